What follows belongs to an exercise in optimizing a design on an open flow for small area, a short achievable clock period and few clock cycles per item; a production flow would make more cautious choices.
RTL that was checked went through simulation tests only; none was proved equivalent to the original.
Runs are listed by start time; runs that overlapped did not see each other's results, and the first one shown may already differ from the original design.
Not every run is shown, and edits may drop behaviour that the tests do not exercise.
No functional check of the RTL was part of runs 3, 4, 7, 8, 10, 12 to 14, 17 to 19, 25, 26 and 33.
Power figures rest on the tool's default switching activity, not on a simulated workload.

[design/flow/run.sh]
#!/bin/bash
# synth_recipe.tcl (not shown) runs the flow's synth.tcl, then flattens the netlist and writes it again
# the make line also repeats each setting of config.mk as NAME=value (left out here)
make -C /OpenROAD-flow-scripts/flow DESIGN_CONFIG=/design/flow/config.mk WORK_HOME=/design/flow/orfs CLKGATE_MAP_FILE= SYNTH_SCRIPT=/design/flow/synth_recipe.tcl finish
[design/flow/config.mk]
export PLATFORM = sky130hd
export DESIGN_NAME = multichannel_to_mono_pcm16_unit
export DESIGN_NICKNAME = multichannel_to_mono_pcm16_unit
export VERILOG_FILES = /design/flow/design.v
export SDC_FILE = /design/flow/constraint.sdc
export NUM_CORES = 4
export LEC_CHECK = 0
export CAP_MARGIN = 20
export CORE_MARGIN = 2
export CORE_UTILIZATION = 40
export SLEW_MARGIN = 20
[design/flow/constraint.sdc]
create_clock -name core_clock -period 10.0 [get_ports {i_clk}]
set_input_delay 2.0000 -clock core_clock [delete_from_list [all_inputs] [get_ports {i_clk}]]
set_output_delay 2.0000 -clock core_clock [all_outputs]
set_load 0.01 [all_outputs]
[design/flow/design.v]
`default_nettype none
package mcmono_pkg;
    localparam int MAX_CHANNELS = 8;
    localparam int                 CFG_IDX_W    = 1;
    localparam int                 CFG_W        = 4;
    localparam int                 CFG_FMT_W    = 2;
    localparam int                 CFG_CH_W     = 4;
    localparam logic [CFG_IDX_W-1:0] CFG_FORMAT   = 1'd0;
    localparam logic [CFG_IDX_W-1:0] CFG_CHANNELS = 1'd1;
    localparam logic [CFG_FMT_W-1:0] FMT_INT16   = 2'd0;
    localparam logic [CFG_FMT_W-1:0] FMT_FLOAT32 = 2'd1;
    localparam logic [CFG_FMT_W-1:0] FMT_RESET   = FMT_FLOAT32;
    localparam logic [CFG_CH_W-1:0]  CH_RESET    = 4'd2;
    localparam int CH_W   = $clog2(MAX_CHANNELS + 1);
    localparam int POS_W  = (MAX_CHANNELS > 1) ? $clog2(MAX_CHANNELS) : 1;
    localparam int SUM_W  = 36;
    localparam int MAG_W  = SUM_W - 1;
    localparam int MUL_W  = 24 + $clog2(MAX_CHANNELS);
    localparam int PROD_W = MUL_W + 15;
    localparam int NUM_W  = MUL_W + 17;
    localparam int DIV_W  = 16 + $clog2(MAX_CHANNELS);
    localparam int CNT_W  = $clog2(DIV_W);
    localparam int FIFO_DEPTH = 2;
    localparam logic [14:0]        PCM_SCALE = 15'd32767;
    localparam logic signed [15:0] PCM_MAX   = 16'sh7FFF;
    localparam logic signed [15:0] PCM_MIN   = 16'sh8000;
    typedef struct packed {
        logic signed [SUM_W-1:0] sum;
        logic                    zero;
        logic                    is_int;
        logic [CH_W-1:0]         ch;
        logic                    pkt_end;
    } t_frame;
endpackage
`default_nettype wire
`default_nettype none
import mcmono_pkg::*;
module mcmono_front (
    input  wire                            i_clk,
    input  wire                            i_rst_n,
    input  wire                            i_cfg_we,
    input  wire [mcmono_pkg::CFG_IDX_W-1:0] i_cfg_index,
    input  wire [mcmono_pkg::CFG_W-1:0]    i_cfg_data,
    input  wire                            i_in_valid,
    output logic                           o_in_ready,
    input  wire [31:0]                     i_sample_bits,
    input  wire                            i_silent,
    input  wire                            i_packet_last,
    input  wire                            i_fifo_full,
    output logic                           o_push,
    output mcmono_pkg::t_frame             o_frame
);
    logic [CFG_FMT_W-1:0]    r_fmt;
    logic [CFG_CH_W-1:0]     r_cc;
    logic signed [SUM_W-1:0] r_sum;
    logic [POS_W-1:0]        r_pos;
    logic                    r_sil;
    logic                    r_pend;
    logic [CH_W-1:0]         ch_act;
    logic signed [SUM_W-1:0] sample_val;
    logic signed [SUM_W-1:0] n_sum;
    logic [31:0]             fmag;
    logic                    accept;
    logic                    last;
    function automatic logic [31:0] flt_mag(input logic [31:0] b);
        logic [7:0]  e;
        logic [31:0] sig;
        logic [31:0] m;
        e   = b[30:23];
        sig = {9'b1, b[22:0]};
        m   = '0;
        if (e == 8'hFF) begin
            m = (b[22:0] != 23'd0) ? 32'd0 : 32'h8000_0000;
        end else if (e == 8'd0) begin
            m = '0;
        end else if (e >= 8'd134) begin
            m = 32'h8000_0000;
        end else if (e >= 8'd126) begin
            m = sig << (e - 8'd126);
        end else if (e > 8'd102) begin
            m = sig >> (8'd126 - e);
        end else begin
            m = '0;
        end
        flt_mag = m;
    endfunction
    always_comb begin
        if (r_cc == '0) begin
            ch_act = CH_W'(1);
        end else if (int'(r_cc) > MAX_CHANNELS) begin
            ch_act = CH_W'(MAX_CHANNELS);
        end else begin
            ch_act = CH_W'(r_cc);
        end
    end
    assign fmag = flt_mag(i_sample_bits);
    always_comb begin
        case (r_fmt)
            FMT_INT16: begin
                sample_val = {{(SUM_W-16){i_sample_bits[15]}}, i_sample_bits[15:0]};
            end
            FMT_FLOAT32: begin
                sample_val = i_sample_bits[31] ? -(SUM_W'(fmag)) : SUM_W'(fmag);
            end
            default: begin
                sample_val = '0;
            end
        endcase
    end
    assign n_sum      = r_sum + sample_val;
    assign o_in_ready = !i_fifo_full;
    assign accept     = i_in_valid && o_in_ready;
    assign last       = (r_pos == POS_W'(ch_act - CH_W'(1)));
    assign o_push     = accept && last;
    always_comb begin
        o_frame.sum     = n_sum;
        o_frame.zero    = i_silent || r_sil ||
                          ((r_fmt != FMT_INT16) && (r_fmt != FMT_FLOAT32));
        o_frame.is_int  = (r_fmt == FMT_INT16);
        o_frame.ch      = ch_act;
        o_frame.pkt_end = i_packet_last || r_pend;
    end
    always_ff @(posedge i_clk) begin
        if (!i_rst_n) begin
            r_fmt  <= FMT_RESET;
            r_cc   <= CH_RESET;
            r_sum  <= '0;
            r_pos  <= '0;
            r_sil  <= 1'b0;
            r_pend <= 1'b0;
        end else if (i_cfg_we) begin
            if (i_cfg_index == CFG_FORMAT) begin
                r_fmt <= i_cfg_data[CFG_FMT_W-1:0];
            end
            if (i_cfg_index == CFG_CHANNELS) begin
                r_cc <= i_cfg_data[CFG_CH_W-1:0];
            end
            r_sum  <= '0;
            r_pos  <= '0;
            r_sil  <= 1'b0;
            r_pend <= 1'b0;
        end else if (accept) begin
            if (last) begin
                r_sum  <= '0;
                r_pos  <= '0;
                r_sil  <= 1'b0;
                r_pend <= 1'b0;
            end else begin
                r_sum  <= n_sum;
                r_pos  <= r_pos + POS_W'(1);
                r_sil  <= r_sil || i_silent;
                r_pend <= r_pend || i_packet_last;
            end
        end
    end
endmodule
`default_nettype wire
`default_nettype none
import mcmono_pkg::*;
module mcmono_fifo (
    input  wire                i_clk,
    input  wire                i_rst_n,
    input  wire                i_push,
    input  mcmono_pkg::t_frame i_din,
    output logic               o_full,
    input  wire                i_pop,
    output mcmono_pkg::t_frame o_dout,
    output logic               o_empty
);
    localparam int PTR_W = (FIFO_DEPTH > 1) ? $clog2(FIFO_DEPTH) : 1;
    localparam int CNT_Q = $clog2(FIFO_DEPTH + 1);
    logic [SUM_W+CH_W+2:0] r_mem [0:FIFO_DEPTH-1];
    logic [PTR_W-1:0]   r_wptr;
    logic [PTR_W-1:0]   r_rptr;
    logic [CNT_Q-1:0]   r_count;
    logic               do_push;
    logic               do_pop;
    assign o_full  = (r_count == CNT_Q'(FIFO_DEPTH));
    assign o_empty = (r_count == '0);
    assign o_dout  = r_mem[r_rptr];
    assign do_push = i_push && !o_full;
    assign do_pop  = i_pop && !o_empty;
    always_ff @(posedge i_clk) begin
        if (do_push) begin
            r_mem[r_wptr] <= i_din;
        end
    end
    always_ff @(posedge i_clk) begin
        if (!i_rst_n) begin
            r_wptr  <= '0;
            r_rptr  <= '0;
            r_count <= '0;
        end else begin
            if (do_push) begin
                r_wptr <= (r_wptr == PTR_W'(FIFO_DEPTH - 1)) ? '0 : r_wptr + PTR_W'(1);
            end
            if (do_pop) begin
                r_rptr <= (r_rptr == PTR_W'(FIFO_DEPTH - 1)) ? '0 : r_rptr + PTR_W'(1);
            end
            if (do_push && !do_pop) begin
                r_count <= r_count + CNT_Q'(1);
            end else if (do_pop && !do_push) begin
                r_count <= r_count - CNT_Q'(1);
            end
        end
    end
endmodule
`default_nettype wire
`default_nettype none
import mcmono_pkg::*;
module mcmono_back (
    input  wire                i_clk,
    input  wire                i_rst_n,
    input  wire                i_empty,
    input  mcmono_pkg::t_frame i_frame,
    output logic               o_pop,
    output logic               o_out_valid,
    input  wire                i_out_ready,
    output logic signed [15:0] o_mono_sample,
    output logic               o_packet_end
);
    typedef enum logic [2:0] {
        ST_IDLE,
        ST_ABS,
        ST_MUL,
        ST_PREP,
        ST_DIV,
        ST_FIN
    } t_state;
    t_state                  r_state;
    logic signed [SUM_W-1:0] r_sum;
    logic                    r_zero;
    logic                    r_int;
    logic [CH_W-1:0]         r_ch;
    logic                    r_pend;
    logic                    r_neg;
    logic [MAG_W-1:0]        r_mag;
    logic                    r_sat;
    logic [PROD_W-1:0]       r_prod;
    logic [DIV_W-1:0]        r_quo;
    logic [POS_W-1:0]        r_rem;
    logic [CNT_W-1:0]        r_cnt;
    logic                    r_out_valid;
    logic signed [15:0]      r_out_sample;
    logic                    r_out_pend;
    logic [NUM_W-1:0]        num;
    logic [POS_W:0]          trial;
    logic                    qbit;
    logic [POS_W:0]          n_rem;
    logic signed [15:0]      result;
    logic                    out_load;
    assign o_pop         = (r_state == ST_IDLE) && !i_empty;
    assign o_out_valid   = r_out_valid;
    assign o_mono_sample = r_out_sample;
    assign o_packet_end  = r_out_pend;
    assign out_load      = (r_state == ST_FIN) && (!r_out_valid || i_out_ready);
    assign num = NUM_W'({r_prod, 1'b0}) +
                 (r_int ? (NUM_W'(r_ch) << 15) : (NUM_W'(r_ch) << 24));
    assign trial = {r_rem, r_quo[DIV_W-1]};
    assign qbit  = (trial >= (POS_W+1)'(r_ch));
    assign n_rem = qbit ? (trial - (POS_W+1)'(r_ch)) : trial;
    always_comb begin
        if (r_zero) begin
            result = '0;
        end else if (r_sat) begin
            result = r_neg ? -PCM_MAX : PCM_MAX;
        end else if (r_quo > DIV_W'(PCM_MAX)) begin
            result = r_neg ? PCM_MIN : PCM_MAX;
        end else begin
            result = r_neg ? -signed'(r_quo[15:0]) : signed'(r_quo[15:0]);
        end
    end
    always_ff @(posedge i_clk) begin
        if (!i_rst_n) begin
            r_state     <= ST_IDLE;
            r_out_valid <= 1'b0;
        end else begin
            if (out_load) begin
                r_out_valid <= 1'b1;
            end else if (r_out_valid && i_out_ready) begin
                r_out_valid <= 1'b0;
            end
            case (r_state)
                ST_IDLE: begin
                    if (!i_empty) begin
                        r_sum   <= i_frame.sum;
                        r_zero  <= i_frame.zero;
                        r_int   <= i_frame.is_int;
                        r_ch    <= i_frame.ch;
                        r_pend  <= i_frame.pkt_end;
                        r_state <= ST_ABS;
                    end
                end
                ST_ABS: begin
                    r_neg   <= r_sum[SUM_W-1];
                    r_mag   <= r_sum[SUM_W-1] ? MAG_W'(-r_sum) : MAG_W'(r_sum);
                    r_state <= ST_MUL;
                end
                ST_MUL: begin
                    r_prod  <= PROD_W'(r_mag[MUL_W-1:0]) * PROD_W'(PCM_SCALE);
                    r_sat   <= !r_int && (r_mag >= (MAG_W'(r_ch) << 24));
                    r_state <= ST_PREP;
                end
                ST_PREP: begin
                    r_quo   <= r_int ? num[16 +: DIV_W] : num[25 +: DIV_W];
                    r_rem   <= '0;
                    r_cnt   <= '0;
                    r_state <= ST_DIV;
                end
                ST_DIV: begin
                    r_rem <= n_rem[POS_W-1:0];
                    r_quo <= {r_quo[DIV_W-2:0], qbit};
                    r_cnt <= r_cnt + CNT_W'(1);
                    if (r_cnt == CNT_W'(DIV_W - 1)) begin
                        r_state <= ST_FIN;
                    end
                end
                ST_FIN: begin
                    if (out_load) begin
                        r_out_sample <= result;
                        r_out_pend   <= r_pend;
                        r_state      <= ST_IDLE;
                    end
                end
                default: begin
                    r_state <= ST_IDLE;
                end
            endcase
        end
    end
endmodule
`default_nettype wire
`default_nettype none
import mcmono_pkg::*;
module multichannel_to_mono_pcm16_unit (
    input  wire                             i_clk,
    input  wire                             i_rst_n,
    input  wire                             i_cfg_we,
    input  wire [mcmono_pkg::CFG_IDX_W-1:0] i_cfg_index,
    input  wire [mcmono_pkg::CFG_W-1:0]     i_cfg_data,
    input  wire                             i_in_valid,
    output logic                            o_in_ready,
    input  wire [31:0]                      i_sample_bits,
    input  wire                             i_silent,
    input  wire                             i_packet_last,
    output logic                            o_out_valid,
    input  wire                             i_out_ready,
    output logic signed [15:0]              o_mono_sample,
    output logic                            o_packet_end
);
    mcmono_pkg::t_frame push_frame;
    mcmono_pkg::t_frame pop_frame;
    logic   push;
    logic   pop;
    logic   fifo_full;
    logic   fifo_empty;
    mcmono_front u_front (
        .i_clk         (i_clk),
        .i_rst_n       (i_rst_n),
        .i_cfg_we      (i_cfg_we),
        .i_cfg_index   (i_cfg_index),
        .i_cfg_data    (i_cfg_data),
        .i_in_valid    (i_in_valid),
        .o_in_ready    (o_in_ready),
        .i_sample_bits (i_sample_bits),
        .i_silent      (i_silent),
        .i_packet_last (i_packet_last),
        .i_fifo_full   (fifo_full),
        .o_push        (push),
        .o_frame       (push_frame)
    );
    mcmono_fifo u_fifo (
        .i_clk   (i_clk),
        .i_rst_n (i_rst_n),
        .i_push  (push),
        .i_din   (push_frame),
        .o_full  (fifo_full),
        .i_pop   (pop),
        .o_dout  (pop_frame),
        .o_empty (fifo_empty)
    );
    mcmono_back u_back (
        .i_clk         (i_clk),
        .i_rst_n       (i_rst_n),
        .i_empty       (fifo_empty),
        .i_frame       (pop_frame),
        .o_pop         (pop),
        .o_out_valid   (o_out_valid),
        .i_out_ready   (i_out_ready),
        .o_mono_sample (o_mono_sample),
        .o_packet_end  (o_packet_end)
    );
endmodule
`default_nettype wire
==> run notes, run 1 <==
Pins Over Slew Limit 0; core footprint 0.06446 sq mm; net total in the final layout 2919; ports placed on the boundary 63; highest fanout seen on the critical path 27; number of distinct library cell variants in the gate-level netlist after synthesis 91; flip-flop cell with the highest count after synthesis sky130_fd_sc_hd__edfxtp_1; Global Route Usage Sum 0.1991; final WL 66.56 mm; number of diodes 0; standard cell with the maximum stage delay on the critical path sky130_fd_sc_hd__ha_1; Worst Hold Class reg2reg; length of the first detailed-routing pass in iterations 6; aggregate negative setup slack 0 ns; wire length of the first global-routing pass 106.7 mm; fraction of the yosys area taken by sequential cells 0.3164; synthesis-stage register bit count 293; transition time of the tightest slew-check pin 1.139 ns; capture endpoint of the worst hold path u_front.r_cc[0]$_SDFFE_PN0P_; Final Cycle Share 0.8828; clock period minus worst slack between 8 and 9 ns; Slew headroom 0.2378; setup slack on the worst flop-to-flop path 2.67 ns; detail-routed via count per cell 5.570; number of H-tree levels 2; area of the die 0.06722 sq mm; crit path kind in2reg; leading cell types in the layout, fill and taps excluded 245 x sky130_fd_sc_hd__inv_1, 238 x sky130_fd_sc_hd__edfxtp_1, 201 x sky130_fd_sc_hd__fa_1; number of buffers inserted to repair setup after CTS 0; row count 93; data arrival time at the worst-slack endpoint about 9.3 ns; number of fill cells 6021; total of warnings raised by yosys 3; pin count of the biggest net entering global routing 54; endpoint of the worst-slack reg-to-reg timing path u_back.r_prod[41]$_DFFE_PP_; post-synthesis area per instance 10.41 sq um; final clock skew 0.03618 ns; detailed placer's ending HPWL 52.40 mm; count of antenna-violating nets left after detailed routing 0; sink count of the clock tree slightly below 300; outcome finished clean; vias in the first global route 19.17k; antenna violations before repair 0; hold path startpoint u_front.r_cc[0]$_SDFFE_PN0P_; CTS Root Buffer Type sky130_fd_sc_hd__clkbuf_16; GRT overflow 0; count of routing violations after the opening detailed-route iteration 1404; combined area of the multi-input logic cells 0.01635 sq mm; clock input transition at the sequential cells of the worst setup and hold paths about 0.060 ns; Max-Cap Viols 0; Max Freq ~110 MHz; post-synthesis cell count 2503; clock tree from TritonCTS built; Max stage delay on crit path 0.53 ns; reg2reg path depth 22; proportion of layout cells with a drive suffix above 1 0.09015; kind of launch point of the worst setup path input pin; number of hold buffers added after cts 0; starting density of the core 0.4043; hold violation count in the final report 0; port buffer count 62; share of async-settable or async-resettable flops after synthesis 0; commonest non-fill, non-tap cell in the layout sky130_fd_sc_hd__inv_1; RSZ-0062 raised after global routing false; source of the worst register-to-register timing path u_back.r_mag[7]$_DFFE_PP_; required arrival time at the worst endpoint 10.45 ns; Avg WL per Cell roughly 20 um; pre-CTS worst setup slack 0.7022 ns; critical path endpoint category flip-flop; width of the chip 259.3 um; Skew-Pair Late Insertion Delay 0.56 ns; clk buf depth 3; # DRC 0; total standard cell area after synthesis 0.02606 sq mm; post-synthesis net count 2918; number of cells traversed by the worst hold path 2; number of synthesized flops with an enable pin 238; final critical-path setup slack 1.172 ns; Num CTS Buffers 34; Sequential cell area 0.008252 sq mm; number of endpoints failing setup at the final stage 0; Vias 18.85k; P&R area growth vs syn 9.514%; Die H approximately 260 um; post_cts resized 0; GP Congestion 0.9999
kinds of logic after synthesis:
kind of cell | synth area share
adder cells (fa/ha/maj) | 0.2360
multiplexers | 0.08636
AO/OA/AOI/OAI | 0.1261
buffers and inverters | 0.05794
XOR/XNOR | 0.05751
flip-flops | 0.3164
AND/OR/NAND/NOR | 0.1197
how the worst max path moves through the flow:
stage                            startpoint  slack [ns]                        endpoint  depth (start not counted)
after CTS                 i_sample_bits[23]        1.28  u_front.r_sum[34]$_SDFFE_PP0P_                         29
final                     i_sample_bits[23]        1.17  u_front.r_sum[34]$_SDFFE_PP0P_                         29
after floorplan           i_sample_bits[23]        1.53  u_front.r_sum[35]$_SDFFE_PP0P_                         31
after detailed placement  i_sample_bits[23]        0.70  u_front.r_sum[34]$_SDFFE_PP0P_                         29
after global routing      i_sample_bits[25]        0.70  u_front.r_sum[35]$_SDFFE_PP0P_                         27
after global placement    i_sample_bits[25]        0.85  u_front.r_sum[34]$_SDFFE_PP0P_                         28
worst max-delay path: cells and delay by family:
family	cells	cell delay, ns
mux	2	0.46
buf+inv	3	1.08
simple gates	6	1.08
compound gates	14	3.51
fa+ha+maj	2	0.83
xor+xnor	2	0.28
sequential cells by signal, indices dropped and copies added (netlist names), 2 cells and up:
register	cells
u_back.r_state	3
u_back.r_out_sample	16
u_front.r_pos	3
u_back.r_mag	35
u_back.r_rem	3
u_fifo.r_mem	86
u_front.r_sum	36
u_back.r_prod	28
u_back.r_quo	19
u_back.r_cnt	5
u_fifo.r_count	2
u_front.r_cc	4
u_back.r_ch	4
u_front.r_fmt	2
u_back.r_sum	36
area by class of cell:
type                       count  share of cell area
multi-input combinational   1840              0.5727
clock buffer                  46             0.03498
timing repair buffer          88             0.02805
inverter                     247             0.03248
clock inverter                15            0.005260
tap                          855             0.03748
sequential                   293              0.2891
metal layers:
metal  wire, um  track usage  up-vias  share of wire
met1      29700       0.2659     9376           0.45
met3       2433      0.02158      116          0.037
met4       2086      0.06370        0          0.031
li1           -            -     8934              -
met5          0            0        -              0
met2      32340       0.3389      422           0.49
synthesized netlist by cell type (21+ instances only):
library cell	number	area, sq um
sky130_fd_sc_hd__a211oi_1	31	232.7
sky130_fd_sc_hd__a21o_1	21	157.7
sky130_fd_sc_hd__a21oi_1	106	530.5
sky130_fd_sc_hd__a22oi_1	31	232.7
sky130_fd_sc_hd__buf_2	22	110.1
sky130_fd_sc_hd__clkbuf_1	81	304.0
sky130_fd_sc_hd__dfxtp_1	55	1101
sky130_fd_sc_hd__edfxtp_1	238	7147
sky130_fd_sc_hd__fa_1	201	4024
sky130_fd_sc_hd__ha_1	170	2127
sky130_fd_sc_hd__inv_1	245	919.6
sky130_fd_sc_hd__mux2_2	62	698.2
sky130_fd_sc_hd__mux2i_1	55	550.5
sky130_fd_sc_hd__mux4_2	42	945.9
sky130_fd_sc_hd__nand2_1	139	521.8
sky130_fd_sc_hd__nand2b_1	28	175.2
sky130_fd_sc_hd__nand3_1	62	310.3
sky130_fd_sc_hd__nor2_1	198	743.2
sky130_fd_sc_hd__nor2b_1	24	150.1
sky130_fd_sc_hd__nor3_1	53	265.3
sky130_fd_sc_hd__o21ai_0	111	555.5
sky130_fd_sc_hd__o31ai_1	28	210.2
sky130_fd_sc_hd__or3_1	24	150.1
sky130_fd_sc_hd__xnor2_1	111	972.2
sky130_fd_sc_hd__xor2_1	57	499.2
through the flow:
step / std cells / hold WS (ns) / instance area [sq um] / utilization
after global routing: 3384 / 0.4858 / 28540 / 0.4428
after global placement: 3323 / 0.4483 / 27400 / 0.4250
final: 3384 / 0.4641 / 28540 / 0.4428
after floorplan: 2503 / 0.4003 / 26070 / -
after detailed placement: 3323 / 0.4567 / 27400 / 0.4250
after CTS: 3384 / 0.4652 / 28540 / 0.4428
Testbench counts, summed over its fixed seeds: cycles 73,786, frames 3,072.
Power of run 1 is not shown: default switching activity piles up to over one toggle a cycle in this logic, so the estimate is an artifact.
==> run 2, diff against run 1 <==
==> design/flow/design.v (replaced) <==
`default_nettype none
package mcmono_pkg;
    localparam int MAX_CHANNELS = 8;
    localparam int                 CFG_IDX_W    = 1;
    localparam int                 CFG_W        = 4;
    localparam int                 CFG_FMT_W    = 2;
    localparam int                 CFG_CH_W     = 4;
    localparam logic [CFG_IDX_W-1:0] CFG_FORMAT   = 1'd0;
    localparam logic [CFG_IDX_W-1:0] CFG_CHANNELS = 1'd1;
    localparam logic [CFG_FMT_W-1:0] FMT_INT16   = 2'd0;
    localparam logic [CFG_FMT_W-1:0] FMT_FLOAT32 = 2'd1;
    localparam logic [CFG_FMT_W-1:0] FMT_RESET   = FMT_FLOAT32;
    localparam logic [CFG_CH_W-1:0]  CH_RESET    = 4'd2;
    localparam int CH_W   = $clog2(MAX_CHANNELS + 1);
    localparam int POS_W  = (MAX_CHANNELS > 1) ? $clog2(MAX_CHANNELS) : 1;
    localparam int SUM_W  = 36;
    localparam int MAG_W  = SUM_W - 1;
    localparam int MUL_W  = 24 + $clog2(MAX_CHANNELS);
    localparam int PROD_W = MUL_W + 15;
    localparam int NUM_W  = MUL_W + 17;
    localparam int DIV_W  = 16 + $clog2(MAX_CHANNELS);
    localparam int CNT_W  = $clog2(DIV_W);
    localparam int FIFO_DEPTH = 2;
    localparam logic [14:0]        PCM_SCALE = 15'd32767;
    localparam logic signed [15:0] PCM_MAX   = 16'sh7FFF;
    localparam logic signed [15:0] PCM_MIN   = 16'sh8000;
    typedef struct packed {
        logic signed [SUM_W-1:0] sum;
        logic                    zero;
        logic                    is_int;
        logic [CH_W-1:0]         ch;
        logic                    pkt_end;
    } t_frame;
endpackage
`default_nettype wire
`default_nettype none
module multichannel_to_mono_pcm16_unit (
    input  wire         i_clk,
    input  wire         i_rst_n,
    input  wire         i_cfg_we,
    input  wire [0:0]   i_cfg_index,
    input  wire [3:0]   i_cfg_data,
    input  wire         i_in_valid,
    output logic        o_in_ready,
    input  wire  [31:0] i_sample_bits,
    input  wire         i_silent,
    input  wire         i_packet_last,
    output logic        o_out_valid,
    input  wire         i_out_ready,
    output logic signed [15:0] o_mono_sample,
    output logic        o_packet_end
);
    logic       r_int;       
    logic       r_bad;       
    logic [2:0] r_nm1;       
    logic       r_ready;
    logic [2:0] r_pos;
    logic       r_fsil;
    logic       r_fpend;
    logic [1:0] r_count;     
    logic       accept;
    logic       last;
    logic       commit;
    logic       xfer;
    assign accept = i_rst_n && i_in_valid && r_ready;
    assign last   = (r_pos == r_nm1);
    assign commit = accept && last;
    assign xfer   = i_rst_n && o_out_valid && i_out_ready;
    logic [7:0]  e;
    logic        f_big;
    logic        f_inr;
    logic [4:0]  f_sh;
    logic [30:0] f_shv;
    logic [31:0] f_mag;
    logic [31:0] i_val;
    assign e     = i_sample_bits[30:23];
    assign f_big = (e >= 8'd134) && !((e == 8'hFF) && (i_sample_bits[22:0] != 23'd0));
    assign f_inr = (e >= 8'd103) && (e <= 8'd133);
    assign f_sh  = 5'd5 - e[4:0];                        
    assign f_shv = {1'b1, i_sample_bits[22:0], 7'b0} >> f_sh;
    assign f_mag = f_big ? 32'h8000_0000 : (f_inr ? {1'b0, f_shv} : 32'd0);
    assign i_val = {{7{i_sample_bits[15]}}, i_sample_bits[15:0], 9'b0};
    logic [31:0] v_op;
    logic        v_inv;
    logic        v_ext;
    logic        v_first;
    logic        v_last;
    logic        v_zero;
    logic        v_pend;
    logic [2:0]  v_nm1;
    always_ff @(posedge i_clk) begin
        v_op    <= accept ? (r_int ? i_val : f_mag) : 32'd0;
        v_inv   <= accept && !r_int && i_sample_bits[31];
        v_ext   <= accept && (r_int ? i_sample_bits[15] : i_sample_bits[31]);
        v_first <= accept && (r_pos == 3'd0);
        v_last  <= commit;
        v_zero  <= r_fsil || i_silent || r_bad;
        v_pend  <= r_fpend || i_packet_last;
        v_nm1   <= r_nm1;
    end
    logic [35:0] r_acc;
    logic [35:0] sum;
    logic [35:0] addend;
    logic        s_neg;
    logic [34:0] s_u;
    logic        s_sat;
    assign addend = {{4{v_ext}}, v_op ^ {32{v_inv}}};
    assign sum    = (v_first ? 36'd0 : r_acc) + addend + {35'd0, v_inv};
    assign s_neg  = sum[35];
    assign s_u    = sum[34:0] ^ {35{s_neg}};
    assign s_sat  = (s_u[34:27] != 8'd0) || (s_u[26:24] > v_nm1);
    always_ff @(posedge i_clk) begin
        r_acc <= sum;
    end
    logic        p_valid;
    logic [27:0] p_u;
    logic        p_neg;
    logic        p_sat;
    logic        p_zero;
    logic        p_pend;
    logic [2:0]  p_nm1;
    logic        p_move;
    always_ff @(posedge i_clk) begin
        if (v_last) begin
            p_u    <= s_u[27:0];
            p_neg  <= s_neg;
            p_sat  <= s_sat;
            p_zero <= v_zero;
            p_pend <= v_pend;
            p_nm1  <= v_nm1;
        end
    end
    logic [3:0]  p_n;
    logic [43:0] y;
    logic [18:0] x;
    logic [17:0] xs;
    logic [1:0]  p_k;
    logic        p_d1;
    logic [1:0]  p_dsel;         
    logic        zero_eff;
    logic        neg_eff;
    logic        fast;
    logic [14:0] fast_q;
    assign p_n = {1'b0, p_nm1} + 4'd1;
    assign y = ({16'd0, p_u} << 15) - {16'd0, p_u}
             + (p_neg ? (44'd32767 - ({40'd0, p_n} << 23)) : ({40'd0, p_n} << 23));
    assign x = y[42:24];
    always_comb begin
        case (p_nm1)
            3'd1, 3'd5: p_k = 2'd1;
            3'd3:       p_k = 2'd2;
            3'd7:       p_k = 2'd3;
            default:    p_k = 2'd0;
        endcase
        case (p_nm1)
            3'd0, 3'd1, 3'd3, 3'd7: p_d1 = 1'b1;
            default:                p_d1 = 1'b0;
        endcase
        case (p_nm1)
            3'd4:    p_dsel = 2'd1;
            3'd6:    p_dsel = 2'd2;
            default: p_dsel = 2'd0;
        endcase
    end
    assign xs       = x[17:0] >> p_k;
    assign zero_eff = p_zero || (y[43] && !p_sat);
    assign neg_eff  = p_neg && !zero_eff;
    assign fast     = zero_eff || p_sat || p_d1;
    assign fast_q   = zero_eff ? 15'd0 :
                      p_sat    ? (p_neg ? 15'd1 : 15'h7FFF) :
                                 (xs[14:0] ^ {15{p_neg}});
    logic        o_valid;
    logic        o_busy;
    logic [14:0] o_sh;
    logic        o_sign;
    logic        o_pend;
    logic [2:0]  o_rem;
    logic [1:0]  o_dsel;
    logic [2:0]  o_cnt;
    logic        out_take;
    assign out_take = !o_busy && (!o_valid || i_out_ready);
    assign p_move   = p_valid && out_take;
    logic [2:0] dv;
    logic [3:0] t0, t1, t2;
    logic [2:0] r1, r2, r3;
    logic       q0, q1, q2;
    always_comb begin
        case (o_dsel)
            2'd1:    dv = 3'd5;
            2'd2:    dv = 3'd7;
            default: dv = 3'd3;
        endcase
        t0 = {o_rem, o_sh[14]};
        q0 = (t0 >= {1'b0, dv});
        r1 = q0 ? 3'(t0 - {1'b0, dv}) : t0[2:0];
        t1 = {r1, o_sh[13]};
        q1 = (t1 >= {1'b0, dv});
        r2 = q1 ? 3'(t1 - {1'b0, dv}) : t1[2:0];
        t2 = {r2, o_sh[12]};
        q2 = (t2 >= {1'b0, dv});
        r3 = q2 ? 3'(t2 - {1'b0, dv}) : t2[2:0];
    end
    always_ff @(posedge i_clk) begin
        if (!i_rst_n) begin
            o_valid <= 1'b0;
            o_busy  <= 1'b0;
        end else if (p_move) begin
            o_pend <= p_pend;
            o_sign <= neg_eff;
            if (fast) begin
                o_sh    <= fast_q;
                o_valid <= 1'b1;
                o_busy  <= 1'b0;
            end else begin
                o_sh    <= xs[14:0];
                o_rem   <= xs[17:15];
                o_dsel  <= p_dsel;
                o_cnt   <= 3'd4;
                o_valid <= 1'b0;
                o_busy  <= 1'b1;
            end
        end else if (o_busy) begin
            o_sh  <= {o_sh[11:0], {q0, q1, q2} ^ {3{o_sign}}};
            o_rem <= r3;
            o_cnt <= o_cnt - 3'd1;
            if (o_cnt == 3'd0) begin
                o_busy  <= 1'b0;
                o_valid <= 1'b1;
            end
        end else if (i_out_ready) begin
            o_valid <= 1'b0;
        end
    end
    assign o_out_valid   = o_valid;
    assign o_mono_sample = {o_sign, o_sh};
    assign o_packet_end  = o_pend;
    logic [2:0] pos_n;
    logic [2:0] nm1_n;
    logic [1:0] count_n;
    logic       int_n;
    logic       bad_n;
    always_comb begin
        int_n = r_int;
        bad_n = r_bad;
        nm1_n = r_nm1;
        pos_n = r_pos;
        if (i_cfg_we) begin
            if (i_cfg_index == 1'b0) begin
                int_n = (i_cfg_data[1:0] == 2'd0);
                bad_n = i_cfg_data[1];
            end else begin
                nm1_n = (i_cfg_data == 4'd0) ? 3'd0 :
                        (i_cfg_data > 4'd8)  ? 3'd7 : 3'(i_cfg_data - 4'd1);
            end
            pos_n = 3'd0;
        end else if (accept) begin
            pos_n = last ? 3'd0 : r_pos + 3'd1;
        end
        count_n = r_count + {1'b0, commit} - {1'b0, xfer};
    end
    always_ff @(posedge i_clk) begin
        if (!i_rst_n) begin
            r_int   <= 1'b0;
            r_bad   <= 1'b0;
            r_nm1   <= 3'd1;
            r_pos   <= 3'd0;
            r_fsil  <= 1'b0;
            r_fpend <= 1'b0;
            r_count <= 2'd0;
            r_ready <= 1'b1;
            p_valid <= 1'b0;
        end else begin
            r_int   <= int_n;
            r_bad   <= bad_n;
            r_nm1   <= nm1_n;
            r_pos   <= pos_n;
            r_count <= count_n;
            r_ready <= (count_n < 2'd2) || (pos_n != nm1_n);
            if (i_cfg_we || (accept && last)) begin
                r_fsil  <= 1'b0;
                r_fpend <= 1'b0;
            end else if (accept) begin
                r_fsil  <= r_fsil || i_silent;
                r_fpend <= r_fpend || i_packet_last;
            end
            if (v_last) begin
                p_valid <= 1'b1;
            end else if (p_move) begin
                p_valid <= 1'b0;
            end
        end
    end
    assign o_in_ready = r_ready;
endmodule
`default_nettype wire
==> run notes, run 2 <==
outcome finished clean; aggregate negative setup slack 0 ns (unchanged); ports placed on the boundary 63 (unchanged); # DRC 0 (unchanged); placed cell count 1912 (-42%); count of antenna-violating nets left after detailed routing 0 (unchanged); starting density of the core 0.4073 (+0.003005); sink count of the clock tree 153 (-48%); Top delay family on crit path compound AO/OA/AOI/OAI gates; buffer and inverter count on the worst path 2 (-1); commonest non-fill, non-tap cell in the layout sky130_fd_sc_hd__nand2_1; post_cts resized 0 (unchanged); flip-flop count of the largest register after layout 36 (-58%); Final Cycle Share 0.5897 (-0.2931); antenna violations before repair 0 (unchanged); most common cell in the synthesized netlist sky130_fd_sc_hd__nand2_1; detailed placer's ending HPWL 24.28 mm (-54%); number of buffers inserted to repair setup after CTS 0 (unchanged); GRT overflow 0 (unchanged); hold path startpoint r_nm1[1]$_SDFF_PN0_; cell with the most instances on the worst path sky130_fd_sc_hd__inv_1; number of distinct library cell variants in the gate-level netlist after synthesis 82 (-9.9%); critical path endpoint category flip-flop; wire length of the first global-routing pass 51.52 mm (-52%); post-synthesis net count 1696 (-42%); count of routing violations after the opening detailed-route iteration 569 (-59%); Avg WL per Cell 15.92 um (-19%); largest voltage drop on the vdd net 0.1338 mV; Max-Cap Viols 0 (unchanged); Max stage delay on crit path 1.05 ns (+0.52 ns); Num CTS Buffers 17 (-50%); post-synthesis area per instance 8.596 sq um (-17%); clk buf depth 2 (-1); setup slack on the worst flop-to-flop path 4.10 ns (+1.43 ns); area of the die 0.03375 sq mm (-50%); net total in the final layout 1722 (-41%); Leakage Power 6.475 nW; share of async-settable or async-resettable flops after synthesis 0 (unchanged); proportion of layout cells with a drive suffix above 1 0.05642 (-0.03373); Worst Hold Class reg2reg; Max Freq 169.6 MHz (+50%); final WL 30.95 mm (-54%); clock tree from TritonCTS built; Design Power 0.002474 W; highest fanout seen on the critical path 27 (unchanged); leading cell types in the layout, fill and taps excluded 146 x sky130_fd_sc_hd__nand2_1, 140 x sky130_fd_sc_hd__ha_1, 119 x sky130_fd_sc_hd__inv_1; area leader, netlist sky130_fd_sc_hd__dfxtp_1; width of the chip 183.7 um (-29%); portion of synthesized cell area occupied by the leading cell type 0.1441 (-0.1301); flip-flop cell with the highest count after synthesis sky130_fd_sc_hd__dfxtp_1; number of endpoints failing setup at the final stage 0 (unchanged); detail-routed via count per cell 5.490 (-1.4%); GP Congestion 0.8984 (-10%); number of cells traversed by the worst hold path 0 (-2); post-synthesis cell count 1503 (-40%); capture endpoint of the worst hold path v_nm1[1]$_DFF_P_; utilization after layout 0.4558 (+0.01302); pin count of the biggest net entering global routing 38 (-30%); final instance count without filler cells 1944 (-43%); Die H 183.7 um (-29%); Pins Over Slew Limit 0 (unchanged); Global Route Usage Sum 0.1867 (-0.01231); crit path kind reg2reg; Skew-Pair Late Insertion Delay 0.43 ns (-0.13 ns); clock input transition at the sequential cells of the worst setup and hold paths 0.07 ns (about the same); core footprint 0.03172 sq mm (-51%); P&R area growth vs syn 11.90%; kind of launch point of the worst setup path flip-flop; largest registers ranked by flip-flop count r_acc x36, v_op x32, p_u x28; length of the first detailed-routing pass in iterations 5 (-1); cells along the critical path inv_1, nor2_1, xnor2_1, fa_1, inv_1, ha_1, nand4_2, nor4_2, and3_1, a32o_2, o2111ai_2, o211ai_2, a31oi_4, o211ai_4, o21bai_1, mux2i_1, a21o_1; total standard cell area after synthesis 0.01292 sq mm (-50%); number of H-tree levels 4 (+2); port buffer count 62 (unchanged); number of diodes 0 (unchanged); number of synthesized flops with an enable pin 60 (-75%); PD cells between 150 and 200 mW/mm^2; standard cell with the maximum stage delay on the critical path sky130_fd_sc_hd__edfxtp_1; Vias 10.67k (-43%); most flop-heavy register r_acc; reg2reg path depth 17 (-23%); vias in the first global route 10.34k (-46%); commonest cells in the netlist 146 x sky130_fd_sc_hd__nand2_1, 140 x sky130_fd_sc_hd__ha_1, 119 x sky130_fd_sc_hd__inv_1; clock period minus worst slack 5.897 ns (-2.931 ns); source of the worst register-to-register timing path p_neg$_DFFE_PP_; CTS Root Buffer Type sky130_fd_sc_hd__clkbuf_16; number of hold buffers added after cts 0 (unchanged); fraction of the yosys area taken by sequential cells 0.2836 (-0.03288); endpoint of the worst-slack reg-to-reg timing path o_sh[14]$_DFFE_PP_; data arrival time at the worst-slack endpoint 6.08 ns (-3.20 ns); transition time of the tightest slew-check pin 1.061 ns (-0.07838 ns); Slew headroom 0.2927 (+0.05483); row count 65 (-30%); synthesis-stage register bit count 153 (-48%); RSZ-0062 raised after global routing false; total of warnings raised by yosys 1 (-2); hold violation count in the final report 0 (unchanged); ranking of synthesized cells by area sky130_fd_sc_hd__dfxtp_1 14%, sky130_fd_sc_hd__edfxtp_1 14%, sky130_fd_sc_hd__ha_1 14%; required arrival time at the worst endpoint 10.19 ns (-0.26 ns); final clock skew 0.01862 ns (-0.01756 ns)
==> run 2: per-stage QoR <==
stage | hold WS (ns) | area, sq um | setup slack [ns]
after floorplan | 0.3625 | 12920 | 5.131
after global placement | 0.3904 | 13860 | 4.314
after detailed placement | 0.3892 | 13860 | 4.220
after CTS | 0.4052 | 14460 | 4.175
after global routing | 0.4084 | 14460 | 3.741
final | 0.4057 | 14460 | 4.103
==> run 2: area by class of cell <==
| class | count | area (sq um) |
|---|---|---|
| Inverter | 120 | 450.4 |
| Sequential cell | 153 | 3664 |
| Clock inverter | 13 | 147.6 |
| Multi-Input combinational cell | 1164 | 8546 |
| Tap cell | 402 | 503.0 |
| Fill cell | 3125 | 17260 |
| Clock buffer | 19 | 454.2 |
| Timing Repair Buffer | 73 | 693.2 |
==> run 2: layer usage <==
| layer | GRT usage | wire, um | part of all wire |
|---|---|---|---|
| met4 | 0.05792 | 625 | 0.020 |
| met3 | 0.02021 | 915 | 0.030 |
| met1 | 0.2455 | 14590 | 0.47 |
| met5 | 0 | 0 | 0 |
| met2 | 0.3218 | 14820 | 0.48 |
==> run 2: worst max-delay path by stage <==
stage | start | end | slack, ns | cells after the start
6_report | p_neg$_DFFE_PP_ | o_sh[14]$_DFFE_PP_ | 4.10 | 17
5_1_grt | p_neg$_DFFE_PP_ | o_sh[12]$_DFFE_PP_ | 3.74 | 17
4_1_cts | p_neg$_DFFE_PP_ | o_sh[14]$_DFFE_PP_ | 4.17 | 17
3_5_place_dp | p_neg$_DFFE_PP_ | o_sh[11]$_DFFE_PP_ | 4.22 | 17
3_3_place_gp | p_neg$_DFFE_PP_ | o_sh[12]$_DFFE_PP_ | 4.31 | 17
2_1_floorplan | p_nm1[0]$_DFFE_PP_ | o_sh[9]$_DFFE_PP_ | 5.13 | 22
==> run 2: cell families (layout without fill, tap and decap cells) <==
family	Yosys count	count (layout)	synth area share
compound gates	377	377	0.1917
xor+xnor	135	135	0.09152
fa+ha+maj	150	150	0.1503
buf+inv	186	225	0.05597
flops	153	153	0.2836
mux	62	62	0.06401
simple gates	440	440	0.1630
==> run 2: report_power, final <==
part	internal [W]	leakage, nW	switching [W]
combinational	0.000432	4.87	0.000587
sequential	0.000769	1.31	0.0000243
clock	0.000371	0.298	0.000292
Testbench counts for the RTL of run 2, summed over its fixed seeds: cycles 14,010, frames 3,072.
==> run 3, diff against run 2 <==
--- a/design/flow/design.v
+++ b/design/flow/design.v
@@ -103,16 +103,16 @@
     logic [35:0] addend;
     logic        s_neg;
-    logic [34:0] s_u;
+    logic [10:0] s_hx;
     logic        s_sat;
     assign addend = {{4{v_ext}}, v_op ^ {32{v_inv}}};
     assign sum    = (v_first ? 36'd0 : r_acc) + addend + {35'd0, v_inv};
     assign s_neg  = sum[35];
-    assign s_u    = sum[34:0] ^ {35{s_neg}};
-    assign s_sat  = (s_u[34:27] != 8'd0) || (s_u[26:24] > v_nm1);
+    assign s_hx   = sum[34:24] ^ {11{s_neg}};
+    assign s_sat  = (s_hx[10:3] != 8'd0) || (s_hx[2:0] > v_nm1);
     always_ff @(posedge i_clk) begin
         r_acc <= sum;
     end
     logic        p_valid;
-    logic [27:0] p_u;
+    logic [27:0] p_a;            
     logic        p_neg;
     logic        p_sat;
@@ -123,5 +123,5 @@
     always_ff @(posedge i_clk) begin
         if (v_last) begin
-            p_u    <= s_u[27:0];
+            p_a    <= sum[27:0];
             p_neg  <= s_neg;
             p_sat  <= s_sat;
@@ -131,19 +131,17 @@
         end
     end
-    logic [3:0]  p_n;
-    logic [43:0] y;
-    logic [18:0] x;
-    logic [17:0] xs;
+    logic [12:0] t_hi;
+    logic [28:0] w;
+    logic [19:0] x;
+    logic [18:0] xs;
     logic [1:0]  p_k;
     logic        p_d1;
     logic [1:0]  p_dsel;         
-    logic        zero_eff;
-    logic        neg_eff;
     logic        fast;
-    logic [14:0] fast_q;
-    assign p_n = {1'b0, p_nm1} + 4'd1;
-    assign y = ({16'd0, p_u} << 15) - {16'd0, p_u}
-             + (p_neg ? (44'd32767 - ({40'd0, p_n} << 23)) : ({40'd0, p_n} << 23));
-    assign x = y[42:24];
+    logic [15:0] fast_q;
+    logic        xsgn;
+    assign t_hi = {4'd0, p_a[8:0]} + {1'b0, {1'b0, p_nm1} + 4'd1, 8'd0};
+    assign w    = {1'b0, t_hi, 15'd0} + {~p_a[27], ~p_a} + {28'd0, !p_neg};
+    assign x    = {p_a[27], p_a[27:9]} + {{15{w[28]}}, w[28:24]};
     always_comb begin
         case (p_nm1)
@@ -163,11 +161,10 @@
         endcase
     end
-    assign xs       = x[17:0] >> p_k;
-    assign zero_eff = p_zero || (y[43] && !p_sat);
-    assign neg_eff  = p_neg && !zero_eff;
-    assign fast     = zero_eff || p_sat || p_d1;
-    assign fast_q   = zero_eff ? 15'd0 :
-                      p_sat    ? (p_neg ? 15'd1 : 15'h7FFF) :
-                                 (xs[14:0] ^ {15{p_neg}});
+    assign xs     = $signed(x[18:0]) >>> p_k;
+    assign xsgn   = xs[18];
+    assign fast   = p_zero || p_sat || p_d1;
+    assign fast_q = p_zero ? 16'd0 :
+                    p_sat  ? (p_neg ? 16'h8001 : 16'h7FFF) :
+                             xs[15:0];
     logic        o_valid;
     logic        o_busy;
@@ -207,12 +204,12 @@
         end else if (p_move) begin
             o_pend <= p_pend;
-            o_sign <= neg_eff;
+            o_sign <= fast ? fast_q[15] : xsgn;
             if (fast) begin
-                o_sh    <= fast_q;
+                o_sh    <= fast_q[14:0];
                 o_valid <= 1'b1;
                 o_busy  <= 1'b0;
             end else begin
-                o_sh    <= xs[14:0];
-                o_rem   <= xs[17:15];
+                o_sh    <= xs[14:0] ^ {15{xsgn}};
+                o_rem   <= xs[17:15] ^ {3{xsgn}};
                 o_dsel  <= p_dsel;
                 o_cnt   <= 3'd4;
==> run notes, run 3 <==
flip-flop count of the largest register after layout 36 (unchanged); flip-flop cell with the highest count after synthesis sky130_fd_sc_hd__dfxtp_1; reg2reg path depth 20 (+3); pre-CTS worst setup slack 4.031 ns (-0.1887 ns); GR Layer Usage met3 0.02312 (+0.002911); hold path startpoint r_nm1[0]$_SDFF_PN1_; Leakage Power 5.567 nW (-14%); GP Congestion 0.9100 (+1.3%); largest voltage drop on the vdd net 0.1212 mV (-9.4%); detail-routed via count per cell 5.439 (-0.92%); source of the worst register-to-register timing path v_first$_DFF_P_; number of hold buffers added after cts 0 (unchanged); capture endpoint of the worst hold path v_nm1[0]$_DFF_P_; placed cell count 1674 (-12%); commonest non-fill, non-tap cell in the layout sky130_fd_sc_hd__nand2_1; detailed placer's ending HPWL 21.61 mm (-11%); ports placed on the boundary 63 (unchanged); P&R area growth vs syn 14.37%; Pins Over Slew Limit 0 (unchanged); share of cell area taken by muxes after synthesis 0.06008 (-0.003934); ranking of synthesized cells by area sky130_fd_sc_hd__dfxtp_1 16%, sky130_fd_sc_hd__edfxtp_1 16%, sky130_fd_sc_hd__ha_1 11%; commonest cells in the netlist 111 x sky130_fd_sc_hd__nand2_1, 97 x sky130_fd_sc_hd__ha_1, 94 x sky130_fd_sc_hd__nor2_1; net total in the final layout 1461 (-15%); highest fanout seen on the critical path 31 (+15%); number of diodes 0 (unchanged); Max Freq 165.7 MHz (-2.3%); number of buffers inserted to repair setup after CTS 0 (unchanged); PD cells 165.4 mW/mm^2 (-3.4%); number of endpoints failing setup at the final stage 0 (unchanged); kind of launch point of the worst setup path flip-flop; critical path endpoint category flip-flop; number of distinct library cell variants in the gate-level netlist after synthesis 73 (-11%); port buffer count 62 (unchanged); transition time of the tightest slew-check pin 1.060 ns (-0.001180 ns); area of the die 0.02963 sq mm (-12%); Die H 172.1 um (-6.3%); Avg WL per Cell 16.14 um (+1.4%); crit path kind reg2reg; core footprint 0.02778 sq mm (-12%); post-synthesis area per instance 8.876 sq um (+3.3%); fraction of the yosys area taken by sequential cells 0.3240 (+0.04041); final critical-path setup slack 3.964 ns (-0.1386 ns); share of async-settable or async-resettable flops after synthesis 0 (unchanged); data arrival time at the worst-slack endpoint 6.19 ns (+0.11 ns); antenna violations before repair 0 (unchanged); setup slack on the worst flop-to-flop path 3.96 ns (-0.14 ns); clock tree from TritonCTS built; leading cell types in the layout, fill and taps excluded 111 x sky130_fd_sc_hd__nand2_1, 97 x sky130_fd_sc_hd__ha_1, 94 x sky130_fd_sc_hd__nor2_1; number of synthesized flops with an enable pin 60 (unchanged); vias in the first global route 9009 (-13%); Global Route Usage Sum 0.1930 (+0.006294); Vias 9279 (-13%); Global Route met2 Usage 0.3218 (about the same); most common cell in the synthesized netlist sky130_fd_sc_hd__nand2_1; clock period minus worst slack 6.036 ns (+0.1386 ns); total standard cell area after synthesis 0.01131 sq mm (-12%); starting density of the core 0.4070 (about the same); Final Cycle Share 0.6036 (+0.01386); endpoint of the worst-slack reg-to-reg timing path p_sat$_DFFE_PP_; pin count of the biggest net entering global routing 38 (unchanged); outcome finished clean; GRT overflow 0 (unchanged); count of antenna-violating nets left after detailed routing 0 (unchanged); Max-Cap Viols 0 (unchanged); Num CTS Buffers 17 (unchanged); portion of synthesized cell area occupied by the leading cell type 0.1646 (+0.02054); # DRC 0 (unchanged); width of the chip 172.1 um (-6.3%); post-synthesis cell count 1274 (-15%); CTS Root Buffer Type sky130_fd_sc_hd__clkbuf_16; aggregate negative setup slack 0 ns (unchanged); final WL 27.53 mm (-11%); xor and xnor area share after synthesis 0.09759 (+0.006071); required arrival time at the worst endpoint 10.15 ns (-0.04 ns); utilization after layout 0.4655 (+0.009728); dominant combinational cell family by area after synthesis compound AO/OA/AOI/OAI gates; met1 track demand over resource in global routing 0.2618 (+0.01637); final instance count without filler cells 1706 (-12%); synthesis-stage register bit count 153 (unchanged); largest registers ranked by flip-flop count r_acc x36, v_op x32, p_a x28; Worst Hold Class reg2reg; total of warnings raised by yosys 1 (unchanged); post-synthesis compound-gate area fraction 0.1952 (+0.003524); count of routing violations after the opening detailed-route iteration 559 (-1.8%); proportion of layout cells with a drive suffix above 1 0.06099 (+0.004574); number of cells traversed by the worst hold path 0 (unchanged); wire length of the first global-routing pass 45.62 mm (-11%); post-synthesis adder-cell area fraction 0.1171 (-0.03324); RSZ-0062 raised after global routing false; post-synthesis net count 1420 (-16%); busiest grt layer met2; area leader, netlist sky130_fd_sc_hd__dfxtp_1; number of H-tree levels 4 (unchanged); Slew headroom 0.2908 (-0.001824); length of the first detailed-routing pass in iterations 7 (+2); most flop-heavy register r_acc; basic-gate share of the synthesized area counting and, or, nand and nor cells 0.1690 (+0.005967); final clock skew 0.01298 ns (-0.005645 ns); Hold Worst Slack 0.3922 ns (-0.01348 ns); Skew-Pair Late Insertion Delay 0.43 ns (about the same); row count 61 (-6.2%); hold violation count in the final report 0 (unchanged); clock input transition at the sequential cells of the worst setup and hold paths 0.07 ns (about the same); clk buf depth 2 (unchanged); sink count of the clock tree 153 (unchanged); post_cts resized 0 (unchanged)
run 3: changes by cell type in the layout (fill, tap and decap cells not counted), sizes merged, moves of 13 or more:
cell / previous run / this run
inv: 129 / 60
ha: 140 / 97
nand2: 146 / 111
xnor2: 74 / 52
a21oi: 112 / 91
a21o: 47 / 27
xor2: 61 / 74
run 3: kinds of logic (layout without fill, tap and decap cells):
kind of cell,after synthesis,in the layout
DFF,153,153
AOI/OAI and AO/OA,334,334
and+or+nand+nor,389,389
buffers and inverters,108,162
adders and majority gates,103,103
muxes,61,61
xor gates and xnor gates,126,126
run 3: worst max path at each step:
stage	start	to	slack, ns	depth (start not counted)
final	v_first$_DFF_P_	p_sat$_DFFE_PP_	3.96	20
after global routing	v_first$_DFF_P_	p_sat$_DFFE_PP_	3.47	20
after CTS	v_first$_DFF_P_	p_sat$_DFFE_PP_	3.98	20
after detailed placement	v_first$_DFF_P_	p_sat$_DFFE_PP_	4.03	20
after global placement	v_first$_DFF_P_	p_sat$_DFFE_PP_	4.16	20
after floorplan	p_nm1[0]$_DFFE_PP_	o_sign$_DFFE_PP_	4.48	21
run 3: report_power, final:
part	switching [W]	internal, W	total, W
logic	0.000412	0.000286	0.000698
clock network	0.000278	0.000404	0.000682
registers	0.0000234	0.000735	0.000759
run 3: metrics by stage:
| stage | total power, W | instance area (sq um) |
|---|---|---|
| finish | 0.002139 | 12930 |
| CTS | 0.002153 | 12930 |
| detailed placement | 0.001460 | 12300 |
| floorplan | 0.001284 | 11310 |
| global route | 0.002265 | 12930 |
| global placement | 0.001456 | 12300 |
run 3: routing by layer:
layer | share of wire | wire (um)
met1 | 0.49 | 13430
met2 | 0.47 | 12870
met3 | 0.028 | 769
met4 | 0.017 | 465
met5 | 0 | 0
run 3: cell type report:
class,count,area (sq um)
Multi-Input combinational cell,1013,7239
Inverter,54,202.7
Sequential cell,153,3664
Clock buffer,17,425.4
Fill cell,2698,14850
Timing Repair Buffer,76,725.7
Tap cell,378,473.0
Clock inverter,15,203.9
run 3: worst max-delay path, cell delays in order, from the launching register on:
cell and delay [ns]:
sky130_fd_sc_hd__dfxtp_1 0.47, sky130_fd_sc_hd__buf_4 0.40, sky130_fd_sc_hd__nor2b_1 0.09, sky130_fd_sc_hd__ha_1 0.37, sky130_fd_sc_hd__and3_1 0.23, sky130_fd_sc_hd__nand4_1 0.10
sky130_fd_sc_hd__or3_1 0.35, sky130_fd_sc_hd__a2111o_1 0.45, sky130_fd_sc_hd__a21oi_1 0.44, sky130_fd_sc_hd__o21ai_1 0.19, sky130_fd_sc_hd__and2_1 0.22, sky130_fd_sc_hd__a311oi_4 0.45
sky130_fd_sc_hd__xor2_1 0.19, sky130_fd_sc_hd__ha_1 0.26, sky130_fd_sc_hd__a21o_1 0.16, sky130_fd_sc_hd__a21oi_1 0.16, sky130_fd_sc_hd__a31oi_1 0.08, sky130_fd_sc_hd__or4_1 0.39
sky130_fd_sc_hd__or4b_1 0.50, sky130_fd_sc_hd__nor3_1 0.14, sky130_fd_sc_hd__mux2i_1 0.09
==> run 4, diff against run 3 <==
--- a/design/flow/design.v
+++ b/design/flow/design.v
@@ -35,4 +35,44 @@
 `default_nettype wire
 `default_nettype none
+module mcmono_add #(
+    parameter int W = 36
+) (
+    input  wire  [W-1:0] i_a,
+    input  wire  [W-1:0] i_b,
+    input  wire          i_ci,
+    output logic [W-1:0] o_s,
+    output logic         o_co
+);
+    localparam int N = W + 1;
+    logic [N-1:0] g, p, cg, cp;
+    always_comb begin
+        g[0] = i_ci;
+        p[0] = 1'b0;
+        for (int i = 0; i < W; i++) begin
+            g[i+1] = i_a[i] & i_b[i];
+            p[i+1] = i_a[i] ^ i_b[i];
+        end
+        cg = g;
+        cp = p;
+        for (int l = 1; l < N; l = l * 2) begin
+            for (int i = 2 * l - 1; i < N; i = i + 2 * l) begin
+                cg[i] = cg[i] | (cp[i] & cg[i-l]);
+                cp[i] = cp[i] & cp[i-l];
+            end
+        end
+        for (int l = 64; l >= 1; l = l / 2) begin
+            for (int i = 3 * l - 1; i < N; i = i + 2 * l) begin
+                cg[i] = cg[i] | (cp[i] & cg[i-l]);
+                cp[i] = cp[i] & cp[i-l];
+            end
+        end
+        for (int i = 0; i < W; i++) begin
+            o_s[i] = p[i+1] ^ cg[i];
+        end
+        o_co = cg[N-1];
+    end
+endmodule
+`default_nettype wire
+`default_nettype none
 module multichannel_to_mono_pcm16_unit (
     input  wire         i_clk,
@@ -102,18 +142,34 @@
     logic [35:0] sum;
     logic [35:0] addend;
+    logic [35:0] acc_in;
     logic        s_neg;
     logic [10:0] s_hx;
     logic        s_sat;
+    logic        s_an;
+    logic        s_cy;
+    logic [3:0]  v_n;
+    assign v_n    = {1'b0, v_nm1} + 4'd1;
     assign addend = {{4{v_ext}}, v_op ^ {32{v_inv}}};
-    assign sum    = (v_first ? 36'd0 : r_acc) + addend + {35'd0, v_inv};
+    assign acc_in = v_first ? {24'd0, v_n, 8'd0} : r_acc;
+    mcmono_add #(.W(36)) u_acc_add (
+        .i_a  (acc_in),
+        .i_b  (addend),
+        .i_ci (v_inv),
+        .o_s  (sum),
+        .o_co ()
+    );
     assign s_neg  = sum[35];
     assign s_hx   = sum[34:24] ^ {11{s_neg}};
     assign s_sat  = (s_hx[10:3] != 8'd0) || (s_hx[2:0] > v_nm1);
+    assign s_an   = s_neg || ((sum[34:12] == 23'd0) && (sum[11:8] < v_n));
+    assign s_cy   = (sum[14:12] == 3'd0) &&
+                    ((sum[11:8] < v_n) || ((sum[11:8] == v_n) && (sum[7:0] == 8'd0) && !s_an));
     always_ff @(posedge i_clk) begin
         r_acc <= sum;
     end
     logic        p_valid;
-    logic [27:0] p_a;            
-    logic        p_neg;
+    logic [27:0] p_b;            
+    logic        p_bs;           
+    logic        p_cy;
     logic        p_sat;
     logic        p_zero;
@@ -123,6 +179,7 @@
     always_ff @(posedge i_clk) begin
         if (v_last) begin
-            p_a    <= sum[27:0];
-            p_neg  <= s_neg;
+            p_b    <= sum[27:0];
+            p_bs   <= s_neg;
+            p_cy   <= s_cy;
             p_sat  <= s_sat;
             p_zero <= v_zero;
@@ -131,7 +188,6 @@
         end
     end
-    logic [12:0] t_hi;
-    logic [28:0] w;
-    logic [19:0] x;
+    logic [28:0] ys;
+    logic [18:0] x;
     logic [18:0] xs;
     logic [1:0]  p_k;
@@ -141,7 +197,12 @@
     logic [15:0] fast_q;
     logic        xsgn;
-    assign t_hi = {4'd0, p_a[8:0]} + {1'b0, {1'b0, p_nm1} + 4'd1, 8'd0};
-    assign w    = {1'b0, t_hi, 15'd0} + {~p_a[27], ~p_a} + {28'd0, !p_neg};
-    assign x    = {p_a[27], p_a[27:9]} + {{15{w[28]}}, w[28:24]};
+    mcmono_add #(.W(29)) u_y_add (
+        .i_a  ({p_b[27], p_b}),
+        .i_b  ({{16{~p_b[27]}}, ~p_b[27:15]}),
+        .i_ci (p_cy),
+        .o_s  (ys),
+        .o_co ()
+    );
+    assign x  = ys[27:9];
     always_comb begin
         case (p_nm1)
@@ -161,9 +222,9 @@
         endcase
     end
-    assign xs     = $signed(x[18:0]) >>> p_k;
+    assign xs     = $signed(x) >>> p_k;
     assign xsgn   = xs[18];
     assign fast   = p_zero || p_sat || p_d1;
     assign fast_q = p_zero ? 16'd0 :
-                    p_sat  ? (p_neg ? 16'h8001 : 16'h7FFF) :
+                    p_sat  ? (p_bs ? 16'h8001 : 16'h7FFF) :
                              xs[15:0];
     logic        o_valid;
==> run notes, run 4 <==
ranking of synthesized cells by area sky130_fd_sc_hd__dfxtp_1 17%, sky130_fd_sc_hd__edfxtp_1 17%, sky130_fd_sc_hd__ha_1 10%; data arrival time at the worst-slack endpoint 4.94 ns (-1.25 ns); hold path startpoint r_nm1[2]$_SDFF_PN0_; wire length of the first global-routing pass 40.91 mm (-10%); GP Congestion 0.8961 (-1.5%); antenna violations before repair 0 (unchanged); # DRC 0 (unchanged); Worst setup endpoint o_sh[0]$_DFFE_PP_; most common cell in the synthesized netlist sky130_fd_sc_hd__nand2_1; area leader, netlist sky130_fd_sc_hd__dfxtp_1; endpoint of the worst-slack reg-to-reg timing path o_sh[0]$_DFFE_PP_; largest voltage drop on the vdd net 0.1227 mV (+1.2%); kind of launch point of the worst setup path flip-flop; Worst Hold Class reg2reg; hold violation count in the final report 0 (unchanged); port buffer count 62 (unchanged); net total in the final layout 1379 (-5.6%); setup slack on the worst flop-to-flop path 5.20 ns (+1.24 ns); portion of synthesized cell area occupied by the leading cell type 0.1722 (+0.007584); required arrival time at the worst endpoint 10.14 ns (about the same); detail-routed via count per cell 5.246 (-3.5%); area of the die 0.02836 sq mm (-4.3%); final WL 24.42 mm (-11%); number of fill cells 2577 (-4.5%); most flop-heavy register r_acc; GR Layer Usage met3 0.02398 (+0.0008600); busiest grt layer met2; Final Cycle Share 0.4801 (-0.1235); number of endpoints failing setup at the final stage 0 (unchanged); fraction of the yosys area taken by sequential cells 0.3417 (+0.01770); aggregate negative setup slack 0 ns (unchanged); row count 60 (-1.6%); P&R area growth vs syn 14.16%; post-synthesis net count 1332 (-6.2%); Slew headroom 0.3300 (+0.03913); Die H 168.4 um (-2.2%); clock period minus worst slack 4.801 ns (-1.235 ns); commonest non-fill, non-tap cell in the layout sky130_fd_sc_hd__nand2_1; Skew-Pair Late Insertion Delay 0.42 ns (about the same); cell internal pwr 0.001409 W (-1.1%); number of buffers inserted to repair setup after CTS 0 (unchanged); transition time of the tightest slew-check pin 1.005 ns (-0.05491 ns); number of diodes 0 (unchanged); flip-flop count of the largest register after layout 36 (unchanged); width of the chip 168.4 um (-2.2%); Max Freq 208.3 MHz (+26%); critical path endpoint category flip-flop; reg2reg path depth 21 (+5.0%); synthesis-stage register bit count 154 (+0.65%); clock network fraction of total power 0.311 (-0.008); clock input transition at the sequential cells of the worst setup and hold paths 0.07 ns (about the same); source of the worst register-to-register timing path o_dsel[0]$_DFFE_PP_; core footprint 0.02673 sq mm (-3.8%); clock tree from TritonCTS built; final clock skew 0.01073 ns (-0.002252 ns); PD cells 167.9 mW/mm^2 (+1.5%); GRT overflow 0 (unchanged); final instance count without filler cells 1573 (-7.8%); Max-Cap Viols 0 (unchanged); Hold Worst Slack 0.3899 ns (-0.002295 ns); Leakage Power 5.321 nW (-4.4%); Num CTS Buffers 17 (unchanged); pin count of the biggest net entering global routing 38 (unchanged); total standard cell area after synthesis 0.01081 sq mm (-4.4%); placed cell count 1541 (-7.9%); sink count of the clock tree 154 (+0.65%); Global Route Usage Sum 0.1778 (-0.01525); outcome finished clean; leading cell types in the layout, fill and taps excluded 120 x sky130_fd_sc_hd__nand2_1, 93 x sky130_fd_sc_hd__inv_1, 93 x sky130_fd_sc_hd__dfxtp_1; Pins Over Slew Limit 0 (unchanged); starting density of the core 0.4045 (-0.002549); Vias 8252 (-11%); RSZ-0062 raised after global routing false; count of routing violations after the opening detailed-route iteration 520 (-7.0%); post-synthesis cell count 1172 (-8.0%); largest registers ranked by flip-flop count r_acc x36, v_op x32, p_b x28; clk buf depth 2 (unchanged); number of H-tree levels 4 (unchanged); sequential group share of total power 0.373 (+0.018); Global Route met2 Usage 0.3124 (-0.009410); switching power summed over all nets 0.0006623 W (-7.2%); number of synthesized flops with an enable pin 61 (+1.7%); ports placed on the boundary 63 (unchanged); vias in the first global route 8235 (-8.6%); highest fanout seen on the critical path 6 (-81%); length of the first detailed-routing pass in iterations 5 (-2); detailed placer's ending HPWL 19.52 mm (-9.6%); number of distinct library cell variants in the gate-level netlist after synthesis 70 (-4.1%); Avg WL per Cell 15.53 um (-3.8%); proportion of layout cells with a drive suffix above 1 0.05844 (-0.002552); commonest cells in the netlist 120 x sky130_fd_sc_hd__nand2_1, 93 x sky130_fd_sc_hd__dfxtp_1, 93 x sky130_fd_sc_hd__inv_1; crit path kind reg2reg; met1 track demand over resource in global routing 0.2219 (-0.03990); count of antenna-violating nets left after detailed routing 0 (unchanged); total of warnings raised by yosys 3 (+2); share of async-settable or async-resettable flops after synthesis 0 (unchanged); flip-flop cell with the highest count after synthesis sky130_fd_sc_hd__dfxtp_1; utilization after layout 0.4618 (-0.003796); number of hold buffers added after cts 0 (unchanged); fraction of power consumed by combinational cells 0.315 (-0.012); Design Power 0.002072 W (-3.1%); post-synthesis area per instance 9.224 sq um (+3.9%); post_cts resized 0 (unchanged); CP Launch Point o_dsel[0]$_DFFE_PP_; net switching share of the total power 0.3197 (-0.01410); CTS Root Buffer Type sky130_fd_sc_hd__clkbuf_16
==> run 4: changes by cell type in the layout (fill, tap and decap cells not counted), sizes merged, moves of 13 or more <==
cell | previous run | this run
nand2b | 10 | 24
nor2 | 94 | 74
xor2 | 74 | 55
fa | 5 | 29
inv | 60 | 97
a21o | 27 | 14
==> run 4: layout make-up <==
type	instances	area, sq um	area share
Clock buffer	20	456.7	0.03701
Tap cell	341	426.7	0.03457
Clock inverter	12	137.6	0.01115
Sequential cell	154	3694	0.2993
Multi-Input combinational cell	881	6585	0.5336
Timing Repair Buffer	71	688.2	0.05576
Inverter	94	352.8	0.02859
==> run 4: how the worst min path moves through the flow <==
stage	cells past startpoint	slack [ns]	endpoint
after floorplan	0	0.36	v_nm1[1]$_DFF_P_
after CTS	0	0.39	v_nm1[2]$_DFF_P_
after global routing	0	0.41	v_nm1[2]$_DFF_P_
after detailed placement	0	0.38	v_nm1[2]$_DFF_P_
final	0	0.39	v_nm1[2]$_DFF_P_
after global placement	0	0.38	v_nm1[0]$_DFF_P_
==> run 4: cells by family (layout without fill, tap and decap cells) <==
kind of cell	after synthesis	in the layout	share of synthesized area
buffers and inverters	137	197	0.04919
XOR/XNOR	97	97	0.07859
adder cells (fa/ha/maj)	117	117	0.1553
AND/OR/NAND/NOR	357	357	0.1606
flip-flops	154	154	0.3417
multiplexers	57	57	0.06516
AO/OA/AOI/OAI	253	253	0.1494
==> run 4: power by group through the flow <==
| stage | Combinational [W] | Clock [W] | Sequential (W) |
|---|---|---|---|
| finish | 0.000653 | 0.000645 | 0.000773 |
| global route | 0.000736 | 0.000684 | 0.000781 |
| CTS | 0.000655 | 0.000660 | 0.000774 |
| detailed placement | 0.000651 | 0 | 0.000786 |
| global placement | 0.000641 | 0 | 0.000785 |
| floorplan | 0.000488 | 0 | 0.000779 |
==> run 4: critical path, stage by stage (launching register included) <==
cell and delay, ns:
sky130_fd_sc_hd__edfxtp_1 0.37, sky130_fd_sc_hd__ha_1 0.31, sky130_fd_sc_hd__ha_1 0.33, sky130_fd_sc_hd__ha_1 0.19, sky130_fd_sc_hd__o21ai_0 0.17, sky130_fd_sc_hd__nand2_1 0.17, sky130_fd_sc_hd__xnor2_1 0.30, sky130_fd_sc_hd__inv_1 0.08
sky130_fd_sc_hd__ha_1 0.28, sky130_fd_sc_hd__ha_1 0.17, sky130_fd_sc_hd__nand2b_1 0.13, sky130_fd_sc_hd__a21oi_1 0.18, sky130_fd_sc_hd__nand2_1 0.17, sky130_fd_sc_hd__xnor2_1 0.26, sky130_fd_sc_hd__inv_1 0.09, sky130_fd_sc_hd__ha_1 0.28
sky130_fd_sc_hd__ha_1 0.17, sky130_fd_sc_hd__nand2b_1 0.13, sky130_fd_sc_hd__a21oi_1 0.13, sky130_fd_sc_hd__and3_1 0.30, sky130_fd_sc_hd__xor2_1 0.19, sky130_fd_sc_hd__o22ai_1 0.10
==> run 4: routing by layer <==
metal | share of wire | vias to the layer above
met4 | 0.028 | 0
met1 | 0.46 | 3876
li1 | - | 4181
met3 | 0.028 | 32
met2 | 0.48 | 163
met5 | 0 | -
==> run 4: per-stage QoR <==
| step | worst slack (ns) | cell area (sq um) |
|---|---|---|
| after CTS | 5.217 | 12340 |
| after global routing | 4.766 | 12340 |
| final | 5.199 | 12340 |
| after floorplan | 5.601 | 10810 |
| after global placement | 5.162 | 11750 |
| after detailed placement | 5.061 | 11750 |
==> run 5, diff against run 4 <==
--- a/design/flow/design.v
+++ b/design/flow/design.v
@@ -100,4 +100,6 @@
     logic [1:0] r_count;     
     logic       accept;
+    logic [2:0] pos_n;
+    logic [2:0] nm1_n;
     logic       last;
     logic       commit;
@@ -124,18 +126,14 @@
     logic        v_inv;
     logic        v_ext;
-    logic        v_first;
     logic        v_last;
     logic        v_zero;
     logic        v_pend;
-    logic [2:0]  v_nm1;
     always_ff @(posedge i_clk) begin
-        v_op    <= accept ? (r_int ? i_val : f_mag) : 32'd0;
+        v_op    <= accept ? (r_int ? i_val : (f_mag ^ {32{i_sample_bits[31]}})) : 32'd0;
         v_inv   <= accept && !r_int && i_sample_bits[31];
         v_ext   <= accept && (r_int ? i_sample_bits[15] : i_sample_bits[31]);
-        v_first <= accept && (r_pos == 3'd0);
         v_last  <= commit;
         v_zero  <= r_fsil || i_silent || r_bad;
         v_pend  <= r_fpend || i_packet_last;
-        v_nm1   <= r_nm1;
     end
     logic [35:0] r_acc;
@@ -149,7 +147,7 @@
     logic        s_cy;
     logic [3:0]  v_n;
-    assign v_n    = {1'b0, v_nm1} + 4'd1;
-    assign addend = {{4{v_ext}}, v_op ^ {32{v_inv}}};
-    assign acc_in = v_first ? {24'd0, v_n, 8'd0} : r_acc;
+    assign v_n    = {1'b0, r_nm1} + 4'd1;
+    assign addend = {{4{v_ext}}, v_op};
+    assign acc_in = r_acc;
     mcmono_add #(.W(36)) u_acc_add (
         .i_a  (acc_in),
@@ -161,10 +159,16 @@
     assign s_neg  = sum[35];
     assign s_hx   = sum[34:24] ^ {11{s_neg}};
-    assign s_sat  = (s_hx[10:3] != 8'd0) || (s_hx[2:0] > v_nm1);
+    assign s_sat  = (s_hx[10:3] != 8'd0) || (s_hx[2:0] > r_nm1);
     assign s_an   = s_neg || ((sum[34:12] == 23'd0) && (sum[11:8] < v_n));
     assign s_cy   = (sum[14:12] == 3'd0) &&
                     ((sum[11:8] < v_n) || ((sum[11:8] == v_n) && (sum[7:0] == 8'd0) && !s_an));
     always_ff @(posedge i_clk) begin
-        r_acc <= sum;
+        if (!i_rst_n) begin
+            r_acc <= {24'd0, 4'd2, 8'd0};
+        end else if (i_cfg_we || v_last) begin
+            r_acc <= {24'd0, {1'b0, nm1_n} + 4'd1, 8'd0};
+        end else begin
+            r_acc <= sum;
+        end
     end
     logic        p_valid;
@@ -185,5 +189,5 @@
             p_zero <= v_zero;
             p_pend <= v_pend;
-            p_nm1  <= v_nm1;
+            p_nm1  <= r_nm1;
         end
     end
@@ -222,5 +226,12 @@
         endcase
     end
-    assign xs     = $signed(x) >>> p_k;
+    always_comb begin
+        case (p_k)
+            2'd1:    xs = {{1{x[18]}}, x[18:1]};
+            2'd2:    xs = {{2{x[18]}}, x[18:2]};
+            2'd3:    xs = {{3{x[18]}}, x[18:3]};
+            default: xs = x;
+        endcase
+    end
     assign xsgn   = xs[18];
     assign fast   = p_zero || p_sat || p_d1;
@@ -239,24 +250,26 @@
     assign out_take = !o_busy && (!o_valid || i_out_ready);
     assign p_move   = p_valid && out_take;
-    logic [2:0] dv;
-    logic [3:0] t0, t1, t2;
-    logic [2:0] r1, r2, r3;
-    logic       q0, q1, q2;
-    always_comb begin
-        case (o_dsel)
-            2'd1:    dv = 3'd5;
-            2'd2:    dv = 3'd7;
-            default: dv = 3'd3;
+    function automatic logic [3:0] dstep(input logic [1:0] ds, input logic [2:0] r,
+                                         input logic b);
+        logic [3:0] t;
+        logic       q3, q5, q7;
+        logic [2:0] r3, r5, r7;
+        t  = {r, b};
+        q3 = (t >= 4'd3);
+        q5 = (t >= 4'd5);
+        q7 = (t >= 4'd7);
+        r3 = q3 ? 3'(t - 4'd3) : t[2:0];
+        r5 = q5 ? 3'(t - 4'd5) : t[2:0];
+        r7 = q7 ? 3'(t - 4'd7) : t[2:0];
+        case (ds)
+            2'd1:    dstep = {q5, r5};
+            2'd2:    dstep = {q7, r7};
+            default: dstep = {q3, r3};
         endcase
-        t0 = {o_rem, o_sh[14]};
-        q0 = (t0 >= {1'b0, dv});
-        r1 = q0 ? 3'(t0 - {1'b0, dv}) : t0[2:0];
-        t1 = {r1, o_sh[13]};
-        q1 = (t1 >= {1'b0, dv});
-        r2 = q1 ? 3'(t1 - {1'b0, dv}) : t1[2:0];
-        t2 = {r2, o_sh[12]};
-        q2 = (t2 >= {1'b0, dv});
-        r3 = q2 ? 3'(t2 - {1'b0, dv}) : t2[2:0];
-    end
+    endfunction
+    logic [3:0] ds0, ds1, ds2;
+    assign ds0 = dstep(o_dsel, o_rem, o_sh[14]);
+    assign ds1 = dstep(o_dsel, ds0[2:0], o_sh[13]);
+    assign ds2 = dstep(o_dsel, ds1[2:0], o_sh[12]);
     always_ff @(posedge i_clk) begin
         if (!i_rst_n) begin
@@ -279,6 +292,6 @@
             end
         end else if (o_busy) begin
-            o_sh  <= {o_sh[11:0], {q0, q1, q2} ^ {3{o_sign}}};
-            o_rem <= r3;
+            o_sh  <= {o_sh[11:0], {ds0[3], ds1[3], ds2[3]} ^ {3{o_sign}}};
+            o_rem <= ds2[2:0];
             o_cnt <= o_cnt - 3'd1;
             if (o_cnt == 3'd0) begin
@@ -293,6 +306,4 @@
     assign o_mono_sample = {o_sign, o_sh};
     assign o_packet_end  = o_pend;
-    logic [2:0] pos_n;
-    logic [2:0] nm1_n;
     logic [1:0] count_n;
     logic       int_n;
==> run notes, run 5 <==
Max stage delay on crit path 0.73 ns (+0.36 ns); port buffer count 62 (unchanged); total standard cell area after synthesis 0.01142 sq mm (+5.6%); GRT overflow 0 (unchanged); proportion of layout cells with a drive suffix above 1 0.06175 (+0.003305); kind of launch point of the worst setup path flip-flop; outcome finished clean; number of synthesized flops with an enable pin 61 (unchanged); data arrival time at the worst-slack endpoint 5.21 ns (+0.27 ns); wire length of the first global-routing pass 47.93 mm (+17%); clock tree from TritonCTS built; GP Congestion 0.9547 (+6.5%); Worst Hold Class reg2reg; Die H 173.0 um (+2.7%); cell with the most instances on the worst path sky130_fd_sc_hd__ha_1; Post-Place Cell Area 0.01233 sq mm (+5.0%); Skew-Pair Late Insertion Delay 0.44 ns (+0.02 ns); number of cells traversed by the worst hold path 0 (unchanged); Max Freq 199.4 MHz (-4.3%); number of hold buffers added after cts 0 (unchanged); Vias 9389 (+14%); area of the die 0.02992 sq mm (+5.5%); total of warnings raised by yosys 3 (unchanged); share of async-settable or async-resettable flops after synthesis 0 (unchanged); Final Cycle Share 0.5016 (+0.02153); starting density of the core 0.4089 (+0.004356); net total in the final layout 1475 (+7.0%); number of endpoints failing setup at the final stage 0 (unchanged); Max-Cap Viols 0 (unchanged); final clock skew 0.01414 ns (+0.003418 ns); synthesis-stage register bit count 150 (-2.6%); highest fanout seen on the critical path 23 (+17); Avg WL per Cell 17.22 um (+11%); final WL 29.38 mm (+20%); utilization after layout 0.4632 (+0.001431); number of H-tree levels 4 (unchanged); Leakage Power 5.539 nW (+4.1%); Num CTS Buffers 17 (unchanged); commonest cells in the netlist 124 x sky130_fd_sc_hd__nand2_1, 120 x sky130_fd_sc_hd__nor2_1, 90 x sky130_fd_sc_hd__inv_1; antenna violations before repair 0 (unchanged); clk buf depth 2 (unchanged); detailed placer's ending HPWL 22.82 mm (+17%); endpoint of the worst-slack reg-to-reg timing path o_rem[0]$_DFFE_PP_; setup slack on the worst flop-to-flop path 4.98 ns (-0.22 ns); most flop-heavy register r_acc; flip-flop cell with the highest count after synthesis sky130_fd_sc_hd__dfxtp_1; largest registers ranked by flip-flop count r_acc x36, v_op x32, p_b x28; Top delay family on crit path compound AO/OA/AOI/OAI gates; Global Route Usage Sum 0.1970 (+0.01919); Slew headroom 0.2998 (-0.03016); number of buffers inserted to repair setup after CTS 0 (unchanged); ranking of synthesized cells by area sky130_fd_sc_hd__edfxtp_1 16%, sky130_fd_sc_hd__dfxtp_1 16%, sky130_fd_sc_hd__ha_1 9.8%; post-synthesis net count 1447 (+8.6%); transition time of the tightest slew-check pin 1.050 ns (+0.04538 ns); length of the first detailed-routing pass in iterations 5 (unchanged); source of the worst register-to-register timing path o_dsel[1]$_DFFE_PP_; number of fill cells 2760 (+7.1%); detail-routed via count per cell 5.504 (+4.9%); aggregate negative setup slack 0 ns (unchanged); RSZ-0062 raised after global routing false; clock input transition at the sequential cells of the worst setup and hold paths 0.07 ns (about the same); cells along the critical path ha_1, maj3_2, nor2_2, o22a_1, o21ai_0, inv_1, ha_1, nor2b_1, o21bai_1, a221o_1, a21oi_1, a21oi_1, inv_1, ha_1, nand2b_1, a21oi_2, xnor2_1, a221oi_1, a211oi_1; hold path startpoint v_pend$_DFF_P_; post-synthesis cell count 1287 (+9.8%); placed cell count 1674 (+8.6%); fraction of the yosys area taken by sequential cells 0.3164 (-0.02528); number of diodes 0 (unchanged); vias in the first global route 8908 (+8.2%); count of routing violations after the opening detailed-route iteration 748 (+44%); crit path kind reg2reg; standard cell with the maximum stage delay on the critical path sky130_fd_sc_hd__ha_1; post-synthesis area per instance 8.874 sq um (-3.8%); cell area after layout 0.01294 sq mm (+4.8%); required arrival time at the worst endpoint 10.20 ns (+0.06 ns); hold violation count in the final report 0 (unchanged); # DRC 0 (unchanged); commonest non-fill, non-tap cell in the layout sky130_fd_sc_hd__nand2_1; P&R area growth vs syn 13.29%; count of antenna-violating nets left after detailed routing 0 (unchanged); buffer and inverter count on the worst path 2 (unchanged); sink count of the clock tree 150 (-2.6%); most common cell in the synthesized netlist sky130_fd_sc_hd__nand2_1; number of distinct library cell variants in the gate-level netlist after synthesis 75 (+7.1%); clock period minus worst slack 5.016 ns (+0.2153 ns); row count 61 (+1.7%); width of the chip 173.0 um (+2.7%); ports placed on the boundary 63 (unchanged); flip-flop count of the largest register after layout 36 (unchanged); pin count of the biggest net entering global routing 40 (+5.3%); capture endpoint of the worst hold path p_pend$_DFFE_PP_; PD cells 126.0 mW/mm^2 (-25%); critical path endpoint category flip-flop; area leader, netlist sky130_fd_sc_hd__edfxtp_1; Pins Over Slew Limit 0 (unchanged); post_cts resized 0 (unchanged); reg2reg path depth 19 (-9.5%); final instance count without filler cells 1706 (+8.5%); portion of synthesized cell area occupied by the leading cell type 0.1604 (-0.01184); CTS Root Buffer Type sky130_fd_sc_hd__clkbuf_16; core footprint 0.02793 sq mm (+4.5%); largest voltage drop on the vdd net 0.1064 mV (-13%); leading cell types in the layout, fill and taps excluded 124 x sky130_fd_sc_hd__nand2_1, 120 x sky130_fd_sc_hd__nor2_1, 90 x sky130_fd_sc_hd__inv_1
## run 5: logic make-up after synthesis
kind of cell               count (synthesis)  share of synthesized area
and+or+nand+nor                          394                     0.1598
AOI/OAI and AO/OA                        311                     0.1777
muxes                                     68                    0.07603
DFF                                      150                     0.3164
xor gates and xnor gates                  91                    0.06978
adders and majority gates                118                     0.1467
buffers and inverters                    155                    0.05357
## run 5: how the worst max path moves through the flow
stage | from | endpoint | slack, ns | cells past startpoint
6_report | o_dsel[1]$_DFFE_PP_ | o_rem[0]$_DFFE_PP_ | 4.98 | 19
2_1_floorplan | i_sample_bits[24] | v_op[28]$_SDFF_PN0_ | 5.66 | 10
3_5_place_dp | i_sample_bits[24] | v_op[9]$_SDFF_PN0_ | 4.95 | 12
5_1_grt | o_dsel[1]$_DFFE_PP_ | o_sh[0]$_DFFE_PP_ | 4.51 | 19
3_3_place_gp | i_sample_bits[24] | v_op[9]$_SDFF_PN0_ | 4.99 | 12
4_1_cts | p_b[27]$_DFFE_PP_ | o_sign$_DFFE_PP_ | 5.06 | 16
## run 5: power by group
group / switching, W / internal [W]
Sequential: 0.0000153 / 0.000656
Clock: 0.000312 / 0.000340
Combinational: 0.000181 / 0.000125
Total: 0.000509 / 0.00112
## run 5: layout make-up
cell class	count	area (sq um)	area share
Tap cell	378	473.0	0.03655
Clock buffer	17	425.4	0.03288
Sequential cell	150	3613	0.2793
Clock inverter	15	181.4	0.01402
Multi-Input combinational cell	982	7211	0.5573
Inverter	91	341.6	0.02640
Timing Repair Buffer	73	693.2	0.05357
## run 5: layer usage
| metal | track usage | wire, um |
|---|---|---|
| met5 | 0 | 0 |
| met4 | 0.04202 | 341 |
| met3 | 0.02682 | 1195 |
| met2 | 0.3172 | 13620 |
| met1 | 0.2818 | 14220 |
## run 5: worst reg2reg max path: stages (launching register included)
cell,delay [ns]
sky130_fd_sc_hd__edfxtp_1,0.39
sky130_fd_sc_hd__ha_1,0.73
sky130_fd_sc_hd__maj3_2,0.37
sky130_fd_sc_hd__nor2_2,0.04
sky130_fd_sc_hd__o22a_1,0.21
sky130_fd_sc_hd__o21ai_0,0.38
sky130_fd_sc_hd__inv_1,0.13
sky130_fd_sc_hd__ha_1,0.21
sky130_fd_sc_hd__nor2b_1,0.21
sky130_fd_sc_hd__o21bai_1,0.15
sky130_fd_sc_hd__a221o_1,0.19
sky130_fd_sc_hd__a21oi_1,0.08
sky130_fd_sc_hd__a21oi_1,0.32
sky130_fd_sc_hd__inv_1,0.14
sky130_fd_sc_hd__ha_1,0.19
sky130_fd_sc_hd__nand2b_1,0.16
sky130_fd_sc_hd__a21oi_2,0.21
sky130_fd_sc_hd__xnor2_1,0.14
sky130_fd_sc_hd__a221oi_1,0.10
sky130_fd_sc_hd__a211oi_1,0.42
## run 5: stage by stage
stage / total power, W / worst slack (ns) / hold WS, ns
2_1_floorplan: 0.0008921 / 5.662 / 0.3855
4_1_cts: 0.001638 / 5.058 / 0.4066
3_3_place_gp: 0.0009864 / 4.987 / 0.3860
6_report: 0.001630 / 4.984 / 0.4062
3_5_place_dp: 0.0009881 / 4.954 / 0.3887
5_1_grt: 0.001704 / 4.512 / 0.4160
Testbench counts for the RTL of run 5, summed over its fixed seeds: cycles 14,010, frames 3,072.
==> run 6, diff against run 5 <==
--- a/design/flow/config.mk
+++ b/design/flow/config.mk
@@ -8,4 +8,5 @@
 export CAP_MARGIN = 20
 export CORE_MARGIN = 2
-export CORE_UTILIZATION = 40
+export CORE_UTILIZATION = 60
+export CTS_BUF_LIST = sky130_fd_sc_hd__clkbuf_4 sky130_fd_sc_hd__clkbuf_8
 export SLEW_MARGIN = 20
==> run notes, run 6 <==
hold violation count in the final report 0 (unchanged); post-synthesis cell count 1287 (unchanged); number of H-tree levels 4 (unchanged); number of endpoints failing setup at the final stage 0 (unchanged); post_cts resized 0 (unchanged); CTS Root Buffer Type sky130_fd_sc_hd__clkbuf_8; data arrival time at the worst-slack endpoint 5.27 ns (+0.06 ns); most common cell in the synthesized netlist sky130_fd_sc_hd__nand2_1; pin count of the biggest net entering global routing 40 (unchanged); post-synthesis area per instance 8.874 sq um (unchanged); ports placed on the boundary 63 (unchanged); area of the die 0.02015 sq mm (-33%); portion of synthesized cell area occupied by the leading cell type 0.1604 (unchanged); flip-flop cell with the highest count after synthesis sky130_fd_sc_hd__dfxtp_1; Max-Cap Viols 0 (unchanged); Max stage delay on crit path 0.90 ns (+0.17 ns); ranking of synthesized cells by area sky130_fd_sc_hd__edfxtp_1 16%, sky130_fd_sc_hd__dfxtp_1 16%, sky130_fd_sc_hd__ha_1 9.8%; count of routing violations after the opening detailed-route iteration 547 (-27%); PD cells 114.9 mW/mm^2 (-8.8%); Slew headroom 0.3241 (+0.02429); critical path endpoint category flip-flop; length of the first detailed-routing pass in iterations 5 (unchanged); clock tree from TritonCTS built; cell with the most instances on the worst path sky130_fd_sc_hd__mux2i_1; Global Route Usage Sum 0.2899 (+0.09290); buffer and inverter count on the worst path 2 (unchanged); Pins Over Slew Limit 0 (unchanged); clock period minus worst slack 4.942 ns (-0.07368 ns); Top delay family on crit path buffers and inverters; cells along the critical path buf_2, ha_1, inv_1, mux2i_1, a211oi_1, xor2_1, mux2i_1, nor2_1; crit path kind in2reg; row count 50 (-18%); detailed placer's ending HPWL 21.48 mm (-5.8%); Vias 9500 (+1.2%); vias in the first global route 9121 (+2.4%); detail-routed via count per cell 6.086 (+11%); Leakage Power 5.435 nW (-1.9%); total of warnings raised by yosys 3 (unchanged); starting density of the core 0.6106 (+0.2017); Num CTS Buffers 17 (unchanged); flip-flop count of the largest register after layout 36 (unchanged); # DRC 0 (unchanged); synthesis-stage register bit count 150 (unchanged); required arrival time at the worst endpoint 10.33 ns (+0.13 ns); Skew-Pair Late Insertion Delay 0.47 ns (+0.03 ns); Avg WL per Cell 17.93 um (+4.1%); commonest non-fill, non-tap cell in the layout sky130_fd_sc_hd__nand2_1; post-synthesis net count 1447 (unchanged); outcome finished clean; pre-CTS worst setup slack 4.639 ns (-0.3154 ns); most flop-heavy register r_acc; wire length of the first global-routing pass 45.94 mm (-4.1%); final critical-path setup slack 5.058 ns (+0.07368 ns); number of distinct library cell variants in the gate-level netlist after synthesis 75 (unchanged); Worst Hold Class reg2reg; transition time of the tightest slew-check pin 1.014 ns (-0.03644 ns); kind of launch point of the worst setup path input pin; count of antenna-violating nets left after detailed routing 0 (unchanged); largest registers ranked by flip-flop count r_acc x36, v_op x32, p_b x28; number of diodes 0 (unchanged); area leader, netlist sky130_fd_sc_hd__edfxtp_1; highest fanout seen on the critical path 37 (+61%); aggregate negative setup slack 0 ns (unchanged); P&R area growth vs syn 9.608%; clk buf depth 2 (unchanged); number of buffers inserted to repair setup after CTS 0 (unchanged); core footprint 0.01871 sq mm (-33%); proportion of layout cells with a drive suffix above 1 0.05953 (-0.002214); number of fill cells 1583 (-43%); Max Freq 202.3 MHz (+1.5%); number of hold buffers added after cts 0 (unchanged); GP Congestion 0.9420 (-1.3%); final WL 27.99 mm (-4.7%); sink count of the clock tree 150 (unchanged); Die H 142.0 um (-18%); net total in the final layout 1474 (-0.068%); fraction of the yosys area taken by sequential cells 0.3164 (unchanged); Final Cycle Share 0.4942 (-0.007368); GRT overflow 0 (unchanged); clock input transition at the sequential cells of the worst setup and hold paths 0.08 ns (about the same); RSZ-0062 raised after global routing false; number of synthesized flops with an enable pin 61 (unchanged); share of async-settable or async-resettable flops after synthesis 0 (unchanged); largest voltage drop on the vdd net 0.08810 mV (-17%); final clock skew 0.01449 ns (+0.0003463 ns); commonest cells in the netlist 124 x sky130_fd_sc_hd__nand2_1, 120 x sky130_fd_sc_hd__nor2_1, 90 x sky130_fd_sc_hd__inv_1; port buffer count 62 (unchanged); leading cell types in the layout, fill and taps excluded 124 x sky130_fd_sc_hd__nand2_1, 120 x sky130_fd_sc_hd__nor2_1, 91 x sky130_fd_sc_hd__inv_1; total standard cell area after synthesis 0.01142 sq mm (unchanged); standard cell with the maximum stage delay on the critical path sky130_fd_sc_hd__ha_1; width of the chip 142.0 um (-18%); antenna violations before repair 0 (unchanged)
-- run 6: cell counts after synthesis --
No cell type changed its count.
-- run 6: report_power, final --
group / internal (W) / switching, W / total, W
Clock: 0.000210 / 0.000251 / 0.000461
Sequential: 0.000656 / 0.0000162 / 0.000672
Combinational: 0.000125 / 0.000179 / 0.000304
-- run 6: kinds of logic (layout without fill, tap and decap cells) --
kind of cell	count (synthesis)	in the layout	share of synthesized area
AO/OA/AOI/OAI	311	311	0.1777
adder cells (fa/ha/maj)	118	118	0.1467
buffers and inverters	155	195	0.05357
multiplexers	68	68	0.07603
flip-flops	150	150	0.3164
AND/OR/NAND/NOR	394	394	0.1598
XOR/XNOR	91	91	0.06978
-- run 6: path summary, 6_finish.rpt --
path                           from             endpoint  slack, ns  cells after the start
hold / removal       v_zero$_DFF_P_     p_zero$_DFFE_PP_       0.41                      0
setup reg to reg  p_b[27]$_DFFE_PP_   o_rem[0]$_DFFE_PP_       5.16                     13
hold reg to reg      v_zero$_DFF_P_     p_zero$_DFFE_PP_       0.41                      0
setup / recovery  i_sample_bits[24]  v_op[15]$_SDFF_PN0_       5.06                      8
-- run 6: cell type report --
cell class                      instances  area, sq um  share of cell area
Sequential cell                       150         3613              0.2887
Inverter                               91        341.6             0.02729
Clock inverter                         14        136.4             0.01089
Clock buffer                           18        247.7             0.01979
Timing Repair Buffer                   72        685.7             0.05477
Tap cell                              234        292.8             0.02339
Multi-Input combinational cell        982         7201              0.5752
-- run 6: per-layer routing --
metal,track usage,up-vias,wire length [um]
met3,0.04105,71,1269
met1,0.3626,4490,11860
met2,0.5046,282,13860
met5,0,-,0
li1,-,4657,-
met4,0.1211,0,996
-- run 6: through the flow --
step	hold slack, ns	std cells	instance area, sq um	utilization	power [W]
floorplan	0.3855	1287	11420	-	0.0008921
global placement	0.3885	1529	12130	0.6484	0.0009829
detailed placement	0.3895	1529	12130	0.6487	0.0009844
CTS	0.4050	1561	12520	0.6692	0.001442
global route	0.4113	1561	12520	0.6692	0.001506
finish	0.4074	1561	12520	0.6692	0.001438
==> run 7, diff against run 6 <==
--- a/design/flow/design.v
+++ b/design/flow/design.v
@@ -119,5 +119,41 @@
     assign f_big = (e >= 8'd134) && !((e == 8'hFF) && (i_sample_bits[22:0] != 23'd0));
     assign f_inr = (e >= 8'd103) && (e <= 8'd133);
-    assign f_sh  = 5'd5 - e[4:0];                        
+    always_comb begin
+        case (e[4:0])
+            5'd0: f_sh = 5'd5;
+            5'd1: f_sh = 5'd4;
+            5'd2: f_sh = 5'd3;
+            5'd3: f_sh = 5'd2;
+            5'd4: f_sh = 5'd1;
+            5'd5: f_sh = 5'd0;
+            5'd6: f_sh = 5'd31;
+            5'd7: f_sh = 5'd30;
+            5'd8: f_sh = 5'd29;
+            5'd9: f_sh = 5'd28;
+            5'd10: f_sh = 5'd27;
+            5'd11: f_sh = 5'd26;
+            5'd12: f_sh = 5'd25;
+            5'd13: f_sh = 5'd24;
+            5'd14: f_sh = 5'd23;
+            5'd15: f_sh = 5'd22;
+            5'd16: f_sh = 5'd21;
+            5'd17: f_sh = 5'd20;
+            5'd18: f_sh = 5'd19;
+            5'd19: f_sh = 5'd18;
+            5'd20: f_sh = 5'd17;
+            5'd21: f_sh = 5'd16;
+            5'd22: f_sh = 5'd15;
+            5'd23: f_sh = 5'd14;
+            5'd24: f_sh = 5'd13;
+            5'd25: f_sh = 5'd12;
+            5'd26: f_sh = 5'd11;
+            5'd27: f_sh = 5'd10;
+            5'd28: f_sh = 5'd9;
+            5'd29: f_sh = 5'd8;
+            5'd30: f_sh = 5'd7;
+            5'd31: f_sh = 5'd6;
+            default: f_sh = 5'd0;
+        endcase
+    end
     assign f_shv = {1'b1, i_sample_bits[22:0], 7'b0} >> f_sh;
     assign f_mag = f_big ? 32'h8000_0000 : (f_inr ? {1'b0, f_shv} : 32'd0);
@@ -130,5 +166,5 @@
     logic        v_pend;
     always_ff @(posedge i_clk) begin
-        v_op    <= accept ? (r_int ? i_val : (f_mag ^ {32{i_sample_bits[31]}})) : 32'd0;
+        v_op    <= accept ? (r_int ? i_val : f_mag) : 32'd0;
         v_inv   <= accept && !r_int && i_sample_bits[31];
         v_ext   <= accept && (r_int ? i_sample_bits[15] : i_sample_bits[31]);
@@ -148,5 +184,5 @@
     logic [3:0]  v_n;
     assign v_n    = {1'b0, r_nm1} + 4'd1;
-    assign addend = {{4{v_ext}}, v_op};
+    assign addend = {{4{v_ext}}, v_op ^ {32{v_inv}}};
     assign acc_in = r_acc;
     mcmono_add #(.W(36)) u_acc_add (
@@ -250,26 +286,140 @@
     assign out_take = !o_busy && (!o_valid || i_out_ready);
     assign p_move   = p_valid && out_take;
-    function automatic logic [3:0] dstep(input logic [1:0] ds, input logic [2:0] r,
-                                         input logic b);
-        logic [3:0] t;
-        logic       q3, q5, q7;
-        logic [2:0] r3, r5, r7;
-        t  = {r, b};
-        q3 = (t >= 4'd3);
-        q5 = (t >= 4'd5);
-        q7 = (t >= 4'd7);
-        r3 = q3 ? 3'(t - 4'd3) : t[2:0];
-        r5 = q5 ? 3'(t - 4'd5) : t[2:0];
-        r7 = q7 ? 3'(t - 4'd7) : t[2:0];
-        case (ds)
-            2'd1:    dstep = {q5, r5};
-            2'd2:    dstep = {q7, r7};
-            default: dstep = {q3, r3};
-        endcase
-    endfunction
-    logic [3:0] ds0, ds1, ds2;
-    assign ds0 = dstep(o_dsel, o_rem, o_sh[14]);
-    assign ds1 = dstep(o_dsel, ds0[2:0], o_sh[13]);
-    assign ds2 = dstep(o_dsel, ds1[2:0], o_sh[12]);
+    logic [5:0] dt;
+    logic [5:0] f3, f5, f7;      
+    logic [5:0] dres;
+    assign dt = {o_rem, o_sh[14:12]};
+    always_comb begin
+        case (dt)
+            6'd0: f3 = 6'b000000;
+            6'd1: f3 = 6'b000001;
+            6'd2: f3 = 6'b000010;
+            6'd3: f3 = 6'b001000;
+            6'd4: f3 = 6'b001001;
+            6'd5: f3 = 6'b001010;
+            6'd6: f3 = 6'b010000;
+            6'd7: f3 = 6'b010001;
+            6'd8: f3 = 6'b010010;
+            6'd9: f3 = 6'b011000;
+            6'd10: f3 = 6'b011001;
+            6'd11: f3 = 6'b011010;
+            6'd12: f3 = 6'b100000;
+            6'd13: f3 = 6'b100001;
+            6'd14: f3 = 6'b100010;
+            6'd15: f3 = 6'b101000;
+            6'd16: f3 = 6'b101001;
+            6'd17: f3 = 6'b101010;
+            6'd18: f3 = 6'b110000;
+            6'd19: f3 = 6'b110001;
+            6'd20: f3 = 6'b110010;
+            6'd21: f3 = 6'b111000;
+            6'd22: f3 = 6'b111001;
+            6'd23: f3 = 6'b111010;
+            default: f3 = 6'bxxxxxx;
+        endcase
+        case (dt)
+            6'd0: f5 = 6'b000000;
+            6'd1: f5 = 6'b000001;
+            6'd2: f5 = 6'b000010;
+            6'd3: f5 = 6'b000011;
+            6'd4: f5 = 6'b000100;
+            6'd5: f5 = 6'b001000;
+            6'd6: f5 = 6'b001001;
+            6'd7: f5 = 6'b001010;
+            6'd8: f5 = 6'b001011;
+            6'd9: f5 = 6'b001100;
+            6'd10: f5 = 6'b010000;
+            6'd11: f5 = 6'b010001;
+            6'd12: f5 = 6'b010010;
+            6'd13: f5 = 6'b010011;
+            6'd14: f5 = 6'b010100;
+            6'd15: f5 = 6'b011000;
+            6'd16: f5 = 6'b011001;
+            6'd17: f5 = 6'b011010;
+            6'd18: f5 = 6'b011011;
+            6'd19: f5 = 6'b011100;
+            6'd20: f5 = 6'b100000;
+            6'd21: f5 = 6'b100001;
+            6'd22: f5 = 6'b100010;
+            6'd23: f5 = 6'b100011;
+            6'd24: f5 = 6'b100100;
+            6'd25: f5 = 6'b101000;
+            6'd26: f5 = 6'b101001;
+            6'd27: f5 = 6'b101010;
+            6'd28: f5 = 6'b101011;
+            6'd29: f5 = 6'b101100;
+            6'd30: f5 = 6'b110000;
+            6'd31: f5 = 6'b110001;
+            6'd32: f5 = 6'b110010;
+            6'd33: f5 = 6'b110011;
+            6'd34: f5 = 6'b110100;
+            6'd35: f5 = 6'b111000;
+            6'd36: f5 = 6'b111001;
+            6'd37: f5 = 6'b111010;
+            6'd38: f5 = 6'b111011;
+            6'd39: f5 = 6'b111100;
+            default: f5 = 6'bxxxxxx;
+        endcase
+        case (dt)
+            6'd0: f7 = 6'b000000;
+            6'd1: f7 = 6'b000001;
+            6'd2: f7 = 6'b000010;
+            6'd3: f7 = 6'b000011;
+            6'd4: f7 = 6'b000100;
+            6'd5: f7 = 6'b000101;
+            6'd6: f7 = 6'b000110;
+            6'd7: f7 = 6'b001000;
+            6'd8: f7 = 6'b001001;
+            6'd9: f7 = 6'b001010;
+            6'd10: f7 = 6'b001011;
+            6'd11: f7 = 6'b001100;
+            6'd12: f7 = 6'b001101;
+            6'd13: f7 = 6'b001110;
+            6'd14: f7 = 6'b010000;
+            6'd15: f7 = 6'b010001;
+            6'd16: f7 = 6'b010010;
+            6'd17: f7 = 6'b010011;
+            6'd18: f7 = 6'b010100;
+            6'd19: f7 = 6'b010101;
+            6'd20: f7 = 6'b010110;
+            6'd21: f7 = 6'b011000;
+            6'd22: f7 = 6'b011001;
+            6'd23: f7 = 6'b011010;
+            6'd24: f7 = 6'b011011;
+            6'd25: f7 = 6'b011100;
+            6'd26: f7 = 6'b011101;
+            6'd27: f7 = 6'b011110;
+            6'd28: f7 = 6'b100000;
+            6'd29: f7 = 6'b100001;
+            6'd30: f7 = 6'b100010;
+            6'd31: f7 = 6'b100011;
+            6'd32: f7 = 6'b100100;
+            6'd33: f7 = 6'b100101;
+            6'd34: f7 = 6'b100110;
+            6'd35: f7 = 6'b101000;
+            6'd36: f7 = 6'b101001;
+            6'd37: f7 = 6'b101010;
+            6'd38: f7 = 6'b101011;
+            6'd39: f7 = 6'b101100;
+            6'd40: f7 = 6'b101101;
+            6'd41: f7 = 6'b101110;
+            6'd42: f7 = 6'b110000;
+            6'd43: f7 = 6'b110001;
+            6'd44: f7 = 6'b110010;
+            6'd45: f7 = 6'b110011;
+            6'd46: f7 = 6'b110100;
+            6'd47: f7 = 6'b110101;
+            6'd48: f7 = 6'b110110;
+            6'd49: f7 = 6'b111000;
+            6'd50: f7 = 6'b111001;
+            6'd51: f7 = 6'b111010;
+            6'd52: f7 = 6'b111011;
+            6'd53: f7 = 6'b111100;
+            6'd54: f7 = 6'b111101;
+            6'd55: f7 = 6'b111110;
+            default: f7 = 6'bxxxxxx;
+        endcase
+    end
+    assign dres = ({6{o_dsel == 2'd0}} & f3) | ({6{o_dsel == 2'd1}} & f5) | ({6{o_dsel == 2'd2}} & f7);
     always_ff @(posedge i_clk) begin
         if (!i_rst_n) begin
@@ -292,6 +442,6 @@
             end
         end else if (o_busy) begin
-            o_sh  <= {o_sh[11:0], {ds0[3], ds1[3], ds2[3]} ^ {3{o_sign}}};
-            o_rem <= ds2[2:0];
+            o_sh  <= {o_sh[11:0], dres[5:3] ^ {3{o_sign}}};
+            o_rem <= dres[2:0];
             o_cnt <= o_cnt - 3'd1;
             if (o_cnt == 3'd0) begin
==> run notes, run 7 <==
outcome finished clean; Max Freq 197.7 MHz (-2.3%); cell with the most instances on the worst path sky130_fd_sc_hd__nand2_1; largest registers ranked by flip-flop count r_acc x36, v_op x32, p_b x28; wire length of the first global-routing pass 47.65 mm (+3.7%); dominant combinational cell family by area after synthesis compound AO/OA/AOI/OAI gates; Max stage delay on crit path 1.16 ns (+0.26 ns); most flop-heavy register r_acc; hold violation count in the final report 0 (unchanged); CP Launch Point i_sample_bits[23]; number of diodes 0 (unchanged); required arrival time at the worst endpoint 10.38 ns (+0.05 ns); crit path kind in2reg; post-synthesis compound-gate area fraction 0.2169 (+0.03925); synthesis-stage register bit count 150 (unchanged); post-synthesis area per instance 8.675 sq um (-2.2%); commonest non-fill, non-tap cell in the layout sky130_fd_sc_hd__nand2_1; Pins Over Slew Limit 0 (unchanged); count of routing violations after the opening detailed-route iteration 491 (-10%); detail-routed via count per cell 6.018 (-1.1%); P&R area growth vs syn 9.784%; Post-Place Cell Area 0.01237 sq mm (+2.0%); fraction of the yosys area taken by sequential cells 0.3102 (-0.006218); Num CTS Buffers 17 (unchanged); clock input transition at the sequential cells of the worst setup and hold paths 0.10 ns (+0.02 ns); net switching share of the total power 0.3126 (+0.001625); # DRC 0 (unchanged); number of endpoints failing setup at the final stage 0 (unchanged); kind of launch point of the worst setup path input pin; post-synthesis net count 1499 (+3.6%); Vias 9833 (+3.5%); PD cells 114.4 mW/mm^2 (-0.36%); Worst Hold Class reg2reg; source of the worst register-to-register timing path v_inv$_DFF_P_; number of H-tree levels 4 (unchanged); Die H 143.3 um (+0.97%); Top delay family on crit path simple AND/OR/NAND/NOR gates; antenna violations before repair 0 (unchanged); final clock skew 0.01707 ns (+0.002580 ns); commonest cells in the netlist 130 x sky130_fd_sc_hd__nand2_1, 114 x sky130_fd_sc_hd__o21ai_0, 100 x sky130_fd_sc_hd__inv_1; CTS Root Buffer Type sky130_fd_sc_hd__clkbuf_8; post-synthesis cell count 1343 (+4.4%); largest voltage drop on the vdd net 0.1048 mV (+19%); number of buffers inserted to repair setup after CTS 0 (unchanged); Leakage Power 5.460 nW (+0.46%); total standard cell area after synthesis 0.01165 sq mm (+2.0%); cells along the critical path clkdlybuf4s50_1, nand3_1, a211oi_1, a41oi_1, nor3_1, nand2_1, nor2_1, nand2_1, o31ai_1; buffer and inverter count on the worst path 1 (-1); share of async-settable or async-resettable flops after synthesis 0 (unchanged); detailed placer's ending HPWL 22.35 mm (+4.0%); Slew headroom 0.2456 (-0.07850); number of distinct library cell variants in the gate-level netlist after synthesis 74 (-1.3%); post-synthesis adder-cell area fraction 0.1379 (-0.008790); clock network fraction of total power 0.342 (+0.021); port buffer count 62 (unchanged); proportion of layout cells with a drive suffix above 1 0.05895 (-0.0005808); pin count of the biggest net entering global routing 46 (+15%); sink count of the clock tree 150 (unchanged); switching power summed over all nets 0.0004575 W (+2.3%); portion of synthesized cell area occupied by the leading cell type 0.1572 (-0.003152); hold path startpoint v_zero$_DFF_P_; row count 50 (unchanged); Skew-Pair Late Insertion Delay 0.47 ns (about the same); basic-gate share of the synthesized area counting and, or, nand and nor cells 0.1474 (-0.01249); xor and xnor area share after synthesis 0.06691 (-0.002875); starting density of the core 0.6166 (+0.006054); data arrival time at the worst-slack endpoint 5.44 ns (+0.17 ns); cell area after layout 0.01279 sq mm (+2.2%); fraction of power consumed by combinational cells 0.205 (-0.007); final WL 29.44 mm (+5.2%); number of hold buffers added after cts 0 (unchanged); aggregate negative setup slack 0 ns (unchanged); highest fanout seen on the critical path 30 (-19%); clk buf depth 2 (unchanged); standard cell with the maximum stage delay on the critical path sky130_fd_sc_hd__clkdlybuf4s50_1; number of synthesized flops with an enable pin 61 (unchanged); width of the chip 143.3 um (+0.97%); ports placed on the boundary 63 (unchanged); post_cts resized 0 (unchanged); Final Cycle Share 0.5058 (+0.01156); flip-flop count of the largest register after layout 36 (unchanged); GP Congestion 0.9477 (+0.61%); clock period minus worst slack 5.058 ns (+0.1156 ns); area of the die 0.02055 sq mm (+2.0%); Avg WL per Cell 18.02 um (+0.46%); share of cell area taken by muxes after synthesis 0.06025 (-0.01578); sequential group share of total power 0.453 (-0.014); cell internal pwr 0.001006 W (+1.6%); net total in the final layout 1517 (+2.9%); GRT overflow 0 (unchanged); total of warnings raised by yosys 3 (unchanged); setup slack on the worst flop-to-flop path 5.08 ns (-0.08 ns); clock tree from TritonCTS built; count of antenna-violating nets left after detailed routing 0 (unchanged); critical path endpoint category flip-flop; most common cell in the synthesized netlist sky130_fd_sc_hd__nand2_1; length of the first detailed-routing pass in iterations 5 (unchanged); leading cell types in the layout, fill and taps excluded 130 x sky130_fd_sc_hd__nand2_1, 114 x sky130_fd_sc_hd__o21ai_0, 100 x sky130_fd_sc_hd__inv_1; Max-Cap Viols 0 (unchanged); core footprint 0.01889 sq mm (+1.0%); ranking of synthesized cells by area sky130_fd_sc_hd__edfxtp_1 16%, sky130_fd_sc_hd__dfxtp_1 15%, sky130_fd_sc_hd__ha_1 9.2%; RSZ-0062 raised after global routing false; transition time of the tightest slew-check pin 1.123 ns (+0.1091 ns); vias in the first global route 9315 (+2.1%); area leader, netlist sky130_fd_sc_hd__edfxtp_1; flip-flop cell with the highest count after synthesis sky130_fd_sc_hd__dfxtp_1; Global Route Usage Sum 0.2951 (+0.005259)
## run 7: cell count changes in the layout (fill, tap and decap cells not counted), sizes merged, moves of 12 or more
cell | previous run | this run
and3 | 31 | 19
nand3 | 19 | 33
nor2 | 121 | 97
o21ai | 79 | 117
xnor2 | 48 | 31
xor2 | 43 | 58
## run 7: final cells by class
type / instances / area [sq um]
Multi-Input combinational cell: 1015 / 7335
Inverter: 102 / 382.9
Fill cell: 1599 / 6103
Clock buffer: 17 / 234.0
Tap cell: 260 / 325.3
Clock inverter: 15 / 181.4
Sequential cell: 150 / 3613
Timing Repair Buffer: 75 / 718.2
## run 7: power by group through the flow
stage	Clock (W)	Combinational [W]	Sequential, W
2_1_floorplan	0	0.000207	0.000673
3_3_place_gp	0	0.000290	0.000676
3_5_place_dp	0	0.000295	0.000676
4_1_cts	0.000508	0.000297	0.000663
5_1_grt	0.000528	0.000332	0.000664
6_report	0.000501	0.000300	0.000663
## run 7: metrics by stage
step / power (W) / util / hold WS [ns] / instances / setup slack [ns]
floorplan: 0.0008801 / - / 0.3855 / 1343 / 5.473
global placement: 0.0009660 / 0.6548 / 0.3889 / 1602 / 4.582
detailed placement: 0.0009719 / 0.6550 / 0.3928 / 1602 / 4.526
CTS: 0.001467 / 0.6770 / 0.4120 / 1634 / 5.034
global route: 0.001525 / 0.6770 / 0.4193 / 1634 / 4.664
finish: 0.001464 / 0.6770 / 0.4118 / 1634 / 4.942
## run 7: layer usage
metal,vias up,share of wire,global-route usage
met5,-,0,0
met4,0,0.027,0.09649
met3,55,0.040,0.04299
met2,270,0.50,0.5240
met1,4654,0.43,0.3699
li1,4854,-,-
## run 7: kinds of logic (layout without fill, tap and decap cells)
family / Yosys count / count (layout)
adders and majority gates: 113 / 113
muxes: 56 / 56
xor gates and xnor gates: 89 / 89
AOI/OAI and AO/OA: 387 / 387
and+or+nand+nor: 370 / 370
buffers and inverters: 178 / 209
DFF: 150 / 150
## run 7: path summary, 6_finish.rpt
path	endpoint	depth (start not counted)
min	p_zero$_DFFE_PP_	0
max reg2reg	p_sat$_DFFE_PP_	15
min reg2reg	p_zero$_DFFE_PP_	0
max	v_op[30]$_SDFF_PN0_	9
==> run 8, diff against run 7 <==
--- a/design/flow/design.v
+++ b/design/flow/design.v
@@ -119,41 +119,5 @@
     assign f_big = (e >= 8'd134) && !((e == 8'hFF) && (i_sample_bits[22:0] != 23'd0));
     assign f_inr = (e >= 8'd103) && (e <= 8'd133);
-    always_comb begin
-        case (e[4:0])
-            5'd0: f_sh = 5'd5;
-            5'd1: f_sh = 5'd4;
-            5'd2: f_sh = 5'd3;
-            5'd3: f_sh = 5'd2;
-            5'd4: f_sh = 5'd1;
-            5'd5: f_sh = 5'd0;
-            5'd6: f_sh = 5'd31;
-            5'd7: f_sh = 5'd30;
-            5'd8: f_sh = 5'd29;
-            5'd9: f_sh = 5'd28;
-            5'd10: f_sh = 5'd27;
-            5'd11: f_sh = 5'd26;
-            5'd12: f_sh = 5'd25;
-            5'd13: f_sh = 5'd24;
-            5'd14: f_sh = 5'd23;
-            5'd15: f_sh = 5'd22;
-            5'd16: f_sh = 5'd21;
-            5'd17: f_sh = 5'd20;
-            5'd18: f_sh = 5'd19;
-            5'd19: f_sh = 5'd18;
-            5'd20: f_sh = 5'd17;
-            5'd21: f_sh = 5'd16;
-            5'd22: f_sh = 5'd15;
-            5'd23: f_sh = 5'd14;
-            5'd24: f_sh = 5'd13;
-            5'd25: f_sh = 5'd12;
-            5'd26: f_sh = 5'd11;
-            5'd27: f_sh = 5'd10;
-            5'd28: f_sh = 5'd9;
-            5'd29: f_sh = 5'd8;
-            5'd30: f_sh = 5'd7;
-            5'd31: f_sh = 5'd6;
-            default: f_sh = 5'd0;
-        endcase
-    end
+    assign f_sh  = 5'd5 - e[4:0];                        
     assign f_shv = {1'b1, i_sample_bits[22:0], 7'b0} >> f_sh;
     assign f_mag = f_big ? 32'h8000_0000 : (f_inr ? {1'b0, f_shv} : 32'd0);
@@ -166,5 +130,5 @@
     logic        v_pend;
     always_ff @(posedge i_clk) begin
-        v_op    <= accept ? (r_int ? i_val : f_mag) : 32'd0;
+        v_op    <= accept ? (r_int ? i_val : (f_mag ^ {32{i_sample_bits[31]}})) : 32'd0;
         v_inv   <= accept && !r_int && i_sample_bits[31];
         v_ext   <= accept && (r_int ? i_sample_bits[15] : i_sample_bits[31]);
@@ -184,5 +148,5 @@
     logic [3:0]  v_n;
     assign v_n    = {1'b0, r_nm1} + 4'd1;
-    assign addend = {{4{v_ext}}, v_op ^ {32{v_inv}}};
+    assign addend = {{4{v_ext}}, v_op};
     assign acc_in = r_acc;
     mcmono_add #(.W(36)) u_acc_add (
==> run notes, run 8 <==
cell area after layout 0.01297 sq mm (+1.4%); flip-flop count of the largest register after layout 36 (unchanged); detail-routed via count per cell 5.995 (-0.38%); post-synthesis net count 1508 (+0.60%); row count 51 (+2.0%); synthesis-stage register bit count 150 (unchanged); Pins Over Slew Limit 0 (unchanged); setup slack on the worst flop-to-flop path 5.12 ns (+0.04 ns); Die H 145.0 um (+1.1%); wire length of the first global-routing pass 48.27 mm (+1.3%); cells along the critical path ha_1, a21oi_1, nor2b_1, o21ai_0, nor2b_1, a21oi_2, nor2_1, nor2b_1, o21ai_0, nand2b_1, fa_1, xor2_1, xnor2_1, ha_1, o21ai_0, a32oi_1, or4_1, nor2_1, a2111oi_1; Num CTS Buffers 17 (unchanged); ranking of synthesized cells by area sky130_fd_sc_hd__edfxtp_1 15%, sky130_fd_sc_hd__dfxtp_1 15%, sky130_fd_sc_hd__ha_1 9.1%; core footprint 0.01946 sq mm (+3.0%); data arrival time at the worst-slack endpoint 5.05 ns (-0.39 ns); net total in the final layout 1523 (+0.40%); post-synthesis cell count 1350 (+0.52%); Avg WL per Cell 18.16 um (+0.79%); number of distinct library cell variants in the gate-level netlist after synthesis 78 (+5.4%); area of the die 0.02101 sq mm (+2.3%); number of diodes 0 (unchanged); antenna violations before repair 0 (unchanged); starting density of the core 0.6126 (-0.004022); critical path endpoint category flip-flop; aggregate negative setup slack 0 ns (unchanged); final WL 29.83 mm (+1.3%); P&R area growth vs syn 8.762%; clock period minus worst slack 4.883 ns (-0.1746 ns); # DRC 0 (unchanged); Skew-Pair Late Insertion Delay 0.45 ns (-0.02 ns); Max Freq 204.8 MHz (+3.6%); count of routing violations after the opening detailed-route iteration 658 (+34%); clk buf depth 2 (unchanged); Global Route Usage Sum 0.2847 (-0.01039); number of buffers inserted to repair setup after CTS 0 (unchanged); largest voltage drop on the vdd net 0.08113 mV (-23%); ports placed on the boundary 63 (unchanged); final clock skew 0.01479 ns (-0.002286 ns); Vias 9850 (+0.17%); area leader, netlist sky130_fd_sc_hd__edfxtp_1; fraction of the yosys area taken by sequential cells 0.3031 (-0.007096); outcome finished clean; width of the chip 145.0 um (+1.1%); length of the first detailed-routing pass in iterations 7 (+2); number of endpoints failing setup at the final stage 0 (unchanged); share of async-settable or async-resettable flops after synthesis 0 (unchanged); commonest cells in the netlist 128 x sky130_fd_sc_hd__nand2_1, 109 x sky130_fd_sc_hd__nor2_1, 95 x sky130_fd_sc_hd__o21ai_0; portion of synthesized cell area occupied by the leading cell type 0.1536 (-0.003597); count of antenna-violating nets left after detailed routing 0 (unchanged); Worst Hold Class reg2reg; Leakage Power 5.363 nW (-1.8%); RSZ-0062 raised after global routing false; GRT overflow 0 (unchanged); DRT met1 WL 13.09 mm (+3.7%); number of hold buffers added after cts 0 (unchanged); largest registers ranked by flip-flop count r_acc x36, v_op x32, p_b x28; pin count of the biggest net entering global routing 45 (-2.2%); Post-Place Cell Area 0.01259 sq mm (+1.8%); number of synthesized flops with an enable pin 61 (unchanged); post-synthesis area per instance 8.832 sq um (+1.8%); leading cell types in the layout, fill and taps excluded 128 x sky130_fd_sc_hd__nand2_1, 109 x sky130_fd_sc_hd__nor2_1, 95 x sky130_fd_sc_hd__o21ai_0; CTS Root Buffer Type sky130_fd_sc_hd__clkbuf_8; port buffer count 62 (unchanged); proportion of layout cells with a drive suffix above 1 0.07039 (+0.01144); clock input transition at the sequential cells of the worst setup and hold paths 0.09 ns (about the same); highest routing layer actually used met4; number of H-tree levels 4 (unchanged); most common cell in the synthesized netlist sky130_fd_sc_hd__nand2_1; Max-Cap Viols 0 (unchanged); total standard cell area after synthesis 0.01192 sq mm (+2.3%); required arrival time at the worst endpoint 10.17 ns (-0.21 ns); PD cells 110.9 mW/mm^2 (-3.1%); hold violation count in the final report 0 (unchanged); post_cts resized 0 (unchanged); kind of launch point of the worst setup path flip-flop; transition time of the tightest slew-check pin 0.9684 ns (-0.1546 ns); most flop-heavy register r_acc; Met3 Routed Length 1.152 mm (-1.8%); clock tree from TritonCTS built; sum of met2 wire segment lengths after detailed routing 14.48 mm (-2.4%); detailed placer's ending HPWL 22.53 mm (+0.81%); vias in the first global route 9199 (-1.2%); crit path kind reg2reg; total of warnings raised by yosys 3 (unchanged); Slew headroom 0.3544 (+0.1088); standard cell with the maximum stage delay on the critical path sky130_fd_sc_hd__a2111oi_1; Max stage delay on crit path 0.60 ns (-0.56 ns); Final Cycle Share 0.4883 (-0.01746); flip-flop cell with the highest count after synthesis sky130_fd_sc_hd__dfxtp_1; sink count of the clock tree 150 (unchanged); commonest non-fill, non-tap cell in the layout sky130_fd_sc_hd__nand2_1; GP Congestion 0.9352 (-1.3%); highest fanout seen on the critical path 4 (-87%)
==> run 8: layer usage <==
layer  vias up  GRT usage
li1       4876          -
met1      4640     0.3707
met2       266     0.4829
met3        68    0.03553
met4         0     0.1149
met5         -          0
==> run 8: critical path: cells and delay by family (launching register included) <==
kind,cells,cell delay [ns]
adders and majority gates,3,1.08
DFF,1,0.35
AOI/OAI and AO/OA,7,1.74
and+or+nand+nor,7,0.97
xor gates and xnor gates,2,0.49
==> run 8: worst paths after layout <==
kind                  startpoint  depth (start not counted)          endpoint
max reg2reg  v_op[12]$_SDFF_PN0_                         19   p_sat$_DFFE_PP_
min reg2reg       v_zero$_DFF_P_                          0  p_zero$_DFFE_PP_
max          v_op[12]$_SDFF_PN0_                         19   p_sat$_DFFE_PP_
min               v_zero$_DFF_P_                          0  p_zero$_DFFE_PP_
==> run 8: cells by family (layout without fill, tap and decap cells) <==
| family | after synthesis | after routing | synth area share |
|---|---|---|---|
| simple gates | 412 | 412 | 0.1657 |
| compound gates | 360 | 360 | 0.1959 |
| buf+inv | 164 | 192 | 0.05803 |
| flops | 150 | 150 | 0.3031 |
| fa+ha+maj | 115 | 115 | 0.1375 |
| xor+xnor | 93 | 93 | 0.06895 |
| mux | 56 | 56 | 0.07084 |
==> run 8: cell type report <==
type,count,area [sq um]
clock inverter,14,126.4
sequential,150,3615
timing repair buffer,74,705.7
tap,265,331.6
fill,1658,6495
clock buffer,18,241.5
multi-input combinational,1036,7625
inverter,86,322.8
==> run 8: metrics by stage <==
step / power, W / hold WS, ns / cells / utilization / setup slack, ns
floorplan: 0.0009070 / 0.3855 / 1350 / - / 5.939
global placement: 0.0009969 / 0.3884 / 1611 / 0.6470 / 4.808
detailed placement: 0.001000 / 0.3919 / 1611 / 0.6470 / 4.789
CTS: 0.001443 / 0.4126 / 1643 / 0.6659 / 5.097
global route: 0.001512 / 0.4249 / 1643 / 0.6663 / 4.799
finish: 0.001438 / 0.4151 / 1643 / 0.6663 / 5.117
==> run 8: report_power, final <==
group / switching, W / internal, W
Clock: 0.000245 / 0.000201
Combinational: 0.000189 / 0.000130
Sequential: 0.0000167 / 0.000656
Total: 0.000451 / 0.000988
==> run 9, diff against run 8 <==
==> design/flow/design.v: back to that of run 5 <==
==> design/flow/flow/run.sh (new file) <==
#!/bin/bash
# The standard layout, with the port buffers made of buf_2 cells instead of the default
# delay buffer: every input and output port still gets its own buffer.
set -euo pipefail
bash standard.sh finish "BUFFER_PORTS_ARGS=-buffer_cell sky130_fd_sc_hd__buf_2" > standard_flow.log 2>&1
==> design/flow/standard.sh (new file) <==
#!/bin/bash
# synth_recipe.tcl (not shown) runs the flow's synth.tcl, then flattens the netlist and writes it again
# the make line also repeats each setting of config.mk as NAME=value (left out here)
make -C /OpenROAD-flow-scripts/flow DESIGN_CONFIG=/design/flow/config.mk WORK_HOME=/design/flow/orfs CLKGATE_MAP_FILE= SYNTH_SCRIPT=/design/flow/synth_recipe.tcl "${@:-finish}"
removed: design/flow/run.sh
==> run notes, run 9 <==
count of routing violations after the opening detailed-route iteration 524 (-20%); clock tree from TritonCTS built; area of the die 0.02015 sq mm (-4.1%); core footprint 0.01871 sq mm (-3.9%); width of the chip 142.0 um (-2.1%); largest voltage drop on the vdd net 0.08944 mV (+10%); clk buf depth 2 (unchanged); Global Route Usage Sum 0.2889 (+0.004158); area leader, netlist sky130_fd_sc_hd__edfxtp_1; proportion of layout cells with a drive suffix above 1 0.1036 (+0.03316); total of warnings raised by yosys 3 (unchanged); number of H-tree levels 4 (unchanged); ports placed on the boundary 63 (unchanged); sink count of the clock tree 150 (unchanged); number of fill cells 1611 (-2.8%); number of diodes 0 (unchanged); endpoint of the worst-slack reg-to-reg timing path o_sh[14]$_DFFE_PP_; Final Cycle Share 0.4911 (+0.002733); detailed placer's ending HPWL 21.52 mm (-4.5%); cell area after layout 0.01222 sq mm (-5.8%); flip-flop count of the largest register after layout 36 (unchanged); GP Congestion 0.9162 (-2.0%); count of antenna-violating nets left after detailed routing 0 (unchanged); wire length of the first global-routing pass 45.55 mm (-5.6%); combined area of the multi-input logic cells 0.007208 sq mm (-5.5%); number of cells traversed by the worst hold path 0 (unchanged); number of distinct library cell variants in the gate-level netlist after synthesis 75 (-3.8%); flip-flop cell with the highest count after synthesis sky130_fd_sc_hd__dfxtp_1; post-synthesis net count 1447 (-4.0%); commonest non-fill, non-tap cell in the layout sky130_fd_sc_hd__nand2_1; total standard cell area after synthesis 0.01142 sq mm (-4.2%); capture endpoint of the worst hold path p_pend$_DFFE_PP_; commonest cells in the netlist 124 x sky130_fd_sc_hd__nand2_1, 120 x sky130_fd_sc_hd__nor2_1, 90 x sky130_fd_sc_hd__inv_1; most common cell in the synthesized netlist sky130_fd_sc_hd__nand2_1; Skew-Pair Late Insertion Delay 0.46 ns (about the same); post_cts resized 0 (unchanged); Leakage Power 5.432 nW (+1.3%); Worst Hold Class reg2reg; final clock skew 0.01475 ns (-0.00003980 ns); most flop-heavy register r_acc; critical path endpoint category flip-flop; detail-routed via count per cell 6.049 (+0.91%); net total in the final layout 1471 (-3.4%); antenna violations before repair 0 (unchanged); kind of launch point of the worst setup path input pin; length of the first detailed-routing pass in iterations 5 (-2); PD cells 118.0 mW/mm^2 (+6.4%); clock period minus worst slack 4.911 ns (+0.02733 ns); fraction of the yosys area taken by sequential cells 0.3164 (+0.01331); share of async-settable or async-resettable flops after synthesis 0 (unchanged); GRT overflow 0 (unchanged); reg2reg path depth 16 (-3); Slew headroom 0.3220 (-0.03239); # DRC 0 (unchanged); number of hold buffers added after cts 0 (unchanged); final WL 28.23 mm (-5.4%); CTS Root Buffer Type sky130_fd_sc_hd__clkbuf_8; clock input transition at the sequential cells of the worst setup and hold paths 0.08 ns (about the same); hold violation count in the final report 0 (unchanged); aggregate negative setup slack 0 ns (unchanged); number of buffers inserted to repair setup after CTS 0 (unchanged); transition time of the tightest slew-check pin 1.017 ns (+0.04859 ns); row count 50 (-2.0%); Post-Place Cell Area 0.01182 sq mm (-6.1%); setup slack on the worst flop-to-flop path 5.13 ns (about the same); Num CTS Buffers 17 (unchanged); outcome finished clean; Max-Cap Viols 0 (unchanged); required arrival time at the worst endpoint 10.31 ns (+0.14 ns); synthesis-stage register bit count 150 (unchanged); port buffer count 62 (unchanged); Max Freq 203.6 MHz (-0.56%); Sequential cell area 0.003613 sq mm (about the same); RSZ-0062 raised after global routing false; portion of synthesized cell area occupied by the leading cell type 0.1604 (+0.006749); Design Power 0.001442 W (+0.26%); largest registers ranked by flip-flop count r_acc x36, v_op x32, p_b x28; Die H 142.0 um (-2.1%); hold path startpoint v_pend$_DFF_P_; crit path kind in2reg; number of endpoints failing setup at the final stage 0 (unchanged); P&R area growth vs syn 6.957%; data arrival time at the worst-slack endpoint 5.22 ns (+0.17 ns); starting density of the core 0.6106 (-0.002032); highest fanout seen on the critical path 37 (+33); post-synthesis area per instance 8.874 sq um (+0.48%); post-synthesis cell count 1287 (-4.7%); Avg WL per Cell 18.13 um (-0.14%); number of synthesized flops with an enable pin 61 (unchanged); Hold Worst Slack 0.4152 ns (+0.00003700 ns); leading cell types in the layout, fill and taps excluded 124 x sky130_fd_sc_hd__nand2_1, 120 x sky130_fd_sc_hd__nor2_1, 90 x sky130_fd_sc_hd__inv_1; vias in the first global route 8890 (-3.4%); pin count of the biggest net entering global routing 40 (-11%); source of the worst register-to-register timing path p_b[27]$_DFFE_PP_; ranking of synthesized cells by area sky130_fd_sc_hd__edfxtp_1 16%, sky130_fd_sc_hd__dfxtp_1 16%, sky130_fd_sc_hd__ha_1 9.8%; Pins Over Slew Limit 0 (unchanged); Vias 9419 (-4.4%)
-- run 9: changes by cell type in the layout (fill, tap and decap cells not counted), sizes merged, moves of 7 or more --
cell	before	now
mux2i	30	44
o21ai	101	79
xnor2	64	48
mux4	22	14
nor2	109	121
buf	13	69
a21oi	90	81
nor2b	25	18
o21a	18	9
clkdlybuf4s50	61	0
nor3	30	19
xor2	29	43
a211oi	33	18
-- run 9: final cells by class --
type	count	share of cell area
multi-input combinational	982	0.5901
sequential	150	0.2958
timing repair buffer	69	0.02970
inverter	91	0.02796
tap	234	0.02397
clock buffer	21	0.02264
clock inverter	10	0.009833
-- run 9: worst max path at each step --
stage / from / endpoint / slack [ns] / cells past startpoint
after global routing: o_dsel[1]$_DFFE_PP_ / o_sh[0]$_DFFE_PP_ / 4.68 / 19
after floorplan: i_sample_bits[24] / v_op[28]$_SDFF_PN0_ / 5.66 / 10
after global placement: i_sample_bits[24] / v_op[10]$_SDFF_PN0_ / 4.65 / 11
after CTS: i_sample_bits[24] / v_op[10]$_SDFF_PN0_ / 5.13 / 11
after detailed placement: i_sample_bits[24] / v_op[10]$_SDFF_PN0_ / 4.66 / 11
final: i_sample_bits[24] / v_op[10]$_SDFF_PN0_ / 5.09 / 11
-- run 9: stage by stage --
| step | util | setup WS (ns) | std cells |
|---|---|---|---|
| 2_1_floorplan | - | 5.662 | 1287 |
| 3_3_place_gp | 0.6316 | 4.652 | 1526 |
| 3_5_place_dp | 0.6318 | 4.659 | 1526 |
| 4_1_cts | 0.6530 | 5.133 | 1557 |
| 5_1_grt | 0.6530 | 4.685 | 1557 |
| 6_report | 0.6530 | 5.089 | 1557 |
-- run 9: cell families after synthesis --
logic type      count (synthesis)  share of synthesized area
compound gates                311                     0.1777
simple gates                  394                     0.1598
mux                            68                    0.07603
fa+ha+maj                     118                     0.1467
buf+inv                       155                    0.05357
flops                         150                     0.3164
xor+xnor                       91                    0.06978
-- run 9: report_power, final --
group	total, W	internal (W)	switching [W]	leakage (nW)
Sequential	0.000673	0.000656	0.0000167	1.28
Combinational	0.000292	0.000115	0.000177	3.94
Clock	0.000477	0.000242	0.000235	0.208
Total	0.00144	0.00101	0.000429	5.43
-- run 9: routing by layer --
| layer | vias up | wire length, um | GRT usage |
|---|---|---|---|
| met5 | - | 0 | 0 |
| met4 | 0 | 476 | 0.07421 |
| met3 | 31 | 1143 | 0.03297 |
| met2 | 246 | 14540 | 0.5278 |
| met1 | 4496 | 12080 | 0.3645 |
| li1 | 4646 | - | - |
-- run 9: worst max-delay path: stages --
cell and delay (ns):
sky130_fd_sc_hd__buf_2 0.65, sky130_fd_sc_hd__ha_1 0.89, sky130_fd_sc_hd__inv_1 0.49, sky130_fd_sc_hd__mux2_2 0.37, sky130_fd_sc_hd__nor2_1 0.05, sky130_fd_sc_hd__o32ai_1 0.26
sky130_fd_sc_hd__nand2_1 0.10, sky130_fd_sc_hd__xor2_1 0.15, sky130_fd_sc_hd__nor2_1 0.06, sky130_fd_sc_hd__a21oi_1 0.13, sky130_fd_sc_hd__nor2_1 0.05
Testbench counts for the RTL of run 9, summed over its fixed seeds: cycles 14,010, frames 3,072.
==> run 10, diff against run 9 <==
--- a/design/flow/design.v
+++ b/design/flow/design.v
@@ -142,8 +142,6 @@
     logic [35:0] acc_in;
     logic        s_neg;
-    logic [10:0] s_hx;
-    logic        s_sat;
-    logic        s_an;
-    logic        s_cy;
+    logic        s_cyl;
+    logic        s_cye;
     logic [3:0]  v_n;
     assign v_n    = {1'b0, r_nm1} + 4'd1;
@@ -158,9 +156,6 @@
     );
     assign s_neg  = sum[35];
-    assign s_hx   = sum[34:24] ^ {11{s_neg}};
-    assign s_sat  = (s_hx[10:3] != 8'd0) || (s_hx[2:0] > r_nm1);
-    assign s_an   = s_neg || ((sum[34:12] == 23'd0) && (sum[11:8] < v_n));
-    assign s_cy   = (sum[14:12] == 3'd0) &&
-                    ((sum[11:8] < v_n) || ((sum[11:8] == v_n) && (sum[7:0] == 8'd0) && !s_an));
+    assign s_cyl  = (sum[14:12] == 3'd0) && (sum[11:8] < v_n);
+    assign s_cye  = (sum[14:12] == 3'd0) && (sum[11:8] == v_n) && (sum[7:0] == 8'd0);
     always_ff @(posedge i_clk) begin
         if (!i_rst_n) begin
@@ -175,5 +170,9 @@
     logic [27:0] p_b;            
     logic        p_bs;           
+    logic        p_cyl;
+    logic        p_cye;
+    logic [6:0]  p_hi;           
     logic        p_cy;
+    logic [10:0] p_hx;
     logic        p_sat;
     logic        p_zero;
@@ -185,6 +184,7 @@
             p_b    <= sum[27:0];
             p_bs   <= s_neg;
-            p_cy   <= s_cy;
-            p_sat  <= s_sat;
+            p_cyl  <= s_cyl;
+            p_cye  <= s_cye;
+            p_hi   <= sum[34:28];
             p_zero <= v_zero;
             p_pend <= v_pend;
@@ -192,4 +192,7 @@
         end
     end
+    assign p_cy  = p_cyl || (p_cye && !p_bs);
+    assign p_hx  = {p_hi, p_b[27:24]} ^ {11{p_bs}};
+    assign p_sat = (p_hx[10:3] != 8'd0) || (p_hx[2:0] > p_nm1);
     logic [28:0] ys;
     logic [18:0] x;
==> run notes, run 10 <==
buffer and inverter count on the worst path 2 (unchanged); fraction of the yosys area taken by sequential cells 0.3279 (+0.01147); aggregate negative setup slack 0 ns (unchanged); critical path endpoint category flip-flop; clock network fraction of total power 0.321 (-0.010); flip-flop cell with the highest count after synthesis sky130_fd_sc_hd__dfxtp_1; Worst Hold Class reg2reg; Leakage Power 5.628 nW (+3.6%); number of synthesized flops with an enable pin 68 (+11%); port buffer count 62 (unchanged); ports placed on the boundary 63 (unchanged); Skew-Pair Late Insertion Delay 0.48 ns (+0.02 ns); hold violation count in the final report 0 (unchanged); count of routing violations after the opening detailed-route iteration 420 (-20%); instance count on the critical path 19 (+8); Pins Over Slew Limit 0 (unchanged); PD cells 118.0 mW/mm^2 (about the same); synthesis-stage register bit count 157 (+4.7%); pin count of the biggest net entering global routing 46 (+15%); number of buffers inserted to repair setup after CTS 0 (unchanged); CTS Root Buffer Type sky130_fd_sc_hd__clkbuf_8; transition time of the tightest slew-check pin 0.9187 ns (-0.09826 ns); utilization after layout 0.6632 (+0.01014); RSZ-0062 raised after global routing false; Max-Cap Viols 0 (unchanged); post-synthesis cell count 1304 (+1.3%); placed cell count 1572 (+3.0%); pre-CTS worst setup slack 4.698 ns (+0.03867 ns); antenna violations before repair 0 (unchanged); # DRC 0 (unchanged); number of endpoints failing setup at the final stage 0 (unchanged); Vias 9654 (+2.5%); ranking of synthesized cells by area sky130_fd_sc_hd__edfxtp_1 18%, sky130_fd_sc_hd__dfxtp_1 15%, sky130_fd_sc_hd__ha_1 9.5%; Design Power 0.001478 W (+2.5%); share of async-settable or async-resettable flops after synthesis 0 (unchanged); net total in the final layout 1491 (+1.4%); endpoint of the worst-slack reg-to-reg timing path o_sh[14]$_DFFE_PP_; Final Cycle Share 0.4880 (-0.003033); switching power summed over all nets 0.0004843 W (+13%); final WL 28.65 mm (+1.5%); count of antenna-violating nets left after detailed routing 0 (unchanged); cell internal pwr 0.0009941 W (-1.8%); number of fill cells 1651 (+2.5%); sum of met2 wire segment lengths after detailed routing 14.13 mm (-2.8%); portion of synthesized cell area occupied by the leading cell type 0.1751 (+0.01470); Slew headroom 0.3845 (+0.06250); final critical-path setup slack 5.120 ns (+0.03033 ns); cells along the critical path inv_1, ha_1, and4_1, a221oi_1, nand2_1, o211ai_1, nand2b_1, a21oi_1, fa_1, nand2b_1, and2_1, nand2_1, o211ai_1, o211ai_1, o21ai_0, inv_1, a21oi_1, a21oi_1, o21ai_0; sink count of the clock tree 157 (+4.7%); required arrival time at the worst endpoint 10.22 ns (-0.09 ns); post-synthesis net count 1464 (+1.2%); reg2reg path depth 19 (+3); Die H 143.4 um (+1.0%); proportion of layout cells with a drive suffix above 1 0.1057 (+0.002102); largest registers ranked by flip-flop count r_acc x36, v_op x32, p_b x28; data arrival time at the worst-slack endpoint 5.10 ns (-0.12 ns); Top delay family on crit path compound AO/OA/AOI/OAI gates; Met3 Routed Length 1.361 mm (+19%); post_cts resized 0 (unchanged); core footprint 0.01889 sq mm (+1.0%); capture endpoint of the worst hold path p_pend$_DFFE_PP_; sequential group share of total power 0.478 (+0.011); commonest cells in the netlist 126 x sky130_fd_sc_hd__a21oi_1, 115 x sky130_fd_sc_hd__nor2_1, 100 x sky130_fd_sc_hd__nand2_1; DRT met1 WL 12.16 mm (+0.73%); highest fanout seen on the critical path 17 (-54%); final clock skew 0.01622 ns (+0.001472 ns); hold path startpoint v_pend$_DFF_P_; net switching share of the total power 0.3276 (+0.03000); Max Freq 204.9 MHz (+0.62%); Num CTS Buffers 17 (unchanged); total of warnings raised by yosys 3 (unchanged); clock input transition at the sequential cells of the worst setup and hold paths 0.10 ns (+0.02 ns); number of cells traversed by the worst hold path 0 (unchanged); commonest non-fill, non-tap cell in the layout sky130_fd_sc_hd__a21oi_1; source of the worst register-to-register timing path p_b[27]$_DFFE_PP_; clk buf depth 2 (unchanged); most flop-heavy register r_acc; vias in the first global route 9208 (+3.6%); clock tree from TritonCTS built; setup slack on the worst flop-to-flop path 5.12 ns (about the same); number of diodes 0 (unchanged); length of the first detailed-routing pass in iterations 5 (unchanged); detailed placer's ending HPWL 21.64 mm (+0.56%); most common cell in the synthesized netlist sky130_fd_sc_hd__a21oi_1; Max stage delay on crit path 0.72 ns (-0.17 ns); number of H-tree levels 4 (unchanged); detail-routed via count per cell 6.019 (-0.51%); final instance count without filler cells 1604 (+3.0%); largest voltage drop on the vdd net 0.09583 mV (+7.2%); post-synthesis area per instance 8.944 sq um (+0.78%); wire length of the first global-routing pass 46.33 mm (+1.7%); GRT overflow 0 (unchanged); area of the die 0.02057 sq mm (+2.1%); fraction of power consumed by combinational cells 0.201 (-0.002); clock period minus worst slack 4.880 ns (-0.03033 ns); standard cell with the maximum stage delay on the critical path sky130_fd_sc_hd__edfxtp_1; GP Congestion 0.9609 (+4.9%); number of distinct library cell variants in the gate-level netlist after synthesis 78 (+4.0%); total standard cell area after synthesis 0.01166 sq mm (+2.1%); width of the chip 143.4 um (+1.0%); row count 50 (unchanged); crit path kind reg2reg; number of hold buffers added after cts 0 (unchanged); starting density of the core 0.6173 (+0.006716); outcome finished clean; flip-flop count of the largest register after layout 36 (unchanged); area leader, netlist sky130_fd_sc_hd__edfxtp_1; leading cell types in the layout, fill and taps excluded 126 x sky130_fd_sc_hd__a21oi_1, 113 x sky130_fd_sc_hd__nor2_1, 100 x sky130_fd_sc_hd__nand2_1; P&R area growth vs syn 7.435%; Avg WL per Cell 17.86 um (-1.5%); kind of launch point of the worst setup path flip-flop; highest routing layer actually used met4; Global Route Usage Sum 0.2906 (+0.001737)
run 10: cell types whose count changed after synthesis, sizes merged, moves of 7 or more:
cell | previous run | this run
edfxtp | 61 | 68
mux2i | 44 | 59
inv | 90 | 82
a21oi | 81 | 128
xor2 | 43 | 55
o211ai | 26 | 14
mux4 | 14 | 5
xnor2 | 48 | 40
nand2 | 124 | 100
nand3 | 19 | 26
run 10: metal layers:
metal,track usage,vias to the layer above
met5,0,-
met4,0.1295,0
met3,0.04332,64
met2,0.5045,246
met1,0.3584,4602
li1,-,4742
run 10: cells by family after synthesis:
kind of cell             synth area share
AO/OA/AOI/OAI                      0.1845
XOR/XNOR                          0.07134
adder cells (fa/ha/maj)            0.1437
buffers and inverters             0.05010
flip-flops                         0.3279
multiplexers                      0.07295
AND/OR/NAND/NOR                    0.1496
run 10: power groups by stage:
| stage | sequential, W | combinational, W | clock, W |
|---|---|---|---|
| finish | 0.000706 | 0.000297 | 0.000475 |
| global route | 0.000709 | 0.000331 | 0.000508 |
| CTS | 0.000707 | 0.000295 | 0.000485 |
| detailed placement | 0.000721 | 0.000293 | 0 |
| global placement | 0.000722 | 0.000288 | 0 |
| floorplan | 0.000716 | 0.000214 | 0 |
run 10: area by class of cell:
type | instances | area (sq um) | area share
clock inverters | 15 | 163.9 | 0.01308
repair buffers | 72 | 385.4 | 0.03076
well taps | 260 | 325.3 | 0.02596
clock buffers | 17 | 234.0 | 0.01867
inverters | 82 | 307.8 | 0.02457
multi-input cells | 1001 | 7288 | 0.5817
flip-flops and latches | 157 | 3825 | 0.3053
run 10: metrics by stage:
stage,hold slack (ns),area (sq um)
finish,0.4185,12530
global route,0.4329,12530
CTS,0.4237,12530
detailed placement,0.3976,12130
global placement,0.3889,12120
floorplan,0.3855,11660
run 10: worst max-delay path by stage:
stage / start / to / slack (ns)
global route: p_b[27]$_DFFE_PP_ / o_sh[14]$_DFFE_PP_ / 4.62
global placement: i_sample_bits[24] / v_op[18]$_SDFF_PN0_ / 4.70
finish: p_b[27]$_DFFE_PP_ / o_sh[14]$_DFFE_PP_ / 5.12
detailed placement: i_sample_bits[24] / v_op[18]$_SDFF_PN0_ / 4.70
CTS: p_b[27]$_DFFE_PP_ / o_sh[14]$_DFFE_PP_ / 5.10
floorplan: o_dsel[0]$_DFFE_PP_ / o_rem[0]$_DFFE_PP_ / 5.91
==> run 11, diff against run 10 <==
--- a/design/flow/design.v
+++ b/design/flow/design.v
@@ -111,15 +111,29 @@
     logic [7:0]  e;
     logic        f_big;
-    logic        f_inr;
-    logic [4:0]  f_sh;
-    logic [30:0] f_shv;
+    logic        f_hi;
+    logic        f_lo;
+    logic [23:0] f_sig;
+    logic [30:0] f_s1;
+    logic [24:0] f_low;
     logic [31:0] f_mag;
     logic [31:0] i_val;
     assign e     = i_sample_bits[30:23];
-    assign f_big = (e >= 8'd134) && !((e == 8'hFF) && (i_sample_bits[22:0] != 23'd0));
-    assign f_inr = (e >= 8'd103) && (e <= 8'd133);
-    assign f_sh  = 5'd5 - e[4:0];                        
-    assign f_shv = {1'b1, i_sample_bits[22:0], 7'b0} >> f_sh;
-    assign f_mag = f_big ? 32'h8000_0000 : (f_inr ? {1'b0, f_shv} : 32'd0);
+    assign f_sig = {1'b1, i_sample_bits[22:0]};
+    assign f_s1  = {7'd0, f_sig} << e[2:0];
+    always_comb begin
+        case (e[4:3])
+            2'd0:    f_low = 25'(f_s1 >> 30);
+            2'd1:    f_low = 25'(f_s1 >> 22);
+            2'd2:    f_low = 25'(f_s1 >> 14);
+            default: f_low = 25'(f_s1 >> 6);
+        endcase
+    end
+    assign f_big = e[7] && ((e[6:3] != 4'd0) || (e[2] && e[1])) &&
+                   !((e == 8'hFF) && (i_sample_bits[22:0] != 23'd0));
+    assign f_hi  = e[7] && (e[6:3] == 4'd0) && !(e[2] && e[1]);
+    assign f_lo  = (e[7:5] == 3'b011) && !((e[4:3] == 2'b00) && (e[2:0] != 3'd7));
+    assign f_mag = f_big ? 32'h8000_0000 :
+                   f_hi  ? {1'b0, f_s1[28:0], 2'b00} :
+                   f_lo  ? {7'd0, f_low} : 32'd0;
     assign i_val = {{7{i_sample_bits[15]}}, i_sample_bits[15:0], 9'b0};
     logic [31:0] v_op;
==> run notes, run 11 <==
leading cell types in the layout, fill and taps excluded 118 x sky130_fd_sc_hd__nor2_1, 97 x sky130_fd_sc_hd__a21oi_1, 94 x sky130_fd_sc_hd__nand2_1; net total in the final layout 1437 (-3.6%); RSZ-0062 raised after global routing false; most common cell in the synthesized netlist sky130_fd_sc_hd__nor2_1; share of async-settable or async-resettable flops after synthesis 0 (unchanged); commonest non-fill, non-tap cell in the layout sky130_fd_sc_hd__nor2_1; # DRC 0 (unchanged); commonest cells in the netlist 118 x sky130_fd_sc_hd__nor2_1, 97 x sky130_fd_sc_hd__a21oi_1, 94 x sky130_fd_sc_hd__nand2_1; clock period minus worst slack 4.661 ns (-0.2191 ns); port buffer count 62 (unchanged); proportion of layout cells with a drive suffix above 1 0.1084 (+0.002704); clock tree from TritonCTS built; P&R area growth vs syn 7.111%; number of endpoints failing setup at the final stage 0 (unchanged); sink count of the clock tree 157 (unchanged); count of antenna-violating nets left after detailed routing 0 (unchanged); flip-flop count of the largest register after layout 36 (unchanged); ranking of synthesized cells by area sky130_fd_sc_hd__edfxtp_1 18%, sky130_fd_sc_hd__dfxtp_1 16%, sky130_fd_sc_hd__ha_1 9.5%; largest voltage drop on the vdd net 0.1113 mV (+16%); Die H 142.4 um (-0.72%); length of the first detailed-routing pass in iterations 5 (unchanged); final clock skew 0.01491 ns (-0.001305 ns); clk buf depth 2 (unchanged); Pins Over Slew Limit 0 (unchanged); CTS Root Buffer Type sky130_fd_sc_hd__clkbuf_8; aggregate negative setup slack 0 ns (unchanged); critical path endpoint category flip-flop; width of the chip 142.4 um (-0.72%); synthesis-stage register bit count 157 (unchanged); starting density of the core 0.6123 (-0.005018); final critical-path setup slack 5.339 ns (+0.2191 ns); number of fill cells 1599 (-3.1%); number of distinct library cell variants in the gate-level netlist after synthesis 72 (-7.7%); pin count of the biggest net entering global routing 46 (unchanged); outcome finished clean; utilization after layout 0.6558 (-0.007379); row count 50 (unchanged); GP Congestion 0.9951 (+3.6%); number of buffers inserted to repair setup after CTS 0 (unchanged); Num CTS Buffers 17 (unchanged); final WL 27.35 mm (-4.5%); count of routing violations after the opening detailed-route iteration 573 (+36%); GRT overflow 0 (unchanged); Slew headroom 0.3468 (-0.03773); portion of synthesized cell area occupied by the leading cell type 0.1777 (+0.002612); total of warnings raised by yosys 3 (unchanged); ports placed on the boundary 63 (unchanged); data arrival time at the worst-slack endpoint 4.85 ns (-0.25 ns); number of synthesized flops with an enable pin 68 (unchanged); largest registers ranked by flip-flop count r_acc x36, v_op x32, p_b x28; Global Route Usage Sum 0.2808 (-0.009853); Max Freq 214.5 MHz (+4.7%); total standard cell area after synthesis 0.01149 sq mm (-1.5%); crit path kind reg2reg; clock input transition at the sequential cells of the worst setup and hold paths 0.10 ns (about the same); Leakage Power 5.559 nW (-1.2%); Max-Cap Viols 0 (unchanged); number of diodes 0 (unchanged); flip-flop cell with the highest count after synthesis sky130_fd_sc_hd__dfxtp_1; area leader, netlist sky130_fd_sc_hd__edfxtp_1; Worst Hold Class reg2reg; most flop-heavy register r_acc; detail-routed via count per cell 6.030 (+0.19%); post-synthesis area per instance 9.178 sq um (+2.6%); kind of launch point of the worst setup path flip-flop; transition time of the tightest slew-check pin 0.9785 ns (+0.05978 ns); detailed placer's ending HPWL 20.98 mm (-3.1%); vias in the first global route 8896 (-3.4%); post-synthesis net count 1410 (-3.7%); Final Cycle Share 0.4661 (-0.02191); required arrival time at the worst endpoint 10.19 ns (-0.03 ns); Vias 9202 (-4.7%); fraction of the yosys area taken by sequential cells 0.3328 (+0.004891); number of hold buffers added after cts 0 (unchanged); post-synthesis cell count 1252 (-4.0%); post_cts resized 0 (unchanged); Skew-Pair Late Insertion Delay 0.46 ns (-0.02 ns); pre-CTS worst setup slack 5.159 ns (+0.4610 ns); number of H-tree levels 4 (unchanged); Avg WL per Cell 17.92 um (+0.35%); antenna violations before repair 0 (unchanged); highest fanout seen on the critical path 17 (unchanged); core footprint 0.01877 sq mm (-0.66%); hold violation count in the final report 0 (unchanged); PD cells 119.1 mW/mm^2 (+0.91%); wire length of the first global-routing pass 44.95 mm (-3.0%); area of the die 0.02027 sq mm (-1.4%)
run 11: cell count changes in the layout (fill, tap and decap cells not counted), sizes merged, moves of 6 or more:
cell,delta
o22ai,+18
a211oi,-9
xor2,-20
o21ai,-13
xnor2,+24
inv,-10
or3,-6
a31oi,-7
nand2,-6
a21oi,-29
o221ai,+10
run 11: routing by layer:
metal | global-route usage | up-vias | wire length, um
met4 | 0.09328 | 0 | 692
met3 | 0.04004 | 51 | 1242
li1 | - | 4536 | -
met2 | 0.5075 | 250 | 13810
met1 | 0.3445 | 4365 | 11610
met5 | 0 | - | 0
run 11: logic make-up (layout without fill, tap and decap cells):
group / after synthesis / in the layout / synth area share
AND/OR/NAND/NOR: 365 / 365 / 0.1502
AO/OA/AOI/OAI: 296 / 296 / 0.1666
flip-flops: 157 / 157 / 0.3328
buffers and inverters: 135 / 175 / 0.04639
adder cells (fa/ha/maj): 117 / 117 / 0.1445
XOR/XNOR: 99 / 99 / 0.07546
multiplexers: 83 / 83 / 0.08417
run 11: worst max-delay path, cell delays in order (launching register included):
cell	delay, ns
sky130_fd_sc_hd__edfxtp_1	0.67
sky130_fd_sc_hd__inv_1	0.43
sky130_fd_sc_hd__ha_1	0.47
sky130_fd_sc_hd__nand2_1	0.10
sky130_fd_sc_hd__o21ai_0	0.30
sky130_fd_sc_hd__a21o_1	0.13
sky130_fd_sc_hd__a21o_1	0.11
sky130_fd_sc_hd__a21oi_1	0.07
sky130_fd_sc_hd__and2_1	0.16
sky130_fd_sc_hd__fa_1	0.37
sky130_fd_sc_hd__xnor2_1	0.41
sky130_fd_sc_hd__a21oi_1	0.13
sky130_fd_sc_hd__a21oi_1	0.26
sky130_fd_sc_hd__a21oi_1	0.07
sky130_fd_sc_hd__mux2_1	0.32
sky130_fd_sc_hd__mux2i_1	0.24
sky130_fd_sc_hd__a211oi_1	0.13
run 11: worst paths after layout:
path	cells past startpoint	from	slack [ns]	endpoint
min reg2reg	0	v_zero$_DFF_P_	0.41	p_zero$_DFFE_PP_
min	0	v_zero$_DFF_P_	0.41	p_zero$_DFFE_PP_
max reg2reg	16	p_b[27]$_DFFE_PP_	5.34	o_rem[0]$_DFFE_PP_
max	16	p_b[27]$_DFFE_PP_	5.34	o_rem[0]$_DFFE_PP_
run 11: area by class of cell:
cell class,instances,area [sq um],area share
clock buffer,18,247.7,0.02013
clock inverter,14,167.7,0.01362
inverter,74,277.8,0.02257
multi-input combinational,960,7134,0.5796
sequential,157,3825,0.3108
tap,234,292.8,0.02379
timing repair buffer,69,362.8,0.02948
run 11: stage by stage:
step                      instances  hold WS [ns]   power, W  area, sq um
after CTS                      1526        0.4136   0.001475        12310
final                          1526        0.4110   0.001466        12310
after detailed placement       1494        0.3905  0.0009890        11890
after floorplan                1252        0.3855  0.0009142        11490
after global placement         1494        0.3938  0.0009850        11890
after global routing           1526        0.4288   0.001529        12310
run 11: where the power goes:
group          switching (W)  internal (W)  leakage [nW]  total, W
clock network       0.000271      0.000218         0.212  0.000488
logic               0.000161      0.000109          4.01  0.000269
registers          0.0000174      0.000690          1.34  0.000708
total               0.000449       0.00102          5.56   0.00147
Testbench counts for the RTL of run 11, summed over its fixed seeds: cycles 14,010, frames 3,072.
==> run 12, diff against run 11 <==
--- a/design/flow/design.v
+++ b/design/flow/design.v
@@ -184,6 +184,4 @@
     logic [27:0] p_b;            
     logic        p_bs;           
-    logic        p_cyl;
-    logic        p_cye;
     logic [6:0]  p_hi;           
     logic        p_cy;
@@ -198,6 +196,5 @@
             p_b    <= sum[27:0];
             p_bs   <= s_neg;
-            p_cyl  <= s_cyl;
-            p_cye  <= s_cye;
+            p_cy   <= s_cyl || (s_cye && !s_neg);
             p_hi   <= sum[34:28];
             p_zero <= v_zero;
@@ -206,16 +203,14 @@
         end
     end
-    assign p_cy  = p_cyl || (p_cye && !p_bs);
     assign p_hx  = {p_hi, p_b[27:24]} ^ {11{p_bs}};
     assign p_sat = (p_hx[10:3] != 8'd0) || (p_hx[2:0] > p_nm1);
     logic [28:0] ys;
     logic [18:0] x;
-    logic [18:0] xs;
+    logic [17:0] xm;
+    logic [17:0] p_m;
     logic [1:0]  p_k;
     logic        p_d1;
     logic [1:0]  p_dsel;         
     logic        fast;
-    logic [15:0] fast_q;
-    logic        xsgn;
     mcmono_add #(.W(29)) u_y_add (
         .i_a  ({p_b[27], p_b}),
@@ -243,17 +238,9 @@
         endcase
     end
-    always_comb begin
-        case (p_k)
-            2'd1:    xs = {{1{x[18]}}, x[18:1]};
-            2'd2:    xs = {{2{x[18]}}, x[18:2]};
-            2'd3:    xs = {{3{x[18]}}, x[18:3]};
-            default: xs = x;
-        endcase
-    end
-    assign xsgn   = xs[18];
-    assign fast   = p_zero || p_sat || p_d1;
-    assign fast_q = p_zero ? 16'd0 :
-                    p_sat  ? (p_bs ? 16'h8001 : 16'h7FFF) :
-                             xs[15:0];
+    assign xm   = x[17:0] ^ {18{p_bs}};
+    assign fast = p_zero || p_sat || p_d1;
+    assign p_m  = p_zero ? 18'd0 :
+                  p_sat  ? {3'd0, 14'h3FFF, !p_bs} :
+                  (!p_d1 && (p_k == 2'd1)) ? {1'b0, xm[17:1]} : xm;
     logic        o_valid;
     logic        o_busy;
@@ -264,4 +251,7 @@
     logic [1:0]  o_dsel;
     logic [2:0]  o_cnt;
+    logic [1:0]  o_k;
+    logic [17:0] o_m;
+    logic [14:0] o_q;
     logic        out_take;
     assign out_take = !o_busy && (!o_valid || i_out_ready);
@@ -295,19 +285,19 @@
         end else if (p_move) begin
             o_pend <= p_pend;
-            o_sign <= fast ? fast_q[15] : xsgn;
+            o_sign <= !p_zero && p_bs;
+            o_rem  <= p_m[17:15];
+            o_sh   <= p_m[14:0];
+            o_k    <= (p_zero || p_sat || !p_d1) ? 2'd0 : p_k;
+            o_dsel <= p_dsel;
+            o_cnt  <= 3'd4;
             if (fast) begin
-                o_sh    <= fast_q[14:0];
                 o_valid <= 1'b1;
                 o_busy  <= 1'b0;
             end else begin
-                o_sh    <= xs[14:0] ^ {15{xsgn}};
-                o_rem   <= xs[17:15] ^ {3{xsgn}};
-                o_dsel  <= p_dsel;
-                o_cnt   <= 3'd4;
                 o_valid <= 1'b0;
                 o_busy  <= 1'b1;
             end
         end else if (o_busy) begin
-            o_sh  <= {o_sh[11:0], {ds0[3], ds1[3], ds2[3]} ^ {3{o_sign}}};
+            o_sh  <= {o_sh[11:0], ds0[3], ds1[3], ds2[3]};
             o_rem <= ds2[2:0];
             o_cnt <= o_cnt - 3'd1;
@@ -320,6 +310,15 @@
         end
     end
+    assign o_m = {o_rem, o_sh};
+    always_comb begin
+        case (o_k)
+            2'd1:    o_q = o_m[15:1];
+            2'd2:    o_q = o_m[16:2];
+            2'd3:    o_q = o_m[17:3];
+            default: o_q = o_m[14:0];
+        endcase
+    end
     assign o_out_valid   = o_valid;
-    assign o_mono_sample = {o_sign, o_sh};
+    assign o_mono_sample = {o_sign, o_q ^ {15{o_sign}}};
     assign o_packet_end  = o_pend;
     logic [1:0] count_n;
==> run notes, run 12 <==
number of H-tree levels 4 (unchanged); Pins Over Slew Limit 0 (unchanged); required arrival time at the worst endpoint 10.20 ns (about the same); cells along the critical path inv_1, ha_1, nand2b_1, nor3_1, or3_1, o21ai_0, inv_1, ha_1, inv_1, nand2_1, o21ai_0, o31a_1, a311o_1, nor2b_1, mux2_2, inv_1, ha_1, nand2b_1, nor2_1, mux2i_1, o22ai_1, nor4_1, o21ai_0; Final Cycle Share 0.4916 (+0.02551); highest fanout seen on the critical path 16 (-1); P&R area growth vs syn 6.931%; pin count of the biggest net entering global routing 51 (+11%); buffer and inverter count on the worst path 4 (+3); share of async-settable or async-resettable flops after synthesis 0 (unchanged); Leakage Power 5.503 nW (-1.0%); Worst Hold Class reg2reg; Top delay family on crit path simple AND/OR/NAND/NOR gates; standard cell with the maximum stage delay on the critical path sky130_fd_sc_hd__ha_1; portion of synthesized cell area occupied by the leading cell type 0.1810 (+0.003343); ranking of synthesized cells by area sky130_fd_sc_hd__edfxtp_1 18%, sky130_fd_sc_hd__dfxtp_1 16%, sky130_fd_sc_hd__ha_1 9.3%; number of endpoints failing setup at the final stage 0 (unchanged); clock tree from TritonCTS built; number of cells traversed by the worst hold path 0 (unchanged); count of routing violations after the opening detailed-route iteration 498 (-13%); wire length of the first global-routing pass 42.35 mm (-5.8%); utilization after layout 0.6542 (-0.001553); GRT overflow 0 (unchanged); commonest non-fill, non-tap cell in the layout sky130_fd_sc_hd__nor2_1; Max stage delay on crit path 0.48 ns (-0.19 ns); Vias 8769 (-4.7%); synthesis-stage register bit count 158 (+0.64%); number of synthesized flops with an enable pin 69 (+1.5%); clock period minus worst slack 4.916 ns (+0.2550 ns); clk buf depth 2 (unchanged); most common cell in the synthesized netlist sky130_fd_sc_hd__nor2_1; row count 50 (unchanged); largest registers ranked by flip-flop count r_acc x36, v_op x32, p_b x28; vias in the first global route 8471 (-4.8%); critical path endpoint category flip-flop; transition time of the tightest slew-check pin 1.099 ns (+0.1207 ns); setup slack on the worst flop-to-flop path 5.08 ns (-0.26 ns); RSZ-0062 raised after global routing false; core footprint 0.01871 sq mm (-0.33%); flip-flop count of the largest register after layout 36 (unchanged); leading cell types in the layout, fill and taps excluded 102 x sky130_fd_sc_hd__nor2_1, 95 x sky130_fd_sc_hd__nand2_1, 88 x sky130_fd_sc_hd__dfxtp_1; final WL 26.09 mm (-4.6%); area of the die 0.02020 sq mm (-0.39%); length of the first detailed-routing pass in iterations 5 (unchanged); Global Route Usage Sum 0.2658 (-0.01495); flip-flop cell with the highest count after synthesis sky130_fd_sc_hd__dfxtp_1; Skew-Pair Late Insertion Delay 0.46 ns (about the same); capture endpoint of the worst hold path p_pend$_DFFE_PP_; largest voltage drop on the vdd net 0.08189 mV (-26%); width of the chip 142.1 um (-0.20%); post_cts resized 0 (unchanged); net total in the final layout 1388 (-3.4%); detailed placer's ending HPWL 20.35 mm (-3.0%); GP Congestion 0.9030 (-9.3%); Max-Cap Viols 0 (unchanged); post-synthesis net count 1361 (-3.5%); Max Freq 203.4 MHz (-5.2%); aggregate negative setup slack 0 ns (unchanged); endpoint of the worst-slack reg-to-reg timing path o_rem[0]$_DFFE_PP_; fraction of the yosys area taken by sequential cells 0.3367 (+0.003970); hold path startpoint v_pend$_DFF_P_; port buffer count 62 (unchanged); sink count of the clock tree 158 (+0.64%); starting density of the core 0.6118 (about the same); reg2reg path depth 23 (+7); Die H 142.1 um (-0.20%); number of distinct library cell variants in the gate-level netlist after synthesis 67 (-6.9%); count of antenna-violating nets left after detailed routing 0 (unchanged); number of diodes 0 (unchanged); clock input transition at the sequential cells of the worst setup and hold paths 0.09 ns (about the same); total of warnings raised by yosys 3 (unchanged); number of buffers inserted to repair setup after CTS 0 (unchanged); ports placed on the boundary 63 (unchanged); proportion of layout cells with a drive suffix above 1 0.1165 (+0.008107); cell with the most instances on the worst path sky130_fd_sc_hd__inv_1; Avg WL per Cell 17.64 um (-1.6%); detail-routed via count per cell 5.929 (-1.7%); total standard cell area after synthesis 0.01144 sq mm (-0.40%); post-synthesis area per instance 9.498 sq um (+3.5%); number of hold buffers added after cts 0 (unchanged); crit path kind reg2reg; final clock skew 0.01825 ns (+0.003336 ns); Slew headroom 0.2672 (-0.07956); # DRC 0 (unchanged); hold violation count in the final report 0 (unchanged); source of the worst register-to-register timing path o_dsel[0]$_DFFE_PP_; most flop-heavy register r_acc; commonest cells in the netlist 103 x sky130_fd_sc_hd__nor2_1, 95 x sky130_fd_sc_hd__nand2_1, 89 x sky130_fd_sc_hd__dfxtp_1; PD cells 116.0 mW/mm^2 (-2.6%); kind of launch point of the worst setup path flip-flop; outcome finished clean; post-synthesis cell count 1205 (-3.8%); CTS Root Buffer Type sky130_fd_sc_hd__clkbuf_8; data arrival time at the worst-slack endpoint 5.12 ns (+0.27 ns); Num CTS Buffers 17 (unchanged); antenna violations before repair 0 (unchanged); area leader, netlist sky130_fd_sc_hd__edfxtp_1
## run 12: cell count changes after synthesis, sizes merged, moves of 8 or more
cell | previous run | this run
a22o | 1 | 14
o21ai | 65 | 45
o221ai | 13 | 2
nor2 | 118 | 103
nand3 | 25 | 15
buf | 24 | 16
a21oi | 99 | 74
o211ai | 16 | 3
mux2i | 64 | 42
mux4 | 10 | 28
## run 12: layout make-up
| cell class | count | area [sq um] |
|---|---|---|
| Tap cell | 234 | 292.8 |
| Clock inverter | 11 | 106.4 |
| Timing Repair Buffer | 67 | 347.8 |
| Clock buffer | 21 | 270.3 |
| Inverter | 75 | 281.5 |
| Multi-Input combinational cell | 913 | 7084 |
| Sequential cell | 158 | 3855 |
| Fill cell | 1595 | 6467 |
## run 12: power breakdown
part	leakage [nW]	switching, W	internal (W)	total, W
clock network	0.198	0.000240	0.000215	0.000455
logic	3.96	0.000146	0.000106	0.000253
registers	1.35	0.0000178	0.000695	0.000713
## run 12: cells by family (layout without fill, tap and decap cells)
| family | after synthesis | count (layout) | synth area share |
|---|---|---|---|
| xor gates and xnor gates | 109 | 109 | 0.08341 |
| buffers and inverters | 134 | 174 | 0.04450 |
| adders and majority gates | 113 | 113 | 0.1410 |
| AOI/OAI and AO/OA | 251 | 251 | 0.1417 |
| DFF | 158 | 158 | 0.3367 |
| and+or+nand+nor | 360 | 360 | 0.1510 |
| muxes | 80 | 80 | 0.1017 |
## run 12: worst max path at each step
stage	cells past startpoint	endpoint	slack [ns]	from
5_1_grt	19	o_rem[1]$_DFFE_PP_	4.69	p_b[27]$_DFFE_PP_
4_1_cts	19	o_rem[1]$_DFFE_PP_	5.12	p_b[27]$_DFFE_PP_
2_1_floorplan	21	o_rem[1]$_DFFE_PP_	5.83	o_dsel[1]$_DFFE_PP_
3_3_place_gp	11	r_ready$_SDFF_PN1_	5.22	i_rst_n
6_report	23	o_rem[0]$_DFFE_PP_	5.08	o_dsel[0]$_DFFE_PP_
3_5_place_dp	11	r_ready$_SDFF_PN1_	5.14	i_rst_n
## run 12: routing by layer
layer / vias up / wire length, um / global-route usage / part of all wire
li1: 4363 / - / - / -
met5: - / 0 / 0 / 0
met2: 207 / 13180 / 0.4689 / 0.51
met3: 43 / 1033 / 0.03634 / 0.040
met4: 0 / 653 / 0.09263 / 0.025
met1: 4156 / 11230 / 0.3355 / 0.43
## run 12: stage by stage
stage | cells | worst slack (ns) | instance area [sq um] | power (W) | hold WS, ns
4_1_cts | 1479 | 5.119 | 12240 | 0.001429 | 0.4414
6_report | 1479 | 5.084 | 12240 | 0.001420 | 0.4387
3_3_place_gp | 1447 | 5.225 | 11860 | 0.0009757 | 0.4062
5_1_grt | 1479 | 4.686 | 12240 | 0.001487 | 0.4626
2_1_floorplan | 1205 | 5.827 | 11440 | 0.0009057 | 0.3855
3_5_place_dp | 1447 | 5.141 | 11860 | 0.0009790 | 0.4088
==> run 13, diff against run 12 <==
--- a/design/flow/design.v
+++ b/design/flow/design.v
@@ -344,4 +344,14 @@
         count_n = r_count + {1'b0, commit} - {1'b0, xfer};
     end
+    logic nl_acc;
+    logic nl_cfg;
+    logic notlast_n;
+    logic cnt2_n;
+    logic ready_n;
+    assign nl_acc    = last ? (r_nm1 != 3'd0) : (r_pos + 3'd1 != r_nm1);
+    assign nl_cfg    = i_cfg_index[0] ? (i_cfg_data[3:1] != 3'd0) : (r_nm1 != 3'd0);
+    assign notlast_n = i_cfg_we ? nl_cfg : (accept ? nl_acc : !last);
+    assign cnt2_n    = !xfer && (r_count[1] || (r_count[0] && accept && last));
+    assign ready_n   = !cnt2_n || notlast_n;
     always_ff @(posedge i_clk) begin
         if (!i_rst_n) begin
@@ -361,5 +371,5 @@
             r_pos   <= pos_n;
             r_count <= count_n;
-            r_ready <= (count_n < 2'd2) || (pos_n != nm1_n);
+            r_ready <= ready_n;
             if (i_cfg_we || (accept && last)) begin
                 r_fsil  <= 1'b0;
==> run notes, run 13 <==
post-synthesis cell count 1185 (-1.7%); vias in the first global route 8262 (-2.5%); Vias 8721 (-0.55%); sequential group share of total power 0.491 (-0.011); share of async-settable or async-resettable flops after synthesis 0 (unchanged); net switching share of the total power 0.2910 (+0.006578); net total in the final layout 1369 (-1.4%); critical path endpoint category flip-flop; number of synthesized flops with an enable pin 69 (unchanged); starting density of the core 0.6120 (about the same); final clock skew 0.01890 ns (+0.0006494 ns); met1 track demand over resource in global routing 0.3791 (+0.04354); Skew-Pair Late Insertion Delay 0.46 ns (about the same); outcome finished clean; transition time of the tightest slew-check pin 1.048 ns (-0.05104 ns); Die H 142.1 um (about the same); Leakage Power 5.459 nW (-0.78%); switching power summed over all nets 0.0004217 W (+4.4%); GRT overflow 0 (unchanged); flip-flop cell with the highest count after synthesis sky130_fd_sc_hd__dfxtp_1; portion of synthesized cell area occupied by the leading cell type 0.1810 (about the same); combined area of the multi-input logic cells 0.007116 sq mm (+0.44%); Max-Cap Viols 0 (unchanged); clock tree from TritonCTS built; Global Route Usage Sum 0.2730 (+0.007191); synthesis-stage register bit count 158 (unchanged); detailed placer's ending HPWL 20.54 mm (+0.90%); ranking of synthesized cells by area sky130_fd_sc_hd__edfxtp_1 18%, sky130_fd_sc_hd__dfxtp_1 16%, sky130_fd_sc_hd__ha_1 9.4%; # DRC 0 (unchanged); pre-CTS worst setup slack 5.306 ns (+0.1651 ns); wire length of the first global-routing pass 43.09 mm (+1.7%); width of the chip 142.1 um (about the same); area of the die 0.02020 sq mm (about the same); length of the first detailed-routing pass in iterations 6 (+1); number of diodes 0 (unchanged); fraction of power consumed by combinational cells 0.164 (-0.014); antenna violations before repair 0 (unchanged); hold violation count in the final report 0 (unchanged); count of routing violations after the opening detailed-route iteration 535 (+7.4%); row count 50 (unchanged); proportion of layout cells with a drive suffix above 1 0.1265 (+0.01006); post-synthesis net count 1342 (-1.4%); total standard cell area after synthesis 0.01145 sq mm (about the same); Sequential cell area 0.003859 sq mm (about the same); commonest cells in the netlist 91 x sky130_fd_sc_hd__nor2_1, 90 x sky130_fd_sc_hd__nand2_1, 89 x sky130_fd_sc_hd__dfxtp_1; Avg WL per Cell 18.21 um (+3.2%); GR Layer Usage met3 0.04542 (+0.009085); CTS Root Buffer Type sky130_fd_sc_hd__clkbuf_8; clock period minus worst slack 4.712 ns (-0.2046 ns); highest fanout seen on the critical path 16 (unchanged); Final Cycle Share 0.4712 (-0.02046); port buffer count 62 (unchanged); core footprint 0.01871 sq mm (unchanged); ports placed on the boundary 63 (unchanged); number of buffers inserted to repair setup after CTS 0 (unchanged); number of distinct library cell variants in the gate-level netlist after synthesis 78 (+16%); PD cells 118.0 mW/mm^2 (+1.7%); most flop-heavy register r_acc; aggregate negative setup slack 0 ns (unchanged); detail-routed via count per cell 5.977 (+0.82%); placed cell count 1427 (-1.4%); Pins Over Slew Limit 0 (unchanged); GP Congestion 0.9421 (+4.3%); Max Freq 212.2 MHz (+4.3%); cell internal pwr 0.001027 W (+1.1%); number of endpoints failing setup at the final stage 0 (unchanged); total of warnings raised by yosys 3 (unchanged); Worst Hold Class reg2reg; post-synthesis area per instance 9.660 sq um (+1.7%); final critical-path setup slack 5.288 ns (+0.2046 ns); count of antenna-violating nets left after detailed routing 0 (unchanged); clk buf depth 2 (unchanged); Slew headroom 0.3013 (+0.03403); kind of launch point of the worst setup path flip-flop; busiest grt layer met2; pin count of the biggest net entering global routing 50 (-2.0%); number of fill cells 1546 (-3.1%); number of H-tree levels 4 (unchanged); number of hold buffers added after cts 0 (unchanged); post_cts resized 0 (unchanged); Num CTS Buffers 17 (unchanged); flip-flop count of the largest register after layout 36 (unchanged); Global Route met2 Usage 0.4432 (-0.02568); Post-Place Cell Area 0.01185 sq mm (about the same); P&R area growth vs syn 7.236%; final instance count without filler cells 1459 (-1.4%); cell area after layout 0.01228 sq mm (+0.31%); fraction of the yosys area taken by sequential cells 0.3366 (about the same); largest registers ranked by flip-flop count r_acc x36, v_op x32, p_b x28; leading cell types in the layout, fill and taps excluded 90 x sky130_fd_sc_hd__nand2_1, 90 x sky130_fd_sc_hd__nor2_1, 87 x sky130_fd_sc_hd__dfxtp_1; final WL 26.57 mm (+1.8%); clock network fraction of total power 0.345 (+0.025); crit path kind reg2reg; data arrival time at the worst-slack endpoint 4.98 ns (-0.14 ns); sink count of the clock tree 158 (unchanged); most common cell in the synthesized netlist sky130_fd_sc_hd__nor2_1; largest voltage drop on the vdd net 0.09231 mV (+13%); clock input transition at the sequential cells of the worst setup and hold paths 0.10 ns (about the same); RSZ-0062 raised after global routing false; required arrival time at the worst endpoint 10.27 ns (+0.07 ns); area leader, netlist sky130_fd_sc_hd__edfxtp_1
-- run 13: cell count changes in the layout (fill, tap and decap cells not counted), sizes merged, moves of 5 or more --
cell	delta
mux2i	+8
nand2b	-7
nor2	-12
o21a	-6
o211ai	+5
nand2	-5
a21oi	+9
nor2b	-8
o22ai	-8
-- run 13: per-layer routing --
layer / wire length (um) / share of wire
met5: 0 / 0
met1: 12390 / 0.47
met2: 12470 / 0.47
met4: 447 / 0.017
met3: 1260 / 0.047
-- run 13: layout make-up --
class | count | share of cell area
timing repair buffer | 63 | 0.02589
clock buffer | 18 | 0.01967
sequential | 158 | 0.3143
inverter | 73 | 0.02232
clock inverter | 14 | 0.01427
tap | 234 | 0.02385
multi-input combinational | 899 | 0.5797
-- run 13: cell families after synthesis --
group	Yosys count	synth area share
AO/OA/AOI/OAI	263	0.1531
XOR/XNOR	109	0.08340
adder cells (fa/ha/maj)	115	0.1431
buffers and inverters	128	0.04241
flip-flops	158	0.3366
multiplexers	81	0.09990
AND/OR/NAND/NOR	331	0.1414
-- run 13: power groups by stage --
stage / registers [W] / clock network (W) / logic (W)
2_1_floorplan: 0.000719 / 0 / 0.000173
3_3_place_gp: 0.000726 / 0 / 0.000231
3_5_place_dp: 0.000727 / 0 / 0.000235
4_1_cts: 0.000712 / 0.000510 / 0.000236
5_1_grt: 0.000714 / 0.000538 / 0.000265
6_report: 0.000711 / 0.000500 / 0.000238
-- run 13: worst max-delay path: stages (launching register included) --
cell                       delay (ns)
sky130_fd_sc_hd__edfxtp_1        0.40
sky130_fd_sc_hd__ha_1            0.51
sky130_fd_sc_hd__nand2b_2        0.31
sky130_fd_sc_hd__or2_4           0.27
sky130_fd_sc_hd__a311oi_1        0.27
sky130_fd_sc_hd__a21o_1          0.24
sky130_fd_sc_hd__inv_1           0.09
sky130_fd_sc_hd__ha_1            0.19
sky130_fd_sc_hd__o22ai_1         0.24
sky130_fd_sc_hd__and3_4          0.24
sky130_fd_sc_hd__nor3_2          0.06
sky130_fd_sc_hd__a21oi_1         0.24
sky130_fd_sc_hd__inv_1           0.13
sky130_fd_sc_hd__ha_1            0.19
sky130_fd_sc_hd__inv_1           0.09
sky130_fd_sc_hd__o21ai_0         0.10
sky130_fd_sc_hd__o221ai_1        0.36
sky130_fd_sc_hd__mux2i_1         0.26
sky130_fd_sc_hd__a221oi_2        0.07
sky130_fd_sc_hd__o31ai_1         0.27
-- run 13: through the flow --
step	util	hold WS, ns	total power [W]
floorplan	-	0.3855	0.0008920
global placement	0.6335	0.3889	0.0009579
detailed placement	0.6335	0.3947	0.0009615
CTS	0.6558	0.4200	0.001458
global route	0.6563	0.4281	0.001517
finish	0.6563	0.4177	0.001449
-- run 13: path summary, 6_finish.rpt --
check | startpoint | cells after the start | slack [ns] | to
setup reg to reg | o_dsel[1]$_DFFE_PP_ | 19 | 5.29 | o_rem[1]$_DFFE_PP_
hold reg to reg | v_pend$_DFF_P_ | 0 | 0.42 | p_pend$_DFFE_PP_
setup / recovery | o_dsel[1]$_DFFE_PP_ | 19 | 5.29 | o_rem[1]$_DFFE_PP_
hold / removal | v_pend$_DFF_P_ | 0 | 0.42 | p_pend$_DFFE_PP_
==> run 14, diff against run 13 <==
--- a/design/flow/design.v
+++ b/design/flow/design.v
@@ -144,5 +144,5 @@
     logic        v_pend;
     always_ff @(posedge i_clk) begin
-        v_op    <= accept ? (r_int ? i_val : (f_mag ^ {32{i_sample_bits[31]}})) : 32'd0;
+        v_op    <= accept ? (r_int ? i_val : f_mag) : 32'd0;
         v_inv   <= accept && !r_int && i_sample_bits[31];
         v_ext   <= accept && (r_int ? i_sample_bits[15] : i_sample_bits[31]);
@@ -160,5 +160,5 @@
     logic [3:0]  v_n;
     assign v_n    = {1'b0, r_nm1} + 4'd1;
-    assign addend = {{4{v_ext}}, v_op};
+    assign addend = {{4{v_ext}}, v_op ^ {32{v_inv}}};
     assign acc_in = r_acc;
     mcmono_add #(.W(36)) u_acc_add (
@@ -205,5 +205,4 @@
     assign p_hx  = {p_hi, p_b[27:24]} ^ {11{p_bs}};
     assign p_sat = (p_hx[10:3] != 8'd0) || (p_hx[2:0] > p_nm1);
-    logic [28:0] ys;
     logic [18:0] x;
     logic [17:0] xm;
@@ -211,14 +210,33 @@
     logic [1:0]  p_k;
     logic        p_d1;
-    logic [1:0]  p_dsel;         
+    logic [2:0]  p_dsel;         
     logic        fast;
-    mcmono_add #(.W(29)) u_y_add (
-        .i_a  ({p_b[27], p_b}),
-        .i_b  ({{16{~p_b[27]}}, ~p_b[27:15]}),
+    logic [12:0] y_lo;
+    logic        c13;
+    logic [14:0] y_inc;
+    logic [14:0] y_dec;
+    logic [14:0] y_hi;
+    mcmono_add #(.W(13)) u_y_add (
+        .i_a  (p_b[12:0]),
+        .i_b  (~p_b[27:15]),
         .i_ci (p_cy),
-        .o_s  (ys),
-        .o_co ()
+        .o_s  (y_lo),
+        .o_co (c13)
     );
-    assign x  = ys[27:9];
+    always_comb begin
+        logic all1;
+        logic all0;
+        all1 = 1'b1;
+        all0 = 1'b1;
+        for (int i = 0; i < 15; i++) begin
+            y_inc[i] = p_b[13+i] ^ all1;
+            y_dec[i] = p_b[13+i] ^ all0;
+            all1     = all1 & p_b[13+i];
+            all0     = all0 & ~p_b[13+i];
+        end
+    end
+    assign y_hi = (p_b[27] && c13)   ? y_inc :
+                  (!p_b[27] && !c13) ? y_dec : p_b[27:13];
+    assign x    = {y_hi, y_lo[12:9]};
     always_comb begin
         case (p_nm1)
@@ -233,7 +251,7 @@
         endcase
         case (p_nm1)
-            3'd4:    p_dsel = 2'd1;
-            3'd6:    p_dsel = 2'd2;
-            default: p_dsel = 2'd0;
+            3'd4:    p_dsel = 3'b010;
+            3'd6:    p_dsel = 3'b100;
+            default: p_dsel = 3'b001;
         endcase
     end
@@ -249,5 +267,5 @@
     logic        o_pend;
     logic [2:0]  o_rem;
-    logic [1:0]  o_dsel;
+    logic [2:0]  o_dsel;         
     logic [2:0]  o_cnt;
     logic [1:0]  o_k;
@@ -257,21 +275,21 @@
     assign out_take = !o_busy && (!o_valid || i_out_ready);
     assign p_move   = p_valid && out_take;
-    function automatic logic [3:0] dstep(input logic [1:0] ds, input logic [2:0] r,
+    function automatic logic [3:0] dstep(input logic [2:0] ds, input logic [2:0] r,
                                          input logic b);
-        logic [3:0] t;
         logic       q3, q5, q7;
         logic [2:0] r3, r5, r7;
-        t  = {r, b};
-        q3 = (t >= 4'd3);
-        q5 = (t >= 4'd5);
-        q7 = (t >= 4'd7);
-        r3 = q3 ? 3'(t - 4'd3) : t[2:0];
-        r5 = q5 ? 3'(t - 4'd5) : t[2:0];
-        r7 = q7 ? 3'(t - 4'd7) : t[2:0];
-        case (ds)
-            2'd1:    dstep = {q5, r5};
-            2'd2:    dstep = {q7, r7};
-            default: dstep = {q3, r3};
-        endcase
+        q3    = r[1] | (r[0] & b);
+        r3[2] = 1'b0;
+        r3[1] = (r[0] & ~b) | (r[1] & b);
+        r3[0] = (~r[1] & ~r[0] & b) | (r[1] & ~b);
+        q5    = r[2] | (r[1] & r[0]) | (r[1] & b);
+        r5[2] = (~r[2] & r[1] & ~r[0] & ~b) | (r[2] & b);
+        r5[1] = (~r[2] & ~r[1] & r[0]) | (r[1] & r[0] & b) | (r[2] & ~b);
+        r5[0] = (~r[2] & ~r[1] & b) | (r[1] & r[0] & ~b) | (r[2] & ~b);
+        q7    = r[2] | (r[1] & r[0] & b);
+        r7[0] = b ^ q7;
+        r7[1] = r[0] ^ (q7 & b);
+        r7[2] = r[1] ^ (q7 & r[0] & b);
+        dstep = ({4{ds[0]}} & {q3, r3}) | ({4{ds[1]}} & {q5, r5}) | ({4{ds[2]}} & {q7, r7});
     endfunction
     logic [3:0] ds0, ds1, ds2;
==> run notes, run 14 <==
commonest non-fill, non-tap cell in the layout sky130_fd_sc_hd__nand2_1; cell area after layout 0.01282 sq mm (+4.5%); CTS Root Buffer Type sky130_fd_sc_hd__clkbuf_8; DRT met1 WL 12.05 mm (-2.7%); clock input transition at the sequential cells of the worst setup and hold paths 0.09 ns (about the same); cell internal pwr 0.001064 W (+3.6%); number of endpoints failing setup at the final stage 0 (unchanged); number of diodes 0 (unchanged); Num CTS Buffers 17 (unchanged); number of fill cells 1693 (+9.5%); vias in the first global route 9200 (+11%); number of buffers inserted to repair setup after CTS 0 (unchanged); transition time of the tightest slew-check pin 0.9492 ns (-0.09893 ns); total of warnings raised by yosys 3 (unchanged); hold path startpoint v_zero$_DFF_P_; Vias 9454 (+8.4%); synthesis-stage register bit count 159 (+0.63%); largest registers ranked by flip-flop count r_acc x36, v_op x32, p_b x28; total standard cell area after synthesis 0.01199 sq mm (+4.8%); area leader, netlist sky130_fd_sc_hd__edfxtp_1; Pins Over Slew Limit 0 (unchanged); net total in the final layout 1460 (+6.6%); fraction of power consumed by combinational cells 0.166 (+0.002); aggregate negative setup slack 0 ns (unchanged); utilization after layout 0.6567 (about the same); commonest cells in the netlist 106 x sky130_fd_sc_hd__nand2_1, 104 x sky130_fd_sc_hd__inv_1, 90 x sky130_fd_sc_hd__ha_1; source of the worst register-to-register timing path v_inv$_DFF_P_; Skew-Pair Late Insertion Delay 0.46 ns (about the same); kind of launch point of the worst setup path flip-flop; PD cells 115.7 mW/mm^2 (-2.0%); post_cts resized 0 (unchanged); required arrival time at the worst endpoint 10.32 ns (+0.05 ns); largest voltage drop on the vdd net 0.08988 mV (-2.6%); final WL 28.74 mm (+8.2%); Design Power 0.001483 W (+2.4%); sink count of the clock tree 159 (+0.63%); # DRC 0 (unchanged); net switching share of the total power 0.2825 (-0.008491); Max-Cap Viols 0 (unchanged); Worst Hold Class reg2reg; number of synthesized flops with an enable pin 70 (+1.4%); fraction of the yosys area taken by sequential cells 0.3239 (-0.01278); Post-Place Cell Area 0.01238 sq mm (+4.5%); RSZ-0062 raised after global routing false; count of antenna-violating nets left after detailed routing 0 (unchanged); antenna violations before repair 0 (unchanged); switching power summed over all nets 0.0004191 W (-0.62%); proportion of layout cells with a drive suffix above 1 0.1197 (-0.006834); clock period minus worst slack 4.653 ns (-0.05902 ns); flip-flop cell with the highest count after synthesis sky130_fd_sc_hd__dfxtp_1; clock network fraction of total power 0.358 (+0.013); CP Launch Point v_inv$_DFF_P_; highest fanout seen on the critical path 27 (+11); Avg WL per Cell 18.13 um (-0.43%); number of H-tree levels 4 (unchanged); Hold Worst Slack 0.4107 ns (-0.007021 ns); Met3 Routed Length 1.239 mm (-1.7%); outcome finished clean; ports placed on the boundary 63 (unchanged); share of async-settable or async-resettable flops after synthesis 0 (unchanged); data arrival time at the worst-slack endpoint 4.97 ns (about the same); length of the first detailed-routing pass in iterations 5 (-1); GP Congestion 0.9289 (-1.4%); Global Route Usage Sum 0.2757 (+0.002676); number of hold buffers added after cts 0 (unchanged); sequential group share of total power 0.476 (-0.015); core footprint 0.01953 sq mm (+4.4%); highest routing layer actually used met4; ranking of synthesized cells by area sky130_fd_sc_hd__edfxtp_1 18%, sky130_fd_sc_hd__dfxtp_1 15%, sky130_fd_sc_hd__ha_1 9.4%; portion of synthesized cell area occupied by the leading cell type 0.1753 (-0.005711); post-synthesis cell count 1291 (+8.9%); post-synthesis area per instance 9.289 sq um (-3.8%); width of the chip 145.4 um (+2.3%); detail-routed via count per cell 5.965 (-0.21%); most flop-heavy register r_acc; wire length of the first global-routing pass 46.60 mm (+8.2%); Die H 145.4 um (+2.3%); most common cell in the synthesized netlist sky130_fd_sc_hd__nand2_1; post-synthesis net count 1444 (+7.6%); Leakage Power 5.559 nW (+1.8%); number of distinct library cell variants in the gate-level netlist after synthesis 83 (+6.4%); leading cell types in the layout, fill and taps excluded 106 x sky130_fd_sc_hd__nand2_1, 104 x sky130_fd_sc_hd__inv_1, 90 x sky130_fd_sc_hd__ha_1; Max Freq 214.9 MHz (+1.3%); P&R area growth vs syn 6.938%; Sequential cell area 0.003885 sq mm (+0.68%); area of the die 0.02113 sq mm (+4.6%); final clock skew 0.01613 ns (-0.002772 ns); Final Cycle Share 0.4653 (-0.005902); critical path endpoint category flip-flop; hold violation count in the final report 0 (unchanged); starting density of the core 0.6141 (+0.002150); detailed placer's ending HPWL 21.98 mm (+7.0%); combined area of the multi-input logic cells 0.007407 sq mm (+4.1%); GRT overflow 0 (unchanged); clock tree from TritonCTS built; flip-flop count of the largest register after layout 36 (unchanged); sum of met2 wire segment lengths after detailed routing 14.75 mm (+18%); count of routing violations after the opening detailed-route iteration 600 (+12%); pin count of the biggest net entering global routing 56 (+12%); clk buf depth 2 (unchanged); port buffer count 62 (unchanged); Slew headroom 0.3672 (+0.06595); crit path kind reg2reg; row count 51 (+2.0%)
==> run 14: changes by cell type after synthesis, moves of 16 or more <==
cell / delta
sky130_fd_sc_hd__xnor2_1: -33
sky130_fd_sc_hd__nand2_1: +16
sky130_fd_sc_hd__nor3_1: +18
sky130_fd_sc_hd__inv_1: +32
sky130_fd_sc_hd__and3_1: -22
sky130_fd_sc_hd__xor2_1: +21
==> run 14: path summary, 6_finish.rpt <==
check	end	slack, ns	cells after the start
setup / recovery	p_cy$_DFFE_PP_	5.35	20
hold / removal	p_zero$_DFFE_PP_	0.41	0
setup reg to reg	p_cy$_DFFE_PP_	5.35	20
hold reg to reg	p_zero$_DFFE_PP_	0.41	0
==> run 14: through the flow <==
stage          instances  worst slack [ns]
6_report            1585             5.347
3_5_place_dp        1553             4.813
4_1_cts             1585             5.317
5_1_grt             1585             4.979
2_1_floorplan       1291             5.693
3_3_place_gp        1553             4.908
==> run 14: routing by layer <==
metal  vias up  global-route usage
met5         -                   0
met4         0             0.09608
met3        46             0.03605
met2       253              0.4988
met1      4457              0.3390
li1       4698                   -
==> run 14: critical path, cell delays in order (launching register included) <==
cell	delay, ns
sky130_fd_sc_hd__dfxtp_1	0.49
sky130_fd_sc_hd__buf_4	0.44
sky130_fd_sc_hd__xor2_1	0.18
sky130_fd_sc_hd__ha_1	0.27
sky130_fd_sc_hd__a21oi_1	0.13
sky130_fd_sc_hd__o21ai_0	0.15
sky130_fd_sc_hd__a21oi_1	0.18
sky130_fd_sc_hd__nor2b_1	0.07
sky130_fd_sc_hd__o21a_1	0.17
sky130_fd_sc_hd__nor2_1	0.09
sky130_fd_sc_hd__o21bai_1	0.08
sky130_fd_sc_hd__a21o_1	0.18
sky130_fd_sc_hd__a21o_1	0.19
sky130_fd_sc_hd__fa_1	0.40
sky130_fd_sc_hd__xor2_1	0.20
sky130_fd_sc_hd__ha_1	0.31
sky130_fd_sc_hd__nand4_1	0.11
sky130_fd_sc_hd__or3_1	0.40
sky130_fd_sc_hd__nor4_1	0.22
sky130_fd_sc_hd__a311oi_1	0.08
sky130_fd_sc_hd__a21oi_1	0.16
==> run 14: layout make-up <==
type	count	share of cell area
multi-input combinational	954	0.5776
sequential	159	0.3030
inverter	106	0.03103
timing repair buffer	69	0.02830
tap	265	0.02586
clock buffer	20	0.02098
clock inverter	12	0.01327
==> run 14: cells by family (layout without fill, tap and decap cells) <==
family	count (synthesis)	in the layout	synth area share
flip-flops	159	159	0.3239
adder cells (fa/ha/maj)	110	110	0.1265
AND/OR/NAND/NOR	378	378	0.1576
multiplexers	87	87	0.1050
XOR/XNOR	98	98	0.07273
buffers and inverters	178	207	0.05843
AO/OA/AOI/OAI	281	281	0.1560
==> run 14: power by group through the flow <==
stage | clock, W | sequential [W] | combinational, W
finish | 0.000531 | 0.000706 | 0.000247
global route | 0.000562 | 0.000708 | 0.000273
CTS | 0.000539 | 0.000706 | 0.000246
detailed placement | 0 | 0.000721 | 0.000244
global placement | 0 | 0.000721 | 0.000240
floorplan | 0 | 0.000717 | 0.000176
==> run 15, diff against run 14 <==
--- a/design/flow/design.v
+++ b/design/flow/design.v
@@ -144,5 +144,5 @@
     logic        v_pend;
     always_ff @(posedge i_clk) begin
-        v_op    <= accept ? (r_int ? i_val : f_mag) : 32'd0;
+        v_op    <= accept ? (r_int ? i_val : (f_mag ^ {32{i_sample_bits[31]}})) : 32'd0;
         v_inv   <= accept && !r_int && i_sample_bits[31];
         v_ext   <= accept && (r_int ? i_sample_bits[15] : i_sample_bits[31]);
@@ -160,5 +160,5 @@
     logic [3:0]  v_n;
     assign v_n    = {1'b0, r_nm1} + 4'd1;
-    assign addend = {{4{v_ext}}, v_op ^ {32{v_inv}}};
+    assign addend = {{4{v_ext}}, v_op};
     assign acc_in = r_acc;
     mcmono_add #(.W(36)) u_acc_add (
@@ -205,4 +205,5 @@
     assign p_hx  = {p_hi, p_b[27:24]} ^ {11{p_bs}};
     assign p_sat = (p_hx[10:3] != 8'd0) || (p_hx[2:0] > p_nm1);
+    logic [28:0] ys;
     logic [18:0] x;
     logic [17:0] xm;
@@ -212,31 +213,12 @@
     logic [2:0]  p_dsel;         
     logic        fast;
-    logic [12:0] y_lo;
-    logic        c13;
-    logic [14:0] y_inc;
-    logic [14:0] y_dec;
-    logic [14:0] y_hi;
-    mcmono_add #(.W(13)) u_y_add (
-        .i_a  (p_b[12:0]),
-        .i_b  (~p_b[27:15]),
+    mcmono_add #(.W(29)) u_y_add (
+        .i_a  ({p_b[27], p_b}),
+        .i_b  ({{16{~p_b[27]}}, ~p_b[27:15]}),
         .i_ci (p_cy),
-        .o_s  (y_lo),
-        .o_co (c13)
+        .o_s  (ys),
+        .o_co ()
     );
-    always_comb begin
-        logic all1;
-        logic all0;
-        all1 = 1'b1;
-        all0 = 1'b1;
-        for (int i = 0; i < 15; i++) begin
-            y_inc[i] = p_b[13+i] ^ all1;
-            y_dec[i] = p_b[13+i] ^ all0;
-            all1     = all1 & p_b[13+i];
-            all0     = all0 & ~p_b[13+i];
-        end
-    end
-    assign y_hi = (p_b[27] && c13)   ? y_inc :
-                  (!p_b[27] && !c13) ? y_dec : p_b[27:13];
-    assign x    = {y_hi, y_lo[12:9]};
+    assign x  = ys[27:9];
     always_comb begin
         case (p_nm1)
--- a/design/flow/config.mk
+++ b/design/flow/config.mk
@@ -8,5 +8,6 @@
 export CAP_MARGIN = 20
 export CORE_MARGIN = 2
-export CORE_UTILIZATION = 60
+export CORE_UTILIZATION = 65
 export CTS_BUF_LIST = sky130_fd_sc_hd__clkbuf_4 sky130_fd_sc_hd__clkbuf_8
+export CTS_CLUSTER_SIZE = 30
 export SLEW_MARGIN = 20
==> run notes, run 15 <==
length of the first detailed-routing pass in iterations 5 (unchanged); portion of synthesized cell area occupied by the leading cell type 0.1850 (+0.009669); Num CTS Buffers 17 (unchanged); fraction of the yosys area taken by sequential cells 0.3417 (+0.01786); post_cts resized 0 (unchanged); crit path kind reg2reg; utilization after layout 0.7045 (+0.04781); number of buffers inserted to repair setup after CTS 0 (unchanged); net total in the final layout 1332 (-8.8%); flip-flop count of the largest register after layout 36 (unchanged); Final Cycle Share 0.4704 (+0.005073); count of antenna-violating nets left after detailed routing 0 (unchanged); number of cells traversed by the worst hold path 0 (unchanged); most common cell in the synthesized netlist sky130_fd_sc_hd__nor2_1; post-synthesis area per instance 9.780 sq um (+5.3%); Max Freq 212.6 MHz (-1.1%); highest fanout seen on the critical path 15 (-44%); Global Route Usage Sum 0.2815 (+0.005837); sink count of the clock tree 159 (unchanged); commonest cells in the netlist 91 x sky130_fd_sc_hd__nor2_1, 89 x sky130_fd_sc_hd__dfxtp_1, 85 x sky130_fd_sc_hd__a21oi_1; source of the worst register-to-register timing path p_b[27]$_DFFE_PP_; Die H 136.2 um (-6.3%); most flop-heavy register r_acc; post-synthesis cell count 1162 (-10%); post-synthesis net count 1311 (-9.2%); width of the chip 136.2 um (-6.3%); GP Congestion 0.9401 (+1.2%); clk buf depth 2 (unchanged); CTS Root Buffer Type sky130_fd_sc_hd__clkbuf_8; count of routing violations after the opening detailed-route iteration 634 (+5.7%); final clock skew 0.01651 ns (+0.0003867 ns); clock period minus worst slack 4.704 ns (+0.05073 ns); commonest non-fill, non-tap cell in the layout sky130_fd_sc_hd__nor2_1; number of diodes 0 (unchanged); endpoint of the worst-slack reg-to-reg timing path o_rem[0]$_DFFE_PP_; number of endpoints failing setup at the final stage 0 (unchanged); final WL 25.31 mm (-12%); pin count of the biggest net entering global routing 49 (-13%); synthesis-stage register bit count 159 (unchanged); PD cells 117.1 mW/mm^2 (+1.3%); kind of launch point of the worst setup path flip-flop; reg2reg path depth 15 (-25%); setup slack on the worst flop-to-flop path 5.30 ns (-0.05 ns); ranking of synthesized cells by area sky130_fd_sc_hd__edfxtp_1 18%, sky130_fd_sc_hd__dfxtp_1 16%, sky130_fd_sc_hd__ha_1 8.6%; Slew headroom 0.2802 (-0.08699); starting density of the core 0.6616 (+0.04752); GRT overflow 0 (unchanged); hold path startpoint v_pend$_DFF_P_; share of async-settable or async-resettable flops after synthesis 0 (unchanged); Pins Over Slew Limit 0 (unchanged); leading cell types in the layout, fill and taps excluded 91 x sky130_fd_sc_hd__nor2_1, 88 x sky130_fd_sc_hd__dfxtp_1, 85 x sky130_fd_sc_hd__a21oi_1; number of hold buffers added after cts 0 (unchanged); ports placed on the boundary 63 (unchanged); Max-Cap Viols 0 (unchanged); Skew-Pair Late Insertion Delay 0.46 ns (about the same); Avg WL per Cell 17.81 um (-1.8%); port buffer count 62 (unchanged); wire length of the first global-routing pass 40.92 mm (-12%); proportion of layout cells with a drive suffix above 1 0.1279 (+0.008229); required arrival time at the worst endpoint 10.20 ns (-0.12 ns); # DRC 0 (unchanged); number of distinct library cell variants in the gate-level netlist after synthesis 75 (-9.6%); RSZ-0062 raised after global routing false; core footprint 0.01718 sq mm (-12%); Design Power 0.001417 W (-4.4%); clock tree from TritonCTS built; critical path endpoint category flip-flop; aggregate negative setup slack 0 ns (unchanged); placed cell count 1389 (-11%); area of the die 0.01856 sq mm (-12%); total standard cell area after synthesis 0.01136 sq mm (-5.2%); number of synthesized flops with an enable pin 70 (unchanged); row count 48 (-5.9%); Leakage Power 5.300 nW (-4.7%); largest registers ranked by flip-flop count r_acc x36, v_op x32, p_b x28; flip-flop cell with the highest count after synthesis sky130_fd_sc_hd__dfxtp_1; clock input transition at the sequential cells of the worst setup and hold paths 0.10 ns (about the same); hold violation count in the final report 0 (unchanged); antenna violations before repair 0 (unchanged); detail-routed via count per cell 6.098 (+2.2%); data arrival time at the worst-slack endpoint 4.91 ns (-0.06 ns); final instance count without filler cells 1421 (-10%); area leader, netlist sky130_fd_sc_hd__edfxtp_1; number of fill cells 1362 (-20%); outcome finished clean; P&R area growth vs syn 6.485%; number of H-tree levels 4 (unchanged); vias in the first global route 8051 (-12%); capture endpoint of the worst hold path p_pend$_DFFE_PP_; largest voltage drop on the vdd net 0.08586 mV (-4.5%); Worst Hold Class reg2reg; detailed placer's ending HPWL 19.24 mm (-12%); transition time of the tightest slew-check pin 1.078 ns (+0.1290 ns); total of warnings raised by yosys 3 (unchanged); Vias 8665 (-8.3%)
-- run 15: cell count changes after synthesis, moves of 10 or more --
cell,delta
sky130_fd_sc_hd__xnor2_1,+37
sky130_fd_sc_hd__o21ai_0,-18
sky130_fd_sc_hd__nand2_1,-22
sky130_fd_sc_hd__inv_1,-44
sky130_fd_sc_hd__and3_1,+18
sky130_fd_sc_hd__xor2_1,-26
sky130_fd_sc_hd__o22ai_1,-10
sky130_fd_sc_hd__ha_1,-12
sky130_fd_sc_hd__nor3_1,-19
sky130_fd_sc_hd__mux2i_1,-12
-- run 15: area by class of cell --
type	instances	area, sq um	area share
timing repair buffer	67	347.8	0.02874
tap	225	281.5	0.02326
multi-input combinational	878	6979	0.5767
clock buffer	18	241.5	0.01995
inverter	60	225.2	0.01861
clock inverter	14	141.4	0.01168
sequential	159	3885	0.3210
-- run 15: power by group --
part / leakage, nW / internal (W) / switching [W]
logic: 3.73 / 0.000101 / 0.000139
registers: 1.37 / 0.000698 / 0.0000159
clock network: 0.195 / 0.000189 / 0.000274
total: 5.30 / 0.000989 / 0.000429
-- run 15: worst max-delay path by stage --
stage,cells past startpoint,slack (ns),from,to
6_report,15,5.30,p_b[27]$_DFFE_PP_,o_rem[0]$_DFFE_PP_
5_1_grt,15,5.08,p_b[27]$_DFFE_PP_,o_rem[0]$_DFFE_PP_
4_1_cts,15,5.30,p_b[27]$_DFFE_PP_,o_rem[0]$_DFFE_PP_
3_5_place_dp,15,5.34,p_b[27]$_DFFE_PP_,o_rem[0]$_DFFE_PP_
3_3_place_gp,15,5.40,p_b[27]$_DFFE_PP_,o_rem[0]$_DFFE_PP_
2_1_floorplan,15,5.99,p_b[27]$_DFFE_PP_,o_rem[0]$_DFFE_PP_
-- run 15: logic make-up after synthesis --
kind of cell               share of synthesized area
xor gates and xnor gates                     0.08323
buffers and inverters                        0.04415
and+or+nand+nor                               0.1427
muxes                                         0.1051
DFF                                           0.3417
adders and majority gates                     0.1343
AOI/OAI and AO/OA                             0.1487
-- run 15: critical path, stage by stage, from the launching register on --
cell and delay (ns):
sky130_fd_sc_hd__edfxtp_1 0.66, sky130_fd_sc_hd__inv_1 0.42, sky130_fd_sc_hd__ha_1 0.46, sky130_fd_sc_hd__nand4_1 0.15
sky130_fd_sc_hd__o31ai_1 0.09, sky130_fd_sc_hd__a21o_1 0.17, sky130_fd_sc_hd__a311o_1 0.40, sky130_fd_sc_hd__a211oi_1 0.40
sky130_fd_sc_hd__o21a_1 0.24, sky130_fd_sc_hd__o21a_1 0.20, sky130_fd_sc_hd__o21ai_1 0.11, sky130_fd_sc_hd__fa_1 0.59
sky130_fd_sc_hd__mux2i_1 0.10, sky130_fd_sc_hd__xnor2_1 0.19, sky130_fd_sc_hd__a21oi_1 0.19, sky130_fd_sc_hd__a31oi_1 0.06
-- run 15: stage by stage --
step | setup slack (ns) | instance area, sq um | hold slack (ns)
final | 5.296 | 12100 | 0.4119
after global routing | 5.079 | 12100 | 0.4368
after CTS | 5.303 | 12100 | 0.4168
after detailed placement | 5.340 | 11720 | 0.3887
after global placement | 5.397 | 11720 | 0.3887
after floorplan | 5.986 | 11360 | 0.3855
-- run 15: per-layer routing --
layer  track usage  part of all wire  up-vias
met3       0.04735             0.053       29
met1        0.4165              0.48     4164
met5             0                 0        -
met4       0.06424             0.011        0
met2        0.4350              0.45      227
li1              -                 -     4245
Testbench counts for the RTL of run 15, summed over its fixed seeds: cycles 14,010, frames 3,072.
==> run 16, diff against run 15 <==
--- a/design/flow/config.mk
+++ b/design/flow/config.mk
@@ -8,6 +8,5 @@
 export CAP_MARGIN = 20
 export CORE_MARGIN = 2
-export CORE_UTILIZATION = 65
+export CORE_UTILIZATION = 60
 export CTS_BUF_LIST = sky130_fd_sc_hd__clkbuf_4 sky130_fd_sc_hd__clkbuf_8
-export CTS_CLUSTER_SIZE = 30
 export SLEW_MARGIN = 20
==> run notes, run 16 <==
outcome finished clean; Die H 141.6 um (+4.0%); synthesis-stage register bit count 159 (unchanged); net total in the final layout 1332 (unchanged); GP Congestion 0.9156 (-2.6%); leading cell types in the layout, fill and taps excluded 91 x sky130_fd_sc_hd__nor2_1, 88 x sky130_fd_sc_hd__dfxtp_1, 85 x sky130_fd_sc_hd__a21oi_1; Max Freq 220.9 MHz (+3.9%); # DRC 0 (unchanged); largest voltage drop on the vdd net 0.07717 mV (-10%); detail-routed via count per cell 6.042 (-0.92%); clock input transition at the sequential cells of the worst setup and hold paths 0.10 ns (about the same); aggregate negative setup slack 0 ns (unchanged); cell with the most instances on the worst path sky130_fd_sc_hd__o21a_1; vias in the first global route 8299 (+3.1%); post-synthesis net count 1311 (unchanged); Pins Over Slew Limit 0 (unchanged); cell area after layout 0.01211 sq mm (+0.10%); clk buf depth 2 (unchanged); ranking of synthesized cells by area sky130_fd_sc_hd__edfxtp_1 18%, sky130_fd_sc_hd__dfxtp_1 16%, sky130_fd_sc_hd__ha_1 8.6%; most flop-heavy register r_acc; flip-flop cell with the highest count after synthesis sky130_fd_sc_hd__dfxtp_1; data arrival time at the worst-slack endpoint 4.73 ns (-0.18 ns); area of the die 0.02006 sq mm (+8.1%); instance count on the critical path 15 (unchanged); Max stage delay on crit path 0.61 ns (-0.05 ns); Skew-Pair Late Insertion Delay 0.45 ns (about the same); number of endpoints failing setup at the final stage 0 (unchanged); buffer and inverter count on the worst path 1 (unchanged); area leader, netlist sky130_fd_sc_hd__edfxtp_1; row count 50 (+4.2%); antenna violations before repair 0 (unchanged); post-synthesis area per instance 9.780 sq um (unchanged); sink count of the clock tree 159 (unchanged); commonest non-fill, non-tap cell in the layout sky130_fd_sc_hd__nor2_1; clock tree from TritonCTS built; GRT overflow 0 (unchanged); Leakage Power 5.300 nW (about the same); required arrival time at the worst endpoint 10.20 ns (about the same); Global Route Usage Sum 0.2690 (-0.01256); utilization after layout 0.6498 (-0.05475); total of warnings raised by yosys 3 (unchanged); flip-flop count of the largest register after layout 36 (unchanged); P&R area growth vs syn 6.595%; transition time of the tightest slew-check pin 1.060 ns (-0.01785 ns); Design Power 0.001409 W (-0.60%); Slew headroom 0.2922 (+0.01192); standard cell with the maximum stage delay on the critical path sky130_fd_sc_hd__edfxtp_1; number of buffers inserted to repair setup after CTS 0 (unchanged); total standard cell area after synthesis 0.01136 sq mm (unchanged); ports placed on the boundary 63 (unchanged); number of cells traversed by the worst hold path 0 (unchanged); Worst Hold Class reg2reg; Num CTS Buffers 17 (unchanged); count of routing violations after the opening detailed-route iteration 470 (-26%); commonest cells in the netlist 91 x sky130_fd_sc_hd__nor2_1, 89 x sky130_fd_sc_hd__dfxtp_1, 85 x sky130_fd_sc_hd__a21oi_1; post_cts resized 0 (unchanged); number of fill cells 1554 (+14%); portion of synthesized cell area occupied by the leading cell type 0.1850 (unchanged); largest registers ranked by flip-flop count r_acc x36, v_op x32, p_b x28; crit path kind reg2reg; pin count of the biggest net entering global routing 50 (+2.0%); final clock skew 0.01421 ns (-0.002300 ns); wire length of the first global-routing pass 42.66 mm (+4.2%); Max-Cap Viols 0 (unchanged); hold violation count in the final report 0 (unchanged); number of diodes 0 (unchanged); critical path endpoint category flip-flop; number of H-tree levels 4 (unchanged); fraction of the yosys area taken by sequential cells 0.3417 (unchanged); detailed placer's ending HPWL 19.69 mm (+2.3%); width of the chip 141.6 um (+4.0%); count of antenna-violating nets left after detailed routing 0 (unchanged); reg2reg path depth 15 (unchanged); RSZ-0062 raised after global routing false; share of async-settable or async-resettable flops after synthesis 0 (unchanged); CTS Root Buffer Type sky130_fd_sc_hd__clkbuf_8; cells along the critical path inv_1, ha_1, nand4_1, o31ai_1, a21o_1, a311o_1, a211oi_1, o21a_1, o21a_1, o21ai_1, fa_1, mux2i_1, xnor2_1, a21oi_1, a31oi_1; starting density of the core 0.6096 (-0.05204); final WL 25.70 mm (+1.6%); Post-Place Cell Area 0.01173 sq mm (about the same); Vias 8640 (-0.29%); final critical-path setup slack 5.473 ns (+0.1768 ns); length of the first detailed-routing pass in iterations 6 (+1); proportion of layout cells with a drive suffix above 1 0.1288 (+0.0008361); highest fanout seen on the critical path 15 (unchanged); core footprint 0.01864 sq mm (+8.5%); pre-CTS worst setup slack 5.397 ns (+0.05666 ns); most common cell in the synthesized netlist sky130_fd_sc_hd__nor2_1; number of distinct library cell variants in the gate-level netlist after synthesis 75 (unchanged); Final Cycle Share 0.4527 (-0.01768); PD cells 116.3 mW/mm^2 (-0.70%); clock period minus worst slack 4.527 ns (-0.1768 ns); number of synthesized flops with an enable pin 70 (unchanged); kind of launch point of the worst setup path flip-flop; number of hold buffers added after cts 0 (unchanged); Avg WL per Cell 17.97 um (+0.92%); post-synthesis cell count 1162 (unchanged); Top delay family on crit path compound AO/OA/AOI/OAI gates; port buffer count 62 (unchanged)
-- run 16: cell counts after synthesis --
No cell type changed its count.
-- run 16: worst paths after layout --
| kind | end | slack [ns] | from |
|---|---|---|---|
| hold reg to reg | p_zero$_DFFE_PP_ | 0.41 | v_zero$_DFF_P_ |
| hold / removal | p_zero$_DFFE_PP_ | 0.41 | v_zero$_DFF_P_ |
| setup reg to reg | o_rem[0]$_DFFE_PP_ | 5.47 | p_b[27]$_DFFE_PP_ |
| setup / recovery | o_rem[0]$_DFFE_PP_ | 5.47 | p_b[27]$_DFFE_PP_ |
-- run 16: cell families (layout without fill, tap and decap cells) --
kind of cell,count (synthesis),count (layout),synth area share
compound gates,256,256,0.1487
xor+xnor,108,108,0.08323
fa+ha+maj,106,106,0.1343
buf+inv,125,159,0.04415
flops,159,159,0.3417
mux,77,77,0.1051
simple gates,331,331,0.1427
-- run 16: layer usage --
metal / track usage / wire length, um / vias to the layer above
met3: 0.03442 / 1094 / 44
met1: 0.3706 / 11780 / 4106
met5: 0 / 0 / -
li1: - / - / 4257
met2: 0.4415 / 12110 / 233
met4: 0.09368 / 724 / 0
-- run 16: report_power, final --
group | total, W | internal (W) | switching [W]
clock | 0.000455 | 0.000185 | 0.000271
combinational | 0.000239 | 0.000101 | 0.000138
sequential | 0.000714 | 0.000698 | 0.0000159
-- run 16: area by class of cell --
cell class	count	area [sq um]	share of cell area
clock buffer	17	234.0	0.01931
clock inverter	15	145.1	0.01198
inverter	60	225.2	0.01859
multi-input combinational	878	6984	0.5765
sequential	159	3885	0.3207
tap	234	292.8	0.02417
timing repair buffer	67	347.8	0.02871
-- run 16: per-stage QoR --
stage	std cells	hold slack, ns
5_1_grt	1430	0.4316
4_1_cts	1430	0.4127
3_3_place_gp	1398	0.3902
3_5_place_dp	1398	0.3902
2_1_floorplan	1162	0.3855
6_report	1430	0.4119
==> run 17, diff against run 16 <==
--- a/design/flow/design.v
+++ b/design/flow/design.v
@@ -205,5 +205,4 @@
     assign p_hx  = {p_hi, p_b[27:24]} ^ {11{p_bs}};
     assign p_sat = (p_hx[10:3] != 8'd0) || (p_hx[2:0] > p_nm1);
-    logic [28:0] ys;
     logic [18:0] x;
     logic [17:0] xm;
@@ -213,12 +212,31 @@
     logic [2:0]  p_dsel;         
     logic        fast;
-    mcmono_add #(.W(29)) u_y_add (
-        .i_a  ({p_b[27], p_b}),
-        .i_b  ({{16{~p_b[27]}}, ~p_b[27:15]}),
+    logic [12:0] y_lo;
+    logic        c13;
+    logic [14:0] y_inc;
+    logic [14:0] y_dec;
+    logic [14:0] y_hi;
+    mcmono_add #(.W(13)) u_y_add (
+        .i_a  (p_b[12:0]),
+        .i_b  (~p_b[27:15]),
         .i_ci (p_cy),
-        .o_s  (ys),
-        .o_co ()
+        .o_s  (y_lo),
+        .o_co (c13)
     );
-    assign x  = ys[27:9];
+    always_comb begin
+        logic all1;
+        logic all0;
+        all1 = 1'b1;
+        all0 = 1'b1;
+        for (int i = 0; i < 15; i++) begin
+            y_inc[i] = p_b[13+i] ^ all1;
+            y_dec[i] = p_b[13+i] ^ all0;
+            all1     = all1 & p_b[13+i];
+            all0     = all0 & ~p_b[13+i];
+        end
+    end
+    assign y_hi = (p_b[27] && c13)   ? y_inc :
+                  (!p_b[27] && !c13) ? y_dec : p_b[27:13];
+    assign x    = {y_hi, y_lo[12:9]};
     always_comb begin
         case (p_nm1)
==> run notes, run 17 <==
outcome finished clean; flip-flop cell with the highest count after synthesis sky130_fd_sc_hd__dfxtp_1; net total in the final layout 1466 (+10%); data arrival time at the worst-slack endpoint 4.71 ns (-0.02 ns); ranking of synthesized cells by area sky130_fd_sc_hd__edfxtp_1 18%, sky130_fd_sc_hd__dfxtp_1 15%, sky130_fd_sc_hd__ha_1 9.4%; sink count of the clock tree 159 (unchanged); Vias 9598 (+11%); critical path endpoint category flip-flop; post-synthesis cell count 1296 (+12%); commonest non-fill, non-tap cell in the layout sky130_fd_sc_hd__nand2_1; number of cells traversed by the worst hold path 0 (unchanged); most flop-heavy register r_acc; transition time of the tightest slew-check pin 1.113 ns (+0.05287 ns); switching power summed over all nets 0.0004284 W (+0.83%); Max-Cap Viols 0 (unchanged); number of diodes 0 (unchanged); buffer and inverter count on the worst path 0 (-1); pin count of the biggest net entering global routing 51 (+2.0%); sequential group share of total power 0.487 (-0.020); area leader, netlist sky130_fd_sc_hd__edfxtp_1; count of routing violations after the opening detailed-route iteration 699 (+49%); number of endpoints failing setup at the final stage 0 (unchanged); leading cell types in the layout, fill and taps excluded 129 x sky130_fd_sc_hd__nand2_1, 93 x sky130_fd_sc_hd__nor2_1, 90 x sky130_fd_sc_hd__ha_1; CTS Root Buffer Type sky130_fd_sc_hd__clkbuf_8; width of the chip 145.4 um (+2.6%); Top delay family on crit path compound AO/OA/AOI/OAI gates; total standard cell area after synthesis 0.01199 sq mm (+5.5%); Skew-Pair Late Insertion Delay 0.47 ns (+0.02 ns); Worst Hold Class reg2reg; detailed placer's ending HPWL 21.38 mm (+8.6%); RSZ-0062 raised after global routing false; port buffer count 62 (unchanged); largest registers ranked by flip-flop count r_acc x36, v_op x32, p_b x28; clock input transition at the sequential cells of the worst setup and hold paths 0.09 ns (about the same); synthesis-stage register bit count 159 (unchanged); number of hold buffers added after cts 0 (unchanged); flip-flop count of the largest register after layout 36 (unchanged); share of async-settable or async-resettable flops after synthesis 0 (unchanged); core footprint 0.01953 sq mm (+4.7%); proportion of layout cells with a drive suffix above 1 0.1283 (-0.0004607); GP Congestion 0.9856 (+7.6%); commonest cells in the netlist 129 x sky130_fd_sc_hd__nand2_1, 93 x sky130_fd_sc_hd__nor2_1, 90 x sky130_fd_sc_hd__ha_1; Die H 145.4 um (+2.6%); hold violation count in the final report 0 (unchanged); Global Route Usage Sum 0.2694 (+0.0004570); starting density of the core 0.6141 (+0.004525); most common cell in the synthesized netlist sky130_fd_sc_hd__nand2_1; Leakage Power 5.490 nW (+3.6%); total of warnings raised by yosys 3 (unchanged); number of distinct library cell variants in the gate-level netlist after synthesis 85 (+13%); post-synthesis net count 1450 (+11%); final clock skew 0.01687 ns (+0.002662 ns); post_cts resized 0 (unchanged); fraction of the yosys area taken by sequential cells 0.3239 (-0.01786); Num CTS Buffers 17 (unchanged); cell internal pwr 0.001037 W (+5.4%); number of buffers inserted to repair setup after CTS 0 (unchanged); area of the die 0.02113 sq mm (+5.4%); wire length of the first global-routing pass 46.43 mm (+8.9%); length of the first detailed-routing pass in iterations 5 (-1); P&R area growth vs syn 6.834%; reg2reg path depth 16 (+1); post-synthesis area per instance 9.253 sq um (-5.4%); Slew headroom 0.2551 (-0.03702); clock network fraction of total power 0.351 (+0.028); # DRC 0 (unchanged); count of antenna-violating nets left after detailed routing 0 (unchanged); row count 51 (+2.0%); clock period minus worst slack 4.488 ns (-0.03849 ns); Max stage delay on crit path 0.67 ns (+0.06 ns); kind of launch point of the worst setup path flip-flop; largest voltage drop on the vdd net 0.1011 mV (+31%); required arrival time at the worst endpoint 10.22 ns (+0.02 ns); portion of synthesized cell area occupied by the leading cell type 0.1753 (-0.009669); cell with the most instances on the worst path sky130_fd_sc_hd__ha_1; instance count on the critical path 16 (+1); highest fanout seen on the critical path 17 (+2); aggregate negative setup slack 0 ns (unchanged); number of H-tree levels 4 (unchanged); cells along the critical path nand2_1, o21bai_1, ha_1, and2b_1, o21ai_2, and4_1, o21bai_1, ha_1, nor2_1, a21oi_1, a21oi_1, o31ai_1, ha_1, and3_1, o31a_1, a211o_1; detail-routed via count per cell 6.036 (about the same); GRT overflow 0 (unchanged); PD cells 114.4 mW/mm^2 (-1.6%); Avg WL per Cell 17.62 um (-2.0%); Pins Over Slew Limit 0 (unchanged); ports placed on the boundary 63 (unchanged); number of synthesized flops with an enable pin 70 (unchanged); utilization after layout 0.6561 (+0.006295); standard cell with the maximum stage delay on the critical path sky130_fd_sc_hd__edfxtp_1; net switching share of the total power 0.2923 (-0.009249); crit path kind reg2reg; fraction of power consumed by combinational cells 0.161 (-0.009); clk buf depth 2 (unchanged); clock tree from TritonCTS built; Final Cycle Share 0.4488 (-0.003849); vias in the first global route 9255 (+12%); Max Freq 222.8 MHz (+0.86%); final WL 28.02 mm (+9.0%); antenna violations before repair 0 (unchanged)
run 17: cell count changes after synthesis, sizes merged, moves of 12 or more:
| cell | previous run | this run |
|---|---|---|
| nand3 | 15 | 32 |
| a21o | 23 | 9 |
| nor3 | 16 | 33 |
| ha | 78 | 90 |
| a41oi | 0 | 21 |
| nand2 | 84 | 130 |
| o21ai | 37 | 63 |
| xnor2 | 70 | 41 |
run 17: final timing paths:
path / start / to / slack, ns
worst min register to register: v_zero$_DFF_P_ / p_zero$_DFFE_PP_ / 0.42
worst min-delay path: v_zero$_DFF_P_ / p_zero$_DFFE_PP_ / 0.42
worst max-delay path: o_sh[14]$_DFFE_PP_ / o_rem[1]$_DFFE_PP_ / 5.51
worst max register to register: o_sh[14]$_DFFE_PP_ / o_rem[1]$_DFFE_PP_ / 5.51
run 17: cell type report:
class | count | area [sq um]
Multi-Input combinational cell | 1002 | 7560
Fill cell | 1713 | 6715
Sequential cell | 159 | 3885
Timing Repair Buffer | 69 | 362.8
Tap cell | 265 | 331.6
Clock buffer | 18 | 247.7
Inverter | 63 | 236.5
Clock inverter | 14 | 187.7
run 17: worst register-to-register path, delay by kind of cell (launching register included):
kind | cells | cell delay, ns
fa+ha+maj | 3 | 0.69
flops | 1 | 0.67
simple gates | 5 | 1.02
compound gates | 8 | 1.87
run 17: stage by stage:
stage	cell area (sq um)	instances	total power [W]	hold slack, ns	worst slack, ns
after floorplan	11990	1296	0.0008953	0.3855	6.014
after global placement	12370	1558	0.0009595	0.3873	5.534
after detailed placement	12370	1558	0.0009637	0.3962	5.511
after CTS	12800	1590	0.001475	0.4207	5.569
after global routing	12810	1590	0.001529	0.4289	5.117
final	12810	1590	0.001466	0.4161	5.512
run 17: per-layer routing:
| layer | global-route usage | up-vias | part of all wire |
|---|---|---|---|
| met5 | 0 | - | 0 |
| met3 | 0.03354 | 51 | 0.034 |
| met1 | 0.3430 | 4566 | 0.44 |
| li1 | - | 4772 | - |
| met2 | 0.4749 | 209 | 0.50 |
| met4 | 0.09412 | 0 | 0.025 |
run 17: kinds of logic after synthesis:
kind of cell    count (synthesis)  synth area share
buf+inv                       135           0.04664
mux                            77           0.09735
fa+ha+maj                     111            0.1281
simple gates                  439            0.1800
flops                         159            0.3239
xor+xnor                       89           0.06500
compound gates                286            0.1590
run 17: power groups by stage:
stage                     registers, W  logic (W)  clock network, W
after floorplan               0.000724   0.000171                 0
after global routing          0.000717   0.000265          0.000548
final                         0.000714   0.000237          0.000515
after detailed placement      0.000729   0.000235                 0
after CTS                     0.000714   0.000236          0.000525
after global placement        0.000729   0.000231                 0
==> run 18, diff against run 17 <==
--- a/design/flow/design.v
+++ b/design/flow/design.v
@@ -205,4 +205,5 @@
     assign p_hx  = {p_hi, p_b[27:24]} ^ {11{p_bs}};
     assign p_sat = (p_hx[10:3] != 8'd0) || (p_hx[2:0] > p_nm1);
+    logic [28:0] ys;
     logic [18:0] x;
     logic [17:0] xm;
@@ -212,31 +213,12 @@
     logic [2:0]  p_dsel;         
     logic        fast;
-    logic [12:0] y_lo;
-    logic        c13;
-    logic [14:0] y_inc;
-    logic [14:0] y_dec;
-    logic [14:0] y_hi;
-    mcmono_add #(.W(13)) u_y_add (
-        .i_a  (p_b[12:0]),
-        .i_b  (~p_b[27:15]),
+    mcmono_add #(.W(29)) u_y_add (
+        .i_a  ({p_b[27], p_b}),
+        .i_b  ({{16{~p_b[27]}}, ~p_b[27:15]}),
         .i_ci (p_cy),
-        .o_s  (y_lo),
-        .o_co (c13)
+        .o_s  (ys),
+        .o_co ()
     );
-    always_comb begin
-        logic all1;
-        logic all0;
-        all1 = 1'b1;
-        all0 = 1'b1;
-        for (int i = 0; i < 15; i++) begin
-            y_inc[i] = p_b[13+i] ^ all1;
-            y_dec[i] = p_b[13+i] ^ all0;
-            all1     = all1 & p_b[13+i];
-            all0     = all0 & ~p_b[13+i];
-        end
-    end
-    assign y_hi = (p_b[27] && c13)   ? y_inc :
-                  (!p_b[27] && !c13) ? y_dec : p_b[27:13];
-    assign x    = {y_hi, y_lo[12:9]};
+    assign x  = ys[27:9];
     always_comb begin
         case (p_nm1)
@@ -259,6 +241,7 @@
     assign fast = p_zero || p_sat || p_d1;
     assign p_m  = p_zero ? 18'd0 :
-                  p_sat  ? {3'd0, 14'h3FFF, !p_bs} :
-                  (!p_d1 && (p_k == 2'd1)) ? {1'b0, xm[17:1]} : xm;
+                  p_sat  ? {3'd0, !p_bs, 13'd0, 1'b1} | {4'd0, {13{!p_bs}}, 1'b0} :
+                  p_d1   ? x[17:0] :
+                  (p_k == 2'd1) ? {1'b0, xm[17:1]} : xm;
     logic        o_valid;
     logic        o_busy;
@@ -317,5 +300,5 @@
             end
         end else if (o_busy) begin
-            o_sh  <= {o_sh[11:0], ds0[3], ds1[3], ds2[3]};
+            o_sh  <= {o_sh[11:0], {ds0[3], ds1[3], ds2[3]} ^ {3{o_sign}}};
             o_rem <= ds2[2:0];
             o_cnt <= o_cnt - 3'd1;
@@ -338,5 +321,5 @@
     end
     assign o_out_valid   = o_valid;
-    assign o_mono_sample = {o_sign, o_q ^ {15{o_sign}}};
+    assign o_mono_sample = {o_sign, o_q};
     assign o_packet_end  = o_pend;
     logic [1:0] count_n;
==> run notes, run 18 <==
Die H 143.4 um (-1.3%); Design Power 0.001445 W (-1.4%); synthesis-stage register bit count 159 (unchanged); number of synthesized flops with an enable pin 70 (unchanged); P&R area growth vs syn 6.908% (about the same); count of antenna-violating nets left after detailed routing 0 (unchanged); commonest cells in the netlist 107 x sky130_fd_sc_hd__nor2_1, 93 x sky130_fd_sc_hd__nand2_1, 90 x sky130_fd_sc_hd__a21oi_1; wire length of the first global-routing pass 45.80 mm (-1.4%); pin count of the biggest net entering global routing 52 (+2.0%); GRT overflow 0 (unchanged); area of the die 0.02057 sq mm (-2.6%); core footprint 0.01889 sq mm (-3.2%); Max-Cap Viols 0 (unchanged); total standard cell area after synthesis 0.01166 sq mm (-2.7%); ranking of synthesized cells by area sky130_fd_sc_hd__edfxtp_1 18%, sky130_fd_sc_hd__dfxtp_1 15%, sky130_fd_sc_hd__ha_1 8.4%; number of diodes 0 (unchanged); Skew-Pair Late Insertion Delay 0.46 ns (about the same); clock period minus worst slack 4.670 ns (+0.1821 ns); Slew headroom 0.3828 (+0.1277); leading cell types in the layout, fill and taps excluded 106 x sky130_fd_sc_hd__nor2_1, 93 x sky130_fd_sc_hd__nand2_1, 90 x sky130_fd_sc_hd__a21oi_1; number of endpoints failing setup at the final stage 0 (unchanged); antenna violations before repair 0 (unchanged); standard cell with the maximum stage delay on the critical path sky130_fd_sc_hd__edfxtp_1; starting density of the core 0.6174 (+0.003294); number of H-tree levels 4 (unchanged); Final Cycle Share 0.4670 (+0.01821); Global Route Usage Sum 0.2851 (+0.01570); final clock skew 0.01555 ns (-0.001321 ns); most common cell in the synthesized netlist sky130_fd_sc_hd__nor2_1; RSZ-0062 raised after global routing false; aggregate negative setup slack 0 ns (unchanged); flip-flop cell with the highest count after synthesis sky130_fd_sc_hd__dfxtp_1; number of hold buffers added after cts 0 (unchanged); cells along the critical path inv_1, ha_1, a21o_1, a21o_1, a211oi_1, o31ai_1, nor3_1, a211oi_1, a21o_1, a21oi_1, o21ai_0, fa_1, xnor2_1, nor2_1, a21oi_1, o211ai_1, a31oi_1, a41oi_1; GP Congestion 0.9728 (-1.3%); area leader, netlist sky130_fd_sc_hd__edfxtp_1; flip-flop count of the largest register after layout 36 (unchanged); Top delay family on crit path compound AO/OA/AOI/OAI gates; sink count of the clock tree 159 (unchanged); post-synthesis area per instance 9.415 sq um (+1.8%); crit path kind reg2reg; number of buffers inserted to repair setup after CTS 0 (unchanged); post-synthesis net count 1388 (-4.3%); detailed placer's ending HPWL 21.17 mm (-1.0%); required arrival time at the worst endpoint 10.19 ns (-0.03 ns); port buffer count 62 (unchanged); hold violation count in the final report 0 (unchanged); critical path endpoint category flip-flop; commonest non-fill, non-tap cell in the layout sky130_fd_sc_hd__nor2_1; row count 50 (-2.0%); data arrival time at the worst-slack endpoint 4.86 ns (+0.15 ns); PD cells 115.9 mW/mm^2 (+1.3%); post_cts resized 0 (unchanged); cell area after layout 0.01247 sq mm (-2.7%); # DRC 0 (unchanged); pre-CTS worst setup slack 5.345 ns (-0.1662 ns); clk buf depth 2 (unchanged); final instance count without filler cells 1531 (-3.7%); Max stage delay on crit path 0.57 ns (-0.10 ns); Pins Over Slew Limit 0 (unchanged); highest fanout seen on the critical path 16 (-1); net total in the final layout 1407 (-4.0%); largest registers ranked by flip-flop count r_acc x36, v_op x32, p_b x28; proportion of layout cells with a drive suffix above 1 0.1282 (about the same); Num CTS Buffers 17 (unchanged); final WL 27.98 mm (-0.14%); post-synthesis cell count 1239 (-4.4%); final critical-path setup slack 5.330 ns (-0.1821 ns); placed cell count 1499 (-3.8%); Avg WL per Cell 18.28 um (+3.7%); Vias 9371 (-2.4%); cell with the most instances on the worst path sky130_fd_sc_hd__a21o_1; Max Freq 214.1 MHz (-3.9%); clock tree from TritonCTS built; length of the first detailed-routing pass in iterations 5 (unchanged); portion of synthesized cell area occupied by the leading cell type 0.1802 (+0.004907); share of async-settable or async-resettable flops after synthesis 0 (unchanged); ports placed on the boundary 63 (unchanged); most flop-heavy register r_acc; width of the chip 143.4 um (-1.3%); largest voltage drop on the vdd net 0.09018 mV (-11%); CTS Root Buffer Type sky130_fd_sc_hd__clkbuf_8; fraction of the yosys area taken by sequential cells 0.3329 (+0.009067); Leakage Power 5.411 nW (-1.4%); vias in the first global route 8861 (-4.3%); count of routing violations after the opening detailed-route iteration 575 (-18%); detail-routed via count per cell 6.121 (+1.4%); clock input transition at the sequential cells of the worst setup and hold paths 0.09 ns (about the same); transition time of the tightest slew-check pin 0.9258 ns (-0.1874 ns); total of warnings raised by yosys 3 (unchanged); Post-Place Cell Area 0.01207 sq mm (-2.4%); kind of launch point of the worst setup path flip-flop; Worst Hold Class reg2reg; outcome finished clean; buffer and inverter count on the worst path 1 (+1); number of distinct library cell variants in the gate-level netlist after synthesis 75 (-12%)
## run 18: changes by cell type after synthesis, moves of 12 or more
| cell | previous run | this run |
|---|---|---|
| sky130_fd_sc_hd__a41oi_1 | 21 | 1 |
| sky130_fd_sc_hd__nand2_1 | 129 | 93 |
| sky130_fd_sc_hd__nor3_1 | 32 | 14 |
| sky130_fd_sc_hd__nor2_1 | 93 | 107 |
| sky130_fd_sc_hd__a21o_1 | 9 | 23 |
| sky130_fd_sc_hd__ha_1 | 90 | 78 |
| sky130_fd_sc_hd__xor2_1 | 48 | 29 |
## run 18: final cells by class
cell class / instances / area [sq um]
Multi-Input combinational cell: 944 / 7243
Fill cell: 1626 / 6422
Sequential cell: 159 / 3885
Timing Repair Buffer: 72 / 385.4
Tap cell: 260 / 325.3
Clock buffer: 19 / 255.2
Inverter: 64 / 240.2
Clock inverter: 13 / 136.4
## run 18: worst register-to-register path: cells and delay by family, from the launching register on
| kind | cells | cell delay (ns) |
|---|---|---|
| XOR/XNOR | 1 | 0.32 |
| AO/OA/AOI/OAI | 12 | 1.94 |
| flip-flops | 1 | 0.57 |
| adder cells (fa/ha/maj) | 2 | 0.84 |
| buffers and inverters | 1 | 0.51 |
| AND/OR/NAND/NOR | 2 | 0.21 |
## run 18: worst paths after layout
| kind | startpoint | end | slack (ns) | depth (start not counted) |
|---|---|---|---|---|
| setup / recovery | p_b[27]$_DFFE_PP_ | o_rem[1]$_DFFE_PP_ | 5.33 | 18 |
| hold / removal | p_pend$_DFFE_PP_ | o_pend$_DFFE_PP_ | 0.43 | 0 |
| setup reg to reg | p_b[27]$_DFFE_PP_ | o_rem[1]$_DFFE_PP_ | 5.33 | 18 |
| hold reg to reg | p_pend$_DFFE_PP_ | o_pend$_DFFE_PP_ | 0.43 | 0 |
## run 18: layer usage
metal	GRT usage	wire length [um]
met5	0	0
met4	0.1233	1032
met3	0.03799	1134
met2	0.4972	13820
met1	0.3548	11990
## run 18: logic make-up (layout without fill, tap and decap cells)
kind of cell | Yosys count | count (layout) | synth area share
muxes | 79 | 79 | 0.1008
buffers and inverters | 136 | 168 | 0.04730
AOI/OAI and AO/OA | 310 | 310 | 0.1736
DFF | 159 | 159 | 0.3329
adders and majority gates | 106 | 106 | 0.1309
xor gates and xnor gates | 80 | 80 | 0.06007
and+or+nand+nor | 369 | 369 | 0.1545
## run 18: power breakdown
part | switching [W] | internal (W) | leakage, nW
Combinational | 0.000148 | 0.000103 | 3.83
Clock | 0.000263 | 0.000216 | 0.206
Sequential | 0.0000160 | 0.000699 | 1.38
## run 18: per-stage QoR
stage                     hold WS, ns  utilization
after floorplan                0.3855            -
after global placement         0.4009       0.6389
after detailed placement       0.4198       0.6389
after CTS                      0.4394       0.6597
after global routing           0.4545       0.6601
final                          0.4331       0.6601
==> run 19, diff against run 18 <==
--- a/design/flow/design.v
+++ b/design/flow/design.v
@@ -158,4 +158,6 @@
     logic        s_cyl;
     logic        s_cye;
+    logic [10:0] s_hx;
+    logic        s_sat;
     logic [3:0]  v_n;
     assign v_n    = {1'b0, r_nm1} + 4'd1;
@@ -171,4 +173,6 @@
     assign s_neg  = sum[35];
     assign s_cyl  = (sum[14:12] == 3'd0) && (sum[11:8] < v_n);
+    assign s_hx   = sum[34:24] ^ {11{s_neg}};
+    assign s_sat  = (s_hx[10:3] != 8'd0) || (s_hx[2:0] > r_nm1);
     assign s_cye  = (sum[14:12] == 3'd0) && (sum[11:8] == v_n) && (sum[7:0] == 8'd0);
     always_ff @(posedge i_clk) begin
@@ -184,7 +188,5 @@
     logic [27:0] p_b;            
     logic        p_bs;           
-    logic [6:0]  p_hi;           
     logic        p_cy;
-    logic [10:0] p_hx;
     logic        p_sat;
     logic        p_zero;
@@ -197,5 +199,5 @@
             p_bs   <= s_neg;
             p_cy   <= s_cyl || (s_cye && !s_neg);
-            p_hi   <= sum[34:28];
+            p_sat  <= s_sat;
             p_zero <= v_zero;
             p_pend <= v_pend;
@@ -203,6 +205,4 @@
         end
     end
-    assign p_hx  = {p_hi, p_b[27:24]} ^ {11{p_bs}};
-    assign p_sat = (p_hx[10:3] != 8'd0) || (p_hx[2:0] > p_nm1);
     logic [28:0] ys;
     logic [18:0] x;
==> run notes, run 19 <==
clock tree from TritonCTS built; clk buf depth 2 (unchanged); count of antenna-violating nets left after detailed routing 0 (unchanged); sink count of the clock tree 153 (-3.8%); antenna violations before repair 0 (unchanged); count of routing violations after the opening detailed-route iteration 422 (-27%); RSZ-0062 raised after global routing false; transition time of the tightest slew-check pin 0.9371 ns (+0.01129 ns); number of H-tree levels 4 (unchanged); Leakage Power 5.273 nW (-2.6%); Avg WL per Cell 17.40 um (-4.8%); portion of synthesized cell area occupied by the leading cell type 0.1635 (-0.01674); detail-routed via count per cell 6.001 (-2.0%); area leader, netlist sky130_fd_sc_hd__edfxtp_1; post-synthesis cell count 1270 (+2.5%); CTS Root Buffer Type sky130_fd_sc_hd__clkbuf_8; Max Freq 205.5 MHz (-4.0%); highest fanout seen on the critical path 16 (unchanged); number of synthesized flops with an enable pin 64 (-8.6%); Skew-Pair Late Insertion Delay 0.45 ns (about the same); fraction of the yosys area taken by sequential cells 0.3150 (-0.01795); number of distinct library cell variants in the gate-level netlist after synthesis 93 (+24%); wire length of the first global-routing pass 44.82 mm (-2.1%); number of endpoints failing setup at the final stage 0 (unchanged); pre-CTS worst setup slack 5.130 ns (-0.2150 ns); most flop-heavy register r_acc; flip-flop cell with the highest count after synthesis sky130_fd_sc_hd__dfxtp_1; commonest non-fill, non-tap cell in the layout sky130_fd_sc_hd__nor2_1; number of hold buffers added after cts 0 (unchanged); largest registers ranked by flip-flop count r_acc x36, v_op x32, p_b x28; clock period minus worst slack 4.866 ns (+0.1953 ns); number of diodes 0 (unchanged); final clock skew 0.01727 ns (+0.001718 ns); most common cell in the synthesized netlist sky130_fd_sc_hd__nor2_1; Vias 9415 (+0.47%); leading cell types in the layout, fill and taps excluded 125 x sky130_fd_sc_hd__nor2_1, 107 x sky130_fd_sc_hd__a21oi_1, 89 x sky130_fd_sc_hd__dfxtp_1; area of the die 0.02073 sq mm (+0.77%); Sequential cell area 0.003704 sq mm (-4.7%); synthesis-stage register bit count 153 (-3.8%); post-synthesis net count 1419 (+2.2%); flip-flop count of the largest register after layout 36 (unchanged); commonest cells in the netlist 125 x sky130_fd_sc_hd__nor2_1, 107 x sky130_fd_sc_hd__a21oi_1, 89 x sky130_fd_sc_hd__dfxtp_1; GRT overflow 0 (unchanged); vias in the first global route 8984 (+1.4%); cell with the most instances on the worst path sky130_fd_sc_hd__o21ai_0; Slew headroom 0.3753 (-0.007523); Num CTS Buffers 17 (unchanged); largest voltage drop on the vdd net 0.09594 mV (+6.4%); ports placed on the boundary 63 (unchanged); critical path endpoint category flip-flop; number of fill cells 1649 (+1.4%); kind of launch point of the worst setup path flip-flop; required arrival time at the worst endpoint 10.19 ns (about the same); final critical-path setup slack 5.134 ns (-0.1953 ns); Global Route Usage Sum 0.2751 (-0.01006); combined area of the multi-input logic cells 0.007402 sq mm (+2.2%); P&R area growth vs syn 6.513%; PD cells 115.1 mW/mm^2 (-0.62%); standard cell with the maximum stage delay on the critical path sky130_fd_sc_hd__edfxtp_1; net total in the final layout 1440 (+2.3%); Worst Hold Class reg2reg; GP Congestion 0.9454 (-2.8%); length of the first detailed-routing pass in iterations 7 (+2); starting density of the core 0.6081 (-0.009315); proportion of layout cells with a drive suffix above 1 0.1334 (+0.005190); number of buffers inserted to repair setup after CTS 0 (unchanged); total standard cell area after synthesis 0.01176 sq mm (+0.79%); detailed placer's ending HPWL 20.92 mm (-1.2%); # DRC 0 (unchanged); width of the chip 144.0 um (+0.38%); outcome finished clean; final WL 27.30 mm (-2.4%); Max-Cap Viols 0 (unchanged); core footprint 0.01933 sq mm (+2.3%); ranking of synthesized cells by area sky130_fd_sc_hd__edfxtp_1 16%, sky130_fd_sc_hd__dfxtp_1 15%, sky130_fd_sc_hd__ha_1 8.3%; cells along the critical path inv_1, ha_1, a21o_1, a21oi_1, o21ai_0, nor2_1, o31a_1, or3_1, a31oi_1, o41ai_1, o21ai_0, fa_1, xnor2_1, o21ai_0, a221oi_1, o22ai_2; row count 51 (+2.0%); port buffer count 62 (unchanged); total of warnings raised by yosys 3 (unchanged); share of async-settable or async-resettable flops after synthesis 0 (unchanged); data arrival time at the worst-slack endpoint 5.06 ns (+0.20 ns); Top delay family on crit path compound AO/OA/AOI/OAI gates; post-synthesis area per instance 9.258 sq um (-1.7%); pin count of the biggest net entering global routing 41 (-21%); clock input transition at the sequential cells of the worst setup and hold paths 0.09 ns (about the same); Pins Over Slew Limit 0 (unchanged); hold violation count in the final report 0 (unchanged); aggregate negative setup slack 0 ns (unchanged); Max stage delay on crit path 0.53 ns (-0.04 ns); crit path kind reg2reg; Final Cycle Share 0.4866 (+0.01953); post_cts resized 0 (unchanged); Die H 144.0 um (+0.38%); buffer and inverter count on the worst path 1 (unchanged)
run 19: kinds of logic after synthesis:
family,Yosys count,share of synthesized area
xor gates and xnor gates,78,0.05810
AOI/OAI and AO/OA,335,0.1864
muxes,76,0.1014
DFF,153,0.3150
adders and majority gates,106,0.1298
and+or+nand+nor,371,0.1538
buffers and inverters,151,0.05544
run 19: area by class of cell:
class                           count  area share
Sequential cell                   153      0.2957
Clock inverter                     11     0.01079
Inverter                           85     0.02548
Timing Repair Buffer               68     0.02837
Multi-Input combinational cell    966      0.5911
Tap cell                          265     0.02648
Clock buffer                       21     0.02208
run 19: final timing paths:
check                           slack, ns                  to  cells after the start               from
worst max-delay path                 5.13  o_rem[2]$_DFFE_PP_                     16  p_b[27]$_DFFE_PP_
worst min-delay path                 0.42    p_pend$_DFFE_PP_                      0     v_pend$_DFF_P_
worst min register to register       0.42    p_pend$_DFFE_PP_                      0     v_pend$_DFF_P_
worst max register to register       5.13  o_rem[2]$_DFFE_PP_                     16  p_b[27]$_DFFE_PP_
run 19: stage by stage:
step           cell area (sq um)   power, W    util  cells  hold WS (ns)
6_report                   12520   0.001442  0.6477   1569        0.4210
4_1_cts                    12520   0.001453  0.6477   1569        0.4276
5_1_grt                    12520   0.001513  0.6477   1569        0.4302
3_3_place_gp               12110  0.0009629  0.6264   1537        0.3874
3_5_place_dp               12110  0.0009665  0.6264   1537        0.4095
2_1_floorplan              11760  0.0008917       -   1270        0.3855
run 19: routing by layer:
metal  wire, um  vias up  track usage
met5          0        -            0
met4        680        0      0.09701
met3       1086       51      0.03543
met2      13860      274       0.4865
met1      11680     4430       0.3466
li1           -     4660            -
run 19: where the power goes:
group | internal (W) | switching [W] | leakage (nW)
Sequential | 0.000671 | 0.0000155 | 1.32
Clock | 0.000246 | 0.000242 | 0.214
Combinational | 0.000111 | 0.000157 | 3.74
Total | 0.00103 | 0.000414 | 5.27
==> run 20, diff against run 19 <==
--- a/design/flow/design.v
+++ b/design/flow/design.v
@@ -158,6 +158,4 @@
     logic        s_cyl;
     logic        s_cye;
-    logic [10:0] s_hx;
-    logic        s_sat;
     logic [3:0]  v_n;
     assign v_n    = {1'b0, r_nm1} + 4'd1;
@@ -173,6 +171,4 @@
     assign s_neg  = sum[35];
     assign s_cyl  = (sum[14:12] == 3'd0) && (sum[11:8] < v_n);
-    assign s_hx   = sum[34:24] ^ {11{s_neg}};
-    assign s_sat  = (s_hx[10:3] != 8'd0) || (s_hx[2:0] > r_nm1);
     assign s_cye  = (sum[14:12] == 3'd0) && (sum[11:8] == v_n) && (sum[7:0] == 8'd0);
     always_ff @(posedge i_clk) begin
@@ -188,5 +184,7 @@
     logic [27:0] p_b;            
     logic        p_bs;           
+    logic [6:0]  p_hi;           
     logic        p_cy;
+    logic [10:0] p_hx;
     logic        p_sat;
     logic        p_zero;
@@ -199,5 +197,5 @@
             p_bs   <= s_neg;
             p_cy   <= s_cyl || (s_cye && !s_neg);
-            p_sat  <= s_sat;
+            p_hi   <= sum[34:28];
             p_zero <= v_zero;
             p_pend <= v_pend;
@@ -205,4 +203,6 @@
         end
     end
+    assign p_hx  = {p_hi, p_b[27:24]} ^ {11{p_bs}};
+    assign p_sat = (p_hx[10:3] != 8'd0) || (p_hx[2:0] > p_nm1);
     logic [28:0] ys;
     logic [18:0] x;
@@ -241,7 +241,6 @@
     assign fast = p_zero || p_sat || p_d1;
     assign p_m  = p_zero ? 18'd0 :
-                  p_sat  ? {3'd0, !p_bs, 13'd0, 1'b1} | {4'd0, {13{!p_bs}}, 1'b0} :
-                  p_d1   ? x[17:0] :
-                  (p_k == 2'd1) ? {1'b0, xm[17:1]} : xm;
+                  p_sat  ? {3'd0, 14'h3FFF, !p_bs} :
+                  (!p_d1 && (p_k == 2'd1)) ? {1'b0, xm[17:1]} : xm;
     logic        o_valid;
     logic        o_busy;
@@ -300,5 +299,5 @@
             end
         end else if (o_busy) begin
-            o_sh  <= {o_sh[11:0], {ds0[3], ds1[3], ds2[3]} ^ {3{o_sign}}};
+            o_sh  <= {o_sh[11:0], ds0[3], ds1[3], ds2[3]};
             o_rem <= ds2[2:0];
             o_cnt <= o_cnt - 3'd1;
@@ -321,5 +320,5 @@
     end
     assign o_out_valid   = o_valid;
-    assign o_mono_sample = {o_sign, o_q};
+    assign o_mono_sample = {o_sign, o_q ^ {15{o_sign}}};
     assign o_packet_end  = o_pend;
     logic [1:0] count_n;
==> design/flow/flow/run.sh (replaced) <==
#!/bin/bash
# The standard layout, with the port buffers made of buf_2 cells instead of the default
# delay buffer (every input and output port still gets its own buffer), and the timing
# repair aiming for 6.5 ns of setup slack at the design's clock period.
set -euo pipefail
bash standard.sh finish "BUFFER_PORTS_ARGS=-buffer_cell sky130_fd_sc_hd__buf_2" SETUP_SLACK_MARGIN=6.5 > standard_flow.log 2>&1
==> run notes, run 20 <==
leading cell types in the layout, fill and taps excluded 88 x sky130_fd_sc_hd__dfxtp_1, 86 x sky130_fd_sc_hd__nor2_1, 78 x sky130_fd_sc_hd__nand2_1; fraction of the yosys area taken by sequential cells 0.3417 (+0.02674); vias in the first global route 8605 (-4.2%); final clock skew 0.01888 ns (+0.001607 ns); Max Freq 257.5 MHz (+25%); synthesis-stage register bit count 159 (+3.9%); Die H 141.6 um (-1.6%); Worst Hold Class reg2reg; number of diodes 0 (unchanged); GP Congestion 0.9337 (-1.2%); Top delay family on crit path flip-flops; commonest non-fill, non-tap cell in the layout sky130_fd_sc_hd__dfxtp_1; final WL 28.40 mm (+4.0%); number of H-tree levels 4 (unchanged); # DRC 0 (unchanged); transition time of the tightest slew-check pin 0.9199 ns (-0.01715 ns); sequential group share of total power 0.485 (+0.009); Post-Place Cell Area 0.01190 sq mm (-1.8%); area of the die 0.02006 sq mm (-3.3%); data arrival time at the worst-slack endpoint 1.88 ns (-3.18 ns); sink count of the clock tree 159 (+3.9%); Global Route met2 Usage 0.5197 (+0.03321); cell internal pwr 0.001029 W (+0.12%); RSZ-0062 raised after global routing true; hold violation count in the final report 0 (unchanged); switching power summed over all nets 0.0004418 W (+6.6%); largest registers ranked by flip-flop count r_acc x36, v_op x32, p_b x28; PD cells 111.2 mW/mm^2 (-3.4%); met1 track demand over resource in global routing 0.3497 (+0.003020); number of fill cells 1443 (-12%); clock network fraction of total power 0.329 (-0.009); number of distinct library cell variants in the gate-level netlist after synthesis 75 (-19%); post-synthesis area per instance 9.780 sq um (+5.6%); detail-routed via count per cell 6.042 (+0.68%); detailed placer's ending HPWL 20.76 mm (-0.77%); CTS Root Buffer Type sky130_fd_sc_hd__clkbuf_8; flip-flop count of the largest register after layout 36 (unchanged); count of routing violations after the opening detailed-route iteration 404 (-4.3%); proportion of layout cells with a drive suffix above 1 0.2486 (+0.1152); GR Layer Usage met3 0.03544 (about the same); fraction of power consumed by combinational cells 0.186 (about the same); Leakage Power 5.717 nW (+8.4%); standard cell with the maximum stage delay on the critical path sky130_fd_sc_hd__edfxtp_1; commonest cells in the netlist 91 x sky130_fd_sc_hd__nor2_1, 89 x sky130_fd_sc_hd__dfxtp_1, 85 x sky130_fd_sc_hd__a21oi_1; cell area after layout 0.01323 sq mm (+5.6%); GRT overflow 0 (unchanged); clk buf depth 2 (unchanged); portion of synthesized cell area occupied by the leading cell type 0.1850 (+0.02150); Final Cycle Share 0.3884 (-0.09818); post-synthesis cell count 1162 (-8.5%); total standard cell area after synthesis 0.01136 sq mm (-3.3%); buffer and inverter count on the worst path 2 (+1); net switching share of the total power 0.3004 (+0.01300); Max stage delay on crit path 0.48 ns (-0.05 ns); busiest grt layer met2; clock input transition at the sequential cells of the worst setup and hold paths 0.10 ns (about the same); wire length of the first global-routing pass 44.89 mm (+0.15%); Design Power 0.001470 W (+2.0%); row count 50 (-2.0%); Avg WL per Cell 19.08 um (+9.6%); share of async-settable or async-resettable flops after synthesis 0 (unchanged); Max-Cap Viols 0 (unchanged); core footprint 0.01864 sq mm (-3.6%); port buffer count 62 (unchanged); ranking of synthesized cells by area sky130_fd_sc_hd__edfxtp_1 18%, sky130_fd_sc_hd__dfxtp_1 16%, sky130_fd_sc_hd__ha_1 8.6%; largest voltage drop on the vdd net 0.09037 mV (-5.8%); starting density of the core 0.6096 (+0.001495); crit path kind reg2out; Num CTS Buffers 17 (unchanged); ports placed on the boundary 63 (unchanged); P&R area growth vs syn 16.37%; cells along the critical path buf_6, mux4_2, xor2_1, buf_2; Skew-Pair Late Insertion Delay 0.47 ns (+0.02 ns); outcome finished clean; most common cell in the synthesized netlist sky130_fd_sc_hd__nor2_1; post-synthesis net count 1311 (-7.6%); net total in the final layout 1391 (-3.4%); total of warnings raised by yosys 3 (unchanged); clock tree from TritonCTS built; Slew headroom 0.3867 (+0.01143); Global Route Usage Sum 0.2859 (+0.01086); Pins Over Slew Limit 0 (unchanged); area leader, netlist sky130_fd_sc_hd__edfxtp_1; clock period minus worst slack 3.884 ns (-0.9818 ns); most flop-heavy register r_acc; Vias 8996 (-4.5%); number of hold buffers added after cts 0 (unchanged); Hold Worst Slack 0.4362 ns (+0.01516 ns); aggregate negative setup slack 0 ns (unchanged); critical path endpoint category output pin; number of endpoints failing setup at the final stage 0 (unchanged); highest fanout seen on the critical path 6 (-10); antenna violations before repair 0 (unchanged); width of the chip 141.6 um (-1.6%); length of the first detailed-routing pass in iterations 5 (-2); pin count of the biggest net entering global routing 50 (+22%); kind of launch point of the worst setup path flip-flop; required arrival time at the worst endpoint 8.00 ns (-2.19 ns); flip-flop cell with the highest count after synthesis sky130_fd_sc_hd__dfxtp_1; number of synthesized flops with an enable pin 70 (+9.4%); count of antenna-violating nets left after detailed routing 0 (unchanged)
==> run 20: cell type report <==
class / count / area [sq um] / share of cell area
Multi-Input combinational cell: 880 / 7521 / 0.5687
Sequential cell: 159 / 3885 / 0.2938
Timing Repair Buffer: 123 / 885.9 / 0.06698
Tap cell: 234 / 292.8 / 0.02214
Inverter: 60 / 235.2 / 0.01779
Clock buffer: 17 / 234.0 / 0.01769
Clock inverter: 15 / 163.9 / 0.01239
Timing Repair inverter: 1 / 7.507 / 0.0005676
==> run 20: power by group through the flow <==
| stage | clock network, W | logic, W | registers [W] |
|---|---|---|---|
| detailed placement | 0 | 0.000248 | 0.000729 |
| global route | 0.000515 | 0.000302 | 0.000715 |
| floorplan | 0 | 0.000187 | 0.000724 |
| CTS | 0.000491 | 0.000262 | 0.000713 |
| global placement | 0 | 0.000245 | 0.000729 |
| finish | 0.000483 | 0.000274 | 0.000713 |
==> run 20: what timing repair did <==
action | 4_1_cts | 5_1_grt
endpoints found under the setup margin | 69 | 58
resized for setup | 52 | 46
gates cloned | 1 | 2
setup buffers | 46 | 11
pin swaps | 40 | 33
==> run 20: worst reg2reg max path: stages (launching register included) <==
cell	delay (ns)
sky130_fd_sc_hd__edfxtp_1	0.48
sky130_fd_sc_hd__buf_6	0.16
sky130_fd_sc_hd__buf_6	0.10
sky130_fd_sc_hd__a31o_4	0.23
sky130_fd_sc_hd__ha_4	0.21
sky130_fd_sc_hd__nand2_2	0.06
sky130_fd_sc_hd__nand2_2	0.07
sky130_fd_sc_hd__or3_4	0.40
sky130_fd_sc_hd__nand3_2	0.09
sky130_fd_sc_hd__nand2_2	0.07
sky130_fd_sc_hd__ha_4	0.21
sky130_fd_sc_hd__a32o_1	0.21
sky130_fd_sc_hd__a31oi_2	0.19
sky130_fd_sc_hd__a21oi_2	0.09
sky130_fd_sc_hd__a21o_1	0.22
sky130_fd_sc_hd__ha_2	0.18
sky130_fd_sc_hd__xor2_1	0.17
sky130_fd_sc_hd__a211oi_2	0.23
sky130_fd_sc_hd__o21ai_1	0.10
==> run 20: logic make-up after synthesis <==
kind of cell | after synthesis | synth area share
simple gates | 331 | 0.1427
compound gates | 256 | 0.1487
flops | 159 | 0.3417
buf+inv | 125 | 0.04415
xor+xnor | 108 | 0.08323
fa+ha+maj | 106 | 0.1343
mux | 77 | 0.1051
==> run 20: path summary, 6_finish.rpt <==
| kind | startpoint | endpoint | slack, ns | depth (start not counted) |
|---|---|---|---|---|
| worst max register to register | o_sh[14]$_DFFE_PP_ | o_rem[1]$_DFFE_PP_ | 6.29 | 18 |
| worst max-delay path | o_sh[14]$_DFFE_PP_ | o_mono_sample[12] | 6.12 | 4 |
| worst min-delay path | v_zero$_DFF_P_ | p_zero$_DFFE_PP_ | 0.44 | 0 |
| worst min register to register | v_zero$_DFF_P_ | p_zero$_DFFE_PP_ | 0.44 | 0 |
==> run 20: per-layer routing <==
layer / up-vias / wire length, um
li1: 4376 / -
met1: 4378 / 11760
met2: 197 / 15040
met3: 45 / 849
met4: 0 / 760
met5: - / 0
==> run 20: stage by stage <==
step	setup slack [ns]	instances	utilization
after detailed placement	5.574	1397	0.6383
after floorplan	6.173	1162	-
after CTS	6.090	1476	0.6928
final	6.116	1489	0.7094
after global placement	5.620	1397	0.6383
after global routing	6.035	1489	0.7094
Testbench counts for the RTL of run 20, summed over its fixed seeds: cycles 14,010, frames 3,072.
==> run 21, diff against run 20 <==
==> design/flow/flow/run.sh (replaced) <==
#!/bin/bash
# The standard layout, with the port buffers made of buf_2 cells instead of the default
# delay buffer (every input and output port still gets its own buffer), and the timing
# repair aiming for 7 ns of setup slack at the design's clock period.
set -euo pipefail
bash standard.sh finish "BUFFER_PORTS_ARGS=-buffer_cell sky130_fd_sc_hd__buf_2" SETUP_SLACK_MARGIN=7 > standard_flow.log 2>&1
==> run notes, run 21 <==
met1 track demand over resource in global routing 0.3966 (+0.04698); width of the chip 141.6 um (unchanged); ports placed on the boundary 63 (unchanged); vias in the first global route 9253 (+7.5%); ranking of synthesized cells by area sky130_fd_sc_hd__edfxtp_1 18%, sky130_fd_sc_hd__dfxtp_1 16%, sky130_fd_sc_hd__ha_1 8.6%; pin count of the biggest net entering global routing 46 (-8.0%); wire length of the first global-routing pass 48.33 mm (+7.7%); post-synthesis area per instance 9.780 sq um (unchanged); source of the worst register-to-register timing path p_b[23]$_DFFE_PP_; number of H-tree levels 4 (unchanged); Avg WL per Cell 21.37 um (+12%); Max Freq 255.3 MHz (-0.85%); highest fanout seen on the critical path 9 (+3); synthesis-stage register bit count 159 (unchanged); largest registers ranked by flip-flop count r_acc x36, v_op x32, p_b x28; post-synthesis net count 1311 (unchanged); core footprint 0.01864 sq mm (unchanged); Worst Hold Class reg2reg; area leader, netlist sky130_fd_sc_hd__edfxtp_1; GRT overflow 0 (unchanged); Leakage Power 6.202 nW (+8.5%); clock period minus worst slack 3.917 ns (+0.03313 ns); PD cells 106.2 mW/mm^2 (-4.5%); CTS Root Buffer Type sky130_fd_sc_hd__clkbuf_8; starting density of the core 0.6096 (unchanged); hold violation count in the final report 0 (unchanged); most flop-heavy register r_acc; number of endpoints failing setup at the final stage 0 (unchanged); flip-flop cell with the highest count after synthesis sky130_fd_sc_hd__dfxtp_1; largest voltage drop on the vdd net 0.09098 mV (+0.67%); clock tree from TritonCTS built; Slew headroom 0.1733 (-0.2134); P&R area growth vs syn 32.58%; clk buf depth 2 (unchanged); Skew-Pair Late Insertion Delay 0.47 ns (about the same); share of async-settable or async-resettable flops after synthesis 0 (unchanged); crit path kind reg2out; Post-Place Cell Area 0.01230 sq mm (+3.3%); port buffer count 62 (unchanged); portion of synthesized cell area occupied by the leading cell type 0.1850 (unchanged); length of the first detailed-routing pass in iterations 5 (unchanged); data arrival time at the worst-slack endpoint 1.92 ns (+0.04 ns); most common cell in the synthesized netlist sky130_fd_sc_hd__nor2_1; antenna violations before repair 1 (+1); Die H 141.6 um (unchanged); flip-flop count of the largest register after layout 36 (unchanged); Pins Over Slew Limit 0 (unchanged); critical path endpoint category output pin; detailed placer's ending HPWL 20.23 mm (-2.5%); commonest cells in the netlist 91 x sky130_fd_sc_hd__nor2_1, 89 x sky130_fd_sc_hd__dfxtp_1, 85 x sky130_fd_sc_hd__a21oi_1; fraction of the yosys area taken by sequential cells 0.3417 (unchanged); number of hold buffers added after cts 0 (unchanged); cell area after layout 0.01507 sq mm (+14%); sink count of the clock tree 159 (unchanged); number of fill cells 1112 (-23%); number of synthesized flops with an enable pin 70 (unchanged); Global Route Usage Sum 0.3094 (+0.02342); Hold Worst Slack 0.4383 ns (+0.002182 ns); clock input transition at the sequential cells of the worst setup and hold paths 0.10 ns (about the same); final WL 32.77 mm (+15%); reg2reg path depth 16 (-2); GP Congestion 0.8991 (-3.7%); CP Launch Point o_k[0]$_SDFFCE_PP0P_; leading cell types in the layout, fill and taps excluded 84 x sky130_fd_sc_hd__buf_4, 78 x sky130_fd_sc_hd__dfxtp_1, 76 x sky130_fd_sc_hd__nand2_1; required arrival time at the worst endpoint 8.00 ns (about the same); Max-Cap Viols 0 (unchanged); busiest grt layer met2; Num CTS Buffers 17 (unchanged); aggregate negative setup slack 0 ns (unchanged); setup slack on the worst flop-to-flop path 6.15 ns (-0.14 ns); count of antenna-violating nets left after detailed routing 0 (unchanged); RSZ-0062 raised after global routing true; Vias 9637 (+7.1%); detail-routed via count per cell 6.286 (+4.1%); Global Route met2 Usage 0.5261 (+0.006387); Final Cycle Share 0.3917 (+0.003313); endpoint of the worst-slack reg-to-reg timing path o_rem[0]$_DFFE_PP_; row count 50 (unchanged); transition time of the tightest slew-check pin 1.240 ns (+0.3201 ns); net total in the final layout 1434 (+3.1%); number of distinct library cell variants in the gate-level netlist after synthesis 75 (unchanged); commonest non-fill, non-tap cell in the layout sky130_fd_sc_hd__buf_4; proportion of layout cells with a drive suffix above 1 0.3837 (+0.1351); total of warnings raised by yosys 3 (unchanged); Worst setup endpoint o_mono_sample[3]; outcome finished clean; # DRC 0 (unchanged); final clock skew 0.01833 ns (-0.0005454 ns); area of the die 0.02006 sq mm (unchanged); kind of launch point of the worst setup path flip-flop; count of routing violations after the opening detailed-route iteration 618 (+53%); GR Layer Usage met3 0.04151 (+0.006075); post-synthesis cell count 1162 (unchanged); total standard cell area after synthesis 0.01136 sq mm (unchanged); hold path startpoint p_pend$_DFFE_PP_
run 21: cell counts after synthesis:
No cell type changed its count.
run 21: cells by family (layout without fill, tap and decap cells):
group,Yosys count,after routing,synth area share
compound gates,256,256,0.1487
xor+xnor,108,108,0.08323
fa+ha+maj,106,106,0.1343
buf+inv,125,259,0.04415
flops,159,159,0.3417
mux,77,77,0.1051
other cells,0,1,0
simple gates,331,333,0.1427
run 21: worst max-delay path, cell delays in order (launching register included):
cell                       delay, ns
sky130_fd_sc_hd__edfxtp_1       0.45
sky130_fd_sc_hd__buf_12         0.17
sky130_fd_sc_hd__mux4_2         0.54
sky130_fd_sc_hd__xor2_2         0.16
sky130_fd_sc_hd__buf_2          0.14
run 21: per-stage QoR:
step | cells | utilization | power [W] | setup WS [ns]
after floorplan | 1162 | - | 0.0009224 | 6.178
final | 1533 | 0.8082 | 0.001599 | 6.083
after global placement | 1398 | 0.6596 | 0.0009802 | 5.602
after CTS | 1503 | 0.7670 | 0.001550 | 6.110
after detailed placement | 1398 | 0.6596 | 0.0009839 | 5.571
after global routing | 1533 | 0.8082 | 0.001660 | 5.998
run 21: where the power goes:
group	internal [W]	switching [W]	leakage, nW
sequential	0.000698	0.0000184	1.38
combinational	0.000177	0.000202	4.61
clock	0.000219	0.000285	0.213
run 21: repair_timing:
item                       4_1_cts  5_1_grt
setup buffers                   64       29
resized for setup              170      123
setup endpoints to repair      109      112
pin swaps                      106       80
cloned                           9        0
run 21: worst min-delay path by stage:
stage	end	slack, ns	cells past startpoint
2_1_floorplan	p_pend$_DFFE_PP_	0.39	0
3_3_place_gp	o_pend$_DFFE_PP_	0.40	0
3_5_place_dp	o_pend$_DFFE_PP_	0.41	0
4_1_cts	o_pend$_DFFE_PP_	0.45	0
5_1_grt	o_pend$_DFFE_PP_	0.48	0
6_report	o_pend$_DFFE_PP_	0.44	0
run 21: cell type report:
| type | instances | area (sq um) | share of cell area |
|---|---|---|---|
| Antenna cell | 1 | 2.502 | 0.0001661 |
| Clock buffer | 18 | 247.7 | 0.01644 |
| Sequential cell | 159 | 3902 | 0.2590 |
| Tap cell | 234 | 292.8 | 0.01943 |
| Timing Repair Buffer | 166 | 1529 | 0.1015 |
| Inverter | 60 | 260.3 | 0.01727 |
| Timing Repair inverter | 1 | 7.507 | 0.0004983 |
| Clock inverter | 14 | 168.9 | 0.01121 |
| Multi-Input combinational cell | 880 | 8656 | 0.5745 |
run 21: layer usage:
layer  vias to the layer above  share of wire
li1                       4465              -
met3                       106          0.067
met4                         0          0.045
met1                      4630           0.39
met5                         -              0
met2                       436           0.49
==> run 22, diff against run 21 <==
--- a/design/flow/design.v
+++ b/design/flow/design.v
@@ -208,4 +208,5 @@
     logic [18:0] x;
     logic [17:0] xm;
+    logic [14:0] xk;
     logic [17:0] p_m;
     logic [1:0]  p_k;
@@ -239,8 +240,17 @@
     end
     assign xm   = x[17:0] ^ {18{p_bs}};
+    always_comb begin
+        case (p_k)
+            2'd1:    xk = x[15:1];
+            2'd2:    xk = x[16:2];
+            2'd3:    xk = x[17:3];
+            default: xk = x[14:0];
+        endcase
+    end
     assign fast = p_zero || p_sat || p_d1;
     assign p_m  = p_zero ? 18'd0 :
-                  p_sat  ? {3'd0, 14'h3FFF, !p_bs} :
-                  (!p_d1 && (p_k == 2'd1)) ? {1'b0, xm[17:1]} : xm;
+                  p_sat  ? {3'd0, !p_bs, 13'd0, 1'b1} | {4'd0, {13{!p_bs}}, 1'b0} :
+                  p_d1   ? {3'd0, xk} :
+                  (p_k == 2'd1) ? {1'b0, xm[17:1]} : xm;
     logic        o_valid;
     logic        o_busy;
@@ -251,7 +261,4 @@
     logic [2:0]  o_dsel;         
     logic [2:0]  o_cnt;
-    logic [1:0]  o_k;
-    logic [17:0] o_m;
-    logic [14:0] o_q;
     logic        out_take;
     assign out_take = !o_busy && (!o_valid || i_out_ready);
@@ -288,5 +295,4 @@
             o_rem  <= p_m[17:15];
             o_sh   <= p_m[14:0];
-            o_k    <= (p_zero || p_sat || !p_d1) ? 2'd0 : p_k;
             o_dsel <= p_dsel;
             o_cnt  <= 3'd4;
@@ -299,5 +305,5 @@
             end
         end else if (o_busy) begin
-            o_sh  <= {o_sh[11:0], ds0[3], ds1[3], ds2[3]};
+            o_sh  <= {o_sh[11:0], {ds0[3], ds1[3], ds2[3]} ^ {3{o_sign}}};
             o_rem <= ds2[2:0];
             o_cnt <= o_cnt - 3'd1;
@@ -310,15 +316,6 @@
         end
     end
-    assign o_m = {o_rem, o_sh};
-    always_comb begin
-        case (o_k)
-            2'd1:    o_q = o_m[15:1];
-            2'd2:    o_q = o_m[16:2];
-            2'd3:    o_q = o_m[17:3];
-            default: o_q = o_m[14:0];
-        endcase
-    end
     assign o_out_valid   = o_valid;
-    assign o_mono_sample = {o_sign, o_q ^ {15{o_sign}}};
+    assign o_mono_sample = {o_sign, o_sh};
     assign o_packet_end  = o_pend;
     logic [1:0] count_n;
==> design/flow/flow/run.sh (replaced) <==
#!/bin/bash
# The standard layout, with the port buffers made of buf_2 cells instead of the default
# delay buffer (every input and output port still gets its own buffer), and the timing
# repair aiming for 6.5 ns of setup slack at the design's clock period.
set -euo pipefail
bash standard.sh finish "BUFFER_PORTS_ARGS=-buffer_cell sky130_fd_sc_hd__buf_2" SETUP_SLACK_MARGIN=6.5 > standard_flow.log 2>&1
==> run notes, run 22 <==
clk buf depth 2 (unchanged); area of the die 0.02008 sq mm (+0.12%); core footprint 0.01864 sq mm (unchanged); length of the first detailed-routing pass in iterations 5 (unchanged); Leakage Power 5.725 nW (-7.7%); number of H-tree levels 4 (unchanged); sink count of the clock tree 157 (-1.3%); outcome finished clean; cell internal pwr 0.001026 W (-6.3%); area leader, netlist sky130_fd_sc_hd__edfxtp_1; most common cell in the synthesized netlist sky130_fd_sc_hd__nor2_1; dominant combinational cell family by area after synthesis compound AO/OA/AOI/OAI gates; total of warnings raised by yosys 3 (unchanged); final WL 28.81 mm (-12%); starting density of the core 0.6103 (+0.0007382); xor and xnor area share after synthesis 0.07774 (-0.005489); hold path startpoint v_pend$_DFF_P_; Worst Hold Class reg2reg; vias in the first global route 9184 (-0.75%); leading cell types in the layout, fill and taps excluded 127 x sky130_fd_sc_hd__nor2_1, 88 x sky130_fd_sc_hd__nand2_1, 88 x sky130_fd_sc_hd__dfxtp_1; flip-flop count of the largest register after layout 36 (unchanged); GRT overflow 0 (unchanged); Die H 141.7 um (about the same); setup slack on the worst flop-to-flop path 6.13 ns (-0.02 ns); Avg WL per Cell 18.31 um (-14%); proportion of layout cells with a drive suffix above 1 0.2106 (-0.1731); Max stage delay on crit path 0.49 ns (-0.05 ns); P&R area growth vs syn 16.35%; post-synthesis net count 1406 (+7.2%); # DRC 0 (unchanged); CTS Root Buffer Type sky130_fd_sc_hd__clkbuf_8; placed cell count 1498 (+7.2%); Slew headroom 0.3230 (+0.1497); number of synthesized flops with an enable pin 68 (-2.9%); detail-routed via count per cell 6.009 (-4.4%); width of the chip 141.7 um (about the same); number of distinct library cell variants in the gate-level netlist after synthesis 76 (+1.3%); PD cells 111.4 mW/mm^2 (+5.0%); share of cell area taken by muxes after synthesis 0.07027 (-0.03488); aggregate negative setup slack 0 ns (unchanged); Max-Cap Viols 0 (unchanged); row count 50 (unchanged); GP Congestion 0.9214 (+2.5%); hold violation count in the final report 0 (unchanged); clock network fraction of total power 0.326 (+0.011); standard cell with the maximum stage delay on the critical path sky130_fd_sc_hd__edfxtp_1; fraction of the yosys area taken by sequential cells 0.3360 (-0.005692); total standard cell area after synthesis 0.01138 sq mm (+0.12%); antenna violations before repair 0 (-1); wire length of the first global-routing pass 46.13 mm (-4.6%); crit path kind reg2reg; ports placed on the boundary 63 (unchanged); kind of launch point of the worst setup path flip-flop; synthesis-stage register bit count 157 (-1.3%); portion of synthesized cell area occupied by the leading cell type 0.1795 (-0.005502); detailed placer's ending HPWL 21.11 mm (+4.3%); number of endpoints failing setup at the final stage 0 (unchanged); largest registers ranked by flip-flop count r_acc x36, v_op x32, p_b x28; count of antenna-violating nets left after detailed routing 0 (unchanged); net switching share of the total power 0.3046 (-0.01091); clock input transition at the sequential cells of the worst setup and hold paths 0.10 ns (about the same); pin count of the biggest net entering global routing 49 (+6.5%); number of hold buffers added after cts 0 (unchanged); Skew-Pair Late Insertion Delay 0.46 ns (about the same); sequential group share of total power 0.477 (+0.029); port buffer count 62 (unchanged); basic-gate share of the synthesized area counting and, or, nand and nor cells 0.1599 (+0.01720); RSZ-0062 raised after global routing true; final instance count without filler cells 1573 (+2.6%); data arrival time at the worst-slack endpoint 4.18 ns (+2.26 ns); final clock skew 0.01689 ns (-0.001445 ns); switching power summed over all nets 0.0004492 W (-11%); Global Route Usage Sum 0.2907 (-0.01862); Pins Over Slew Limit 0 (unchanged); Num CTS Buffers 17 (unchanged); Max Freq 258.2 MHz (+1.1%); cell with the most instances on the worst path sky130_fd_sc_hd__a21oi_1; flip-flop cell with the highest count after synthesis sky130_fd_sc_hd__dfxtp_1; CP Launch Point p_b[25]$_DFFE_PP_; post-synthesis area per instance 9.052 sq um (-7.4%); most flop-heavy register r_acc; post-synthesis compound-gate area fraction 0.1769 (+0.02819); count of routing violations after the opening detailed-route iteration 411 (-33%); Vias 9452 (-1.9%); Final Cycle Share 0.3872 (-0.004439); utilization after layout 0.7101 (-0.09805); post-synthesis cell count 1257 (+8.2%); number of diodes 0 (-1); net total in the final layout 1475 (+2.9%); cells along the critical path inv_1, ha_1, nand4_1, and2_4, a311o_1, o211ai_1, o211a_1, a41oi_2, nor2b_4, fa_2, xnor2_4, nand2_1, and3_1, a211oi_2, a21oi_1, a21oi_1, nor2_1, o21ai_1; highest fanout seen on the critical path 5 (-4); share of async-settable or async-resettable flops after synthesis 0 (unchanged); clock period minus worst slack 3.872 ns (-0.04439 ns); commonest cells in the netlist 130 x sky130_fd_sc_hd__nor2_1, 95 x sky130_fd_sc_hd__a21oi_1, 90 x sky130_fd_sc_hd__nand2_1; commonest non-fill, non-tap cell in the layout sky130_fd_sc_hd__nor2_1; transition time of the tightest slew-check pin 1.014 ns (-0.2256 ns); number of fill cells 1494 (+34%); source of the worst register-to-register timing path p_b[25]$_DFFE_PP_; largest voltage drop on the vdd net 0.09926 mV (+9.1%); ranking of synthesized cells by area sky130_fd_sc_hd__edfxtp_1 18%, sky130_fd_sc_hd__dfxtp_1 16%, sky130_fd_sc_hd__ha_1 8.6%; critical path endpoint category flip-flop; required arrival time at the worst endpoint 10.30 ns (+2.30 ns); clock tree from TritonCTS built; fraction of power consumed by combinational cells 0.198 (-0.039); post-synthesis adder-cell area fraction 0.1342 (-0.0001625)
-- run 22: cell types whose count changed in the layout (fill, tap and decap cells not counted), sizes merged, moves of 11 or more --
cell    before  now
a211oi       5   21
a21o        23   34
a21oi       85   96
a22o        13    1
and2         9   35
and3        34    8
buf        163  112
mux2i       35   48
mux4        33    8
nor2        91  130
o21ai       37   61
-- run 22: metrics by stage --
stage               total power (W)  worst slack [ns]  area, sq um  hold WS, ns
global placement          0.0009759             5.541        12100       0.3900
finish                     0.001475             6.128        13240       0.3960
CTS                        0.001468             6.176        12900       0.3995
detailed placement        0.0009790             5.551        12100       0.3906
floorplan                 0.0009126             6.174        11790       0.3855
global route               0.001538             5.930        13240       0.4017
-- run 22: cells by family after synthesis --
family	Yosys count
AOI/OAI and AO/OA	315
and+or+nand+nor	381
muxes	68
adders and majority gates	106
xor gates and xnor gates	101
buffers and inverters	129
DFF	157
-- run 22: path summary, 6_finish.rpt --
| check | to | cells after the start |
|---|---|---|
| hold reg to reg | p_pend$_DFFE_PP_ | 0 |
| setup reg to reg | o_sh[13]$_DFFE_PP_ | 18 |
| hold / removal | p_pend$_DFFE_PP_ | 0 |
| setup / recovery | o_sh[13]$_DFFE_PP_ | 18 |
-- run 22: layer usage --
layer | share of wire | vias to the layer above | GRT usage
li1 | - | 4631 | -
met1 | 0.41 | 4494 | 0.3464
met2 | 0.52 | 266 | 0.5281
met3 | 0.039 | 61 | 0.04117
met4 | 0.030 | 0 | 0.1179
met5 | 0 | - | 0
-- run 22: layout make-up --
type / count / area (sq um) / area share
Multi-Input combinational cell: 971 / 7692 / 0.5810
Sequential cell: 157 / 3825 / 0.2889
Timing Repair Buffer: 114 / 769.5 / 0.05812
Tap cell: 234 / 292.8 / 0.02212
Inverter: 65 / 255.2 / 0.01928
Clock buffer: 17 / 234.0 / 0.01767
Clock inverter: 15 / 170.2 / 0.01285
-- run 22: worst max-delay path: cells and delay by family (launching register included) --
| kind | cells | cell delay (ns) |
|---|---|---|
| flops | 1 | 0.49 |
| simple gates | 6 | 0.72 |
| xor+xnor | 1 | 0.25 |
| fa+ha+maj | 2 | 0.77 |
| buf+inv | 1 | 0.08 |
| compound gates | 8 | 1.40 |
-- run 22: repair_timing --
item,in CTS,in global routing
cloned,0,1
pin swaps,28,16
setup buffers,26,16
endpoints found under the setup margin,51,46
resized for setup,47,45
-- run 22: power groups by stage --
| stage | Combinational [W] | Sequential, W | Clock (W) |
|---|---|---|---|
| 2_1_floorplan | 0.000198 | 0.000715 | 0 |
| 3_3_place_gp | 0.000258 | 0.000718 | 0 |
| 3_5_place_dp | 0.000261 | 0.000718 | 0 |
| 4_1_cts | 0.000275 | 0.000703 | 0.000490 |
| 5_1_grt | 0.000321 | 0.000705 | 0.000512 |
| 6_report | 0.000292 | 0.000703 | 0.000481 |
Testbench counts for the RTL of run 22, summed over its fixed seeds: cycles 14,010, frames 3,072.
==> run 23, diff against run 22 <==
==> design/flow/flow/run.sh (replaced) <==
#!/bin/bash
# The standard layout, with the port buffers made of buf_2 cells instead of the default
# delay buffer (every input and output port still gets its own buffer), and the timing
# repair aiming for 6 ns of setup slack at the design's clock period.
set -euo pipefail
bash standard.sh finish "BUFFER_PORTS_ARGS=-buffer_cell sky130_fd_sc_hd__buf_2" SETUP_SLACK_MARGIN=6 > standard_flow.log 2>&1
==> run notes, run 23 <==
outcome finished clean; P&R area growth vs syn 12.50%; portion of synthesized cell area occupied by the leading cell type 0.1795 (unchanged); Max-Cap Viols 0 (unchanged); number of diodes 0 (unchanged); Die H 141.7 um (unchanged); Vias 9229 (-2.4%); detail-routed via count per cell 5.916 (-1.5%); # DRC 0 (unchanged); utilization after layout 0.6866 (-0.02349); data arrival time at the worst-slack endpoint 4.22 ns (+0.04 ns); net total in the final layout 1462 (-0.88%); largest registers ranked by flip-flop count r_acc x36, v_op x32, p_b x28; sink count of the clock tree 157 (unchanged); aggregate negative setup slack 0 ns (unchanged); ports placed on the boundary 63 (unchanged); final WL 26.97 mm (-6.4%); pin count of the biggest net entering global routing 48 (-2.0%); post-synthesis cell count 1257 (unchanged); hold violation count in the final report 0 (unchanged); highest fanout seen on the critical path 6 (+1); proportion of layout cells with a drive suffix above 1 0.1569 (-0.05374); Worst Hold Class reg2reg; starting density of the core 0.6103 (unchanged); number of synthesized flops with an enable pin 68 (unchanged); total of warnings raised by yosys 3 (unchanged); basic-gate share of the synthesized area counting and, or, nand and nor cells 0.1599 (unchanged); Avg WL per Cell 17.29 um (-5.6%); required arrival time at the worst endpoint 10.21 ns (-0.09 ns); leading cell types in the layout, fill and taps excluded 130 x sky130_fd_sc_hd__nor2_1, 91 x sky130_fd_sc_hd__a21oi_1, 88 x sky130_fd_sc_hd__nand2_1, 88 x sky130_fd_sc_hd__dfxtp_1, 73 x sky130_fd_sc_hd__ha_1; post-synthesis net count 1406 (unchanged); Final Cycle Share 0.4009 (+0.01364); critical path endpoint category flip-flop; Global Route Usage Sum 0.2704 (-0.02033); number of H-tree levels 4 (unchanged); crit path kind reg2reg; share of cell area taken by muxes after synthesis 0.07027 (unchanged); commonest non-fill, non-tap cell in the layout sky130_fd_sc_hd__nor2_1; Skew-Pair Late Insertion Delay 0.47 ns (about the same); Max Freq 249.4 MHz (-3.4%); transition time of the tightest slew-check pin 0.9479 ns (-0.06647 ns); length of the first detailed-routing pass in iterations 6 (+1); RSZ-0062 raised after global routing true; number of endpoints failing setup at the final stage 0 (unchanged); Pins Over Slew Limit 0 (unchanged); most flop-heavy register r_acc; GRT overflow 0 (unchanged); number of fill cells 1496 (+0.13%); ranking of synthesized cells by area sky130_fd_sc_hd__edfxtp_1 18%, sky130_fd_sc_hd__dfxtp_1 16%, sky130_fd_sc_hd__ha_1 8.6%; post-synthesis adder-cell area fraction 0.1342 (unchanged); flip-flop cell with the highest count after synthesis sky130_fd_sc_hd__dfxtp_1; Num CTS Buffers 17 (unchanged); detailed placer's ending HPWL 19.77 mm (-6.3%); PD cells 118.6 mW/mm^2 (+6.5%); port buffer count 62 (unchanged); count of antenna-violating nets left after detailed routing 0 (unchanged); core footprint 0.01864 sq mm (unchanged); Leakage Power 5.601 nW (-2.2%); row count 50 (unchanged); synthesis-stage register bit count 157 (unchanged); post-synthesis compound-gate area fraction 0.1769 (unchanged); width of the chip 141.7 um (unchanged); clock period minus worst slack 4.009 ns (+0.1364 ns); vias in the first global route 8702 (-5.2%); CTS Root Buffer Type sky130_fd_sc_hd__clkbuf_8; clock tree from TritonCTS built; flip-flop count of the largest register after layout 36 (unchanged); Sequential cell area 0.003825 sq mm (unchanged); final instance count without filler cells 1560 (-0.83%); post-synthesis area per instance 9.052 sq um (unchanged); final clock skew 0.01686 ns (-0.00003210 ns); share of async-settable or async-resettable flops after synthesis 0 (unchanged); antenna violations before repair 0 (unchanged); largest voltage drop on the vdd net 0.09315 mV (-6.2%); area leader, netlist sky130_fd_sc_hd__edfxtp_1; clk buf depth 2 (unchanged); fraction of the yosys area taken by sequential cells 0.3360 (unchanged); count of routing violations after the opening detailed-route iteration 466 (+13%); total standard cell area after synthesis 0.01138 sq mm (unchanged); GP Congestion 0.9795 (+6.3%); kind of launch point of the worst setup path flip-flop; wire length of the first global-routing pass 43.21 mm (-6.3%); dominant combinational cell family by area after synthesis compound AO/OA/AOI/OAI gates; commonest cells in the netlist 130 x sky130_fd_sc_hd__nor2_1, 95 x sky130_fd_sc_hd__a21oi_1, 90 x sky130_fd_sc_hd__nand2_1; Slew headroom 0.3642 (+0.04123); number of distinct library cell variants in the gate-level netlist after synthesis 76 (unchanged); xor and xnor area share after synthesis 0.07774 (unchanged); most common cell in the synthesized netlist sky130_fd_sc_hd__nor2_1; combined area of the multi-input logic cells 0.007353 sq mm (-4.4%); area of the die 0.02008 sq mm (unchanged); clock input transition at the sequential cells of the worst setup and hold paths 0.09 ns (about the same); placed cell count 1496 (-0.13%)
==> run 23: cells by family after synthesis <==
| family | after synthesis |
|---|---|
| XOR/XNOR | 101 |
| AO/OA/AOI/OAI | 315 |
| multiplexers | 68 |
| flip-flops | 157 |
| adder cells (fa/ha/maj) | 106 |
| AND/OR/NAND/NOR | 381 |
| buffers and inverters | 129 |
==> run 23: path summary, 6_finish.rpt <==
| check | startpoint | endpoint | slack, ns | depth (start not counted) |
|---|---|---|---|---|
| hold / removal | v_pend$_DFF_P_ | p_pend$_DFFE_PP_ | 0.41 | 0 |
| hold reg to reg | v_pend$_DFF_P_ | p_pend$_DFFE_PP_ | 0.41 | 0 |
| setup / recovery | p_b[27]$_DFFE_PP_ | o_sh[14]$_DFFE_PP_ | 5.99 | 18 |
| setup reg to reg | p_b[27]$_DFFE_PP_ | o_sh[14]$_DFFE_PP_ | 5.99 | 18 |
==> run 23: repair_timing <==
action / in CTS / in global routing
setup endpoints to repair: 17 / 37
pin swaps: 8 / 30
hold buffers: 0 / 0
gates resized for setup: 12 / 47
setup buffers: 12 / 18
==> run 23: cell type report <==
type / instances / area share
multi-input cells: 971 / 0.5744
flip-flops and latches: 157 / 0.2988
repair buffers: 101 / 0.04848
well taps: 234 / 0.02287
inverters: 65 / 0.01965
clock buffers: 17 / 0.01828
clock inverters: 15 / 0.01750
==> run 23: through the flow <==
step / hold slack [ns] / total power (W) / cell area (sq um) / worst slack (ns)
final: 0.4148 / 0.001518 / 12800 / 5.991
after global routing: 0.4316 / 0.001585 / 12800 / 5.802
after CTS: 0.4190 / 0.001514 / 12420 / 5.982
after detailed placement: 0.3965 / 0.0009651 / 11810 / 5.479
after global placement: 0.3864 / 0.0009632 / 11810 / 5.457
after floorplan: 0.3855 / 0.0008976 / 11410 / 6.052
==> run 23: layer usage <==
layer,global-route usage,share of wire
met3,0.03409,0.040
met2,0.4962,0.51
met1,0.3250,0.42
met5,0,0
met4,0.09842,0.029
==> run 23: where the power goes <==
part / internal [W] / switching [W] / total (W)
logic: 0.000113 / 0.000155 / 0.000268
clock network: 0.000282 / 0.000264 / 0.000547
registers: 0.000689 / 0.0000146 / 0.000704
total: 0.00108 / 0.000433 / 0.00152
==> run 23: worst max-delay path: stages (launching register included) <==
cell                         delay [ns]
sky130_fd_sc_hd__edfxtp_1          0.41
sky130_fd_sc_hd__clkinvlp_4        0.23
sky130_fd_sc_hd__buf_6             0.18
sky130_fd_sc_hd__buf_6             0.11
sky130_fd_sc_hd__ha_4              0.26
sky130_fd_sc_hd__nand2_2           0.06
sky130_fd_sc_hd__or3_4             0.40
sky130_fd_sc_hd__o211ai_1          0.21
sky130_fd_sc_hd__o211a_1           0.21
sky130_fd_sc_hd__a41oi_2           0.14
sky130_fd_sc_hd__nor2b_4           0.16
sky130_fd_sc_hd__fa_2              0.41
sky130_fd_sc_hd__xnor2_2           0.17
sky130_fd_sc_hd__buf_4             0.15
sky130_fd_sc_hd__xor2_1            0.13
sky130_fd_sc_hd__a31oi_1           0.19
sky130_fd_sc_hd__nor2_1            0.08
sky130_fd_sc_hd__nor3_2            0.19
sky130_fd_sc_hd__o21ai_1           0.08
==> run 24, diff against run 23 <==
--- a/design/flow/design.v
+++ b/design/flow/design.v
@@ -208,5 +208,4 @@
     logic [18:0] x;
     logic [17:0] xm;
-    logic [14:0] xk;
     logic [17:0] p_m;
     logic [1:0]  p_k;
@@ -240,17 +239,8 @@
     end
     assign xm   = x[17:0] ^ {18{p_bs}};
-    always_comb begin
-        case (p_k)
-            2'd1:    xk = x[15:1];
-            2'd2:    xk = x[16:2];
-            2'd3:    xk = x[17:3];
-            default: xk = x[14:0];
-        endcase
-    end
     assign fast = p_zero || p_sat || p_d1;
     assign p_m  = p_zero ? 18'd0 :
-                  p_sat  ? {3'd0, !p_bs, 13'd0, 1'b1} | {4'd0, {13{!p_bs}}, 1'b0} :
-                  p_d1   ? {3'd0, xk} :
-                  (p_k == 2'd1) ? {1'b0, xm[17:1]} : xm;
+                  p_sat  ? {3'd0, 14'h3FFF, !p_bs} :
+                  (!p_d1 && (p_k == 2'd1)) ? {1'b0, xm[17:1]} : xm;
     logic        o_valid;
     logic        o_busy;
@@ -261,4 +251,7 @@
     logic [2:0]  o_dsel;         
     logic [2:0]  o_cnt;
+    logic [1:0]  o_k;
+    logic [17:0] o_m;
+    logic [14:0] o_q;
     logic        out_take;
     assign out_take = !o_busy && (!o_valid || i_out_ready);
@@ -295,4 +288,5 @@
             o_rem  <= p_m[17:15];
             o_sh   <= p_m[14:0];
+            o_k    <= (p_zero || p_sat || !p_d1) ? 2'd0 : p_k;
             o_dsel <= p_dsel;
             o_cnt  <= 3'd4;
@@ -305,5 +299,5 @@
             end
         end else if (o_busy) begin
-            o_sh  <= {o_sh[11:0], {ds0[3], ds1[3], ds2[3]} ^ {3{o_sign}}};
+            o_sh  <= {o_sh[11:0], ds0[3], ds1[3], ds2[3]};
             o_rem <= ds2[2:0];
             o_cnt <= o_cnt - 3'd1;
@@ -316,6 +310,15 @@
         end
     end
+    assign o_m = {o_rem, o_sh};
+    always_comb begin
+        case (o_k)
+            2'd1:    o_q = o_m[15:1];
+            2'd2:    o_q = o_m[16:2];
+            2'd3:    o_q = o_m[17:3];
+            default: o_q = o_m[14:0];
+        endcase
+    end
     assign o_out_valid   = o_valid;
-    assign o_mono_sample = {o_sign, o_sh};
+    assign o_mono_sample = {o_sign, o_q ^ {15{o_sign}}};
     assign o_packet_end  = o_pend;
     logic [1:0] count_n;
==> run notes, run 24 <==
P&R area growth vs syn 9.611%; commonest non-fill, non-tap cell in the layout sky130_fd_sc_hd__nor2_1; post-synthesis net count 1311 (-6.8%); area of the die 0.02006 sq mm (-0.12%); kind of launch point of the worst setup path flip-flop; Post-Place Cell Area 0.01174 sq mm (-0.56%); Vias 8736 (-5.3%); final clock skew 0.01565 ns (-0.001209 ns); GRT overflow 0 (unchanged); transition time of the tightest slew-check pin 1.079 ns (+0.1308 ns); Leakage Power 5.455 nW (-2.6%); number of endpoints failing setup at the final stage 0 (unchanged); flip-flop cell with the highest count after synthesis sky130_fd_sc_hd__dfxtp_1; Global Route Usage Sum 0.2652 (-0.005195); GP Congestion 0.8980 (-8.3%); Max Freq 256.7 MHz (+2.9%); count of routing violations after the opening detailed-route iteration 575 (+23%); number of hold buffers added after cts 0 (unchanged); Num CTS Buffers 17 (unchanged); starting density of the core 0.6096 (-0.0007382); switching power summed over all nets 0.0004208 W (-2.9%); final WL 26.01 mm (-3.6%); highest fanout seen on the critical path 11 (+5); clock network fraction of total power 0.355 (-0.005); net total in the final layout 1356 (-7.3%); Top delay family on crit path flip-flops; ranking of synthesized cells by area sky130_fd_sc_hd__edfxtp_1 18%, sky130_fd_sc_hd__dfxtp_1 16%, sky130_fd_sc_hd__ha_1 8.6%; PD cells 119.4 mW/mm^2 (+0.67%); total standard cell area after synthesis 0.01136 sq mm (-0.12%); clock tree from TritonCTS built; ports placed on the boundary 63 (unchanged); clk buf depth 2 (unchanged); flip-flop count of the largest register after layout 36 (unchanged); Pins Over Slew Limit 0 (unchanged); area leader, netlist sky130_fd_sc_hd__edfxtp_1; # DRC 0 (unchanged); Worst Hold Class reg2reg; synthesis-stage register bit count 159 (+1.3%); Slew headroom 0.2788 (-0.08543); number of distinct library cell variants in the gate-level netlist after synthesis 75 (-1.3%); length of the first detailed-routing pass in iterations 7 (+1); Die H 141.6 um (about the same); antenna violations before repair 0 (unchanged); aggregate negative setup slack 0 ns (unchanged); sequential group share of total power 0.481 (+0.018); fraction of power consumed by combinational cells 0.164 (-0.013); CP Launch Point o_sh[12]$_DFFE_PP_; port buffer count 62 (unchanged); data arrival time at the worst-slack endpoint 1.90 ns (-2.32 ns); share of async-settable or async-resettable flops after synthesis 0 (unchanged); total of warnings raised by yosys 3 (unchanged); number of diodes 0 (unchanged); outcome finished clean; row count 50 (unchanged); most flop-heavy register r_acc; pin count of the biggest net entering global routing 50 (+4.2%); count of antenna-violating nets left after detailed routing 0 (unchanged); most common cell in the synthesized netlist sky130_fd_sc_hd__nor2_1; net switching share of the total power 0.2829 (-0.002572); core footprint 0.01864 sq mm (unchanged); standard cell with the maximum stage delay on the critical path sky130_fd_sc_hd__edfxtp_1; post-synthesis area per instance 9.780 sq um (+8.0%); number of H-tree levels 4 (unchanged); hold path startpoint v_pend$_DFF_P_; clock input transition at the sequential cells of the worst setup and hold paths 0.10 ns (about the same); clock period minus worst slack 3.896 ns (-0.1129 ns); Max stage delay on crit path 0.58 ns (+0.17 ns); portion of synthesized cell area occupied by the leading cell type 0.1850 (+0.005502); detailed placer's ending HPWL 19.39 mm (-1.9%); number of fill cells 1547 (+3.4%); Final Cycle Share 0.3896 (-0.01129); vias in the first global route 8159 (-6.2%); fraction of the yosys area taken by sequential cells 0.3417 (+0.005692); width of the chip 141.6 um (about the same); buffer and inverter count on the worst path 1 (-3); number of synthesized flops with an enable pin 70 (+2.9%); detail-routed via count per cell 6.008 (+1.6%); Avg WL per Cell 17.89 um (+3.5%); sink count of the clock tree 159 (+1.3%); largest registers ranked by flip-flop count r_acc x36, v_op x32, p_b x28; source of the worst register-to-register timing path p_b[23]$_DFFE_PP_; commonest cells in the netlist 91 x sky130_fd_sc_hd__nor2_1, 89 x sky130_fd_sc_hd__dfxtp_1, 85 x sky130_fd_sc_hd__a21oi_1; crit path kind reg2out; CTS Root Buffer Type sky130_fd_sc_hd__clkbuf_8; largest voltage drop on the vdd net 0.08379 mV (-10%); cell area after layout 0.01246 sq mm (-2.7%); cells along the critical path mux4_2, xor2_1, buf_2; leading cell types in the layout, fill and taps excluded 91 x sky130_fd_sc_hd__nor2_1, 88 x sky130_fd_sc_hd__dfxtp_1, 83 x sky130_fd_sc_hd__nand2_1; RSZ-0062 raised after global routing true; cell internal pwr 0.001067 W (-1.7%); required arrival time at the worst endpoint 8.00 ns (-2.21 ns); wire length of the first global-routing pass 42.25 mm (-2.2%); proportion of layout cells with a drive suffix above 1 0.1557 (-0.001125); critical path endpoint category output pin; hold violation count in the final report 0 (unchanged); Skew-Pair Late Insertion Delay 0.46 ns (about the same); Max-Cap Viols 0 (unchanged); post-synthesis cell count 1162 (-7.6%)
[run 24: cell types whose count changed after synthesis, sizes merged, moves of 7 or more]
cell	before	now
a211oi	21	5
a21o	34	23
a21oi	96	85
a22o	1	13
and2	35	9
and3	8	34
mux2i	48	35
mux4	8	33
nand3	22	15
nor2	130	91
o21ai	61	37
xnor2	62	70
[run 24: power by group through the flow]
stage                     combinational, W  sequential, W  clock (W)
final                             0.000244       0.000716   0.000528
after global routing              0.000271       0.000718   0.000561
after CTS                         0.000241       0.000716   0.000535
after detailed placement          0.000236       0.000732          0
after global placement            0.000235       0.000731          0
after floorplan                   0.000175       0.000724          0
[run 24: worst reg2reg max path, stage by stage, from the launching register on]
cell and delay (ns):
sky130_fd_sc_hd__edfxtp_1 0.45, sky130_fd_sc_hd__inv_2 0.10, sky130_fd_sc_hd__ha_1 0.24, sky130_fd_sc_hd__a211o_1 0.28, sky130_fd_sc_hd__a21oi_2 0.17, sky130_fd_sc_hd__o31ai_1 0.09, sky130_fd_sc_hd__a21o_1 0.18, sky130_fd_sc_hd__a311o_1 0.35
sky130_fd_sc_hd__a211oi_2 0.22, sky130_fd_sc_hd__o21a_1 0.15, sky130_fd_sc_hd__o21a_1 0.19, sky130_fd_sc_hd__o21ai_1 0.10, sky130_fd_sc_hd__fa_1 0.54, sky130_fd_sc_hd__mux2i_1 0.10, sky130_fd_sc_hd__xnor2_1 0.19, sky130_fd_sc_hd__a21oi_1 0.16
sky130_fd_sc_hd__a31oi_1 0.06
[run 24: final cells by class]
cell class	instances	area, sq um	share of cell area
well taps	234	292.8	0.02350
repair buffers	90	554.3	0.04450
inverters	60	232.7	0.01868
flip-flops and latches	159	3885	0.3119
multi-input cells	878	7043	0.5654
clock inverters	14	196.4	0.01577
repair inverters	1	5.005	0.0004018
clock buffers	18	247.7	0.01989
[run 24: metal layers]
layer  global-route usage  vias to the layer above  share of wire
met5                    0                        -              0
met4              0.07053                        0          0.015
met3              0.03645                       27          0.041
met2               0.4269                      241           0.46
met1               0.3802                     4158           0.49
li1                     -                     4310              -
[run 24: path summary, 6_finish.rpt]
| kind | end | slack [ns] | cells past startpoint |
|---|---|---|---|
| worst max-delay path | o_mono_sample[9] | 6.10 | 3 |
| worst min-delay path | p_pend$_DFFE_PP_ | 0.41 | 0 |
| worst max register to register | o_rem[0]$_DFFE_PP_ | 6.15 | 16 |
| worst min register to register | p_pend$_DFFE_PP_ | 0.41 | 0 |
[run 24: timing repair]
action,in CTS,in global routing
resized for setup,5,10
gates cloned,0,1
pin swaps,3,6
endpoints found under the setup margin,38,29
setup buffers,19,5
[run 24: logic make-up after synthesis]
group,count (synthesis),synth area share
muxes,77,0.1051
and+or+nand+nor,331,0.1427
DFF,159,0.3417
xor gates and xnor gates,108,0.08323
AOI/OAI and AO/OA,256,0.1487
buffers and inverters,125,0.04415
adders and majority gates,106,0.1343
[run 24: per-stage QoR]
step | utilization | setup WS, ns | total power (W) | hold WS [ns] | std cells
floorplan | - | 6.056 | 0.0008993 | 0.3855 | 1162
global placement | 0.6299 | 5.392 | 0.0009660 | 0.3891 | 1397
detailed placement | 0.6299 | 5.408 | 0.0009678 | 0.3887 | 1397
CTS | 0.6635 | 6.029 | 0.001492 | 0.4139 | 1448
global route | 0.6682 | 5.942 | 0.001550 | 0.4319 | 1454
finish | 0.6682 | 6.104 | 0.001487 | 0.4123 | 1454
Testbench counts for the RTL of run 24, summed over its fixed seeds: cycles 14,010, frames 3,072.
==> run 25, diff against run 24 <==
--- a/design/flow/design.v
+++ b/design/flow/design.v
@@ -241,6 +241,7 @@
     assign fast = p_zero || p_sat || p_d1;
     assign p_m  = p_zero ? 18'd0 :
-                  p_sat  ? {3'd0, 14'h3FFF, !p_bs} :
-                  (!p_d1 && (p_k == 2'd1)) ? {1'b0, xm[17:1]} : xm;
+                  p_sat  ? {3'd0, !p_bs, 13'd0, 1'b1} | {4'd0, {13{!p_bs}}, 1'b0} :
+                  p_d1   ? x[17:0] :
+                  (p_k == 2'd1) ? {1'b0, xm[17:1]} : xm;
     logic        o_valid;
     logic        o_busy;
@@ -299,5 +300,5 @@
             end
         end else if (o_busy) begin
-            o_sh  <= {o_sh[11:0], ds0[3], ds1[3], ds2[3]};
+            o_sh  <= {o_sh[11:0], {ds0[3], ds1[3], ds2[3]} ^ {3{o_sign}}};
             o_rem <= ds2[2:0];
             o_cnt <= o_cnt - 3'd1;
@@ -320,5 +321,5 @@
     end
     assign o_out_valid   = o_valid;
-    assign o_mono_sample = {o_sign, o_q ^ {15{o_sign}}};
+    assign o_mono_sample = {o_sign, o_q};
     assign o_packet_end  = o_pend;
     logic [1:0] count_n;
==> run notes, run 25 <==
kind of launch point of the worst setup path flip-flop; sink count of the clock tree 159 (unchanged); Global Route Usage Sum 0.2880 (+0.02280); clock period minus worst slack 3.924 ns (+0.02853 ns); Skew-Pair Late Insertion Delay 0.46 ns (about the same); count of routing violations after the opening detailed-route iteration 568 (-1.2%); GP Congestion 0.9517 (+6.0%); flip-flop cell with the highest count after synthesis sky130_fd_sc_hd__dfxtp_1; post-synthesis area per instance 9.415 sq um (-3.7%); Num CTS Buffers 17 (unchanged); ports placed on the boundary 63 (unchanged); most common cell in the synthesized netlist sky130_fd_sc_hd__nor2_1; RSZ-0062 raised after global routing true; GRT overflow 0 (unchanged); flip-flop count of the largest register after layout 36 (unchanged); critical path endpoint category flip-flop; Hold Worst Slack 0.4302 ns (+0.01785 ns); Top delay family on crit path compound AO/OA/AOI/OAI gates; width of the chip 143.4 um (+1.3%); portion of synthesized cell area occupied by the leading cell type 0.1802 (-0.004761); pin count of the biggest net entering global routing 52 (+4.0%); total of warnings raised by yosys 3 (unchanged); outcome finished clean; standard cell with the maximum stage delay on the critical path sky130_fd_sc_hd__fa_2; largest registers ranked by flip-flop count r_acc x36, v_op x32, p_b x28; number of H-tree levels 4 (unchanged); most flop-heavy register r_acc; total standard cell area after synthesis 0.01166 sq mm (+2.6%); crit path kind reg2reg; required arrival time at the worst endpoint 10.17 ns (+2.17 ns); CTS Root Buffer Type sky130_fd_sc_hd__clkbuf_8; Final Cycle Share 0.3924 (+0.002853); synthesis-stage register bit count 159 (unchanged); source of the worst register-to-register timing path p_b[27]$_DFFE_PP_; area leader, netlist sky130_fd_sc_hd__edfxtp_1; number of diodes 0 (unchanged); Sequential cell area 0.003886 sq mm (about the same); share of async-settable or async-resettable flops after synthesis 0 (unchanged); vias in the first global route 9043 (+11%); Max stage delay on crit path 0.50 ns (-0.08 ns); hold path startpoint p_pend$_DFFE_PP_; largest voltage drop on the vdd net 0.1125 mV (+34%); fraction of the yosys area taken by sequential cells 0.3329 (-0.008797); P&R area growth vs syn 11.05%; PD cells 112.1 mW/mm^2 (-6.1%); net total in the final layout 1429 (+5.4%); antenna violations before repair 0 (unchanged); Pins Over Slew Limit 0 (unchanged); Max-Cap Viols 0 (unchanged); wire length of the first global-routing pass 46.37 mm (+9.8%); count of antenna-violating nets left after detailed routing 0 (unchanged); transition time of the tightest slew-check pin 1.000 ns (-0.07834 ns); hold violation count in the final report 0 (unchanged); clk buf depth 2 (unchanged); CP Launch Point p_b[27]$_DFFE_PP_; starting density of the core 0.6174 (+0.007820); # DRC 0 (unchanged); Die H 143.4 um (+1.3%); aggregate negative setup slack 0 ns (unchanged); Avg WL per Cell 18.60 um (+4.0%); detailed placer's ending HPWL 21.36 mm (+10%); length of the first detailed-routing pass in iterations 5 (-2); clock input transition at the sequential cells of the worst setup and hold paths 0.10 ns (about the same); row count 50 (unchanged); combined area of the multi-input logic cells 0.007508 sq mm (+6.6%); number of fill cells 1535 (-0.78%); area of the die 0.02057 sq mm (+2.6%); Leakage Power 5.571 nW (+2.1%); buffer and inverter count on the worst path 3 (+2); number of endpoints failing setup at the final stage 0 (unchanged); highest fanout seen on the critical path 7 (-4); Worst Hold Class reg2reg; final clock skew 0.01968 ns (+0.004029 ns); ranking of synthesized cells by area sky130_fd_sc_hd__edfxtp_1 18%, sky130_fd_sc_hd__dfxtp_1 15%, sky130_fd_sc_hd__ha_1 8.4%; cells along the critical path clkinvlp_4, buf_8, buf_4, ha_4, and3_4, nand4_1, nor2_2, a32oi_1, a211oi_2, a21o_1, a21oi_4, o21ai_2, fa_2, a21oi_1, o211ai_1, a31oi_2, a41oi_2; commonest non-fill, non-tap cell in the layout sky130_fd_sc_hd__nor2_1; commonest cells in the netlist 107 x sky130_fd_sc_hd__nor2_1, 93 x sky130_fd_sc_hd__nand2_1, 90 x sky130_fd_sc_hd__a21oi_1; Vias 9586 (+9.7%); data arrival time at the worst-slack endpoint 4.09 ns (+2.19 ns); clock tree from TritonCTS built; core footprint 0.01889 sq mm (+1.3%); final WL 28.89 mm (+11%); leading cell types in the layout, fill and taps excluded 104 x sky130_fd_sc_hd__nor2_1, 91 x sky130_fd_sc_hd__nand2_1, 87 x sky130_fd_sc_hd__dfxtp_1; proportion of layout cells with a drive suffix above 1 0.1787 (+0.02292); number of distinct library cell variants in the gate-level netlist after synthesis 75 (unchanged); port buffer count 62 (unchanged); post-synthesis cell count 1239 (+6.6%); number of synthesized flops with an enable pin 70 (unchanged); Max Freq 254.8 MHz (-0.73%); post-synthesis net count 1388 (+5.9%); Slew headroom 0.3321 (+0.05333); detail-routed via count per cell 6.173 (+2.7%)
[run 25: cell types whose count changed in the layout (fill, tap and decap cells not counted), sizes merged, moves of 8 or more]
cell   delta
a22o     -11
nand3     +8
xnor2    -19
o31ai    +13
xor2      -9
o21ai    +16
nor2     +16
nand2     +9
[run 25: final timing paths]
check,to,cells after the start,slack [ns]
max,o_rem[1]$_DFFE_PP_,17,6.08
min,o_pend$_DFFE_PP_,0,0.43
max reg2reg,o_rem[1]$_DFFE_PP_,17,6.08
min reg2reg,o_pend$_DFFE_PP_,0,0.43
[run 25: area by class of cell]
class	instances	area share
well taps	260	0.02511
clock buffers	17	0.01806
flip-flops and latches	159	0.3000
multi-input cells	944	0.5796
repair buffers	94	0.04549
clock inverters	15	0.01285
inverters	64	0.01884
[run 25: where the power goes]
group,switching (W),internal (W)
clock network,0.000282,0.000189
logic,0.000155,0.000112
registers,0.0000158,0.000699
[run 25: layer usage]
metal	wire length, um	vias up	track usage
li1	-	4656	-
met5	0	-	0
met2	14550	276	0.5075
met4	978	0	0.1140
met3	1133	71	0.03499
met1	12230	4583	0.3603
[run 25: logic make-up after synthesis]
kind of cell,synth area share
compound gates,0.1736
xor+xnor,0.06007
fa+ha+maj,0.1309
buf+inv,0.04730
flops,0.3329
mux,0.1008
simple gates,0.1545
[run 25: stage by stage]
stage / cell area, sq um / util / instances / power, W / worst slack (ns)
floorplan: 11700 / - / 1239 / 0.0009071 / 6.009
finish: 12950 / 0.6856 / 1553 / 0.001452 / 6.076
CTS: 12720 / 0.6730 / 1545 / 0.001453 / 5.965
global placement: 12090 / 0.6399 / 1497 / 0.0009752 / 5.256
detailed placement: 12090 / 0.6399 / 1497 / 0.0009792 / 5.265
global route: 12950 / 0.6856 / 1553 / 0.001517 / 5.839
[run 25: what timing repair did]
item,CTS,global route
pin swaps,12,27
setup buffers,16,8
cloned,0,0
hold buffers,0,0
resized for setup,15,41
setup endpoints to repair,61,37
==> run 26, diff against run 25 <==
--- a/design/flow/design.v
+++ b/design/flow/design.v
@@ -241,7 +241,6 @@
     assign fast = p_zero || p_sat || p_d1;
     assign p_m  = p_zero ? 18'd0 :
-                  p_sat  ? {3'd0, !p_bs, 13'd0, 1'b1} | {4'd0, {13{!p_bs}}, 1'b0} :
-                  p_d1   ? x[17:0] :
-                  (p_k == 2'd1) ? {1'b0, xm[17:1]} : xm;
+                  p_sat  ? {3'd0, 14'h3FFF, !p_bs} :
+                  (!p_d1 && (p_k == 2'd1)) ? {1'b0, xm[17:1]} : xm;
     logic        o_valid;
     logic        o_busy;
@@ -252,5 +251,5 @@
     logic [2:0]  o_dsel;         
     logic [2:0]  o_cnt;
-    logic [1:0]  o_k;
+    logic [3:0]  o_k;            
     logic [17:0] o_m;
     logic [14:0] o_q;
@@ -289,5 +288,5 @@
             o_rem  <= p_m[17:15];
             o_sh   <= p_m[14:0];
-            o_k    <= (p_zero || p_sat || !p_d1) ? 2'd0 : p_k;
+            o_k    <= (p_zero || p_sat || !p_d1) ? 4'b0001 : (4'b0001 << p_k);
             o_dsel <= p_dsel;
             o_cnt  <= 3'd4;
@@ -300,5 +299,5 @@
             end
         end else if (o_busy) begin
-            o_sh  <= {o_sh[11:0], {ds0[3], ds1[3], ds2[3]} ^ {3{o_sign}}};
+            o_sh  <= {o_sh[11:0], ds0[3], ds1[3], ds2[3]};
             o_rem <= ds2[2:0];
             o_cnt <= o_cnt - 3'd1;
@@ -312,14 +311,8 @@
     end
     assign o_m = {o_rem, o_sh};
-    always_comb begin
-        case (o_k)
-            2'd1:    o_q = o_m[15:1];
-            2'd2:    o_q = o_m[16:2];
-            2'd3:    o_q = o_m[17:3];
-            default: o_q = o_m[14:0];
-        endcase
-    end
+    assign o_q = ({15{o_k[0]}} & o_m[14:0]) | ({15{o_k[1]}} & o_m[15:1]) |
+                 ({15{o_k[2]}} & o_m[16:2]) | ({15{o_k[3]}} & o_m[17:3]);
     assign o_out_valid   = o_valid;
-    assign o_mono_sample = {o_sign, o_q};
+    assign o_mono_sample = {o_sign, o_q ^ {15{o_sign}}};
     assign o_packet_end  = o_pend;
     logic [1:0] count_n;
==> run notes, run 26 <==
outcome finished clean; GRT overflow 0 (unchanged); hold violation count in the final report 0 (unchanged); final critical-path setup slack 5.877 ns (-0.1987 ns); width of the chip 141.1 um (-1.6%); total standard cell area after synthesis 0.01127 sq mm (-3.4%); fraction of the yosys area taken by sequential cells 0.3498 (+0.01689); flip-flop count of the largest register after layout 36 (unchanged); portion of synthesized cell area occupied by the leading cell type 0.1918 (+0.01159); Final Cycle Share 0.4123 (+0.01987); number of distinct library cell variants in the gate-level netlist after synthesis 75 (unchanged); count of routing violations after the opening detailed-route iteration 463 (-18%); port buffer count 62 (unchanged); Global Route met2 Usage 0.5008 (-0.006752); wire length of the first global-routing pass 44.06 mm (-5.0%); ranking of synthesized cells by area sky130_fd_sc_hd__edfxtp_1 19%, sky130_fd_sc_hd__dfxtp_1 16%, sky130_fd_sc_hd__ha_1 8.7%; number of H-tree levels 4 (unchanged); row count 50 (unchanged); Leakage Power 5.400 nW (-3.1%); # DRC 0 (unchanged); antenna violations before repair 0 (unchanged); count of antenna-violating nets left after detailed routing 0 (unchanged); length of the first detailed-routing pass in iterations 5 (unchanged); Post-Place Cell Area 0.01166 sq mm (-3.6%); largest registers ranked by flip-flop count r_acc x36, v_op x32, p_b x28; pre-CTS worst setup slack 5.318 ns (+0.05244 ns); Vias 8918 (-7.0%); commonest non-fill, non-tap cell in the layout sky130_fd_sc_hd__nor2_1; commonest cells in the netlist 105 x sky130_fd_sc_hd__nor2_1, 89 x sky130_fd_sc_hd__dfxtp_1, 82 x sky130_fd_sc_hd__a21oi_1, 82 x sky130_fd_sc_hd__nand2_1, 80 x sky130_fd_sc_hd__xnor2_1; most flop-heavy register r_acc; CTS Root Buffer Type sky130_fd_sc_hd__clkbuf_8; total of warnings raised by yosys 3 (unchanged); detailed placer's ending HPWL 19.65 mm (-8.0%); sink count of the clock tree 161 (+1.3%); required arrival time at the worst endpoint 10.31 ns (+0.14 ns); largest voltage drop on the vdd net 0.1087 mV (-3.4%); post-synthesis net count 1339 (-3.5%); Num CTS Buffers 17 (unchanged); aggregate negative setup slack 0 ns (unchanged); PD cells 117.0 mW/mm^2 (+4.4%); clock period minus worst slack 4.123 ns (+0.1987 ns); highest fanout seen on the critical path 2 (-5); Avg WL per Cell 17.68 um (-4.9%); clock input transition at the sequential cells of the worst setup and hold paths 0.10 ns (about the same); busiest grt layer met2; most common cell in the synthesized netlist sky130_fd_sc_hd__nor2_1; synthesis-stage register bit count 161 (+1.3%); Die H 141.1 um (-1.6%); area leader, netlist sky130_fd_sc_hd__edfxtp_1; crit path kind reg2reg; GR Layer Usage met3 0.03974 (+0.004754); Slew headroom 0.3625 (+0.03037); final clock skew 0.02052 ns (+0.0008467 ns); number of synthesized flops with an enable pin 72 (+2.9%); data arrival time at the worst-slack endpoint 4.43 ns (+0.34 ns); share of async-settable or async-resettable flops after synthesis 0 (unchanged); Pins Over Slew Limit 0 (unchanged); P&R area growth vs syn 10.40%; final WL 26.40 mm (-8.6%); detail-routed via count per cell 5.973 (-3.2%); number of endpoints failing setup at the final stage 0 (unchanged); proportion of layout cells with a drive suffix above 1 0.1493 (-0.02933); core footprint 0.01858 sq mm (-1.7%); leading cell types in the layout, fill and taps excluded 105 x sky130_fd_sc_hd__nor2_1, 88 x sky130_fd_sc_hd__dfxtp_1, 81 x sky130_fd_sc_hd__nand2_1; Max-Cap Viols 0 (unchanged); starting density of the core 0.6067 (-0.01068); post-synthesis cell count 1190 (-4.0%); post-synthesis area per instance 9.473 sq um (+0.62%); Global Route Usage Sum 0.2764 (-0.01165); number of fill cells 1564 (+1.9%); net total in the final layout 1395 (-2.4%); vias in the first global route 8694 (-3.9%); pin count of the biggest net entering global routing 51 (-1.9%); critical path endpoint category flip-flop; kind of launch point of the worst setup path flip-flop; GP Congestion 0.9274 (-2.6%); cell area after layout 0.01245 sq mm (-3.9%); number of diodes 0 (unchanged); area of the die 0.01990 sq mm (-3.3%); RSZ-0062 raised after global routing true; met1 track demand over resource in global routing 0.3447 (-0.01565); Max Freq 242.5 MHz (-4.8%); Worst Hold Class reg2reg; flip-flop cell with the highest count after synthesis sky130_fd_sc_hd__dfxtp_1; clock tree from TritonCTS built; clk buf depth 2 (unchanged); Skew-Pair Late Insertion Delay 0.47 ns (about the same); ports placed on the boundary 63 (unchanged); transition time of the tightest slew-check pin 0.9562 ns (-0.04419 ns)
run 26: cell count changes after synthesis, moves of 7 or more:
cell                       previous run  this run
sky130_fd_sc_hd__xnor2_1             51        80
sky130_fd_sc_hd__a22o_1               2        27
sky130_fd_sc_hd__o31ai_1             13         2
sky130_fd_sc_hd__a221oi_1             3        17
sky130_fd_sc_hd__inv_1               63        55
sky130_fd_sc_hd__a21oi_1             90        82
sky130_fd_sc_hd__nand4_1             16         8
sky130_fd_sc_hd__o221ai_1             9         0
sky130_fd_sc_hd__o22ai_1             23        14
sky130_fd_sc_hd__nor2b_1             19        12
sky130_fd_sc_hd__mux4_2              30        13
sky130_fd_sc_hd__nand2_1             93        82
sky130_fd_sc_hd__mux2i_1             41        52
run 26: layout make-up:
| class | instances | area [sq um] | area share |
|---|---|---|---|
| Inverter | 56 | 217.7 | 0.01749 |
| Clock inverter | 12 | 136.4 | 0.01096 |
| Timing Repair Buffer | 102 | 615.6 | 0.04946 |
| Timing Repair inverter | 1 | 5.005 | 0.0004021 |
| Multi-Input combinational cell | 907 | 6958 | 0.5591 |
| Tap cell | 234 | 292.8 | 0.02352 |
| Clock buffer | 20 | 275.3 | 0.02212 |
| Sequential cell | 161 | 3945 | 0.3170 |
run 26: power by group:
group          switching, W  leakage (nW)  internal, W
clock              0.000266         0.214     0.000227
sequential        0.0000151          1.39     0.000708
combinational      0.000139          3.80     0.000101
total              0.000421          5.40      0.00104
run 26: final timing paths:
kind	start	end	slack [ns]	cells after the start
max	p_b[15]$_DFFE_PP_	o_rem[1]$_DFFE_PP_	5.88	18
min	v_pend$_DFF_P_	p_pend$_DFFE_PP_	0.40	0
max reg2reg	p_b[15]$_DFFE_PP_	o_rem[1]$_DFFE_PP_	5.88	18
min reg2reg	v_pend$_DFF_P_	p_pend$_DFFE_PP_	0.40	0
run 26: cell families (layout without fill, tap and decap cells):
family,after synthesis,count (layout),synth area share
mux,67,67,0.07414
fa+ha+maj,106,106,0.1354
xor+xnor,107,107,0.08313
simple gates,339,339,0.1452
compound gates,288,288,0.1700
flops,161,161,0.3498
buf+inv,122,191,0.04229
run 26: critical path, stage by stage, from the launching register on:
cell and delay, ns:
sky130_fd_sc_hd__edfxtp_1 0.43, sky130_fd_sc_hd__inv_2 0.10, sky130_fd_sc_hd__ha_4 0.20, sky130_fd_sc_hd__a211oi_2 0.21, sky130_fd_sc_hd__o21ai_1 0.09, sky130_fd_sc_hd__o2111ai_2 0.09, sky130_fd_sc_hd__a41oi_2 0.18, sky130_fd_sc_hd__a311o_1 0.37
sky130_fd_sc_hd__a211o_1 0.28, sky130_fd_sc_hd__a31o_2 0.21, sky130_fd_sc_hd__a41o_1 0.22, sky130_fd_sc_hd__o41a_1 0.35, sky130_fd_sc_hd__fa_2 0.37, sky130_fd_sc_hd__xor2_2 0.19, sky130_fd_sc_hd__xnor2_1 0.21, sky130_fd_sc_hd__nor2_1 0.07
sky130_fd_sc_hd__a21oi_1 0.14, sky130_fd_sc_hd__a21oi_1 0.09, sky130_fd_sc_hd__a31oi_1 0.17
run 26: timing repair:
action	4_1_cts	5_1_grt
hold buffers	0	0
gates resized for setup	16	7
setup endpoints to repair	17	35
setup buffers	24	12
pin swaps	10	5
cloned	0	1
run 26: layer usage:
metal | part of all wire | wire, um | vias up
met4 | 0.017 | 459 | 0
met3 | 0.035 | 920 | 38
met2 | 0.51 | 13480 | 187
li1 | - | - | 4445
met1 | 0.44 | 11540 | 4248
met5 | 0 | 0 | -
run 26: through the flow:
stage                     std cells   power, W  utilization  hold WS (ns)
after detailed placement       1424  0.0009693       0.6275        0.3896
after CTS                      1480   0.001464       0.6636        0.4069
final                          1493   0.001456       0.6698        0.4012
after global routing           1493   0.001520       0.6698        0.4037
after global placement         1424  0.0009657       0.6275        0.3856
after floorplan                1190  0.0009024            -        0.3855
==> run 27, diff against run 26 <==
--- a/design/flow/design.v
+++ b/design/flow/design.v
@@ -251,5 +251,5 @@
     logic [2:0]  o_dsel;         
     logic [2:0]  o_cnt;
-    logic [3:0]  o_k;            
+    logic [1:0]  o_k;
     logic [17:0] o_m;
     logic [14:0] o_q;
@@ -288,5 +288,5 @@
             o_rem  <= p_m[17:15];
             o_sh   <= p_m[14:0];
-            o_k    <= (p_zero || p_sat || !p_d1) ? 4'b0001 : (4'b0001 << p_k);
+            o_k    <= (p_zero || p_sat || !p_d1) ? 2'd0 : p_k;
             o_dsel <= p_dsel;
             o_cnt  <= 3'd4;
@@ -311,6 +311,12 @@
     end
     assign o_m = {o_rem, o_sh};
-    assign o_q = ({15{o_k[0]}} & o_m[14:0]) | ({15{o_k[1]}} & o_m[15:1]) |
-                 ({15{o_k[2]}} & o_m[16:2]) | ({15{o_k[3]}} & o_m[17:3]);
+    always_comb begin
+        case (o_k)
+            2'd1:    o_q = o_m[15:1];
+            2'd2:    o_q = o_m[16:2];
+            2'd3:    o_q = o_m[17:3];
+            default: o_q = o_m[14:0];
+        endcase
+    end
     assign o_out_valid   = o_valid;
     assign o_mono_sample = {o_sign, o_q ^ {15{o_sign}}};
--- a/design/flow/config.mk
+++ b/design/flow/config.mk
@@ -10,3 +10,4 @@
 export CORE_UTILIZATION = 60
 export CTS_BUF_LIST = sky130_fd_sc_hd__clkbuf_4 sky130_fd_sc_hd__clkbuf_8
+export GPL_TIMING_DRIVEN = 1
 export SLEW_MARGIN = 20
==> run notes, run 27 <==
count of routing violations after the opening detailed-route iteration 575 (+24%); switching power summed over all nets 0.0004208 W (about the same); portion of synthesized cell area occupied by the leading cell type 0.1850 (-0.006826); leading cell types in the layout, fill and taps excluded 91 x sky130_fd_sc_hd__nor2_1, 88 x sky130_fd_sc_hd__dfxtp_1, 83 x sky130_fd_sc_hd__nand2_1; Hold Worst Slack 0.4123 ns (+0.01112 ns); Leakage Power 5.455 nW (+1.0%); clock input transition at the sequential cells of the worst setup and hold paths 0.10 ns (about the same); Max Freq 256.7 MHz (+5.8%); length of the first detailed-routing pass in iterations 7 (+2); clock tree from TritonCTS built; Pins Over Slew Limit 0 (unchanged); placed cell count 1397 (-1.9%); flip-flop count of the largest register after layout 36 (unchanged); number of H-tree levels 4 (unchanged); CTS Root Buffer Type sky130_fd_sc_hd__clkbuf_8; number of hold buffers added after cts 0 (unchanged); GRT overflow 0 (unchanged); Global Route Usage Sum 0.2652 (-0.01115); number of synthesized flops with an enable pin 70 (-2.8%); area leader, netlist sky130_fd_sc_hd__edfxtp_1; final WL 26.01 mm (-1.5%); post-synthesis area per instance 9.780 sq um (+3.2%); final clock skew 0.01565 ns (-0.004875 ns); transition time of the tightest slew-check pin 1.079 ns (+0.1225 ns); post-synthesis net count 1311 (-2.1%); fraction of power consumed by combinational cells 0.164 (about the same); # DRC 0 (unchanged); core footprint 0.01864 sq mm (+0.34%); detailed placer's ending HPWL 19.39 mm (-1.3%); ranking of synthesized cells by area sky130_fd_sc_hd__edfxtp_1 18%, sky130_fd_sc_hd__dfxtp_1 16%, sky130_fd_sc_hd__ha_1 8.6%; Slew headroom 0.2788 (-0.08370); pin count of the biggest net entering global routing 50 (-2.0%); cell internal pwr 0.001067 W (+3.0%); aggregate negative setup slack 0 ns (unchanged); most common cell in the synthesized netlist sky130_fd_sc_hd__nor2_1; Final Cycle Share 0.3896 (-0.02272); final instance count without filler cells 1454 (-2.6%); synthesis-stage register bit count 159 (-1.2%); number of distinct library cell variants in the gate-level netlist after synthesis 75 (unchanged); number of endpoints failing setup at the final stage 0 (unchanged); critical path endpoint category output pin; share of async-settable or async-resettable flops after synthesis 0 (unchanged); data arrival time at the worst-slack endpoint 1.90 ns (-2.53 ns); final critical-path setup slack 6.104 ns (+0.2272 ns); required arrival time at the worst endpoint 8.00 ns (-2.31 ns); largest voltage drop on the vdd net 0.08379 mV (-23%); count of antenna-violating nets left after detailed routing 0 (unchanged); sink count of the clock tree 159 (-1.2%); sequential group share of total power 0.481 (-0.015); Die H 141.6 um (+0.39%); width of the chip 141.6 um (+0.39%); largest registers ranked by flip-flop count r_acc x36, v_op x32, p_b x28; Design Power 0.001487 W (+2.1%); net total in the final layout 1356 (-2.8%); commonest cells in the netlist 91 x sky130_fd_sc_hd__nor2_1, 89 x sky130_fd_sc_hd__dfxtp_1, 85 x sky130_fd_sc_hd__a21oi_1; detail-routed via count per cell 6.008 (+0.59%); row count 50 (unchanged); antenna violations before repair 0 (unchanged); clk buf depth 2 (unchanged); pre-CTS worst setup slack 5.408 ns (+0.08997 ns); clock network fraction of total power 0.355 (+0.016); Skew-Pair Late Insertion Delay 0.46 ns (about the same); total standard cell area after synthesis 0.01136 sq mm (+0.81%); post-synthesis cell count 1162 (-2.4%); commonest non-fill, non-tap cell in the layout sky130_fd_sc_hd__nor2_1; area of the die 0.02006 sq mm (+0.79%); Max-Cap Viols 0 (unchanged); Worst Hold Class reg2reg; starting density of the core 0.6096 (+0.002863); most flop-heavy register r_acc; Vias 8736 (-2.0%); P&R area growth vs syn 9.611%; port buffer count 62 (unchanged); RSZ-0062 raised after global routing true; clock period minus worst slack 3.896 ns (-0.2272 ns); number of diodes 0 (unchanged); Num CTS Buffers 17 (unchanged); outcome finished clean; flip-flop cell with the highest count after synthesis sky130_fd_sc_hd__dfxtp_1; highest fanout seen on the critical path 11 (+9); proportion of layout cells with a drive suffix above 1 0.1557 (+0.006413); PD cells 119.4 mW/mm^2 (+2.0%); vias in the first global route 8159 (-6.2%); GP Congestion 0.8980 (-3.2%); hold violation count in the final report 0 (unchanged); crit path kind reg2out; net switching share of the total power 0.2829 (-0.006134); Avg WL per Cell 17.89 um (+1.2%); total of warnings raised by yosys 3 (unchanged); wire length of the first global-routing pass 42.25 mm (-4.1%); kind of launch point of the worst setup path flip-flop; fraction of the yosys area taken by sequential cells 0.3417 (-0.008096); ports placed on the boundary 63 (unchanged)
## run 27: cell count changes after synthesis, moves of 11 or more
cell and delta:
sky130_fd_sc_hd__o21ai_0 -26, sky130_fd_sc_hd__mux4_2 +20, sky130_fd_sc_hd__a221oi_1 -17, sky130_fd_sc_hd__mux2i_1 -17, sky130_fd_sc_hd__a22o_1 -14, sky130_fd_sc_hd__nor2_1 -14, sky130_fd_sc_hd__xor2_1 +11
## run 27: timing repair
item / CTS / global route
endpoints found under the hold margin: 0 / 0
gates resized for setup: 5 / 10
setup buffers: 19 / 5
pin swaps: 3 / 6
gates cloned: 0 / 1
setup endpoints to repair: 38 / 29
## run 27: worst max-delay path: stages (launching register included)
cell and delay, ns:
sky130_fd_sc_hd__edfxtp_1 0.58, sky130_fd_sc_hd__mux4_2 0.54, sky130_fd_sc_hd__xor2_1 0.15, sky130_fd_sc_hd__buf_2 0.17
## run 27: kinds of logic (layout without fill, tap and decap cells)
family,Yosys count,in the layout,synth area share
simple gates,331,331,0.1427
mux,77,77,0.1051
buf+inv,125,183,0.04415
flops,159,159,0.3417
compound gates,256,256,0.1487
fa+ha+maj,106,106,0.1343
xor+xnor,108,108,0.08323
## run 27: metal layers
layer / part of all wire / wire length [um] / track usage
met2: 0.46 / 11850 / 0.4269
met4: 0.015 / 386 / 0.07053
met1: 0.49 / 12700 / 0.3802
met5: 0 / 0 / 0
met3: 0.041 / 1075 / 0.03645
## run 27: area by class of cell
cell class | instances | area (sq um)
clock buffer | 18 | 247.7
clock inverter | 14 | 196.4
fill | 1547 | 6186
inverter | 60 | 232.7
multi-input combinational | 878 | 7043
sequential | 159 | 3885
tap | 234 | 292.8
timing repair buffer | 90 | 554.3
timing repair inverter | 1 | 5.005
## run 27: final timing paths
kind	start	end	slack [ns]	cells after the start
max	o_sh[12]$_DFFE_PP_	o_mono_sample[9]	6.10	3
min	v_pend$_DFF_P_	p_pend$_DFFE_PP_	0.41	0
max reg2reg	p_b[23]$_DFFE_PP_	o_rem[0]$_DFFE_PP_	6.15	16
min reg2reg	v_pend$_DFF_P_	p_pend$_DFFE_PP_	0.41	0
## run 27: power by group through the flow
| stage | clock network, W | registers [W] | logic, W |
|---|---|---|---|
| 6_report | 0.000528 | 0.000716 | 0.000244 |
| 3_3_place_gp | 0 | 0.000731 | 0.000235 |
| 2_1_floorplan | 0 | 0.000724 | 0.000175 |
| 4_1_cts | 0.000535 | 0.000716 | 0.000241 |
| 5_1_grt | 0.000561 | 0.000718 | 0.000271 |
| 3_5_place_dp | 0 | 0.000732 | 0.000236 |
## run 27: metrics by stage
stage,utilization,area [sq um]
floorplan,-,11390
global placement,0.6299,11740
detailed placement,0.6299,11740
CTS,0.6635,12370
global route,0.6682,12460
finish,0.6682,12460
Testbench counts for the RTL of run 27, summed over its fixed seeds: cycles 14,010, frames 3,072.
==> run 28, diff against run 27 <==
--- a/design/flow/config.mk
+++ b/design/flow/config.mk
@@ -8,6 +8,5 @@
 export CAP_MARGIN = 20
 export CORE_MARGIN = 2
-export CORE_UTILIZATION = 60
+export CORE_UTILIZATION = 70
 export CTS_BUF_LIST = sky130_fd_sc_hd__clkbuf_4 sky130_fd_sc_hd__clkbuf_8
-export GPL_TIMING_DRIVEN = 1
 export SLEW_MARGIN = 20
==> run notes, run 28 <==
net total in the final layout 1352 (-0.29%); Max-Cap Viols 0 (unchanged); Slew headroom 0.3087 (+0.02992); # DRC 0 (unchanged); width of the chip 131.4 um (-7.2%); post-synthesis area per instance 9.780 sq um (unchanged); port buffer count 62 (unchanged); number of H-tree levels 4 (unchanged); PD cells 118.9 mW/mm^2 (-0.43%); share of async-settable or async-resettable flops after synthesis 0 (unchanged); Num CTS Buffers 17 (unchanged); aggregate negative setup slack 0 ns (unchanged); ranking of synthesized cells by area sky130_fd_sc_hd__edfxtp_1 18%, sky130_fd_sc_hd__dfxtp_1 16%, sky130_fd_sc_hd__ha_1 8.6%; wire length of the first global-routing pass 43.78 mm (+3.6%); clock input transition at the sequential cells of the worst setup and hold paths 0.10 ns (about the same); Global Route Usage Sum 0.3189 (+0.05366); ports placed on the boundary 63 (unchanged); starting density of the core 0.7154 (+0.1058); Hold Worst Slack 0.4241 ns (+0.01176 ns); commonest non-fill, non-tap cell in the layout sky130_fd_sc_hd__nor2_1; proportion of layout cells with a drive suffix above 1 0.1538 (-0.001955); GRT overflow 0 (unchanged); commonest cells in the netlist 91 x sky130_fd_sc_hd__nor2_1, 89 x sky130_fd_sc_hd__dfxtp_1, 85 x sky130_fd_sc_hd__a21oi_1; largest voltage drop on the vdd net 0.09583 mV (+14%); transition time of the tightest slew-check pin 1.034 ns (-0.04476 ns); CTS Root Buffer Type sky130_fd_sc_hd__clkbuf_8; RSZ-0062 raised after global routing true; Skew-Pair Late Insertion Delay 0.47 ns (about the same); Sequential cell area 0.003885 sq mm (unchanged); largest registers ranked by flip-flop count r_acc x36, v_op x32, p_b x28; total of warnings raised by yosys 3 (unchanged); clock tree from TritonCTS built; Vias 8870 (+1.5%); post-synthesis net count 1311 (unchanged); sink count of the clock tree 159 (unchanged); Pins Over Slew Limit 0 (unchanged); final critical-path setup slack 6.065 ns (-0.03929 ns); post-synthesis cell count 1162 (unchanged); number of endpoints failing setup at the final stage 0 (unchanged); most common cell in the synthesized netlist sky130_fd_sc_hd__nor2_1; number of fill cells 1109 (-28%); count of routing violations after the opening detailed-route iteration 501 (-13%); Worst Hold Class reg2reg; Design Power 0.001473 W (-1.0%); leading cell types in the layout, fill and taps excluded 91 x sky130_fd_sc_hd__nor2_1, 88 x sky130_fd_sc_hd__dfxtp_1, 84 x sky130_fd_sc_hd__a21oi_1; area of the die 0.01727 sq mm (-14%); flip-flop cell with the highest count after synthesis sky130_fd_sc_hd__dfxtp_1; area leader, netlist sky130_fd_sc_hd__edfxtp_1; fraction of the yosys area taken by sequential cells 0.3417 (unchanged); crit path kind reg2out; pin count of the biggest net entering global routing 50 (unchanged); Leakage Power 5.433 nW (-0.40%); most flop-heavy register r_acc; final WL 26.77 mm (+2.9%); GP Congestion 0.9690 (+7.9%); hold violation count in the final report 0 (unchanged); total standard cell area after synthesis 0.01136 sq mm (unchanged); number of distinct library cell variants in the gate-level netlist after synthesis 75 (unchanged); count of antenna-violating nets left after detailed routing 0 (unchanged); clk buf depth 2 (unchanged); Die H 131.4 um (-7.2%); antenna violations before repair 0 (unchanged); number of hold buffers added after cts 0 (unchanged); detail-routed via count per cell 6.194 (+3.1%); pre-CTS worst setup slack 5.360 ns (-0.04800 ns); detailed placer's ending HPWL 19.88 mm (+2.5%); Max Freq 254.1 MHz (-1.0%); combined area of the multi-input logic cells 0.007041 sq mm (about the same); outcome finished clean; P&R area growth vs syn 8.984%; core footprint 0.01589 sq mm (-15%); number of diodes 0 (unchanged); synthesis-stage register bit count 159 (unchanged); final clock skew 0.02118 ns (+0.005537 ns); critical path endpoint category output pin; kind of launch point of the worst setup path flip-flop; flip-flop count of the largest register after layout 36 (unchanged); portion of synthesized cell area occupied by the leading cell type 0.1850 (unchanged); highest fanout seen on the critical path 11 (unchanged); clock period minus worst slack 3.935 ns (+0.03929 ns); Avg WL per Cell 18.70 um (+4.5%); row count 46 (-8.0%); data arrival time at the worst-slack endpoint 1.94 ns (+0.04 ns); required arrival time at the worst endpoint 8.00 ns (about the same); number of synthesized flops with an enable pin 70 (unchanged); Final Cycle Share 0.3935 (+0.003929); vias in the first global route 8874 (+8.8%); length of the first detailed-routing pass in iterations 5 (-2)
run 28: worst max-delay path, cell delays in order, from the launching register on:
cell                       delay [ns]
sky130_fd_sc_hd__edfxtp_1        0.43
sky130_fd_sc_hd__buf_12          0.17
sky130_fd_sc_hd__mux4_2          0.51
sky130_fd_sc_hd__xor2_1          0.19
sky130_fd_sc_hd__buf_2           0.16
run 28: path summary, 6_finish.rpt:
kind                                      startpoint                 end  slack [ns]  depth (start not counted)
worst max-delay path            o_k[0]$_SDFFCE_PP0P_    o_mono_sample[6]        6.06                          4
worst min-delay path                  v_pend$_DFF_P_    p_pend$_DFFE_PP_        0.42                          0
worst max register to register     p_b[23]$_DFFE_PP_  o_rem[0]$_DFFE_PP_        6.15                         16
worst min register to register        v_pend$_DFF_P_    p_pend$_DFFE_PP_        0.42                          0
run 28: cells by family after synthesis:
family | Yosys count | synth area share
AOI/OAI and AO/OA | 256 | 0.1487
xor gates and xnor gates | 108 | 0.08323
adders and majority gates | 106 | 0.1343
buffers and inverters | 125 | 0.04415
DFF | 159 | 0.3417
muxes | 77 | 0.1051
and+or+nand+nor | 331 | 0.1427
run 28: metrics by stage:
step	area (sq um)	cells	utilization
2_1_floorplan	11390	1162	-
3_3_place_gp	11730	1380	0.7383
3_5_place_dp	11730	1380	0.7383
4_1_cts	12310	1427	0.7748
5_1_grt	12390	1432	0.7797
6_report	12390	1432	0.7797
run 28: cell type report:
| type | count | share of cell area |
|---|---|---|
| multi-input cells | 878 | 0.5684 |
| repair inverters | 1 | 0.0004041 |
| well taps | 216 | 0.02182 |
| repair buffers | 86 | 0.04202 |
| clock buffers | 18 | 0.01950 |
| inverters | 60 | 0.01879 |
| flip-flops and latches | 159 | 0.3137 |
| clock inverters | 14 | 0.01536 |
run 28: repair_timing:
action                                  CTS  global route
endpoints found under the setup margin   41            30
pin swaps                                 1             7
setup buffers                            15             4
cloned                                    0             1
resized for setup                         3            11
run 28: power breakdown:
group / switching [W] / internal, W / leakage, nW
registers: 0.0000145 / 0.000698 / 1.37
clock network: 0.000273 / 0.000240 / 0.221
logic: 0.000144 / 0.000104 / 3.84
total: 0.000431 / 0.00104 / 5.43
run 28: per-layer routing:
layer	vias up	track usage	routed length, um
met2	301	0.5669	13760
met5	-	0	0
met1	4189	0.3728	10560
met4	0	0.1582	1183
met3	79	0.05324	1274
li1	4301	-	-
==> run 29, diff against run 28 <==
--- a/design/flow/config.mk
+++ b/design/flow/config.mk
@@ -6,7 +6,8 @@
 export NUM_CORES = 4
 export LEC_CHECK = 0
+export ABC_AREA = 1
 export CAP_MARGIN = 20
 export CORE_MARGIN = 2
-export CORE_UTILIZATION = 70
+export CORE_UTILIZATION = 60
 export CTS_BUF_LIST = sky130_fd_sc_hd__clkbuf_4 sky130_fd_sc_hd__clkbuf_8
 export SLEW_MARGIN = 20
==> run notes, run 29 <==
CTS Root Buffer Type sky130_fd_sc_hd__clkbuf_8; RSZ-0062 raised after global routing false; Final Cycle Share 0.3859 (-0.007646); GP Congestion 0.9673 (-0.18%); final clock skew 0.01181 ns (-0.009373 ns); Avg WL per Cell 15.29 um (-18%); Global Route met2 Usage 0.4950 (-0.07186); largest registers ranked by flip-flop count r_acc x36, v_op x32, p_b x28; Vias 9859 (+11%); CP Launch Point o_k[1]$_SDFFCE_PP0P_; Pins Over Slew Limit 0 (unchanged); highest fanout seen on the critical path 15 (+4); kind of launch point of the worst setup path flip-flop; area of the die 0.02028 sq mm (+17%); crit path kind reg2out; met1 track demand over resource in global routing 0.3196 (-0.05320); Die H 142.4 um (+8.4%); clock tree from TritonCTS built; proportion of layout cells with a drive suffix above 1 0.1192 (-0.03456); capture endpoint of the worst hold path p_zero$_DFFE_PP_; area leader, netlist sky130_fd_sc_hd__edfxtp_1; # DRC 0 (unchanged); most flop-heavy register r_acc; placed cell count 1723 (+25%); Leakage Power 5.914 nW (+8.9%); clk buf depth 2 (unchanged); GR Layer Usage met3 0.03365 (-0.01959); Global Route Usage Sum 0.2694 (-0.04952); Skew-Pair Late Insertion Delay 0.45 ns (-0.02 ns); data arrival time at the worst-slack endpoint 1.86 ns (-0.08 ns); synthesis-stage register bit count 159 (unchanged); portion of synthesized cell area occupied by the leading cell type 0.1828 (-0.002134); PD cells 116.8 mW/mm^2 (-1.8%); standard cell with the maximum stage delay on the critical path sky130_fd_sc_hd__edfxtp_1; post-synthesis area per instance 7.779 sq um (-20%); aggregate negative setup slack 0 ns (unchanged); detail-routed via count per cell 5.573 (-10%); sink count of the clock tree 159 (unchanged); Num CTS Buffers 17 (unchanged); Post-Place Cell Area 0.01183 sq mm (+0.89%); Slew headroom 0.3097 (+0.001004); source of the worst register-to-register timing path v_op[0]$_SDFF_PP0_; number of synthesized flops with an enable pin 70 (unchanged); commonest non-fill, non-tap cell in the layout sky130_fd_sc_hd__nand2_1; Max Freq 259.2 MHz (+2.0%); leading cell types in the layout, fill and taps excluded 303 x sky130_fd_sc_hd__nand2_1, 176 x sky130_fd_sc_hd__inv_1, 100 x sky130_fd_sc_hd__a21oi_1; endpoint of the worst-slack reg-to-reg timing path p_cy$_DFFE_PP_; core footprint 0.01877 sq mm (+18%); final instance count without filler cells 1769 (+24%); pin count of the biggest net entering global routing 45 (-10%); flip-flop count of the largest register after layout 36 (unchanged); pre-CTS worst setup slack 5.722 ns (+0.3625 ns); Worst Hold Class reg2reg; reg2reg path depth 17 (+1); width of the chip 142.4 um (+8.4%); ports placed on the boundary 63 (unchanged); number of cells traversed by the worst hold path 0 (unchanged); antenna violations before repair 0 (unchanged); final WL 27.04 mm (+1.0%); wire length of the first global-routing pass 43.30 mm (-1.1%); hold path startpoint v_zero$_DFF_P_; commonest cells in the netlist 305 x sky130_fd_sc_hd__nand2_1, 180 x sky130_fd_sc_hd__inv_1, 101 x sky130_fd_sc_hd__a21oi_1; setup slack on the worst flop-to-flop path 6.32 ns (+0.17 ns); share of async-settable or async-resettable flops after synthesis 0 (unchanged); number of distinct library cell variants in the gate-level netlist after synthesis 57 (-24%); total of warnings raised by yosys 3 (unchanged); number of endpoints failing setup at the final stage 0 (unchanged); clock period minus worst slack 3.859 ns (-0.07646 ns); number of diodes 0 (unchanged); flip-flop cell with the highest count after synthesis sky130_fd_sc_hd__dfxtp_1; Max stage delay on crit path 0.54 ns (+0.03 ns); ranking of synthesized cells by area sky130_fd_sc_hd__edfxtp_1 18%, sky130_fd_sc_hd__dfxtp_1 15%, sky130_fd_sc_hd__nand2_1 10%; count of antenna-violating nets left after detailed routing 0 (unchanged); outcome finished clean; row count 50 (+8.7%); total standard cell area after synthesis 0.01150 sq mm (+1.2%); Max-Cap Viols 0 (unchanged); port buffer count 62 (unchanged); count of routing violations after the opening detailed-route iteration 601 (+20%); most common cell in the synthesized netlist sky130_fd_sc_hd__nand2_1; post-synthesis cell count 1478 (+27%); cells along the critical path nand2_4, o22ai_1, a21oi_1, o21ai_1, xor2_1, buf_2; detailed placer's ending HPWL 21.24 mm (+6.8%); post-synthesis net count 1627 (+24%); final critical-path setup slack 6.141 ns (+0.07646 ns); number of fill cells 1645 (+48%); length of the first detailed-routing pass in iterations 5 (unchanged); P&R area growth vs syn 7.857%; number of H-tree levels 4 (unchanged); starting density of the core 0.6126 (-0.1028); vias in the first global route 9064 (+2.1%); hold violation count in the final report 0 (unchanged); largest voltage drop on the vdd net 0.1081 mV (+13%); Hold Worst Slack 0.4125 ns (-0.01161 ns); transition time of the tightest slew-check pin 1.035 ns (+0.001392 ns); GRT overflow 0 (unchanged); fraction of the yosys area taken by sequential cells 0.3378 (-0.003942); clock input transition at the sequential cells of the worst setup and hold paths 0.10 ns (about the same); net total in the final layout 1671 (+24%); required arrival time at the worst endpoint 8.00 ns (about the same); critical path endpoint category output pin; cell area after layout 0.01240 sq mm (+0.12%); busiest grt layer met2
[run 29: cell types whose count changed in the layout (fill, tap and decap cells not counted), moves of 12 or more]
cell	previous run	this run
sky130_fd_sc_hd__xnor2_1	70	20
sky130_fd_sc_hd__a21oi_1	84	100
sky130_fd_sc_hd__nor2b_1	22	0
sky130_fd_sc_hd__xor2_1	38	54
sky130_fd_sc_hd__mux4_2	33	0
sky130_fd_sc_hd__and3_1	34	1
sky130_fd_sc_hd__a22o_1	13	1
sky130_fd_sc_hd__o21ai_0	25	98
sky130_fd_sc_hd__a21o_1	23	7
sky130_fd_sc_hd__inv_1	56	176
sky130_fd_sc_hd__nand2_1	83	303
sky130_fd_sc_hd__nand2b_1	14	0
sky130_fd_sc_hd__nand3_1	15	84
sky130_fd_sc_hd__mux2i_1	35	8
[run 29: cells by family after synthesis]
| family | share of synthesized area |
|---|---|
| AO/OA/AOI/OAI | 0.1590 |
| XOR/XNOR | 0.05637 |
| adder cells (fa/ha/maj) | 0.1319 |
| buffers and inverters | 0.08728 |
| flip-flops | 0.3378 |
| multiplexers | 0.006965 |
| AND/OR/NAND/NOR | 0.2207 |
[run 29: timing repair]
item	4_1_cts	5_1_grt
setup buffers	1	13
setup endpoints to repair	15	27
pin swaps	0	1
hold buffers	0	0
gates resized for setup	3	12
[run 29: how the worst max path moves through the flow]
| stage | to | cells past startpoint | slack (ns) |
|---|---|---|---|
| detailed placement | r_count[1]$_SDFF_PN0_ | 10 | 5.72 |
| global route | o_mono_sample[14] | 6 | 6.00 |
| CTS | o_mono_sample[14] | 5 | 6.00 |
| finish | o_mono_sample[14] | 6 | 6.14 |
| floorplan | o_cnt[0]$_SDFFCE_PP0P_ | 5 | 6.00 |
| global placement | r_count[1]$_SDFF_PN0_ | 10 | 5.83 |
[run 29: where the power goes]
group	switching, W	total, W	internal, W
registers	0.0000197	0.000722	0.000702
clock network	0.000268	0.000479	0.000210
logic	0.000159	0.000248	0.0000880
total	0.000448	0.00145	0.00100
[run 29: critical path: cells and delay by family (launching register included)]
family / cells / cell delay, ns
flip-flops: 1 / 0.54
AO/OA/AOI/OAI: 3 / 0.36
XOR/XNOR: 1 / 0.18
AND/OR/NAND/NOR: 1 / 0.17
buffers and inverters: 1 / 0.16
[run 29: per-stage QoR]
step | utilization | power, W
after floorplan | - | 0.0009098
after global placement | 0.6305 | 0.0009746
after detailed placement | 0.6305 | 0.0009790
after CTS | 0.6525 | 0.001453
after global routing | 0.6607 | 0.001516
final | 0.6607 | 0.001448
[run 29: routing by layer]
metal  vias up  wire, um
li1       5063         -
met1      4519     11510
met2       219     13660
met3        58       884
met4         0       986
met5         -         0
[run 29: layout make-up]
| type | count | area [sq um] | share of cell area |
|---|---|---|---|
| well taps | 234 | 292.8 | 0.02361 |
| inverters | 190 | 719.4 | 0.05802 |
| multi-input cells | 1076 | 6658 | 0.5369 |
| clock inverters | 15 | 166.4 | 0.01342 |
| flip-flops and latches | 159 | 3885 | 0.3133 |
| repair buffers | 78 | 445.4 | 0.03592 |
| clock buffers | 17 | 234.0 | 0.01887 |
==> run 30, diff against run 29 <==
--- a/design/flow/design.v
+++ b/design/flow/design.v
@@ -208,4 +208,5 @@
     logic [18:0] x;
     logic [17:0] xm;
+    logic [14:0] xk;
     logic [17:0] p_m;
     logic [1:0]  p_k;
@@ -239,8 +240,17 @@
     end
     assign xm   = x[17:0] ^ {18{p_bs}};
+    always_comb begin
+        case (p_k)
+            2'd1:    xk = x[15:1];
+            2'd2:    xk = x[16:2];
+            2'd3:    xk = x[17:3];
+            default: xk = x[14:0];
+        endcase
+    end
     assign fast = p_zero || p_sat || p_d1;
     assign p_m  = p_zero ? 18'd0 :
-                  p_sat  ? {3'd0, 14'h3FFF, !p_bs} :
-                  (!p_d1 && (p_k == 2'd1)) ? {1'b0, xm[17:1]} : xm;
+                  p_sat  ? {3'd0, !p_bs, 13'd0, 1'b1} | {4'd0, {13{!p_bs}}, 1'b0} :
+                  p_d1   ? {3'd0, xk} :
+                  (p_k == 2'd1) ? {1'b0, xm[17:1]} : xm;
     logic        o_valid;
     logic        o_busy;
@@ -251,7 +261,4 @@
     logic [2:0]  o_dsel;         
     logic [2:0]  o_cnt;
-    logic [1:0]  o_k;
-    logic [17:0] o_m;
-    logic [14:0] o_q;
     logic        out_take;
     assign out_take = !o_busy && (!o_valid || i_out_ready);
@@ -288,5 +295,4 @@
             o_rem  <= p_m[17:15];
             o_sh   <= p_m[14:0];
-            o_k    <= (p_zero || p_sat || !p_d1) ? 2'd0 : p_k;
             o_dsel <= p_dsel;
             o_cnt  <= 3'd4;
@@ -299,5 +305,5 @@
             end
         end else if (o_busy) begin
-            o_sh  <= {o_sh[11:0], ds0[3], ds1[3], ds2[3]};
+            o_sh  <= {o_sh[11:0], {ds0[3], ds1[3], ds2[3]} ^ {3{o_sign}}};
             o_rem <= ds2[2:0];
             o_cnt <= o_cnt - 3'd1;
@@ -310,15 +316,6 @@
         end
     end
-    assign o_m = {o_rem, o_sh};
-    always_comb begin
-        case (o_k)
-            2'd1:    o_q = o_m[15:1];
-            2'd2:    o_q = o_m[16:2];
-            2'd3:    o_q = o_m[17:3];
-            default: o_q = o_m[14:0];
-        endcase
-    end
     assign o_out_valid   = o_valid;
-    assign o_mono_sample = {o_sign, o_q ^ {15{o_sign}}};
+    assign o_mono_sample = {o_sign, o_sh};
     assign o_packet_end  = o_pend;
     logic [1:0] count_n;
==> design/flow/flow/run.sh (replaced) <==
#!/bin/bash
# The standard layout, with the port buffers made of buf_2 cells instead of the default
# delay buffer (every input and output port still gets its own buffer), and the timing
# repair aiming for 7 ns of setup slack at the design's clock period.
set -euo pipefail
bash standard.sh finish "BUFFER_PORTS_ARGS=-buffer_cell sky130_fd_sc_hd__buf_2" SETUP_SLACK_MARGIN=7 > standard_flow.log 2>&1
==> run notes, run 30 <==
length of the first detailed-routing pass in iterations 8 (+3); detail-routed via count per cell 6.086 (+9.2%); P&R area growth vs syn 32.32%; commonest non-fill, non-tap cell in the layout sky130_fd_sc_hd__nand2_1; largest registers ranked by flip-flop count r_acc x36, v_op x32, p_b x28; net switching share of the total power 0.3319 (+0.02294); cells along the critical path inv_2, ha_4, a21oi_2, o21ai_2, nand3_1, and2_4, o21ai_4, nand3_2, o2111ai_4, buf_4, buf_6, fa_2, xnor2_2, buf_4, buf_4, xor2_2, nand2_1, a31oi_2, o21ai_1; row count 50 (unchanged); number of diodes 0 (unchanged); Avg WL per Cell 19.03 um (+24%); critical path endpoint category flip-flop; endpoint of the worst-slack reg-to-reg timing path o_sh[7]$_DFFE_PP_; most common cell in the synthesized netlist sky130_fd_sc_hd__nand2_1; Final Cycle Share 0.3568 (-0.02906); clock network fraction of total power 0.296 (-0.035); Max Freq 280.3 MHz (+8.1%); Vias 11.76k (+19%); kind of launch point of the worst setup path flip-flop; final critical-path setup slack 6.432 ns (+0.2906 ns); busiest grt layer met2; aggregate negative setup slack 0 ns (unchanged); cell internal pwr 0.001069 W (+6.8%); crit path kind reg2reg; proportion of layout cells with a drive suffix above 1 0.3425 (+0.2233); clock tree from TritonCTS built; switching power summed over all nets 0.0005310 W (+19%); flip-flop count of the largest register after layout 36 (unchanged); wire length of the first global-routing pass 54.07 mm (+25%); final clock skew 0.02196 ns (+0.01015 ns); Skew-Pair Late Insertion Delay 0.47 ns (+0.02 ns); largest voltage drop on the vdd net 0.08223 mV (-24%); basic-gate share of the synthesized area counting and, or, nand and nor cells 0.2260 (+0.005265); met1 track demand over resource in global routing 0.4637 (+0.1441); number of H-tree levels 4 (unchanged); antenna violations before repair 0 (unchanged); reg2reg path depth 19 (+2); hold violation count in the final report 0 (unchanged); synthesis-stage register bit count 157 (-1.3%); post-synthesis compound-gate area fraction 0.1754 (+0.01641); outcome finished clean; Worst setup endpoint o_sh[7]$_DFFE_PP_; Max-Cap Viols 0 (unchanged); fraction of power consumed by combinational cells 0.259 (+0.088); Die H 142.8 um (+0.25%); count of routing violations after the opening detailed-route iteration 1130 (+88%); post-synthesis area per instance 7.678 sq um (-1.3%); setup slack on the worst flop-to-flop path 6.43 ns (+0.11 ns); required arrival time at the worst endpoint 10.20 ns (+2.20 ns); Worst Hold Class reg2reg; pre-CTS worst setup slack 5.607 ns (-0.1150 ns); ranking of synthesized cells by area sky130_fd_sc_hd__edfxtp_1 18%, sky130_fd_sc_hd__dfxtp_1 15%, sky130_fd_sc_hd__nand2_1 11%; flip-flop cell with the highest count after synthesis sky130_fd_sc_hd__dfxtp_1; area of the die 0.02039 sq mm (+0.50%); standard cell with the maximum stage delay on the critical path sky130_fd_sc_hd__edfxtp_1; Leakage Power 6.660 nW (+13%); Design Power 0.001600 W (+10%); sequential group share of total power 0.445 (-0.054); Max stage delay on crit path 0.43 ns (-0.11 ns); most flop-heavy register r_acc; width of the chip 142.8 um (+0.25%); GR Layer Usage met3 0.06573 (+0.03208); clk buf depth 2 (unchanged); Num CTS Buffers 17 (unchanged); port buffer count 62 (unchanged); number of distinct library cell variants in the gate-level netlist after synthesis 61 (+7.0%); ports placed on the boundary 63 (unchanged); xor and xnor area share after synthesis 0.04472 (-0.01166); data arrival time at the worst-slack endpoint 3.76 ns (+1.90 ns); share of async-settable or async-resettable flops after synthesis 0 (unchanged); starting density of the core 0.6137 (+0.001088); clock period minus worst slack 3.568 ns (-0.2906 ns); area leader, netlist sky130_fd_sc_hd__edfxtp_1; total standard cell area after synthesis 0.01156 sq mm (+0.51%); number of hold buffers added after cts 0 (unchanged); source of the worst register-to-register timing path p_b[17]$_DFFE_PP_; PD cells 104.6 mW/mm^2 (-10%); count of antenna-violating nets left after detailed routing 0 (unchanged); detailed placer's ending HPWL 23.66 mm (+11%); number of synthesized flops with an enable pin 68 (-2.9%); post-synthesis net count 1654 (+1.7%); dominant combinational cell family by area after synthesis simple AND/OR/NAND/NOR gates; pin count of the biggest net entering global routing 45 (unchanged); GRT overflow 0 (unchanged); highest fanout seen on the critical path 4 (-11); core footprint 0.01883 sq mm (+0.33%); final WL 36.78 mm (+36%); post-synthesis adder-cell area fraction 0.1312 (-0.0006712); number of endpoints failing setup at the final stage 0 (unchanged); net total in the final layout 1809 (+8.3%); post-synthesis cell count 1505 (+1.8%); Pins Over Slew Limit 0 (unchanged); transition time of the tightest slew-check pin 1.068 ns (+0.03245 ns); fraction of the yosys area taken by sequential cells 0.3309 (-0.006916); CTS Root Buffer Type sky130_fd_sc_hd__clkbuf_8; RSZ-0062 raised after global routing true; commonest cells in the netlist 353 x sky130_fd_sc_hd__nand2_1, 167 x sky130_fd_sc_hd__inv_1, 133 x sky130_fd_sc_hd__o21ai_0; leading cell types in the layout, fill and taps excluded 297 x sky130_fd_sc_hd__nand2_1, 141 x sky130_fd_sc_hd__inv_1, 95 x sky130_fd_sc_hd__buf_4; sink count of the clock tree 157 (-1.3%); # DRC 0 (unchanged); vias in the first global route 10.67k (+18%); cell with the most instances on the worst path sky130_fd_sc_hd__buf_4; share of cell area taken by muxes after synthesis 0.006063 (-0.0009016); portion of synthesized cell area occupied by the leading cell type 0.1767 (-0.006127); clock input transition at the sequential cells of the worst setup and hold paths 0.10 ns (about the same); GP Congestion 1.016 (+5.0%); total of warnings raised by yosys 3 (unchanged); Slew headroom 0.2881 (-0.02163); CP Launch Point p_b[17]$_DFFE_PP_; Global Route met2 Usage 0.5364 (+0.04140); Global Route Usage Sum 0.3391 (+0.06978)
-- run 30: cell count changes after synthesis, moves of 13 or more --
cell                       delta
sky130_fd_sc_hd__o211ai_1    +14
sky130_fd_sc_hd__o21ai_0     +34
sky130_fd_sc_hd__xor2_1      -15
sky130_fd_sc_hd__inv_1       -13
sky130_fd_sc_hd__a21oi_1     -22
sky130_fd_sc_hd__nand2_1     +48
-- run 30: layout make-up --
cell class | count | area (sq um)
tap | 260 | 325.3
timing repair inverter | 6 | 47.55
clock inverter | 14 | 148.9
multi-input combinational | 1115 | 8352
inverter | 179 | 762.0
fill | 1190 | 3540
timing repair buffer | 184 | 1583
sequential | 157 | 3831
clock buffer | 18 | 241.5
-- run 30: kinds of logic after synthesis --
| family | after synthesis |
|---|---|
| AND/OR/NAND/NOR | 599 |
| AO/OA/AOI/OAI | 343 |
| buffers and inverters | 235 |
| flip-flops | 157 |
| adder cells (fa/ha/maj) | 105 |
| XOR/XNOR | 59 |
| multiplexers | 7 |
-- run 30: timing repair --
action,4_1_cts,5_1_grt
setup buffers,78,37
pin swaps,97,118
resized for setup,219,179
setup endpoints to repair,128,100
gates cloned,13,0
-- run 30: power by group through the flow --
stage               registers (W)  logic [W]  clock network (W)
finish                   0.000712   0.000414           0.000474
global route             0.000715   0.000443           0.000504
CTS                      0.000711   0.000343           0.000478
detailed placement       0.000727   0.000272                  0
global placement         0.000727   0.000269                  0
floorplan                0.000720   0.000202                  0
-- run 30: how the worst min path moves through the flow --
| stage | from | end | slack, ns | depth (start not counted) |
|---|---|---|---|---|
| floorplan | v_pend$_DFF_P_ | p_pend$_DFFE_PP_ | 0.39 | 0 |
| global placement | v_pend$_DFF_P_ | p_pend$_DFFE_PP_ | 0.39 | 0 |
| detailed placement | v_pend$_DFF_P_ | p_pend$_DFFE_PP_ | 0.39 | 0 |
| CTS | v_pend$_DFF_P_ | p_pend$_DFFE_PP_ | 0.41 | 0 |
| global route | v_zero$_DFF_P_ | p_zero$_DFFE_PP_ | 0.44 | 0 |
| finish | v_pend$_DFF_P_ | p_pend$_DFFE_PP_ | 0.42 | 0 |
-- run 30: through the flow --
stage | cell area [sq um] | hold slack (ns) | util | instances
2_1_floorplan | 11930 | 0.3855 | - | 1505
3_3_place_gp | 12210 | 0.3908 | 0.6486 | 1773
3_5_place_dp | 12210 | 0.3895 | 0.6486 | 1773
4_1_cts | 14190 | 0.4130 | 0.7536 | 1896
5_1_grt | 15290 | 0.4358 | 0.8120 | 1933
6_report | 15290 | 0.4152 | 0.8120 | 1933
-- run 30: worst max-delay path, delay by kind of cell (launching register included) --
| kind | cells | cell delay [ns] |
|---|---|---|
| adders and majority gates | 2 | 0.58 |
| xor gates and xnor gates | 2 | 0.41 |
| AOI/OAI and AO/OA | 6 | 0.77 |
| buffers and inverters | 5 | 0.66 |
| DFF | 1 | 0.43 |
| and+or+nand+nor | 4 | 0.43 |
-- run 30: layer usage --
| metal | part of all wire | vias to the layer above |
|---|---|---|
| li1 | - | 5428 |
| met1 | 0.42 | 5556 |
| met2 | 0.46 | 642 |
| met3 | 0.086 | 138 |
| met4 | 0.038 | 0 |
| met5 | 0 | - |
Testbench counts for the RTL of run 30, summed over its fixed seeds: cycles 14,010, frames 3,072.
==> run 31, diff against run 30 <==
==> design/flow/flow/run.sh (replaced) <==
#!/bin/bash
# The standard layout, with the port buffers made of buf_2 cells instead of the default
# delay buffer (every input and output port still gets its own buffer), and the timing
# repair aiming for 6.5 ns of setup slack at the design's clock period.
set -euo pipefail
bash standard.sh finish "BUFFER_PORTS_ARGS=-buffer_cell sky130_fd_sc_hd__buf_2" SETUP_SLACK_MARGIN=6.5 > standard_flow.log 2>&1
==> run notes, run 31 <==
Vias 10.41k (-11%); Post-Place Cell Area 0.01195 sq mm (-2.2%); Max Freq 296.3 MHz (+5.7%); vias in the first global route 9660 (-9.5%); cell internal pwr 0.001014 W (-5.1%); length of the first detailed-routing pass in iterations 5 (-3); clock network fraction of total power 0.330 (+0.034); largest voltage drop on the vdd net 0.09219 mV (+12%); port buffer count 62 (unchanged); number of endpoints failing setup at the final stage 0 (unchanged); PD cells 113.2 mW/mm^2 (+8.2%); Worst setup endpoint o_rem[1]$_DFFE_PP_; Global Route Usage Sum 0.2854 (-0.05368); clock period minus worst slack 3.375 ns (-0.1936 ns); CP Launch Point p_b[27]$_DFFE_PP_; clock input transition at the sequential cells of the worst setup and hold paths 0.10 ns (about the same); number of diodes 0 (unchanged); count of routing violations after the opening detailed-route iteration 660 (-42%); net switching share of the total power 0.3128 (-0.01916); pin count of the biggest net entering global routing 44 (-2.2%); highest fanout seen on the critical path 11 (+7); Leakage Power 5.921 nW (-11%); Max-Cap Viols 0 (unchanged); cell area after layout 0.01303 sq mm (-15%); clock tree from TritonCTS built; net total in the final layout 1727 (-4.5%); antenna violations before repair 0 (unchanged); number of synthesized flops with an enable pin 68 (unchanged); CTS Root Buffer Type sky130_fd_sc_hd__clkbuf_8; Skew-Pair Late Insertion Delay 0.47 ns (about the same); detailed placer's ending HPWL 21.38 mm (-9.6%); transition time of the tightest slew-check pin 0.8333 ns (-0.2346 ns); area of the die 0.02039 sq mm (unchanged); synthesis-stage register bit count 157 (unchanged); total of warnings raised by yosys 3 (unchanged); flip-flop count of the largest register after layout 36 (unchanged); Pins Over Slew Limit 0 (unchanged); number of H-tree levels 4 (unchanged); required arrival time at the worst endpoint 10.22 ns (+0.02 ns); commonest non-fill, non-tap cell in the layout sky130_fd_sc_hd__nand2_1; GRT overflow 0 (unchanged); setup slack on the worst flop-to-flop path 6.63 ns (+0.19 ns); most common cell in the synthesized netlist sky130_fd_sc_hd__nand2_1; core footprint 0.01883 sq mm (unchanged); ranking of synthesized cells by area sky130_fd_sc_hd__edfxtp_1 18%, sky130_fd_sc_hd__dfxtp_1 15%, sky130_fd_sc_hd__nand2_1 11%; starting density of the core 0.6137 (unchanged); reg2reg path depth 16 (-3); commonest cells in the netlist 353 x sky130_fd_sc_hd__nand2_1, 167 x sky130_fd_sc_hd__inv_1, 133 x sky130_fd_sc_hd__o21ai_0; final WL 28.84 mm (-22%); placed cell count 1774 (+0.056%); sink count of the clock tree 157 (unchanged); crit path kind reg2reg; source of the worst register-to-register timing path p_b[27]$_DFFE_PP_; share of async-settable or async-resettable flops after synthesis 0 (unchanged); wire length of the first global-routing pass 46.06 mm (-15%); final clock skew 0.01543 ns (-0.006531 ns); fraction of the yosys area taken by sequential cells 0.3309 (unchanged); kind of launch point of the worst setup path flip-flop; ports placed on the boundary 63 (unchanged); switching power summed over all nets 0.0004615 W (-13%); width of the chip 142.8 um (unchanged); endpoint of the worst-slack reg-to-reg timing path o_rem[1]$_DFFE_PP_; detail-routed via count per cell 5.625 (-7.6%); leading cell types in the layout, fill and taps excluded 342 x sky130_fd_sc_hd__nand2_1, 161 x sky130_fd_sc_hd__inv_1, 120 x sky130_fd_sc_hd__o21ai_0; count of antenna-violating nets left after detailed routing 0 (unchanged); row count 50 (unchanged); clk buf depth 2 (unchanged); total standard cell area after synthesis 0.01156 sq mm (unchanged); GP Congestion 1.015 (-0.14%); aggregate negative setup slack 0 ns (unchanged); Avg WL per Cell 15.58 um (-18%); final instance count without filler cells 1851 (-4.2%); P&R area growth vs syn 12.74%; most flop-heavy register r_acc; critical path endpoint category flip-flop; largest registers ranked by flip-flop count r_acc x36, v_op x32, p_b x28; outcome finished clean; Worst Hold Class reg2reg; number of fill cells 1595 (+34%); fraction of power consumed by combinational cells 0.190 (-0.069); post-synthesis area per instance 7.678 sq um (unchanged); Slew headroom 0.4439 (+0.1558); Hold Worst Slack 0.4110 ns (-0.004175 ns); area leader, netlist sky130_fd_sc_hd__edfxtp_1; post-synthesis cell count 1505 (unchanged); sequential group share of total power 0.481 (+0.036); RSZ-0062 raised after global routing true; proportion of layout cells with a drive suffix above 1 0.1716 (-0.1709); Final Cycle Share 0.3375 (-0.01936); post-synthesis net count 1654 (unchanged); portion of synthesized cell area occupied by the leading cell type 0.1767 (unchanged); number of distinct library cell variants in the gate-level netlist after synthesis 61 (unchanged); data arrival time at the worst-slack endpoint 3.60 ns (-0.16 ns); flip-flop cell with the highest count after synthesis sky130_fd_sc_hd__dfxtp_1; Die H 142.8 um (unchanged); # DRC 0 (unchanged); Num CTS Buffers 17 (unchanged); hold violation count in the final report 0 (unchanged)
## run 31: cell counts after synthesis
No cell type changed its count.
## run 31: worst min path at each step
stage	from	to	slack, ns	depth (start not counted)
6_report	v_pend$_DFF_P_	p_pend$_DFFE_PP_	0.41	0
3_5_place_dp	v_pend$_DFF_P_	p_pend$_DFFE_PP_	0.39	0
3_3_place_gp	v_pend$_DFF_P_	p_pend$_DFFE_PP_	0.39	0
4_1_cts	v_pend$_DFF_P_	p_pend$_DFFE_PP_	0.41	0
5_1_grt	v_zero$_DFF_P_	p_zero$_DFFE_PP_	0.42	0
2_1_floorplan	v_pend$_DFF_P_	p_pend$_DFFE_PP_	0.39	0
## run 31: final cells by class
class	instances	area (sq um)	area share
multi-input combinational	1114	7091	0.5442
sequential	157	3825	0.2936
inverter	179	695.7	0.05339
timing repair buffer	105	665.6	0.05109
tap	260	325.3	0.02497
clock buffer	19	255.2	0.01959
clock inverter	13	143.9	0.01104
timing repair inverter	4	27.53	0.002113
## run 31: stage by stage
step                      total power, W  worst slack (ns)    util
final                           0.001475             6.625  0.6919
after CTS                       0.001464             6.485  0.6680
after floorplan                0.0009076             6.493       -
after global placement         0.0009724             5.652  0.6346
after detailed placement       0.0009760             5.663  0.6346
after global routing            0.001545             6.437  0.6919
## run 31: kinds of logic (layout without fill, tap and decap cells)
family | count (synthesis) | in the layout | share of synthesized area
AO/OA/AOI/OAI | 343 | 343 | 0.1754
adder cells (fa/ha/maj) | 105 | 105 | 0.1312
XOR/XNOR | 59 | 59 | 0.04472
multiplexers | 7 | 7 | 0.006063
buffers and inverters | 235 | 320 | 0.08575
flip-flops | 157 | 157 | 0.3309
AND/OR/NAND/NOR | 599 | 600 | 0.2260
## run 31: per-layer routing
layer	up-vias	share of wire	global-route usage	wire, um
li1	5233	-	-	-
met3	58	0.039	0.03722	1131
met2	276	0.50	0.5147	14500
met1	4845	0.43	0.3468	12300
met5	-	0	0	0
met4	0	0.031	0.1089	899
## run 31: repair_timing
action,CTS,global route
pin swaps,11,37
gates cloned,4,1
setup buffers,13,27
resized for setup,31,64
hold buffers,0,0
endpoints found under the setup margin,69,52
## run 31: power groups by stage
stage	Clock (W)	Combinational (W)	Sequential (W)
3_5_place_dp	0	0.000251	0.000725
4_1_cts	0.000493	0.000261	0.000710
5_1_grt	0.000518	0.000315	0.000712
2_1_floorplan	0	0.000188	0.000719
6_report	0.000486	0.000280	0.000709
3_3_place_gp	0	0.000248	0.000725
## run 31: critical path, cell delays in order, from the launching register on
cell	delay, ns
sky130_fd_sc_hd__edfxtp_1	0.42
sky130_fd_sc_hd__clkinvlp_4	0.12
sky130_fd_sc_hd__buf_12	0.16
sky130_fd_sc_hd__ha_1	0.38
sky130_fd_sc_hd__a21oi_2	0.14
sky130_fd_sc_hd__o21ai_1	0.11
sky130_fd_sc_hd__a221oi_2	0.28
sky130_fd_sc_hd__nand2_2	0.09
sky130_fd_sc_hd__nand3_1	0.07
sky130_fd_sc_hd__nand2_1	0.08
sky130_fd_sc_hd__fa_1	0.47
sky130_fd_sc_hd__xnor2_2	0.18
sky130_fd_sc_hd__buf_4	0.16
sky130_fd_sc_hd__xor2_2	0.15
sky130_fd_sc_hd__nor2_1	0.05
sky130_fd_sc_hd__o21ai_0	0.17
sky130_fd_sc_hd__nand2_1	0.07
==> run 32, diff against run 31 <==
--- a/design/flow/config.mk
+++ b/design/flow/config.mk
@@ -9,5 +9,5 @@
 export CAP_MARGIN = 20
 export CORE_MARGIN = 2
-export CORE_UTILIZATION = 60
+export CORE_UTILIZATION = 70
 export CTS_BUF_LIST = sky130_fd_sc_hd__clkbuf_4 sky130_fd_sc_hd__clkbuf_8
 export SLEW_MARGIN = 20
==> run notes, run 32 <==
largest voltage drop on the vdd net 0.09936 mV (+7.8%); kind of launch point of the worst setup path flip-flop; final WL 32.68 mm (+13%); PD cells 115.3 mW/mm^2 (+1.8%); Post-Place Cell Area 0.01189 sq mm (-0.50%); core footprint 0.01600 sq mm (-15%); clk buf depth 2 (unchanged); number of synthesized flops with an enable pin 68 (unchanged); port buffer count 62 (unchanged); P&R area growth vs syn 12.60%; buffer and inverter count on the worst path 2 (-1); commonest non-fill, non-tap cell in the layout sky130_fd_sc_hd__nand2_1; final clock skew 0.01839 ns (+0.002961 ns); outcome finished clean; hold violation count in the final report 0 (unchanged); Worst Hold Class reg2reg; Top delay family on crit path simple AND/OR/NAND/NOR gates; most flop-heavy register r_acc; data arrival time at the worst-slack endpoint 4.05 ns (+0.45 ns); aggregate negative setup slack 0 ns (unchanged); synthesis-stage register bit count 157 (unchanged); Num CTS Buffers 17 (unchanged); commonest cells in the netlist 353 x sky130_fd_sc_hd__nand2_1, 167 x sky130_fd_sc_hd__inv_1, 133 x sky130_fd_sc_hd__o21ai_0; post-synthesis net count 1654 (unchanged); cell internal pwr 0.001027 W (+1.3%); count of routing violations after the opening detailed-route iteration 1419 (+110%); number of endpoints failing setup at the final stage 0 (unchanged); length of the first detailed-routing pass in iterations 8 (+3); number of H-tree levels 4 (unchanged); RSZ-0062 raised after global routing true; instance count on the critical path 20 (+4); portion of synthesized cell area occupied by the leading cell type 0.1767 (unchanged); ports placed on the boundary 63 (unchanged); most common cell in the synthesized netlist sky130_fd_sc_hd__nand2_1; GRT overflow 0 (unchanged); share of async-settable or async-resettable flops after synthesis 0 (unchanged); Global Route Usage Sum 0.3396 (+0.05418); Max-Cap Viols 0 (unchanged); transition time of the tightest slew-check pin 0.8179 ns (-0.01532 ns); total of warnings raised by yosys 3 (unchanged); GP Congestion 0.9943 (-2.0%); width of the chip 132.5 um (-7.2%); clock input transition at the sequential cells of the worst setup and hold paths 0.10 ns (about the same); cells along the critical path inv_1, ha_1, nand2_2, o21ai_2, nand3_1, and2_4, o21ai_4, nand3_2, o2111ai_4, buf_6, nand3_4, nand2_4, nand3_1, nand2_2, fa_2, nand2_1, o2111ai_2, o211ai_1, o211ai_1, a22o_1; leading cell types in the layout, fill and taps excluded 338 x sky130_fd_sc_hd__nand2_1, 157 x sky130_fd_sc_hd__inv_1, 115 x sky130_fd_sc_hd__o21ai_0; sink count of the clock tree 157 (unchanged); post-synthesis cell count 1505 (unchanged); number of cells traversed by the worst hold path 0 (unchanged); reg2reg path depth 20 (+4); detailed placer's ending HPWL 21.47 mm (+0.38%); clock network fraction of total power 0.331 (about the same); area leader, netlist sky130_fd_sc_hd__edfxtp_1; Skew-Pair Late Insertion Delay 0.48 ns (about the same); cell area after layout 0.01301 sq mm (-0.12%); number of hold buffers added after cts 0 (unchanged); Slew headroom 0.4541 (+0.01022); wire length of the first global-routing pass 48.32 mm (+4.9%); flip-flop count of the largest register after layout 36 (unchanged); vias in the first global route 10.42k (+7.8%); row count 46 (-8.0%); CTS Root Buffer Type sky130_fd_sc_hd__clkbuf_8; detail-routed via count per cell 6.205 (+10%); final instance count without filler cells 1800 (-2.8%); ranking of synthesized cells by area sky130_fd_sc_hd__edfxtp_1 18%, sky130_fd_sc_hd__dfxtp_1 15%, sky130_fd_sc_hd__nand2_1 11%; switching power summed over all nets 0.0004733 W (+2.6%); required arrival time at the worst endpoint 10.24 ns (+0.02 ns); Pins Over Slew Limit 0 (unchanged); highest fanout seen on the critical path 4 (-7); crit path kind reg2reg; count of antenna-violating nets left after detailed routing 0 (unchanged); total standard cell area after synthesis 0.01156 sq mm (unchanged); proportion of layout cells with a drive suffix above 1 0.1787 (+0.007071); standard cell with the maximum stage delay on the critical path sky130_fd_sc_hd__fa_2; clock period minus worst slack 3.817 ns (+0.4424 ns); placed cell count 1729 (-2.5%); antenna violations before repair 0 (unchanged); # DRC 0 (unchanged); clock tree from TritonCTS built; Leakage Power 5.894 nW (-0.45%); Avg WL per Cell 18.15 um (+17%); Vias 11.17k (+7.3%); Final Cycle Share 0.3817 (+0.04424); Die H 132.5 um (-7.2%); post-synthesis area per instance 7.678 sq um (unchanged); net switching share of the total power 0.3154 (+0.002598); fraction of the yosys area taken by sequential cells 0.3309 (unchanged); largest registers ranked by flip-flop count r_acc x36, v_op x32, p_b x28; Max stage delay on crit path 0.48 ns (about the same); critical path endpoint category flip-flop; number of diodes 0 (unchanged); net total in the final layout 1720 (-0.41%); sequential group share of total power 0.474 (-0.007); Max Freq 262.0 MHz (-12%); number of distinct library cell variants in the gate-level netlist after synthesis 61 (unchanged); starting density of the core 0.7222 (+0.1086); fraction of power consumed by combinational cells 0.195 (+0.005); pin count of the biggest net entering global routing 45 (+2.3%); flip-flop cell with the highest count after synthesis sky130_fd_sc_hd__dfxtp_1; area of the die 0.01755 sq mm (-14%)
-- run 32: cells by family after synthesis --
| group | after synthesis | share of synthesized area |
|---|---|---|
| xor+xnor | 59 | 0.04472 |
| fa+ha+maj | 105 | 0.1312 |
| mux | 7 | 0.006063 |
| flops | 157 | 0.3309 |
| buf+inv | 235 | 0.08575 |
| simple gates | 599 | 0.2260 |
| compound gates | 343 | 0.1754 |
-- run 32: through the flow --
stage / power (W) / hold slack (ns) / setup slack (ns) / util
6_report: 0.001501 / 0.4223 / 6.183 / 0.8133
5_1_grt: 0.001554 / 0.4374 / 6.076 / 0.8133
4_1_cts: 0.001465 / 0.4302 / 6.437 / 0.7851
3_5_place_dp: 0.0009743 / 0.4098 / 5.706 / 0.7431
3_3_place_gp: 0.0009665 / 0.4051 / 5.681 / 0.7430
2_1_floorplan: 0.0009076 / 0.3855 / 6.493 / -
-- run 32: power by group through the flow --
| stage | Clock (W) | Combinational, W | Sequential, W |
|---|---|---|---|
| CTS | 0.000495 | 0.000260 | 0.000710 |
| global placement | 0 | 0.000242 | 0.000724 |
| detailed placement | 0 | 0.000249 | 0.000725 |
| finish | 0.000497 | 0.000293 | 0.000711 |
| floorplan | 0 | 0.000188 | 0.000719 |
| global route | 0.000520 | 0.000322 | 0.000712 |
-- run 32: path summary, 6_finish.rpt --
kind	startpoint	end	slack [ns]
setup reg to reg	p_b[16]$_DFFE_PP_	o_sh[13]$_DFFE_PP_	6.18
hold / removal	v_pend$_DFF_P_	p_pend$_DFFE_PP_	0.42
setup / recovery	p_b[16]$_DFFE_PP_	o_sh[13]$_DFFE_PP_	6.18
hold reg to reg	v_pend$_DFF_P_	p_pend$_DFFE_PP_	0.42
-- run 32: timing repair --
action | in CTS | in global routing
gates cloned | 5 | 0
endpoints found under the setup margin | 70 | 51
resized for setup | 42 | 81
setup buffers | 12 | 22
pin swaps | 13 | 32
-- run 32: final cells by class --
class                           instances  area [sq um]
Clock buffer                           17         234.0
Fill cell                            1086          2988
Timing Repair inverter                  4         25.02
Tap cell                              216         270.3
Inverter                              179         698.2
Timing Repair Buffer                   98         606.8
Clock inverter                         15         168.9
Sequential cell                       157          3825
Multi-Input combinational cell       1114          7184
-- run 32: worst reg2reg max path, stage by stage (launching register included) --
cell	delay [ns]
sky130_fd_sc_hd__edfxtp_1	0.39
sky130_fd_sc_hd__inv_1	0.08
sky130_fd_sc_hd__ha_1	0.30
sky130_fd_sc_hd__nand2_2	0.06
sky130_fd_sc_hd__o21ai_2	0.14
sky130_fd_sc_hd__nand3_1	0.12
sky130_fd_sc_hd__and2_4	0.18
sky130_fd_sc_hd__o21ai_4	0.17
sky130_fd_sc_hd__nand3_2	0.13
sky130_fd_sc_hd__o2111ai_4	0.16
sky130_fd_sc_hd__buf_6	0.16
sky130_fd_sc_hd__nand3_4	0.08
sky130_fd_sc_hd__nand2_4	0.10
sky130_fd_sc_hd__nand3_1	0.20
sky130_fd_sc_hd__nand2_2	0.15
sky130_fd_sc_hd__fa_2	0.49
sky130_fd_sc_hd__nand2_1	0.11
sky130_fd_sc_hd__o2111ai_2	0.11
sky130_fd_sc_hd__o211ai_1	0.13
sky130_fd_sc_hd__o211ai_1	0.12
sky130_fd_sc_hd__a22o_1	0.21
-- run 32: per-layer routing --
| metal | vias to the layer above | part of all wire | GRT usage |
|---|---|---|---|
| met5 | - | 0 | 0 |
| met4 | 0 | 0.071 | 0.1983 |
| met3 | 198 | 0.073 | 0.05747 |
| met2 | 658 | 0.49 | 0.5930 |
| met1 | 5097 | 0.37 | 0.3931 |
| li1 | 5216 | - | - |
==> run 33, diff against run 32 <==
--- a/design/flow/design.v
+++ b/design/flow/design.v
@@ -158,4 +158,6 @@
     logic        s_cyl;
     logic        s_cye;
+    logic [10:0] s_hx;
+    logic        s_sat;
     logic [3:0]  v_n;
     assign v_n    = {1'b0, r_nm1} + 4'd1;
@@ -171,4 +173,6 @@
     assign s_neg  = sum[35];
     assign s_cyl  = (sum[14:12] == 3'd0) && (sum[11:8] < v_n);
+    assign s_hx   = sum[34:24] ^ {11{s_neg}};
+    assign s_sat  = (s_hx[10:3] != 8'd0) || (s_hx[2:0] > r_nm1);
     assign s_cye  = (sum[14:12] == 3'd0) && (sum[11:8] == v_n) && (sum[7:0] == 8'd0);
     always_ff @(posedge i_clk) begin
@@ -184,7 +188,5 @@
     logic [27:0] p_b;            
     logic        p_bs;           
-    logic [6:0]  p_hi;           
     logic        p_cy;
-    logic [10:0] p_hx;
     logic        p_sat;
     logic        p_zero;
@@ -197,5 +199,5 @@
             p_bs   <= s_neg;
             p_cy   <= s_cyl || (s_cye && !s_neg);
-            p_hi   <= sum[34:28];
+            p_sat  <= s_sat;
             p_zero <= v_zero;
             p_pend <= v_pend;
@@ -203,6 +205,4 @@
         end
     end
-    assign p_hx  = {p_hi, p_b[27:24]} ^ {11{p_bs}};
-    assign p_sat = (p_hx[10:3] != 8'd0) || (p_hx[2:0] > p_nm1);
     logic [28:0] ys;
     logic [18:0] x;
--- a/design/flow/config.mk
+++ b/design/flow/config.mk
@@ -9,5 +9,5 @@
 export CAP_MARGIN = 20
 export CORE_MARGIN = 2
-export CORE_UTILIZATION = 70
+export CORE_UTILIZATION = 60
 export CTS_BUF_LIST = sky130_fd_sc_hd__clkbuf_4 sky130_fd_sc_hd__clkbuf_8
 export SLEW_MARGIN = 20
==> run notes, run 33 <==
outcome finished clean; critical path endpoint category flip-flop; clock tree from TritonCTS built; leading cell types in the layout, fill and taps excluded 301 x sky130_fd_sc_hd__nand2_1, 166 x sky130_fd_sc_hd__inv_1, 90 x sky130_fd_sc_hd__o21ai_0; utilization after layout 0.6958 (-0.1175); sink count of the clock tree 151 (-3.8%); core footprint 0.01864 sq mm (+17%); pin count of the biggest net entering global routing 40 (-11%); post-synthesis area per instance 7.703 sq um (+0.32%); number of fill cells 1576 (+45%); aggregate negative setup slack 0 ns (unchanged); area leader, netlist sky130_fd_sc_hd__edfxtp_1; Die H 141.5 um (+6.8%); Vias 10.28k (-7.9%); width of the chip 141.5 um (+6.8%); Skew-Pair Late Insertion Delay 0.46 ns (-0.02 ns); placed cell count 1719 (-0.58%); wire length of the first global-routing pass 46.51 mm (-3.7%); Slew headroom 0.4754 (+0.02130); number of diodes 0 (unchanged); count of antenna-violating nets left after detailed routing 0 (unchanged); PD cells 111.6 mW/mm^2 (-3.3%); data arrival time at the worst-slack endpoint 3.76 ns (-0.29 ns); number of synthesized flops with an enable pin 62 (-8.8%); final clock skew 0.01117 ns (-0.007219 ns); post-synthesis net count 1621 (-2.0%); Max Freq 280.9 MHz (+7.2%); required arrival time at the worst endpoint 10.20 ns (-0.04 ns); basic-gate share of the synthesized area counting and, or, nand and nor cells 0.2225 (-0.003496); Global Route Usage Sum 0.2942 (-0.04546); RSZ-0062 raised after global routing true; area of the die 0.02001 sq mm (+14%); Design Power 0.001447 W (-3.6%); number of distinct library cell variants in the gate-level netlist after synthesis 59 (-3.3%); transition time of the tightest slew-check pin 0.7869 ns (-0.03105 ns); ports placed on the boundary 63 (unchanged); Leakage Power 5.844 nW (-0.85%); Max-Cap Viols 0 (unchanged); proportion of layout cells with a drive suffix above 1 0.1920 (+0.01337); total standard cell area after synthesis 0.01134 sq mm (-1.9%); largest registers ranked by flip-flop count r_acc x36, v_op x32, p_b x28; post-synthesis cell count 1472 (-2.2%); # DRC 0 (unchanged); share of cell area taken by muxes after synthesis 0.007062 (+0.0009992); CTS Root Buffer Type sky130_fd_sc_hd__clkbuf_8; most common cell in the synthesized netlist sky130_fd_sc_hd__nand2_1; Hold Worst Slack 0.4166 ns (-0.005781 ns); crit path kind reg2reg; row count 50 (+8.7%); antenna violations before repair 0 (unchanged); highest fanout seen on the critical path 3 (-1); synthesis-stage register bit count 151 (-3.8%); clk buf depth 2 (unchanged); count of routing violations after the opening detailed-route iteration 792 (-44%); hold violation count in the final report 0 (unchanged); Avg WL per Cell 16.65 um (-8.3%); post-synthesis adder-cell area fraction 0.1337 (+0.002520); final WL 29.82 mm (-8.8%); Num CTS Buffers 17 (unchanged); net total in the final layout 1693 (-1.6%); clock period minus worst slack 3.560 ns (-0.2575 ns); flip-flop count of the largest register after layout 36 (unchanged); length of the first detailed-routing pass in iterations 7 (-1); number of endpoints failing setup at the final stage 0 (unchanged); port buffer count 62 (unchanged); total of warnings raised by yosys 3 (unchanged); most flop-heavy register r_acc; fraction of the yosys area taken by sequential cells 0.3213 (-0.009537); P&R area growth vs syn 14.40%; portion of synthesized cell area occupied by the leading cell type 0.1642 (-0.01250); Pins Over Slew Limit 0 (unchanged); post-synthesis compound-gate area fraction 0.1788 (+0.003368); ranking of synthesized cells by area sky130_fd_sc_hd__edfxtp_1 16%, sky130_fd_sc_hd__dfxtp_1 16%, sky130_fd_sc_hd__nand2_1 10%; GP Congestion 0.9442 (-5.0%); xor and xnor area share after synthesis 0.04866 (+0.003948); share of async-settable or async-resettable flops after synthesis 0 (unchanged); number of hold buffers added after cts 0 (unchanged); largest voltage drop on the vdd net 0.1005 mV (+1.1%); kind of launch point of the worst setup path flip-flop; number of H-tree levels 4 (unchanged); GRT overflow 0 (unchanged); starting density of the core 0.6082 (-0.1141); final instance count without filler cells 1791 (-0.50%); clock input transition at the sequential cells of the worst setup and hold paths 0.08 ns (-0.02 ns); Final Cycle Share 0.3560 (-0.02575); Worst Hold Class reg2reg; vias in the first global route 9536 (-8.5%); commonest cells in the netlist 312 x sky130_fd_sc_hd__nand2_1, 174 x sky130_fd_sc_hd__inv_1, 101 x sky130_fd_sc_hd__o21ai_0; detailed placer's ending HPWL 21.84 mm (+1.8%); commonest non-fill, non-tap cell in the layout sky130_fd_sc_hd__nand2_1; flip-flop cell with the highest count after synthesis sky130_fd_sc_hd__dfxtp_1; dominant combinational cell family by area after synthesis simple AND/OR/NAND/NOR gates; detail-routed via count per cell 5.741 (-7.5%)
run 33: changes by cell type after synthesis, moves of 6 or more:
cell,previous run,this run
sky130_fd_sc_hd__o21ai_0,133,101
sky130_fd_sc_hd__edfxtp_1,68,62
sky130_fd_sc_hd__nand2_1,353,312
sky130_fd_sc_hd__nand4_1,10,19
sky130_fd_sc_hd__inv_2,7,16
sky130_fd_sc_hd__inv_1,167,174
sky130_fd_sc_hd__o21ai_1,27,36
sky130_fd_sc_hd__a21o_1,5,13
sky130_fd_sc_hd__or2_2,16,10
sky130_fd_sc_hd__clkbuf_1,20,27
sky130_fd_sc_hd__buf_2,21,15
run 33: stage by stage:
stage	area, sq um	setup WS [ns]
2_1_floorplan	11360	6.502
3_5_place_dp	11730	5.655
6_report	12970	6.440
4_1_cts	12460	6.441
3_3_place_gp	11730	5.662
5_1_grt	12970	6.305
run 33: worst paths after layout:
path                      startpoint               end  slack, ns  depth (start not counted)
setup / recovery  v_op[0]$_SDFF_PP0_   p_sat$_DFFE_PP_       6.44                         17
hold / removal        v_zero$_DFF_P_  p_zero$_DFFE_PP_       0.42                          0
setup reg to reg  v_op[0]$_SDFF_PP0_   p_sat$_DFFE_PP_       6.44                         17
hold reg to reg       v_zero$_DFF_P_  p_zero$_DFFE_PP_       0.42                          0
run 33: critical path, stage by stage (launching register included):
cell and delay, ns:
sky130_fd_sc_hd__dfxtp_2 0.35, sky130_fd_sc_hd__inv_2 0.04, sky130_fd_sc_hd__fa_2 0.41, sky130_fd_sc_hd__o21ai_4 0.19, sky130_fd_sc_hd__nand4_1 0.12, sky130_fd_sc_hd__nand2_2 0.11, sky130_fd_sc_hd__nand3b_1 0.09, sky130_fd_sc_hd__nand2_2 0.15
sky130_fd_sc_hd__a31o_4 0.21, sky130_fd_sc_hd__a31oi_4 0.09, sky130_fd_sc_hd__fa_2 0.41, sky130_fd_sc_hd__xor2_4 0.18, sky130_fd_sc_hd__xor2_1 0.17, sky130_fd_sc_hd__ha_1 0.35, sky130_fd_sc_hd__a21oi_2 0.14, sky130_fd_sc_hd__o21ai_1 0.08
sky130_fd_sc_hd__nand2_1 0.11, sky130_fd_sc_hd__nand3_2 0.09
run 33: cells by family after synthesis:
family	count (synthesis)
muxes	8
xor gates and xnor gates	63
AOI/OAI and AO/OA	337
adders and majority gates	105
and+or+nand+nor	561
buffers and inverters	247
DFF	151
run 33: repair_timing:
item / in CTS / in global routing
pin swaps: 31 / 35
gates cloned: 3 / 2
gates resized for setup: 49 / 74
setup buffers: 17 / 18
setup endpoints to repair: 70 / 46
run 33: area by class of cell:
| cell class | count | area (sq um) | area share |
|---|---|---|---|
| Clock inverter | 10 | 91.34 | 0.007042 |
| Timing Repair inverter | 3 | 17.52 | 0.001350 |
| Clock buffer | 22 | 290.3 | 0.02238 |
| Timing Repair Buffer | 102 | 674.4 | 0.05199 |
| Tap cell | 234 | 292.8 | 0.02257 |
| Sequential cell | 151 | 3645 | 0.2810 |
| Multi-Input combinational cell | 1075 | 7214 | 0.5562 |
| Inverter | 194 | 745.7 | 0.05749 |
run 33: routing by layer:
metal | vias up | share of wire | GRT usage
met5 | - | 0 | 0
met4 | 0 | 0.045 | 0.1474
met3 | 69 | 0.040 | 0.03847
met2 | 311 | 0.51 | 0.5148
met1 | 4784 | 0.41 | 0.3571
li1 | 5118 | - | -
run 33: report_power, final:
group	switching [W]	internal, W	total [W]
combinational	0.000193	0.000115	0.000308
sequential	0.0000176	0.000665	0.000682
clock	0.000233	0.000223	0.000457
total	0.000444	0.00100	0.00145
==> run 34, diff against run 33 <==
--- a/design/flow/design.v
+++ b/design/flow/design.v
@@ -158,6 +158,4 @@
     logic        s_cyl;
     logic        s_cye;
-    logic [10:0] s_hx;
-    logic        s_sat;
     logic [3:0]  v_n;
     assign v_n    = {1'b0, r_nm1} + 4'd1;
@@ -173,6 +171,4 @@
     assign s_neg  = sum[35];
     assign s_cyl  = (sum[14:12] == 3'd0) && (sum[11:8] < v_n);
-    assign s_hx   = sum[34:24] ^ {11{s_neg}};
-    assign s_sat  = (s_hx[10:3] != 8'd0) || (s_hx[2:0] > r_nm1);
     assign s_cye  = (sum[14:12] == 3'd0) && (sum[11:8] == v_n) && (sum[7:0] == 8'd0);
     always_ff @(posedge i_clk) begin
@@ -188,5 +184,7 @@
     logic [27:0] p_b;            
     logic        p_bs;           
+    logic [6:0]  p_hi;           
     logic        p_cy;
+    logic [10:0] p_hx;
     logic        p_sat;
     logic        p_zero;
@@ -199,5 +197,5 @@
             p_bs   <= s_neg;
             p_cy   <= s_cyl || (s_cye && !s_neg);
-            p_sat  <= s_sat;
+            p_hi   <= sum[34:28];
             p_zero <= v_zero;
             p_pend <= v_pend;
@@ -205,4 +203,6 @@
         end
     end
+    assign p_hx  = {p_hi, p_b[27:24]} ^ {11{p_bs}};
+    assign p_sat = (p_hx[10:3] != 8'd0) || (p_hx[2:0] > p_nm1);
     logic [28:0] ys;
     logic [18:0] x;
==> design/flow/flow/run.sh (replaced) <==
#!/bin/bash
# The standard layout, with the port buffers made of buf_2 cells instead of the default
# delay buffer (every input and output port still gets its own buffer), and the timing
# repair aiming for 6.4 ns of setup slack at the design's clock period.
set -euo pipefail
bash standard.sh finish "BUFFER_PORTS_ARGS=-buffer_cell sky130_fd_sc_hd__buf_2" SETUP_SLACK_MARGIN=6.4 > standard_flow.log 2>&1
==> run notes, run 34 <==
share of cell area taken by muxes after synthesis 0.006063 (-0.0009992); post-synthesis cell count 1505 (+2.2%); Slew headroom 0.4708 (-0.004608); basic-gate share of the synthesized area counting and, or, nand and nor cells 0.2260 (+0.003496); P&R area growth vs syn 11.70%; antenna violations before repair 0 (unchanged); largest voltage drop on the vdd net 0.09039 mV (-10%); data arrival time at the worst-slack endpoint 3.89 ns (+0.13 ns); utilization after layout 0.6855 (-0.01026); fraction of power consumed by combinational cells 0.191 (-0.022); final critical-path setup slack 6.495 ns (+0.05448 ns); outcome finished clean; number of synthesized flops with an enable pin 68 (+9.7%); kind of launch point of the worst setup path input pin; sink count of the clock tree 157 (+4.0%); portion of synthesized cell area occupied by the leading cell type 0.1767 (+0.01250); highest fanout seen on the critical path 32 (+29); dominant combinational cell family by area after synthesis simple AND/OR/NAND/NOR gates; critical path endpoint category flip-flop; width of the chip 142.8 um (+0.93%); net total in the final layout 1714 (+1.2%); pin count of the biggest net entering global routing 45 (+13%); post-synthesis compound-gate area fraction 0.1754 (-0.003368); Final Cycle Share 0.3505 (-0.005448); starting density of the core 0.6137 (+0.005500); clk buf depth 2 (unchanged); clock tree from TritonCTS built; flip-flop count of the largest register after layout 36 (unchanged); GRT overflow 0 (unchanged); number of distinct library cell variants in the gate-level netlist after synthesis 61 (+3.4%); # DRC 0 (unchanged); aggregate negative setup slack 0 ns (unchanged); row count 50 (unchanged); number of H-tree levels 4 (unchanged); pre-CTS worst setup slack 5.665 ns (+0.01017 ns); hold violation count in the final report 0 (unchanged); proportion of layout cells with a drive suffix above 1 0.1610 (-0.03107); clock network fraction of total power 0.319 (+0.003); total standard cell area after synthesis 0.01156 sq mm (+1.9%); Global Route Usage Sum 0.2862 (-0.007912); vias in the first global route 9798 (+2.7%); leading cell types in the layout, fill and taps excluded 344 x sky130_fd_sc_hd__nand2_1, 163 x sky130_fd_sc_hd__inv_1, 115 x sky130_fd_sc_hd__o21ai_0; ranking of synthesized cells by area sky130_fd_sc_hd__edfxtp_1 18%, sky130_fd_sc_hd__dfxtp_1 15%, sky130_fd_sc_hd__nand2_1 11%; port buffer count 62 (unchanged); sequential group share of total power 0.491 (+0.020); number of hold buffers added after cts 0 (unchanged); net switching share of the total power 0.3201 (+0.01324); share of async-settable or async-resettable flops after synthesis 0 (unchanged); Avg WL per Cell 15.62 um (-6.2%); Max-Cap Viols 0 (unchanged); most flop-heavy register r_acc; switching power summed over all nets 0.0004626 W (+4.2%); commonest cells in the netlist 353 x sky130_fd_sc_hd__nand2_1, 167 x sky130_fd_sc_hd__inv_1, 133 x sky130_fd_sc_hd__o21ai_0; synthesis-stage register bit count 157 (+4.0%); largest registers ranked by flip-flop count r_acc x36, v_op x32, p_b x28; number of endpoints failing setup at the final stage 0 (unchanged); final WL 28.72 mm (-3.7%); clock period minus worst slack 3.505 ns (-0.05448 ns); number of diodes 0 (unchanged); post-synthesis adder-cell area fraction 0.1312 (-0.002520); area leader, netlist sky130_fd_sc_hd__edfxtp_1; PD cells 111.9 mW/mm^2 (+0.33%); Leakage Power 5.857 nW (+0.21%); clock input transition at the sequential cells of the worst setup and hold paths 0.09 ns (about the same); area of the die 0.02039 sq mm (+1.9%); cell internal pwr 0.0009824 W (-2.1%); flip-flop cell with the highest count after synthesis sky130_fd_sc_hd__dfxtp_1; crit path kind in2reg; length of the first detailed-routing pass in iterations 5 (-2); CTS Root Buffer Type sky130_fd_sc_hd__clkbuf_8; transition time of the tightest slew-check pin 0.7929 ns (+0.006039 ns); most common cell in the synthesized netlist sky130_fd_sc_hd__nand2_1; xor and xnor area share after synthesis 0.04472 (-0.003948); wire length of the first global-routing pass 46.49 mm (about the same); fraction of the yosys area taken by sequential cells 0.3309 (+0.009537); total of warnings raised by yosys 3 (unchanged); ports placed on the boundary 63 (unchanged); Num CTS Buffers 17 (unchanged); count of routing violations after the opening detailed-route iteration 699 (-12%); required arrival time at the worst endpoint 10.39 ns (+0.19 ns); Vias 10.39k (+1.0%); Hold Worst Slack 0.4462 ns (+0.02962 ns); RSZ-0062 raised after global routing true; Die H 142.8 um (+0.93%); Skew-Pair Late Insertion Delay 0.46 ns (about the same); GP Congestion 0.9960 (+5.5%); count of antenna-violating nets left after detailed routing 0 (unchanged); detail-routed via count per cell 5.651 (-1.6%); post-synthesis area per instance 7.678 sq um (-0.31%); Max Freq 285.3 MHz (+1.6%); post-synthesis net count 1654 (+2.0%); core footprint 0.01883 sq mm (+1.0%); commonest non-fill, non-tap cell in the layout sky130_fd_sc_hd__nand2_1; Worst Hold Class reg2reg; detailed placer's ending HPWL 21.56 mm (-1.3%); final clock skew 0.01679 ns (+0.005618 ns); Pins Over Slew Limit 0 (unchanged)
run 34: changes by cell type in the layout (fill, tap and decap cells not counted), sizes merged, moves of 6 or more:
cell,previous run,this run
nand2,329,368
o21ai,141,160
inv,193,179
nand4,20,11
a21o,13,5
buf,101,93
clkinv,5,11
edfxtp,62,68
or2,13,19
run 34: worst paths after layout:
| kind | endpoint | start | depth (start not counted) | slack (ns) |
|---|---|---|---|---|
| max | v_op[1]$_SDFF_PP0_ | i_sample_bits[23] | 9 | 6.49 |
| min | v_zero$_DFF_P_ | r_bad$_SDFFE_PN0P_ | 1 | 0.45 |
| max reg2reg | o_sh[14]$_DFFE_PP_ | p_b[27]$_DFFE_PP_ | 15 | 6.51 |
| min reg2reg | v_zero$_DFF_P_ | r_bad$_SDFFE_PN0P_ | 1 | 0.45 |
run 34: what timing repair did:
item	CTS	global route
setup buffers	7	20
pin swaps	2	32
gates resized for setup	22	73
hold endpoints to repair	0	0
cloned	3	1
setup endpoints to repair	63	52
run 34: cell type report:
| type | count | area, sq um |
|---|---|---|
| multi-input cells | 1114 | 7096 |
| fillers | 1632 | 5922 |
| flip-flops and latches | 157 | 3825 |
| clock buffers | 18 | 241.5 |
| repair buffers | 93 | 561.8 |
| well taps | 260 | 325.3 |
| repair inverters | 3 | 20.02 |
| clock inverters | 14 | 153.9 |
| inverters | 179 | 685.7 |
run 34: power by group through the flow:
stage	sequential, W	combinational, W	clock (W)
after global routing	0.000712	0.000310	0.000495
after detailed placement	0.000724	0.000251	0
after floorplan	0.000719	0.000188	0
after global placement	0.000724	0.000248	0
final	0.000709	0.000275	0.000460
after CTS	0.000709	0.000258	0.000469
run 34: cell families (layout without fill, tap and decap cells):
| family | after synthesis | count (layout) |
|---|---|---|
| and+or+nand+nor | 599 | 600 |
| muxes | 7 | 7 |
| DFF | 157 | 157 |
| buffers and inverters | 235 | 307 |
| AOI/OAI and AO/OA | 343 | 343 |
| adders and majority gates | 105 | 105 |
| xor gates and xnor gates | 59 | 59 |
run 34: routing by layer:
layer / global-route usage / part of all wire / wire (um)
met1: 0.3446 / 0.42 / 12120
met4: 0.1053 / 0.033 / 958
met5: 0 / 0 / 0
met2: 0.5152 / 0.50 / 14270
met3: 0.04628 / 0.048 / 1365
run 34: worst max-delay path: stages:
cell,delay [ns]
sky130_fd_sc_hd__buf_6,0.22
sky130_fd_sc_hd__clkinvlp_4,0.25
sky130_fd_sc_hd__o21ai_0,0.30
sky130_fd_sc_hd__mux2i_1,0.14
sky130_fd_sc_hd__nand2_1,0.07
sky130_fd_sc_hd__o21ai_0,0.24
sky130_fd_sc_hd__o221ai_1,0.32
sky130_fd_sc_hd__nand4_1,0.14
sky130_fd_sc_hd__a21oi_1,0.20
run 34: stage by stage:
stage                     instance area, sq um   power, W  cells
after floorplan                          11560  0.0009068   1505
after global placement                   11910  0.0009725   1775
after detailed placement                 11910  0.0009757   1775
after CTS                                12460   0.001436   1817
after global routing                     12910   0.001517   1838
final                                    12910   0.001445   1838
Testbench counts for the RTL of run 34, summed over its fixed seeds: cycles 14,010, frames 3,072.
==> run 35, diff against run 34 <==
==> design/flow/flow/run.sh (replaced) <==
#!/bin/bash
# The standard layout, with the port buffers made of buf_2 cells instead of the default
# delay buffer (every input and output port still gets its own buffer), and the timing
# repair aiming for 6.6 ns of setup slack at the design's clock period.
set -euo pipefail
bash standard.sh finish "BUFFER_PORTS_ARGS=-buffer_cell sky130_fd_sc_hd__buf_2" SETUP_SLACK_MARGIN=6.6 > standard_flow.log 2>&1
==> run notes, run 35 <==
outcome finished clean; pin count of the biggest net entering global routing 45 (unchanged); length of the first detailed-routing pass in iterations 8 (+3); portion of synthesized cell area occupied by the leading cell type 0.1767 (unchanged); number of synthesized flops with an enable pin 68 (unchanged); final instance count without filler cells 1859 (+1.1%); number of H-tree levels 4 (unchanged); flip-flop cell with the highest count after synthesis sky130_fd_sc_hd__dfxtp_1; port buffer count 62 (unchanged); number of diodes 0 (unchanged); total standard cell area after synthesis 0.01156 sq mm (unchanged); Slew headroom 0.4479 (-0.02289); proportion of layout cells with a drive suffix above 1 0.1951 (+0.03416); detailed placer's ending HPWL 21.22 mm (-1.5%); synthesis-stage register bit count 157 (unchanged); Final Cycle Share 0.3425 (-0.007983); number of fill cells 1583 (-3.0%); largest voltage drop on the vdd net 0.09465 mV (+4.7%); cells along the critical path ha_4, nand2_1, o21ai_1, nand3_1, and2_4, o21ai_4, nand3_2, o2111ai_4, nand3_2, nand2_2, inv_2, fa_2, xor2_2, nand2_1, o21ai_1, nand2_1, o21ai_1, nand2_1, a22o_1; number of hold buffers added after cts 0 (unchanged); leading cell types in the layout, fill and taps excluded 337 x sky130_fd_sc_hd__nand2_1, 156 x sky130_fd_sc_hd__inv_1, 100 x sky130_fd_sc_hd__o21ai_0; required arrival time at the worst endpoint 10.22 ns (-0.17 ns); fraction of the yosys area taken by sequential cells 0.3309 (unchanged); aggregate negative setup slack 0 ns (unchanged); clk buf depth 2 (unchanged); GP Congestion 0.9401 (-5.6%); data arrival time at the worst-slack endpoint 3.65 ns (-0.24 ns); final clock skew 0.02325 ns (+0.006458 ns); source of the worst register-to-register timing path p_b[2]$_DFFE_PP_; count of routing violations after the opening detailed-route iteration 645 (-7.7%); Sequential cell area 0.003825 sq mm (unchanged); width of the chip 142.8 um (unchanged); antenna violations before repair 0 (unchanged); CTS Root Buffer Type sky130_fd_sc_hd__clkbuf_8; PD cells 110.9 mW/mm^2 (-0.93%); number of endpoints failing setup at the final stage 0 (unchanged); cell with the most instances on the worst path sky130_fd_sc_hd__nand2_1; Global Route Usage Sum 0.2822 (-0.004066); net total in the final layout 1735 (+1.2%); flip-flop count of the largest register after layout 36 (unchanged); clock period minus worst slack 3.425 ns (-0.07983 ns); post-synthesis cell count 1505 (unchanged); commonest cells in the netlist 353 x sky130_fd_sc_hd__nand2_1, 167 x sky130_fd_sc_hd__inv_1, 133 x sky130_fd_sc_hd__o21ai_0; critical path endpoint category flip-flop; most flop-heavy register r_acc; CP Launch Point p_b[2]$_DFFE_PP_; crit path kind reg2reg; Die H 142.8 um (unchanged); largest registers ranked by flip-flop count r_acc x36, v_op x32, p_b x28; Skew-Pair Late Insertion Delay 0.48 ns (+0.02 ns); placed cell count 1775 (unchanged); RSZ-0062 raised after global routing true; starting density of the core 0.6137 (unchanged); Vias 10.42k (+0.36%); setup slack on the worst flop-to-flop path 6.57 ns (+0.06 ns); Max-Cap Viols 0 (unchanged); kind of launch point of the worst setup path flip-flop; hold violation count in the final report 0 (unchanged); share of async-settable or async-resettable flops after synthesis 0 (unchanged); # DRC 0 (unchanged); standard cell with the maximum stage delay on the critical path sky130_fd_sc_hd__fa_2; commonest non-fill, non-tap cell in the layout sky130_fd_sc_hd__nand2_1; P&R area growth vs syn 14.95%; Num CTS Buffers 17 (unchanged); post-synthesis net count 1654 (unchanged); Worst Hold Class reg2reg; count of antenna-violating nets left after detailed routing 0 (unchanged); Avg WL per Cell 15.60 um (-0.17%); Max Freq 292.0 MHz (+2.3%); total of warnings raised by yosys 3 (unchanged); core footprint 0.01883 sq mm (unchanged); Pins Over Slew Limit 0 (unchanged); combined area of the multi-input logic cells 0.007301 sq mm (+2.9%); wire length of the first global-routing pass 45.50 mm (-2.1%); post-synthesis area per instance 7.678 sq um (unchanged); Max stage delay on crit path 0.63 ns (+0.31 ns); hold path startpoint v_pend$_DFF_P_; clock input transition at the sequential cells of the worst setup and hold paths 0.11 ns (+0.02 ns); clock tree from TritonCTS built; GRT overflow 0 (unchanged); vias in the first global route 9655 (-1.5%); transition time of the tightest slew-check pin 0.8272 ns (+0.03429 ns); sink count of the clock tree 157 (unchanged); row count 50 (unchanged); ports placed on the boundary 63 (unchanged); detail-routed via count per cell 5.607 (-0.78%); number of distinct library cell variants in the gate-level netlist after synthesis 61 (unchanged); area leader, netlist sky130_fd_sc_hd__edfxtp_1; highest fanout seen on the critical path 5 (-84%); area of the die 0.02039 sq mm (unchanged); ranking of synthesized cells by area sky130_fd_sc_hd__edfxtp_1 18%, sky130_fd_sc_hd__dfxtp_1 15%, sky130_fd_sc_hd__nand2_1 11%; Leakage Power 5.986 nW (+2.2%); most common cell in the synthesized netlist sky130_fd_sc_hd__nand2_1; final WL 29.00 mm (+0.97%)
## run 35: kinds of logic after synthesis
logic type / after synthesis / synth area share
and+or+nand+nor: 599 / 0.2260
DFF: 157 / 0.3309
adders and majority gates: 105 / 0.1312
buffers and inverters: 235 / 0.08575
muxes: 7 / 0.006063
AOI/OAI and AO/OA: 343 / 0.1754
xor gates and xnor gates: 59 / 0.04472
## run 35: repair_timing
action	4_1_cts	5_1_grt
cloned	4	1
gates resized for setup	38	110
setup buffers	14	33
pin swaps	10	57
setup endpoints to repair	74	50
## run 35: path summary, 6_finish.rpt
| kind | depth (start not counted) | end |
|---|---|---|
| max | 19 | o_sh[14]$_DFFE_PP_ |
| min reg2reg | 0 | p_pend$_DFFE_PP_ |
| max reg2reg | 19 | o_sh[14]$_DFFE_PP_ |
| min | 0 | p_pend$_DFFE_PP_ |
## run 35: critical path, delay by kind of cell, from the launching register on
kind / cells / cell delay, ns
AOI/OAI and AO/OA: 6 / 0.79
adders and majority gates: 2 / 0.93
xor gates and xnor gates: 1 / 0.17
DFF: 1 / 0.44
buffers and inverters: 1 / 0.05
and+or+nand+nor: 9 / 0.78
## run 35: cell type report
class | instances | area share
Timing Repair Buffer | 113 | 0.05444
Inverter | 179 | 0.05275
Sequential cell | 157 | 0.2879
Multi-Input combinational cell | 1114 | 0.5496
Timing Repair inverter | 4 | 0.002072
Clock inverter | 12 | 0.009419
Tap cell | 260 | 0.02449
Clock buffer | 20 | 0.01931
## run 35: power by group
part           switching (W)  internal (W)  total [W]  leakage (nW)
combinational       0.000181      0.000110   0.000290          4.43
clock               0.000261      0.000213   0.000474         0.202
sequential         0.0000166      0.000692   0.000709          1.35
## run 35: layer usage
metal / GRT usage / vias to the layer above / share of wire
met5: 0 / - / 0
met4: 0.1527 / 0 / 0.046
met3: 0.04125 / 86 / 0.041
met2: 0.4909 / 306 / 0.49
met1: 0.3368 / 4777 / 0.42
li1: - / 5254 / -
## run 35: through the flow
| step | cell area (sq um) | hold WS (ns) | power, W | setup WS (ns) | util |
|---|---|---|---|---|---|
| floorplan | 11650 | 0.3855 | 0.0009091 | 6.596 | - |
| global placement | 11990 | 0.4025 | 0.0009733 | 5.633 | 0.6369 |
| detailed placement | 11990 | 0.4030 | 0.0009764 | 5.645 | 0.6369 |
| CTS | 12650 | 0.4156 | 0.001452 | 6.603 | 0.6716 |
| global route | 13280 | 0.4293 | 0.001544 | 6.388 | 0.7054 |
| finish | 13280 | 0.4139 | 0.001473 | 6.575 | 0.7054 |
==> run 36, diff against run 35 <==
==> design/flow/flow/run.sh (replaced) <==
#!/bin/bash
# The standard layout, with the port buffers made of buf_2 cells instead of the default
# delay buffer (every input and output port still gets its own buffer), and the timing
# repair aiming for 6.5 ns of setup slack at the design's clock period.
set -euo pipefail
bash standard.sh finish "BUFFER_PORTS_ARGS=-buffer_cell sky130_fd_sc_hd__buf_2" SETUP_SLACK_MARGIN=6.5 > standard_flow.log 2>&1
--- a/design/flow/config.mk
+++ b/design/flow/config.mk
@@ -9,5 +9,5 @@
 export CAP_MARGIN = 20
 export CORE_MARGIN = 2
-export CORE_UTILIZATION = 60
+export CORE_UTILIZATION = 50
 export CTS_BUF_LIST = sky130_fd_sc_hd__clkbuf_4 sky130_fd_sc_hd__clkbuf_8
 export SLEW_MARGIN = 20
==> run notes, run 36 <==
clock input transition at the sequential cells of the worst setup and hold paths 0.10 ns (about the same); row count 55 (+10%); PD cells 111.4 mW/mm^2 (+0.44%); Final Cycle Share 0.3420 (-0.0005400); net total in the final layout 1727 (-0.46%); clock period minus worst slack 3.420 ns (-0.005400 ns); Max Freq 292.4 MHz (+0.16%); Num CTS Buffers 17 (unchanged); portion of synthesized cell area occupied by the leading cell type 0.1767 (unchanged); clock network fraction of total power 0.317 (-0.005); flip-flop count of the largest register after layout 36 (unchanged); total standard cell area after synthesis 0.01156 sq mm (unchanged); post-synthesis cell count 1505 (unchanged); antenna violations before repair 0 (unchanged); commonest non-fill, non-tap cell in the layout sky130_fd_sc_hd__nand2_1; largest registers ranked by flip-flop count r_acc x36, v_op x32, p_b x28; port buffer count 62 (unchanged); aggregate negative setup slack 0 ns (unchanged); Skew-Pair Late Insertion Delay 0.47 ns (about the same); fraction of power consumed by combinational cells 0.194 (-0.003); RSZ-0062 raised after global routing true; sequential group share of total power 0.488 (+0.007); area leader, netlist sky130_fd_sc_hd__edfxtp_1; count of antenna-violating nets left after detailed routing 0 (unchanged); standard cell with the maximum stage delay on the critical path sky130_fd_sc_hd__fa_1; most flop-heavy register r_acc; Avg WL per Cell 15.80 um (+1.3%); length of the first detailed-routing pass in iterations 8 (unchanged); cell with the most instances on the worst path sky130_fd_sc_hd__nand2_1; detail-routed via count per cell 5.473 (-2.4%); outcome finished clean; number of synthesized flops with an enable pin 68 (unchanged); share of async-settable or async-resettable flops after synthesis 0 (unchanged); core footprint 0.02264 sq mm (+20%); switching power summed over all nets 0.0004706 W (+2.7%); Leakage Power 5.911 nW (-1.3%); highest fanout seen on the critical path 4 (-1); cells along the critical path clkinvlp_4, ha_1, a21oi_1, o21ai_0, a221oi_2, nand2_2, nand3_1, nand2_1, fa_1, xnor2_2, o221ai_1, o21ai_2, nand2_1, a22o_1; number of H-tree levels 4 (unchanged); leading cell types in the layout, fill and taps excluded 339 x sky130_fd_sc_hd__nand2_1, 161 x sky130_fd_sc_hd__inv_1, 114 x sky130_fd_sc_hd__o21ai_0; # DRC 0 (unchanged); GRT overflow 0 (unchanged); fraction of the yosys area taken by sequential cells 0.3309 (unchanged); Pins Over Slew Limit 0 (unchanged); number of endpoints failing setup at the final stage 0 (unchanged); net switching share of the total power 0.3240 (+0.01295); Max-Cap Viols 0 (unchanged); wire length of the first global-routing pass 47.69 mm (+4.8%); number of distinct library cell variants in the gate-level netlist after synthesis 61 (unchanged); synthesis-stage register bit count 157 (unchanged); starting density of the core 0.5104 (-0.1033); area of the die 0.02434 sq mm (+19%); crit path kind reg2reg; pin count of the biggest net entering global routing 44 (-2.2%); critical path endpoint category flip-flop; transition time of the tightest slew-check pin 0.7529 ns (-0.07429 ns); commonest cells in the netlist 353 x sky130_fd_sc_hd__nand2_1, 167 x sky130_fd_sc_hd__inv_1, 133 x sky130_fd_sc_hd__o21ai_0; cell area after layout 0.01304 sq mm (-1.8%); buffer and inverter count on the worst path 1 (unchanged); ports placed on the boundary 63 (unchanged); flip-flop cell with the highest count after synthesis sky130_fd_sc_hd__dfxtp_1; kind of launch point of the worst setup path flip-flop; CTS Root Buffer Type sky130_fd_sc_hd__clkbuf_8; cell internal pwr 0.0009819 W (-3.3%); Post-Place Cell Area 0.01199 sq mm (about the same); post-synthesis area per instance 7.678 sq um (unchanged); required arrival time at the worst endpoint 10.23 ns (about the same); GP Congestion 0.9629 (+2.4%); post-synthesis net count 1654 (unchanged); width of the chip 156.0 um (+9.3%); clock tree from TritonCTS built; Max stage delay on crit path 0.46 ns (-0.17 ns); most common cell in the synthesized netlist sky130_fd_sc_hd__nand2_1; count of routing violations after the opening detailed-route iteration 777 (+20%); clk buf depth 2 (unchanged); total of warnings raised by yosys 3 (unchanged); detailed placer's ending HPWL 22.66 mm (+6.8%); number of hold buffers added after cts 0 (unchanged); Top delay family on crit path compound AO/OA/AOI/OAI gates; Slew headroom 0.4975 (+0.04958); Die H 156.0 um (+9.3%); sink count of the clock tree 157 (unchanged); proportion of layout cells with a drive suffix above 1 0.1728 (-0.02227); number of diodes 0 (unchanged); P&R area growth vs syn 12.85%; Vias 10.27k (-1.5%); largest voltage drop on the vdd net 0.08710 mV (-8.0%); final WL 29.65 mm (+2.3%); final clock skew 0.02225 ns (-0.0009957 ns); Global Route Usage Sum 0.2456 (-0.03657); hold violation count in the final report 0 (unchanged); Worst Hold Class reg2reg; data arrival time at the worst-slack endpoint 3.65 ns (about the same); vias in the first global route 9659 (+0.041%); ranking of synthesized cells by area sky130_fd_sc_hd__edfxtp_1 18%, sky130_fd_sc_hd__dfxtp_1 15%, sky130_fd_sc_hd__nand2_1 11%
-- run 36: cell counts after synthesis --
No cell type changed its count.
-- run 36: timing repair --
item	CTS	global route
endpoints found under the hold margin	0	0
pin swaps	11	28
gates cloned	4	1
gates resized for setup	38	65
setup buffers	7	32
endpoints found under the setup margin	68	50
-- run 36: final cells by class --
cell class / instances / area (sq um)
Fill cell: 2173 / 9599
Multi-Input combinational cell: 1114 / 7101
Sequential cell: 157 / 3825
Inverter: 179 / 694.4
Timing Repair Buffer: 105 / 659.4
Tap cell: 285 / 356.6
Clock buffer: 17 / 234.0
Clock inverter: 15 / 146.4
Timing Repair inverter: 4 / 25.02
-- run 36: power by group through the flow --
stage / sequential [W] / clock, W / combinational (W)
floorplan: 0.000719 / 0 / 0.000188
global placement: 0.000725 / 0 / 0.000252
detailed placement: 0.000725 / 0 / 0.000255
CTS: 0.000710 / 0.000471 / 0.000262
global route: 0.000712 / 0.000496 / 0.000320
finish: 0.000709 / 0.000461 / 0.000282
-- run 36: logic make-up (layout without fill, tap and decap cells) --
group / after synthesis / in the layout / share of synthesized area
xor gates and xnor gates: 59 / 59 / 0.04472
AOI/OAI and AO/OA: 343 / 343 / 0.1754
buffers and inverters: 235 / 320 / 0.08575
muxes: 7 / 7 / 0.006063
and+or+nand+nor: 599 / 600 / 0.2260
adders and majority gates: 105 / 105 / 0.1312
DFF: 157 / 157 / 0.3309
-- run 36: final timing paths --
check,startpoint,to,slack (ns),cells after the start
hold / removal,v_pend$_DFF_P_,p_pend$_DFFE_PP_,0.42,0
setup reg to reg,p_b[27]$_DFFE_PP_,o_sh[14]$_DFFE_PP_,6.58,14
setup / recovery,p_b[27]$_DFFE_PP_,o_sh[14]$_DFFE_PP_,6.58,14
hold reg to reg,v_pend$_DFF_P_,p_pend$_DFFE_PP_,0.42,0
-- run 36: through the flow --
step / instances / setup WS [ns] / hold slack, ns / total power (W) / util
2_1_floorplan: 1505 / 6.493 / 0.3855 / 0.0009076 / -
3_3_place_gp: 1800 / 5.595 / 0.3896 / 0.0009776 / 0.5295
3_5_place_dp: 1800 / 5.590 / 0.4011 / 0.0009797 / 0.5295
4_1_cts: 1843 / 6.503 / 0.4284 / 0.001444 / 0.5543
5_1_grt: 1876 / 6.372 / 0.4344 / 0.001528 / 0.5760
6_report: 1876 / 6.580 / 0.4225 / 0.001453 / 0.5760
-- run 36: metal layers --
metal  wire length (um)  track usage  up-vias  share of wire
met5                  0            0        -              0
met4                794      0.08432        0          0.027
met3               1129      0.03389       55          0.038
met2              14930       0.4391      253           0.50
met1              12800       0.3038     4732           0.43
li1                   -            -     5228              -
==> run 37, diff against run 36 <==
--- a/design/flow/config.mk
+++ b/design/flow/config.mk
@@ -9,5 +9,4 @@
 export CAP_MARGIN = 20
 export CORE_MARGIN = 2
-export CORE_UTILIZATION = 50
-export CTS_BUF_LIST = sky130_fd_sc_hd__clkbuf_4 sky130_fd_sc_hd__clkbuf_8
+export CORE_UTILIZATION = 60
 export SLEW_MARGIN = 20
==> run notes, run 37 <==
CTS Root Buffer Type sky130_fd_sc_hd__clkbuf_16; final clock skew 0.009268 ns (-0.01299 ns); GRT overflow 0 (unchanged); number of endpoints failing setup at the final stage 0 (unchanged); Post-Place Cell Area 0.01195 sq mm (-0.32%); net total in the final layout 1725 (-0.12%); ranking of synthesized cells by area sky130_fd_sc_hd__edfxtp_1 18%, sky130_fd_sc_hd__dfxtp_1 15%, sky130_fd_sc_hd__nand2_1 11%; number of H-tree levels 4 (unchanged); # DRC 0 (unchanged); Global Route Usage Sum 0.2866 (+0.04101); fraction of the yosys area taken by sequential cells 0.3309 (unchanged); post-synthesis net count 1654 (unchanged); P&R area growth vs syn 14.21%; clock tree from TritonCTS built; antenna violations before repair 0 (unchanged); starting density of the core 0.6137 (+0.1033); portion of synthesized cell area occupied by the leading cell type 0.1767 (unchanged); count of routing violations after the opening detailed-route iteration 688 (-11%); cells along the critical path inv_1, ha_1, a21oi_1, o21ai_1, nand2_1, o2111ai_4, buf_4, fa_1, xnor2_2, o21ai_0, a221oi_1, o21ai_0, a21oi_1, o21ai_0; synthesis-stage register bit count 157 (unchanged); leading cell types in the layout, fill and taps excluded 342 x sky130_fd_sc_hd__nand2_1, 161 x sky130_fd_sc_hd__inv_1, 117 x sky130_fd_sc_hd__o21ai_0; flip-flop count of the largest register after layout 36 (unchanged); most common cell in the synthesized netlist sky130_fd_sc_hd__nand2_1; post-synthesis area per instance 7.678 sq um (unchanged); PD cells 124.4 mW/mm^2 (+12%); commonest cells in the netlist 353 x sky130_fd_sc_hd__nand2_1, 167 x sky130_fd_sc_hd__inv_1, 133 x sky130_fd_sc_hd__o21ai_0; pin count of the biggest net entering global routing 44 (unchanged); area of the die 0.02039 sq mm (-16%); number of synthesized flops with an enable pin 68 (unchanged); Leakage Power 6.009 nW (+1.7%); final WL 29.24 mm (-1.4%); detailed placer's ending HPWL 21.38 mm (-5.6%); clk buf depth 2 (unchanged); crit path kind reg2reg; standard cell with the maximum stage delay on the critical path sky130_fd_sc_hd__fa_1; cell area after layout 0.01320 sq mm (+1.2%); largest voltage drop on the vdd net 0.1352 mV (+55%); core footprint 0.01883 sq mm (-17%); number of diodes 0 (unchanged); aggregate negative setup slack 0 ns (unchanged); Max-Cap Viols 0 (unchanged); Vias 10.43k (+1.6%); required arrival time at the worst endpoint 10.15 ns (-0.08 ns); port buffer count 62 (unchanged); sink count of the clock tree 157 (unchanged); Max Freq 293.1 MHz (+0.23%); width of the chip 142.8 um (-8.5%); total of warnings raised by yosys 3 (unchanged); Pins Over Slew Limit 0 (unchanged); highest fanout seen on the critical path 5 (+1); clock input transition at the sequential cells of the worst setup and hold paths 0.07 ns (-0.03 ns); Skew-Pair Late Insertion Delay 0.43 ns (-0.04 ns); Num CTS Buffers 17 (unchanged); hold violation count in the final report 0 (unchanged); Final Cycle Share 0.3412 (-0.0007970); GP Congestion 1.015 (+5.4%); buffer and inverter count on the worst path 2 (+1); wire length of the first global-routing pass 46.17 mm (-3.2%); outcome finished clean; post-synthesis cell count 1505 (unchanged); Avg WL per Cell 15.81 um (about the same); Top delay family on crit path compound AO/OA/AOI/OAI gates; proportion of layout cells with a drive suffix above 1 0.1705 (-0.002300); largest registers ranked by flip-flop count r_acc x36, v_op x32, p_b x28; Slew headroom 0.4507 (-0.04681); cell with the most instances on the worst path sky130_fd_sc_hd__o21ai_0; Max stage delay on crit path 0.45 ns (about the same); length of the first detailed-routing pass in iterations 8 (unchanged); data arrival time at the worst-slack endpoint 3.56 ns (-0.09 ns); clock period minus worst slack 3.412 ns (-0.007970 ns); share of async-settable or async-resettable flops after synthesis 0 (unchanged); number of distinct library cell variants in the gate-level netlist after synthesis 61 (unchanged); vias in the first global route 9654 (-0.052%); total standard cell area after synthesis 0.01156 sq mm (unchanged); RSZ-0062 raised after global routing true; count of antenna-violating nets left after detailed routing 0 (unchanged); kind of launch point of the worst setup path flip-flop; Die H 142.8 um (-8.5%); area leader, netlist sky130_fd_sc_hd__edfxtp_1; transition time of the tightest slew-check pin 0.8231 ns (+0.07014 ns); Worst Hold Class reg2reg; flip-flop cell with the highest count after synthesis sky130_fd_sc_hd__dfxtp_1; critical path endpoint category flip-flop; detail-routed via count per cell 5.640 (+3.1%); ports placed on the boundary 63 (unchanged); most flop-heavy register r_acc; row count 50 (-9.1%); commonest non-fill, non-tap cell in the layout sky130_fd_sc_hd__nand2_1
run 37: cell counts after synthesis:
Identical to the previous run, type by type.
run 37: final timing paths:
| path | endpoint | cells past startpoint | start | slack (ns) |
|---|---|---|---|---|
| setup / recovery | o_sh[4]$_DFFE_PP_ | 14 | p_b[25]$_DFFE_PP_ | 6.59 |
| hold / removal | p_pend$_DFFE_PP_ | 0 | v_pend$_DFF_P_ | 0.41 |
| setup reg to reg | o_sh[4]$_DFFE_PP_ | 14 | p_b[25]$_DFFE_PP_ | 6.59 |
| hold reg to reg | p_pend$_DFFE_PP_ | 0 | v_pend$_DFF_P_ | 0.41 |
run 37: repair_timing:
item,4_1_cts,5_1_grt
endpoints found under the hold margin,0,0
resized for setup,32,66
cloned,4,0
setup endpoints to repair,70,49
setup buffers,13,26
pin swaps,12,28
hold buffers,0,0
run 37: power breakdown:
group / internal [W] / switching, W
clock network: 0.000361 / 0.000289
logic: 0.000105 / 0.000177
registers: 0.000693 / 0.0000168
run 37: cell families (layout without fill, tap and decap cells):
group	after synthesis	in the layout	share of synthesized area
adders and majority gates	105	105	0.1312
and+or+nand+nor	599	600	0.2260
AOI/OAI and AO/OA	343	343	0.1754
muxes	7	7	0.006063
xor gates and xnor gates	59	59	0.04472
DFF	157	157	0.3309
buffers and inverters	235	318	0.08575
run 37: stage by stage:
stage | power, W | instances | setup slack, ns | utilization | hold slack, ns
floorplan | 0.0009076 | 1505 | 6.493 | - | 0.3855
global placement | 0.0009724 | 1774 | 5.652 | 0.6346 | 0.3863
detailed placement | 0.0009760 | 1774 | 5.663 | 0.6346 | 0.3937
global route | 0.001709 | 1849 | 6.444 | 0.7009 | 0.4134
finish | 0.001642 | 1849 | 6.588 | 0.7009 | 0.4060
CTS | 0.001625 | 1823 | 6.501 | 0.6785 | 0.4087
run 37: area by class of cell:
| class | count | area, sq um |
|---|---|---|
| well taps | 260 | 325.3 |
| inverters | 179 | 691.9 |
| repair inverters | 3 | 22.52 |
| fillers | 1563 | 5633 |
| multi-input cells | 1114 | 7084 |
| repair buffers | 104 | 661.9 |
| clock buffers | 19 | 442.9 |
| flip-flops and latches | 157 | 3825 |
| clock inverters | 13 | 143.9 |
run 37: layer usage:
metal / up-vias / track usage / share of wire
met1: 4843 / 0.3454 / 0.42
li1: 5229 / - / -
met2: 302 / 0.5210 / 0.51
met3: 55 / 0.03689 / 0.040
met5: - / 0 / 0
met4: 0 / 0.1084 / 0.029

re-timing with driven ports:
How much do the figures lean on ideal ports? The routed layouts below were timed once more, with nothing changed but the port constraints.
Step 1 assumes that a clkbuf_16 drives the clock port and a buf_2 every other input.
Step 2 moves the port delays by t, midway between the first and last clock arrival at a register: inputs arrive t later, outputs are due t later. That takes back most of the time a late clock gives input paths.
Three values: ideal, step 1, step 2; two values: the first two.
run | shift t [ns] | slack for setup (ns) | latest minus earliest clock arrival (ns) | worst data-port slew with drivers (ns)
run 1 | 0.591 | 1.172 / 1.194 / 0.603 | 0.037 / 0.038 | 0.04
run 2 | 0.467 | 4.103 / 4.103 / 4.103 | 0.019 / 0.018 | 0.03
run 3 | 0.466 | 3.964 / 3.964 / 3.964 | 0.013 / 0.013 | 0.04
run 4 | 0.465 | 5.199 / 5.199 / 5.028 | 0.011 / 0.012 | 0.03
run 5 | 0.476 | 4.984 / 4.984 / 4.914 | 0.016 / 0.015 | 0.04
run 6 | 0.506 | 5.058 / 5.064 / 4.558 | 0.015 / 0.014 | 0.04
run 7 | 0.508 | 4.942 / 4.960 / 4.452 | 0.017 / 0.018 | 0.04
run 8 | 0.486 | 5.117 / 5.117 / 4.764 | 0.015 / 0.015 | 0.04
run 9 | 0.495 | 5.089 / 5.109 / 4.614 | 0.015 / 0.014 | 0.03
run 10 | 0.516 | 5.120 / 5.120 / 4.624 | 0.017 / 0.017 | 0.03
run 11 | 0.489 | 5.339 / 5.339 / 5.154 | 0.015 / 0.015 | 0.03
run 12 | 0.494 | 5.084 / 5.084 / 5.084 | 0.018 / 0.019 | 0.03
run 13 | 0.493 | 5.288 / 5.288 / 5.219 | 0.019 / 0.019 | 0.03
run 14 | 0.494 | 5.347 / 5.347 / 5.132 | 0.016 / 0.016 | 0.03
run 15 | 0.495 | 5.296 / 5.296 / 5.251 | 0.017 / 0.016 | 0.03
run 16 | 0.487 | 5.473 / 5.473 / 5.374 | 0.016 / 0.015 | 0.03
run 17 | 0.503 | 5.512 / 5.512 / 5.448 | 0.017 / 0.016 | 0.03
run 18 | 0.500 | 5.330 / 5.330 / 5.330 | 0.016 / 0.016 | 0.03
run 19 | 0.488 | 5.134 / 5.134 / 5.134 | 0.018 / 0.017 | 0.03
run 20 | 0.500 | 6.116 / 6.072 / 6.043 | 0.019 / 0.019 | 0.06
run 21 | 0.512 | 6.083 / 6.036 / 5.893 | 0.018 / 0.019 | 0.25
run 22 | 0.490 | 6.128 / 6.128 / 5.828 | 0.017 / 0.017 | 0.14
run 23 | 0.502 | 5.991 / 5.991 / 5.685 | 0.017 / 0.017 | 0.03
run 24 | 0.492 | 6.104 / 6.060 / 5.735 | 0.015 / 0.015 | 0.04
run 25 | 0.495 | 6.076 / 6.076 / 5.757 | 0.020 / 0.019 | 0.03
run 26 | 0.500 | 5.877 / 5.877 / 5.675 | 0.021 / 0.021 | 0.03
run 27 | 0.492 | 6.104 / 6.060 / 5.735 | 0.015 / 0.015 | 0.04
run 28 | 0.503 | 6.065 / 6.025 / 5.617 | 0.021 / 0.022 | 0.03
run 29 | 0.482 | 6.141 / 6.103 / 5.784 | 0.012 / 0.012 | 0.03
run 30 | 0.497 | 6.432 / 6.432 / 6.131 | 0.023 / 0.023 | 0.24
run 31 | 0.498 | 6.625 / 6.625 / 6.135 | 0.015 / 0.016 | 0.05
run 32 | 0.508 | 6.183 / 6.183 / 6.134 | 0.019 / 0.019 | 0.05
run 33 | 0.498 | 6.440 / 6.440 / 6.081 | 0.013 / 0.013 | 0.16
run 34 | 0.495 | 6.495 / 6.497 / 6.002 | 0.016 / 0.017 | 0.04
run 35 | 0.507 | 6.575 / 6.575 / 6.235 | 0.026 / 0.026 | 0.06
run 36 | 0.496 | 6.580 / 6.580 / 6.116 | 0.023 / 0.023 | 0.05
run 37 | 0.472 | 6.588 / 6.588 / 6.135 | 0.009 / 0.009 | 0.05
After both steps every run listed still meets setup and hold. For run 1, which loses most, drivers alone change the setup slack by +0.022 ns; drivers and shift together by -0.569 ns.
